This design comes from an exercise in tuning for small area, a short achievable clock period and few clock cycles per item on the open sky130 flow, not from production work. Where RTL was checked, it was by simulation tests only, not by an equivalence proof against the original. Order is by start time. A run may have started before the one above it ended, and the first run may already hold edits. Not every run is shown, and edits may drop behaviour that the tests do not exercise. The RTL of runs 6 to 10, 18 and 19 was laid out without a check of its function.

### design.v
`timescale 1ns / 1ps
package rhc_pkg;
  localparam int COMP_BITS   = 8;
  localparam int HUE_BITS    = 16;
  localparam int HDIV_BITS   = COMP_BITS + 3;
  localparam int PIPE_DEPTH  = (HUE_BITS > COMP_BITS) ? HUE_BITS : COMP_BITS;
  localparam int QUEUE_DEPTH = 4;
  typedef struct packed {
    logic [COMP_BITS-1:0] red;
    logic [COMP_BITS-1:0] green;
    logic [COMP_BITS-1:0] blue;
    logic [COMP_BITS-1:0] alpha;
  } pix_in_t;
  typedef struct packed {
    logic [HUE_BITS-1:0]  hue;
    logic [COMP_BITS-1:0] saturation;
    logic [COMP_BITS-1:0] brightness;
    logic [COMP_BITS-1:0] alpha_out;
  } pix_out_t;
  typedef struct packed {
    logic                 grey;
    logic [COMP_BITS-1:0] brightness;
    logic [COMP_BITS-1:0] alpha;
    logic [COMP_BITS-1:0] sat_rem;
    logic [COMP_BITS-1:0] sat_low;
    logic [COMP_BITS-1:0] sat_div;
    logic [HDIV_BITS-1:0] hue_rem;
    logic [HDIV_BITS-1:0] hue_div;
  } job_t;
endpackage
`timescale 1ns / 1ps
module rhc_front #(
  parameter int DEPTH = rhc_pkg::QUEUE_DEPTH
) (
  input  logic            clk,
  input  logic            rst,
  input  logic            push,
  input  rhc_pkg::pix_in_t pixel,
  output logic            full,
  input  logic            take,
  output logic            job_valid,
  output rhc_pkg::job_t   job
);
  localparam int C  = rhc_pkg::COMP_BITS;
  localparam int HW = rhc_pkg::HDIV_BITS;
  localparam int PW = (DEPTH > 1) ? $clog2(DEPTH) : 1;
  localparam int CW = $clog2(DEPTH + 1);
  logic [1+5*C+2*HW-1:0] mem [DEPTH];
  rhc_pkg::job_t  cls;
  logic [PW-1:0]  wr_ptr;
  logic [PW-1:0]  rd_ptr;
  logic [CW-1:0]  count;
  logic           do_push;
  logic           do_pop;
  logic [C-1:0]    mx;
  logic [C-1:0]    mn;
  logic [C-1:0]    d;
  logic [HW-1:0]   d_ext;
  logic [HW-1:0]   six_d;
  logic [2*C-1:0]  prod;
  logic [HW-1:0]   hue_rem;
  always_comb begin
    mx = pixel.red;
    if (pixel.green > mx) mx = pixel.green;
    if (pixel.blue > mx) mx = pixel.blue;
    mn = pixel.red;
    if (pixel.green < mn) mn = pixel.green;
    if (pixel.blue < mn) mn = pixel.blue;
    d     = mx - mn;
    d_ext = {3'b000, d};
    six_d = (d_ext << 2) + (d_ext << 1);
    prod  = {d, {C{1'b0}}} - {{C{1'b0}}, d};
    priority if (mx == pixel.red) begin
      if (pixel.green >= pixel.blue) begin
        hue_rem = {3'b000, pixel.green - pixel.blue};
      end else begin
        hue_rem = six_d - {3'b000, pixel.blue - pixel.green};
      end
    end else if (mx == pixel.green) begin
      hue_rem = (d_ext << 1) + {3'b000, pixel.blue} - {3'b000, pixel.red};
    end else begin
      hue_rem = (d_ext << 2) + {3'b000, pixel.red} - {3'b000, pixel.green};
    end
  end
  assign cls = {(d == '0), mx, pixel.alpha, prod[2*C-1:C], prod[C-1:0], mx, hue_rem, six_d};
  assign full      = (count == CW'(DEPTH));
  assign job_valid = (count != '0);
  assign job       = mem[rd_ptr];
  assign do_push   = push && !full;
  assign do_pop    = take && job_valid;
  always_ff @(posedge clk) begin
    if (do_push) begin
      mem[wr_ptr] <= cls;
    end
  end
  always_ff @(posedge clk) begin
    if (rst) begin
      wr_ptr <= '0;
      rd_ptr <= '0;
      count  <= '0;
    end else begin
      if (do_push) begin
        wr_ptr <= (wr_ptr == PW'(DEPTH - 1)) ? '0 : wr_ptr + 1'b1;
      end
      if (do_pop) begin
        rd_ptr <= (rd_ptr == PW'(DEPTH - 1)) ? '0 : rd_ptr + 1'b1;
      end
      if (do_push && !do_pop) begin
        count <= count + 1'b1;
      end else if (do_pop && !do_push) begin
        count <= count - 1'b1;
      end
    end
  end
endmodule
`timescale 1ns / 1ps
module rhc_div #(
  parameter int W     = rhc_pkg::COMP_BITS,
  parameter int QBITS = rhc_pkg::COMP_BITS,
  parameter int DEPTH = rhc_pkg::PIPE_DEPTH
) (
  input  logic             clk,
  input  logic             en,
  input  logic [W-1:0]     rem_in,
  input  logic [QBITS-1:0] low_in,
  input  logic [W-1:0]     div_in,
  output logic [QBITS-1:0] quo
);
  logic [DEPTH-1:0][W-1:0]     rem_q;
  logic [DEPTH-1:0][QBITS-1:0] low_q;
  logic [DEPTH-1:0][W-1:0]     div_q;
  logic [DEPTH-1:0][W-1:0]     r_src;
  logic [DEPTH-1:0][QBITS-1:0] l_src;
  logic [DEPTH-1:0][W-1:0]     d_src;
  logic [DEPTH-1:0][W-1:0]     r_nxt;
  logic [DEPTH-1:0][QBITS-1:0] l_nxt;
  for (genvar i = 0; i < DEPTH; i++) begin : g_stage
    logic [W:0] t;
    logic [W:0] diff;
    logic       ge;
    if (i == 0) begin : g_first
      assign r_src[i] = rem_in;
      assign l_src[i] = low_in;
      assign d_src[i] = div_in;
    end else begin : g_rest
      assign r_src[i] = rem_q[i-1];
      assign l_src[i] = low_q[i-1];
      assign d_src[i] = div_q[i-1];
    end
    assign t    = {r_src[i], l_src[i][QBITS-1]};
    assign diff = t - {1'b0, d_src[i]};
    assign ge   = (t >= {1'b0, d_src[i]});
    if (i < QBITS) begin : g_work
      assign r_nxt[i] = ge ? diff[W-1:0] : t[W-1:0];
      assign l_nxt[i] = {l_src[i][QBITS-2:0], ge};
    end else begin : g_pad
      assign r_nxt[i] = r_src[i];
      assign l_nxt[i] = l_src[i];
    end
    always_ff @(posedge clk) begin
      if (en) begin
        rem_q[i] <= r_nxt[i];
        low_q[i] <= l_nxt[i];
        div_q[i] <= d_src[i];
      end
    end
  end
  assign quo = low_q[DEPTH-1];
endmodule
`timescale 1ns / 1ps
module rhc_back (
  input  logic             clk,
  input  logic             rst,
  input  logic             job_valid,
  input  rhc_pkg::job_t    job,
  output logic             take,
  output logic             empty,
  input  logic             pop,
  output rhc_pkg::pix_out_t hsv
);
  localparam int C  = rhc_pkg::COMP_BITS;
  localparam int H  = rhc_pkg::HUE_BITS;
  localparam int HW = rhc_pkg::HDIV_BITS;
  localparam int N  = rhc_pkg::PIPE_DEPTH;
  logic [N-1:0]        vld;
  logic [N-1:0]        grey;
  logic [N-1:0][C-1:0] bright;
  logic [N-1:0][C-1:0] alpha;
  logic         en;
  logic [H-1:0] hue_q;
  logic [C-1:0] sat_q;
  assign en   = !vld[N-1] || pop;
  assign take = en;
  rhc_div #(.W(HW), .QBITS(H), .DEPTH(N)) u_hue_div (
    .clk    (clk),
    .en     (en),
    .rem_in (job.hue_rem),
    .low_in ('0),
    .div_in (job.hue_div),
    .quo    (hue_q)
  );
  rhc_div #(.W(C), .QBITS(C), .DEPTH(N)) u_sat_div (
    .clk    (clk),
    .en     (en),
    .rem_in (job.sat_rem),
    .low_in (job.sat_low),
    .div_in (job.sat_div),
    .quo    (sat_q)
  );
  always_ff @(posedge clk) begin
    if (rst) begin
      vld <= '0;
    end else if (en) begin
      vld <= {vld[N-2:0], job_valid};
    end
  end
  always_ff @(posedge clk) begin
    if (en) begin
      grey   <= {grey[N-2:0], job.grey};
      bright <= {bright[N-2:0], job.brightness};
      alpha  <= {alpha[N-2:0], job.alpha};
    end
  end
  assign empty          = !vld[N-1];
  assign hsv.hue        = grey[N-1] ? '0 : hue_q;
  assign hsv.saturation = grey[N-1] ? '0 : sat_q;
  assign hsv.brightness = bright[N-1];
  assign hsv.alpha_out  = alpha[N-1];
endmodule
`timescale 1ns / 1ps
module rgb_to_hsv_converter_top #(
  parameter int QUEUE_DEPTH = rhc_pkg::QUEUE_DEPTH
) (
  input  logic        clk,
  input  logic        rst,
  input  logic        push,
  input  logic [31:0] pixel,
  output logic        full,
  output logic        empty,
  input  logic        pop,
  output logic [39:0] hsv
);
  logic              take;
  logic              job_valid;
  rhc_pkg::job_t     job;
  rhc_pkg::pix_in_t  pix_s;
  rhc_pkg::pix_out_t hsv_s;
  assign pix_s = pixel;
  assign hsv   = hsv_s;
  rhc_front #(.DEPTH(QUEUE_DEPTH)) u_front (
    .clk       (clk),
    .rst       (rst),
    .push      (push),
    .pixel     (pix_s),
    .full      (full),
    .take      (take),
    .job_valid (job_valid),
    .job       (job)
  );
  rhc_back u_back (
    .clk       (clk),
    .rst       (rst),
    .job_valid (job_valid),
    .job       (job),
    .take      (take),
    .empty     (empty),
    .pop       (pop),
    .hsv       (hsv_s)
  );
endmodule
### run.sh
#!/bin/bash
# synth_recipe.tcl (not shown) runs the flow's synth.tcl, then flattens the netlist and writes it again
# the make line also repeats each setting of config.mk as NAME=value (left out here)
make -C /OpenROAD-flow-scripts/flow DESIGN_CONFIG=/design/flow/config.mk WORK_HOME=/design/flow/orfs CLKGATE_MAP_FILE= SYNTH_SCRIPT=/design/flow/synth_recipe.tcl finish
### config.mk
export PLATFORM = sky130hd
export DESIGN_NAME = rgb_to_hsv_converter_top
export DESIGN_NICKNAME = rgb_to_hsv_converter_top
export VERILOG_FILES = /design/flow/design.v
export SDC_FILE = /design/flow/constraint.sdc
export NUM_CORES = 4
export LEC_CHECK = 0
export CAP_MARGIN = 20
export CORE_MARGIN = 2
export CORE_UTILIZATION = 40
export SLEW_MARGIN = 20
### constraint.sdc
create_clock -name core_clock -period 8.5 [get_ports {clk}]
set_input_delay 1.7000 -clock core_clock [delete_from_list [all_inputs] [get_ports {clk}]]
set_output_delay 1.7000 -clock core_clock [all_outputs]
set_load 0.01 [all_outputs]
==> results of run 1 <==
sequential cells by signal, indices dropped and copies added (netlist names), named ones only:
| register | count |
|---|---|
| u_back.alpha | 128 |
| u_back.u_hue_div.low_q | 136 |
| u_front.count | 3 |
| u_front.rd_ptr | 2 |
| u_back.u_hue_div.rem_q | 150 |
| u_back.vld | 16 |
| u_back.bright | 128 |
| u_back.u_sat_div.low_q | 126 |
| u_back.grey | 16 |
| u_front.wr_ptr | 2 |
| u_back.u_sat_div.rem_q | 56 |
| u_back.u_hue_div.div_q | 139 |
| u_front.mem | 208 |
critical path: cells and delay by family:
family,cells,cell delay (ps)
AND/OR/NAND/NOR,9,1450
adder cells (fa/ha/maj),5,1270
buffers and inverters,7,730
AO/OA/AOI/OAI,17,3110
multiplexers,1,290
XOR/XNOR,1,80
through the flow:
stage	worst slack [ps]	hold WS [ps]	instances
global placement	-907	400	5547
finish	350	393	5780
floorplan	-104	400	3631
global route	-27.1	393	5780
CTS	24.8	397	5770
detailed placement	-1050	405	5547
cells in the mapped netlist (25+ instances only):
master,instances
nand4_1,46
inv_1,438
o21ai_0,198
mux2_2,25
and2_1,37
mux4_2,52
o31ai_1,32
a21oi_1,243
ha_1,324
dfxtp_1,25
nor2b_1,69
xor2_1,50
fa_1,37
a21o_1,84
edfxtp_1,1087
xnor2_1,147
nor2_1,183
clkbuf_1,51
nand2_1,208
nand2b_1,48
area by class of cell:
class / instances / share of cell area (%)
tap: 1650 / 3.46
clock inverter: 73 / 1.21
sequential: 1112 / 55.5
multi-input combinational: 2006 / 27.0
clock buffer: 146 / 5.05
timing repair buffer: 353 / 4.95
inverter: 440 / 2.80
worst min path at each step:
stage / startpoint / endpoint / slack, ps / cells past startpoint
finish: u_back.u_hue_div.low_q[129]$_DFFE_PP_ / u_back.u_hue_div.low_q[146]$_DFFE_PP_ / 390 / 0
global route: u_back.u_sat_div.low_q[50]$_DFFE_PP_ / u_back.u_sat_div.low_q[59]$_DFFE_PP_ / 390 / 0
CTS: u_back.u_sat_div.low_q[61]$_DFFE_PP_ / u_back.u_sat_div.low_q[69]$_DFFE_PP_ / 400 / 0
detailed placement: u_back.alpha[98]$_DFFE_PP_ / u_back.alpha[106]$_DFFE_PP_ / 400 / 0
global placement: u_back.alpha[63]$_DFFE_PP_ / u_back.alpha[71]$_DFFE_PP_ / 400 / 0
floorplan: u_back.alpha[92]$_DFFE_PP_ / u_back.alpha[100]$_DFFE_PP_ / 400 / 0
what timing repair did:
item / 4_1_cts / 5_1_grt
pin swaps: 3 / 34
resized for setup: 6 / 57
setup endpoints to repair: 16 / 20
gates cloned: 1 / 0
setup buffers: 3 / 9
cell families after synthesis:
group	Yosys count
buffers and inverters	514
adders and majority gates	361
muxes	93
AOI/OAI and AO/OA	691
and+or+nand+nor	662
DFF	1112
xor gates and xnor gates	198
metal layers:
metal  track usage (%)  vias up
met1              16.7    13500
met2              24.4      388
met5                 0        -
met4              4.79        0
met3              2.11      153
li1                  -    14000
==> key figures, run 1 <==
Drt
  – Detail Route met3 WL: 3070 um
  – WL final: ~90,000 um
  – Via count: 28.1k
  – DRC Markers: 0
  – Pre-antenna DRT Iters: 5
  – Antenna-violating nets left: 0
  – M1 WL: 37,800 um
  – Iter 0 DRT Violations: between 1.5k and 2k
  – Met2 WL: approximately 45,000 um
  – Highest metal used: met4
  – Drt wl/cell: 15.3 um
  – Vias per cell: 4.86

Place
  – Post-detail-place hpwl: 61,000 um
  – Buffers on Ports: 77
  – Placer's final routability congestion estimate: 0.857
  – Placed Instance Area: 55,600 um^2

Logic synthesis
  – Distinct cells, synth: 81
  – #FFs+latches synth: around 1.1k
  – Adder-cell area share of the yosys netlist: 9.45%
  – Compound-Gate Fraction of Synth Area: around 8.3%
  – Syn_area_per_cell: 14.0 um^2
  – XOR/XNOR Fraction of Synth Area: 3.46%
  – Seq/Total Area, Yosys: 65.4%
  – Synthesized area: 50,700 um^2
  – Mux cell area share after synthesis: 3.18%
  – Area leader, netlist: edfxtp_1
  – Syn nets: a little over 4k
  – Simple-Gate Fraction of Synth Area: about 6.3%
  – Main combinational cell family by area after synthesis: adder cells
  – Post-synthesis async set-or-reset flop share: 0%
  – Ys flop type: edfxtp_1
  – Synth top area cells: edfxtp_1, ha_1, inv_1
  – Top cell type's share of synthesized area: 64.4%
  – Post-synth EDFFs: 1,087
  – YS warnings: 4
  – Synthesized instance count: 3,631

Die
  – Total core area: 126,000 um^2
  – Cell row count: 130
  – Die X-Extent: 360 um
  – Chip Height: 360 um
  – Num ports: 78
  – Starting Density: 40.3%
  – Die area: 130,000 um^2

Cells and area
  – Share of layout cells above drive strength 1: 15.2%
  – Area growth, synth to finish: 17.7%
  – Most frequent cells in the layout: edfxtp_1, inv_1, ha_1, buf_4, a21oi_1
  – Seq. cell area: 33,100 um^2
  – Filler cells: between 10k and 15k
  – Most common cell after layout, fill and taps aside: edfxtp_1
  – Diodes inserted: 0
  – Final instance area: 59,700 um^2
  – Multi-input gate area: 16,100 um^2
  – Layout Utilization: 47.5%
  – Nets: 4,426

Critical path
  – CP startpoint kind: input port
  – CP Class: in2reg
  – Crit path launch: pixel[17]
  – Data required, critical path: ~9000 ps
  – Largest stage delay, worst path: between 500 and 600 ps
  – Worst R2R Path Depth: 14
  – Crit-path max FO: 5
  – Slowest cell on the critical path: or4_4
  – Critical Path Sink Type: register
  – Reg2reg setup slack: slightly above 4000 ps
  – Worst r2r dst: u_back.u_sat_div.rem_q[6]$_DFFE_PP_
  – CP arrival: 8630 ps
  – Worst Setup EP: u_front.mem[3][21]$_DFFE_PP_

STA
  – Post-Route Setup TNS: 0 ps
  – Fin Clk Skew: ~54 ps
  – FMAX: 123 MHz
  – Worst-Margin Slew: 1070 ps
  – Worst rel slew slack: 28.7%
  – Final hold vios: 0
  – Minimum clock period: 8150 ps
  – Final setup viols: 0
  – Final period util: 95.9%
  – Max Slew Vio Count: 0

CTS
  – CTS Sinks: 1,112
  – Clock-pin slew on the worst setup and hold paths: about 60 ps
  – Root buffer cell: clkbuf_16
  – H-Tree Depth: 3
  – CTS tree: built
  – Total CTS buffers: 116
  – CTS Buffer Depth: 3
  – CTS Hold Bufs: 0
  – Worst-Skew Late Latency: 720 ps

GRT
  – Largest net degree at the start of global routing: about 200
  – First-pass GRT wire length: approximately 140,000 um
  – Total gr overflow: 0
  – Vias in the first global route: 28.4k
  – Total track usage: 13.7%
  – Initial antenna violation count: 0

Flow run
  – Max-capacitance violation count: 0

Outcome
  – Status: no timing/DRC/antenna violations

Min path
  – Worst Hold Class: reg2reg
Testbench counts, summed over its fixed seeds: cycles 8,328, items 8,192.
Power of run 1 is not shown: the default activity estimate is doubtful for this run.
==> run 2: changes to the inputs <==
==> design.v (replaced) <==
`timescale 1ns / 1ps
module rgb_to_hsv_converter_top (
  input  logic        clk,
  input  logic        rst,
  input  logic        push,
  input  logic [31:0] pixel,
  output logic        full,
  output logic        empty,
  input  logic        pop,
  output logic [39:0] hsv
);
  logic en;
  logic s0_vld;
  logic [31:0] s0_pix;
  logic s1_vld;
  logic [7:0] s1_alpha;
  logic [7:0] s1_mx;
  logic [7:0] s1_d;
  logic [2:0] s1_hq;
  logic [7:0] s1_hr;
  logic [1:0] s1_m3;
  logic s2_vld;
  logic [7:0] s2_alpha;
  logic [7:0] s2_mx;
  logic [7:0] s2_d;
  logic [5:0] s2_hq;
  logic [7:0] s2_hr;
  logic [1:0] s2_m3;
  logic s3_vld;
  logic [7:0] s3_alpha;
  logic [7:0] s3_mx;
  logic [7:0] s3_d;
  logic [8:0] s3_hq;
  logic [7:0] s3_hr;
  logic [1:0] s3_m3;
  logic [7:0] s3_sr;
  logic [1:0] s3_sq;
  logic s4_vld;
  logic [7:0] s4_alpha;
  logic [7:0] s4_mx;
  logic [7:0] s4_d;
  logic [11:0] s4_hq;
  logic [7:0] s4_hr;
  logic [1:0] s4_m3;
  logic [7:0] s4_sr;
  logic [4:0] s4_sq;
  logic s5_vld;
  logic [7:0] s5_alpha;
  logic [7:0] s5_mx;
  logic [15:0] s5_hue;
  logic [7:0] s5_sat;
  assign en    = !s5_vld || pop;
  assign full  = !en;
  assign empty = !s5_vld;
  assign hsv   = {s5_hue, s5_sat, s5_mx, s5_alpha};
  always_ff @(posedge clk) begin
    if (rst) begin
      s0_vld <= 1'b0;
      s1_vld <= 1'b0;
      s2_vld <= 1'b0;
      s3_vld <= 1'b0;
      s4_vld <= 1'b0;
      s5_vld <= 1'b0;
    end else if (en) begin
      s0_vld <= push;
      s1_vld <= s0_vld;
      s2_vld <= s1_vld;
      s3_vld <= s2_vld;
      s4_vld <= s3_vld;
      s5_vld <= s4_vld;
    end
  end
  always_ff @(posedge clk) begin
    if (en) begin
      s0_pix <= pixel;
      s1_alpha <= s0_pix[7:0];
      s1_mx <= c1_mx;
      s1_d <= c1_d0;
      s1_hq <= c1_h1_hq;
      s1_hr <= c1_h1_hr;
      s1_m3 <= c1_h1_m3;
      s2_alpha <= s1_alpha;
      s2_mx <= s1_mx;
      s2_d <= s1_d;
      s2_hq <= c2_h4_hq;
      s2_hr <= c2_h4_hr;
      s2_m3 <= c2_h4_m3;
      s3_alpha <= s2_alpha;
      s3_mx <= s2_mx;
      s3_d <= s2_d;
      s3_hq <= c3_h7_hq;
      s3_hr <= c3_h7_hr;
      s3_m3 <= c3_h7_m3;
      s3_sr <= c3_s1_sr;
      s3_sq <= c3_s1_sq;
      s4_alpha <= s3_alpha;
      s4_mx <= s3_mx;
      s4_d <= s3_d;
      s4_hq <= c4_h10_hq;
      s4_hr <= c4_h10_hr;
      s4_m3 <= c4_h10_m3;
      s4_sr <= c4_s4_sr;
      s4_sq <= c4_s4_sq;
      s5_alpha <= s4_alpha;
      s5_mx <= s4_mx;
      s5_hue <= c5_hue;
      s5_sat <= c5_sat;
    end
  end
  logic [7:0] f_r, f_g, f_b;
  logic [8:0] f_rg, f_gr, f_gb, f_bg, f_br, f_rb;
  logic ge_rg, ge_gr, ge_gb, ge_bg, ge_br, ge_rb;
  logic c_0, c_1, c_2, c_3, c_4, c_5;
  assign f_r = s0_pix[31:24];
  assign f_g = s0_pix[23:16];
  assign f_b = s0_pix[15:8];
  assign f_rg = {1'b0, f_r} - {1'b0, f_g};
  assign f_gr = {1'b0, f_g} - {1'b0, f_r};
  assign f_gb = {1'b0, f_g} - {1'b0, f_b};
  assign f_bg = {1'b0, f_b} - {1'b0, f_g};
  assign f_br = {1'b0, f_b} - {1'b0, f_r};
  assign f_rb = {1'b0, f_r} - {1'b0, f_b};
  assign ge_rg = !f_rg[8];
  assign ge_gr = !f_gr[8];
  assign ge_gb = !f_gb[8];
  assign ge_bg = !f_bg[8];
  assign ge_br = !f_br[8];
  assign ge_rb = !f_rb[8];
  assign c_0 = !ge_gr &  ge_gb;    
  assign c_1 =  ge_gr & !ge_br;    
  assign c_2 = !ge_bg &  ge_br;    
  assign c_3 =  ge_bg & !ge_rg;    
  assign c_4 = !ge_rb &  ge_rg;    
  assign c_5 =  ge_rb & !ge_gb;    
  logic [7:0] c1_d0, c1_hr0, c1_mx;
  logic [1:0] c1_m30;
  logic [0:0] c1_hq0;
  assign c1_d0 = ({8{c_0}} & f_rb[7:0]) | ({8{c_1}} & f_gb[7:0]) | ({8{c_2}} & f_gr[7:0])
           | ({8{c_3}} & f_br[7:0]) | ({8{c_4}} & f_bg[7:0]) | ({8{c_5}} & f_rg[7:0]);
  assign c1_hr0 = ({8{c_0}} & f_gb[7:0]) | ({8{c_1}} & f_gr[7:0]) | ({8{c_2}} & f_br[7:0])
            | ({8{c_3}} & f_bg[7:0]) | ({8{c_4}} & f_rg[7:0]) | ({8{c_5}} & f_rb[7:0]);
  assign c1_mx = (c_1 | c_2) ? f_g : (c_3 | c_4) ? f_b : f_r;
  assign c1_m30 = {c_2 | c_5, c_1 | c_4};
  assign c1_hq0 = c_3 | c_4 | c_5;
  logic [9:0] c1_h0_sub; logic c1_h0_q; logic [7:0] c1_h0_hr; logic [1:0] c1_h0_m3; logic c1_h0_hb;
  assign c1_h0_sub = {1'b0, c1_hr0, 1'b0} - {2'b00, c1_d0};
  assign c1_h0_q = !c1_h0_sub[9];
  assign c1_h0_hr = c1_h0_q ? c1_h0_sub[7:0] : {c1_hr0[6:0], 1'b0};
  assign c1_h0_hb = c1_m30[1] | (c1_m30[0] & c1_h0_q);
  assign c1_h0_m3 = {(c1_m30 == 2'd1 && !c1_h0_q) || (c1_m30 == 2'd2 && c1_h0_q), (c1_m30 == 2'd0 && c1_h0_q) || (c1_m30 == 2'd2 && !c1_h0_q)};
  logic [1:0] c1_h0_hq;
  assign c1_h0_hq = {c1_hq0, c1_h0_hb};
  logic [9:0] c1_h1_sub; logic c1_h1_q; logic [7:0] c1_h1_hr; logic [1:0] c1_h1_m3; logic c1_h1_hb;
  assign c1_h1_sub = {1'b0, c1_h0_hr, 1'b0} - {2'b00, c1_d0};
  assign c1_h1_q = !c1_h1_sub[9];
  assign c1_h1_hr = c1_h1_q ? c1_h1_sub[7:0] : {c1_h0_hr[6:0], 1'b0};
  assign c1_h1_hb = c1_h0_m3[1] | (c1_h0_m3[0] & c1_h1_q);
  assign c1_h1_m3 = {(c1_h0_m3 == 2'd1 && !c1_h1_q) || (c1_h0_m3 == 2'd2 && c1_h1_q), (c1_h0_m3 == 2'd0 && c1_h1_q) || (c1_h0_m3 == 2'd2 && !c1_h1_q)};
  logic [2:0] c1_h1_hq;
  assign c1_h1_hq = {c1_h0_hq, c1_h1_hb};
  logic [9:0] c2_h2_sub; logic c2_h2_q; logic [7:0] c2_h2_hr; logic [1:0] c2_h2_m3; logic c2_h2_hb;
  assign c2_h2_sub = {1'b0, s1_hr, 1'b0} - {2'b00, s1_d};
  assign c2_h2_q = !c2_h2_sub[9];
  assign c2_h2_hr = c2_h2_q ? c2_h2_sub[7:0] : {s1_hr[6:0], 1'b0};
  assign c2_h2_hb = s1_m3[1] | (s1_m3[0] & c2_h2_q);
  assign c2_h2_m3 = {(s1_m3 == 2'd1 && !c2_h2_q) || (s1_m3 == 2'd2 && c2_h2_q), (s1_m3 == 2'd0 && c2_h2_q) || (s1_m3 == 2'd2 && !c2_h2_q)};
  logic [3:0] c2_h2_hq;
  assign c2_h2_hq = {s1_hq, c2_h2_hb};
  logic [9:0] c2_h3_sub; logic c2_h3_q; logic [7:0] c2_h3_hr; logic [1:0] c2_h3_m3; logic c2_h3_hb;
  assign c2_h3_sub = {1'b0, c2_h2_hr, 1'b0} - {2'b00, s1_d};
  assign c2_h3_q = !c2_h3_sub[9];
  assign c2_h3_hr = c2_h3_q ? c2_h3_sub[7:0] : {c2_h2_hr[6:0], 1'b0};
  assign c2_h3_hb = c2_h2_m3[1] | (c2_h2_m3[0] & c2_h3_q);
  assign c2_h3_m3 = {(c2_h2_m3 == 2'd1 && !c2_h3_q) || (c2_h2_m3 == 2'd2 && c2_h3_q), (c2_h2_m3 == 2'd0 && c2_h3_q) || (c2_h2_m3 == 2'd2 && !c2_h3_q)};
  logic [4:0] c2_h3_hq;
  assign c2_h3_hq = {c2_h2_hq, c2_h3_hb};
  logic [9:0] c2_h4_sub; logic c2_h4_q; logic [7:0] c2_h4_hr; logic [1:0] c2_h4_m3; logic c2_h4_hb;
  assign c2_h4_sub = {1'b0, c2_h3_hr, 1'b0} - {2'b00, s1_d};
  assign c2_h4_q = !c2_h4_sub[9];
  assign c2_h4_hr = c2_h4_q ? c2_h4_sub[7:0] : {c2_h3_hr[6:0], 1'b0};
  assign c2_h4_hb = c2_h3_m3[1] | (c2_h3_m3[0] & c2_h4_q);
  assign c2_h4_m3 = {(c2_h3_m3 == 2'd1 && !c2_h4_q) || (c2_h3_m3 == 2'd2 && c2_h4_q), (c2_h3_m3 == 2'd0 && c2_h4_q) || (c2_h3_m3 == 2'd2 && !c2_h4_q)};
  logic [5:0] c2_h4_hq;
  assign c2_h4_hq = {c2_h3_hq, c2_h4_hb};
  logic [9:0] c3_h5_sub; logic c3_h5_q; logic [7:0] c3_h5_hr; logic [1:0] c3_h5_m3; logic c3_h5_hb;
  assign c3_h5_sub = {1'b0, s2_hr, 1'b0} - {2'b00, s2_d};
  assign c3_h5_q = !c3_h5_sub[9];
  assign c3_h5_hr = c3_h5_q ? c3_h5_sub[7:0] : {s2_hr[6:0], 1'b0};
  assign c3_h5_hb = s2_m3[1] | (s2_m3[0] & c3_h5_q);
  assign c3_h5_m3 = {(s2_m3 == 2'd1 && !c3_h5_q) || (s2_m3 == 2'd2 && c3_h5_q), (s2_m3 == 2'd0 && c3_h5_q) || (s2_m3 == 2'd2 && !c3_h5_q)};
  logic [6:0] c3_h5_hq;
  assign c3_h5_hq = {s2_hq, c3_h5_hb};
  logic [9:0] c3_h6_sub; logic c3_h6_q; logic [7:0] c3_h6_hr; logic [1:0] c3_h6_m3; logic c3_h6_hb;
  assign c3_h6_sub = {1'b0, c3_h5_hr, 1'b0} - {2'b00, s2_d};
  assign c3_h6_q = !c3_h6_sub[9];
  assign c3_h6_hr = c3_h6_q ? c3_h6_sub[7:0] : {c3_h5_hr[6:0], 1'b0};
  assign c3_h6_hb = c3_h5_m3[1] | (c3_h5_m3[0] & c3_h6_q);
  assign c3_h6_m3 = {(c3_h5_m3 == 2'd1 && !c3_h6_q) || (c3_h5_m3 == 2'd2 && c3_h6_q), (c3_h5_m3 == 2'd0 && c3_h6_q) || (c3_h5_m3 == 2'd2 && !c3_h6_q)};
  logic [7:0] c3_h6_hq;
  assign c3_h6_hq = {c3_h5_hq, c3_h6_hb};
  logic [9:0] c3_h7_sub; logic c3_h7_q; logic [7:0] c3_h7_hr; logic [1:0] c3_h7_m3; logic c3_h7_hb;
  assign c3_h7_sub = {1'b0, c3_h6_hr, 1'b0} - {2'b00, s2_d};
  assign c3_h7_q = !c3_h7_sub[9];
  assign c3_h7_hr = c3_h7_q ? c3_h7_sub[7:0] : {c3_h6_hr[6:0], 1'b0};
  assign c3_h7_hb = c3_h6_m3[1] | (c3_h6_m3[0] & c3_h7_q);
  assign c3_h7_m3 = {(c3_h6_m3 == 2'd1 && !c3_h7_q) || (c3_h6_m3 == 2'd2 && c3_h7_q), (c3_h6_m3 == 2'd0 && c3_h7_q) || (c3_h6_m3 == 2'd2 && !c3_h7_q)};
  logic [8:0] c3_h7_hq;
  assign c3_h7_hq = {c3_h6_hq, c3_h7_hb};
  logic [7:0] c3_sr0;
  assign c3_sr0 = s2_d - 8'd1;
  logic [9:0] c3_s0_sub; logic c3_s0_q; logic [7:0] c3_s0_sr;
  assign c3_s0_sub = {1'b0, c3_sr0, (s2_d[7] ^ (|s2_d[6:0]))} - {2'b00, s2_mx};
  assign c3_s0_q = !c3_s0_sub[9];
  assign c3_s0_sr = c3_s0_q ? c3_s0_sub[7:0] : {c3_sr0[6:0], (s2_d[7] ^ (|s2_d[6:0]))};
  logic [0:0] c3_s0_sq;
  assign c3_s0_sq = c3_s0_q;
  logic [9:0] c3_s1_sub; logic c3_s1_q; logic [7:0] c3_s1_sr;
  assign c3_s1_sub = {1'b0, c3_s0_sr, (s2_d[6] ^ (|s2_d[5:0]))} - {2'b00, s2_mx};
  assign c3_s1_q = !c3_s1_sub[9];
  assign c3_s1_sr = c3_s1_q ? c3_s1_sub[7:0] : {c3_s0_sr[6:0], (s2_d[6] ^ (|s2_d[5:0]))};
  logic [1:0] c3_s1_sq;
  assign c3_s1_sq = {c3_s0_sq, c3_s1_q};
  logic [9:0] c4_h8_sub; logic c4_h8_q; logic [7:0] c4_h8_hr; logic [1:0] c4_h8_m3; logic c4_h8_hb;
  assign c4_h8_sub = {1'b0, s3_hr, 1'b0} - {2'b00, s3_d};
  assign c4_h8_q = !c4_h8_sub[9];
  assign c4_h8_hr = c4_h8_q ? c4_h8_sub[7:0] : {s3_hr[6:0], 1'b0};
  assign c4_h8_hb = s3_m3[1] | (s3_m3[0] & c4_h8_q);
  assign c4_h8_m3 = {(s3_m3 == 2'd1 && !c4_h8_q) || (s3_m3 == 2'd2 && c4_h8_q), (s3_m3 == 2'd0 && c4_h8_q) || (s3_m3 == 2'd2 && !c4_h8_q)};
  logic [9:0] c4_h8_hq;
  assign c4_h8_hq = {s3_hq, c4_h8_hb};
  logic [9:0] c4_h9_sub; logic c4_h9_q; logic [7:0] c4_h9_hr; logic [1:0] c4_h9_m3; logic c4_h9_hb;
  assign c4_h9_sub = {1'b0, c4_h8_hr, 1'b0} - {2'b00, s3_d};
  assign c4_h9_q = !c4_h9_sub[9];
  assign c4_h9_hr = c4_h9_q ? c4_h9_sub[7:0] : {c4_h8_hr[6:0], 1'b0};
  assign c4_h9_hb = c4_h8_m3[1] | (c4_h8_m3[0] & c4_h9_q);
  assign c4_h9_m3 = {(c4_h8_m3 == 2'd1 && !c4_h9_q) || (c4_h8_m3 == 2'd2 && c4_h9_q), (c4_h8_m3 == 2'd0 && c4_h9_q) || (c4_h8_m3 == 2'd2 && !c4_h9_q)};
  logic [10:0] c4_h9_hq;
  assign c4_h9_hq = {c4_h8_hq, c4_h9_hb};
  logic [9:0] c4_h10_sub; logic c4_h10_q; logic [7:0] c4_h10_hr; logic [1:0] c4_h10_m3; logic c4_h10_hb;
  assign c4_h10_sub = {1'b0, c4_h9_hr, 1'b0} - {2'b00, s3_d};
  assign c4_h10_q = !c4_h10_sub[9];
  assign c4_h10_hr = c4_h10_q ? c4_h10_sub[7:0] : {c4_h9_hr[6:0], 1'b0};
  assign c4_h10_hb = c4_h9_m3[1] | (c4_h9_m3[0] & c4_h10_q);
  assign c4_h10_m3 = {(c4_h9_m3 == 2'd1 && !c4_h10_q) || (c4_h9_m3 == 2'd2 && c4_h10_q), (c4_h9_m3 == 2'd0 && c4_h10_q) || (c4_h9_m3 == 2'd2 && !c4_h10_q)};
  logic [11:0] c4_h10_hq;
  assign c4_h10_hq = {c4_h9_hq, c4_h10_hb};
  logic [9:0] c4_s2_sub; logic c4_s2_q; logic [7:0] c4_s2_sr;
  assign c4_s2_sub = {1'b0, s3_sr, (s3_d[5] ^ (|s3_d[4:0]))} - {2'b00, s3_mx};
  assign c4_s2_q = !c4_s2_sub[9];
  assign c4_s2_sr = c4_s2_q ? c4_s2_sub[7:0] : {s3_sr[6:0], (s3_d[5] ^ (|s3_d[4:0]))};
  logic [2:0] c4_s2_sq;
  assign c4_s2_sq = {s3_sq, c4_s2_q};
  logic [9:0] c4_s3_sub; logic c4_s3_q; logic [7:0] c4_s3_sr;
  assign c4_s3_sub = {1'b0, c4_s2_sr, (s3_d[4] ^ (|s3_d[3:0]))} - {2'b00, s3_mx};
  assign c4_s3_q = !c4_s3_sub[9];
  assign c4_s3_sr = c4_s3_q ? c4_s3_sub[7:0] : {c4_s2_sr[6:0], (s3_d[4] ^ (|s3_d[3:0]))};
  logic [3:0] c4_s3_sq;
  assign c4_s3_sq = {c4_s2_sq, c4_s3_q};
  logic [9:0] c4_s4_sub; logic c4_s4_q; logic [7:0] c4_s4_sr;
  assign c4_s4_sub = {1'b0, c4_s3_sr, (s3_d[3] ^ (|s3_d[2:0]))} - {2'b00, s3_mx};
  assign c4_s4_q = !c4_s4_sub[9];
  assign c4_s4_sr = c4_s4_q ? c4_s4_sub[7:0] : {c4_s3_sr[6:0], (s3_d[3] ^ (|s3_d[2:0]))};
  logic [4:0] c4_s4_sq;
  assign c4_s4_sq = {c4_s3_sq, c4_s4_q};
  logic [9:0] c5_h11_sub; logic c5_h11_q; logic [7:0] c5_h11_hr; logic [1:0] c5_h11_m3; logic c5_h11_hb;
  assign c5_h11_sub = {1'b0, s4_hr, 1'b0} - {2'b00, s4_d};
  assign c5_h11_q = !c5_h11_sub[9];
  assign c5_h11_hr = c5_h11_q ? c5_h11_sub[7:0] : {s4_hr[6:0], 1'b0};
  assign c5_h11_hb = s4_m3[1] | (s4_m3[0] & c5_h11_q);
  assign c5_h11_m3 = {(s4_m3 == 2'd1 && !c5_h11_q) || (s4_m3 == 2'd2 && c5_h11_q), (s4_m3 == 2'd0 && c5_h11_q) || (s4_m3 == 2'd2 && !c5_h11_q)};
  logic [12:0] c5_h11_hq;
  assign c5_h11_hq = {s4_hq, c5_h11_hb};
  logic [9:0] c5_h12_sub; logic c5_h12_q; logic [7:0] c5_h12_hr; logic [1:0] c5_h12_m3; logic c5_h12_hb;
  assign c5_h12_sub = {1'b0, c5_h11_hr, 1'b0} - {2'b00, s4_d};
  assign c5_h12_q = !c5_h12_sub[9];
  assign c5_h12_hr = c5_h12_q ? c5_h12_sub[7:0] : {c5_h11_hr[6:0], 1'b0};
  assign c5_h12_hb = c5_h11_m3[1] | (c5_h11_m3[0] & c5_h12_q);
  assign c5_h12_m3 = {(c5_h11_m3 == 2'd1 && !c5_h12_q) || (c5_h11_m3 == 2'd2 && c5_h12_q), (c5_h11_m3 == 2'd0 && c5_h12_q) || (c5_h11_m3 == 2'd2 && !c5_h12_q)};
  logic [13:0] c5_h12_hq;
  assign c5_h12_hq = {c5_h11_hq, c5_h12_hb};
  logic [9:0] c5_h13_sub; logic c5_h13_q; logic [7:0] c5_h13_hr; logic [1:0] c5_h13_m3; logic c5_h13_hb;
  assign c5_h13_sub = {1'b0, c5_h12_hr, 1'b0} - {2'b00, s4_d};
  assign c5_h13_q = !c5_h13_sub[9];
  assign c5_h13_hr = c5_h13_q ? c5_h13_sub[7:0] : {c5_h12_hr[6:0], 1'b0};
  assign c5_h13_hb = c5_h12_m3[1] | (c5_h12_m3[0] & c5_h13_q);
  assign c5_h13_m3 = {(c5_h12_m3 == 2'd1 && !c5_h13_q) || (c5_h12_m3 == 2'd2 && c5_h13_q), (c5_h12_m3 == 2'd0 && c5_h13_q) || (c5_h12_m3 == 2'd2 && !c5_h13_q)};
  logic [14:0] c5_h13_hq;
  assign c5_h13_hq = {c5_h12_hq, c5_h13_hb};
  logic [9:0] c5_h14_sub; logic c5_h14_q; logic [7:0] c5_h14_hr; logic [1:0] c5_h14_m3; logic c5_h14_hb;
  assign c5_h14_sub = {1'b0, c5_h13_hr, 1'b0} - {2'b00, s4_d};
  assign c5_h14_q = !c5_h14_sub[9];
  assign c5_h14_hr = c5_h14_q ? c5_h14_sub[7:0] : {c5_h13_hr[6:0], 1'b0};
  assign c5_h14_hb = c5_h13_m3[1] | (c5_h13_m3[0] & c5_h14_q);
  assign c5_h14_m3 = {(c5_h13_m3 == 2'd1 && !c5_h14_q) || (c5_h13_m3 == 2'd2 && c5_h14_q), (c5_h13_m3 == 2'd0 && c5_h14_q) || (c5_h13_m3 == 2'd2 && !c5_h14_q)};
  logic [15:0] c5_h14_hq;
  assign c5_h14_hq = {c5_h13_hq, c5_h14_hb};
  logic [9:0] c5_s5_sub; logic c5_s5_q; logic [7:0] c5_s5_sr;
  assign c5_s5_sub = {1'b0, s4_sr, (s4_d[2] ^ (|s4_d[1:0]))} - {2'b00, s4_mx};
  assign c5_s5_q = !c5_s5_sub[9];
  assign c5_s5_sr = c5_s5_q ? c5_s5_sub[7:0] : {s4_sr[6:0], (s4_d[2] ^ (|s4_d[1:0]))};
  logic [5:0] c5_s5_sq;
  assign c5_s5_sq = {s4_sq, c5_s5_q};
  logic [9:0] c5_s6_sub; logic c5_s6_q; logic [7:0] c5_s6_sr;
  assign c5_s6_sub = {1'b0, c5_s5_sr, (s4_d[1] ^ (|s4_d[0:0]))} - {2'b00, s4_mx};
  assign c5_s6_q = !c5_s6_sub[9];
  assign c5_s6_sr = c5_s6_q ? c5_s6_sub[7:0] : {c5_s5_sr[6:0], (s4_d[1] ^ (|s4_d[0:0]))};
  logic [6:0] c5_s6_sq;
  assign c5_s6_sq = {c5_s5_sq, c5_s6_q};
  logic [9:0] c5_s7_sub; logic c5_s7_q; logic [7:0] c5_s7_sr;
  assign c5_s7_sub = {1'b0, c5_s6_sr, s4_d[0]} - {2'b00, s4_mx};
  assign c5_s7_q = !c5_s7_sub[9];
  assign c5_s7_sr = c5_s7_q ? c5_s7_sub[7:0] : {c5_s6_sr[6:0], s4_d[0]};
  logic [7:0] c5_s7_sq;
  assign c5_s7_sq = {c5_s6_sq, c5_s7_q};
  logic c5_grey;
  assign c5_grey = (s4_d == 8'd0);
  logic [15:0] c5_hue; logic [7:0] c5_sat;
  assign c5_hue = c5_grey ? 16'd0 : c5_h14_hq;
  assign c5_sat = c5_grey ? 8'd0 : c5_s7_sq;
endmodule
==> run 2 against run 1 <==
- global-route usage rose by 4.5 points
- synthesized cell count fell by 42%
- sequential share of layout area fell by 21 points
- utilization fell by 2.2 points
- die area fell by 59%
- largest cell class is now multi-input combinational cells
- critical endpoint is now s4_sr[2]$_DFFE_PN_
- worst hold slack improved by 20 ps
- first-iteration DRC count fell by 45%
- clock skew fell by 32 ps
- setup slack improved by 460 ps
- via count fell by 44%
==> key figures, run 2 <==
Outcome
  – Status: no timing/DRC/antenna violations (unchanged)

Logic synthesis
  – Area leader, netlist: edfxtp_1 (unchanged)
  – Ys flop type: edfxtp_1 (unchanged)
  – Top cell type's share of synthesized area: 38.2% (was 64.4%)
  – YS warnings: 1 (was 4)
  – Post-synthesis async set-or-reset flop share: 0% (unchanged)
  – Synthesized instance count: 2,104 (was 3,631)
  – Post-synth EDFFs: 261 (was 1,087)
  – Syn nets: 2,378 (was 4,028)
  – #FFs+latches synth: 267 (was 1,112)
  – Synth top cells by count: edfxtp_1, ha_1, a21oi_1, nor2_1, inv_1 (was edfxtp_1, inv_1, ha_1, a21oi_1, nand2_1)
  – Seq/Total Area, Yosys: 38.8% (was 65.4%)
  – Synth top area cells: edfxtp_1, ha_1, a21oi_1 (was edfxtp_1, ha_1, inv_1)
  – Syn_area_per_cell: 9.76 um^2 (was 14.0 um^2)
  – Synthesized area: 20,500 um^2 (was 50,700 um^2)
  – Count leader, synth: edfxtp_1 (unchanged)
  – Distinct cells, synth: 85 (was 81)

Cells and area
  – Diodes inserted: 0 (unchanged)
  – Most frequent cells in the layout: edfxtp_1, ha_1, a21oi_1, nor2_1, inv_1 (was edfxtp_1, inv_1, ha_1, buf_4, a21oi_1)
  – Filler cells: 4,736 (was 10.9k)
  – Largest register FFs: 32 (was 208)
  – Nets: 2,438 (was 4,426)
  – Most common cell after layout, fill and taps aside: edfxtp_1 (unchanged)
  – Area growth, synth to finish: 12.4% (was 17.7%)
  – Top flop regs: s0_pix x32, s5_hue x16, s4_hq x12 (was u_front.mem x208, u_back.u_hue_div.rem_q x150, u_back.u_hue_div.div_q x139)
  – Largest register by flop count: s0_pix (was u_front.mem)
  – Share of layout cells above drive strength 1: 7.22% (was 15.2%)

STA
  – Final setup viols: 0 (unchanged)
  – Max Slew Vio Count: 0 (unchanged)
  – RSZ-0062 raised after global routing: false
  – Fin Clk Skew: 21.8 ps (was 54.0 ps)
  – Worst rel slew slack: 33.1% (was 28.7%)
  – FMAX: 130 MHz (was 123 MHz)
  – Worst-Margin Slew: 1000 ps (was 1070 ps)
  – Final Hold Slack: 413 ps (was 393 ps)
  – Final hold vios: 0 (unchanged)
  – Final period util: 90.4% (was 95.9%)
  – Post-Route Setup TNS: 0 ps (unchanged)
  – Minimum clock period: 7690 ps (was 8150 ps)

Place
  – Placer's final routability congestion estimate: 0.915 (was 0.857)
  – Post-detail-place hpwl: 36,000 um (was 61,000 um)
  – Buffers on Ports: 77 (unchanged)

Critical path
  – Critical Path Sink Type: register (unchanged)
  – Crit path launch: s3_d[0]$_DFFE_PN_ (was pixel[17])
  – Crit path top cell by count: o21ai_0
  – Slowest cell on the critical path: edfxtp_1 (was or4_4)
  – CP arrival: 7970 ps (was 8630 ps)
  – Largest stage delay, worst path: 550 ps (was 560 ps)
  – Crit-path max FO: 13 (was 5)
  – FF-to-FF Start: s3_d[0]$_DFFE_PN_
  – Data required, critical path: 8780 ps (was 8980 ps)
  – CP Class: reg2reg (was in2reg)
  – CP startpoint kind: register (was input port)

CTS
  – Total CTS buffers: 34 (was 116)
  – H-Tree Depth: 2 (was 3)
  – Root buffer cell: clkbuf_16 (unchanged)
  – CTS tree: built (unchanged)
  – Post-cts gate resize count: 0 (was 6)
  – Buffer count from post-CTS setup fixing: 0 (was 3)
  – CTS Buffer Depth: 3 (unchanged)
  – Worst-Skew Late Latency: 550 ps (was 720 ps)
  – CTS Hold Bufs: 0 (unchanged)
  – Clock-pin slew on the worst setup and hold paths: 60 ps (about the same)
  – CTS Sinks: 267 (was 1,112)

Die
  – Num ports: 78 (unchanged)
  – Starting Density: 40.3% (about the same)
  – Die area: 53,200 um^2 (was 130,000 um^2)
  – Die X-Extent: 231 um (was 360 um)
  – Total core area: 51,000 um^2 (was 126,000 um^2)
  – Chip Height: 231 um (was 360 um)
  – Cell row count: 83 (was 130)

GRT
  – Vias in the first global route: 15.7k (was 28.4k)
  – First-pass GRT wire length: 79,400 um (was 144,000 um)
  – Total track usage: 18.2% (was 13.7%)
  – Largest net degree at the start of global routing: 126 (was 203)
  – Initial antenna violation count: 1 (was 0)
  – Total gr overflow: 0 (unchanged)

Drt
  – Via count: 15.7k (was 28.1k)
  – Antenna-violating nets left: 0 (unchanged)
  – Vias per cell: 5.49 (was 4.86)
  – Detail Route met3 WL: 2100 um (was 3070 um)
  – Drt wl/cell: 16.7 um (was 15.3 um)
  – Iter 0 DRT Violations: 878 (was 1,589)
  – DRC Markers: 0 (unchanged)
  – Highest metal used: met4 (unchanged)
  – WL final: 48,000 um (was 88,600 um)
  – Met2 WL: 23,700 um (was 45,300 um)
  – M1 WL: 20,800 um (was 37,800 um)
  – Pre-antenna DRT Iters: 5 (unchanged)

Flow run
  – Max-capacitance violation count: 0 (unchanged)

Min path
  – Min-Delay Startpoint: s3_hq[2]$_DFFE_PN_ (was u_back.u_hue_div.low_q[129]$_DFFE_PP_)
  – Worst Hold Class: reg2reg (unchanged)
-- run 2: kinds of logic after synthesis --
| kind of cell | count (synthesis) | share of synthesized area (%) |
|---|---|---|
| compound gates | 592 | 18.8 |
| xor+xnor | 130 | 5.55 |
| fa+ha+maj | 244 | 15.5 |
| buf+inv | 233 | 4.51 |
| flops | 267 | 38.8 |
| mux | 72 | 3.81 |
| simple gates | 566 | 13.2 |
-- run 2: path summary, 6_finish.rpt --
check	to	slack, ps	cells after the start
setup / recovery	s4_sr[2]$_DFFE_PN_	810	34
hold / removal	s4_hq[5]$_DFFE_PN_	410	0
setup reg to reg	s4_sr[2]$_DFFE_PN_	810	34
hold reg to reg	s4_hq[5]$_DFFE_PN_	410	0
-- run 2: area by class of cell --
type | count | area [um^2] | share of cell area, %
Inverter | 167 | 639 | 2.77
Timing Repair Buffer | 90 | 868 | 3.76
Tap cell | 680 | 851 | 3.69
Sequential cell | 267 | 7960 | 34.5
Clock inverter | 21 | 210 | 0.911
Clock buffer | 39 | 891 | 3.86
Multi-Input combinational cell | 1604 | 11700 | 50.5
-- run 2: worst max-delay path: cells and delay by family, from the launching register on --
| family | cells | cell delay (ps) |
|---|---|---|
| flops | 1 | 550 |
| fa+ha+maj | 4 | 1030 |
| buf+inv | 2 | 310 |
| compound gates | 16 | 2760 |
| simple gates | 8 | 1440 |
| mux | 3 | 1070 |
| xor+xnor | 1 | 250 |
-- run 2: routing by layer --
layer / global-route usage, % / vias up
met5: 0 / -
met4: 5.85 / 0
met3: 3.11 / 90
met2: 32.6 / 358
met1: 22.0 / 7493
li1: - / 7794
-- run 2: stage by stage --
step / area (um^2) / cells / util (%) / setup WS (ps)
after floorplan: 20500 / 2104 / - / 978
after global placement: 22000 / 2808 / 43.1 / 940
after detailed placement: 22000 / 2808 / 43.1 / 783
after CTS: 23100 / 2868 / 45.2 / 725
after global routing: 23100 / 2868 / 45.3 / 81.6
final: 23100 / 2868 / 45.3 / 814
Testbench counts for the RTL of run 2, summed over its fixed seeds: cycles 8,240, items 8,192.
Power of run 2 is not shown: default switching activity piles up to over one toggle a cycle in this logic, so the estimate is an artifact.
==> run 3: changes to the inputs <==
==> design.v (replaced) <==
`timescale 1ns / 1ps
module rgb_to_hsv_converter_top (
  input  logic        clk,
  input  logic        rst,
  input  logic        push,
  input  logic [31:0] pixel,
  output logic        full,
  output logic        empty,
  input  logic        pop,
  output logic [39:0] hsv
);
  logic en;
  logic s0_vld;
  logic [31:0] s0_pix;
  logic s1_vld;
  logic [7:0] s1_alpha;
  logic [7:0] s1_mx;
  logic [7:0] s1_d;
  logic [1:0] s1_hq;
  logic [7:0] s1_hr;
  logic [1:0] s1_m3;
  logic s2_vld;
  logic [7:0] s2_alpha;
  logic [7:0] s2_mx;
  logic [7:0] s2_d;
  logic [3:0] s2_hq;
  logic [7:0] s2_hr;
  logic [1:0] s2_m3;
  logic s3_vld;
  logic [7:0] s3_alpha;
  logic [7:0] s3_mx;
  logic [7:0] s3_d;
  logic [5:0] s3_hq;
  logic [7:0] s3_hr;
  logic [1:0] s3_m3;
  logic s4_vld;
  logic [7:0] s4_alpha;
  logic [7:0] s4_mx;
  logic [7:0] s4_d;
  logic [7:0] s4_hq;
  logic [7:0] s4_hr;
  logic [1:0] s4_m3;
  logic [7:0] s4_sr;
  logic s4_sq;
  logic s5_vld;
  logic [7:0] s5_alpha;
  logic [7:0] s5_mx;
  logic [7:0] s5_d;
  logic [9:0] s5_hq;
  logic [7:0] s5_hr;
  logic [1:0] s5_m3;
  logic [7:0] s5_sr;
  logic [2:0] s5_sq;
  logic s6_vld;
  logic [7:0] s6_alpha;
  logic [7:0] s6_mx;
  logic [7:0] s6_d;
  logic [11:0] s6_hq;
  logic [7:0] s6_hr;
  logic [1:0] s6_m3;
  logic [7:0] s6_sr;
  logic [4:0] s6_sq;
  logic s7_vld;
  logic [7:0] s7_alpha;
  logic [7:0] s7_mx;
  logic [7:0] s7_d;
  logic [13:0] s7_hq;
  logic [7:0] s7_hr;
  logic [1:0] s7_m3;
  logic [7:0] s7_sr;
  logic [6:0] s7_sq;
  logic s8_vld;
  logic [7:0] s8_alpha;
  logic [7:0] s8_mx;
  logic [15:0] s8_hue;
  logic [7:0] s8_sat;
  assign en    = !s8_vld || pop;
  assign full  = !en;
  assign empty = !s8_vld;
  assign hsv   = {s8_hue, s8_sat, s8_mx, s8_alpha};
  always_ff @(posedge clk) begin
    if (rst) begin
      s0_vld <= 1'b0;
      s1_vld <= 1'b0;
      s2_vld <= 1'b0;
      s3_vld <= 1'b0;
      s4_vld <= 1'b0;
      s5_vld <= 1'b0;
      s6_vld <= 1'b0;
      s7_vld <= 1'b0;
      s8_vld <= 1'b0;
    end else if (en) begin
      s0_vld <= push;
      s1_vld <= s0_vld;
      s2_vld <= s1_vld;
      s3_vld <= s2_vld;
      s4_vld <= s3_vld;
      s5_vld <= s4_vld;
      s6_vld <= s5_vld;
      s7_vld <= s6_vld;
      s8_vld <= s7_vld;
    end
  end
  always_ff @(posedge clk) begin
    if (en) begin
      s0_pix <= pixel;
      s1_alpha <= s0_pix[7:0];
      s1_mx <= c1_mx;
      s1_d <= c1_d0;
      s1_hq <= c1_h0_hq;
      s1_hr <= c1_h0_hr;
      s1_m3 <= c1_h0_m3;
      s2_alpha <= s1_alpha;
      s2_mx <= s1_mx;
      s2_d <= s1_d;
      s2_hq <= c2_h2_hq;
      s2_hr <= c2_h2_hr;
      s2_m3 <= c2_h2_m3;
      s3_alpha <= s2_alpha;
      s3_mx <= s2_mx;
      s3_d <= s2_d;
      s3_hq <= c3_h4_hq;
      s3_hr <= c3_h4_hr;
      s3_m3 <= c3_h4_m3;
      s4_alpha <= s3_alpha;
      s4_mx <= s3_mx;
      s4_d <= s3_d;
      s4_hq <= c4_h6_hq;
      s4_hr <= c4_h6_hr;
      s4_m3 <= c4_h6_m3;
      s4_sr <= c4_s0_sr;
      s4_sq <= c4_s0_sq;
      s5_alpha <= s4_alpha;
      s5_mx <= s4_mx;
      s5_d <= s4_d;
      s5_hq <= c5_h8_hq;
      s5_hr <= c5_h8_hr;
      s5_m3 <= c5_h8_m3;
      s5_sr <= c5_s2_sr;
      s5_sq <= c5_s2_sq;
      s6_alpha <= s5_alpha;
      s6_mx <= s5_mx;
      s6_d <= s5_d;
      s6_hq <= c6_h10_hq;
      s6_hr <= c6_h10_hr;
      s6_m3 <= c6_h10_m3;
      s6_sr <= c6_s4_sr;
      s6_sq <= c6_s4_sq;
      s7_alpha <= s6_alpha;
      s7_mx <= s6_mx;
      s7_d <= s6_d;
      s7_hq <= c7_h12_hq;
      s7_hr <= c7_h12_hr;
      s7_m3 <= c7_h12_m3;
      s7_sr <= c7_s6_sr;
      s7_sq <= c7_s6_sq;
      s8_alpha <= s7_alpha;
      s8_mx <= s7_mx;
      s8_hue <= c8_hue;
      s8_sat <= c8_sat;
    end
  end
  logic [7:0] f_r, f_g, f_b;
  logic [8:0] f_rg, f_gr, f_gb, f_bg, f_br, f_rb;
  logic ge_rg, ge_gr, ge_gb, ge_bg, ge_br, ge_rb;
  logic c_0, c_1, c_2, c_3, c_4, c_5;
  assign f_r = s0_pix[31:24];
  assign f_g = s0_pix[23:16];
  assign f_b = s0_pix[15:8];
  assign f_rg = {1'b0, f_r} - {1'b0, f_g};
  assign f_gr = {1'b0, f_g} - {1'b0, f_r};
  assign f_gb = {1'b0, f_g} - {1'b0, f_b};
  assign f_bg = {1'b0, f_b} - {1'b0, f_g};
  assign f_br = {1'b0, f_b} - {1'b0, f_r};
  assign f_rb = {1'b0, f_r} - {1'b0, f_b};
  assign ge_rg = !f_rg[8];
  assign ge_gr = !f_gr[8];
  assign ge_gb = !f_gb[8];
  assign ge_bg = !f_bg[8];
  assign ge_br = !f_br[8];
  assign ge_rb = !f_rb[8];
  assign c_0 = !ge_gr &  ge_gb;    
  assign c_1 =  ge_gr & !ge_br;    
  assign c_2 = !ge_bg &  ge_br;    
  assign c_3 =  ge_bg & !ge_rg;    
  assign c_4 = !ge_rb &  ge_rg;    
  assign c_5 =  ge_rb & !ge_gb;    
  logic [7:0] c1_d0, c1_hr0, c1_mx;
  logic [1:0] c1_m30;
  logic [0:0] c1_hq0;
  assign c1_d0 = ({8{c_0}} & f_rb[7:0]) | ({8{c_1}} & f_gb[7:0]) | ({8{c_2}} & f_gr[7:0])
           | ({8{c_3}} & f_br[7:0]) | ({8{c_4}} & f_bg[7:0]) | ({8{c_5}} & f_rg[7:0]);
  assign c1_hr0 = ({8{c_0}} & f_gb[7:0]) | ({8{c_1}} & f_gr[7:0]) | ({8{c_2}} & f_br[7:0])
            | ({8{c_3}} & f_bg[7:0]) | ({8{c_4}} & f_rg[7:0]) | ({8{c_5}} & f_rb[7:0]);
  assign c1_mx = (c_1 | c_2) ? f_g : (c_3 | c_4) ? f_b : f_r;
  assign c1_m30 = {c_2 | c_5, c_1 | c_4};
  assign c1_hq0 = c_3 | c_4 | c_5;
  logic [9:0] c1_h0_sub; logic c1_h0_q; logic [7:0] c1_h0_hr; logic [1:0] c1_h0_m3; logic c1_h0_hb;
  assign c1_h0_sub = {1'b0, c1_hr0, 1'b0} - {2'b00, c1_d0};
  assign c1_h0_q = !c1_h0_sub[9];
  assign c1_h0_hr = c1_h0_q ? c1_h0_sub[7:0] : {c1_hr0[6:0], 1'b0};
  assign c1_h0_hb = c1_m30[1] | (c1_m30[0] & c1_h0_q);
  assign c1_h0_m3 = {(c1_m30 == 2'd1 && !c1_h0_q) || (c1_m30 == 2'd2 && c1_h0_q), (c1_m30 == 2'd0 && c1_h0_q) || (c1_m30 == 2'd2 && !c1_h0_q)};
  logic [1:0] c1_h0_hq;
  assign c1_h0_hq = {c1_hq0, c1_h0_hb};
  logic [9:0] c2_h1_sub; logic c2_h1_q; logic [7:0] c2_h1_hr; logic [1:0] c2_h1_m3; logic c2_h1_hb;
  assign c2_h1_sub = {1'b0, s1_hr, 1'b0} - {2'b00, s1_d};
  assign c2_h1_q = !c2_h1_sub[9];
  assign c2_h1_hr = c2_h1_q ? c2_h1_sub[7:0] : {s1_hr[6:0], 1'b0};
  assign c2_h1_hb = s1_m3[1] | (s1_m3[0] & c2_h1_q);
  assign c2_h1_m3 = {(s1_m3 == 2'd1 && !c2_h1_q) || (s1_m3 == 2'd2 && c2_h1_q), (s1_m3 == 2'd0 && c2_h1_q) || (s1_m3 == 2'd2 && !c2_h1_q)};
  logic [2:0] c2_h1_hq;
  assign c2_h1_hq = {s1_hq, c2_h1_hb};
  logic [9:0] c2_h2_sub; logic c2_h2_q; logic [7:0] c2_h2_hr; logic [1:0] c2_h2_m3; logic c2_h2_hb;
  assign c2_h2_sub = {1'b0, c2_h1_hr, 1'b0} - {2'b00, s1_d};
  assign c2_h2_q = !c2_h2_sub[9];
  assign c2_h2_hr = c2_h2_q ? c2_h2_sub[7:0] : {c2_h1_hr[6:0], 1'b0};
  assign c2_h2_hb = c2_h1_m3[1] | (c2_h1_m3[0] & c2_h2_q);
  assign c2_h2_m3 = {(c2_h1_m3 == 2'd1 && !c2_h2_q) || (c2_h1_m3 == 2'd2 && c2_h2_q), (c2_h1_m3 == 2'd0 && c2_h2_q) || (c2_h1_m3 == 2'd2 && !c2_h2_q)};
  logic [3:0] c2_h2_hq;
  assign c2_h2_hq = {c2_h1_hq, c2_h2_hb};
  logic [9:0] c3_h3_sub; logic c3_h3_q; logic [7:0] c3_h3_hr; logic [1:0] c3_h3_m3; logic c3_h3_hb;
  assign c3_h3_sub = {1'b0, s2_hr, 1'b0} - {2'b00, s2_d};
  assign c3_h3_q = !c3_h3_sub[9];
  assign c3_h3_hr = c3_h3_q ? c3_h3_sub[7:0] : {s2_hr[6:0], 1'b0};
  assign c3_h3_hb = s2_m3[1] | (s2_m3[0] & c3_h3_q);
  assign c3_h3_m3 = {(s2_m3 == 2'd1 && !c3_h3_q) || (s2_m3 == 2'd2 && c3_h3_q), (s2_m3 == 2'd0 && c3_h3_q) || (s2_m3 == 2'd2 && !c3_h3_q)};
  logic [4:0] c3_h3_hq;
  assign c3_h3_hq = {s2_hq, c3_h3_hb};
  logic [9:0] c3_h4_sub; logic c3_h4_q; logic [7:0] c3_h4_hr; logic [1:0] c3_h4_m3; logic c3_h4_hb;
  assign c3_h4_sub = {1'b0, c3_h3_hr, 1'b0} - {2'b00, s2_d};
  assign c3_h4_q = !c3_h4_sub[9];
  assign c3_h4_hr = c3_h4_q ? c3_h4_sub[7:0] : {c3_h3_hr[6:0], 1'b0};
  assign c3_h4_hb = c3_h3_m3[1] | (c3_h3_m3[0] & c3_h4_q);
  assign c3_h4_m3 = {(c3_h3_m3 == 2'd1 && !c3_h4_q) || (c3_h3_m3 == 2'd2 && c3_h4_q), (c3_h3_m3 == 2'd0 && c3_h4_q) || (c3_h3_m3 == 2'd2 && !c3_h4_q)};
  logic [5:0] c3_h4_hq;
  assign c3_h4_hq = {c3_h3_hq, c3_h4_hb};
  logic [9:0] c4_h5_sub; logic c4_h5_q; logic [7:0] c4_h5_hr; logic [1:0] c4_h5_m3; logic c4_h5_hb;
  assign c4_h5_sub = {1'b0, s3_hr, 1'b0} - {2'b00, s3_d};
  assign c4_h5_q = !c4_h5_sub[9];
  assign c4_h5_hr = c4_h5_q ? c4_h5_sub[7:0] : {s3_hr[6:0], 1'b0};
  assign c4_h5_hb = s3_m3[1] | (s3_m3[0] & c4_h5_q);
  assign c4_h5_m3 = {(s3_m3 == 2'd1 && !c4_h5_q) || (s3_m3 == 2'd2 && c4_h5_q), (s3_m3 == 2'd0 && c4_h5_q) || (s3_m3 == 2'd2 && !c4_h5_q)};
  logic [6:0] c4_h5_hq;
  assign c4_h5_hq = {s3_hq, c4_h5_hb};
  logic [9:0] c4_h6_sub; logic c4_h6_q; logic [7:0] c4_h6_hr; logic [1:0] c4_h6_m3; logic c4_h6_hb;
  assign c4_h6_sub = {1'b0, c4_h5_hr, 1'b0} - {2'b00, s3_d};
  assign c4_h6_q = !c4_h6_sub[9];
  assign c4_h6_hr = c4_h6_q ? c4_h6_sub[7:0] : {c4_h5_hr[6:0], 1'b0};
  assign c4_h6_hb = c4_h5_m3[1] | (c4_h5_m3[0] & c4_h6_q);
  assign c4_h6_m3 = {(c4_h5_m3 == 2'd1 && !c4_h6_q) || (c4_h5_m3 == 2'd2 && c4_h6_q), (c4_h5_m3 == 2'd0 && c4_h6_q) || (c4_h5_m3 == 2'd2 && !c4_h6_q)};
  logic [7:0] c4_h6_hq;
  assign c4_h6_hq = {c4_h5_hq, c4_h6_hb};
  logic [7:0] c4_sr0;
  assign c4_sr0 = s3_d - 8'd1;
  logic [9:0] c4_s0_sub; logic c4_s0_q; logic [7:0] c4_s0_sr;
  assign c4_s0_sub = {1'b0, c4_sr0, (s3_d[7] ^ (|s3_d[6:0]))} - {2'b00, s3_mx};
  assign c4_s0_q = !c4_s0_sub[9];
  assign c4_s0_sr = c4_s0_q ? c4_s0_sub[7:0] : {c4_sr0[6:0], (s3_d[7] ^ (|s3_d[6:0]))};
  logic [0:0] c4_s0_sq;
  assign c4_s0_sq = c4_s0_q;
  logic [9:0] c5_h7_sub; logic c5_h7_q; logic [7:0] c5_h7_hr; logic [1:0] c5_h7_m3; logic c5_h7_hb;
  assign c5_h7_sub = {1'b0, s4_hr, 1'b0} - {2'b00, s4_d};
  assign c5_h7_q = !c5_h7_sub[9];
  assign c5_h7_hr = c5_h7_q ? c5_h7_sub[7:0] : {s4_hr[6:0], 1'b0};
  assign c5_h7_hb = s4_m3[1] | (s4_m3[0] & c5_h7_q);
  assign c5_h7_m3 = {(s4_m3 == 2'd1 && !c5_h7_q) || (s4_m3 == 2'd2 && c5_h7_q), (s4_m3 == 2'd0 && c5_h7_q) || (s4_m3 == 2'd2 && !c5_h7_q)};
  logic [8:0] c5_h7_hq;
  assign c5_h7_hq = {s4_hq, c5_h7_hb};
  logic [9:0] c5_h8_sub; logic c5_h8_q; logic [7:0] c5_h8_hr; logic [1:0] c5_h8_m3; logic c5_h8_hb;
  assign c5_h8_sub = {1'b0, c5_h7_hr, 1'b0} - {2'b00, s4_d};
  assign c5_h8_q = !c5_h8_sub[9];
  assign c5_h8_hr = c5_h8_q ? c5_h8_sub[7:0] : {c5_h7_hr[6:0], 1'b0};
  assign c5_h8_hb = c5_h7_m3[1] | (c5_h7_m3[0] & c5_h8_q);
  assign c5_h8_m3 = {(c5_h7_m3 == 2'd1 && !c5_h8_q) || (c5_h7_m3 == 2'd2 && c5_h8_q), (c5_h7_m3 == 2'd0 && c5_h8_q) || (c5_h7_m3 == 2'd2 && !c5_h8_q)};
  logic [9:0] c5_h8_hq;
  assign c5_h8_hq = {c5_h7_hq, c5_h8_hb};
  logic [9:0] c5_s1_sub; logic c5_s1_q; logic [7:0] c5_s1_sr;
  assign c5_s1_sub = {1'b0, s4_sr, (s4_d[6] ^ (|s4_d[5:0]))} - {2'b00, s4_mx};
  assign c5_s1_q = !c5_s1_sub[9];
  assign c5_s1_sr = c5_s1_q ? c5_s1_sub[7:0] : {s4_sr[6:0], (s4_d[6] ^ (|s4_d[5:0]))};
  logic [1:0] c5_s1_sq;
  assign c5_s1_sq = {s4_sq, c5_s1_q};
  logic [9:0] c5_s2_sub; logic c5_s2_q; logic [7:0] c5_s2_sr;
  assign c5_s2_sub = {1'b0, c5_s1_sr, (s4_d[5] ^ (|s4_d[4:0]))} - {2'b00, s4_mx};
  assign c5_s2_q = !c5_s2_sub[9];
  assign c5_s2_sr = c5_s2_q ? c5_s2_sub[7:0] : {c5_s1_sr[6:0], (s4_d[5] ^ (|s4_d[4:0]))};
  logic [2:0] c5_s2_sq;
  assign c5_s2_sq = {c5_s1_sq, c5_s2_q};
  logic [9:0] c6_h9_sub; logic c6_h9_q; logic [7:0] c6_h9_hr; logic [1:0] c6_h9_m3; logic c6_h9_hb;
  assign c6_h9_sub = {1'b0, s5_hr, 1'b0} - {2'b00, s5_d};
  assign c6_h9_q = !c6_h9_sub[9];
  assign c6_h9_hr = c6_h9_q ? c6_h9_sub[7:0] : {s5_hr[6:0], 1'b0};
  assign c6_h9_hb = s5_m3[1] | (s5_m3[0] & c6_h9_q);
  assign c6_h9_m3 = {(s5_m3 == 2'd1 && !c6_h9_q) || (s5_m3 == 2'd2 && c6_h9_q), (s5_m3 == 2'd0 && c6_h9_q) || (s5_m3 == 2'd2 && !c6_h9_q)};
  logic [10:0] c6_h9_hq;
  assign c6_h9_hq = {s5_hq, c6_h9_hb};
  logic [9:0] c6_h10_sub; logic c6_h10_q; logic [7:0] c6_h10_hr; logic [1:0] c6_h10_m3; logic c6_h10_hb;
  assign c6_h10_sub = {1'b0, c6_h9_hr, 1'b0} - {2'b00, s5_d};
  assign c6_h10_q = !c6_h10_sub[9];
  assign c6_h10_hr = c6_h10_q ? c6_h10_sub[7:0] : {c6_h9_hr[6:0], 1'b0};
  assign c6_h10_hb = c6_h9_m3[1] | (c6_h9_m3[0] & c6_h10_q);
  assign c6_h10_m3 = {(c6_h9_m3 == 2'd1 && !c6_h10_q) || (c6_h9_m3 == 2'd2 && c6_h10_q), (c6_h9_m3 == 2'd0 && c6_h10_q) || (c6_h9_m3 == 2'd2 && !c6_h10_q)};
  logic [11:0] c6_h10_hq;
  assign c6_h10_hq = {c6_h9_hq, c6_h10_hb};
  logic [9:0] c6_s3_sub; logic c6_s3_q; logic [7:0] c6_s3_sr;
  assign c6_s3_sub = {1'b0, s5_sr, (s5_d[4] ^ (|s5_d[3:0]))} - {2'b00, s5_mx};
  assign c6_s3_q = !c6_s3_sub[9];
  assign c6_s3_sr = c6_s3_q ? c6_s3_sub[7:0] : {s5_sr[6:0], (s5_d[4] ^ (|s5_d[3:0]))};
  logic [3:0] c6_s3_sq;
  assign c6_s3_sq = {s5_sq, c6_s3_q};
  logic [9:0] c6_s4_sub; logic c6_s4_q; logic [7:0] c6_s4_sr;
  assign c6_s4_sub = {1'b0, c6_s3_sr, (s5_d[3] ^ (|s5_d[2:0]))} - {2'b00, s5_mx};
  assign c6_s4_q = !c6_s4_sub[9];
  assign c6_s4_sr = c6_s4_q ? c6_s4_sub[7:0] : {c6_s3_sr[6:0], (s5_d[3] ^ (|s5_d[2:0]))};
  logic [4:0] c6_s4_sq;
  assign c6_s4_sq = {c6_s3_sq, c6_s4_q};
  logic [9:0] c7_h11_sub; logic c7_h11_q; logic [7:0] c7_h11_hr; logic [1:0] c7_h11_m3; logic c7_h11_hb;
  assign c7_h11_sub = {1'b0, s6_hr, 1'b0} - {2'b00, s6_d};
  assign c7_h11_q = !c7_h11_sub[9];
  assign c7_h11_hr = c7_h11_q ? c7_h11_sub[7:0] : {s6_hr[6:0], 1'b0};
  assign c7_h11_hb = s6_m3[1] | (s6_m3[0] & c7_h11_q);
  assign c7_h11_m3 = {(s6_m3 == 2'd1 && !c7_h11_q) || (s6_m3 == 2'd2 && c7_h11_q), (s6_m3 == 2'd0 && c7_h11_q) || (s6_m3 == 2'd2 && !c7_h11_q)};
  logic [12:0] c7_h11_hq;
  assign c7_h11_hq = {s6_hq, c7_h11_hb};
  logic [9:0] c7_h12_sub; logic c7_h12_q; logic [7:0] c7_h12_hr; logic [1:0] c7_h12_m3; logic c7_h12_hb;
  assign c7_h12_sub = {1'b0, c7_h11_hr, 1'b0} - {2'b00, s6_d};
  assign c7_h12_q = !c7_h12_sub[9];
  assign c7_h12_hr = c7_h12_q ? c7_h12_sub[7:0] : {c7_h11_hr[6:0], 1'b0};
  assign c7_h12_hb = c7_h11_m3[1] | (c7_h11_m3[0] & c7_h12_q);
  assign c7_h12_m3 = {(c7_h11_m3 == 2'd1 && !c7_h12_q) || (c7_h11_m3 == 2'd2 && c7_h12_q), (c7_h11_m3 == 2'd0 && c7_h12_q) || (c7_h11_m3 == 2'd2 && !c7_h12_q)};
  logic [13:0] c7_h12_hq;
  assign c7_h12_hq = {c7_h11_hq, c7_h12_hb};
  logic [9:0] c7_s5_sub; logic c7_s5_q; logic [7:0] c7_s5_sr;
  assign c7_s5_sub = {1'b0, s6_sr, (s6_d[2] ^ (|s6_d[1:0]))} - {2'b00, s6_mx};
  assign c7_s5_q = !c7_s5_sub[9];
  assign c7_s5_sr = c7_s5_q ? c7_s5_sub[7:0] : {s6_sr[6:0], (s6_d[2] ^ (|s6_d[1:0]))};
  logic [5:0] c7_s5_sq;
  assign c7_s5_sq = {s6_sq, c7_s5_q};
  logic [9:0] c7_s6_sub; logic c7_s6_q; logic [7:0] c7_s6_sr;
  assign c7_s6_sub = {1'b0, c7_s5_sr, (s6_d[1] ^ (|s6_d[0:0]))} - {2'b00, s6_mx};
  assign c7_s6_q = !c7_s6_sub[9];
  assign c7_s6_sr = c7_s6_q ? c7_s6_sub[7:0] : {c7_s5_sr[6:0], (s6_d[1] ^ (|s6_d[0:0]))};
  logic [6:0] c7_s6_sq;
  assign c7_s6_sq = {c7_s5_sq, c7_s6_q};
  logic [9:0] c8_h13_sub; logic c8_h13_q; logic [7:0] c8_h13_hr; logic [1:0] c8_h13_m3; logic c8_h13_hb;
  assign c8_h13_sub = {1'b0, s7_hr, 1'b0} - {2'b00, s7_d};
  assign c8_h13_q = !c8_h13_sub[9];
  assign c8_h13_hr = c8_h13_q ? c8_h13_sub[7:0] : {s7_hr[6:0], 1'b0};
  assign c8_h13_hb = s7_m3[1] | (s7_m3[0] & c8_h13_q);
  assign c8_h13_m3 = {(s7_m3 == 2'd1 && !c8_h13_q) || (s7_m3 == 2'd2 && c8_h13_q), (s7_m3 == 2'd0 && c8_h13_q) || (s7_m3 == 2'd2 && !c8_h13_q)};
  logic [14:0] c8_h13_hq;
  assign c8_h13_hq = {s7_hq, c8_h13_hb};
  logic [9:0] c8_h14_sub; logic c8_h14_q; logic [7:0] c8_h14_hr; logic [1:0] c8_h14_m3; logic c8_h14_hb;
  assign c8_h14_sub = {1'b0, c8_h13_hr, 1'b0} - {2'b00, s7_d};
  assign c8_h14_q = !c8_h14_sub[9];
  assign c8_h14_hr = c8_h14_q ? c8_h14_sub[7:0] : {c8_h13_hr[6:0], 1'b0};
  assign c8_h14_hb = c8_h13_m3[1] | (c8_h13_m3[0] & c8_h14_q);
  assign c8_h14_m3 = {(c8_h13_m3 == 2'd1 && !c8_h14_q) || (c8_h13_m3 == 2'd2 && c8_h14_q), (c8_h13_m3 == 2'd0 && c8_h14_q) || (c8_h13_m3 == 2'd2 && !c8_h14_q)};
  logic [15:0] c8_h14_hq;
  assign c8_h14_hq = {c8_h13_hq, c8_h14_hb};
  logic [9:0] c8_s7_sub; logic c8_s7_q; logic [7:0] c8_s7_sr;
  assign c8_s7_sub = {1'b0, s7_sr, s7_d[0]} - {2'b00, s7_mx};
  assign c8_s7_q = !c8_s7_sub[9];
  assign c8_s7_sr = c8_s7_q ? c8_s7_sub[7:0] : {s7_sr[6:0], s7_d[0]};
  logic [7:0] c8_s7_sq;
  assign c8_s7_sq = {s7_sq, c8_s7_q};
  logic c8_grey;
  assign c8_grey = (s7_d == 8'd0);
  logic [15:0] c8_hue; logic [7:0] c8_sat;
  assign c8_hue = c8_grey ? 16'd0 : c8_h14_hq;
  assign c8_sat = c8_grey ? 8'd0 : c8_s7_sq;
endmodule
==> run 3 against run 2 <==
- die area increased by 22%
- critical endpoint is now s1_hr[5]$_DFFE_PN_
- critical path type unchanged
- via count increased by 4.9%
- still clean
- fmax increased by 28%
- non-clock buffer count decreased by 7
- critical path depth decreased by 14
- final cell count increased by 10%
- cell area increased by 24%
- first-iteration DRC count decreased by 8.5%
- clock skew decreased by 5.9 ps
==> key figures, run 3 <==
Flow run
  – Max-capacitance violation count: 0 (unchanged)

Drt
  – Antenna-violating nets left: 0 (unchanged)
  – Iter 0 DRT Violations: 803 (was 878)
  – WL final: 51,000 um (was 48,000 um)
  – Via count: 16.5k (was 15.7k)
  – Vias per cell: 5.22 (was 5.49)
  – Drt wl/cell: 16.1 um (was 16.7 um)
  – DRC Markers: 0 (unchanged)
  – Pre-antenna DRT Iters: 5 (unchanged)

STA
  – Worst-Margin Slew: 1170 ps (was 1000 ps)
  – RSZ-0062 raised after global routing: false (unchanged)
  – FMAX: 166 MHz (was 130 MHz)
  – Minimum clock period: 6010 ps (was 7690 ps)
  – Final hold vios: 0 (unchanged)
  – Worst rel slew slack: 21.7% (was 33.1%)
  – Max Slew Vio Count: 0 (unchanged)
  – Final setup viols: 0 (unchanged)
  – Post-Route Setup TNS: 0 ps (unchanged)
  – Fin Clk Skew: 15.9 ps (was 21.8 ps)
  – Final Hold Slack: 416 ps (was 413 ps)
  – Final period util: 70.7% (was 90.4%)

Logic synthesis
  – Simple-Gate Fraction of Synth Area: 9.59% (was 13.2%)
  – Synthesized area: 25,200 um^2 (was 20,500 um^2)
  – Seq/Total Area, Yosys: 50.1% (was 38.8%)
  – Synthesized instance count: 2,206 (was 2,104)
  – Synth top area cells: edfxtp_1, ha_1, mux2_2 (was edfxtp_1, ha_1, a21oi_1)
  – XOR/XNOR Fraction of Synth Area: 4.52% (was 5.55%)
  – Mux cell area share after synthesis: 4.84% (was 3.81%)
  – Syn_area_per_cell: 11.4 um^2 (was 9.76 um^2)
  – Synth top cells by count: edfxtp_1, ha_1, inv_1, a21oi_1, nand2_1 (was edfxtp_1, ha_1, a21oi_1, nor2_1, inv_1)
  – #FFs+latches synth: 423 (was 267)
  – Distinct cells, synth: 70 (was 85)
  – Adder-cell area share of the yosys netlist: 12.6% (was 15.5%)
  – Ys flop type: edfxtp_1 (unchanged)
  – Count leader, synth: edfxtp_1 (unchanged)
  – Post-synth EDFFs: 414 (was 261)
  – Compound-Gate Fraction of Synth Area: 14.4% (was 18.8%)
  – Post-synthesis async set-or-reset flop share: 0% (unchanged)
  – YS warnings: 1 (unchanged)
  – Main combinational cell family by area after synthesis: compound AO/OA/AOI/OAI gates (unchanged)
  – Area leader, netlist: edfxtp_1 (unchanged)
  – Top cell type's share of synthesized area: 49.4% (was 38.2%)
  – Syn nets: 2,482 (was 2,378)

GRT
  – Vias in the first global route: 16.8k (was 15.7k)
  – Largest net degree at the start of global routing: 180 (was 126)
  – Total gr overflow: 0 (unchanged)
  – Initial antenna violation count: 0 (was 1)
  – First-pass GRT wire length: 83,200 um (was 79,400 um)
  – Total track usage: 15.9% (was 18.2%)

Cells and area
  – Top flop regs: s0_pix x32, s8_hue x16, s7_hq x14 (was s0_pix x32, s5_hue x16, s4_hq x12)
  – Largest register FFs: 32 (unchanged)
  – Share of layout cells above drive strength 1: 9.30% (was 7.22%)
  – Most common cell after layout, fill and taps aside: edfxtp_1 (unchanged)
  – Largest register by flop count: s0_pix (unchanged)
  – Nets: 2,561 (was 2,438)
  – Area growth, synth to finish: 13.2% (was 12.4%)
  – Filler cells: 5,627 (was 4,736)
  – Final instance area: 28,500 um^2 (was 23,100 um^2)
  – Layout Utilization: 46.0% (was 45.3%)
  – Diodes inserted: 0 (unchanged)
  – Most frequent cells in the layout: edfxtp_1, ha_1, inv_1, a21oi_1, nand2_1 (was edfxtp_1, ha_1, a21oi_1, nor2_1, inv_1)

Place
  – Buffers on Ports: 77 (unchanged)
  – Post-detail-place hpwl: 38,100 um (was 36,000 um)
  – Placed Instance Area: 26,800 um^2 (was 22,000 um^2)
  – Placer's final routability congestion estimate: 0.887 (was 0.915)

Critical path
  – Critical Path Sink Type: register (unchanged)
  – Crit-path max FO: 15 (was 13)
  – Sequence of cells on the critical path: inv_1 > ha_1 > inv_1 > fa_1 > nand3_1 > nand2_1 > a221oi_2 > and2_0 > a22oi_1 > nor2_1 > a221oi_1 > o211ai_1 > inv_1 > ha_1 > a21o_1 > a21o_1 > a21o_1 > o21a_2 > nor2b_1 > mux2_4
  – Data required, critical path: 8850 ps (was 8780 ps)
  – CP bufs+invs: 3 (was 2)
  – CP startpoint kind: register (unchanged)
  – Slowest cell on the critical path: nor2b_1 (was edfxtp_1)
  – Delay-heaviest family, CP: simple AND/OR/NAND/NOR gates (was compound AO/OA/AOI/OAI gates)
  – CP arrival: 6350 ps (was 7970 ps)
  – Largest stage delay, worst path: 810 ps (was 550 ps)
  – CP Class: reg2reg (unchanged)

Die
  – Die X-Extent: 255 um (was 231 um)
  – Cell row count: 91 (was 83)
  – Starting Density: 40.7% (was 40.3%)
  – Num ports: 78 (unchanged)
  – Total core area: 61,900 um^2 (was 51,000 um^2)
  – Chip Height: 255 um (was 231 um)
  – Die area: 65,000 um^2 (was 53,200 um^2)

CTS
  – Worst-Skew Late Latency: 590 ps (was 550 ps)
  – Root buffer cell: clkbuf_16 (unchanged)
  – CTS Buffer Depth: 3 (unchanged)
  – Post-cts gate resize count: 0 (unchanged)
  – CTS tree: built (unchanged)
  – CTS Sinks: 423 (was 267)
  – CTS Hold Bufs: 0 (unchanged)
  – Clock-pin slew on the worst setup and hold paths: 60 ps (about the same)
  – Buffer count from post-CTS setup fixing: 0 (unchanged)
  – Total CTS buffers: 49 (was 34)
  – H-Tree Depth: 2 (unchanged)

Min path
  – Worst Hold Class: reg2reg (unchanged)

Outcome
  – Status: no timing/DRC/antenna violations (unchanged)
-- run 3: changes by cell type in the layout (fill, tap and decap cells not counted), moves of 11 or more --
cell and delta:
clkbuf_16 +15, a21o_1 -13, nor2_1 -62, mux2_2 +39, inv_1 +42, a21boi_0 +11
nand3_1 -15, o21ai_0 -12, edfxtp_1 +153, a21oi_1 -41, or3_1 -12
-- run 3: worst register-to-register path, delay by kind of cell, from the launching register on --
kind	cells	cell delay [ps]
flops	1	420
compound gates	8	1690
mux	1	360
simple gates	5	2030
fa+ha+maj	3	990
buf+inv	3	270
-- run 3: kinds of logic after synthesis --
logic type / Yosys count
AND/OR/NAND/NOR: 497
adder cells (fa/ha/maj): 240
buffers and inverters: 263
AO/OA/AOI/OAI: 545
multiplexers: 108
flip-flops: 423
XOR/XNOR: 130
-- run 3: final timing paths --
check                        from            endpoint  slack, ps  cells past startpoint
max          s0_pix[24]$_DFFE_PN_  s1_hr[5]$_DFFE_PN_       2490                     20
min            s5_hq[0]$_DFFE_PN_  s6_hq[2]$_DFFE_PN_        420                      0
max reg2reg  s0_pix[24]$_DFFE_PN_  s1_hr[5]$_DFFE_PN_       2490                     20
min reg2reg    s5_hq[0]$_DFFE_PN_  s6_hq[2]$_DFFE_PN_        420                      0
-- run 3: final cells by class --
cell class	count	area [um^2]	share of cell area [%]
flip-flops and latches	423	12600	44.2
multi-input cells	1520	11600	40.6
clock buffers	54	1270	4.44
well taps	837	1050	3.67
repair buffers	83	828	2.91
inverters	208	781	2.74
clock inverters	35	403	1.41
-- run 3: through the flow --
step	std cells	setup WS, ps
6_report	3160	2490
3_3_place_gp	3071	2650
3_5_place_dp	3071	2530
4_1_cts	3160	2520
5_1_grt	3160	2070
2_1_floorplan	2206	789
-- run 3: per-layer routing --
metal  global-route usage [%]  up-vias  part of all wire [%]
met4                     6.45        0                   3.7
li1                         -     8223                     -
met1                     18.9     7881                    43
met2                     28.3      281                    50
met3                     2.82      118                   3.8
met5                        0        -                     0
Testbench counts for the RTL of run 3, summed over its fixed seeds: cycles 8,264, items 8,192.
Power of run 3 is not shown: the default activity estimate is doubtful for this run.
==> run 4: changes to the inputs <==
--- a/config.mk
+++ b/config.mk
@@ -8,4 +8,5 @@
 export CAP_MARGIN = 20
 export CORE_MARGIN = 2
 export CORE_UTILIZATION = 40
+export SETUP_SLACK_MARGIN = 4.0
 export SLEW_MARGIN = 20
==> run 4 against run 3 <==
- flip-flop and latch count unchanged
- via count is 4.7% higher
- critical path depth up 1
- critical path type unchanged
- worst hold slack worse by 11 ps
- critical endpoint is now s1_hr[3]$_DFFE_PN_
- routed wire length up 7.2%
- non-clock buffer count increased by 144
- setup slack improved by 1500 ps
- die area unchanged
==> key figures, run 4 <==
Outcome
  – Status: no timing/DRC/antenna violations (unchanged)

Die
  – Chip Height: 255 um (unchanged)
  – Num ports: 78 (unchanged)
  – Starting Density: 40.7% (unchanged)
  – Total core area: 61,900 um^2 (unchanged)
  – Die area: 65,000 um^2 (unchanged)
  – Die X-Extent: 255 um (unchanged)
  – Cell row count: 91 (unchanged)

GRT
  – Vias in the first global route: 17.3k (was 16.8k)
  – Total gr overflow: 0 (unchanged)
  – Largest net degree at the start of global routing: 178 (was 180)
  – First-pass GRT wire length: 87,000 um (was 83,200 um)
  – Initial antenna violation count: 0 (unchanged)
  – Total track usage: 16.7% (was 15.9%)

CTS
  – CTS Sinks: 423 (unchanged)
  – CTS Hold Bufs: 0 (unchanged)
  – Total CTS buffers: 48 (was 49)
  – CTS Buffer Depth: 3 (unchanged)
  – H-Tree Depth: 2 (unchanged)
  – Clock-pin slew on the worst setup and hold paths: 60 ps (about the same)
  – Root buffer cell: clkbuf_16 (unchanged)
  – CTS tree: built (unchanged)
  – Worst-Skew Late Latency: 590 ps (about the same)

Drt
  – Vias per cell: 5.23 (was 5.22)
  – Pre-antenna DRT Iters: 6 (was 5)
  – Drt wl/cell: 16.5 um (was 16.1 um)
  – Antenna-violating nets left: 0 (unchanged)
  – Via count: 17.3k (was 16.5k)
  – Iter 0 DRT Violations: 823 (was 803)
  – WL final: 54,700 um (was 51,000 um)
  – DRC Markers: 0 (unchanged)

Min path
  – Worst Hold Class: reg2reg (unchanged)

Place
  – Post-detail-place hpwl: 38,700 um (was 38,100 um)
  – Placed Instance Area: 27,000 um^2 (was 26,800 um^2)
  – Placer's final routability congestion estimate: 0.839 (was 0.887)
  – Buffers on Ports: 77 (unchanged)
  – Placement Setup Slack: 2480 ps (was 2530 ps)

STA
  – Final period util: 53.5% (was 70.7%)
  – Minimum clock period: 4550 ps (was 6010 ps)
  – Worst-Margin Slew: 1000 ps (was 1170 ps)
  – Fin Clk Skew: 28.3 ps (was 15.9 ps)
  – Worst setup margin: 3950 ps (was 2490 ps)
  – Post-Route Setup TNS: 0 ps (unchanged)
  – Max Slew Vio Count: 0 (unchanged)
  – FMAX: 220 MHz (was 166 MHz)
  – Worst rel slew slack: 33.4% (was 21.7%)
  – Final hold vios: 0 (unchanged)
  – RSZ-0062 raised after global routing: true (was false)
  – Final setup viols: 0 (unchanged)
  – Final Hold Slack: 405 ps (was 416 ps)

Logic synthesis
  – Synthesized area: 25,200 um^2 (unchanged)
  – Post-synth EDFFs: 414 (unchanged)
  – Top cell type's share of synthesized area: 49.4% (unchanged)
  – Synth top cells by count: edfxtp_1, ha_1, inv_1, a21oi_1, nand2_1 (unchanged)
  – Synth top area cells: edfxtp_1, ha_1, mux2_2 (unchanged)
  – Ys flop type: edfxtp_1 (unchanged)
  – Post-synthesis async set-or-reset flop share: 0% (unchanged)
  – Distinct cells, synth: 70 (unchanged)
  – Syn_area_per_cell: 11.4 um^2 (unchanged)
  – Seq/Total Area, Yosys: 50.1% (unchanged)
  – Area leader, netlist: edfxtp_1 (unchanged)
  – #FFs+latches synth: 423 (unchanged)
  – YS warnings: 1 (unchanged)
  – Synthesized instance count: 2,206 (unchanged)
  – Count leader, synth: edfxtp_1 (unchanged)
  – Syn nets: 2,482 (unchanged)

Flow run
  – Max-capacitance violation count: 0 (unchanged)

Critical path
  – CP Class: reg2reg (unchanged)
  – Data required, critical path: 8840 ps (was 8850 ps)
  – CP startpoint kind: register (unchanged)
  – Crit-path max FO: 8 (was 15)
  – CP arrival: 4880 ps (was 6350 ps)
  – Critical Path Sink Type: register (unchanged)

Cells and area
  – Share of layout cells above drive strength 1: 20.5% (was 9.30%)
  – Most common cell after layout, fill and taps aside: edfxtp_1 (unchanged)
  – Top flop regs: s0_pix x32, s8_hue x16, s7_hq x14 (unchanged)
  – Largest register FFs: 32 (unchanged)
  – Largest register by flop count: s0_pix (unchanged)
  – Area growth, synth to finish: 21.4% (was 13.2%)
  – Diodes inserted: 0 (unchanged)
  – Most frequent cells in the layout: edfxtp_1, ha_1, inv_1, buf_4, a21oi_1 (was edfxtp_1, ha_1, inv_1, a21oi_1, nand2_1)
  – Nets: 2,706 (was 2,561)
  – Final instance area: 30,600 um^2 (was 28,500 um^2)
==> run 4: final timing paths <==
| path | start | endpoint | slack, ps | cells past startpoint |
|---|---|---|---|---|
| worst max-delay path | s0_pix[8]$_DFFE_PN_ | s1_hr[3]$_DFFE_PN_ | 3950 | 21 |
| worst min-delay path | s6_hq[9]$_DFFE_PN_ | s7_hq[11]$_DFFE_PN_ | 400 | 0 |
| worst max register to register | s0_pix[8]$_DFFE_PN_ | s1_hr[3]$_DFFE_PN_ | 3950 | 21 |
| worst min register to register | s6_hq[9]$_DFFE_PN_ | s7_hq[11]$_DFFE_PN_ | 400 | 0 |
==> run 4: cell families after synthesis <==
family                     Yosys count  share of synthesized area, %
AOI/OAI and AO/OA                  545                          14.4
xor gates and xnor gates           130                          4.52
adders and majority gates          240                          12.6
buffers and inverters              263                          4.05
DFF                                423                          50.1
muxes                              108                          4.84
and+or+nand+nor                    497                          9.59
==> run 4: final cells by class <==
class,instances,area (um^2)
Tap cell,837,1050
Multi-Input combinational cell,1522,12400
Sequential cell,423,12600
Clock buffer,53,1220
Fill cell,5505,31400
Clock inverter,36,504
Timing Repair Buffer,227,1950
Inverter,208,796
==> run 4: routing by layer <==
| layer | part of all wire [%] | GRT usage, % |
|---|---|---|
| met5 | 0 | 0 |
| met4 | 3.2 | 5.91 |
| met3 | 3.6 | 2.43 |
| met2 | 52 | 31.2 |
| met1 | 41 | 19.3 |
==> run 4: repair_timing <==
| action | 4_1_cts | 5_1_grt |
|---|---|---|
| setup buffers | 85 | 58 |
| pin swaps | 52 | 73 |
| gates cloned | 2 | 0 |
| setup endpoints to repair | 102 | 100 |
| gates resized for setup | 143 | 85 |
==> run 4: worst max-delay path: stages (launching register included) <==
cell      delay (ps)
edfxtp_1         390
buf_4            150
buf_4            130
ha_1             170
inv_1            100
fa_2             250
nand3_1          120
nand2_4          140
a221o_1          280
nor2_4            90
a221o_1          350
a221oi_2         320
o211ai_1         170
inv_1            120
ha_4             220
a21o_1           190
a21o_1           150
a21o_1           160
o21a_2           220
nor2b_4          140
buf_12           140
mux2_4           290
==> run 4: per-stage QoR <==
stage | utilization [%] | cells
2_1_floorplan | - | 2206
3_3_place_gp | 43.6 | 3072
3_5_place_dp | 43.6 | 3072
4_1_cts | 48.2 | 3248
5_1_grt | 49.4 | 3306
6_report | 49.4 | 3306
Power of run 4 is not shown: the default activity estimate is doubtful for this run.
==> run 5: changes to the inputs <==
--- a/config.mk
+++ b/config.mk
@@ -8,5 +8,5 @@
 export CAP_MARGIN = 20
 export CORE_MARGIN = 2
 export CORE_UTILIZATION = 40
-export SETUP_SLACK_MARGIN = 4.0
+export SETUP_SLACK_MARGIN = 5.0
 export SLEW_MARGIN = 20
==> run 5 against run 4 <==
- still clean on timing, DRC and antenna
- routed wire length rose by 8.1%
- area after synthesis did not move
- first-iteration DRC count increased by 41%
- die area is the same
- fmax up 1.6%
- synthesized cell count stayed put
- setup slack gained 72 ps
- global-route usage increased by 0.97 points
- non-clock buffer count increased by 119
- utilization grew 3.7 points
- flip-flop and latch count unchanged
==> key figures, run 5 <==
Outcome
  – Status: no timing/DRC/antenna violations (unchanged)

Logic synthesis
  – Synthesized instance count: 2,206 (unchanged)
  – Seq/Total Area, Yosys: 50.1% (unchanged)
  – Top cell type's share of synthesized area: 49.4% (unchanged)
  – Distinct cells, synth: 70 (unchanged)
  – Synthesized area: 25,200 um^2 (unchanged)
  – Syn_area_per_cell: 11.4 um^2 (unchanged)
  – #FFs+latches synth: 423 (unchanged)
  – Count leader, synth: edfxtp_1 (unchanged)
  – YS warnings: 1 (unchanged)
  – Syn nets: 2,482 (unchanged)
  – Area leader, netlist: edfxtp_1 (unchanged)
  – Synth top area cells: edfxtp_1, ha_1, mux2_2 (unchanged)
  – Synth top cells by count: edfxtp_1, ha_1, inv_1, a21oi_1, nand2_1 (unchanged)
  – Post-synth EDFFs: 414 (unchanged)
  – Post-synthesis async set-or-reset flop share: 0% (unchanged)
  – Ys flop type: edfxtp_1 (unchanged)

CTS
  – Total CTS buffers: 48 (unchanged)
  – Root buffer cell: clkbuf_16 (unchanged)
  – CTS tree: built (unchanged)
  – CTS Sinks: 423 (unchanged)
  – Clock-pin slew on the worst setup and hold paths: 60 ps (about the same)
  – H-Tree Depth: 2 (unchanged)
  – Worst-Skew Late Latency: 600 ps (was 590 ps)
  – CTS Buffer Depth: 3 (unchanged)

Cells and area
  – Final instance area: 32,900 um^2 (was 30,600 um^2)
  – Layout Utilization: 53.0% (was 49.4%)
  – Share of layout cells above drive strength 1: 30.6% (was 20.5%)
  – Area growth, synth to finish: 30.5% (was 21.4%)
  – Multi-input gate area: 13,800 um^2 (was 12,400 um^2)
  – Filler cells: 5,180 (was 5,505)
  – Top flop regs: s0_pix x32, s8_hue x16, s7_hq x14 (unchanged)
  – Seq. cell area: 12,600 um^2 (unchanged)
  – Most frequent cells in the layout: edfxtp_1, buf_4, inv_1, ha_1, a21oi_1 (was edfxtp_1, ha_1, inv_1, buf_4, a21oi_1)
  – Most common cell after layout, fill and taps aside: edfxtp_1 (unchanged)
  – Diodes inserted: 0 (unchanged)
  – Largest register by flop count: s0_pix (unchanged)
  – Largest register FFs: 32 (unchanged)
  – Nets: 2,826 (was 2,706)

Critical path
  – CP startpoint kind: register (unchanged)
  – FF-to-FF Start: s0_pix[24]$_DFFE_PN_ (was s0_pix[8]$_DFFE_PN_)
  – Slowest cell on the critical path: edfxtp_1 (unchanged)
  – CP Class: reg2reg (unchanged)
  – CP arrival: 4810 ps (was 4880 ps)
  – Data required, critical path: 8840 ps (about the same)
  – Sequence of cells on the critical path: inv_2 > ha_4 > inv_4 > fa_2 > nand3_2 > nand2_2 > a221o_2 > buf_4 > nor2_4 > buf_4 > a221o_1 > a22oi_1 > o21ai_2 > ha_4 > nand4_1 > inv_1 > a31o_1 > o21a_2 > nor2b_4 > buf_12 > mux2_4 (was buf_4 > buf_4 > ha_1 > inv_1 > fa_2 > nand3_1 > nand2_4 > a221o_1 > nor2_4 > a221o_1 > a221oi_2 > o211ai_1 > inv_1 > ha_4 > a21o_1 > a21o_1 > a21o_1 > o21a_2 > nor2b_4 > buf_12 > mux2_4)
  – Critical Path Sink Type: register (unchanged)
  – Worst R2R Path Depth: 21 (unchanged)
  – Largest stage delay, worst path: 450 ps (was 390 ps)
  – Crit path launch: s0_pix[24]$_DFFE_PN_ (was s0_pix[8]$_DFFE_PN_)
  – Crit-path max FO: 8 (unchanged)

GRT
  – Initial antenna violation count: 1 (was 0)
  – Total gr overflow: 0 (unchanged)
  – Total track usage: 17.6% (was 16.7%)
  – Vias in the first global route: 18.3k (was 17.3k)
  – First-pass GRT wire length: 91,900 um (was 87,000 um)
  – Largest net degree at the start of global routing: 167 (was 178)

STA
  – RSZ-0062 raised after global routing: true (unchanged)
  – Final hold vios: 0 (unchanged)
  – Final setup viols: 0 (unchanged)
  – Post-Route Setup TNS: 0 ps (unchanged)
  – Minimum clock period: 4470 ps (was 4550 ps)
  – FMAX: 224 MHz (was 220 MHz)
  – Final period util: 52.6% (was 53.5%)
  – Final Hold Slack: 404 ps (was 405 ps)
  – Max Slew Vio Count: 0 (unchanged)
  – Worst-Margin Slew: 1010 ps (was 1000 ps)
  – Worst rel slew slack: 32.8% (was 33.4%)
  – Fin Clk Skew: 17.1 ps (was 28.3 ps)

Die
  – Die area: 65,000 um^2 (unchanged)
  – Cell row count: 91 (unchanged)
  – Total core area: 61,900 um^2 (unchanged)
  – Chip Height: 255 um (unchanged)
  – Starting Density: 40.7% (unchanged)
  – Die X-Extent: 255 um (unchanged)
  – Num ports: 78 (unchanged)

Min path
  – Worst Hold Class: reg2reg (unchanged)
  – Min-Delay Startpoint: s4_hq[4]$_DFFE_PN_ (was s6_hq[9]$_DFFE_PN_)
  – Hold path cells: 0 (unchanged)

Drt
  – Iter 0 DRT Violations: 1,164 (was 823)
  – Drt wl/cell: 17.2 um (was 16.5 um)
  – Pre-antenna DRT Iters: 5 (was 6)
  – Via count: 18.0k (was 17.3k)
  – Antenna-violating nets left: 0 (unchanged)
  – WL final: 59,100 um (was 54,700 um)
  – DRC Markers: 0 (unchanged)
  – Vias per cell: 5.26 (was 5.23)

Flow run
  – Max-capacitance violation count: 0 (unchanged)

Place
  – Buffers on Ports: 77 (unchanged)
  – Post-detail-place hpwl: 39,300 um (was 38,700 um)
  – Placer's final routability congestion estimate: 0.851 (was 0.839)
  – Placed Instance Area: 27,300 um^2 (was 27,000 um^2)
run 5: cell counts after synthesis:
Identical to the previous run, type by type.
run 5: final timing paths:
| path | endpoint | slack [ps] |
|---|---|---|
| min reg2reg | s5_hq[6]$_DFFE_PN_ | 400 |
| max reg2reg | s1_hr[2]$_DFFE_PN_ | 4030 |
| max | s1_hr[2]$_DFFE_PN_ | 4030 |
| min | s5_hq[6]$_DFFE_PN_ | 400 |
run 5: area by class of cell:
class	count	area share (%)
tap	837	3.19
clock buffer	61	3.99
sequential	423	38.4
timing repair buffer	346	9.14
inverter	208	2.47
clock inverter	28	0.773
multi-input combinational	1523	42.0
run 5: through the flow:
step	instances	worst slack, ps
floorplan	2206	3740
global placement	3073	2740
detailed placement	3073	2540
CTS	3347	4020
global route	3426	3840
finish	3426	4030
run 5: cells by family (layout without fill, tap and decap cells):
kind of cell / count (synthesis) / count (layout) / synth area share, %
and+or+nand+nor: 497 / 500 / 9.59
muxes: 108 / 108 / 4.84
xor gates and xnor gates: 130 / 130 / 4.52
AOI/OAI and AO/OA: 545 / 545 / 14.4
adders and majority gates: 240 / 240 / 12.6
buffers and inverters: 263 / 643 / 4.05
DFF: 423 / 423 / 50.1
run 5: layer usage:
layer	vias up	part of all wire (%)	wire length [um]	track usage (%)
met2	345	52	30900	32.9
met5	-	0	0	0
met1	8784	41	24100	20.6
met4	0	3.4	2040	6.38
li1	8775	-	-	-
met3	119	3.5	2050	2.37
run 5: repair_timing:
item	in CTS	in global routing
hold buffers	0	0
endpoints found under the setup margin	360	342
resized for setup	265	166
pin swaps	122	113
setup buffers	183	78
gates cloned	2	1
run 5: worst max-delay path: cells and delay by family (launching register included):
family	cells	cell delay, ps
fa+ha+maj	3	820
buf+inv	6	710
compound gates	6	1290
flops	1	450
mux	1	300
simple gates	5	640
Power of run 5 is not shown: the default activity estimate is doubtful for this run.
==> run 6: changes to the inputs <==
==> design.v (replaced) <==
`timescale 1ns / 1ps
module rgb_to_hsv_converter_top (
  input  logic        clk,
  input  logic        rst,
  input  logic        push,
  input  logic [31:0] pixel,
  output logic        full,
  output logic        empty,
  input  logic        pop,
  output logic [39:0] hsv
);
  logic en;
  logic s1_vld;
  logic [7:0] s1_alpha;
  logic [7:0] s1_mx;
  logic [7:0] s1_d;
  logic s1_hq;
  logic [7:0] s1_hr;
  logic [1:0] s1_m3;
  logic s2_vld;
  logic [7:0] s2_alpha;
  logic [7:0] s2_mx;
  logic [7:0] s2_d;
  logic [2:0] s2_hq;
  logic [7:0] s2_hr;
  logic [1:0] s2_m3;
  logic s3_vld;
  logic [7:0] s3_alpha;
  logic [7:0] s3_mx;
  logic [7:0] s3_d;
  logic [4:0] s3_hq;
  logic [7:0] s3_hr;
  logic [1:0] s3_m3;
  logic s4_vld;
  logic [7:0] s4_alpha;
  logic [7:0] s4_mx;
  logic [7:0] s4_d;
  logic [6:0] s4_hq;
  logic [7:0] s4_hr;
  logic [1:0] s4_m3;
  logic s5_vld;
  logic [7:0] s5_alpha;
  logic [7:0] s5_mx;
  logic [7:0] s5_d;
  logic [8:0] s5_hq;
  logic [7:0] s5_hr;
  logic [1:0] s5_m3;
  logic [7:0] s5_sr;
  logic s5_sq;
  logic s6_vld;
  logic [7:0] s6_alpha;
  logic [7:0] s6_mx;
  logic [7:0] s6_d;
  logic [10:0] s6_hq;
  logic [7:0] s6_hr;
  logic [1:0] s6_m3;
  logic [7:0] s6_sr;
  logic [2:0] s6_sq;
  logic s7_vld;
  logic [7:0] s7_alpha;
  logic [7:0] s7_mx;
  logic [7:0] s7_d;
  logic [12:0] s7_hq;
  logic [7:0] s7_hr;
  logic [1:0] s7_m3;
  logic [7:0] s7_sr;
  logic [4:0] s7_sq;
  logic s8_vld;
  logic [7:0] s8_alpha;
  logic [7:0] s8_mx;
  logic [7:0] s8_d;
  logic [14:0] s8_hq;
  logic [7:0] s8_hr;
  logic [1:0] s8_m3;
  logic [7:0] s8_sr;
  logic [6:0] s8_sq;
  logic s9_vld;
  logic [7:0] s9_alpha;
  logic [7:0] s9_mx;
  logic [15:0] s9_hue;
  logic [7:0] s9_sat;
  assign en    = !s9_vld || pop;
  assign full  = !en;
  assign empty = !s9_vld;
  assign hsv   = {s9_hue, s9_sat, s9_mx, s9_alpha};
  always_ff @(posedge clk) begin
    if (rst) begin
      s1_vld <= 1'b0;
      s2_vld <= 1'b0;
      s3_vld <= 1'b0;
      s4_vld <= 1'b0;
      s5_vld <= 1'b0;
      s6_vld <= 1'b0;
      s7_vld <= 1'b0;
      s8_vld <= 1'b0;
      s9_vld <= 1'b0;
    end else if (en) begin
      s1_vld <= push;
      s2_vld <= s1_vld;
      s3_vld <= s2_vld;
      s4_vld <= s3_vld;
      s5_vld <= s4_vld;
      s6_vld <= s5_vld;
      s7_vld <= s6_vld;
      s8_vld <= s7_vld;
      s9_vld <= s8_vld;
    end
  end
  always_ff @(posedge clk) begin
    if (en) begin
      s1_alpha <= pixel[7:0];
      s1_mx <= c1_mx;
      s1_d <= c1_d0;
      s1_hq <= c1_hq0;
      s1_hr <= c1_hr0;
      s1_m3 <= c1_m30;
      s2_alpha <= s1_alpha;
      s2_mx <= s1_mx;
      s2_d <= s1_d;
      s2_hq <= c2_h1_hq;
      s2_hr <= c2_h1_hr;
      s2_m3 <= c2_h1_m3;
      s3_alpha <= s2_alpha;
      s3_mx <= s2_mx;
      s3_d <= s2_d;
      s3_hq <= c3_h3_hq;
      s3_hr <= c3_h3_hr;
      s3_m3 <= c3_h3_m3;
      s4_alpha <= s3_alpha;
      s4_mx <= s3_mx;
      s4_d <= s3_d;
      s4_hq <= c4_h5_hq;
      s4_hr <= c4_h5_hr;
      s4_m3 <= c4_h5_m3;
      s5_alpha <= s4_alpha;
      s5_mx <= s4_mx;
      s5_d <= s4_d;
      s5_hq <= c5_h7_hq;
      s5_hr <= c5_h7_hr;
      s5_m3 <= c5_h7_m3;
      s5_sr <= c5_s0_sr;
      s5_sq <= c5_s0_sq;
      s6_alpha <= s5_alpha;
      s6_mx <= s5_mx;
      s6_d <= s5_d;
      s6_hq <= c6_h9_hq;
      s6_hr <= c6_h9_hr;
      s6_m3 <= c6_h9_m3;
      s6_sr <= c6_s2_sr;
      s6_sq <= c6_s2_sq;
      s7_alpha <= s6_alpha;
      s7_mx <= s6_mx;
      s7_d <= s6_d;
      s7_hq <= c7_h11_hq;
      s7_hr <= c7_h11_hr;
      s7_m3 <= c7_h11_m3;
      s7_sr <= c7_s4_sr;
      s7_sq <= c7_s4_sq;
      s8_alpha <= s7_alpha;
      s8_mx <= s7_mx;
      s8_d <= s7_d;
      s8_hq <= c8_h13_hq;
      s8_hr <= c8_h13_hr;
      s8_m3 <= c8_h13_m3;
      s8_sr <= c8_s6_sr;
      s8_sq <= c8_s6_sq;
      s9_alpha <= s8_alpha;
      s9_mx <= s8_mx;
      s9_hue <= c9_hue;
      s9_sat <= c9_sat;
    end
  end
  logic [7:0] f_r, f_g, f_b;
  logic [8:0] f_rg, f_gr, f_gb, f_bg, f_br, f_rb;
  logic ge_rg, ge_gr, ge_gb, ge_bg, ge_br, ge_rb;
  logic c_0, c_1, c_2, c_3, c_4, c_5;
  assign f_r = pixel[31:24];
  assign f_g = pixel[23:16];
  assign f_b = pixel[15:8];
  assign f_rg = {1'b0, f_r} - {1'b0, f_g};
  assign f_gr = {1'b0, f_g} - {1'b0, f_r};
  assign f_gb = {1'b0, f_g} - {1'b0, f_b};
  assign f_bg = {1'b0, f_b} - {1'b0, f_g};
  assign f_br = {1'b0, f_b} - {1'b0, f_r};
  assign f_rb = {1'b0, f_r} - {1'b0, f_b};
  assign ge_rg = !f_rg[8];
  assign ge_gr = !f_gr[8];
  assign ge_gb = !f_gb[8];
  assign ge_bg = !f_bg[8];
  assign ge_br = !f_br[8];
  assign ge_rb = !f_rb[8];
  assign c_0 = !ge_gr &  ge_gb;    
  assign c_1 =  ge_gr & !ge_br;    
  assign c_2 = !ge_bg &  ge_br;    
  assign c_3 =  ge_bg & !ge_rg;    
  assign c_4 = !ge_rb &  ge_rg;    
  assign c_5 =  ge_rb & !ge_gb;    
  logic [7:0] c1_d0, c1_hr0, c1_mx;
  logic [1:0] c1_m30;
  logic [0:0] c1_hq0;
  assign c1_d0 = ({8{c_0}} & f_rb[7:0]) | ({8{c_1}} & f_gb[7:0]) | ({8{c_2}} & f_gr[7:0])
           | ({8{c_3}} & f_br[7:0]) | ({8{c_4}} & f_bg[7:0]) | ({8{c_5}} & f_rg[7:0]);
  assign c1_hr0 = ({8{c_0}} & f_gb[7:0]) | ({8{c_1}} & f_gr[7:0]) | ({8{c_2}} & f_br[7:0])
            | ({8{c_3}} & f_bg[7:0]) | ({8{c_4}} & f_rg[7:0]) | ({8{c_5}} & f_rb[7:0]);
  assign c1_mx = (c_1 | c_2) ? f_g : (c_3 | c_4) ? f_b : f_r;
  assign c1_m30 = {c_2 | c_5, c_1 | c_4};
  assign c1_hq0 = c_3 | c_4 | c_5;
  logic [9:0] c2_h0_sub; logic c2_h0_q; logic [7:0] c2_h0_hr; logic [1:0] c2_h0_m3; logic c2_h0_hb;
  assign c2_h0_sub = {1'b0, s1_hr, 1'b0} - {2'b00, s1_d};
  assign c2_h0_q = !c2_h0_sub[9];
  assign c2_h0_hr = c2_h0_q ? c2_h0_sub[7:0] : {s1_hr[6:0], 1'b0};
  assign c2_h0_hb = s1_m3[1] | (s1_m3[0] & c2_h0_q);
  assign c2_h0_m3 = {(s1_m3 == 2'd1 && !c2_h0_q) || (s1_m3 == 2'd2 && c2_h0_q), (s1_m3 == 2'd0 && c2_h0_q) || (s1_m3 == 2'd2 && !c2_h0_q)};
  logic [1:0] c2_h0_hq;
  assign c2_h0_hq = {s1_hq, c2_h0_hb};
  logic [9:0] c2_h1_sub; logic c2_h1_q; logic [7:0] c2_h1_hr; logic [1:0] c2_h1_m3; logic c2_h1_hb;
  assign c2_h1_sub = {1'b0, c2_h0_hr, 1'b0} - {2'b00, s1_d};
  assign c2_h1_q = !c2_h1_sub[9];
  assign c2_h1_hr = c2_h1_q ? c2_h1_sub[7:0] : {c2_h0_hr[6:0], 1'b0};
  assign c2_h1_hb = c2_h0_m3[1] | (c2_h0_m3[0] & c2_h1_q);
  assign c2_h1_m3 = {(c2_h0_m3 == 2'd1 && !c2_h1_q) || (c2_h0_m3 == 2'd2 && c2_h1_q), (c2_h0_m3 == 2'd0 && c2_h1_q) || (c2_h0_m3 == 2'd2 && !c2_h1_q)};
  logic [2:0] c2_h1_hq;
  assign c2_h1_hq = {c2_h0_hq, c2_h1_hb};
  logic [9:0] c3_h2_sub; logic c3_h2_q; logic [7:0] c3_h2_hr; logic [1:0] c3_h2_m3; logic c3_h2_hb;
  assign c3_h2_sub = {1'b0, s2_hr, 1'b0} - {2'b00, s2_d};
  assign c3_h2_q = !c3_h2_sub[9];
  assign c3_h2_hr = c3_h2_q ? c3_h2_sub[7:0] : {s2_hr[6:0], 1'b0};
  assign c3_h2_hb = s2_m3[1] | (s2_m3[0] & c3_h2_q);
  assign c3_h2_m3 = {(s2_m3 == 2'd1 && !c3_h2_q) || (s2_m3 == 2'd2 && c3_h2_q), (s2_m3 == 2'd0 && c3_h2_q) || (s2_m3 == 2'd2 && !c3_h2_q)};
  logic [3:0] c3_h2_hq;
  assign c3_h2_hq = {s2_hq, c3_h2_hb};
  logic [9:0] c3_h3_sub; logic c3_h3_q; logic [7:0] c3_h3_hr; logic [1:0] c3_h3_m3; logic c3_h3_hb;
  assign c3_h3_sub = {1'b0, c3_h2_hr, 1'b0} - {2'b00, s2_d};
  assign c3_h3_q = !c3_h3_sub[9];
  assign c3_h3_hr = c3_h3_q ? c3_h3_sub[7:0] : {c3_h2_hr[6:0], 1'b0};
  assign c3_h3_hb = c3_h2_m3[1] | (c3_h2_m3[0] & c3_h3_q);
  assign c3_h3_m3 = {(c3_h2_m3 == 2'd1 && !c3_h3_q) || (c3_h2_m3 == 2'd2 && c3_h3_q), (c3_h2_m3 == 2'd0 && c3_h3_q) || (c3_h2_m3 == 2'd2 && !c3_h3_q)};
  logic [4:0] c3_h3_hq;
  assign c3_h3_hq = {c3_h2_hq, c3_h3_hb};
  logic [9:0] c4_h4_sub; logic c4_h4_q; logic [7:0] c4_h4_hr; logic [1:0] c4_h4_m3; logic c4_h4_hb;
  assign c4_h4_sub = {1'b0, s3_hr, 1'b0} - {2'b00, s3_d};
  assign c4_h4_q = !c4_h4_sub[9];
  assign c4_h4_hr = c4_h4_q ? c4_h4_sub[7:0] : {s3_hr[6:0], 1'b0};
  assign c4_h4_hb = s3_m3[1] | (s3_m3[0] & c4_h4_q);
  assign c4_h4_m3 = {(s3_m3 == 2'd1 && !c4_h4_q) || (s3_m3 == 2'd2 && c4_h4_q), (s3_m3 == 2'd0 && c4_h4_q) || (s3_m3 == 2'd2 && !c4_h4_q)};
  logic [5:0] c4_h4_hq;
  assign c4_h4_hq = {s3_hq, c4_h4_hb};
  logic [9:0] c4_h5_sub; logic c4_h5_q; logic [7:0] c4_h5_hr; logic [1:0] c4_h5_m3; logic c4_h5_hb;
  assign c4_h5_sub = {1'b0, c4_h4_hr, 1'b0} - {2'b00, s3_d};
  assign c4_h5_q = !c4_h5_sub[9];
  assign c4_h5_hr = c4_h5_q ? c4_h5_sub[7:0] : {c4_h4_hr[6:0], 1'b0};
  assign c4_h5_hb = c4_h4_m3[1] | (c4_h4_m3[0] & c4_h5_q);
  assign c4_h5_m3 = {(c4_h4_m3 == 2'd1 && !c4_h5_q) || (c4_h4_m3 == 2'd2 && c4_h5_q), (c4_h4_m3 == 2'd0 && c4_h5_q) || (c4_h4_m3 == 2'd2 && !c4_h5_q)};
  logic [6:0] c4_h5_hq;
  assign c4_h5_hq = {c4_h4_hq, c4_h5_hb};
  logic [9:0] c5_h6_sub; logic c5_h6_q; logic [7:0] c5_h6_hr; logic [1:0] c5_h6_m3; logic c5_h6_hb;
  assign c5_h6_sub = {1'b0, s4_hr, 1'b0} - {2'b00, s4_d};
  assign c5_h6_q = !c5_h6_sub[9];
  assign c5_h6_hr = c5_h6_q ? c5_h6_sub[7:0] : {s4_hr[6:0], 1'b0};
  assign c5_h6_hb = s4_m3[1] | (s4_m3[0] & c5_h6_q);
  assign c5_h6_m3 = {(s4_m3 == 2'd1 && !c5_h6_q) || (s4_m3 == 2'd2 && c5_h6_q), (s4_m3 == 2'd0 && c5_h6_q) || (s4_m3 == 2'd2 && !c5_h6_q)};
  logic [7:0] c5_h6_hq;
  assign c5_h6_hq = {s4_hq, c5_h6_hb};
  logic [9:0] c5_h7_sub; logic c5_h7_q; logic [7:0] c5_h7_hr; logic [1:0] c5_h7_m3; logic c5_h7_hb;
  assign c5_h7_sub = {1'b0, c5_h6_hr, 1'b0} - {2'b00, s4_d};
  assign c5_h7_q = !c5_h7_sub[9];
  assign c5_h7_hr = c5_h7_q ? c5_h7_sub[7:0] : {c5_h6_hr[6:0], 1'b0};
  assign c5_h7_hb = c5_h6_m3[1] | (c5_h6_m3[0] & c5_h7_q);
  assign c5_h7_m3 = {(c5_h6_m3 == 2'd1 && !c5_h7_q) || (c5_h6_m3 == 2'd2 && c5_h7_q), (c5_h6_m3 == 2'd0 && c5_h7_q) || (c5_h6_m3 == 2'd2 && !c5_h7_q)};
  logic [8:0] c5_h7_hq;
  assign c5_h7_hq = {c5_h6_hq, c5_h7_hb};
  logic [7:0] c5_sr0;
  assign c5_sr0 = s4_d - 8'd1;
  logic [9:0] c5_s0_sub; logic c5_s0_q; logic [7:0] c5_s0_sr;
  assign c5_s0_sub = {1'b0, c5_sr0, (s4_d[7] ^ (|s4_d[6:0]))} - {2'b00, s4_mx};
  assign c5_s0_q = !c5_s0_sub[9];
  assign c5_s0_sr = c5_s0_q ? c5_s0_sub[7:0] : {c5_sr0[6:0], (s4_d[7] ^ (|s4_d[6:0]))};
  logic [0:0] c5_s0_sq;
  assign c5_s0_sq = c5_s0_q;
  logic [9:0] c6_h8_sub; logic c6_h8_q; logic [7:0] c6_h8_hr; logic [1:0] c6_h8_m3; logic c6_h8_hb;
  assign c6_h8_sub = {1'b0, s5_hr, 1'b0} - {2'b00, s5_d};
  assign c6_h8_q = !c6_h8_sub[9];
  assign c6_h8_hr = c6_h8_q ? c6_h8_sub[7:0] : {s5_hr[6:0], 1'b0};
  assign c6_h8_hb = s5_m3[1] | (s5_m3[0] & c6_h8_q);
  assign c6_h8_m3 = {(s5_m3 == 2'd1 && !c6_h8_q) || (s5_m3 == 2'd2 && c6_h8_q), (s5_m3 == 2'd0 && c6_h8_q) || (s5_m3 == 2'd2 && !c6_h8_q)};
  logic [9:0] c6_h8_hq;
  assign c6_h8_hq = {s5_hq, c6_h8_hb};
  logic [9:0] c6_h9_sub; logic c6_h9_q; logic [7:0] c6_h9_hr; logic [1:0] c6_h9_m3; logic c6_h9_hb;
  assign c6_h9_sub = {1'b0, c6_h8_hr, 1'b0} - {2'b00, s5_d};
  assign c6_h9_q = !c6_h9_sub[9];
  assign c6_h9_hr = c6_h9_q ? c6_h9_sub[7:0] : {c6_h8_hr[6:0], 1'b0};
  assign c6_h9_hb = c6_h8_m3[1] | (c6_h8_m3[0] & c6_h9_q);
  assign c6_h9_m3 = {(c6_h8_m3 == 2'd1 && !c6_h9_q) || (c6_h8_m3 == 2'd2 && c6_h9_q), (c6_h8_m3 == 2'd0 && c6_h9_q) || (c6_h8_m3 == 2'd2 && !c6_h9_q)};
  logic [10:0] c6_h9_hq;
  assign c6_h9_hq = {c6_h8_hq, c6_h9_hb};
  logic [9:0] c6_s1_sub; logic c6_s1_q; logic [7:0] c6_s1_sr;
  assign c6_s1_sub = {1'b0, s5_sr, (s5_d[6] ^ (|s5_d[5:0]))} - {2'b00, s5_mx};
  assign c6_s1_q = !c6_s1_sub[9];
  assign c6_s1_sr = c6_s1_q ? c6_s1_sub[7:0] : {s5_sr[6:0], (s5_d[6] ^ (|s5_d[5:0]))};
  logic [1:0] c6_s1_sq;
  assign c6_s1_sq = {s5_sq, c6_s1_q};
  logic [9:0] c6_s2_sub; logic c6_s2_q; logic [7:0] c6_s2_sr;
  assign c6_s2_sub = {1'b0, c6_s1_sr, (s5_d[5] ^ (|s5_d[4:0]))} - {2'b00, s5_mx};
  assign c6_s2_q = !c6_s2_sub[9];
  assign c6_s2_sr = c6_s2_q ? c6_s2_sub[7:0] : {c6_s1_sr[6:0], (s5_d[5] ^ (|s5_d[4:0]))};
  logic [2:0] c6_s2_sq;
  assign c6_s2_sq = {c6_s1_sq, c6_s2_q};
  logic [9:0] c7_h10_sub; logic c7_h10_q; logic [7:0] c7_h10_hr; logic [1:0] c7_h10_m3; logic c7_h10_hb;
  assign c7_h10_sub = {1'b0, s6_hr, 1'b0} - {2'b00, s6_d};
  assign c7_h10_q = !c7_h10_sub[9];
  assign c7_h10_hr = c7_h10_q ? c7_h10_sub[7:0] : {s6_hr[6:0], 1'b0};
  assign c7_h10_hb = s6_m3[1] | (s6_m3[0] & c7_h10_q);
  assign c7_h10_m3 = {(s6_m3 == 2'd1 && !c7_h10_q) || (s6_m3 == 2'd2 && c7_h10_q), (s6_m3 == 2'd0 && c7_h10_q) || (s6_m3 == 2'd2 && !c7_h10_q)};
  logic [11:0] c7_h10_hq;
  assign c7_h10_hq = {s6_hq, c7_h10_hb};
  logic [9:0] c7_h11_sub; logic c7_h11_q; logic [7:0] c7_h11_hr; logic [1:0] c7_h11_m3; logic c7_h11_hb;
  assign c7_h11_sub = {1'b0, c7_h10_hr, 1'b0} - {2'b00, s6_d};
  assign c7_h11_q = !c7_h11_sub[9];
  assign c7_h11_hr = c7_h11_q ? c7_h11_sub[7:0] : {c7_h10_hr[6:0], 1'b0};
  assign c7_h11_hb = c7_h10_m3[1] | (c7_h10_m3[0] & c7_h11_q);
  assign c7_h11_m3 = {(c7_h10_m3 == 2'd1 && !c7_h11_q) || (c7_h10_m3 == 2'd2 && c7_h11_q), (c7_h10_m3 == 2'd0 && c7_h11_q) || (c7_h10_m3 == 2'd2 && !c7_h11_q)};
  logic [12:0] c7_h11_hq;
  assign c7_h11_hq = {c7_h10_hq, c7_h11_hb};
  logic [9:0] c7_s3_sub; logic c7_s3_q; logic [7:0] c7_s3_sr;
  assign c7_s3_sub = {1'b0, s6_sr, (s6_d[4] ^ (|s6_d[3:0]))} - {2'b00, s6_mx};
  assign c7_s3_q = !c7_s3_sub[9];
  assign c7_s3_sr = c7_s3_q ? c7_s3_sub[7:0] : {s6_sr[6:0], (s6_d[4] ^ (|s6_d[3:0]))};
  logic [3:0] c7_s3_sq;
  assign c7_s3_sq = {s6_sq, c7_s3_q};
  logic [9:0] c7_s4_sub; logic c7_s4_q; logic [7:0] c7_s4_sr;
  assign c7_s4_sub = {1'b0, c7_s3_sr, (s6_d[3] ^ (|s6_d[2:0]))} - {2'b00, s6_mx};
  assign c7_s4_q = !c7_s4_sub[9];
  assign c7_s4_sr = c7_s4_q ? c7_s4_sub[7:0] : {c7_s3_sr[6:0], (s6_d[3] ^ (|s6_d[2:0]))};
  logic [4:0] c7_s4_sq;
  assign c7_s4_sq = {c7_s3_sq, c7_s4_q};
  logic [9:0] c8_h12_sub; logic c8_h12_q; logic [7:0] c8_h12_hr; logic [1:0] c8_h12_m3; logic c8_h12_hb;
  assign c8_h12_sub = {1'b0, s7_hr, 1'b0} - {2'b00, s7_d};
  assign c8_h12_q = !c8_h12_sub[9];
  assign c8_h12_hr = c8_h12_q ? c8_h12_sub[7:0] : {s7_hr[6:0], 1'b0};
  assign c8_h12_hb = s7_m3[1] | (s7_m3[0] & c8_h12_q);
  assign c8_h12_m3 = {(s7_m3 == 2'd1 && !c8_h12_q) || (s7_m3 == 2'd2 && c8_h12_q), (s7_m3 == 2'd0 && c8_h12_q) || (s7_m3 == 2'd2 && !c8_h12_q)};
  logic [13:0] c8_h12_hq;
  assign c8_h12_hq = {s7_hq, c8_h12_hb};
  logic [9:0] c8_h13_sub; logic c8_h13_q; logic [7:0] c8_h13_hr; logic [1:0] c8_h13_m3; logic c8_h13_hb;
  assign c8_h13_sub = {1'b0, c8_h12_hr, 1'b0} - {2'b00, s7_d};
  assign c8_h13_q = !c8_h13_sub[9];
  assign c8_h13_hr = c8_h13_q ? c8_h13_sub[7:0] : {c8_h12_hr[6:0], 1'b0};
  assign c8_h13_hb = c8_h12_m3[1] | (c8_h12_m3[0] & c8_h13_q);
  assign c8_h13_m3 = {(c8_h12_m3 == 2'd1 && !c8_h13_q) || (c8_h12_m3 == 2'd2 && c8_h13_q), (c8_h12_m3 == 2'd0 && c8_h13_q) || (c8_h12_m3 == 2'd2 && !c8_h13_q)};
  logic [14:0] c8_h13_hq;
  assign c8_h13_hq = {c8_h12_hq, c8_h13_hb};
  logic [9:0] c8_s5_sub; logic c8_s5_q; logic [7:0] c8_s5_sr;
  assign c8_s5_sub = {1'b0, s7_sr, (s7_d[2] ^ (|s7_d[1:0]))} - {2'b00, s7_mx};
  assign c8_s5_q = !c8_s5_sub[9];
  assign c8_s5_sr = c8_s5_q ? c8_s5_sub[7:0] : {s7_sr[6:0], (s7_d[2] ^ (|s7_d[1:0]))};
  logic [5:0] c8_s5_sq;
  assign c8_s5_sq = {s7_sq, c8_s5_q};
  logic [9:0] c8_s6_sub; logic c8_s6_q; logic [7:0] c8_s6_sr;
  assign c8_s6_sub = {1'b0, c8_s5_sr, (s7_d[1] ^ (|s7_d[0:0]))} - {2'b00, s7_mx};
  assign c8_s6_q = !c8_s6_sub[9];
  assign c8_s6_sr = c8_s6_q ? c8_s6_sub[7:0] : {c8_s5_sr[6:0], (s7_d[1] ^ (|s7_d[0:0]))};
  logic [6:0] c8_s6_sq;
  assign c8_s6_sq = {c8_s5_sq, c8_s6_q};
  logic [9:0] c9_h14_sub; logic c9_h14_q; logic [7:0] c9_h14_hr; logic [1:0] c9_h14_m3; logic c9_h14_hb;
  assign c9_h14_sub = {1'b0, s8_hr, 1'b0} - {2'b00, s8_d};
  assign c9_h14_q = !c9_h14_sub[9];
  assign c9_h14_hr = c9_h14_q ? c9_h14_sub[7:0] : {s8_hr[6:0], 1'b0};
  assign c9_h14_hb = s8_m3[1] | (s8_m3[0] & c9_h14_q);
  assign c9_h14_m3 = {(s8_m3 == 2'd1 && !c9_h14_q) || (s8_m3 == 2'd2 && c9_h14_q), (s8_m3 == 2'd0 && c9_h14_q) || (s8_m3 == 2'd2 && !c9_h14_q)};
  logic [15:0] c9_h14_hq;
  assign c9_h14_hq = {s8_hq, c9_h14_hb};
  logic [9:0] c9_s7_sub; logic c9_s7_q; logic [7:0] c9_s7_sr;
  assign c9_s7_sub = {1'b0, s8_sr, s8_d[0]} - {2'b00, s8_mx};
  assign c9_s7_q = !c9_s7_sub[9];
  assign c9_s7_sr = c9_s7_q ? c9_s7_sub[7:0] : {s8_sr[6:0], s8_d[0]};
  logic [7:0] c9_s7_sq;
  assign c9_s7_sq = {s8_sq, c9_s7_q};
  logic c9_grey;
  assign c9_grey = (s8_d == 8'd0);
  logic [15:0] c9_hue; logic [7:0] c9_sat;
  assign c9_hue = c9_grey ? 16'd0 : c9_h14_hq;
  assign c9_sat = c9_grey ? 8'd0 : c9_s7_sq;
endmodule
--- a/config.mk
+++ b/config.mk
@@ -8,5 +8,5 @@
 export CAP_MARGIN = 20
 export CORE_MARGIN = 2
 export CORE_UTILIZATION = 40
-export SETUP_SLACK_MARGIN = 5.0
+export SETUP_SLACK_MARGIN = 4.0
 export SLEW_MARGIN = 20
==> run 6 against run 5 <==
- flip-flop and latch count up 10
- via count down 0.70%
- cell area fell by 5.5%
- fmax shrank 0.44%
- final cell count decreased by 1.8%
- critical path depth increased by 1
- utilization shrank 4.6 points
- sequential share of layout area up 3.2 points
- critical path type unchanged
==> key figures, run 6 <==
Logic synthesis
  – Syn_area_per_cell: 11.4 um^2 (about the same)
  – Syn nets: 2,550 (was 2,482)
  – #FFs+latches synth: 433 (was 423)
  – Area leader, netlist: edfxtp_1 (unchanged)
  – Count leader, synth: edfxtp_1 (unchanged)
  – Mux cell area share after synthesis: 4.41% (was 4.84%)
  – Synth top area cells: edfxtp_1, ha_1, mux2_2 (unchanged)
  – Synthesized area: 25,800 um^2 (was 25,200 um^2)
  – Top cell type's share of synthesized area: 49.3% (was 49.4%)
  – Synthesized instance count: 2,275 (was 2,206)
  – Post-synth EDFFs: 424 (was 414)
  – Synth top cells by count: edfxtp_1, ha_1, inv_1, nor2_1, a21oi_1 (was edfxtp_1, ha_1, inv_1, a21oi_1, nand2_1)
  – YS warnings: 1 (unchanged)
  – Seq/Total Area, Yosys: 50.0% (was 50.1%)
  – Ys flop type: edfxtp_1 (unchanged)
  – Distinct cells, synth: 77 (was 70)
  – Compound-Gate Fraction of Synth Area: 14.8% (was 14.4%)
  – XOR/XNOR Fraction of Synth Area: 4.17% (was 4.52%)
  – Post-synthesis async set-or-reset flop share: 0% (unchanged)
  – Simple-Gate Fraction of Synth Area: 10.9% (was 9.59%)
  – Adder-cell area share of the yosys netlist: 12.2% (was 12.6%)
  – Main combinational cell family by area after synthesis: compound AO/OA/AOI/OAI gates (unchanged)

Die
  – Die X-Extent: 258 um (was 255 um)
  – Num ports: 78 (unchanged)
  – Die area: 66,700 um^2 (was 65,000 um^2)
  – Total core area: 64,100 um^2 (was 61,900 um^2)
  – Starting Density: 40.3% (was 40.7%)
  – Cell row count: 93 (was 91)
  – Chip Height: 258 um (was 255 um)

Place
  – Buffers on Ports: 77 (unchanged)
  – Placed Instance Area: 27,600 um^2 (was 27,300 um^2)
  – Post-detail-place hpwl: 38,600 um (was 39,300 um)
  – Placer's final routability congestion estimate: 0.881 (was 0.851)

Drt
  – Via count: 17.9k (was 18.0k)
  – DRC Markers: 0 (unchanged)
  – Vias per cell: 5.32 (was 5.26)
  – Antenna-violating nets left: 0 (unchanged)
  – Drt wl/cell: 16.6 um (was 17.2 um)
  – Iter 0 DRT Violations: 962 (was 1,164)
  – WL final: 55,800 um (was 59,100 um)
  – Pre-antenna DRT Iters: 8 (was 5)

CTS
  – Total CTS buffers: 50 (was 48)
  – Clock-pin slew on the worst setup and hold paths: 60 ps (about the same)
  – CTS Sinks: 433 (was 423)
  – Worst-Skew Late Latency: 610 ps (was 600 ps)
  – CTS Hold Bufs: 0 (unchanged)
  – H-Tree Depth: 2 (unchanged)
  – CTS tree: built (unchanged)
  – Root buffer cell: clkbuf_16 (unchanged)
  – CTS Buffer Depth: 3 (unchanged)

STA
  – Worst rel slew slack: 33.0% (was 32.8%)
  – Final hold vios: 0 (unchanged)
  – Final period util: 52.9% (was 52.6%)
  – RSZ-0062 raised after global routing: true (unchanged)
  – Post-Route Setup TNS: 0 ps (unchanged)
  – Max Slew Vio Count: 0 (unchanged)
  – Fin Clk Skew: 31.9 ps (was 17.1 ps)
  – Minimum clock period: 4490 ps (was 4470 ps)
  – FMAX: 223 MHz (was 224 MHz)
  – Worst-Margin Slew: 1010 ps (about the same)
  – Final setup viols: 0 (unchanged)

Critical path
  – Crit-path max FO: 4 (was 8)
  – Data required, critical path: 8850 ps (was 8840 ps)
  – CP Class: reg2reg (unchanged)
  – Reg2reg setup slack: 4010 ps (was 4030 ps)
  – CP arrival: 4840 ps (was 4810 ps)
  – CP startpoint kind: register (unchanged)
  – Critical Path Sink Type: register (unchanged)

Cells and area
  – Area growth, synth to finish: 20.1% (was 30.5%)
  – Final instance area: 31,000 um^2 (was 32,900 um^2)
  – Most common cell after layout, fill and taps aside: edfxtp_1 (unchanged)
  – Largest register by flop count: s9_hue (was s0_pix)
  – Largest register FFs: 16 (was 32)
  – Nets: 2,744 (was 2,826)
  – Most frequent cells in the layout: edfxtp_1, ha_1, inv_1, nor2_1, a21oi_1 (was edfxtp_1, buf_4, inv_1, ha_1, a21oi_1)
  – Share of layout cells above drive strength 1: 16.9% (was 30.6%)
  – Top flop regs: s9_hue x16, s8_hq x15, s7_hq x13 (was s0_pix x32, s8_hue x16, s7_hq x14)
  – Layout Utilization: 48.4% (was 53.0%)
  – Diodes inserted: 0 (unchanged)

GRT
  – Initial antenna violation count: 0 (was 1)
  – Total track usage: 16.4% (was 17.6%)
  – Grt met2 use: 30.1% (was 32.9%)
  – Total gr overflow: 0 (unchanged)
  – Largest net degree at the start of global routing: 164 (was 167)
  – Busiest layer in global routing: met2 (unchanged)
  – First-pass GRT wire length: 90,200 um (was 91,900 um)
  – Vias in the first global route: 18.0k (was 18.3k)
  – M1 GR Usage: 19.4% (was 20.6%)
  – GRT met3 Usage: 2.51% (was 2.37%)

Min path
  – Worst Hold Class: reg2reg (unchanged)

Flow run
  – Max-capacitance violation count: 0 (unchanged)

Outcome
  – Status: no timing/DRC/antenna violations (unchanged)
[run 6: cell count changes in the layout (fill, tap and decap cells not counted), moves of 23 or more]
cell,change
buf_4,-136
o21ai_0,+82
nor2_1,+44
o21a_1,+37
o21ai_2,-37
ha_1,+31
mux2_4,-31
nand2_1,-29
ha_4,-28
buf_6,-25
nand3_1,+23
[run 6: path summary, 6_finish.rpt]
path	start	endpoint	cells after the start
worst max register to register	s5_d[0]$_DFFE_PN_	s6_sr[1]$_DFFE_PN_	22
worst min register to register	s3_alpha[2]$_DFFE_PN_	s4_alpha[2]$_DFFE_PN_	0
worst min-delay path	s3_alpha[2]$_DFFE_PN_	s4_alpha[2]$_DFFE_PN_	0
worst max-delay path	s5_d[0]$_DFFE_PN_	s6_sr[1]$_DFFE_PN_	22
[run 6: timing repair]
action,CTS,global route
setup endpoints to repair,101,105
pin swaps,36,46
resized for setup,76,95
setup buffers,54,45
cloned,2,0
[run 6: kinds of logic after synthesis]
logic type / after synthesis
compound gates: 579
xor+xnor: 123
fa+ha+maj: 240
buf+inv: 243
flops: 433
mux: 104
simple gates: 553
[run 6: layer usage]
| metal | wire length [um] | share of wire (%) |
|---|---|---|
| met3 | 1870 | 3.4 |
| met4 | 1830 | 3.3 |
| met5 | 0 | 0 |
| met1 | 23700 | 42 |
| met2 | 28400 | 51 |
[run 6: worst max-delay path: stages, from the launching register on]
cell and delay (ps):
edfxtp_1 420, nor2_2 160, nand3_2 110, nor3_4 170, xnor2_2 150, ha_2 250
nor2b_4 50, o2111ai_2 200, a21o_1 160, a21oi_2 70, nor4_4 150, buf_6 170
buf_6 110, mux2i_4 280, ha_4 240, o21a_1 190, o31ai_4 80, a21oi_2 110
o21a_1 190, o21a_1 210, a2111oi_4 280, buf_4 200, mux2_4 290
[run 6: layout make-up]
class / count / area, um^2
inverters: 201 / 767
flip-flops and latches: 433 / 12900
well taps: 855 / 1070
multi-input cells: 1600 / 12800
clock buffers: 62 / 1340
repair buffers: 183 / 1650
clock inverters: 31 / 477
fillers: 5600 / 33100
[run 6: metrics by stage]
step	std cells	worst slack (ps)	hold slack, ps
6_report	3365	4010	414
5_1_grt	3365	3810	418
4_1_cts	3320	3950	414
3_5_place_dp	3171	3060	405
3_3_place_gp	3171	3200	402
2_1_floorplan	2275	3720	400
Power of run 6 is left out: the tool's default activity adds up to more than one toggle a clock period on the data nets, which glitch-free logic cannot reach.
==> run 7: changes to the inputs <==
--- a/design.v
+++ b/design.v
@@ -75,14 +75,16 @@
   logic [7:0] s8_sr;
   logic [6:0] s8_sq;
   logic s9_vld;
-  logic [7:0] s9_alpha;
-  logic [7:0] s9_mx;
-  logic [15:0] s9_hue;
-  logic [7:0] s9_sat;
-  assign en    = !s9_vld || pop;
-  assign full  = !en;
+  logic [39:0] s9_hsv;
+  logic en0, en_o, k_vld;
+  logic [39:0] k_hsv, res_hsv;
+  assign en    = !k_vld;
+  assign en0   = en || !s1_vld;
+  assign en_o  = !s9_vld || pop;
+  assign full  = !en0;
+  assign res_hsv = {c9_hue, c9_sat, s8_mx, s8_alpha};
   assign empty = !s9_vld;
-  assign hsv   = {s9_hue, s9_sat, s9_mx, s9_alpha};
+  assign hsv   = s9_hsv;
   always_ff @(posedge clk) begin
     if (rst) begin
       s1_vld <= 1'b0;
@@ -94,26 +96,33 @@
       s7_vld <= 1'b0;
       s8_vld <= 1'b0;
       s9_vld <= 1'b0;
-    end else if (en) begin
-      s1_vld <= push;
-      s2_vld <= s1_vld;
-      s3_vld <= s2_vld;
-      s4_vld <= s3_vld;
-      s5_vld <= s4_vld;
-      s6_vld <= s5_vld;
-      s7_vld <= s6_vld;
-      s8_vld <= s7_vld;
-      s9_vld <= s8_vld;
+      k_vld <= 1'b0;
+    end else begin
+      if (en0) s1_vld <= push;
+      if (en) begin
+        s2_vld <= s1_vld;
+        s3_vld <= s2_vld;
+        s4_vld <= s3_vld;
+        s5_vld <= s4_vld;
+        s6_vld <= s5_vld;
+        s7_vld <= s6_vld;
+        s8_vld <= s7_vld;
+      end
+      if (en_o) s9_vld <= k_vld || s8_vld;
+      if (en_o) k_vld <= 1'b0;
+      else if (!k_vld && s8_vld) k_vld <= 1'b1;
     end
   end
   always_ff @(posedge clk) begin
-    if (en) begin
+    if (en0) begin
       s1_alpha <= pixel[7:0];
       s1_mx <= c1_mx;
       s1_d <= c1_d0;
       s1_hq <= c1_hq0;
       s1_hr <= c1_hr0;
       s1_m3 <= c1_m30;
+    end
+    if (en) begin
       s2_alpha <= s1_alpha;
       s2_mx <= s1_mx;
       s2_d <= s1_d;
@@ -164,11 +173,9 @@
       s8_m3 <= c8_h13_m3;
       s8_sr <= c8_s6_sr;
       s8_sq <= c8_s6_sq;
-      s9_alpha <= s8_alpha;
-      s9_mx <= s8_mx;
-      s9_hue <= c9_hue;
-      s9_sat <= c9_sat;
     end
+    if (!k_vld) k_hsv <= res_hsv;
+    if (en_o) s9_hsv <= k_vld ? k_hsv : res_hsv;
   end
   logic [7:0] f_r, f_g, f_b;
   logic [8:0] f_rg, f_gr, f_gb, f_bg, f_br, f_rb;
--- a/config.mk
+++ b/config.mk
@@ -8,5 +8,5 @@
 export CAP_MARGIN = 20
 export CORE_MARGIN = 2
 export CORE_UTILIZATION = 40
-export SETUP_SLACK_MARGIN = 4.0
+export SETUP_SLACK_MARGIN = 5.0
 export SLEW_MARGIN = 20
==> run 7 against run 6 <==
- sequential share of layout area decreased by 3.0 points
- still clean
- register-to-register slack improved by 270 ps
- die area increased by 3.5%
- final cell count increased by 6.3%
- utilization increased by 5.6 points
- flip-flop and latch count increased by 41
- non-clock buffer count increased by 228
- worst hold slack got worse by 1.5 ps
==> key figures, run 7 <==
Critical path
  – CP Class: reg2reg (unchanged)
  – Crit-path max FO: 7 (was 4)
  – Worst r2r dst: s8_sr[2]$_DFFE_PN_ (was s6_sr[1]$_DFFE_PN_)
  – Reg2reg setup slack: 4280 ps (was 4010 ps)
  – Sequence of cells on the critical path: inv_2 > ha_4 > xor2_4 > ha_4 > nor2b_4 > o31a_1 > o21a_1 > nor2_4 > o211ai_4 > mux2_2 > ha_1 > o211ai_1 > nand3b_1 > or3_1 > a31o_4 > a21boi_4 > buf_12 > mux2_4 (was nor2_2 > nand3_2 > nor3_4 > xnor2_2 > ha_2 > nor2b_4 > o2111ai_2 > a21o_1 > a21oi_2 > nor4_4 > buf_6 > buf_6 > mux2i_4 > ha_4 > o21a_1 > o31ai_4 > a21oi_2 > o21a_1 > o21a_1 > a2111oi_4 > buf_4 > mux2_4)
  – Worst R2R Path Depth: 18 (was 22)
  – Crit path top cell by count: ha_4 (was o21a_1)
  – Data required, critical path: 8860 ps (was 8850 ps)
  – Slowest cell on the critical path: mux2_2 (was edfxtp_1)
  – Largest stage delay, worst path: 410 ps (was 420 ps)
  – CP arrival: 4580 ps (was 4840 ps)
  – FF-to-FF Start: s7_d[1]$_DFFE_PN_ (was s5_d[0]$_DFFE_PN_)
  – Delay-heaviest family, CP: compound AO/OA/AOI/OAI gates (unchanged)
  – CP startpoint kind: register (unchanged)
  – Crit path launch: s7_d[1]$_DFFE_PN_ (was s5_d[0]$_DFFE_PN_)
  – CP bufs+invs: 2 (was 3)
  – Critical Path Sink Type: register (unchanged)

STA
  – Final setup viols: 0 (unchanged)
  – RSZ-0062 raised after global routing: true (unchanged)
  – Post-Route Setup TNS: 0 ps (unchanged)
  – Max Slew Vio Count: 0 (unchanged)
  – Fin Clk Skew: 26.3 ps (was 31.9 ps)
  – Worst rel slew slack: 15.6% (was 33.0%)
  – Worst-Margin Slew: 1250 ps (was 1010 ps)
  – Minimum clock period: 4220 ps (was 4490 ps)
  – FMAX: 237 MHz (was 223 MHz)
  – Final hold vios: 0 (unchanged)
  – Final period util: 49.7% (was 52.9%)

GRT
  – Total gr overflow: 0 (unchanged)
  – Largest net degree at the start of global routing: 184 (was 164)
  – Vias in the first global route: 19.7k (was 18.0k)
  – Initial antenna violation count: 0 (unchanged)
  – Total track usage: 17.8% (was 16.4%)
  – First-pass GRT wire length: 101,000 um (was 90,200 um)

Min path
  – Min-Delay Startpoint: s4_hq[3]$_DFFE_PN_ (was s3_alpha[2]$_DFFE_PN_)
  – Hold endpoint: s5_hq[5]$_DFFE_PN_ (was s4_alpha[2]$_DFFE_PN_)
  – Hold path cells: 0 (unchanged)
  – Worst Hold Class: reg2reg (unchanged)

Cells and area
  – Nets: 2,948 (was 2,744)
  – Area growth, synth to finish: 33.2% (was 20.1%)
  – Post-route insts no fill: 3,578 (was 3,365)
  – Share of layout cells above drive strength 1: 35.7% (was 16.9%)
  – Most common cell after layout, fill and taps aside: edfxtp_1 (unchanged)
  – Diodes inserted: 0 (unchanged)
  – Most frequent cells in the layout: edfxtp_1, buf_4, nor2_1, ha_1, inv_1 (was edfxtp_1, ha_1, inv_1, nor2_1, a21oi_1)
  – Filler cells: 5,311 (was 5,600)
  – Final instance area: 35,600 um^2 (was 31,000 um^2)
  – Top flop regs: k_hsv x40, s9_hsv x40, s8_hq x15 (was s9_hue x16, s8_hq x15, s7_hq x13)
  – Layout Utilization: 54.0% (was 48.4%)

Die
  – Die area: 69,000 um^2 (was 66,700 um^2)
  – Starting Density: 40.6% (was 40.3%)
  – Die X-Extent: 263 um (was 258 um)
  – Num ports: 78 (unchanged)
  – Total core area: 66,000 um^2 (was 64,100 um^2)
  – Chip Height: 263 um (was 258 um)
  – Cell row count: 94 (was 93)

Logic synthesis
  – Ys flop type: edfxtp_1 (unchanged)
  – Post-synthesis async set-or-reset flop share: 0% (unchanged)
  – Synth top area cells: edfxtp_1, ha_1, mux2_2 (unchanged)
  – Post-synth EDFFs: 424 (unchanged)
  – Synthesized instance count: 2,260 (was 2,275)
  – Top cell type's share of synthesized area: 47.6% (was 49.3%)
  – Seq/Total Area, Yosys: 51.3% (was 50.0%)
  – Synthesized area: 26,800 um^2 (was 25,800 um^2)
  – Distinct cells, synth: 89 (was 77)
  – #FFs+latches synth: 474 (was 433)
  – Syn nets: 2,535 (was 2,550)
  – Count leader, synth: edfxtp_1 (unchanged)
  – Synth top cells by count: edfxtp_1, ha_1, nor2_1, inv_1, a21oi_1 (was edfxtp_1, ha_1, inv_1, nor2_1, a21oi_1)
  – Area leader, netlist: edfxtp_1 (unchanged)
  – Syn_area_per_cell: 11.8 um^2 (was 11.4 um^2)
  – YS warnings: 1 (unchanged)

Place
  – Placed Instances: 3,149 (was 3,171)
  – Placer's final routability congestion estimate: 0.850 (was 0.881)
  – Buffers on Ports: 77 (unchanged)
  – Post-detail-place hpwl: 40,500 um (was 38,600 um)
  – Placed Instance Area: 29,100 um^2 (was 27,600 um^2)

CTS
  – Root buffer cell: clkbuf_16 (unchanged)
  – CTS Hold Bufs: 0 (unchanged)
  – CTS Sinks: 474 (was 433)
  – CTS tree: built (unchanged)
  – H-Tree Depth: 2 (unchanged)
  – CTS Buffer Depth: 3 (unchanged)
  – Total CTS buffers: 51 (was 50)
  – Clock-pin slew on the worst setup and hold paths: 60 ps (about the same)
  – Worst-Skew Late Latency: 610 ps (about the same)

Drt
  – Iter 0 DRT Violations: 1,090 (was 962)
  – Vias per cell: 5.32 (about the same)
  – Drt wl/cell: 17.9 um (was 16.6 um)
  – DRC Markers: 0 (unchanged)
  – WL final: 63,900 um (was 55,800 um)
  – Via count: 19.0k (was 17.9k)
  – Pre-antenna DRT Iters: 5 (was 8)
  – Antenna-violating nets left: 0 (unchanged)

Flow run
  – Max-capacitance violation count: 0 (unchanged)

Outcome
  – Status: no timing/DRC/antenna violations (unchanged)
[run 7: cell count changes after synthesis, sizes merged, moves of 18 or more]
| cell | before | now |
|---|---|---|
| a22o | 1 | 24 |
| and3 | 25 | 7 |
| buf | 16 | 36 |
| dfxtp | 9 | 50 |
| inv | 200 | 171 |
| mux2 | 80 | 98 |
| nor2 | 165 | 191 |
| o21ai | 135 | 92 |
[run 7: worst reg2reg max path: cells and delay by family, from the launching register on]
family / cells / cell delay [ps]
xor gates and xnor gates: 1 / 190
and+or+nand+nor: 4 / 640
DFF: 1 / 370
AOI/OAI and AO/OA: 6 / 1170
muxes: 2 / 720
buffers and inverters: 2 / 200
adders and majority gates: 3 / 710
[run 7: worst max-delay path by stage]
stage / endpoint / slack (ps) / cells after the start
after floorplan: s2_alpha[0]$_DFFE_PN_ / 2150 / 4
after global placement: s1_mx[0]$_DFFE_PN_ / 3110 / 12
after detailed placement: s1_mx[0]$_DFFE_PN_ / 3040 / 12
after CTS: s8_sr[2]$_DFFE_PN_ / 4250 / 19
after global routing: s8_sr[2]$_DFFE_PN_ / 4150 / 19
final: s8_sr[2]$_DFFE_PN_ / 4280 / 18
[run 7: what timing repair did]
action / CTS / global route
pin swaps: 128 / 133
setup endpoints to repair: 130 / 128
gates cloned: 10 / 1
setup buffers: 239 / 85
gates resized for setup: 344 / 218
[run 7: through the flow]
step	worst slack, ps	hold slack, ps
final	4280	412
after global routing	4150	420
after CTS	4250	410
after detailed placement	3040	405
after global placement	3110	401
after floorplan	2150	400
[run 7: layer usage]
layer  GRT usage (%)  share of wire [%]
met3            2.49                3.2
met1            20.9                 41
met2            32.8                 52
met4            6.97                3.6
met5               0                  0
[run 7: cells by family (layout without fill, tap and decap cells)]
| group | count (synthesis) | count (layout) | synth area share (%) |
|---|---|---|---|
| compound gates | 555 | 558 | 14.6 |
| simple gates | 495 | 500 | 9.17 |
| flops | 474 | 474 | 51.3 |
| fa+ha+maj | 246 | 246 | 12.0 |
| buf+inv | 230 | 676 | 3.42 |
| xor+xnor | 140 | 140 | 4.58 |
| mux | 120 | 120 | 4.95 |
[run 7: area by class of cell]
cell class | count | area, um^2 | share of cell area [%]
Inverter | 171 | 706 | 1.98
Clock inverter | 24 | 230 | 0.646
Tap cell | 864 | 1080 | 3.03
Timing Repair Buffer | 411 | 3610 | 10.1
Sequential cell | 474 | 13700 | 38.5
Clock buffer | 70 | 1360 | 3.81
Multi-Input combinational cell | 1564 | 14900 | 41.9
Power of run 7 is left out for the same reason.
==> run 8: changes to the inputs <==
--- a/design.v
+++ b/design.v
@@ -75,16 +75,14 @@
   logic [7:0] s8_sr;
   logic [6:0] s8_sq;
   logic s9_vld;
-  logic [39:0] s9_hsv;
-  logic en0, en_o, k_vld;
-  logic [39:0] k_hsv, res_hsv;
-  assign en    = !k_vld;
-  assign en0   = en || !s1_vld;
-  assign en_o  = !s9_vld || pop;
-  assign full  = !en0;
-  assign res_hsv = {c9_hue, c9_sat, s8_mx, s8_alpha};
+  logic [7:0] s9_alpha;
+  logic [7:0] s9_mx;
+  logic [15:0] s9_hue;
+  logic [7:0] s9_sat;
+  assign en    = !s9_vld || pop;
+  assign full  = !en;
   assign empty = !s9_vld;
-  assign hsv   = s9_hsv;
+  assign hsv   = {s9_hue, s9_sat, s9_mx, s9_alpha};
   always_ff @(posedge clk) begin
     if (rst) begin
       s1_vld <= 1'b0;
@@ -96,33 +94,26 @@
       s7_vld <= 1'b0;
       s8_vld <= 1'b0;
       s9_vld <= 1'b0;
-      k_vld <= 1'b0;
-    end else begin
-      if (en0) s1_vld <= push;
-      if (en) begin
-        s2_vld <= s1_vld;
-        s3_vld <= s2_vld;
-        s4_vld <= s3_vld;
-        s5_vld <= s4_vld;
-        s6_vld <= s5_vld;
-        s7_vld <= s6_vld;
-        s8_vld <= s7_vld;
-      end
-      if (en_o) s9_vld <= k_vld || s8_vld;
-      if (en_o) k_vld <= 1'b0;
-      else if (!k_vld && s8_vld) k_vld <= 1'b1;
+    end else if (en) begin
+      s1_vld <= push;
+      s2_vld <= s1_vld;
+      s3_vld <= s2_vld;
+      s4_vld <= s3_vld;
+      s5_vld <= s4_vld;
+      s6_vld <= s5_vld;
+      s7_vld <= s6_vld;
+      s8_vld <= s7_vld;
+      s9_vld <= s8_vld;
     end
   end
   always_ff @(posedge clk) begin
-    if (en0) begin
+    if (en) begin
       s1_alpha <= pixel[7:0];
       s1_mx <= c1_mx;
       s1_d <= c1_d0;
       s1_hq <= c1_hq0;
       s1_hr <= c1_hr0;
       s1_m3 <= c1_m30;
-    end
-    if (en) begin
       s2_alpha <= s1_alpha;
       s2_mx <= s1_mx;
       s2_d <= s1_d;
@@ -173,9 +164,11 @@
       s8_m3 <= c8_h13_m3;
       s8_sr <= c8_s6_sr;
       s8_sq <= c8_s6_sq;
+      s9_alpha <= s8_alpha;
+      s9_mx <= s8_mx;
+      s9_hue <= c9_hue;
+      s9_sat <= c9_sat;
     end
-    if (!k_vld) k_hsv <= res_hsv;
-    if (en_o) s9_hsv <= k_vld ? k_hsv : res_hsv;
   end
   logic [7:0] f_r, f_g, f_b;
   logic [8:0] f_rg, f_gr, f_gb, f_bg, f_br, f_rb;
--- a/config.mk
+++ b/config.mk
@@ -7,6 +7,6 @@
 export LEC_CHECK = 0
 export CAP_MARGIN = 20
 export CORE_MARGIN = 2
-export CORE_UTILIZATION = 40
-export SETUP_SLACK_MARGIN = 5.0
+export CORE_UTILIZATION = 60
+export SETUP_SLACK_MARGIN = 4.0
 export SLEW_MARGIN = 20
==> run 8 against run 7 <==
- still clean on timing, DRC and antenna
- area after synthesis down 3.4%
- clock skew down 9.4 ps
- global-route usage up 6.1 points
- die area down 35%
- cell area down 15%
- via count down 6.6%
- clock-buffer cell count down 11
- synthesized cell count up 0.66%
- fmax down 8.4%
- register-to-register slack worse by 390 ps
- flip-flop and latch count down 41
- critical path type unchanged
- critical endpoint is now s6_sr[1]$_DFFE_PN_
- largest cell class is now flip-flops and latches
- highest routed layer unchanged
==> key figures, run 8 <==
Outcome
  – Status: no timing/DRC/antenna violations (unchanged)

CTS
  – Worst-Skew Late Latency: 580 ps (was 610 ps)
  – CTS Buffer Depth: 3 (unchanged)
  – Clock-pin slew on the worst setup and hold paths: 60 ps (about the same)
  – CTS Hold Bufs: 0 (unchanged)
  – Root buffer cell: clkbuf_16 (unchanged)
  – Total CTS buffers: 46 (was 51)
  – CTS Sinks: 433 (was 474)
  – CTS tree: built (unchanged)
  – H-Tree Depth: 2 (unchanged)

Critical path
  – FF-to-FF Start: s5_d[0]$_DFFE_PN_ (was s7_d[1]$_DFFE_PN_)
  – Critical Path Sink Type: register (unchanged)
  – Reg2reg setup slack: 3890 ps (was 4280 ps)
  – CP Class: reg2reg (unchanged)
  – CP arrival: 4930 ps (was 4580 ps)
  – Worst r2r dst: s6_sr[1]$_DFFE_PN_ (was s8_sr[2]$_DFFE_PN_)
  – Crit-path max FO: 3 (was 7)
  – Data required, critical path: 8820 ps (was 8860 ps)
  – CP startpoint kind: register (unchanged)
  – Worst R2R Path Depth: 21 (was 18)

Place
  – Placer's final routability congestion estimate: 0.885 (was 0.850)
  – Placement Setup Slack: 3130 ps (was 3040 ps)
  – Buffers on Ports: 77 (unchanged)
  – Placed Instance Area: 27,200 um^2 (was 29,100 um^2)
  – Post-detail-place hpwl: 37,700 um (was 40,500 um)

GRT
  – Largest net degree at the start of global routing: 87 (was 184)
  – Vias in the first global route: 17.5k (was 19.7k)
  – Initial antenna violation count: 0 (unchanged)
  – Total track usage: 23.9% (was 17.8%)
  – Total gr overflow: 0 (unchanged)
  – First-pass GRT wire length: 85,900 um (was 101,000 um)

Logic synthesis
  – Synth top area cells: edfxtp_1, ha_1, mux2_2 (unchanged)
  – Count leader, synth: edfxtp_1 (unchanged)
  – Area leader, netlist: edfxtp_1 (unchanged)
  – Top cell type's share of synthesized area: 49.3% (was 47.6%)
  – Seq/Total Area, Yosys: 50.0% (was 51.3%)
  – Synthesized instance count: 2,275 (was 2,260)
  – Synth top cells by count: edfxtp_1, ha_1, inv_1, nor2_1, a21oi_1 (was edfxtp_1, ha_1, nor2_1, inv_1, a21oi_1)
  – Synthesized area: 25,800 um^2 (was 26,800 um^2)
  – Syn nets: 2,550 (was 2,535)
  – Post-synth EDFFs: 424 (unchanged)
  – Post-synthesis async set-or-reset flop share: 0% (unchanged)
  – Distinct cells, synth: 77 (was 89)
  – Ys flop type: edfxtp_1 (unchanged)
  – Syn_area_per_cell: 11.4 um^2 (was 11.8 um^2)
  – #FFs+latches synth: 433 (was 474)
  – YS warnings: 1 (unchanged)

Cells and area
  – Area growth, synth to finish: 17.3% (was 33.2%)
  – Nets: 2,744 (was 2,948)
  – Most frequent cells in the layout: edfxtp_1, ha_1, inv_1, nor2_1, a21oi_1 (was edfxtp_1, buf_4, nor2_1, ha_1, inv_1)
  – Top flop regs: s9_hue x16, s8_hq x15, s7_hq x13 (was k_hsv x40, s9_hsv x40, s8_hq x15)
  – Largest register FFs: 16
  – Largest register by flop count: s9_hue
  – Share of layout cells above drive strength 1: 16.3% (was 35.7%)
  – Diodes inserted: 0 (unchanged)
  – Final instance area: 30,300 um^2 (was 35,600 um^2)
  – Most common cell after layout, fill and taps aside: edfxtp_1 (unchanged)

STA
  – RSZ-0062 raised after global routing: true (unchanged)
  – Fin Clk Skew: 16.9 ps (was 26.3 ps)
  – Worst setup margin: 3890 ps (was 4280 ps)
  – Final setup viols: 0 (unchanged)
  – Worst rel slew slack: 29.7% (was 15.6%)
  – Max Slew Vio Count: 0 (unchanged)
  – Minimum clock period: 4610 ps (was 4220 ps)
  – Final hold vios: 0 (unchanged)
  – FMAX: 217 MHz (was 237 MHz)
  – Final period util: 54.2% (was 49.7%)
  – Worst-Margin Slew: 1050 ps (was 1250 ps)
  – Final Hold Slack: 410 ps (was 412 ps)
  – Post-Route Setup TNS: 0 ps (unchanged)

Min path
  – Min-Delay Startpoint: s3_hq[0]$_DFFE_PN_ (was s4_hq[3]$_DFFE_PN_)
  – Hold path cells: 0 (unchanged)
  – Worst Hold Class: reg2reg (unchanged)
  – Hold endpoint: s4_hq[2]$_DFFE_PN_ (was s5_hq[5]$_DFFE_PN_)

Drt
  – DRC Markers: 0 (unchanged)
  – Iter 0 DRT Violations: 1,151 (was 1,090)
  – Drt wl/cell: 17.5 um (was 17.9 um)
  – Vias per cell: 5.83 (was 5.32)
  – Via count: 17.8k (was 19.0k)
  – Antenna-violating nets left: 0 (unchanged)
  – WL final: 53,400 um (was 63,900 um)
  – Pre-antenna DRT Iters: 5 (unchanged)

Die
  – Die X-Extent: 212 um (was 263 um)
  – Total core area: 42,800 um^2 (was 66,000 um^2)
  – Starting Density: 60.4% (was 40.6%)
  – Chip Height: 212 um (was 263 um)
  – Cell row count: 76 (was 94)
  – Num ports: 78 (unchanged)
  – Die area: 44,800 um^2 (was 69,000 um^2)

Flow run
  – Max-capacitance violation count: 0 (unchanged)
## run 8: cells by family (layout without fill, tap and decap cells)
kind of cell    after synthesis  after routing  synth area share [%]
compound gates              579            579                  14.8
buf+inv                     243            469                  3.61
mux                         104            104                  4.41
fa+ha+maj                   240            240                  12.2
xor+xnor                    123            123                  4.17
simple gates                553            555                  10.9
flops                       433            433                  50.0
## run 8: critical path: stages, from the launching register on
cell and delay (ps):
edfxtp_1 410, nor2_2 160, nand3_2 120, nor3_4 190, xnor2_2 150, ha_2 230
nor2b_2 50, o2111ai_2 200, a21o_1 160, a21oi_2 70, nor4_4 420, buf_4 230
mux2i_4 280, ha_4 230, o21a_1 190, o31ai_4 70, a21oi_2 90, o21a_1 180
o21a_1 200, a2111oi_4 240, buf_4 180, mux2_4 280
## run 8: repair_timing
action | CTS | global route
pin swaps | 31 | 40
gates cloned | 2 | 0
gates resized for setup | 58 | 85
endpoints found under the setup margin | 177 | 112
setup buffers | 63 | 39
## run 8: stage by stage
step,util [%],instances
floorplan,-,2275
global placement,63.6,2863
detailed placement,63.6,2863
CTS,69.3,3010
global route,70.8,3049
finish,70.8,3049
## run 8: how the worst max path moves through the flow
stage / from / endpoint / depth (start not counted)
after global routing: s5_d[0]$_DFFE_PN_ / s6_sr[1]$_DFFE_PN_ / 21
after detailed placement: pixel[17] / s1_mx[2]$_DFFE_PN_ / 10
after global placement: pixel[17] / s1_mx[2]$_DFFE_PN_ / 10
after floorplan: pop / full / 3
after CTS: s5_d[1]$_DFFE_PN_ / s6_sr[1]$_DFFE_PN_ / 21
final: s5_d[0]$_DFFE_PN_ / s6_sr[1]$_DFFE_PN_ / 21
## run 8: area by class of cell
| class | count | area, um^2 |
|---|---|---|
| Multi-Input combinational cell | 1601 | 12700 |
| Clock inverter | 23 | 283 |
| Timing Repair Buffer | 186 | 1630 |
| Inverter | 201 | 767 |
| Sequential cell | 433 | 12900 |
| Tap cell | 546 | 683 |
| Fill cell | 3061 | 12500 |
| Clock buffer | 59 | 1330 |
## run 8: per-layer routing
layer	up-vias	share of wire (%)	GRT usage (%)
li1	8821	-	-
met1	8506	42	28.9
met2	331	51	43.1
met3	108	3.6	3.72
met4	0	3.3	8.50
met5	-	0	0
Power of run 8 is left out for the same reason.
==> run 9: changes to the inputs <==
--- a/config.mk
+++ b/config.mk
@@ -7,6 +7,8 @@
 export LEC_CHECK = 0
 export CAP_MARGIN = 20
 export CORE_MARGIN = 2
-export CORE_UTILIZATION = 60
+export CORE_UTILIZATION = 40
+export CTS_BUF_LIST = sky130_fd_sc_hd__clkbuf_4
+export CTS_CLUSTER_SIZE = 20
 export SETUP_SLACK_MARGIN = 4.0
 export SLEW_MARGIN = 20
==> run 9 against run 8 <==
- area after synthesis stayed put
- synthesized cell count stayed put
- flip-flop and latch count stayed put
- sequential share of layout area is 0.49 points lower
==> key figures, run 9 <==
Outcome
  – Status: no timing/DRC/antenna violations (unchanged)

STA
  – Final hold vios: 0 (unchanged)
  – Worst setup margin: 3940 ps (was 3890 ps)
  – Worst-Margin Slew: 997 ps (was 1050 ps)
  – Final Hold Slack: 387 ps (was 410 ps)
  – Fin Clk Skew: 71.7 ps (was 16.9 ps)
  – Final period util: 53.7% (was 54.2%)
  – Final setup viols: 0 (unchanged)
  – Worst rel slew slack: 33.5% (was 29.7%)
  – RSZ-0062 raised after global routing: true (unchanged)
  – Minimum clock period: 4560 ps (was 4610 ps)
  – FMAX: 219 MHz (was 217 MHz)
  – Max Slew Vio Count: 0 (unchanged)
  – Post-Route Setup TNS: 0 ps (unchanged)

GRT
  – First-pass GRT wire length: 90,900 um (was 85,900 um)
  – Total gr overflow: 0 (unchanged)
  – Largest net degree at the start of global routing: 164 (was 87)
  – Total track usage: 16.6% (was 23.9%)
  – Vias in the first global route: 18.6k (was 17.5k)
  – Initial antenna violation count: 1 (was 0)

Place
  – Post-detail-place hpwl: 38,600 um (was 37,700 um)
  – Placer's final routability congestion estimate: 0.881 (was 0.885)
  – Placement Setup Slack: 3060 ps (was 3130 ps)
  – Buffers on Ports: 77 (unchanged)

Die
  – Starting Density: 40.3% (was 60.4%)
  – Die area: 66,700 um^2 (was 44,800 um^2)
  – Total core area: 64,100 um^2 (was 42,800 um^2)
  – Die X-Extent: 258 um (was 212 um)
  – Cell row count: 93 (was 76)
  – Chip Height: 258 um (was 212 um)
  – Num ports: 78 (unchanged)

Critical path
  – Critical Path Sink Type: register (unchanged)
  – Sequence of cells on the critical path: nor2_2 > nand3_2 > nor3_4 > xnor2_2 > ha_2 > nor2b_2 > o2111ai_2 > a21o_1 > a21oi_2 > nor4_4 > buf_4 > buf_6 > mux2i_4 > ha_4 > o21a_1 > o31ai_4 > a21oi_2 > o21a_1 > o21a_1 > a2111oi_4 > buf_4 > mux2_4 (was nor2_2 > nand3_2 > nor3_4 > xnor2_2 > ha_2 > nor2b_2 > o2111ai_2 > a21o_1 > a21oi_2 > nor4_4 > buf_4 > mux2i_4 > ha_4 > o21a_1 > o31ai_4 > a21oi_2 > o21a_1 > o21a_1 > a2111oi_4 > buf_4 > mux2_4)
  – Data required, critical path: 9090 ps (was 8820 ps)
  – Largest stage delay, worst path: 410 ps (was 420 ps)
  – CP arrival: 5150 ps (was 4930 ps)
  – CP Class: reg2reg (unchanged)
  – Slowest cell on the critical path: edfxtp_1 (was nor4_4)
  – Crit-path max FO: 4 (was 3)
  – Crit path top cell by count: o21a_1 (unchanged)
  – CP startpoint kind: register (unchanged)

Logic synthesis
  – Post-synthesis async set-or-reset flop share: 0% (unchanged)
  – Synthesized area: 25,800 um^2 (unchanged)
  – Synth top area cells: edfxtp_1, ha_1, mux2_2 (unchanged)
  – Synth top cells by count: edfxtp_1, ha_1, inv_1, nor2_1, a21oi_1 (unchanged)
  – Syn nets: 2,550 (unchanged)
  – Count leader, synth: edfxtp_1 (unchanged)
  – Post-synth EDFFs: 424 (unchanged)
  – Ys flop type: edfxtp_1 (unchanged)
  – #FFs+latches synth: 433 (unchanged)
  – Synthesized instance count: 2,275 (unchanged)
  – Seq/Total Area, Yosys: 50.0% (unchanged)
  – Top cell type's share of synthesized area: 49.3% (unchanged)
  – Area leader, netlist: edfxtp_1 (unchanged)
  – Syn_area_per_cell: 11.4 um^2 (unchanged)
  – Distinct cells, synth: 77 (unchanged)
  – YS warnings: 1 (unchanged)

Cells and area
  – Area growth, synth to finish: 18.6% (was 17.3%)
  – Most common cell after layout, fill and taps aside: edfxtp_1 (unchanged)
  – Largest register FFs: 16 (unchanged)
  – Filler cells: 5,701 (was 3,061)
  – Most frequent cells in the layout: edfxtp_1, ha_1, inv_1, nor2_1, clkbuf_4 (was edfxtp_1, ha_1, inv_1, nor2_1, a21oi_1)
  – Largest register by flop count: s9_hue (unchanged)
  – Nets: 2,815 (was 2,744)
  – Share of layout cells above drive strength 1: 19.3% (was 16.3%)
  – Layout Utilization: 47.8% (was 70.8%)
  – Top flop regs: s9_hue x16, s8_hq x15, s7_hq x13 (unchanged)

CTS
  – CTS tree: built (unchanged)
  – CTS Hold Bufs: 0 (unchanged)
  – CTS Sinks: 433 (unchanged)
  – Total CTS buffers: 113 (was 46)
  – Root buffer cell: clkbuf_4 (was clkbuf_16)
  – H-Tree Depth: 3 (was 2)
  – Clock-pin slew on the worst setup and hold paths: 70 ps (was 60 ps)
  – CTS Buffer Depth: 3 (unchanged)
  – Worst-Skew Late Latency: 880 ps (was 580 ps)

Drt
  – DRC Markers: 0 (unchanged)
  – WL final: 55,900 um (was 53,400 um)
  – Pre-antenna DRT Iters: 5 (unchanged)
  – Drt wl/cell: 16.0 um (was 17.5 um)
  – Iter 0 DRT Violations: 918 (was 1,151)
  – Antenna-violating nets left: 0 (unchanged)
  – Via count: 18.3k (was 17.8k)
  – Vias per cell: 5.24 (was 5.83)

Flow run
  – Max-capacitance violation count: 0 (unchanged)

Min path
  – Worst Hold Class: reg2reg (unchanged)
[run 9: cell counts after synthesis]
Identical to the previous run, type by type.
[run 9: critical path, delay by kind of cell, from the launching register on]
family / cells / cell delay [ps]
AO/OA/AOI/OAI: 9 / 1450
XOR/XNOR: 1 / 160
adder cells (fa/ha/maj): 2 / 470
buffers and inverters: 3 / 500
flip-flops: 1 / 410
multiplexers: 2 / 550
AND/OR/NAND/NOR: 5 / 750
[run 9: logic make-up after synthesis]
group	synth area share (%)
xor+xnor	4.17
mux	4.41
buf+inv	3.61
fa+ha+maj	12.2
simple gates	10.9
flops	50.0
compound gates	14.8
[run 9: cell type report]
class / instances / area (um^2) / share of cell area, %
Sequential cell: 433 / 12900 / 42.1
Multi-Input combinational cell: 1600 / 12800 / 41.6
Timing Repair Buffer: 191 / 1690 / 5.50
Clock buffer: 154 / 1160 / 3.77
Tap cell: 855 / 1070 / 3.49
Inverter: 201 / 767 / 2.50
Clock inverter: 53 / 290 / 0.947
Antenna cell: 4 / 10.0 / 0.0326
[run 9: metal layers]
layer  part of all wire (%)  wire (um)  global-route usage (%)  vias to the layer above
li1                       -          -                       -                     9065
met5                      0          0                       0                        -
met1                     42      23400                    19.0                     8762
met4                    3.4       1930                    7.95                        0
met3                    3.8       2140                    3.18                      117
met2                     51      28400                    29.7                      366
[run 9: path summary, 6_finish.rpt]
kind,cells past startpoint,start,to,slack (ps)
worst min register to register,0,s2_d[6]$_DFFE_PN_,s3_d[6]$_DFFE_PN_,390
worst min-delay path,0,s2_d[6]$_DFFE_PN_,s3_d[6]$_DFFE_PN_,390
worst max register to register,22,s5_d[0]$_DFFE_PN_,s6_sr[1]$_DFFE_PN_,3940
worst max-delay path,22,s5_d[0]$_DFFE_PN_,s6_sr[1]$_DFFE_PN_,3940
[run 9: stage by stage]
| step | instances | instance area, um^2 |
|---|---|---|
| floorplan | 2275 | 25900 |
| global placement | 3171 | 27600 |
| detailed placement | 3171 | 27600 |
| CTS | 3440 | 29900 |
| global route | 3491 | 30700 |
| finish | 3491 | 30700 |
[run 9: timing repair]
| item | CTS | global route |
|---|---|---|
| gates resized for setup | 73 | 73 |
| setup buffers | 60 | 47 |
| gates cloned | 2 | 0 |
| endpoints found under the setup margin | 91 | 94 |
| hold endpoints to repair | 0 | 0 |
| pin swaps | 29 | 47 |
Power of run 9 is left out for the same reason.
==> run 10: changes to the inputs <==
--- a/config.mk
+++ b/config.mk
@@ -8,7 +8,6 @@
 export CAP_MARGIN = 20
 export CORE_MARGIN = 2
 export CORE_UTILIZATION = 40
-export CTS_BUF_LIST = sky130_fd_sc_hd__clkbuf_4
-export CTS_CLUSTER_SIZE = 20
+export CTS_BUF_LIST = sky130_fd_sc_hd__clkbuf_8
 export SETUP_SLACK_MARGIN = 4.0
 export SLEW_MARGIN = 20
==> run 10 against run 9 <==
- still clean
- synthesized cell count did not move
- cell area fell by 0.49%
- global-route usage fell by 0.082 points
- critical path type unchanged
- highest routed layer unchanged
==> key figures, run 10 <==
Critical path
  – Slowest cell on the critical path: edfxtp_1 (unchanged)
  – FF-to-FF Start: s7_d[1]$_DFFE_PN_ (was s5_d[0]$_DFFE_PN_)
  – Sequence of cells on the critical path: inv_2 > ha_4 > xor2_4 > ha_4 > nor2b_2 > o31a_1 > o31a_1 > o211ai_1 > nand3_2 > mux2_4 > ha_4 > o21a_1 > o31a_1 > o31a_1 > o21a_1 > o21ai_2 > nand2_4 > mux2_4 (was nor2_2 > nand3_2 > nor3_4 > xnor2_2 > ha_2 > nor2b_2 > o2111ai_2 > a21o_1 > a21oi_2 > nor4_4 > buf_4 > buf_6 > mux2i_4 > ha_4 > o21a_1 > o31ai_4 > a21oi_2 > o21a_1 > o21a_1 > a2111oi_4 > buf_4 > mux2_4)
  – CP Class: reg2reg (unchanged)
  – Crit path launch: s7_d[1]$_DFFE_PN_ (was s5_d[0]$_DFFE_PN_)
  – Crit path top cell by count: o31a_1 (was o21a_1)
  – Delay-heaviest family, CP: compound AO/OA/AOI/OAI gates (unchanged)
  – CP arrival: 4900 ps (was 5150 ps)
  – Worst Setup EP: s8_sr[3]$_DFFE_PN_ (was s6_sr[1]$_DFFE_PN_)
  – Reg2reg setup slack: 4000 ps (was 3940 ps)
  – Crit-path max FO: 8 (was 4)
  – Worst R2R Path Depth: 18 (was 22)
  – Largest stage delay, worst path: 410 ps (about the same)
  – Stages on worst setup path: 18 (was 22)
  – Data required, critical path: 8900 ps (was 9090 ps)
  – Worst r2r dst: s8_sr[3]$_DFFE_PN_ (was s6_sr[1]$_DFFE_PN_)
  – Critical Path Sink Type: register (unchanged)
  – CP bufs+invs: 1 (was 3)
  – CP startpoint kind: register (unchanged)

STA
  – Post-Route Setup TNS: 0 ps (unchanged)
  – Max Slew Vio Count: 0 (unchanged)
  – Final setup viols: 0 (unchanged)
  – RSZ-0062 raised after global routing: true (unchanged)
  – Final hold vios: 0 (unchanged)
  – FMAX: 222 MHz (was 219 MHz)
  – Final period util: 52.9% (was 53.7%)
  – Minimum clock period: 4500 ps (was 4560 ps)
  – Worst rel slew slack: 33.7% (was 33.5%)
  – Fin Clk Skew: 38.1 ps (was 71.7 ps)
  – Worst-Margin Slew: 995 ps (was 997 ps)

Logic synthesis
  – Synthesized instance count: 2,275 (unchanged)
  – Compound-Gate Fraction of Synth Area: 14.8% (unchanged)
  – Top cell type's share of synthesized area: 49.3% (unchanged)
  – Synth top area cells: edfxtp_1, ha_1, mux2_2 (unchanged)
  – Ys flop type: edfxtp_1 (unchanged)
  – Simple-Gate Fraction of Synth Area: 10.9% (unchanged)
  – #FFs+latches synth: 433 (unchanged)
  – YS warnings: 1 (unchanged)
  – Post-synth EDFFs: 424 (unchanged)
  – Post-synthesis async set-or-reset flop share: 0% (unchanged)
  – Syn nets: 2,550 (unchanged)
  – Count leader, synth: edfxtp_1 (unchanged)
  – Synthesized area: 25,800 um^2 (unchanged)
  – Syn_area_per_cell: 11.4 um^2 (unchanged)
  – Mux cell area share after synthesis: 4.41% (unchanged)
  – Seq/Total Area, Yosys: 50.0% (unchanged)
  – Area leader, netlist: edfxtp_1 (unchanged)
  – Main combinational cell family by area after synthesis: compound AO/OA/AOI/OAI gates (unchanged)
  – Adder-cell area share of the yosys netlist: 12.2% (unchanged)
  – Distinct cells, synth: 77 (unchanged)
  – XOR/XNOR Fraction of Synth Area: 4.17% (unchanged)
  – Synth top cells by count: edfxtp_1, ha_1, inv_1, nor2_1, a21oi_1 (unchanged)

GRT
  – Largest net degree at the start of global routing: 164 (unchanged)
  – Total track usage: 16.5% (was 16.6%)
  – Total gr overflow: 0 (unchanged)
  – Vias in the first global route: 18.2k (was 18.6k)
  – First-pass GRT wire length: 90,200 um (was 90,900 um)
  – Initial antenna violation count: 0 (was 1)

Place
  – Placer's final routability congestion estimate: 0.881 (unchanged)
  – Buffers on Ports: 77 (unchanged)
  – Placed Instances: 3,171 (unchanged)
  – Post-detail-place hpwl: 38,600 um (unchanged)

CTS
  – Root buffer cell: clkbuf_8 (was clkbuf_4)
  – CTS Sinks: 433 (unchanged)
  – Total CTS buffers: 77 (was 113)
  – CTS tree: built (unchanged)
  – H-Tree Depth: 3 (unchanged)
  – Worst-Skew Late Latency: 660 ps (was 880 ps)
  – Clock-pin slew on the worst setup and hold paths: 60 ps (was 70 ps)
  – CTS Hold Bufs: 0 (unchanged)
  – CTS Buffer Depth: 3 (unchanged)

Drt
  – Drt wl/cell: 16.2 um (was 16.0 um)
  – Vias per cell: 5.27 (was 5.24)
  – Via count: 17.9k (was 18.3k)
  – Iter 0 DRT Violations: 920 (was 918)
  – Pre-antenna DRT Iters: 6 (was 5)
  – Antenna-violating nets left: 0 (unchanged)
  – DRC Markers: 0 (unchanged)
  – WL final: 55,300 um (was 55,900 um)

Die
  – Die area: 66,700 um^2 (unchanged)
  – Total core area: 64,100 um^2 (unchanged)
  – Cell row count: 93 (unchanged)
  – Chip Height: 258 um (unchanged)
  – Starting Density: 40.3% (unchanged)
  – Die X-Extent: 258 um (unchanged)
  – Num ports: 78 (unchanged)

Cells and area
  – Share of layout cells above drive strength 1: 16.7% (was 19.3%)
  – Most frequent cells in the layout: edfxtp_1, inv_1, ha_1, nor2_1, a21oi_1 (was edfxtp_1, ha_1, inv_1, nor2_1, clkbuf_4)
  – Nets: 2,770 (was 2,815)
  – Diodes inserted: 0 (was 4)
  – Area growth, synth to finish: 18.0% (was 18.6%)
  – Top flop regs: s9_hue x16, s8_hq x15, s7_hq x13 (unchanged)
  – Post-route insts no fill: 3,406 (was 3,491)
  – Most common cell after layout, fill and taps aside: edfxtp_1 (unchanged)
  – Largest register FFs: 16 (unchanged)
  – Largest register by flop count: s9_hue (unchanged)

Min path
  – Hold path cells: 0 (unchanged)
  – Worst Hold Class: reg2reg (unchanged)
  – Min-Delay Startpoint: s2_mx[1]$_DFFE_PN_ (was s2_d[6]$_DFFE_PN_)

Flow run
  – Max-capacitance violation count: 0 (unchanged)

Outcome
  – Status: no timing/DRC/antenna violations (unchanged)
==> run 10: cell types whose count changed in the layout (fill, tap and decap cells not counted), moves of 3 or more <==
cell and delta:
clkbuf_4 -154, clkbuf_8 +80, inv_1 +20, clkinv_1 -13, mux2_2 +11, mux2_4 -11
clkinv_2 -10, buf_4 -9, diode_2 -4, clkinvlp_4 +3
==> run 10: kinds of logic (layout without fill, tap and decap cells) <==
| logic type | count (synthesis) | count (layout) |
|---|---|---|
| AND/OR/NAND/NOR | 553 | 554 |
| flip-flops | 433 | 433 |
| XOR/XNOR | 123 | 123 |
| AO/OA/AOI/OAI | 579 | 579 |
| adder cells (fa/ha/maj) | 240 | 240 |
| multiplexers | 104 | 104 |
| buffers and inverters | 243 | 518 |
==> run 10: metrics by stage <==
step	setup slack (ps)	instance area (um^2)	utilization [%]	hold slack [ps]
after detailed placement	3060	27600	43.1	405
after global placement	3200	27600	43.1	402
after CTS	3950	29800	46.5	405
after floorplan	3720	25900	-	400
after global routing	3840	30500	47.6	413
final	4000	30500	47.6	405
==> run 10: layer usage <==
layer / share of wire, % / global-route usage, %
met5: 0 / 0
met4: 3.5 / 7.51
met3: 3.4 / 2.79
met2: 51 / 29.7
met1: 42 / 19.2
==> run 10: final cells by class <==
| type | instances | area (um^2) |
|---|---|---|
| repair buffers | 182 | 1620 |
| inverters | 201 | 767 |
| flip-flops and latches | 433 | 12900 |
| clock buffers | 80 | 1100 |
| multi-input cells | 1600 | 12700 |
| fillers | 5687 | 33600 |
| well taps | 855 | 1070 |
| clock inverters | 55 | 309 |
==> run 10: worst min path at each step <==
stage | to | slack (ps)
floorplan | s2_alpha[0]$_DFFE_PN_ | 400
global placement | s4_alpha[5]$_DFFE_PN_ | 400
detailed placement | s2_mx[0]$_DFFE_PN_ | 400
CTS | s3_mx[1]$_DFFE_PN_ | 410
global route | s8_hq[7]$_DFFE_PN_ | 410
finish | s3_mx[1]$_DFFE_PN_ | 400
==> run 10: what timing repair did <==
item / CTS / global route
pin swaps: 34 / 43
gates cloned: 2 / 0
endpoints found under the hold margin: 0 / 0
setup buffers: 52 / 46
gates resized for setup: 74 / 69
endpoints found under the setup margin: 99 / 108
Power of run 10 is left out for the same reason.
==> run 11: changes to the inputs <==
--- a/design.v
+++ b/design.v
@@ -38,6 +38,7 @@
   logic [6:0] s4_hq;
   logic [7:0] s4_hr;
   logic [1:0] s4_m3;
+  logic [0:0] s4_lb;
   logic s5_vld;
   logic [7:0] s5_alpha;
   logic [7:0] s5_mx;
@@ -47,6 +48,7 @@
   logic [1:0] s5_m3;
   logic [7:0] s5_sr;
   logic s5_sq;
+  logic [1:0] s5_lb;
   logic s6_vld;
   logic [7:0] s6_alpha;
   logic [7:0] s6_mx;
@@ -56,6 +58,7 @@
   logic [1:0] s6_m3;
   logic [7:0] s6_sr;
   logic [2:0] s6_sq;
+  logic [1:0] s6_lb;
   logic s7_vld;
   logic [7:0] s7_alpha;
   logic [7:0] s7_mx;
@@ -65,6 +68,7 @@
   logic [1:0] s7_m3;
   logic [7:0] s7_sr;
   logic [4:0] s7_sq;
+  logic [1:0] s7_lb;
   logic s8_vld;
   logic [7:0] s8_alpha;
   logic [7:0] s8_mx;
@@ -74,6 +78,7 @@
   logic [1:0] s8_m3;
   logic [7:0] s8_sr;
   logic [6:0] s8_sq;
+  logic [0:0] s8_lb;
   logic s9_vld;
   logic [7:0] s9_alpha;
   logic [7:0] s9_mx;
@@ -132,6 +137,7 @@
       s4_hq <= c4_h5_hq;
       s4_hr <= c4_h5_hr;
       s4_m3 <= c4_h5_m3;
+      s4_lb <= {(s3_d[7] ^ (|s3_d[6:0]))};
       s5_alpha <= s4_alpha;
       s5_mx <= s4_mx;
       s5_d <= s4_d;
@@ -140,6 +146,7 @@
       s5_m3 <= c5_h7_m3;
       s5_sr <= c5_s0_sr;
       s5_sq <= c5_s0_sq;
+      s5_lb <= {(s4_d[6] ^ (|s4_d[5:0])), (s4_d[5] ^ (|s4_d[4:0]))};
       s6_alpha <= s5_alpha;
       s6_mx <= s5_mx;
       s6_d <= s5_d;
@@ -148,6 +155,7 @@
       s6_m3 <= c6_h9_m3;
       s6_sr <= c6_s2_sr;
       s6_sq <= c6_s2_sq;
+      s6_lb <= {(s5_d[4] ^ (|s5_d[3:0])), (s5_d[3] ^ (|s5_d[2:0]))};
       s7_alpha <= s6_alpha;
       s7_mx <= s6_mx;
       s7_d <= s6_d;
@@ -156,6 +164,7 @@
       s7_m3 <= c7_h11_m3;
       s7_sr <= c7_s4_sr;
       s7_sq <= c7_s4_sq;
+      s7_lb <= {(s6_d[2] ^ (|s6_d[1:0])), (s6_d[1] ^ (|s6_d[0:0]))};
       s8_alpha <= s7_alpha;
       s8_mx <= s7_mx;
       s8_d <= s7_d;
@@ -164,6 +173,7 @@
       s8_m3 <= c8_h13_m3;
       s8_sr <= c8_s6_sr;
       s8_sq <= c8_s6_sq;
+      s8_lb <= {s7_d[0]};
       s9_alpha <= s8_alpha;
       s9_mx <= s8_mx;
       s9_hue <= c9_hue;
@@ -272,9 +282,9 @@
   logic [7:0] c5_sr0;
   assign c5_sr0 = s4_d - 8'd1;
   logic [9:0] c5_s0_sub; logic c5_s0_q; logic [7:0] c5_s0_sr;
-  assign c5_s0_sub = {1'b0, c5_sr0, (s4_d[7] ^ (|s4_d[6:0]))} - {2'b00, s4_mx};
+  assign c5_s0_sub = {1'b0, c5_sr0, s4_lb[0]} - {2'b00, s4_mx};
   assign c5_s0_q = !c5_s0_sub[9];
-  assign c5_s0_sr = c5_s0_q ? c5_s0_sub[7:0] : {c5_sr0[6:0], (s4_d[7] ^ (|s4_d[6:0]))};
+  assign c5_s0_sr = c5_s0_q ? c5_s0_sub[7:0] : {c5_sr0[6:0], s4_lb[0]};
   logic [0:0] c5_s0_sq;
   assign c5_s0_sq = c5_s0_q;
   logic [9:0] c6_h8_sub; logic c6_h8_q; logic [7:0] c6_h8_hr; logic [1:0] c6_h8_m3; logic c6_h8_hb;
@@ -294,15 +304,15 @@
   logic [10:0] c6_h9_hq;
   assign c6_h9_hq = {c6_h8_hq, c6_h9_hb};
   logic [9:0] c6_s1_sub; logic c6_s1_q; logic [7:0] c6_s1_sr;
-  assign c6_s1_sub = {1'b0, s5_sr, (s5_d[6] ^ (|s5_d[5:0]))} - {2'b00, s5_mx};
+  assign c6_s1_sub = {1'b0, s5_sr, s5_lb[1]} - {2'b00, s5_mx};
   assign c6_s1_q = !c6_s1_sub[9];
-  assign c6_s1_sr = c6_s1_q ? c6_s1_sub[7:0] : {s5_sr[6:0], (s5_d[6] ^ (|s5_d[5:0]))};
+  assign c6_s1_sr = c6_s1_q ? c6_s1_sub[7:0] : {s5_sr[6:0], s5_lb[1]};
   logic [1:0] c6_s1_sq;
   assign c6_s1_sq = {s5_sq, c6_s1_q};
   logic [9:0] c6_s2_sub; logic c6_s2_q; logic [7:0] c6_s2_sr;
-  assign c6_s2_sub = {1'b0, c6_s1_sr, (s5_d[5] ^ (|s5_d[4:0]))} - {2'b00, s5_mx};
+  assign c6_s2_sub = {1'b0, c6_s1_sr, s5_lb[0]} - {2'b00, s5_mx};
   assign c6_s2_q = !c6_s2_sub[9];
-  assign c6_s2_sr = c6_s2_q ? c6_s2_sub[7:0] : {c6_s1_sr[6:0], (s5_d[5] ^ (|s5_d[4:0]))};
+  assign c6_s2_sr = c6_s2_q ? c6_s2_sub[7:0] : {c6_s1_sr[6:0], s5_lb[0]};
   logic [2:0] c6_s2_sq;
   assign c6_s2_sq = {c6_s1_sq, c6_s2_q};
   logic [9:0] c7_h10_sub; logic c7_h10_q; logic [7:0] c7_h10_hr; logic [1:0] c7_h10_m3; logic c7_h10_hb;
@@ -322,15 +332,15 @@
   logic [12:0] c7_h11_hq;
   assign c7_h11_hq = {c7_h10_hq, c7_h11_hb};
   logic [9:0] c7_s3_sub; logic c7_s3_q; logic [7:0] c7_s3_sr;
-  assign c7_s3_sub = {1'b0, s6_sr, (s6_d[4] ^ (|s6_d[3:0]))} - {2'b00, s6_mx};
+  assign c7_s3_sub = {1'b0, s6_sr, s6_lb[1]} - {2'b00, s6_mx};
   assign c7_s3_q = !c7_s3_sub[9];
-  assign c7_s3_sr = c7_s3_q ? c7_s3_sub[7:0] : {s6_sr[6:0], (s6_d[4] ^ (|s6_d[3:0]))};
+  assign c7_s3_sr = c7_s3_q ? c7_s3_sub[7:0] : {s6_sr[6:0], s6_lb[1]};
   logic [3:0] c7_s3_sq;
   assign c7_s3_sq = {s6_sq, c7_s3_q};
   logic [9:0] c7_s4_sub; logic c7_s4_q; logic [7:0] c7_s4_sr;
-  assign c7_s4_sub = {1'b0, c7_s3_sr, (s6_d[3] ^ (|s6_d[2:0]))} - {2'b00, s6_mx};
+  assign c7_s4_sub = {1'b0, c7_s3_sr, s6_lb[0]} - {2'b00, s6_mx};
   assign c7_s4_q = !c7_s4_sub[9];
-  assign c7_s4_sr = c7_s4_q ? c7_s4_sub[7:0] : {c7_s3_sr[6:0], (s6_d[3] ^ (|s6_d[2:0]))};
+  assign c7_s4_sr = c7_s4_q ? c7_s4_sub[7:0] : {c7_s3_sr[6:0], s6_lb[0]};
   logic [4:0] c7_s4_sq;
   assign c7_s4_sq = {c7_s3_sq, c7_s4_q};
   logic [9:0] c8_h12_sub; logic c8_h12_q; logic [7:0] c8_h12_hr; logic [1:0] c8_h12_m3; logic c8_h12_hb;
@@ -350,15 +360,15 @@
   logic [14:0] c8_h13_hq;
   assign c8_h13_hq = {c8_h12_hq, c8_h13_hb};
   logic [9:0] c8_s5_sub; logic c8_s5_q; logic [7:0] c8_s5_sr;
-  assign c8_s5_sub = {1'b0, s7_sr, (s7_d[2] ^ (|s7_d[1:0]))} - {2'b00, s7_mx};
+  assign c8_s5_sub = {1'b0, s7_sr, s7_lb[1]} - {2'b00, s7_mx};
   assign c8_s5_q = !c8_s5_sub[9];
-  assign c8_s5_sr = c8_s5_q ? c8_s5_sub[7:0] : {s7_sr[6:0], (s7_d[2] ^ (|s7_d[1:0]))};
+  assign c8_s5_sr = c8_s5_q ? c8_s5_sub[7:0] : {s7_sr[6:0], s7_lb[1]};
   logic [5:0] c8_s5_sq;
   assign c8_s5_sq = {s7_sq, c8_s5_q};
   logic [9:0] c8_s6_sub; logic c8_s6_q; logic [7:0] c8_s6_sr;
-  assign c8_s6_sub = {1'b0, c8_s5_sr, (s7_d[1] ^ (|s7_d[0:0]))} - {2'b00, s7_mx};
+  assign c8_s6_sub = {1'b0, c8_s5_sr, s7_lb[0]} - {2'b00, s7_mx};
   assign c8_s6_q = !c8_s6_sub[9];
-  assign c8_s6_sr = c8_s6_q ? c8_s6_sub[7:0] : {c8_s5_sr[6:0], (s7_d[1] ^ (|s7_d[0:0]))};
+  assign c8_s6_sr = c8_s6_q ? c8_s6_sub[7:0] : {c8_s5_sr[6:0], s7_lb[0]};
   logic [6:0] c8_s6_sq;
   assign c8_s6_sq = {c8_s5_sq, c8_s6_q};
   logic [9:0] c9_h14_sub; logic c9_h14_q; logic [7:0] c9_h14_hr; logic [1:0] c9_h14_m3; logic c9_h14_hb;
@@ -370,9 +380,9 @@
   logic [15:0] c9_h14_hq;
   assign c9_h14_hq = {s8_hq, c9_h14_hb};
   logic [9:0] c9_s7_sub; logic c9_s7_q; logic [7:0] c9_s7_sr;
-  assign c9_s7_sub = {1'b0, s8_sr, s8_d[0]} - {2'b00, s8_mx};
+  assign c9_s7_sub = {1'b0, s8_sr, s8_lb[0]} - {2'b00, s8_mx};
   assign c9_s7_q = !c9_s7_sub[9];
-  assign c9_s7_sr = c9_s7_q ? c9_s7_sub[7:0] : {s8_sr[6:0], s8_d[0]};
+  assign c9_s7_sr = c9_s7_q ? c9_s7_sub[7:0] : {s8_sr[6:0], s8_lb[0]};
   logic [7:0] c9_s7_sq;
   assign c9_s7_sq = {s8_sq, c9_s7_q};
   logic c9_grey;
--- a/config.mk
+++ b/config.mk
@@ -9,5 +9,5 @@
 export CORE_MARGIN = 2
 export CORE_UTILIZATION = 40
 export CTS_BUF_LIST = sky130_fd_sc_hd__clkbuf_8
-export SETUP_SLACK_MARGIN = 4.0
+export SETUP_SLACK_MARGIN = 4.4
 export SLEW_MARGIN = 20
==> run 11 against run 10 <==
- still clean
- utilization up 2.1 points
- routed wire length increased by 6.3%
- setup slack better by 300 ps
- global-route usage rose by 0.53 points
- sequential share of layout area decreased by 1.2 points
- cell area up 4.7%
- worst hold slack got worse by 2.0 ps
- register-to-register slack gained 300 ps
- first-iteration DRC count rose by 19%
- final cell count rose by 2.3%
- die area grew 0.44%
- flip-flop and latch count rose by 7
- critical endpoint is now s7_sr[1]$_DFFE_PN_
- largest cell class is now multi-input combinational cells
==> key figures, run 11 <==
Outcome
  – Status: no timing/DRC/antenna violations (unchanged)

Logic synthesis
  – Synth top area cells: edfxtp_1, ha_1, mux2_2 (unchanged)
  – #FFs+latches synth: 440 (was 433)
  – YS warnings: 1 (unchanged)
  – Synthesized area: 26,000 um^2 (was 25,800 um^2)
  – Post-synthesis async set-or-reset flop share: 0% (unchanged)
  – Seq/Total Area, Yosys: 50.5% (was 50.0%)
  – Syn nets: 2,568 (was 2,550)
  – Area leader, netlist: edfxtp_1 (unchanged)
  – Count leader, synth: edfxtp_1 (unchanged)
  – Synthesized instance count: 2,294 (was 2,275)
  – Top cell type's share of synthesized area: 49.8% (was 49.3%)
  – Syn_area_per_cell: 11.3 um^2 (was 11.4 um^2)
  – Synth top cells by count: edfxtp_1, ha_1, inv_1, nor2_1, a21oi_1 (unchanged)
  – Post-synth EDFFs: 431 (was 424)
  – Distinct cells, synth: 66 (was 77)
  – Ys flop type: edfxtp_1 (unchanged)

STA
  – Final hold vios: 0 (unchanged)
  – RSZ-0062 raised after global routing: true (unchanged)
  – Worst-Margin Slew: 931 ps (was 995 ps)
  – Final setup viols: 0 (unchanged)
  – Final period util: 49.4% (was 52.9%)
  – FMAX: 238 MHz (was 222 MHz)
  – Final Hold Slack: 403 ps (was 405 ps)
  – Minimum clock period: 4200 ps (was 4500 ps)
  – Fin Clk Skew: 23.5 ps (was 38.1 ps)
  – Post-Route Setup TNS: 0 ps (unchanged)
  – Max Slew Vio Count: 0 (unchanged)
  – Worst rel slew slack: 37.9% (was 33.7%)

GRT
  – Largest net degree at the start of global routing: 174 (was 164)
  – Vias in the first global route: 18.7k (was 18.2k)
  – Total track usage: 17.0% (was 16.5%)
  – Initial antenna violation count: 1 (was 0)
  – Total gr overflow: 0 (unchanged)
  – First-pass GRT wire length: 92,500 um (was 90,200 um)

Die
  – Total core area: 64,300 um^2 (was 64,100 um^2)
  – Num ports: 78 (unchanged)
  – Die X-Extent: 259 um (was 258 um)
  – Starting Density: 40.3% (about the same)
  – Chip Height: 259 um (was 258 um)
  – Die area: 67,000 um^2 (was 66,700 um^2)
  – Cell row count: 93 (unchanged)

CTS
  – CTS Sinks: 440 (was 433)
  – Clock-pin slew on the worst setup and hold paths: 60 ps (about the same)
  – CTS Buffer Depth: 3 (unchanged)
  – Worst-Skew Late Latency: 650 ps (was 660 ps)
  – CTS tree: built (unchanged)
  – Total CTS buffers: 81 (was 77)
  – Root buffer cell: clkbuf_8 (unchanged)
  – H-Tree Depth: 3 (unchanged)

Critical path
  – Data required, critical path: 8890 ps (was 8900 ps)
  – CP Class: reg2reg (unchanged)
  – Reg2reg setup slack: 4300 ps (was 4000 ps)
  – Crit-path max FO: 8 (unchanged)
  – Worst r2r dst: s7_sr[1]$_DFFE_PN_ (was s8_sr[3]$_DFFE_PN_)
  – Worst R2R Path Depth: 18 (unchanged)
  – CP arrival: 4580 ps (was 4900 ps)
  – Critical Path Sink Type: register (unchanged)
  – Delay-heaviest family, CP: compound AO/OA/AOI/OAI gates (unchanged)
  – Slowest cell on the critical path: edfxtp_1 (unchanged)
  – FF-to-FF Start: s6_mx[1]$_DFFE_PN_ (was s7_d[1]$_DFFE_PN_)
  – CP bufs+invs: 3 (was 1)
  – Crit path top cell by count: o31a_1 (unchanged)
  – Largest stage delay, worst path: 400 ps (was 410 ps)
  – Sequence of cells on the critical path: inv_2 > ha_4 > nor2b_4 > o31a_1 > o31ai_4 > a21oi_2 > a21oi_2 > inv_4 > a21oi_4 > ha_4 > nor2b_4 > o31a_1 > o31a_1 > o21a_1 > o21a_1 > a2111oi_4 > buf_12 > mux2_4 (was inv_2 > ha_4 > xor2_4 > ha_4 > nor2b_2 > o31a_1 > o31a_1 > o211ai_1 > nand3_2 > mux2_4 > ha_4 > o21a_1 > o31a_1 > o31a_1 > o21a_1 > o21ai_2 > nand2_4 > mux2_4)
  – CP startpoint kind: register (unchanged)

Cells and area
  – Nets: 2,844 (was 2,770)
  – Top flop regs: s9_hue x16, s8_hq x15, s7_hq x13 (unchanged)
  – Most frequent cells in the layout: edfxtp_1, inv_1, nor2_1, ha_1, buf_4 (was edfxtp_1, inv_1, ha_1, nor2_1, a21oi_1)
  – Area growth, synth to finish: 23.0% (was 18.0%)
  – Largest register by flop count: s9_hue (unchanged)
  – Share of layout cells above drive strength 1: 21.6% (was 16.7%)
  – Diodes inserted: 0 (unchanged)
  – Largest register FFs: 16 (unchanged)
  – Seq. cell area: 13,100 um^2 (was 12,900 um^2)
  – Most common cell after layout, fill and taps aside: edfxtp_1 (unchanged)
  – Filler cells: 5,592 (was 5,687)
  – Multi-input gate area: 13,300 um^2 (was 12,700 um^2)

Drt
  – WL final: 58,800 um (was 55,300 um)
  – Via count: 18.5k (was 17.9k)
  – Vias per cell: 5.30 (was 5.27)
  – Drt wl/cell: 16.9 um (was 16.2 um)
  – Pre-antenna DRT Iters: 5 (was 6)
  – DRC Markers: 0 (unchanged)
  – Iter 0 DRT Violations: 1,096 (was 920)
  – Antenna-violating nets left: 0 (unchanged)

Min path
  – Hold endpoint: s8_hq[2]$_DFFE_PN_ (was s3_mx[1]$_DFFE_PN_)
  – Hold path cells: 0 (unchanged)
  – Min-Delay Startpoint: s7_hq[0]$_DFFE_PN_ (was s2_mx[1]$_DFFE_PN_)
  – Worst Hold Class: reg2reg (unchanged)

Flow run
  – Max-capacitance violation count: 0 (unchanged)

Place
  – Buffers on Ports: 77 (unchanged)
  – Post-detail-place hpwl: 40,100 um (was 38,600 um)
  – Placer's final routability congestion estimate: 0.863 (was 0.881)
run 11: changes by cell type in the layout (fill, tap and decap cells not counted), moves of 14 or more:
cell	before	now
a21o_1	37	64
ha_4	10	37
o31a_1	13	31
or3_1	8	22
nand2_1	91	113
o21ai_0	126	106
inv_2	10	25
buf_4	96	147
nor2b_4	3	19
inv_1	213	192
mux2_2	76	51
ha_1	205	164
nor3_1	50	31
run 11: what timing repair did:
action | in CTS | in global routing
cloned | 2 | 2
setup buffers | 87 | 70
gates resized for setup | 157 | 129
setup endpoints to repair | 290 | 99
pin swaps | 45 | 73
hold buffers | 0 | 0
run 11: layout make-up:
type | count | share of cell area, %
well taps | 855 | 3.35
clock inverters | 60 | 1.26
inverters | 202 | 2.42
clock buffers | 84 | 3.62
flip-flops and latches | 440 | 41.1
repair buffers | 240 | 6.55
multi-input cells | 1605 | 41.7
run 11: cells by family after synthesis:
kind of cell,synth area share [%]
AO/OA/AOI/OAI,15.8
XOR/XNOR,4.05
adder cells (fa/ha/maj),12.1
buffers and inverters,3.69
flip-flops,50.5
multiplexers,3.68
AND/OR/NAND/NOR,10.1
run 11: worst max path at each step:
stage | from | end | slack, ps | depth (start not counted)
2_1_floorplan | pop | full | 3700 | 3
3_3_place_gp | pixel[17] | s1_mx[1]$_DFFE_PN_ | 2720 | 10
3_5_place_dp | pixel[9] | s1_mx[1]$_DFFE_PN_ | 2850 | 10
4_1_cts | s5_mx[1]$_DFFE_PN_ | s6_sr[1]$_DFFE_PN_ | 4230 | 19
5_1_grt | s6_mx[1]$_DFFE_PN_ | s7_sr[7]$_DFFE_PN_ | 4110 | 18
6_report | s6_mx[1]$_DFFE_PN_ | s7_sr[1]$_DFFE_PN_ | 4300 | 18
run 11: per-layer routing:
layer	global-route usage (%)	routed length [um]
met1	18.8	23600
met2	31.7	31100
met3	3.07	2060
met4	7.61	2080
met5	0	0
run 11: stage by stage:
stage                     setup WS (ps)  cell area (um^2)  instances  util [%]
final                              4300             31900       3486      49.6
after global routing               4110             31900       3486      49.6
after CTS                          4230             30800       3414      47.8
after detailed placement           2850             27800       3181      43.2
after global placement             2720             27800       3181      43.2
after floorplan                    3700             26100       2294         -
Testbench counts for the RTL of run 11, summed over its fixed seeds: cycles 8,264, items 8,192.
Power of run 11 is left out for the same reason.
==> run 12: changes to the inputs <==
--- a/config.mk
+++ b/config.mk
@@ -9,5 +9,5 @@
 export CORE_MARGIN = 2
 export CORE_UTILIZATION = 40
 export CTS_BUF_LIST = sky130_fd_sc_hd__clkbuf_8
-export SETUP_SLACK_MARGIN = 4.4
+export SETUP_SLACK_MARGIN = 4.0
 export SLEW_MARGIN = 20
==> run 12 against run 11 <==
- via count is 3.4% lower
- flip-flop and latch count unchanged
- critical path depth up 1
- clock skew increased by 7.1 ps
- clock-buffer cell count decreased by 4
- area after synthesis stayed put
- die area unchanged
- critical path type unchanged
==> key figures, run 12 <==
CTS
  – Root buffer cell: clkbuf_8 (unchanged)
  – Clock-pin slew on the worst setup and hold paths: 60 ps (about the same)
  – CTS Hold Bufs: 0 (unchanged)
  – CTS Sinks: 440 (unchanged)
  – H-Tree Depth: 3 (unchanged)
  – CTS Buffer Depth: 3 (unchanged)
  – Worst-Skew Late Latency: 670 ps (was 650 ps)
  – CTS tree: built (unchanged)
  – Total CTS buffers: 79 (was 81)

GRT
  – First-pass GRT wire length: 89,700 um (was 92,500 um)
  – Total gr overflow: 0 (unchanged)
  – Largest net degree at the start of global routing: 157 (was 174)
  – Vias in the first global route: 18.2k (was 18.7k)
  – Total track usage: 16.4% (was 17.0%)
  – Initial antenna violation count: 1 (unchanged)

Logic synthesis
  – #FFs+latches synth: 440 (unchanged)
  – Syn_area_per_cell: 11.3 um^2 (unchanged)
  – Count leader, synth: edfxtp_1 (unchanged)
  – Area leader, netlist: edfxtp_1 (unchanged)
  – Ys flop type: edfxtp_1 (unchanged)
  – Synthesized instance count: 2,294 (unchanged)
  – Post-synth EDFFs: 431 (unchanged)
  – YS warnings: 1 (unchanged)
  – Synth top area cells: edfxtp_1, ha_1, mux2_2 (unchanged)
  – Synth top cells by count: edfxtp_1, ha_1, inv_1, nor2_1, a21oi_1 (unchanged)
  – Synthesized area: 26,000 um^2 (unchanged)
  – Seq/Total Area, Yosys: 50.5% (unchanged)
  – Post-synthesis async set-or-reset flop share: 0% (unchanged)
  – Distinct cells, synth: 66 (unchanged)
  – Syn nets: 2,568 (unchanged)
  – Top cell type's share of synthesized area: 49.8% (unchanged)

Cells and area
  – Nets: 2,723 (was 2,844)
  – Filler cells: 5,783 (was 5,592)
  – Diodes inserted: 0 (unchanged)
  – Most frequent cells in the layout: edfxtp_1, inv_1, ha_1, nor2_1, a21oi_1 (was edfxtp_1, inv_1, nor2_1, ha_1, buf_4)
  – Largest register by flop count: s9_hue (unchanged)
  – Area growth, synth to finish: 15.6% (was 23.0%)
  – Most common cell after layout, fill and taps aside: edfxtp_1 (unchanged)
  – Largest register FFs: 16 (unchanged)
  – Share of layout cells above drive strength 1: 12.7% (was 21.6%)
  – Top flop regs: s9_hue x16, s8_hq x15, s7_hq x13 (unchanged)

Drt
  – WL final: 55,100 um (was 58,800 um)
  – Pre-antenna DRT Iters: 6 (was 5)
  – Antenna-violating nets left: 0 (unchanged)
  – DRC Markers: 0 (unchanged)
  – Via count: 17.8k (was 18.5k)
  – Vias per cell: 5.30 (about the same)
  – Iter 0 DRT Violations: 1,003 (was 1,096)
  – Drt wl/cell: 16.4 um (was 16.9 um)

STA
  – Max Slew Vio Count: 0 (unchanged)
  – Minimum clock period: 4440 ps (was 4200 ps)
  – FMAX: 225 MHz (was 238 MHz)
  – Worst-Margin Slew: 986 ps (was 931 ps)
  – Final hold vios: 0 (unchanged)
  – RSZ-0062 raised after global routing: true (unchanged)
  – Worst rel slew slack: 34.3% (was 37.9%)
  – Fin Clk Skew: 30.6 ps (was 23.5 ps)
  – Final period util: 52.3% (was 49.4%)
  – Final setup viols: 0 (unchanged)
  – Worst setup margin: 4060 ps (was 4300 ps)
  – Post-Route Setup TNS: 0 ps (unchanged)

Die
  – Cell row count: 93 (unchanged)
  – Die X-Extent: 259 um (unchanged)
  – Starting Density: 40.3% (unchanged)
  – Die area: 67,000 um^2 (unchanged)
  – Total core area: 64,300 um^2 (unchanged)
  – Num ports: 78 (unchanged)
  – Chip Height: 259 um (unchanged)

Min path
  – Worst Hold Class: reg2reg (unchanged)
  – Hold path cells: 0 (unchanged)

Critical path
  – Stages on worst setup path: 19 (was 18)
  – Delay-heaviest family, CP: compound AO/OA/AOI/OAI gates (unchanged)
  – Data required, critical path: 8900 ps (was 8890 ps)
  – Critical Path Sink Type: register (unchanged)
  – CP startpoint kind: register (unchanged)
  – Worst R2R Path Depth: 19 (was 18)
  – Sequence of cells on the critical path: inv_2 > ha_1 > nor2b_4 > o31a_1 > o31ai_2 > a21oi_2 > a21oi_2 > inv_4 > nor2_4 > a21oi_4 > ha_1 > nor2b_4 > o31a_1 > o31a_1 > o21a_1 > o21a_1 > a2111oi_4 > buf_12 > mux2_4 (was inv_2 > ha_4 > nor2b_4 > o31a_1 > o31ai_4 > a21oi_2 > a21oi_2 > inv_4 > a21oi_4 > ha_4 > nor2b_4 > o31a_1 > o31a_1 > o21a_1 > o21a_1 > a2111oi_4 > buf_12 > mux2_4)
  – CP bufs+invs: 3 (unchanged)
  – Crit-path max FO: 9 (was 8)
  – Largest stage delay, worst path: 420 ps (was 400 ps)
  – CP Class: reg2reg (unchanged)
  – CP arrival: 4840 ps (was 4580 ps)
  – Slowest cell on the critical path: edfxtp_1 (unchanged)
  – Crit path top cell by count: o31a_1 (unchanged)

Place
  – Placement Setup Slack: 3000 ps (was 2850 ps)
  – Post-detail-place hpwl: 39,600 um (was 40,100 um)
  – Buffers on Ports: 77 (unchanged)
  – Placer's final routability congestion estimate: 0.888 (was 0.863)

Flow run
  – Max-capacitance violation count: 0 (unchanged)

Outcome
  – Status: no timing/DRC/antenna violations (unchanged)
==> run 12: stage by stage <==
step / std cells / hold WS (ps) / cell area, um^2 / util (%)
2_1_floorplan: 2294 / 400 / 26100 / -
3_3_place_gp: 3181 / 401 / 27700 / 43.1
3_5_place_dp: 3183 / 405 / 27800 / 43.2
4_1_cts: 3348 / 404 / 29600 / 46.0
5_1_grt: 3365 / 406 / 30000 / 46.6
6_report: 3365 / 409 / 30000 / 46.6
==> run 12: final cells by class <==
| cell class | instances | area, um^2 | area share, % |
|---|---|---|---|
| Inverter | 202 | 773 | 2.58 |
| Clock buffer | 80 | 1100 | 3.67 |
| Sequential cell | 440 | 13100 | 43.7 |
| Timing Repair Buffer | 122 | 1160 | 3.88 |
| Clock inverter | 62 | 408 | 1.36 |
| Multi-Input combinational cell | 1603 | 12400 | 41.2 |
| Timing Repair inverter | 1 | 7.51 | 0.0250 |
| Tap cell | 855 | 1070 | 3.56 |
==> run 12: path summary, 6_finish.rpt <==
kind	from	end	slack, ps
max	s6_mx[1]$_DFFE_PN_	s7_sr[3]$_DFFE_PN_	4060
min	s5_hq[7]$_DFFE_PN_	s6_hq[9]$_DFFE_PN_	410
max reg2reg	s6_mx[1]$_DFFE_PN_	s7_sr[3]$_DFFE_PN_	4060
min reg2reg	s5_hq[7]$_DFFE_PN_	s6_hq[9]$_DFFE_PN_	410
==> run 12: repair_timing <==
item / 4_1_cts / 5_1_grt
setup endpoints to repair: 99 / 100
resized for setup: 40 / 60
setup buffers: 21 / 16
pin swaps: 9 / 10
cloned: 2 / 1
==> run 12: metal layers <==
metal	vias to the layer above	GRT usage, %	part of all wire (%)
met5	-	0	0
met4	0	7.84	3.8
met3	103	2.88	4.0
met2	369	29.6	51
met1	8545	18.8	41
li1	8832	-	-
==> run 12: worst register-to-register path, stage by stage (launching register included) <==
cell       delay [ps]
edfxtp_1          420
inv_2              80
ha_1              220
nor2b_4           130
o31a_1            280
o31ai_2           270
a21oi_2           110
a21oi_2           230
inv_4             100
nor2_4            110
a21oi_4            50
ha_1              280
nor2b_4           130
o31a_1            270
o31a_1            260
o21a_1            200
o21a_1            210
a2111oi_4         340
buf_12            180
mux2_4            300
==> run 12: cells by family after synthesis <==
family	Yosys count	share of synthesized area (%)
flops	440	50.5
compound gates	608	15.8
simple gates	546	10.1
buf+inv	253	3.69
mux	87	3.68
fa+ha+maj	240	12.1
xor+xnor	120	4.05
Power of run 12 is left out for the same reason.
==> run 13: changes to the inputs <==
--- a/config.mk
+++ b/config.mk
@@ -5,9 +5,9 @@
 export SDC_FILE = /design/flow/constraint.sdc
 export NUM_CORES = 4
 export LEC_CHECK = 0
-export CAP_MARGIN = 20
+export CAP_MARGIN = 0
 export CORE_MARGIN = 2
 export CORE_UTILIZATION = 40
 export CTS_BUF_LIST = sky130_fd_sc_hd__clkbuf_8
 export SETUP_SLACK_MARGIN = 4.0
-export SLEW_MARGIN = 20
+export SLEW_MARGIN = 0
==> run 13 against run 12 <==
- synthesized cell count unchanged
- utilization is 0.15 points higher
- non-clock buffer count up 19
- worst hold slack lost 16 ps
- register-to-register slack got worse by 100 ps
- area after synthesis is the same
- critical path depth shrank 1
- die area unchanged
- via count grew 0.51%
- largest cell class unchanged
==> key figures, run 13 <==
Logic synthesis
  – Synthesized area: 26,000 um^2 (unchanged)
  – Post-synthesis async set-or-reset flop share: 0% (unchanged)
  – Ys flop type: edfxtp_1 (unchanged)
  – Adder-cell area share of the yosys netlist: 12.1% (unchanged)
  – Simple-Gate Fraction of Synth Area: 10.1% (unchanged)
  – Synth top cells by count: edfxtp_1, ha_1, inv_1, nor2_1, a21oi_1 (unchanged)
  – Compound-Gate Fraction of Synth Area: 15.8% (unchanged)
  – Count leader, synth: edfxtp_1 (unchanged)
  – Mux cell area share after synthesis: 3.68% (unchanged)
  – XOR/XNOR Fraction of Synth Area: 4.05% (unchanged)
  – Post-synth EDFFs: 431 (unchanged)
  – Area leader, netlist: edfxtp_1 (unchanged)
  – Syn_area_per_cell: 11.3 um^2 (unchanged)
  – Synth top area cells: edfxtp_1, ha_1, mux2_2 (unchanged)
  – YS warnings: 1 (unchanged)
  – #FFs+latches synth: 440 (unchanged)
  – Top cell type's share of synthesized area: 49.8% (unchanged)
  – Distinct cells, synth: 66 (unchanged)
  – Syn nets: 2,568 (unchanged)
  – Seq/Total Area, Yosys: 50.5% (unchanged)
  – Main combinational cell family by area after synthesis: compound AO/OA/AOI/OAI gates (unchanged)
  – Synthesized instance count: 2,294 (unchanged)

STA
  – Fin Clk Skew: 27.2 ps (was 30.6 ps)
  – Worst-Margin Slew: 1090 ps (was 986 ps)
  – Post-Route Setup TNS: 0 ps (unchanged)
  – Final period util: 53.5% (was 52.3%)
  – FMAX: 220 MHz (was 225 MHz)
  – Worst setup margin: 3960 ps (was 4060 ps)
  – Final setup viols: 0 (unchanged)
  – Final hold vios: 0 (unchanged)
  – Worst rel slew slack: 27.2% (was 34.3%)
  – Max Slew Vio Count: 0 (unchanged)
  – RSZ-0062 raised after global routing: true (unchanged)
  – Final Hold Slack: 393 ps (was 409 ps)
  – Minimum clock period: 4540 ps (was 4440 ps)

Drt
  – Drt wl/cell: 16.5 um (was 16.4 um)
  – Pre-antenna DRT Iters: 5 (was 6)
  – Vias per cell: 5.30 (about the same)
  – Antenna-violating nets left: 0 (unchanged)
  – Iter 0 DRT Violations: 988 (was 1,003)
  – WL final: 55,800 um (was 55,100 um)
  – Via count: 17.9k (was 17.8k)
  – DRC Markers: 0 (unchanged)

Cells and area
  – Largest register FFs: 16 (unchanged)
  – Area growth, synth to finish: 16.0% (was 15.6%)
  – Most frequent cells in the layout: edfxtp_1, inv_1, ha_1, nor2_1, a21oi_1 (unchanged)
  – Most common cell after layout, fill and taps aside: edfxtp_1 (unchanged)
  – Top flop regs: s9_hue x16, s8_hq x15, s7_hq x13 (unchanged)
  – Share of layout cells above drive strength 1: 13.6% (was 12.7%)
  – Post-route insts no fill: 3,386 (was 3,365)
  – Nets: 2,744 (was 2,723)
  – Largest register by flop count: s9_hue (unchanged)

Die
  – Num ports: 78 (unchanged)
  – Die X-Extent: 259 um (unchanged)
  – Starting Density: 40.3% (unchanged)
  – Chip Height: 259 um (unchanged)
  – Total core area: 64,300 um^2 (unchanged)
  – Cell row count: 93 (unchanged)
  – Die area: 67,000 um^2 (unchanged)

Critical path
  – FF-to-FF Start: s6_mx[1]$_DFFE_PN_ (unchanged)
  – Crit path launch: s6_mx[1]$_DFFE_PN_ (unchanged)
  – Reg2reg setup slack: 3960 ps (was 4060 ps)
  – CP arrival: 4930 ps (was 4840 ps)
  – Worst r2r dst: s7_sr[3]$_DFFE_PN_ (unchanged)
  – CP startpoint kind: register (unchanged)
  – Crit-path max FO: 8 (was 9)
  – Data required, critical path: 8880 ps (was 8900 ps)
  – Worst Setup EP: s7_sr[3]$_DFFE_PN_ (unchanged)
  – Critical Path Sink Type: register (unchanged)
  – CP Class: reg2reg (unchanged)
  – Worst R2R Path Depth: 18 (was 19)

Flow run
  – Max-capacitance violation count: 0 (unchanged)

CTS
  – Root buffer cell: clkbuf_8 (unchanged)
  – CTS Hold Bufs: 0 (unchanged)
  – CTS Sinks: 440 (unchanged)
  – Clock-pin slew on the worst setup and hold paths: 50 ps (was 60 ps)
  – CTS Buffer Depth: 3 (unchanged)
  – Total CTS buffers: 79 (unchanged)
  – H-Tree Depth: 3 (unchanged)
  – CTS tree: built (unchanged)
  – Worst-Skew Late Latency: 660 ps (was 670 ps)

Place
  – Placer's final routability congestion estimate: 0.888 (unchanged)
  – Placement Setup Slack: 2990 ps (was 3000 ps)
  – Buffers on Ports: 77 (unchanged)
  – Post-detail-place hpwl: 39,500 um (was 39,600 um)
  – Placed Instances: 3,181 (was 3,183)

GRT
  – Initial antenna violation count: 1 (unchanged)
  – Total gr overflow: 0 (unchanged)
  – Largest net degree at the start of global routing: 157 (unchanged)
  – Vias in the first global route: 18.2k (about the same)
  – Total track usage: 16.4% (about the same)
  – First-pass GRT wire length: 89,600 um (was 89,700 um)

Min path
  – Min-Delay Startpoint: s6_alpha[5]$_DFFE_PN_ (was s5_hq[7]$_DFFE_PN_)
  – Worst Hold Class: reg2reg (unchanged)

Outcome
  – Status: no timing/DRC/antenna violations (unchanged)
## run 13: worst max-delay path: stages, from the launching register on
cell and delay (ps):
edfxtp_1 420, inv_2 110, ha_4 200, nor2b_4 120, o31a_1 330, o31ai_4 240, a21oi_2 120, a21oi_4 260
clkinvlp_4 210, a21oi_4 220, ha_4 240, o21a_1 170, o31a_1 130, o31a_1 270, o21a_1 200, o21a_1 210
a2111oi_4 340, buf_12 180, mux2_4 300
## run 13: cell families (layout without fill, tap and decap cells)
group                    after synthesis  count (layout)
AO/OA/AOI/OAI                        608             608
AND/OR/NAND/NOR                      546             549
flip-flops                           440             440
buffers and inverters                253             486
adder cells (fa/ha/maj)              240             240
XOR/XNOR                             120             120
multiplexers                          87              87
other                                  0               1
## run 13: repair_timing
item / 4_1_cts / 5_1_grt
pin swaps: 9 / 21
gates resized for setup: 41 / 72
gates cloned: 2 / 3
setup buffers: 23 / 35
endpoints found under the setup margin: 100 / 98
## run 13: per-stage QoR
| step | cell area (um^2) | util (%) |
|---|---|---|
| after global routing | 30100 | 46.8 |
| after CTS | 29500 | 45.8 |
| after floorplan | 26100 | - |
| after detailed placement | 27700 | 43.1 |
| after global placement | 27700 | 43.1 |
| final | 30100 | 46.8 |
## run 13: layout make-up
cell class | instances | area, um^2
fillers | 5777 | 34200
flip-flops and latches | 440 | 13100
repair buffers | 141 | 1290
multi-input cells | 1604 | 12400
inverters | 202 | 773
diodes | 1 | 2.50
clock inverters | 60 | 292
repair inverters | 2 | 15.0
well taps | 855 | 1070
clock buffers | 81 | 1110
## run 13: metal layers
| metal | track usage [%] | vias up | routed length [um] |
|---|---|---|---|
| li1 | - | 8866 | - |
| met1 | 18.7 | 8643 | 23100 |
| met2 | 30.0 | 319 | 28800 |
| met3 | 3.07 | 112 | 2110 |
| met4 | 6.65 | 0 | 1740 |
| met5 | 0 | - | 0 |
## run 13: worst min-delay path by stage
stage          slack, ps                    end  cells past startpoint
3_5_place_dp         400  s2_alpha[0]$_DFFE_PN_                      0
6_report             390  s7_alpha[5]$_DFFE_PN_                      0
2_1_floorplan        400  s2_alpha[0]$_DFFE_PN_                      0
5_1_grt              410  s7_alpha[5]$_DFFE_PN_                      0
4_1_cts              390  s7_alpha[5]$_DFFE_PN_                      0
3_3_place_gp         400  s5_alpha[4]$_DFFE_PN_                      0
Power of run 13 is left out for the same reason.
==> run 14: changes to the inputs <==
--- a/config.mk
+++ b/config.mk
@@ -5,9 +5,10 @@
 export SDC_FILE = /design/flow/constraint.sdc
 export NUM_CORES = 4
 export LEC_CHECK = 0
-export CAP_MARGIN = 0
+export CAP_MARGIN = 20
 export CORE_MARGIN = 2
-export CORE_UTILIZATION = 40
+export CORE_UTILIZATION = 65
 export CTS_BUF_LIST = sky130_fd_sc_hd__clkbuf_8
+export PLACE_DENSITY = 0.9
 export SETUP_SLACK_MARGIN = 4.0
-export SLEW_MARGIN = 0
+export SLEW_MARGIN = 20
==> run 14 against run 13 <==
- still clean on timing, DRC and antenna
- final cell count down 11%
- setup slack worse by 14 ps
- flip-flop and latch count unchanged
- utilization up 28 points
==> key figures, run 14 <==
CTS
  – Clock-pin slew on the worst setup and hold paths: 60 ps (was 50 ps)
  – CTS Sinks: 440 (unchanged)
  – CTS tree: built (unchanged)
  – CTS Buffer Depth: 3 (unchanged)
  – H-Tree Depth: 3 (unchanged)
  – Root buffer cell: clkbuf_8 (unchanged)
  – Total CTS buffers: 72 (was 79)
  – CTS Hold Bufs: 0 (unchanged)
  – Worst-Skew Late Latency: 640 ps (was 660 ps)

GRT
  – Total track usage: 27.2% (was 16.4%)
  – Vias in the first global route: 19.1k (was 18.2k)
  – First-pass GRT wire length: 91,000 um (was 89,600 um)
  – Total gr overflow: 0 (unchanged)
  – Initial antenna violation count: 0 (was 1)
  – Largest net degree at the start of global routing: 97 (was 157)

Critical path
  – FF-to-FF Start: s6_mx[1]$_DFFE_PN_ (unchanged)
  – Delay-heaviest family, CP: compound AO/OA/AOI/OAI gates (unchanged)
  – Crit path launch: s6_mx[1]$_DFFE_PN_ (unchanged)
  – Crit path top cell by count: o31a_1
  – Slowest cell on the critical path: edfxtp_1 (unchanged)
  – Largest stage delay, worst path: 450 ps (was 420 ps)
  – Critical Path Sink Type: register (unchanged)
  – Data required, critical path: 8880 ps (about the same)
  – CP bufs+invs: 4 (was 3)
  – Stages on worst setup path: 20 (was 18)
  – Sequence of cells on the critical path: inv_2 > ha_1 > nor2b_4 > o31a_1 > o31ai_4 > a21oi_2 > a21oi_2 > inv_4 > nor2_4 > a21oi_4 > ha_1 > nor2b_4 > o31a_1 > o31a_1 > o21a_1 > o21a_1 > a2111oi_4 > buf_4 > clkbuf_16 > mux2_4 (was inv_2 > ha_4 > nor2b_4 > o31a_1 > o31ai_4 > a21oi_2 > a21oi_4 > clkinvlp_4 > a21oi_4 > ha_4 > o21a_1 > o31a_1 > o31a_1 > o21a_1 > o21a_1 > a2111oi_4 > buf_12 > mux2_4)
  – CP Class: reg2reg (unchanged)
  – Worst R2R Path Depth: 20 (was 18)
  – Crit-path max FO: 9 (was 8)
  – CP startpoint kind: register (unchanged)
  – CP arrival: 4940 ps (was 4930 ps)

Logic synthesis
  – Syn_area_per_cell: 11.3 um^2 (unchanged)
  – Distinct cells, synth: 66 (unchanged)
  – Post-synth EDFFs: 431 (unchanged)
  – Synth top cells by count: edfxtp_1, ha_1, inv_1, nor2_1, a21oi_1 (unchanged)
  – Post-synthesis async set-or-reset flop share: 0% (unchanged)
  – Syn nets: 2,568 (unchanged)
  – Seq/Total Area, Yosys: 50.5% (unchanged)
  – #FFs+latches synth: 440 (unchanged)
  – Synthesized area: 26,000 um^2 (unchanged)
  – Top cell type's share of synthesized area: 49.8% (unchanged)
  – Ys flop type: edfxtp_1 (unchanged)
  – Area leader, netlist: edfxtp_1 (unchanged)
  – Synth top area cells: edfxtp_1, ha_1, mux2_2 (unchanged)
  – Count leader, synth: edfxtp_1 (unchanged)
  – YS warnings: 1 (unchanged)
  – Synthesized instance count: 2,294 (unchanged)

STA
  – Final period util: 53.6% (was 53.5%)
  – Minimum clock period: 4560 ps (was 4540 ps)
  – RSZ-0062 raised after global routing: true (unchanged)
  – Final Hold Slack: 388 ps (was 393 ps)
  – Worst rel slew slack: 30.1% (was 27.2%)
  – Post-Route Setup TNS: 0 ps (unchanged)
  – FMAX: 219 MHz (was 220 MHz)
  – Worst-Margin Slew: 1050 ps (was 1090 ps)
  – Final setup viols: 0 (unchanged)
  – Worst setup margin: 3940 ps (was 3960 ps)
  – Max Slew Vio Count: 0 (unchanged)
  – Final hold vios: 0 (unchanged)
  – Fin Clk Skew: 43.8 ps (was 27.2 ps)

Drt
  – Vias per cell: 6.20 (was 5.30)
  – Iter 0 DRT Violations: 1,312 (was 988)
  – Pre-antenna DRT Iters: 6 (was 5)
  – WL final: 57,000 um (was 55,800 um)
  – Drt wl/cell: 18.9 um (was 16.5 um)
  – Antenna-violating nets left: 0 (unchanged)
  – DRC Markers: 0 (unchanged)
  – Via count: 18.7k (was 17.9k)

Cells and area
  – Area growth, synth to finish: 13.2% (was 16.0%)
  – Most common cell after layout, fill and taps aside: edfxtp_1 (unchanged)
  – Largest register FFs: 16 (unchanged)
  – Largest register by flop count: s9_hue (unchanged)
  – Most frequent cells in the layout: edfxtp_1, ha_1, inv_1, nor2_1, a21oi_1 (was edfxtp_1, inv_1, ha_1, nor2_1, a21oi_1)
  – Nets: 2,718 (was 2,744)
  – Diodes inserted: 0 (was 1)
  – Share of layout cells above drive strength 1: 12.4% (was 13.6%)
  – Top flop regs: s9_hue x16, s8_hq x15, s7_hq x13 (unchanged)

Die
  – Die X-Extent: 204 um (was 259 um)
  – Chip Height: 204 um (was 259 um)
  – Cell row count: 73 (was 93)
  – Total core area: 39,500 um^2 (was 64,300 um^2)
  – Num ports: 78 (unchanged)
  – Die area: 41,600 um^2 (was 67,000 um^2)
  – Starting Density: 65.6% (was 40.3%)

Flow run
  – Max-capacitance violation count: 0 (unchanged)

Place
  – Placer's final routability congestion estimate: 0.944 (was 0.888)
  – Placement Setup Slack: 2960 ps (was 2990 ps)
  – Post-detail-place hpwl: 39,300 um (was 39,500 um)
  – Buffers on Ports: 77 (unchanged)

Min path
  – Min-Delay Startpoint: s2_alpha[0]$_DFFE_PN_ (was s6_alpha[5]$_DFFE_PN_)
  – Hold path cells: 0 (unchanged)
  – Worst Hold Class: reg2reg (unchanged)

Outcome
  – Status: no timing/DRC/antenna violations (unchanged)
==> run 14: cell counts after synthesis <==
No cell type changed its count.
==> run 14: cells by family (layout without fill, tap and decap cells) <==
group	after synthesis	after routing	synth area share, %
simple gates	546	550	10.1
flops	440	440	50.5
mux	87	87	3.68
buf+inv	253	445	3.69
xor+xnor	120	120	4.05
fa+ha+maj	240	240	12.1
compound gates	608	608	15.8
==> run 14: path summary, 6_finish.rpt <==
| kind | slack [ps] | endpoint |
|---|---|---|
| worst max-delay path | 3940 | s7_sr[2]$_DFFE_PN_ |
| worst min-delay path | 390 | s3_alpha[0]$_DFFE_PN_ |
| worst max register to register | 3940 | s7_sr[2]$_DFFE_PN_ |
| worst min register to register | 390 | s3_alpha[0]$_DFFE_PN_ |
==> run 14: per-layer routing <==
layer  GRT usage [%]  up-vias  part of all wire (%)
met5               0        -                     0
met4            12.7        0                   4.0
met3            4.66      202                   5.2
met2            50.2      702                    53
met1            30.4     8976                    38
li1                -     8824                     -
==> run 14: final cells by class <==
class	count	area [um^2]
well taps	525	657
clock inverters	48	273
inverters	202	773
flip-flops and latches	440	13100
repair buffers	123	1170
clock buffers	72	991
fillers	2460	10200
multi-input cells	1605	12400
==> run 14: stage by stage <==
stage,instances,cell area (um^2),util (%)
global route,3015,29400,74.3
global placement,2852,27300,69.1
floorplan,2294,26100,-
CTS,2997,28900,73.2
detailed placement,2852,27300,69.1
finish,3015,29400,74.3
==> run 14: timing repair <==
action | 4_1_cts | 5_1_grt
setup buffers | 22 | 16
endpoints found under the setup margin | 277 | 105
gates cloned | 3 | 2
gates resized for setup | 40 | 61
pin swaps | 9 | 10
Power of run 14 is left out for the same reason.
==> run 15: changes to the inputs <==
--- a/config.mk
+++ b/config.mk
@@ -7,8 +7,8 @@
 export LEC_CHECK = 0
 export CAP_MARGIN = 20
 export CORE_MARGIN = 2
-export CORE_UTILIZATION = 65
+export CORE_UTILIZATION = 55
 export CTS_BUF_LIST = sky130_fd_sc_hd__clkbuf_8
-export PLACE_DENSITY = 0.9
-export SETUP_SLACK_MARGIN = 4.0
+export PLACE_DENSITY = 0.8
+export SETUP_SLACK_MARGIN = 4.2
 export SLEW_MARGIN = 20
==> run 15 against run 14 <==
- setup slack gained 200 ps
- via count is 0.20% higher
- non-clock buffer count up 78
- cell area increased by 4.7%
- global-route usage down 4.6 points
- clock skew fell by 12 ps
- register-to-register slack better by 200 ps
- fmax increased by 4.5%
- worst hold slack improved by 20 ps
- die area is 18% higher
- final cell count increased by 5.9%
- sequential share of layout area shrank 2.0 points
- critical path type unchanged
- largest cell class unchanged
==> key figures, run 15 <==
Logic synthesis
  – Synthesized instance count: 2,294 (unchanged)
  – Synth top area cells: edfxtp_1, ha_1, mux2_2 (unchanged)
  – Area leader, netlist: edfxtp_1 (unchanged)
  – Syn nets: 2,568 (unchanged)
  – #FFs+latches synth: 440 (unchanged)
  – Seq/Total Area, Yosys: 50.5% (unchanged)
  – Syn_area_per_cell: 11.3 um^2 (unchanged)
  – Distinct cells, synth: 66 (unchanged)
  – YS warnings: 1 (unchanged)
  – Synthesized area: 26,000 um^2 (unchanged)
  – Count leader, synth: edfxtp_1 (unchanged)
  – Synth top cells by count: edfxtp_1, ha_1, inv_1, nor2_1, a21oi_1 (unchanged)
  – Post-synth EDFFs: 431 (unchanged)
  – Post-synthesis async set-or-reset flop share: 0% (unchanged)
  – Ys flop type: edfxtp_1 (unchanged)
  – Top cell type's share of synthesized area: 49.8% (unchanged)

Critical path
  – CP Class: reg2reg (unchanged)
  – Data required, critical path: 8900 ps (was 8880 ps)
  – CP arrival: 4760 ps (was 4940 ps)
  – CP startpoint kind: register (unchanged)
  – Crit-path max FO: 8 (was 9)
  – Sequence of cells on the critical path: inv_2 > ha_4 > nor2b_4 > o31a_1 > o31ai_4 > a21oi_2 > a21oi_2 > inv_4 > a21oi_4 > ha_4 > nor2b_4 > o31a_1 > o31a_1 > o21a_1 > o21a_1 > a2111oi_4 > buf_12 > mux2_4 (was inv_2 > ha_1 > nor2b_4 > o31a_1 > o31ai_4 > a21oi_2 > a21oi_2 > inv_4 > nor2_4 > a21oi_4 > ha_1 > nor2b_4 > o31a_1 > o31a_1 > o21a_1 > o21a_1 > a2111oi_4 > buf_4 > clkbuf_16 > mux2_4)
  – Slowest cell on the critical path: edfxtp_1 (unchanged)
  – Largest stage delay, worst path: 440 ps (was 450 ps)
  – Critical Path Sink Type: register (unchanged)
  – Delay-heaviest family, CP: compound AO/OA/AOI/OAI gates (unchanged)
  – Crit path top cell by count: o31a_1 (unchanged)
  – CP bufs+invs: 3 (was 4)

CTS
  – Total CTS buffers: 75 (was 72)
  – Clock-pin slew on the worst setup and hold paths: 60 ps (about the same)
  – Root buffer cell: clkbuf_8 (unchanged)
  – H-Tree Depth: 3 (unchanged)
  – Worst-Skew Late Latency: 670 ps (was 640 ps)
  – CTS tree: built (unchanged)
  – CTS Buffer Depth: 3 (unchanged)
  – CTS Hold Bufs: 0 (unchanged)
  – CTS Sinks: 440 (unchanged)

Place
  – Placer's final routability congestion estimate: 0.881 (was 0.944)
  – Placement Setup Slack: 2900 ps (was 2960 ps)
  – Post-detail-place hpwl: 39,700 um (was 39,300 um)
  – Buffers on Ports: 77 (unchanged)

Cells and area
  – Area growth, synth to finish: 18.6% (was 13.2%)
  – Diodes inserted: 0 (unchanged)
  – Largest register FFs: 16 (unchanged)
  – Share of layout cells above drive strength 1: 17.6% (was 12.4%)
  – Top flop regs: s9_hue x16, s8_hq x15, s7_hq x13 (unchanged)
  – Largest register by flop count: s9_hue (unchanged)
  – Nets: 2,798 (was 2,718)
  – Most frequent cells in the layout: edfxtp_1, inv_1, ha_1, nor2_1, a21oi_1 (was edfxtp_1, ha_1, inv_1, nor2_1, a21oi_1)
  – Most common cell after layout, fill and taps aside: edfxtp_1 (unchanged)

STA
  – FMAX: 229 MHz (was 219 MHz)
  – Post-Route Setup TNS: 0 ps (unchanged)
  – Worst rel slew slack: 34.3% (was 30.1%)
  – Final period util: 51.3% (was 53.6%)
  – Fin Clk Skew: 31.4 ps (was 43.8 ps)
  – Max Slew Vio Count: 0 (unchanged)
  – Minimum clock period: 4360 ps (was 4560 ps)
  – Final setup viols: 0 (unchanged)
  – Final hold vios: 0 (unchanged)
  – Worst setup margin: 4140 ps (was 3940 ps)
  – RSZ-0062 raised after global routing: true (unchanged)
  – Worst-Margin Slew: 986 ps (was 1050 ps)

Drt
  – Antenna-violating nets left: 0 (unchanged)
  – Pre-antenna DRT Iters: 6 (unchanged)
  – WL final: 58,300 um (was 57,000 um)
  – Vias per cell: 5.87 (was 6.20)
  – Drt wl/cell: 18.3 um (was 18.9 um)
  – DRC Markers: 0 (unchanged)
  – Iter 0 DRT Violations: 1,146 (was 1,312)
  – Via count: 18.7k (about the same)

Die
  – Starting Density: 55.8% (was 65.6%)
  – Die X-Extent: 221 um (was 204 um)
  – Chip Height: 221 um (was 204 um)
  – Num ports: 78 (unchanged)
  – Total core area: 46,600 um^2 (was 39,500 um^2)
  – Cell row count: 79 (was 73)
  – Die area: 49,000 um^2 (was 41,600 um^2)

GRT
  – Initial antenna violation count: 0 (unchanged)
  – First-pass GRT wire length: 90,500 um (was 91,000 um)
  – Total gr overflow: 0 (unchanged)
  – Vias in the first global route: 18.6k (was 19.1k)
  – Largest net degree at the start of global routing: 178 (was 97)
  – Total track usage: 22.5% (was 27.2%)

Min path
  – Worst Hold Class: reg2reg (unchanged)

Flow run
  – Max-capacitance violation count: 0 (unchanged)

Outcome
  – Status: no timing/DRC/antenna violations (unchanged)
[run 15: cell count changes in the layout (fill, tap and decap cells not counted), moves of 8 or more]
cell     delta
a21oi_1    -11
a21oi_2    +11
buf_4      +71
ha_1       -24
ha_2        +9
ha_4       +15
inv_2       +8
[run 15: layout make-up]
type | instances | area (um^2)
clock buffer | 79 | 1090
clock inverter | 59 | 492
fill | 3352 | 15800
inverter | 202 | 773
multi-input combinational | 1604 | 12800
sequential | 440 | 13100
tap | 607 | 759
timing repair buffer | 201 | 1770
[run 15: layer usage]
metal  vias up  wire [um]  global-route usage (%)
li1       8989          -                       -
met1      9043      22600                    24.8
met2       549      31000                    42.1
met3       160       2460                    3.48
met4         0       2300                    10.9
met5         -          0                       0
[run 15: path summary, 6_finish.rpt]
kind	cells past startpoint	from	endpoint	slack (ps)
worst max-delay path	18	s6_mx[1]$_DFFE_PN_	s7_sr[2]$_DFFE_PN_	4140
worst min-delay path	0	s7_hq[6]$_DFFE_PN_	s8_hq[8]$_DFFE_PN_	410
worst max register to register	18	s6_mx[1]$_DFFE_PN_	s7_sr[2]$_DFFE_PN_	4140
worst min register to register	0	s7_hq[6]$_DFFE_PN_	s8_hq[8]$_DFFE_PN_	410
[run 15: cells by family (layout without fill, tap and decap cells)]
logic type	Yosys count	after routing	share of synthesized area, %
multiplexers	87	87	3.68
flip-flops	440	440	50.5
AO/OA/AOI/OAI	608	608	15.8
AND/OR/NAND/NOR	546	549	10.1
buffers and inverters	253	541	3.69
XOR/XNOR	120	120	4.05
adder cells (fa/ha/maj)	240	240	12.1
[run 15: repair_timing]
item / 4_1_cts / 5_1_grt
gates cloned: 3 / 1
setup endpoints to repair: 118 / 94
setup buffers: 41 / 76
pin swaps: 16 / 44
resized for setup: 91 / 95
[run 15: per-stage QoR]
stage / std cells / utilization [%] / cell area [um^2] / hold WS, ps
final: 3192 / 66.1 / 30800 / 409
after global routing: 3192 / 66.1 / 30800 / 416
after CTS: 3115 / 63.9 / 29700 / 413
after detailed placement: 2933 / 58.9 / 27400 / 405
after global placement: 2933 / 58.9 / 27400 / 400
after floorplan: 2294 / - / 26100 / 400
Power of run 15 is left out for the same reason.
==> run 16: changes to the inputs <==
--- a/config.mk
+++ b/config.mk
@@ -10,5 +10,5 @@
 export CORE_UTILIZATION = 55
 export CTS_BUF_LIST = sky130_fd_sc_hd__clkbuf_8
 export PLACE_DENSITY = 0.8
-export SETUP_SLACK_MARGIN = 4.2
+export SETUP_SLACK_MARGIN = 4.0
 export SLEW_MARGIN = 20
==> run 16 against run 15 <==
- still clean
- synthesized cell count unchanged
- flip-flop and latch count unchanged
- area after synthesis unchanged
- first-iteration DRC count decreased by 2.0%
- setup slack improved by 24 ps
- die area unchanged
- register-to-register slack improved by 20 ps
- clock skew decreased by 2.0 ps
- critical path type unchanged
- largest cell class unchanged
==> key figures, run 16 <==
Logic synthesis
  – Top cell type's share of synthesized area: 49.8% (unchanged)
  – Post-synth EDFFs: 431 (unchanged)
  – Synthesized area: 26,000 um^2 (unchanged)
  – Ys flop type: edfxtp_1 (unchanged)
  – Distinct cells, synth: 66 (unchanged)
  – Syn_area_per_cell: 11.3 um^2 (unchanged)
  – Post-synthesis async set-or-reset flop share: 0% (unchanged)
  – #FFs+latches synth: 440 (unchanged)
  – Count leader, synth: edfxtp_1 (unchanged)
  – Synthesized instance count: 2,294 (unchanged)
  – YS warnings: 1 (unchanged)
  – Synth top cells by count: edfxtp_1, ha_1, inv_1, nor2_1, a21oi_1 (unchanged)
  – Syn nets: 2,568 (unchanged)
  – Synth top area cells: edfxtp_1, ha_1, mux2_2 (unchanged)
  – Area leader, netlist: edfxtp_1 (unchanged)
  – Seq/Total Area, Yosys: 50.5% (unchanged)

STA
  – Fin Clk Skew: 29.4 ps (was 31.4 ps)
  – Max Slew Vio Count: 0 (unchanged)
  – Final hold vios: 0 (unchanged)
  – FMAX: 231 MHz (was 229 MHz)
  – Worst-Margin Slew: 1060 ps (was 986 ps)
  – Minimum clock period: 4340 ps (was 4360 ps)
  – Worst rel slew slack: 29.6% (was 34.3%)
  – Final setup viols: 0 (unchanged)
  – RSZ-0062 raised after global routing: false (was true)
  – Worst setup margin: 4160 ps (was 4140 ps)
  – Post-Route Setup TNS: 0 ps (unchanged)
  – Final period util: 51.0% (was 51.3%)

Critical path
  – Sequence of cells on the critical path: inv_2 > ha_1 > nor2b_1 > o31a_1 > o31a_1 > nand2b_4 > mux2_2 > ha_1 > o21a_1 > o31a_1 > o31a_1 > o31ai_4 > nand3_2 > buf_4 > mux2i_1 > a221o_1 (was inv_2 > ha_4 > nor2b_4 > o31a_1 > o31ai_4 > a21oi_2 > a21oi_2 > inv_4 > a21oi_4 > ha_4 > nor2b_4 > o31a_1 > o31a_1 > o21a_1 > o21a_1 > a2111oi_4 > buf_12 > mux2_4)
  – Crit path top cell by count: o31a_1 (unchanged)
  – Data required, critical path: 8890 ps (was 8900 ps)
  – CP Class: reg2reg (unchanged)
  – Critical Path Sink Type: register (unchanged)
  – CP startpoint kind: register (unchanged)
  – Crit-path max FO: 13 (was 8)
  – CP arrival: 4730 ps (was 4760 ps)
  – Slowest cell on the critical path: edfxtp_1 (unchanged)
  – Largest stage delay, worst path: 440 ps (about the same)

Drt
  – Pre-antenna DRT Iters: 6 (unchanged)
  – DRC Markers: 0 (unchanged)
  – Drt wl/cell: 17.6 um (was 18.3 um)
  – Iter 0 DRT Violations: 1,123 (was 1,146)
  – Antenna-violating nets left: 0 (unchanged)
  – WL final: 54,400 um (was 58,300 um)
  – Vias per cell: 5.83 (was 5.87)
  – Via count: 18.0k (was 18.7k)

Cells and area
  – Top flop regs: s9_hue x16, s8_hq x15, s7_hq x13 (unchanged)
  – Area growth, synth to finish: 13.7% (was 18.6%)
  – Filler cells: 3,465 (was 3,352)
  – Nets: 2,712 (was 2,798)
  – Largest register FFs: 16 (unchanged)
  – Final instance area: 29,500 um^2 (was 30,800 um^2)
  – Diodes inserted: 0 (unchanged)
  – Most common cell after layout, fill and taps aside: edfxtp_1 (unchanged)
  – Share of layout cells above drive strength 1: 12.7% (was 17.6%)
  – Largest register by flop count: s9_hue (unchanged)
  – Multi-input gate area: 12,400 um^2 (was 12,800 um^2)
  – Most frequent cells in the layout: edfxtp_1, ha_1, inv_1, nor2_1, a21oi_1 (was edfxtp_1, inv_1, ha_1, nor2_1, a21oi_1)
  – Seq. cell area: 13,100 um^2 (unchanged)

GRT
  – Initial antenna violation count: 0 (unchanged)
  – Vias in the first global route: 18.4k (was 18.6k)
  – Total gr overflow: 0 (unchanged)
  – Largest net degree at the start of global routing: 184 (was 178)
  – Total track usage: 22.1% (was 22.5%)
  – First-pass GRT wire length: 88,800 um (was 90,500 um)

Place
  – Placer's final routability congestion estimate: 0.903 (was 0.881)
  – Post-detail-place hpwl: 39,500 um (was 39,700 um)
  – Buffers on Ports: 77 (unchanged)
  – Placed Instance Area: 27,400 um^2 (unchanged)
  – Placement Setup Slack: 3000 ps (was 2900 ps)

Die
  – Die area: 49,000 um^2 (unchanged)
  – Chip Height: 221 um (unchanged)
  – Cell row count: 79 (unchanged)
  – Num ports: 78 (unchanged)
  – Die X-Extent: 221 um (unchanged)
  – Total core area: 46,600 um^2 (unchanged)
  – Starting Density: 55.8% (unchanged)

CTS
  – H-Tree Depth: 3 (unchanged)
  – Worst-Skew Late Latency: 640 ps (was 670 ps)
  – CTS Buffer Depth: 3 (unchanged)
  – Clock-pin slew on the worst setup and hold paths: 60 ps (about the same)
  – Root buffer cell: clkbuf_8 (unchanged)
  – Total CTS buffers: 72 (was 75)
  – CTS tree: built (unchanged)
  – CTS Sinks: 440 (unchanged)
  – CTS Hold Bufs: 0 (unchanged)

Outcome
  – Status: no timing/DRC/antenna violations (unchanged)

Flow run
  – Max-capacitance violation count: 0 (unchanged)

Min path
  – Worst Hold Class: reg2reg (unchanged)
[run 16: cell types whose count changed in the layout (fill, tap and decap cells not counted), sizes merged]
cell           change
dlygate4sd2        -4
clkbuf             -6
dlymetal6s2s       +2
clkdlybuf4s50      +2
inv                -8
nand3              -1
bufinv             -4
clkinv             +2
buf               -82
[run 16: metal layers]
metal	vias to the layer above	wire length [um]	global-route usage, %
li1	8799	-	-
met1	8702	21900	24.8
met2	399	28700	41.3
met3	131	2080	3.36
met4	0	1790	9.66
met5	-	0	0
[run 16: stage by stage]
step	cells	utilization [%]	hold slack, ps
after CTS	3079	62.6	414
after floorplan	2294	-	400
after detailed placement	2934	58.9	405
after global placement	2934	58.9	401
after global routing	3093	63.4	418
final	3093	63.4	413
[run 16: logic make-up (layout without fill, tap and decap cells)]
group | after synthesis | count (layout) | share of synthesized area, %
flops | 440 | 440 | 50.5
compound gates | 608 | 608 | 15.8
mux | 87 | 87 | 3.68
fa+ha+maj | 240 | 240 | 12.1
simple gates | 546 | 548 | 10.1
buf+inv | 253 | 443 | 3.69
xor+xnor | 120 | 120 | 4.05
[run 16: worst max-delay path: cells and delay by family, from the launching register on]
family | cells | cell delay (ps)
AOI/OAI and AO/OA | 7 | 1900
adders and majority gates | 2 | 550
muxes | 2 | 450
DFF | 1 | 440
and+or+nand+nor | 3 | 440
buffers and inverters | 2 | 320
[run 16: worst paths after layout]
path	from	endpoint	slack [ps]	cells past startpoint
worst max-delay path	s1_d[1]$_DFFE_PN_	s2_m3[0]$_DFFE_PN_	4160	16
worst max register to register	s1_d[1]$_DFFE_PN_	s2_m3[0]$_DFFE_PN_	4160	16
worst min register to register	s4_alpha[4]$_DFFE_PN_	s5_alpha[4]$_DFFE_PN_	410	0
worst min-delay path	s4_alpha[4]$_DFFE_PN_	s5_alpha[4]$_DFFE_PN_	410	0
[run 16: cell type report]
cell class                 instances  share of cell area (%)
sequential                       440                    44.5
timing repair buffer             119                    3.85
tap                              607                    2.57
multi-input combinational       1603                    41.9
clock buffer                      73                    3.40
clock inverter                    49                    1.17
inverter                         202                    2.61
[run 16: timing repair]
item                                   CTS  global route
gates resized for setup                 46            58
cloned                                   2             0
setup endpoints to repair              102            98
pin swaps                                8             5
setup buffers                           21            14
endpoints found under the hold margin    0             0
Power of run 16 is left out for the same reason.
==> run 17: changes to the inputs <==
--- a/config.mk
+++ b/config.mk
@@ -10,5 +10,5 @@
 export CORE_UTILIZATION = 55
 export CTS_BUF_LIST = sky130_fd_sc_hd__clkbuf_8
 export PLACE_DENSITY = 0.8
-export SETUP_SLACK_MARGIN = 4.0
+export SETUP_SLACK_MARGIN = 3.8
 export SLEW_MARGIN = 20
==> run 17 against run 16 <==
- via count is 0.43% higher
- cell area is 0.65% lower
- die area stayed put
- clock skew is 2.6 ps higher
- fmax is 5.9% lower
- clock-buffer cell count is 1 higher
- first-iteration DRC count is 10% higher
- worst hold slack worse by 6.3 ps
- global-route usage hardly changed
- synthesized cell count stayed put
- critical path depth is 12 lower
- critical path type is now in2out
- critical endpoint is now full
==> key figures, run 17 <==
Outcome
  – Status: no timing/DRC/antenna violations (unchanged)

GRT
  – Initial antenna violation count: 0 (unchanged)
  – Busiest layer in global routing: met2 (unchanged)
  – Vias in the first global route: 18.4k (about the same)
  – Largest net degree at the start of global routing: 201 (was 184)
  – GRT met3 Usage: 3.45% (was 3.36%)
  – Total gr overflow: 0 (unchanged)
  – Grt met2 use: 40.4% (was 41.3%)
  – M1 GR Usage: 25.0% (was 24.8%)
  – First-pass GRT wire length: 88,800 um (about the same)
  – Total track usage: 22.1% (about the same)

Die
  – Die area: 49,000 um^2 (unchanged)
  – Starting Density: 55.8% (unchanged)
  – Total core area: 46,600 um^2 (unchanged)
  – Chip Height: 221 um (unchanged)
  – Num ports: 78 (unchanged)
  – Die X-Extent: 221 um (unchanged)
  – Cell row count: 79 (unchanged)

Drt
  – Iter 0 DRT Violations: 1,237 (was 1,123)
  – WL final: 54,500 um (was 54,400 um)
  – Antenna-violating nets left: 0 (unchanged)
  – Drt wl/cell: 17.6 um (about the same)
  – DRC Markers: 0 (unchanged)
  – Via count: 18.1k (was 18.0k)
  – Vias per cell: 5.84 (was 5.83)
  – Pre-antenna DRT Iters: 5 (was 6)

Logic synthesis
  – #FFs+latches synth: 440 (unchanged)
  – Synthesized area: 26,000 um^2 (unchanged)
  – Post-synth EDFFs: 431 (unchanged)
  – Distinct cells, synth: 66 (unchanged)
  – Synth top cells by count: edfxtp_1, ha_1, inv_1, nor2_1, a21oi_1 (unchanged)
  – Seq/Total Area, Yosys: 50.5% (unchanged)
  – Syn nets: 2,568 (unchanged)
  – Syn_area_per_cell: 11.3 um^2 (unchanged)
  – YS warnings: 1 (unchanged)
  – Area leader, netlist: edfxtp_1 (unchanged)
  – Top cell type's share of synthesized area: 49.8% (unchanged)
  – Ys flop type: edfxtp_1 (unchanged)
  – Synthesized instance count: 2,294 (unchanged)
  – Count leader, synth: edfxtp_1 (unchanged)
  – Post-synthesis async set-or-reset flop share: 0% (unchanged)
  – Synth top area cells: edfxtp_1, ha_1, mux2_2 (unchanged)

Critical path
  – Critical Path Sink Type: output port (was register)
  – Crit-path max FO: 10 (was 13)
  – Slowest cell on the critical path: clkdlybuf4s50_1 (was edfxtp_1)
  – CP startpoint kind: input port (was register)
  – CP arrival: 2910 ps (was 4730 ps)
  – Largest stage delay, worst path: 530 ps (was 440 ps)
  – Sequence of cells on the critical path: clkdlybuf4s50_1 > nand2b_4 > clkinv_8 > clkdlybuf4s50_1 (was inv_2 > ha_1 > nor2b_1 > o31a_1 > o31a_1 > nand2b_4 > mux2_2 > ha_1 > o21a_1 > o31a_1 > o31a_1 > o31ai_4 > nand3_2 > buf_4 > mux2i_1 > a221o_1)
  – Crit path top cell by count: clkdlybuf4s50_1 (was o31a_1)
  – Data required, critical path: 6800 ps (was 8890 ps)
  – CP Class: in2out (was reg2reg)
  – Worst R2R Path Depth: 19 (was 16)

STA
  – Post-Route Setup TNS: 0 ps (unchanged)
  – Worst rel slew slack: 27.7% (was 29.6%)
  – Minimum clock period: 4610 ps (was 4340 ps)
  – FMAX: 217 MHz (was 231 MHz)
  – Worst-Margin Slew: 1080 ps (was 1060 ps)
  – RSZ-0062 raised after global routing: false (unchanged)
  – Final hold vios: 0 (unchanged)
  – Final setup viols: 0 (unchanged)
  – Max Slew Vio Count: 0 (unchanged)
  – Fin Clk Skew: 32.0 ps (was 29.4 ps)
  – Final period util: 54.2% (was 51.0%)

CTS
  – Worst-Skew Late Latency: 660 ps (was 640 ps)
  – CTS Buffer Depth: 3 (unchanged)
  – Total CTS buffers: 73 (was 72)
  – CTS Hold Bufs: 0 (unchanged)
  – CTS tree: built (unchanged)
  – H-Tree Depth: 3 (unchanged)
  – CTS Sinks: 440 (unchanged)
  – Clock-pin slew on the worst setup and hold paths: 60 ps (about the same)
  – Root buffer cell: clkbuf_8 (unchanged)

Cells and area
  – Area growth, synth to finish: 12.9% (was 13.7%)
  – Most frequent cells in the layout: edfxtp_1, ha_1, inv_1, nor2_1, a21oi_1 (unchanged)
  – Diodes inserted: 0 (unchanged)
  – Largest register by flop count: s9_hue (unchanged)
  – Largest register FFs: 16 (unchanged)
  – Layout Utilization: 63.0% (was 63.4%)
  – Top flop regs: s9_hue x16, s8_hq x15, s7_hq x13 (unchanged)
  – Most common cell after layout, fill and taps aside: edfxtp_1 (unchanged)
  – Share of layout cells above drive strength 1: 11.7% (was 12.7%)
  – Nets: 2,711 (was 2,712)

Place
  – Post-detail-place hpwl: 39,100 um (was 39,500 um)
  – Placer's final routability congestion estimate: 0.894 (was 0.903)
  – Buffers on Ports: 77 (unchanged)

Flow run
  – Max-capacitance violation count: 0 (unchanged)

Min path
  – Hold path cells: 0 (unchanged)
  – Worst Hold Class: reg2reg (unchanged)
run 17: layer usage:
metal	vias up	part of all wire [%]
met3	140	4.0
met5	-	0
met1	8718	40
li1	8803	-
met4	0	4.1
met2	448	52
run 17: cells by family after synthesis:
group / after synthesis / synth area share [%]
AOI/OAI and AO/OA: 608 / 15.8
DFF: 440 / 50.5
and+or+nand+nor: 546 / 10.1
adders and majority gates: 240 / 12.1
xor gates and xnor gates: 120 / 4.05
muxes: 87 / 3.68
buffers and inverters: 253 / 3.69
run 17: repair_timing:
| action | CTS | global route |
|---|---|---|
| pin swaps | 8 | 7 |
| setup buffers | 18 | 16 |
| resized for setup | 22 | 46 |
| gates cloned | 1 | 0 |
| setup endpoints to repair | 68 | 91 |
run 17: metrics by stage:
| step | worst slack, ps | area (um^2) | instances | hold slack [ps] |
|---|---|---|---|---|
| 3_3_place_gp | 3190 | 27400 | 2934 | 400 |
| 5_1_grt | 3740 | 29300 | 3099 | 411 |
| 2_1_floorplan | 3700 | 26000 | 2294 | 400 |
| 3_5_place_dp | 3040 | 27400 | 2934 | 405 |
| 4_1_cts | 3800 | 29000 | 3083 | 399 |
| 6_report | 3890 | 29300 | 3099 | 407 |
run 17: path summary, 6_finish.rpt:
path	end	from	slack (ps)
setup / recovery	full	pop	3890
hold / removal	s5_alpha[7]$_DFFE_PN_	s4_alpha[7]$_DFFE_PN_	410
setup reg to reg	s7_sr[3]$_DFFE_PN_	s6_mx[1]$_DFFE_PN_	3920
hold reg to reg	s5_alpha[7]$_DFFE_PN_	s4_alpha[7]$_DFFE_PN_	410
run 17: cell type report:
| type | count | area (um^2) |
|---|---|---|
| fillers | 3511 | 17200 |
| flip-flops and latches | 440 | 13100 |
| multi-input cells | 1602 | 12200 |
| repair buffers | 118 | 1100 |
| clock buffers | 74 | 1020 |
| inverters | 202 | 776 |
| well taps | 607 | 759 |
| clock inverters | 56 | 380 |
run 17: worst max-delay path, delay by kind of cell:
kind	cells	cell delay (ps)
buf+inv	3	1020
simple gates	1	180
Power of run 17 is left out for the same reason.
==> run 18: changes to the inputs <==
==> design.v (replaced) <==
`timescale 1ns / 1ps
module rgb_to_hsv_converter_top (
  input  logic        clk,
  input  logic        rst,
  input  logic        push,
  input  logic [31:0] pixel,
  output logic        full,
  output logic        empty,
  input  logic        pop,
  output logic [39:0] hsv
);
  logic en;
  logic s1_vld;
  logic [7:0] s1_alpha;
  logic [7:0] s1_mx;
  logic [7:0] s1_mn;
  logic [7:0] s1_mid;
  logic s1_hq;
  logic [1:0] s1_m3;
  logic s2_vld;
  logic [7:0] s2_alpha;
  logic [7:0] s2_mx;
  logic [7:0] s2_d;
  logic [1:0] s2_hq;
  logic [7:0] s2_hr;
  logic [1:0] s2_m3;
  logic s3_vld;
  logic [7:0] s3_alpha;
  logic [7:0] s3_mx;
  logic [7:0] s3_d;
  logic [3:0] s3_hq;
  logic [7:0] s3_hr;
  logic [1:0] s3_m3;
  logic s4_vld;
  logic [7:0] s4_alpha;
  logic [7:0] s4_mx;
  logic [7:0] s4_d;
  logic [5:0] s4_hq;
  logic [7:0] s4_hr;
  logic [1:0] s4_m3;
  logic [0:0] s4_lb;
  logic s5_vld;
  logic [7:0] s5_alpha;
  logic [7:0] s5_mx;
  logic [7:0] s5_d;
  logic [7:0] s5_hq;
  logic [7:0] s5_hr;
  logic [1:0] s5_m3;
  logic [7:0] s5_sr;
  logic s5_sq;
  logic [1:0] s5_lb;
  logic s6_vld;
  logic [7:0] s6_alpha;
  logic [7:0] s6_mx;
  logic [7:0] s6_d;
  logic [9:0] s6_hq;
  logic [7:0] s6_hr;
  logic [1:0] s6_m3;
  logic [7:0] s6_sr;
  logic [2:0] s6_sq;
  logic [1:0] s6_lb;
  logic s7_vld;
  logic [7:0] s7_alpha;
  logic [7:0] s7_mx;
  logic [7:0] s7_d;
  logic [11:0] s7_hq;
  logic [7:0] s7_hr;
  logic [1:0] s7_m3;
  logic [7:0] s7_sr;
  logic [4:0] s7_sq;
  logic [1:0] s7_lb;
  logic s8_vld;
  logic [7:0] s8_alpha;
  logic [7:0] s8_mx;
  logic [7:0] s8_d;
  logic [13:0] s8_hq;
  logic [7:0] s8_hr;
  logic [1:0] s8_m3;
  logic [7:0] s8_sr;
  logic [6:0] s8_sq;
  logic [0:0] s8_lb;
  logic s9_vld;
  logic [7:0] s9_alpha;
  logic [7:0] s9_mx;
  logic [15:0] s9_hue;
  logic [7:0] s9_sat;
  assign en    = !s9_vld || pop;
  assign full  = !en;
  assign empty = !s9_vld;
  assign hsv   = {s9_hue, s9_sat, s9_mx, s9_alpha};
  always_ff @(posedge clk) begin
    if (rst) begin
      s1_vld <= 1'b0;
      s2_vld <= 1'b0;
      s3_vld <= 1'b0;
      s4_vld <= 1'b0;
      s5_vld <= 1'b0;
      s6_vld <= 1'b0;
      s7_vld <= 1'b0;
      s8_vld <= 1'b0;
      s9_vld <= 1'b0;
    end else if (en) begin
      s1_vld <= push;
      s2_vld <= s1_vld;
      s3_vld <= s2_vld;
      s4_vld <= s3_vld;
      s5_vld <= s4_vld;
      s6_vld <= s5_vld;
      s7_vld <= s6_vld;
      s8_vld <= s7_vld;
      s9_vld <= s8_vld;
    end
  end
  always_ff @(posedge clk) begin
    if (en) begin
      s1_alpha <= pixel[7:0];
      s1_mx <= c1_mx;
      s1_mn <= c1_mn;
      s1_mid <= c1_mid;
      s1_hq <= c1_hq0;
      s1_m3 <= c1_m30;
      s2_alpha <= s1_alpha;
      s2_mx <= s1_mx;
      s2_d <= c2_d0;
      s2_hq <= c2_h0_hq;
      s2_hr <= c2_h0_hr;
      s2_m3 <= c2_h0_m3;
      s3_alpha <= s2_alpha;
      s3_mx <= s2_mx;
      s3_d <= s2_d;
      s3_hq <= c3_h2_hq;
      s3_hr <= c3_h2_hr;
      s3_m3 <= c3_h2_m3;
      s4_alpha <= s3_alpha;
      s4_mx <= s3_mx;
      s4_d <= s3_d;
      s4_hq <= c4_h4_hq;
      s4_hr <= c4_h4_hr;
      s4_m3 <= c4_h4_m3;
      s4_lb <= {(s3_d[7] ^ (|s3_d[6:0]))};
      s5_alpha <= s4_alpha;
      s5_mx <= s4_mx;
      s5_d <= s4_d;
      s5_hq <= c5_h6_hq;
      s5_hr <= c5_h6_hr;
      s5_m3 <= c5_h6_m3;
      s5_sr <= c5_s0_sr;
      s5_sq <= c5_s0_sq;
      s5_lb <= {(s4_d[6] ^ (|s4_d[5:0])), (s4_d[5] ^ (|s4_d[4:0]))};
      s6_alpha <= s5_alpha;
      s6_mx <= s5_mx;
      s6_d <= s5_d;
      s6_hq <= c6_h8_hq;
      s6_hr <= c6_h8_hr;
      s6_m3 <= c6_h8_m3;
      s6_sr <= c6_s2_sr;
      s6_sq <= c6_s2_sq;
      s6_lb <= {(s5_d[4] ^ (|s5_d[3:0])), (s5_d[3] ^ (|s5_d[2:0]))};
      s7_alpha <= s6_alpha;
      s7_mx <= s6_mx;
      s7_d <= s6_d;
      s7_hq <= c7_h10_hq;
      s7_hr <= c7_h10_hr;
      s7_m3 <= c7_h10_m3;
      s7_sr <= c7_s4_sr;
      s7_sq <= c7_s4_sq;
      s7_lb <= {(s6_d[2] ^ (|s6_d[1:0])), (s6_d[1] ^ (|s6_d[0:0]))};
      s8_alpha <= s7_alpha;
      s8_mx <= s7_mx;
      s8_d <= s7_d;
      s8_hq <= c8_h12_hq;
      s8_hr <= c8_h12_hr;
      s8_m3 <= c8_h12_m3;
      s8_sr <= c8_s6_sr;
      s8_sq <= c8_s6_sq;
      s8_lb <= {s7_d[0]};
      s9_alpha <= s8_alpha;
      s9_mx <= s8_mx;
      s9_hue <= c9_hue;
      s9_sat <= c9_sat;
    end
  end
  logic [7:0] f_r, f_g, f_b;
  logic ge_rg, ge_gr, ge_gb, ge_bg, ge_br, ge_rb;
  logic c_0, c_1, c_2, c_3, c_4, c_5;
  assign f_r = pixel[31:24];
  assign f_g = pixel[23:16];
  assign f_b = pixel[15:8];
  assign ge_rg = (f_r >= f_g);
  assign ge_gr = (f_g >= f_r);
  assign ge_gb = (f_g >= f_b);
  assign ge_bg = (f_b >= f_g);
  assign ge_br = (f_b >= f_r);
  assign ge_rb = (f_r >= f_b);
  assign c_0 = !ge_gr &  ge_gb;    
  assign c_1 =  ge_gr & !ge_br;    
  assign c_2 = !ge_bg &  ge_br;    
  assign c_3 =  ge_bg & !ge_rg;    
  assign c_4 = !ge_rb &  ge_rg;    
  assign c_5 =  ge_rb & !ge_gb;    
  logic [7:0] c1_mx, c1_mn, c1_mid;
  logic [1:0] c1_m30;
  logic c1_hq0;
  assign c1_mx  = (c_1 | c_2) ? f_g : (c_3 | c_4) ? f_b : f_r;
  assign c1_mn  = (c_2 | c_3) ? f_r : (c_4 | c_5) ? f_g : (c_0 | c_1) ? f_b : f_r;
  assign c1_mid = (c_0 | c_3) ? f_g : (c_1 | c_4) ? f_r : (c_2 | c_5) ? f_b : f_r;
  assign c1_m30 = {c_2 | c_5, c_1 | c_4};
  assign c1_hq0 = c_3 | c_4 | c_5;
  logic [7:0] c2_d0, c2_ea, c2_eb, c2_hr0;
  logic c2_odd;
  assign c2_d0  = s1_mx - s1_mn;
  assign c2_odd = s1_hq ^ s1_m3[0];
  assign c2_ea  = c2_odd ? s1_mx : s1_mid;
  assign c2_eb  = c2_odd ? s1_mid : s1_mn;
  assign c2_hr0 = c2_ea - c2_eb;
  logic [9:0] c2_h0_sub; logic c2_h0_q; logic [7:0] c2_h0_hr; logic [1:0] c2_h0_m3; logic c2_h0_hb;
  assign c2_h0_sub = {1'b0, c2_hr0, 1'b0} - {2'b00, c2_d0};
  assign c2_h0_q = !c2_h0_sub[9];
  assign c2_h0_hr = c2_h0_q ? c2_h0_sub[7:0] : {c2_hr0[6:0], 1'b0};
  assign c2_h0_hb = s1_m3[1] | (s1_m3[0] & c2_h0_q);
  assign c2_h0_m3 = {(s1_m3 == 2'd1 && !c2_h0_q) || (s1_m3 == 2'd2 && c2_h0_q), (s1_m3 == 2'd0 && c2_h0_q) || (s1_m3 == 2'd2 && !c2_h0_q)};
  logic [1:0] c2_h0_hq;
  assign c2_h0_hq = {s1_hq, c2_h0_hb};
  logic [9:0] c3_h1_sub; logic c3_h1_q; logic [7:0] c3_h1_hr; logic [1:0] c3_h1_m3; logic c3_h1_hb;
  assign c3_h1_sub = {1'b0, s2_hr, 1'b0} - {2'b00, s2_d};
  assign c3_h1_q = !c3_h1_sub[9];
  assign c3_h1_hr = c3_h1_q ? c3_h1_sub[7:0] : {s2_hr[6:0], 1'b0};
  assign c3_h1_hb = s2_m3[1] | (s2_m3[0] & c3_h1_q);
  assign c3_h1_m3 = {(s2_m3 == 2'd1 && !c3_h1_q) || (s2_m3 == 2'd2 && c3_h1_q), (s2_m3 == 2'd0 && c3_h1_q) || (s2_m3 == 2'd2 && !c3_h1_q)};
  logic [2:0] c3_h1_hq;
  assign c3_h1_hq = {s2_hq, c3_h1_hb};
  logic [9:0] c3_h2_sub; logic c3_h2_q; logic [7:0] c3_h2_hr; logic [1:0] c3_h2_m3; logic c3_h2_hb;
  assign c3_h2_sub = {1'b0, c3_h1_hr, 1'b0} - {2'b00, s2_d};
  assign c3_h2_q = !c3_h2_sub[9];
  assign c3_h2_hr = c3_h2_q ? c3_h2_sub[7:0] : {c3_h1_hr[6:0], 1'b0};
  assign c3_h2_hb = c3_h1_m3[1] | (c3_h1_m3[0] & c3_h2_q);
  assign c3_h2_m3 = {(c3_h1_m3 == 2'd1 && !c3_h2_q) || (c3_h1_m3 == 2'd2 && c3_h2_q), (c3_h1_m3 == 2'd0 && c3_h2_q) || (c3_h1_m3 == 2'd2 && !c3_h2_q)};
  logic [3:0] c3_h2_hq;
  assign c3_h2_hq = {c3_h1_hq, c3_h2_hb};
  logic [9:0] c4_h3_sub; logic c4_h3_q; logic [7:0] c4_h3_hr; logic [1:0] c4_h3_m3; logic c4_h3_hb;
  assign c4_h3_sub = {1'b0, s3_hr, 1'b0} - {2'b00, s3_d};
  assign c4_h3_q = !c4_h3_sub[9];
  assign c4_h3_hr = c4_h3_q ? c4_h3_sub[7:0] : {s3_hr[6:0], 1'b0};
  assign c4_h3_hb = s3_m3[1] | (s3_m3[0] & c4_h3_q);
  assign c4_h3_m3 = {(s3_m3 == 2'd1 && !c4_h3_q) || (s3_m3 == 2'd2 && c4_h3_q), (s3_m3 == 2'd0 && c4_h3_q) || (s3_m3 == 2'd2 && !c4_h3_q)};
  logic [4:0] c4_h3_hq;
  assign c4_h3_hq = {s3_hq, c4_h3_hb};
  logic [9:0] c4_h4_sub; logic c4_h4_q; logic [7:0] c4_h4_hr; logic [1:0] c4_h4_m3; logic c4_h4_hb;
  assign c4_h4_sub = {1'b0, c4_h3_hr, 1'b0} - {2'b00, s3_d};
  assign c4_h4_q = !c4_h4_sub[9];
  assign c4_h4_hr = c4_h4_q ? c4_h4_sub[7:0] : {c4_h3_hr[6:0], 1'b0};
  assign c4_h4_hb = c4_h3_m3[1] | (c4_h3_m3[0] & c4_h4_q);
  assign c4_h4_m3 = {(c4_h3_m3 == 2'd1 && !c4_h4_q) || (c4_h3_m3 == 2'd2 && c4_h4_q), (c4_h3_m3 == 2'd0 && c4_h4_q) || (c4_h3_m3 == 2'd2 && !c4_h4_q)};
  logic [5:0] c4_h4_hq;
  assign c4_h4_hq = {c4_h3_hq, c4_h4_hb};
  logic [9:0] c5_h5_sub; logic c5_h5_q; logic [7:0] c5_h5_hr; logic [1:0] c5_h5_m3; logic c5_h5_hb;
  assign c5_h5_sub = {1'b0, s4_hr, 1'b0} - {2'b00, s4_d};
  assign c5_h5_q = !c5_h5_sub[9];
  assign c5_h5_hr = c5_h5_q ? c5_h5_sub[7:0] : {s4_hr[6:0], 1'b0};
  assign c5_h5_hb = s4_m3[1] | (s4_m3[0] & c5_h5_q);
  assign c5_h5_m3 = {(s4_m3 == 2'd1 && !c5_h5_q) || (s4_m3 == 2'd2 && c5_h5_q), (s4_m3 == 2'd0 && c5_h5_q) || (s4_m3 == 2'd2 && !c5_h5_q)};
  logic [6:0] c5_h5_hq;
  assign c5_h5_hq = {s4_hq, c5_h5_hb};
  logic [9:0] c5_h6_sub; logic c5_h6_q; logic [7:0] c5_h6_hr; logic [1:0] c5_h6_m3; logic c5_h6_hb;
  assign c5_h6_sub = {1'b0, c5_h5_hr, 1'b0} - {2'b00, s4_d};
  assign c5_h6_q = !c5_h6_sub[9];
  assign c5_h6_hr = c5_h6_q ? c5_h6_sub[7:0] : {c5_h5_hr[6:0], 1'b0};
  assign c5_h6_hb = c5_h5_m3[1] | (c5_h5_m3[0] & c5_h6_q);
  assign c5_h6_m3 = {(c5_h5_m3 == 2'd1 && !c5_h6_q) || (c5_h5_m3 == 2'd2 && c5_h6_q), (c5_h5_m3 == 2'd0 && c5_h6_q) || (c5_h5_m3 == 2'd2 && !c5_h6_q)};
  logic [7:0] c5_h6_hq;
  assign c5_h6_hq = {c5_h5_hq, c5_h6_hb};
  logic [7:0] c5_sr0;
  assign c5_sr0 = s4_d - 8'd1;
  logic [9:0] c5_s0_sub; logic c5_s0_q; logic [7:0] c5_s0_sr;
  assign c5_s0_sub = {1'b0, c5_sr0, s4_lb[0]} - {2'b00, s4_mx};
  assign c5_s0_q = !c5_s0_sub[9];
  assign c5_s0_sr = c5_s0_q ? c5_s0_sub[7:0] : {c5_sr0[6:0], s4_lb[0]};
  logic [0:0] c5_s0_sq;
  assign c5_s0_sq = c5_s0_q;
  logic [9:0] c6_h7_sub; logic c6_h7_q; logic [7:0] c6_h7_hr; logic [1:0] c6_h7_m3; logic c6_h7_hb;
  assign c6_h7_sub = {1'b0, s5_hr, 1'b0} - {2'b00, s5_d};
  assign c6_h7_q = !c6_h7_sub[9];
  assign c6_h7_hr = c6_h7_q ? c6_h7_sub[7:0] : {s5_hr[6:0], 1'b0};
  assign c6_h7_hb = s5_m3[1] | (s5_m3[0] & c6_h7_q);
  assign c6_h7_m3 = {(s5_m3 == 2'd1 && !c6_h7_q) || (s5_m3 == 2'd2 && c6_h7_q), (s5_m3 == 2'd0 && c6_h7_q) || (s5_m3 == 2'd2 && !c6_h7_q)};
  logic [8:0] c6_h7_hq;
  assign c6_h7_hq = {s5_hq, c6_h7_hb};
  logic [9:0] c6_h8_sub; logic c6_h8_q; logic [7:0] c6_h8_hr; logic [1:0] c6_h8_m3; logic c6_h8_hb;
  assign c6_h8_sub = {1'b0, c6_h7_hr, 1'b0} - {2'b00, s5_d};
  assign c6_h8_q = !c6_h8_sub[9];
  assign c6_h8_hr = c6_h8_q ? c6_h8_sub[7:0] : {c6_h7_hr[6:0], 1'b0};
  assign c6_h8_hb = c6_h7_m3[1] | (c6_h7_m3[0] & c6_h8_q);
  assign c6_h8_m3 = {(c6_h7_m3 == 2'd1 && !c6_h8_q) || (c6_h7_m3 == 2'd2 && c6_h8_q), (c6_h7_m3 == 2'd0 && c6_h8_q) || (c6_h7_m3 == 2'd2 && !c6_h8_q)};
  logic [9:0] c6_h8_hq;
  assign c6_h8_hq = {c6_h7_hq, c6_h8_hb};
  logic [9:0] c6_s1_sub; logic c6_s1_q; logic [7:0] c6_s1_sr;
  assign c6_s1_sub = {1'b0, s5_sr, s5_lb[1]} - {2'b00, s5_mx};
  assign c6_s1_q = !c6_s1_sub[9];
  assign c6_s1_sr = c6_s1_q ? c6_s1_sub[7:0] : {s5_sr[6:0], s5_lb[1]};
  logic [1:0] c6_s1_sq;
  assign c6_s1_sq = {s5_sq, c6_s1_q};
  logic [9:0] c6_s2_sub; logic c6_s2_q; logic [7:0] c6_s2_sr;
  assign c6_s2_sub = {1'b0, c6_s1_sr, s5_lb[0]} - {2'b00, s5_mx};
  assign c6_s2_q = !c6_s2_sub[9];
  assign c6_s2_sr = c6_s2_q ? c6_s2_sub[7:0] : {c6_s1_sr[6:0], s5_lb[0]};
  logic [2:0] c6_s2_sq;
  assign c6_s2_sq = {c6_s1_sq, c6_s2_q};
  logic [9:0] c7_h9_sub; logic c7_h9_q; logic [7:0] c7_h9_hr; logic [1:0] c7_h9_m3; logic c7_h9_hb;
  assign c7_h9_sub = {1'b0, s6_hr, 1'b0} - {2'b00, s6_d};
  assign c7_h9_q = !c7_h9_sub[9];
  assign c7_h9_hr = c7_h9_q ? c7_h9_sub[7:0] : {s6_hr[6:0], 1'b0};
  assign c7_h9_hb = s6_m3[1] | (s6_m3[0] & c7_h9_q);
  assign c7_h9_m3 = {(s6_m3 == 2'd1 && !c7_h9_q) || (s6_m3 == 2'd2 && c7_h9_q), (s6_m3 == 2'd0 && c7_h9_q) || (s6_m3 == 2'd2 && !c7_h9_q)};
  logic [10:0] c7_h9_hq;
  assign c7_h9_hq = {s6_hq, c7_h9_hb};
  logic [9:0] c7_h10_sub; logic c7_h10_q; logic [7:0] c7_h10_hr; logic [1:0] c7_h10_m3; logic c7_h10_hb;
  assign c7_h10_sub = {1'b0, c7_h9_hr, 1'b0} - {2'b00, s6_d};
  assign c7_h10_q = !c7_h10_sub[9];
  assign c7_h10_hr = c7_h10_q ? c7_h10_sub[7:0] : {c7_h9_hr[6:0], 1'b0};
  assign c7_h10_hb = c7_h9_m3[1] | (c7_h9_m3[0] & c7_h10_q);
  assign c7_h10_m3 = {(c7_h9_m3 == 2'd1 && !c7_h10_q) || (c7_h9_m3 == 2'd2 && c7_h10_q), (c7_h9_m3 == 2'd0 && c7_h10_q) || (c7_h9_m3 == 2'd2 && !c7_h10_q)};
  logic [11:0] c7_h10_hq;
  assign c7_h10_hq = {c7_h9_hq, c7_h10_hb};
  logic [9:0] c7_s3_sub; logic c7_s3_q; logic [7:0] c7_s3_sr;
  assign c7_s3_sub = {1'b0, s6_sr, s6_lb[1]} - {2'b00, s6_mx};
  assign c7_s3_q = !c7_s3_sub[9];
  assign c7_s3_sr = c7_s3_q ? c7_s3_sub[7:0] : {s6_sr[6:0], s6_lb[1]};
  logic [3:0] c7_s3_sq;
  assign c7_s3_sq = {s6_sq, c7_s3_q};
  logic [9:0] c7_s4_sub; logic c7_s4_q; logic [7:0] c7_s4_sr;
  assign c7_s4_sub = {1'b0, c7_s3_sr, s6_lb[0]} - {2'b00, s6_mx};
  assign c7_s4_q = !c7_s4_sub[9];
  assign c7_s4_sr = c7_s4_q ? c7_s4_sub[7:0] : {c7_s3_sr[6:0], s6_lb[0]};
  logic [4:0] c7_s4_sq;
  assign c7_s4_sq = {c7_s3_sq, c7_s4_q};
  logic [9:0] c8_h11_sub; logic c8_h11_q; logic [7:0] c8_h11_hr; logic [1:0] c8_h11_m3; logic c8_h11_hb;
  assign c8_h11_sub = {1'b0, s7_hr, 1'b0} - {2'b00, s7_d};
  assign c8_h11_q = !c8_h11_sub[9];
  assign c8_h11_hr = c8_h11_q ? c8_h11_sub[7:0] : {s7_hr[6:0], 1'b0};
  assign c8_h11_hb = s7_m3[1] | (s7_m3[0] & c8_h11_q);
  assign c8_h11_m3 = {(s7_m3 == 2'd1 && !c8_h11_q) || (s7_m3 == 2'd2 && c8_h11_q), (s7_m3 == 2'd0 && c8_h11_q) || (s7_m3 == 2'd2 && !c8_h11_q)};
  logic [12:0] c8_h11_hq;
  assign c8_h11_hq = {s7_hq, c8_h11_hb};
  logic [9:0] c8_h12_sub; logic c8_h12_q; logic [7:0] c8_h12_hr; logic [1:0] c8_h12_m3; logic c8_h12_hb;
  assign c8_h12_sub = {1'b0, c8_h11_hr, 1'b0} - {2'b00, s7_d};
  assign c8_h12_q = !c8_h12_sub[9];
  assign c8_h12_hr = c8_h12_q ? c8_h12_sub[7:0] : {c8_h11_hr[6:0], 1'b0};
  assign c8_h12_hb = c8_h11_m3[1] | (c8_h11_m3[0] & c8_h12_q);
  assign c8_h12_m3 = {(c8_h11_m3 == 2'd1 && !c8_h12_q) || (c8_h11_m3 == 2'd2 && c8_h12_q), (c8_h11_m3 == 2'd0 && c8_h12_q) || (c8_h11_m3 == 2'd2 && !c8_h12_q)};
  logic [13:0] c8_h12_hq;
  assign c8_h12_hq = {c8_h11_hq, c8_h12_hb};
  logic [9:0] c8_s5_sub; logic c8_s5_q; logic [7:0] c8_s5_sr;
  assign c8_s5_sub = {1'b0, s7_sr, s7_lb[1]} - {2'b00, s7_mx};
  assign c8_s5_q = !c8_s5_sub[9];
  assign c8_s5_sr = c8_s5_q ? c8_s5_sub[7:0] : {s7_sr[6:0], s7_lb[1]};
  logic [5:0] c8_s5_sq;
  assign c8_s5_sq = {s7_sq, c8_s5_q};
  logic [9:0] c8_s6_sub; logic c8_s6_q; logic [7:0] c8_s6_sr;
  assign c8_s6_sub = {1'b0, c8_s5_sr, s7_lb[0]} - {2'b00, s7_mx};
  assign c8_s6_q = !c8_s6_sub[9];
  assign c8_s6_sr = c8_s6_q ? c8_s6_sub[7:0] : {c8_s5_sr[6:0], s7_lb[0]};
  logic [6:0] c8_s6_sq;
  assign c8_s6_sq = {c8_s5_sq, c8_s6_q};
  logic [9:0] c9_h13_sub; logic c9_h13_q; logic [7:0] c9_h13_hr; logic [1:0] c9_h13_m3; logic c9_h13_hb;
  assign c9_h13_sub = {1'b0, s8_hr, 1'b0} - {2'b00, s8_d};
  assign c9_h13_q = !c9_h13_sub[9];
  assign c9_h13_hr = c9_h13_q ? c9_h13_sub[7:0] : {s8_hr[6:0], 1'b0};
  assign c9_h13_hb = s8_m3[1] | (s8_m3[0] & c9_h13_q);
  assign c9_h13_m3 = {(s8_m3 == 2'd1 && !c9_h13_q) || (s8_m3 == 2'd2 && c9_h13_q), (s8_m3 == 2'd0 && c9_h13_q) || (s8_m3 == 2'd2 && !c9_h13_q)};
  logic [14:0] c9_h13_hq;
  assign c9_h13_hq = {s8_hq, c9_h13_hb};
  logic [9:0] c9_h14_sub; logic c9_h14_q; logic [7:0] c9_h14_hr; logic [1:0] c9_h14_m3; logic c9_h14_hb;
  assign c9_h14_sub = {1'b0, c9_h13_hr, 1'b0} - {2'b00, s8_d};
  assign c9_h14_q = !c9_h14_sub[9];
  assign c9_h14_hr = c9_h14_q ? c9_h14_sub[7:0] : {c9_h13_hr[6:0], 1'b0};
  assign c9_h14_hb = c9_h13_m3[1] | (c9_h13_m3[0] & c9_h14_q);
  assign c9_h14_m3 = {(c9_h13_m3 == 2'd1 && !c9_h14_q) || (c9_h13_m3 == 2'd2 && c9_h14_q), (c9_h13_m3 == 2'd0 && c9_h14_q) || (c9_h13_m3 == 2'd2 && !c9_h14_q)};
  logic [15:0] c9_h14_hq;
  assign c9_h14_hq = {c9_h13_hq, c9_h14_hb};
  logic [9:0] c9_s7_sub; logic c9_s7_q; logic [7:0] c9_s7_sr;
  assign c9_s7_sub = {1'b0, s8_sr, s8_lb[0]} - {2'b00, s8_mx};
  assign c9_s7_q = !c9_s7_sub[9];
  assign c9_s7_sr = c9_s7_q ? c9_s7_sub[7:0] : {s8_sr[6:0], s8_lb[0]};
  logic [7:0] c9_s7_sq;
  assign c9_s7_sq = {s8_sq, c9_s7_q};
  logic c9_grey;
  assign c9_grey = (s8_d == 8'd0);
  logic [15:0] c9_hue; logic [7:0] c9_sat;
  assign c9_hue = c9_grey ? 16'd0 : c9_h14_hq;
  assign c9_sat = c9_grey ? 8'd0 : c9_s7_sq;
endmodule
--- a/config.mk
+++ b/config.mk
@@ -10,5 +10,5 @@
 export CORE_UTILIZATION = 55
 export CTS_BUF_LIST = sky130_fd_sc_hd__clkbuf_8
 export PLACE_DENSITY = 0.8
-export SETUP_SLACK_MARGIN = 3.8
+export SETUP_SLACK_MARGIN = 4.0
 export SLEW_MARGIN = 20
==> run 18 against run 17 <==
- still clean on timing, DRC and antenna
- clock-buffer cell count unchanged
- fmax up 3.1%
- flip-flop and latch count down 7
- synthesized cell count down 4.8%
- critical path type is now reg2reg
- critical endpoint is now s6_hr[4]$_DFFE_PN_
==> key figures, run 18 <==
Outcome
  – Status: no timing/DRC/antenna violations (unchanged)

STA
  – Worst-Margin Slew: 1140 ps (was 1080 ps)
  – RSZ-0062 raised after global routing: true (was false)
  – Max Slew Vio Count: 0 (unchanged)
  – FMAX: 224 MHz (was 217 MHz)
  – Final hold vios: 0 (unchanged)
  – Fin Clk Skew: 39.8 ps (was 32.0 ps)
  – Final setup viols: 0 (unchanged)
  – Final period util: 52.6% (was 54.2%)
  – Minimum clock period: 4470 ps (was 4610 ps)
  – Worst rel slew slack: 24.0% (was 27.7%)
  – Post-Route Setup TNS: 0 ps (unchanged)

CTS
  – CTS tree: built (unchanged)
  – Worst-Skew Late Latency: 660 ps (about the same)
  – Clock-pin slew on the worst setup and hold paths: 60 ps (about the same)
  – CTS Buffer Depth: 3 (unchanged)
  – CTS Hold Bufs: 0 (unchanged)
  – CTS Sinks: 433 (was 440)
  – H-Tree Depth: 3 (unchanged)
  – Total CTS buffers: 73 (unchanged)
  – Root buffer cell: clkbuf_8 (unchanged)

GRT
  – Total gr overflow: 0 (unchanged)
  – Initial antenna violation count: 0 (unchanged)
  – Total track usage: 20.6% (was 22.1%)
  – Largest net degree at the start of global routing: 94 (was 201)
  – First-pass GRT wire length: 79,900 um (was 88,800 um)
  – Vias in the first global route: 17.0k (was 18.4k)

Logic synthesis
  – #FFs+latches synth: 433 (was 440)
  – Synthesized instance count: 2,184 (was 2,294)
  – Synthesized area: 25,100 um^2 (was 26,000 um^2)
  – Top cell type's share of synthesized area: 50.7% (was 49.8%)
  – Ys flop type: edfxtp_1 (unchanged)
  – Post-synthesis async set-or-reset flop share: 0% (unchanged)
  – Area leader, netlist: edfxtp_1 (unchanged)
  – Syn_area_per_cell: 11.5 um^2 (was 11.3 um^2)
  – Synth top area cells: edfxtp_1, ha_1, mux2_2 (unchanged)
  – Syn nets: 2,445 (was 2,568)
  – Count leader, synth: edfxtp_1 (unchanged)
  – Seq/Total Area, Yosys: 51.4% (was 50.5%)
  – Distinct cells, synth: 75 (was 66)
  – YS warnings: 1 (unchanged)
  – Synth top cells by count: edfxtp_1, inv_1, ha_1, nor2_1, a21oi_1 (was edfxtp_1, ha_1, inv_1, nor2_1, a21oi_1)
  – Post-synth EDFFs: 424 (was 431)

Drt
  – WL final: 49,200 um (was 54,500 um)
  – Iter 0 DRT Violations: 1,054 (was 1,237)
  – Vias per cell: 5.70 (was 5.84)
  – Drt wl/cell: 16.2 um (was 17.6 um)
  – DRC Markers: 0 (unchanged)
  – Antenna-violating nets left: 0 (unchanged)
  – Via count: 17.3k (was 18.1k)
  – Pre-antenna DRT Iters: 6 (was 5)

Critical path
  – Worst R2R Path Depth: 16 (was 19)
  – Sequence of cells on the critical path: inv_1 > ha_1 > nor2b_1 > o21ai_0 > o221a_2 > o21ai_1 > buf_4 > mux2_2 > ha_1 > o21a_1 > o31ai_2 > a21oi_1 > o31ai_4 > nand4b_2 > buf_4 > mux2_2 (was clkdlybuf4s50_1 > nand2b_4 > clkinv_8 > clkdlybuf4s50_1)
  – Largest stage delay, worst path: 400 ps (was 530 ps)
  – CP arrival: 4850 ps (was 2910 ps)
  – Critical Path Sink Type: register (was output port)
  – Slowest cell on the critical path: edfxtp_1 (was clkdlybuf4s50_1)
  – Data required, critical path: 8880 ps (was 6800 ps)
  – CP startpoint kind: register (was input port)
  – FF-to-FF Start: s5_d[1]$_DFFE_PN_ (was s6_mx[1]$_DFFE_PN_)
  – Worst r2r dst: s6_hr[4]$_DFFE_PN_ (was s7_sr[3]$_DFFE_PN_)
  – CP Class: reg2reg (was in2out)
  – Reg2reg setup slack: 4030 ps (was 3920 ps)
  – Crit-path max FO: 17 (was 10)

Min path
  – Min-Delay Startpoint: s2_hq[0]$_DFFE_PN_ (was s4_alpha[7]$_DFFE_PN_)
  – Hold path cells: 0 (unchanged)
  – Hold endpoint: s3_hq[2]$_DFFE_PN_ (was s5_alpha[7]$_DFFE_PN_)
  – Worst Hold Class: reg2reg (unchanged)

Cells and area
  – Layout Utilization: 63.4% (was 63.0%)
  – Share of layout cells above drive strength 1: 12.1% (was 11.7%)
  – Largest register FFs: 16 (unchanged)
  – Most frequent cells in the layout: edfxtp_1, inv_1, ha_1, nor2_1, a21oi_1 (was edfxtp_1, ha_1, inv_1, nor2_1, a21oi_1)
  – Nets: 2,633 (was 2,711)
  – Largest register by flop count: s9_hue (unchanged)
  – Top flop regs: s9_hue x16, s8_hq x14, s7_hq x12 (was s9_hue x16, s8_hq x15, s7_hq x13)
  – Area growth, synth to finish: 14.1% (was 12.9%)
  – Most common cell after layout, fill and taps aside: edfxtp_1 (unchanged)
  – Diodes inserted: 0 (unchanged)

Die
  – Starting Density: 55.6% (was 55.8%)
  – Chip Height: 218 um (was 221 um)
  – Die area: 47,400 um^2 (was 49,000 um^2)
  – Cell row count: 78 (was 79)
  – Die X-Extent: 218 um (was 221 um)
  – Num ports: 78 (unchanged)
  – Total core area: 45,200 um^2 (was 46,600 um^2)

Place
  – Placer's final routability congestion estimate: 0.874 (was 0.894)
  – Post-detail-place hpwl: 34,400 um (was 39,100 um)
  – Buffers on Ports: 77 (unchanged)

Flow run
  – Max-capacitance violation count: 0 (unchanged)
[run 18: cells by family (layout without fill, tap and decap cells)]
family                     after synthesis  after routing  share of synthesized area (%)
adders and majority gates              225            225                           11.7
xor gates and xnor gates               104            104                           3.63
and+or+nand+nor                        535            539                           10.8
AOI/OAI and AO/OA                      537            537                           14.1
DFF                                    433            433                           51.4
muxes                                  107            107                           4.72
buffers and inverters                  243            483                           3.67
[run 18: critical path: cells and delay by family, from the launching register on]
kind | cells | cell delay [ps]
AO/OA/AOI/OAI | 7 | 1520
multiplexers | 2 | 630
AND/OR/NAND/NOR | 2 | 440
adder cells (fa/ha/maj) | 2 | 610
buffers and inverters | 3 | 580
flip-flops | 1 | 400
[run 18: what timing repair did]
item                       CTS  global route
cloned                       2             3
gates resized for setup      9            30
setup buffers               13            32
pin swaps                    4            13
hold endpoints to repair     0             0
setup endpoints to repair   79            64
[run 18: metal layers]
| layer | wire length (um) | vias to the layer above | global-route usage, % |
|---|---|---|---|
| met2 | 25300 | 393 | 37.4 |
| met4 | 1640 | 0 | 9.13 |
| met3 | 1980 | 135 | 3.32 |
| li1 | - | 8476 | - |
| met1 | 20200 | 8268 | 23.9 |
| met5 | 0 | - | 0 |
[run 18: cell type report]
class / count / area (um^2)
fill: 3403 / 16500
sequential: 433 / 12900
multi-input combinational: 1512 / 11500
timing repair buffer: 139 / 1260
clock buffer: 74 / 1020
inverter: 213 / 812
tap: 600 / 751
clock inverter: 57 / 378
[run 18: worst max path at each step]
stage | to | cells past startpoint | start | slack (ps)
detailed placement | full | 4 | pop | 3250
finish | s6_hr[4]$_DFFE_PN_ | 16 | s5_d[1]$_DFFE_PN_ | 4030
CTS | full | 4 | pop | 3670
floorplan | full | 3 | pop | 3720
global placement | full | 4 | pop | 3330
global route | s6_hr[4]$_DFFE_PN_ | 16 | s5_d[1]$_DFFE_PN_ | 3890
[run 18: metrics by stage]
step           cells  hold WS (ps)  cell area (um^2)  setup WS [ps]
2_1_floorplan   2184           400             25200           3720
3_3_place_gp    2846           400             26700           3330
3_5_place_dp    2846           405             26700           3250
4_1_cts         2992           401             28200           3670
5_1_grt         3028           415             28700           3890
6_report        3028           408             28700           4030
Power of run 18 is left out for the same reason.
==> run 19: changes to the inputs <==
--- a/design.v
+++ b/design.v
@@ -120,7 +120,7 @@
       s1_hq <= c1_hq0;
       s1_m3 <= c1_m30;
       s2_alpha <= s1_alpha;
-      s2_mx <= s1_mx;
+      s2_mx <= (~s1_mx);
       s2_d <= c2_d0;
       s2_hq <= c2_h0_hq;
       s2_hr <= c2_h0_hr;
@@ -137,7 +137,7 @@
       s4_hq <= c4_h4_hq;
       s4_hr <= c4_h4_hr;
       s4_m3 <= c4_h4_m3;
-      s4_lb <= {(s3_d[7] ^ (|s3_d[6:0]))};
+      s4_lb <= {(s3_d[7] ^ (&s3_d[6:0]))};
       s5_alpha <= s4_alpha;
       s5_mx <= s4_mx;
       s5_d <= s4_d;
@@ -146,7 +146,7 @@
       s5_m3 <= c5_h6_m3;
       s5_sr <= c5_s0_sr;
       s5_sq <= c5_s0_sq;
-      s5_lb <= {(s4_d[6] ^ (|s4_d[5:0])), (s4_d[5] ^ (|s4_d[4:0]))};
+      s5_lb <= {(s4_d[6] ^ (&s4_d[5:0])), (s4_d[5] ^ (&s4_d[4:0]))};
       s6_alpha <= s5_alpha;
       s6_mx <= s5_mx;
       s6_d <= s5_d;
@@ -155,7 +155,7 @@
       s6_m3 <= c6_h8_m3;
       s6_sr <= c6_s2_sr;
       s6_sq <= c6_s2_sq;
-      s6_lb <= {(s5_d[4] ^ (|s5_d[3:0])), (s5_d[3] ^ (|s5_d[2:0]))};
+      s6_lb <= {(s5_d[4] ^ (&s5_d[3:0])), (s5_d[3] ^ (&s5_d[2:0]))};
       s7_alpha <= s6_alpha;
       s7_mx <= s6_mx;
       s7_d <= s6_d;
@@ -164,7 +164,7 @@
       s7_m3 <= c7_h10_m3;
       s7_sr <= c7_s4_sr;
       s7_sq <= c7_s4_sq;
-      s7_lb <= {(s6_d[2] ^ (|s6_d[1:0])), (s6_d[1] ^ (|s6_d[0:0]))};
+      s7_lb <= {(s6_d[2] ^ (&s6_d[1:0])), (s6_d[1] ^ (&s6_d[0:0]))};
       s8_alpha <= s7_alpha;
       s8_mx <= s7_mx;
       s8_d <= s7_d;
@@ -173,9 +173,9 @@
       s8_m3 <= c8_h12_m3;
       s8_sr <= c8_s6_sr;
       s8_sq <= c8_s6_sq;
-      s8_lb <= {s7_d[0]};
+      s8_lb <= {(~s7_d[0])};
       s9_alpha <= s8_alpha;
-      s9_mx <= s8_mx;
+      s9_mx <= (~s8_mx);
       s9_hue <= c9_hue;
       s9_sat <= c9_sat;
     end
@@ -201,20 +201,20 @@
   logic [7:0] c1_mx, c1_mn, c1_mid;
   logic [1:0] c1_m30;
   logic c1_hq0;
-  assign c1_mx  = (c_1 | c_2) ? f_g : (c_3 | c_4) ? f_b : f_r;
-  assign c1_mn  = (c_2 | c_3) ? f_r : (c_4 | c_5) ? f_g : (c_0 | c_1) ? f_b : f_r;
-  assign c1_mid = (c_0 | c_3) ? f_g : (c_1 | c_4) ? f_r : (c_2 | c_5) ? f_b : f_r;
+  assign c1_mx  = ({8{c_1 | c_2}} & f_g) | ({8{c_3 | c_4}} & f_b) | ({8{!(c_1 | c_2 | c_3 | c_4)}} & f_r);
+  assign c1_mn  = ({8{c_4 | c_5}} & f_g) | ({8{c_0 | c_1}} & f_b) | ({8{!(c_0 | c_1 | c_4 | c_5)}} & f_r);
+  assign c1_mid = ({8{c_0 | c_3}} & f_g) | ({8{c_2 | c_5}} & f_b) | ({8{!(c_0 | c_2 | c_3 | c_5)}} & f_r);
   assign c1_m30 = {c_2 | c_5, c_1 | c_4};
   assign c1_hq0 = c_3 | c_4 | c_5;
   logic [7:0] c2_d0, c2_ea, c2_eb, c2_hr0;
   logic c2_odd;
-  assign c2_d0  = s1_mx - s1_mn;
+  assign c2_d0  = s1_mn + ~s1_mx;
   assign c2_odd = s1_hq ^ s1_m3[0];
   assign c2_ea  = c2_odd ? s1_mx : s1_mid;
   assign c2_eb  = c2_odd ? s1_mid : s1_mn;
   assign c2_hr0 = c2_ea - c2_eb;
   logic [9:0] c2_h0_sub; logic c2_h0_q; logic [7:0] c2_h0_hr; logic [1:0] c2_h0_m3; logic c2_h0_hb;
-  assign c2_h0_sub = {1'b0, c2_hr0, 1'b0} - {2'b00, c2_d0};
+  assign c2_h0_sub = {1'b0, c2_hr0, 1'b0} + {2'b11, c2_d0} + 10'd1;
   assign c2_h0_q = !c2_h0_sub[9];
   assign c2_h0_hr = c2_h0_q ? c2_h0_sub[7:0] : {c2_hr0[6:0], 1'b0};
   assign c2_h0_hb = s1_m3[1] | (s1_m3[0] & c2_h0_q);
@@ -222,7 +222,7 @@
   logic [1:0] c2_h0_hq;
   assign c2_h0_hq = {s1_hq, c2_h0_hb};
   logic [9:0] c3_h1_sub; logic c3_h1_q; logic [7:0] c3_h1_hr; logic [1:0] c3_h1_m3; logic c3_h1_hb;
-  assign c3_h1_sub = {1'b0, s2_hr, 1'b0} - {2'b00, s2_d};
+  assign c3_h1_sub = {1'b0, s2_hr, 1'b0} + {2'b11, s2_d} + 10'd1;
   assign c3_h1_q = !c3_h1_sub[9];
   assign c3_h1_hr = c3_h1_q ? c3_h1_sub[7:0] : {s2_hr[6:0], 1'b0};
   assign c3_h1_hb = s2_m3[1] | (s2_m3[0] & c3_h1_q);
@@ -230,7 +230,7 @@
   logic [2:0] c3_h1_hq;
   assign c3_h1_hq = {s2_hq, c3_h1_hb};
   logic [9:0] c3_h2_sub; logic c3_h2_q; logic [7:0] c3_h2_hr; logic [1:0] c3_h2_m3; logic c3_h2_hb;
-  assign c3_h2_sub = {1'b0, c3_h1_hr, 1'b0} - {2'b00, s2_d};
+  assign c3_h2_sub = {1'b0, c3_h1_hr, 1'b0} + {2'b11, s2_d} + 10'd1;
   assign c3_h2_q = !c3_h2_sub[9];
   assign c3_h2_hr = c3_h2_q ? c3_h2_sub[7:0] : {c3_h1_hr[6:0], 1'b0};
   assign c3_h2_hb = c3_h1_m3[1] | (c3_h1_m3[0] & c3_h2_q);
@@ -238,7 +238,7 @@
   logic [3:0] c3_h2_hq;
   assign c3_h2_hq = {c3_h1_hq, c3_h2_hb};
   logic [9:0] c4_h3_sub; logic c4_h3_q; logic [7:0] c4_h3_hr; logic [1:0] c4_h3_m3; logic c4_h3_hb;
-  assign c4_h3_sub = {1'b0, s3_hr, 1'b0} - {2'b00, s3_d};
+  assign c4_h3_sub = {1'b0, s3_hr, 1'b0} + {2'b11, s3_d} + 10'd1;
   assign c4_h3_q = !c4_h3_sub[9];
   assign c4_h3_hr = c4_h3_q ? c4_h3_sub[7:0] : {s3_hr[6:0], 1'b0};
   assign c4_h3_hb = s3_m3[1] | (s3_m3[0] & c4_h3_q);
@@ -246,7 +246,7 @@
   logic [4:0] c4_h3_hq;
   assign c4_h3_hq = {s3_hq, c4_h3_hb};
   logic [9:0] c4_h4_sub; logic c4_h4_q; logic [7:0] c4_h4_hr; logic [1:0] c4_h4_m3; logic c4_h4_hb;
-  assign c4_h4_sub = {1'b0, c4_h3_hr, 1'b0} - {2'b00, s3_d};
+  assign c4_h4_sub = {1'b0, c4_h3_hr, 1'b0} + {2'b11, s3_d} + 10'd1;
   assign c4_h4_q = !c4_h4_sub[9];
   assign c4_h4_hr = c4_h4_q ? c4_h4_sub[7:0] : {c4_h3_hr[6:0], 1'b0};
   assign c4_h4_hb = c4_h3_m3[1] | (c4_h3_m3[0] & c4_h4_q);
@@ -254,7 +254,7 @@
   logic [5:0] c4_h4_hq;
   assign c4_h4_hq = {c4_h3_hq, c4_h4_hb};
   logic [9:0] c5_h5_sub; logic c5_h5_q; logic [7:0] c5_h5_hr; logic [1:0] c5_h5_m3; logic c5_h5_hb;
-  assign c5_h5_sub = {1'b0, s4_hr, 1'b0} - {2'b00, s4_d};
+  assign c5_h5_sub = {1'b0, s4_hr, 1'b0} + {2'b11, s4_d} + 10'd1;
   assign c5_h5_q = !c5_h5_sub[9];
   assign c5_h5_hr = c5_h5_q ? c5_h5_sub[7:0] : {s4_hr[6:0], 1'b0};
   assign c5_h5_hb = s4_m3[1] | (s4_m3[0] & c5_h5_q);
@@ -262,7 +262,7 @@
   logic [6:0] c5_h5_hq;
   assign c5_h5_hq = {s4_hq, c5_h5_hb};
   logic [9:0] c5_h6_sub; logic c5_h6_q; logic [7:0] c5_h6_hr; logic [1:0] c5_h6_m3; logic c5_h6_hb;
-  assign c5_h6_sub = {1'b0, c5_h5_hr, 1'b0} - {2'b00, s4_d};
+  assign c5_h6_sub = {1'b0, c5_h5_hr, 1'b0} + {2'b11, s4_d} + 10'd1;
   assign c5_h6_q = !c5_h6_sub[9];
   assign c5_h6_hr = c5_h6_q ? c5_h6_sub[7:0] : {c5_h5_hr[6:0], 1'b0};
   assign c5_h6_hb = c5_h5_m3[1] | (c5_h5_m3[0] & c5_h6_q);
@@ -270,15 +270,15 @@
   logic [7:0] c5_h6_hq;
   assign c5_h6_hq = {c5_h5_hq, c5_h6_hb};
   logic [7:0] c5_sr0;
-  assign c5_sr0 = s4_d - 8'd1;
+  assign c5_sr0 = ~(s4_d + 8'd1);
   logic [9:0] c5_s0_sub; logic c5_s0_q; logic [7:0] c5_s0_sr;
-  assign c5_s0_sub = {1'b0, c5_sr0, s4_lb[0]} - {2'b00, s4_mx};
+  assign c5_s0_sub = {1'b0, c5_sr0, s4_lb[0]} + {2'b11, s4_mx} + 10'd1;
   assign c5_s0_q = !c5_s0_sub[9];
   assign c5_s0_sr = c5_s0_q ? c5_s0_sub[7:0] : {c5_sr0[6:0], s4_lb[0]};
   logic [0:0] c5_s0_sq;
   assign c5_s0_sq = c5_s0_q;
   logic [9:0] c6_h7_sub; logic c6_h7_q; logic [7:0] c6_h7_hr; logic [1:0] c6_h7_m3; logic c6_h7_hb;
-  assign c6_h7_sub = {1'b0, s5_hr, 1'b0} - {2'b00, s5_d};
+  assign c6_h7_sub = {1'b0, s5_hr, 1'b0} + {2'b11, s5_d} + 10'd1;
   assign c6_h7_q = !c6_h7_sub[9];
   assign c6_h7_hr = c6_h7_q ? c6_h7_sub[7:0] : {s5_hr[6:0], 1'b0};
   assign c6_h7_hb = s5_m3[1] | (s5_m3[0] & c6_h7_q);
@@ -286,7 +286,7 @@
   logic [8:0] c6_h7_hq;
   assign c6_h7_hq = {s5_hq, c6_h7_hb};
   logic [9:0] c6_h8_sub; logic c6_h8_q; logic [7:0] c6_h8_hr; logic [1:0] c6_h8_m3; logic c6_h8_hb;
-  assign c6_h8_sub = {1'b0, c6_h7_hr, 1'b0} - {2'b00, s5_d};
+  assign c6_h8_sub = {1'b0, c6_h7_hr, 1'b0} + {2'b11, s5_d} + 10'd1;
   assign c6_h8_q = !c6_h8_sub[9];
   assign c6_h8_hr = c6_h8_q ? c6_h8_sub[7:0] : {c6_h7_hr[6:0], 1'b0};
   assign c6_h8_hb = c6_h7_m3[1] | (c6_h7_m3[0] & c6_h8_q);
@@ -294,19 +294,19 @@
   logic [9:0] c6_h8_hq;
   assign c6_h8_hq = {c6_h7_hq, c6_h8_hb};
   logic [9:0] c6_s1_sub; logic c6_s1_q; logic [7:0] c6_s1_sr;
-  assign c6_s1_sub = {1'b0, s5_sr, s5_lb[1]} - {2'b00, s5_mx};
+  assign c6_s1_sub = {1'b0, s5_sr, s5_lb[1]} + {2'b11, s5_mx} + 10'd1;
   assign c6_s1_q = !c6_s1_sub[9];
   assign c6_s1_sr = c6_s1_q ? c6_s1_sub[7:0] : {s5_sr[6:0], s5_lb[1]};
   logic [1:0] c6_s1_sq;
   assign c6_s1_sq = {s5_sq, c6_s1_q};
   logic [9:0] c6_s2_sub; logic c6_s2_q; logic [7:0] c6_s2_sr;
-  assign c6_s2_sub = {1'b0, c6_s1_sr, s5_lb[0]} - {2'b00, s5_mx};
+  assign c6_s2_sub = {1'b0, c6_s1_sr, s5_lb[0]} + {2'b11, s5_mx} + 10'd1;
   assign c6_s2_q = !c6_s2_sub[9];
   assign c6_s2_sr = c6_s2_q ? c6_s2_sub[7:0] : {c6_s1_sr[6:0], s5_lb[0]};
   logic [2:0] c6_s2_sq;
   assign c6_s2_sq = {c6_s1_sq, c6_s2_q};
   logic [9:0] c7_h9_sub; logic c7_h9_q; logic [7:0] c7_h9_hr; logic [1:0] c7_h9_m3; logic c7_h9_hb;
-  assign c7_h9_sub = {1'b0, s6_hr, 1'b0} - {2'b00, s6_d};
+  assign c7_h9_sub = {1'b0, s6_hr, 1'b0} + {2'b11, s6_d} + 10'd1;
   assign c7_h9_q = !c7_h9_sub[9];
   assign c7_h9_hr = c7_h9_q ? c7_h9_sub[7:0] : {s6_hr[6:0], 1'b0};
   assign c7_h9_hb = s6_m3[1] | (s6_m3[0] & c7_h9_q);
@@ -314,7 +314,7 @@
   logic [10:0] c7_h9_hq;
   assign c7_h9_hq = {s6_hq, c7_h9_hb};
   logic [9:0] c7_h10_sub; logic c7_h10_q; logic [7:0] c7_h10_hr; logic [1:0] c7_h10_m3; logic c7_h10_hb;
-  assign c7_h10_sub = {1'b0, c7_h9_hr, 1'b0} - {2'b00, s6_d};
+  assign c7_h10_sub = {1'b0, c7_h9_hr, 1'b0} + {2'b11, s6_d} + 10'd1;
   assign c7_h10_q = !c7_h10_sub[9];
   assign c7_h10_hr = c7_h10_q ? c7_h10_sub[7:0] : {c7_h9_hr[6:0], 1'b0};
   assign c7_h10_hb = c7_h9_m3[1] | (c7_h9_m3[0] & c7_h10_q);
@@ -322,19 +322,19 @@
   logic [11:0] c7_h10_hq;
   assign c7_h10_hq = {c7_h9_hq, c7_h10_hb};
   logic [9:0] c7_s3_sub; logic c7_s3_q; logic [7:0] c7_s3_sr;
-  assign c7_s3_sub = {1'b0, s6_sr, s6_lb[1]} - {2'b00, s6_mx};
+  assign c7_s3_sub = {1'b0, s6_sr, s6_lb[1]} + {2'b11, s6_mx} + 10'd1;
   assign c7_s3_q = !c7_s3_sub[9];
   assign c7_s3_sr = c7_s3_q ? c7_s3_sub[7:0] : {s6_sr[6:0], s6_lb[1]};
   logic [3:0] c7_s3_sq;
   assign c7_s3_sq = {s6_sq, c7_s3_q};
   logic [9:0] c7_s4_sub; logic c7_s4_q; logic [7:0] c7_s4_sr;
-  assign c7_s4_sub = {1'b0, c7_s3_sr, s6_lb[0]} - {2'b00, s6_mx};
+  assign c7_s4_sub = {1'b0, c7_s3_sr, s6_lb[0]} + {2'b11, s6_mx} + 10'd1;
   assign c7_s4_q = !c7_s4_sub[9];
   assign c7_s4_sr = c7_s4_q ? c7_s4_sub[7:0] : {c7_s3_sr[6:0], s6_lb[0]};
   logic [4:0] c7_s4_sq;
   assign c7_s4_sq = {c7_s3_sq, c7_s4_q};
   logic [9:0] c8_h11_sub; logic c8_h11_q; logic [7:0] c8_h11_hr; logic [1:0] c8_h11_m3; logic c8_h11_hb;
-  assign c8_h11_sub = {1'b0, s7_hr, 1'b0} - {2'b00, s7_d};
+  assign c8_h11_sub = {1'b0, s7_hr, 1'b0} + {2'b11, s7_d} + 10'd1;
   assign c8_h11_q = !c8_h11_sub[9];
   assign c8_h11_hr = c8_h11_q ? c8_h11_sub[7:0] : {s7_hr[6:0], 1'b0};
   assign c8_h11_hb = s7_m3[1] | (s7_m3[0] & c8_h11_q);
@@ -342,7 +342,7 @@
   logic [12:0] c8_h11_hq;
   assign c8_h11_hq = {s7_hq, c8_h11_hb};
   logic [9:0] c8_h12_sub; logic c8_h12_q; logic [7:0] c8_h12_hr; logic [1:0] c8_h12_m3; logic c8_h12_hb;
-  assign c8_h12_sub = {1'b0, c8_h11_hr, 1'b0} - {2'b00, s7_d};
+  assign c8_h12_sub = {1'b0, c8_h11_hr, 1'b0} + {2'b11, s7_d} + 10'd1;
   assign c8_h12_q = !c8_h12_sub[9];
   assign c8_h12_hr = c8_h12_q ? c8_h12_sub[7:0] : {c8_h11_hr[6:0], 1'b0};
   assign c8_h12_hb = c8_h11_m3[1] | (c8_h11_m3[0] & c8_h12_q);
@@ -350,19 +350,19 @@
   logic [13:0] c8_h12_hq;
   assign c8_h12_hq = {c8_h11_hq, c8_h12_hb};
   logic [9:0] c8_s5_sub; logic c8_s5_q; logic [7:0] c8_s5_sr;
-  assign c8_s5_sub = {1'b0, s7_sr, s7_lb[1]} - {2'b00, s7_mx};
+  assign c8_s5_sub = {1'b0, s7_sr, s7_lb[1]} + {2'b11, s7_mx} + 10'd1;
   assign c8_s5_q = !c8_s5_sub[9];
   assign c8_s5_sr = c8_s5_q ? c8_s5_sub[7:0] : {s7_sr[6:0], s7_lb[1]};
   logic [5:0] c8_s5_sq;
   assign c8_s5_sq = {s7_sq, c8_s5_q};
   logic [9:0] c8_s6_sub; logic c8_s6_q; logic [7:0] c8_s6_sr;
-  assign c8_s6_sub = {1'b0, c8_s5_sr, s7_lb[0]} - {2'b00, s7_mx};
+  assign c8_s6_sub = {1'b0, c8_s5_sr, s7_lb[0]} + {2'b11, s7_mx} + 10'd1;
   assign c8_s6_q = !c8_s6_sub[9];
   assign c8_s6_sr = c8_s6_q ? c8_s6_sub[7:0] : {c8_s5_sr[6:0], s7_lb[0]};
   logic [6:0] c8_s6_sq;
   assign c8_s6_sq = {c8_s5_sq, c8_s6_q};
   logic [9:0] c9_h13_sub; logic c9_h13_q; logic [7:0] c9_h13_hr; logic [1:0] c9_h13_m3; logic c9_h13_hb;
-  assign c9_h13_sub = {1'b0, s8_hr, 1'b0} - {2'b00, s8_d};
+  assign c9_h13_sub = {1'b0, s8_hr, 1'b0} + {2'b11, s8_d} + 10'd1;
   assign c9_h13_q = !c9_h13_sub[9];
   assign c9_h13_hr = c9_h13_q ? c9_h13_sub[7:0] : {s8_hr[6:0], 1'b0};
   assign c9_h13_hb = s8_m3[1] | (s8_m3[0] & c9_h13_q);
@@ -370,7 +370,7 @@
   logic [14:0] c9_h13_hq;
   assign c9_h13_hq = {s8_hq, c9_h13_hb};
   logic [9:0] c9_h14_sub; logic c9_h14_q; logic [7:0] c9_h14_hr; logic [1:0] c9_h14_m3; logic c9_h14_hb;
-  assign c9_h14_sub = {1'b0, c9_h13_hr, 1'b0} - {2'b00, s8_d};
+  assign c9_h14_sub = {1'b0, c9_h13_hr, 1'b0} + {2'b11, s8_d} + 10'd1;
   assign c9_h14_q = !c9_h14_sub[9];
   assign c9_h14_hr = c9_h14_q ? c9_h14_sub[7:0] : {c9_h13_hr[6:0], 1'b0};
   assign c9_h14_hb = c9_h13_m3[1] | (c9_h13_m3[0] & c9_h14_q);
@@ -378,13 +378,13 @@
   logic [15:0] c9_h14_hq;
   assign c9_h14_hq = {c9_h13_hq, c9_h14_hb};
   logic [9:0] c9_s7_sub; logic c9_s7_q; logic [7:0] c9_s7_sr;
-  assign c9_s7_sub = {1'b0, s8_sr, s8_lb[0]} - {2'b00, s8_mx};
+  assign c9_s7_sub = {1'b0, s8_sr, s8_lb[0]} + {2'b11, s8_mx} + 10'd1;
   assign c9_s7_q = !c9_s7_sub[9];
   assign c9_s7_sr = c9_s7_q ? c9_s7_sub[7:0] : {s8_sr[6:0], s8_lb[0]};
   logic [7:0] c9_s7_sq;
   assign c9_s7_sq = {s8_sq, c9_s7_q};
   logic c9_grey;
-  assign c9_grey = (s8_d == 8'd0);
+  assign c9_grey = (s8_d == 8'hff);
   logic [15:0] c9_hue; logic [7:0] c9_sat;
   assign c9_hue = c9_grey ? 16'd0 : c9_h14_hq;
   assign c9_sat = c9_grey ? 8'd0 : c9_s7_sq;
==> run 19 against run 18 <==
- register-to-register slack improved by 160 ps
- clock skew fell by 7.3 ps
- die area fell by 1.8%
- cell area fell by 2.2%
- flip-flop and latch count rose by 1
- worst hold slack got worse by 5.9 ps
- first-iteration DRC count fell by 5.8%
- global-route usage fell by 0.45 points
- non-clock buffer count fell by 18
- final cell count fell by 4.6%
==> key figures, run 19 <==
STA
  – Worst-Margin Slew: 1010 ps (was 1140 ps)
  – Final setup viols: 0 (unchanged)
  – Minimum clock period: 4330 ps (was 4470 ps)
  – Max Slew Vio Count: 0 (unchanged)
  – Worst rel slew slack: 32.6% (was 24.0%)
  – FMAX: 231 MHz (was 224 MHz)
  – Final hold vios: 0 (unchanged)
  – Final period util: 50.9% (was 52.6%)
  – Fin Clk Skew: 32.5 ps (was 39.8 ps)
  – RSZ-0062 raised after global routing: true (unchanged)
  – Post-Route Setup TNS: 0 ps (unchanged)

Logic synthesis
  – XOR/XNOR Fraction of Synth Area: 3.94% (was 3.63%)
  – Top cell type's share of synthesized area: 51.7% (was 50.7%)
  – YS warnings: 1 (unchanged)
  – Main combinational cell family by area after synthesis: compound AO/OA/AOI/OAI gates (unchanged)
  – Seq/Total Area, Yosys: 52.5% (was 51.4%)
  – Compound-Gate Fraction of Synth Area: 14.7% (was 14.1%)
  – Synth top area cells: edfxtp_1, ha_1, mux2_2 (unchanged)
  – Adder-cell area share of the yosys netlist: 12.0% (was 11.7%)
  – Synthesized area: 24,700 um^2 (was 25,100 um^2)
  – #FFs+latches synth: 434 (was 433)
  – Ys flop type: edfxtp_1 (unchanged)
  – Syn_area_per_cell: 11.8 um^2 (was 11.5 um^2)
  – Area leader, netlist: edfxtp_1 (unchanged)
  – Distinct cells, synth: 69 (was 75)
  – Synthesized instance count: 2,088 (was 2,184)
  – Synth top cells by count: edfxtp_1, ha_1, nor2_1, a21oi_1, o21ai_0 (was edfxtp_1, inv_1, ha_1, nor2_1, a21oi_1)
  – Simple-Gate Fraction of Synth Area: 10.4% (was 10.8%)
  – Syn nets: 2,350 (was 2,445)
  – Post-synthesis async set-or-reset flop share: 0% (unchanged)
  – Mux cell area share after synthesis: 3.96% (was 4.72%)
  – Count leader, synth: edfxtp_1 (unchanged)
  – Post-synth EDFFs: 425 (was 424)

Die
  – Starting Density: 55.8% (was 55.6%)
  – Total core area: 44,200 um^2 (was 45,200 um^2)
  – Die X-Extent: 216 um (was 218 um)
  – Num ports: 78 (unchanged)
  – Cell row count: 77 (was 78)
  – Die area: 46,600 um^2 (was 47,400 um^2)
  – Chip Height: 216 um (was 218 um)

Drt
  – DRC Markers: 0 (unchanged)
  – Iter 0 DRT Violations: 993 (was 1,054)
  – WL final: 46,200 um (was 49,200 um)
  – Via count: 16.7k (was 17.3k)
  – Antenna-violating nets left: 0 (unchanged)
  – Vias per cell: 5.77 (was 5.70)
  – Pre-antenna DRT Iters: 5 (was 6)
  – Drt wl/cell: 16.0 um (was 16.2 um)

CTS
  – CTS Sinks: 434 (was 433)
  – Total CTS buffers: 73 (unchanged)
  – Clock-pin slew on the worst setup and hold paths: 60 ps (about the same)
  – CTS Hold Bufs: 0 (unchanged)
  – CTS Buffer Depth: 3 (unchanged)
  – CTS tree: built (unchanged)
  – Worst-Skew Late Latency: 640 ps (was 660 ps)
  – H-Tree Depth: 3 (unchanged)
  – Root buffer cell: clkbuf_8 (unchanged)

Cells and area
  – Largest register FFs: 16 (unchanged)
  – Share of layout cells above drive strength 1: 11.7% (was 12.1%)
  – Top flop regs: s9_hue x16, s8_hq x14, s7_hq x12 (unchanged)
  – Diodes inserted: 0 (unchanged)
  – Area growth, synth to finish: 13.6% (was 14.1%)
  – Filler cells: 3,269 (was 3,403)
  – Most common cell after layout, fill and taps aside: edfxtp_1 (unchanged)
  – Nets: 2,504 (was 2,633)
  – Most frequent cells in the layout: edfxtp_1, ha_1, nor2_1, a21oi_1, inv_1 (was edfxtp_1, inv_1, ha_1, nor2_1, a21oi_1)
  – Largest register by flop count: s9_hue (unchanged)

Critical path
  – Crit path launch: pixel[9] (was s5_d[1]$_DFFE_PN_)
  – Worst R2R Path Depth: 13 (was 16)
  – CP arrival: 4750 ps (was 4850 ps)
  – Delay-heaviest family, CP: compound AO/OA/AOI/OAI gates (unchanged)
  – Stages on worst setup path: 10 (was 16)
  – Sequence of cells on the critical path: clkdlybuf4s50_1 > inv_1 > ha_1 > nor2b_1 > o31ai_1 > a31oi_1 > a211oi_1 > mux2_2 > or2_2 > o21ai_0 (was inv_1 > ha_1 > nor2b_1 > o21ai_0 > o221a_2 > o21ai_1 > buf_4 > mux2_2 > ha_1 > o21a_1 > o31ai_2 > a21oi_1 > o31ai_4 > nand4b_2 > buf_4 > mux2_2)
  – Crit-path max FO: 10 (was 17)
  – Critical Path Sink Type: register (unchanged)
  – CP startpoint kind: input port (was register)
  – Slowest cell on the critical path: clkdlybuf4s50_1 (was edfxtp_1)
  – Reg2reg setup slack: 4190 ps (was 4030 ps)
  – Worst Setup EP: s1_mn[1]$_DFFE_PN_ (was s6_hr[4]$_DFFE_PN_)
  – Worst r2r dst: s3_m3[0]$_DFFE_PN_ (was s6_hr[4]$_DFFE_PN_)
  – CP bufs+invs: 2 (was 3)
  – CP Class: in2reg (was reg2reg)
  – FF-to-FF Start: s2_d[6]$_DFFE_PN_ (was s5_d[1]$_DFFE_PN_)
  – Largest stage delay, worst path: 560 ps (was 400 ps)
  – Data required, critical path: 8930 ps (was 8880 ps)

GRT
  – Total track usage: 20.2% (was 20.6%)
  – First-pass GRT wire length: 78,000 um (was 79,900 um)
  – Largest net degree at the start of global routing: 164 (was 94)
  – Vias in the first global route: 16.9k (was 17.0k)
  – Total gr overflow: 0 (unchanged)
  – Initial antenna violation count: 0 (unchanged)

Flow run
  – Max-capacitance violation count: 0 (unchanged)

Min path
  – Worst Hold Class: reg2reg (unchanged)

Place
  – Post-detail-place hpwl: 32,800 um (was 34,400 um)
  – Buffers on Ports: 77 (unchanged)
  – Placer's final routability congestion estimate: 0.918 (was 0.874)

Outcome
  – Status: no timing/DRC/antenna violations (unchanged)
run 19: stage by stage:
| step | std cells | hold WS (ps) | setup WS (ps) | util (%) | instance area [um^2] |
|---|---|---|---|---|---|
| 2_1_floorplan | 2088 | 400 | 3710 | - | 24700 |
| 3_3_place_gp | 2724 | 401 | 3460 | 59.0 | 26100 |
| 3_5_place_dp | 2724 | 405 | 3310 | 59.0 | 26100 |
| 4_1_cts | 2870 | 392 | 4010 | 62.8 | 27800 |
| 5_1_grt | 2889 | 405 | 3890 | 63.3 | 28000 |
| 6_report | 2889 | 403 | 4170 | 63.3 | 28000 |
run 19: routing by layer:
| layer | part of all wire [%] | global-route usage (%) | wire length (um) | vias up |
|---|---|---|---|---|
| li1 | - | - | - | 8216 |
| met1 | 41 | 23.5 | 19200 | 7939 |
| met2 | 51 | 36.1 | 23700 | 373 |
| met3 | 3.9 | 3.92 | 1810 | 129 |
| met4 | 3.3 | 8.69 | 1530 | 0 |
| met5 | 0 | 0 | 0 | - |
run 19: layout make-up:
type	instances	area (um^2)	share of cell area (%)
sequential	434	12900	46.2
clock inverter	54	422	1.51
timing repair buffer	121	1130	4.05
clock buffer	76	1050	3.73
multi-input combinational	1503	11300	40.4
inverter	109	422	1.51
tap	592	741	2.64
run 19: repair_timing:
action                     in CTS  in global routing
pin swaps                       5                  5
cloned                          2                  0
gates resized for setup        22                 32
setup endpoints to repair      61                 53
setup buffers                  14                 19
run 19: kinds of logic (layout without fill, tap and decap cells):
group / count (synthesis) / after routing
adders and majority gates: 226 / 226
DFF: 434 / 434
AOI/OAI and AO/OA: 561 / 561
muxes: 89 / 89
buffers and inverters: 153 / 360
and+or+nand+nor: 514 / 516
xor gates and xnor gates: 111 / 111
run 19: worst reg2reg max path, delay by kind of cell, from the launching register on:
family          cells  cell delay, ps
flops               1             440
fa+ha+maj           2             740
compound gates      8            2210
mux                 1             110
simple gates        2             540
run 19: how the worst min path moves through the flow:
stage                                     start               endpoint  slack [ps]  cells past startpoint
after floorplan           s1_alpha[0]$_DFFE_PN_  s2_alpha[0]$_DFFE_PN_         400                      0
after global placement       s3_mx[7]$_DFFE_PN_     s4_mx[7]$_DFFE_PN_         400                      0
after detailed placement  s2_alpha[3]$_DFFE_PN_  s3_alpha[3]$_DFFE_PN_         400                      0
after CTS                 s6_alpha[0]$_DFFE_PN_  s7_alpha[0]$_DFFE_PN_         390                      0
after global routing      s7_alpha[1]$_DFFE_PN_  s8_alpha[1]$_DFFE_PN_         410                      0
final                     s6_alpha[0]$_DFFE_PN_  s7_alpha[0]$_DFFE_PN_         400                      0
Power of run 19 is left out for the same reason.
==> run 20: changes to the inputs <==
--- a/design.v
+++ b/design.v
@@ -201,9 +201,9 @@
   logic [7:0] c1_mx, c1_mn, c1_mid;
   logic [1:0] c1_m30;
   logic c1_hq0;
-  assign c1_mx  = ({8{c_1 | c_2}} & f_g) | ({8{c_3 | c_4}} & f_b) | ({8{!(c_1 | c_2 | c_3 | c_4)}} & f_r);
-  assign c1_mn  = ({8{c_4 | c_5}} & f_g) | ({8{c_0 | c_1}} & f_b) | ({8{!(c_0 | c_1 | c_4 | c_5)}} & f_r);
-  assign c1_mid = ({8{c_0 | c_3}} & f_g) | ({8{c_2 | c_5}} & f_b) | ({8{!(c_0 | c_2 | c_3 | c_5)}} & f_r);
+  assign c1_mx  = (c_1 | c_2) ? f_g : (c_3 | c_4) ? f_b : f_r;
+  assign c1_mn  = (c_2 | c_3) ? f_r : (c_4 | c_5) ? f_g : (c_0 | c_1) ? f_b : f_r;
+  assign c1_mid = (c_0 | c_3) ? f_g : (c_1 | c_4) ? f_r : (c_2 | c_5) ? f_b : f_r;
   assign c1_m30 = {c_2 | c_5, c_1 | c_4};
   assign c1_hq0 = c_3 | c_4 | c_5;
   logic [7:0] c2_d0, c2_ea, c2_eb, c2_hr0;
==> run 20 against run 19 <==
- worst hold slack better by 6.9 ps
- final cell count is 0.93% higher
- utilization is 0.20 points higher
- fmax is 0.86% lower
- non-clock buffer count is 21 higher
- synthesized cell count is 0.38% lower
- highest routed layer unchanged
- critical endpoint is now full
- via count is 1.2% higher
- still clean on timing, DRC and antenna
- clock-buffer cell count is 2 higher
- routed wire length is 4.0% higher
- cell area is 0.10% higher
==> key figures, run 20 <==
Die
  – Die X-Extent: 215 um (was 216 um)
  – Starting Density: 55.7% (was 55.8%)
  – Die area: 46,400 um^2 (was 46,600 um^2)
  – Cell row count: 77 (unchanged)
  – Num ports: 78 (unchanged)
  – Chip Height: 215 um (was 216 um)
  – Total core area: 44,100 um^2 (was 44,200 um^2)

CTS
  – Root buffer cell: clkbuf_8 (unchanged)
  – CTS Hold Bufs: 0 (unchanged)
  – CTS tree: built (unchanged)
  – Total CTS buffers: 73 (unchanged)
  – CTS Sinks: 434 (unchanged)
  – Worst-Skew Late Latency: 640 ps (about the same)
  – CTS Buffer Depth: 3 (unchanged)
  – H-Tree Depth: 3 (unchanged)
  – Clock-pin slew on the worst setup and hold paths: 60 ps (about the same)

GRT
  – GRT met3 Usage: 3.69% (was 3.92%)
  – M1 GR Usage: 23.5% (about the same)
  – Total track usage: 20.6% (was 20.2%)
  – Vias in the first global route: 17.0k (was 16.9k)
  – First-pass GRT wire length: 78,900 um (was 78,000 um)
  – Total gr overflow: 0 (unchanged)
  – Initial antenna violation count: 0 (unchanged)
  – Busiest layer in global routing: met2 (unchanged)
  – Grt met2 use: 37.6% (was 36.1%)
  – Largest net degree at the start of global routing: 157 (was 164)

Logic synthesis
  – Post-synthesis async set-or-reset flop share: 0% (unchanged)
  – Syn_area_per_cell: 11.8 um^2 (about the same)
  – Synth top cells by count: edfxtp_1, ha_1, o21ai_0, nor2_1, a21oi_1 (was edfxtp_1, ha_1, nor2_1, a21oi_1, o21ai_0)
  – Synthesized area: 24,600 um^2 (was 24,700 um^2)
  – Seq/Total Area, Yosys: 52.7% (was 52.5%)
  – Synth top area cells: edfxtp_1, ha_1, o21ai_0 (was edfxtp_1, ha_1, mux2_2)
  – YS warnings: 1 (unchanged)
  – Syn nets: 2,342 (was 2,350)
  – Synthesized instance count: 2,080 (was 2,088)
  – Post-synth EDFFs: 425 (unchanged)
  – Distinct cells, synth: 80 (was 69)
  – #FFs+latches synth: 434 (unchanged)
  – Ys flop type: edfxtp_1 (unchanged)
  – Area leader, netlist: edfxtp_1 (unchanged)
  – Top cell type's share of synthesized area: 52.0% (was 51.7%)
  – Count leader, synth: edfxtp_1 (unchanged)

Outcome
  – Status: no timing/DRC/antenna violations (unchanged)

STA
  – Max Slew Vio Count: 0 (unchanged)
  – Final hold vios: 0 (unchanged)
  – Post-Route Setup TNS: 0 ps (unchanged)
  – Fin Clk Skew: 25.5 ps (was 32.5 ps)
  – Worst-Margin Slew: 1020 ps (was 1010 ps)
  – FMAX: 229 MHz (was 231 MHz)
  – Final period util: 51.3% (was 50.9%)
  – Minimum clock period: 4360 ps (was 4330 ps)
  – Final setup viols: 0 (unchanged)
  – RSZ-0062 raised after global routing: true (unchanged)
  – Worst rel slew slack: 32.0% (was 32.6%)

Cells and area
  – Most frequent cells in the layout: edfxtp_1, ha_1, o21ai_0, nor2_1, inv_1 (was edfxtp_1, ha_1, nor2_1, a21oi_1, inv_1)
  – Most common cell after layout, fill and taps aside: edfxtp_1 (unchanged)
  – Nets: 2,530 (was 2,504)
  – Largest register FFs: 16 (unchanged)
  – Largest register by flop count: s9_hue (unchanged)
  – Share of layout cells above drive strength 1: 11.7% (about the same)
  – Top flop regs: s9_hue x16, s8_hq x14, s7_hq x12 (unchanged)
  – Area growth, synth to finish: 14.2% (was 13.6%)
  – Diodes inserted: 0 (unchanged)

Critical path
  – Data required, critical path: 6800 ps (was 8930 ps)
  – Reg2reg setup slack: 4200 ps (was 4190 ps)
  – CP startpoint kind: input port (unchanged)
  – Worst R2R Path Depth: 16 (was 13)
  – Worst r2r dst: s7_sr[2]$_DFFE_PN_ (was s3_m3[0]$_DFFE_PN_)
  – CP Class: in2out (was in2reg)
  – Critical Path Sink Type: output port (was register)
  – CP arrival: 2660 ps (was 4750 ps)
  – FF-to-FF Start: s6_mx[1]$_DFFE_PN_ (was s2_d[6]$_DFFE_PN_)
  – Sequence of cells on the critical path: dlymetal6s2s_1 > nand2b_4 > clkinv_8 > clkdlybuf4s50_1 (was clkdlybuf4s50_1 > inv_1 > ha_1 > nor2b_1 > o31ai_1 > a31oi_1 > a211oi_1 > mux2_2 > or2_2 > o21ai_0)
  – Slowest cell on the critical path: clkdlybuf4s50_1 (unchanged)
  – Largest stage delay, worst path: 530 ps (was 560 ps)
  – Crit-path max FO: 10 (unchanged)
  – Delay-heaviest family, CP: buffers and inverters (was compound AO/OA/AOI/OAI gates)
  – CP bufs+invs: 3 (was 2)

Place
  – Placer's final routability congestion estimate: 0.889 (was 0.918)
  – Buffers on Ports: 77 (unchanged)
  – Post-detail-place hpwl: 33,700 um (was 32,800 um)

Drt
  – WL final: 48,100 um (was 46,200 um)
  – Iter 0 DRT Violations: 1,017 (was 993)
  – Via count: 16.9k (was 16.7k)
  – Vias per cell: 5.78 (was 5.77)
  – Antenna-violating nets left: 0 (unchanged)
  – Drt wl/cell: 16.5 um (was 16.0 um)
  – DRC Markers: 0 (unchanged)
  – Pre-antenna DRT Iters: 8 (was 5)

Min path
  – Hold path cells: 0 (unchanged)
  – Hold endpoint: s9_alpha[2]$_DFFE_PN_ (was s7_alpha[0]$_DFFE_PN_)
  – Min-Delay Startpoint: s8_alpha[2]$_DFFE_PN_ (was s6_alpha[0]$_DFFE_PN_)
  – Worst Hold Class: reg2reg (unchanged)

Flow run
  – Max-capacitance violation count: 0 (unchanged)
-- run 20: worst reg2reg max path, delay by kind of cell (launching register included) --
kind | cells | cell delay (ps)
adder cells (fa/ha/maj) | 2 | 550
flip-flops | 1 | 430
AO/OA/AOI/OAI | 8 | 1880
multiplexers | 2 | 680
AND/OR/NAND/NOR | 3 | 460
buffers and inverters | 1 | 70
-- run 20: repair_timing --
action | in CTS | in global routing
setup endpoints to repair | 65 | 73
gates resized for setup | 17 | 20
cloned | 2 | 2
pin swaps | 4 | 11
setup buffers | 15 | 40
-- run 20: final cells by class --
| cell class | instances | area [um^2] |
|---|---|---|
| inverter | 127 | 489 |
| multi-input combinational | 1490 | 11200 |
| clock buffer | 78 | 1070 |
| tap | 592 | 741 |
| fill | 3363 | 16100 |
| clock inverter | 53 | 350 |
| sequential | 434 | 12900 |
| timing repair buffer | 142 | 1280 |
-- run 20: cells by family after synthesis --
kind of cell	after synthesis	synth area share [%]
and+or+nand+nor	478	9.36
adders and majority gates	231	12.2
DFF	434	52.7
xor gates and xnor gates	119	4.24
AOI/OAI and AO/OA	567	14.8
muxes	92	4.11
buffers and inverters	159	2.56
-- run 20: metrics by stage --
| step | instance area, um^2 | hold slack (ps) | cells | worst slack [ps] | util (%) |
|---|---|---|---|---|---|
| 6_report | 28000 | 409 | 2916 | 4140 | 63.6 |
| 5_1_grt | 28000 | 418 | 2916 | 3970 | 63.6 |
| 4_1_cts | 27600 | 415 | 2873 | 3800 | 62.7 |
| 3_5_place_dp | 26000 | 405 | 2725 | 3380 | 59.0 |
| 3_3_place_gp | 26000 | 400 | 2725 | 3400 | 59.0 |
| 2_1_floorplan | 24600 | 400 | 2080 | 3710 | - |
-- run 20: worst max path at each step --
stage	from	end	cells past startpoint
6_report	pop	full	4
5_1_grt	s5_d[1]$_DFFE_PN_	s6_m3[1]$_DFFE_PN_	16
4_1_cts	pop	full	4
3_5_place_dp	pop	full	4
3_3_place_gp	pop	full	4
2_1_floorplan	pop	full	3
-- run 20: per-layer routing --
metal / up-vias / wire length (um)
met2: 427 / 25000
met3: 130 / 1960
met4: 0 / 1650
met1: 8061 / 19500
li1: 8235 / -
met5: - / 0
Testbench counts for the RTL of run 20, summed over its fixed seeds: cycles 8,264, items 8,192.
Power of run 20 is left out for the same reason.
==> run 21: changes to the inputs <==
--- a/config.mk
+++ b/config.mk
@@ -7,8 +7,8 @@
 export LEC_CHECK = 0
 export CAP_MARGIN = 20
 export CORE_MARGIN = 2
-export CORE_UTILIZATION = 55
+export CORE_UTILIZATION = 60
 export CTS_BUF_LIST = sky130_fd_sc_hd__clkbuf_8
-export PLACE_DENSITY = 0.8
+export PLACE_DENSITY = 0.85
 export SETUP_SLACK_MARGIN = 4.0
 export SLEW_MARGIN = 20
==> run 21 against run 20 <==
- global-route usage increased by 1.8 points
- cell area decreased by 0.90%
- clock-buffer cell count down 1
- worst hold slack got worse by 8.1 ps
- flip-flop and latch count stayed put
- largest cell class unchanged
- routed wire length fell by 1.9%
- critical path depth unchanged
- clock skew up 0.85 ps
- sequential share of layout area up 0.42 points
- final cell count is 2.8% lower
- non-clock buffer count down 17
- utilization is 4.8 points higher
==> key figures, run 21 <==
Outcome
  – Status: no timing/DRC/antenna violations (unchanged)

Cells and area
  – Top flop regs: s9_hue x16, s8_hq x14, s7_hq x12 (unchanged)
  – Largest register by flop count: s9_hue (unchanged)
  – Most frequent cells in the layout: edfxtp_1, ha_1, o21ai_0, nor2_1, inv_1 (unchanged)
  – Diodes inserted: 0 (unchanged)
  – Largest register FFs: 16 (unchanged)
  – Nets: 2,510 (was 2,530)
  – Most common cell after layout, fill and taps aside: edfxtp_1 (unchanged)
  – Area growth, synth to finish: 13.1% (was 14.2%)
  – Share of layout cells above drive strength 1: 10.7% (was 11.7%)

Min path
  – Worst Hold Class: reg2reg (unchanged)
  – Min-Delay Startpoint: s6_hq[1]$_DFFE_PN_ (was s8_alpha[2]$_DFFE_PN_)

Logic synthesis
  – Ys flop type: edfxtp_1 (unchanged)
  – Synth top cells by count: edfxtp_1, ha_1, o21ai_0, nor2_1, a21oi_1 (unchanged)
  – YS warnings: 1 (unchanged)
  – Synth top area cells: edfxtp_1, ha_1, o21ai_0 (unchanged)
  – Synthesized area: 24,600 um^2 (unchanged)
  – Post-synthesis async set-or-reset flop share: 0% (unchanged)
  – Seq/Total Area, Yosys: 52.7% (unchanged)
  – Distinct cells, synth: 80 (unchanged)
  – Count leader, synth: edfxtp_1 (unchanged)
  – Post-synth EDFFs: 425 (unchanged)
  – Top cell type's share of synthesized area: 52.0% (unchanged)
  – Syn nets: 2,342 (unchanged)
  – #FFs+latches synth: 434 (unchanged)
  – Area leader, netlist: edfxtp_1 (unchanged)
  – Syn_area_per_cell: 11.8 um^2 (unchanged)
  – Synthesized instance count: 2,080 (unchanged)

STA
  – RSZ-0062 raised after global routing: false (was true)
  – Final period util: 51.5% (was 51.3%)
  – FMAX: 229 MHz (about the same)
  – Worst-Margin Slew: 1020 ps (about the same)
  – Final hold vios: 0 (unchanged)
  – Fin Clk Skew: 26.4 ps (was 25.5 ps)
  – Final setup viols: 0 (unchanged)
  – Minimum clock period: 4380 ps (was 4360 ps)
  – Max Slew Vio Count: 0 (unchanged)
  – Worst rel slew slack: 32.0% (about the same)
  – Post-Route Setup TNS: 0 ps (unchanged)

CTS
  – Worst-Skew Late Latency: 630 ps (was 640 ps)
  – Root buffer cell: clkbuf_8 (unchanged)
  – CTS Sinks: 434 (unchanged)
  – CTS Buffer Depth: 3 (unchanged)
  – Total CTS buffers: 72 (was 73)
  – Clock-pin slew on the worst setup and hold paths: 50 ps (was 60 ps)
  – CTS tree: built (unchanged)
  – H-Tree Depth: 3 (unchanged)

Critical path
  – CP arrival: 2680 ps (was 2660 ps)
  – CP startpoint kind: input port (unchanged)
  – Data required, critical path: 6800 ps (about the same)
  – FF-to-FF Start: s1_m3[0]$_DFFE_PN_ (was s6_mx[1]$_DFFE_PN_)
  – Crit path launch: pop (unchanged)
  – CP Class: in2out (unchanged)
  – Critical Path Sink Type: output port (unchanged)
  – Crit-path max FO: 10 (unchanged)

GRT
  – Largest net degree at the start of global routing: 189 (was 157)
  – First-pass GRT wire length: 77,300 um (was 78,900 um)
  – Initial antenna violation count: 0 (unchanged)
  – Total track usage: 22.4% (was 20.6%)
  – Total gr overflow: 0 (unchanged)
  – Vias in the first global route: 17.0k (about the same)

Place
  – Post-detail-place hpwl: 33,100 um (was 33,700 um)
  – Placer's final routability congestion estimate: 0.906 (was 0.889)
  – Buffers on Ports: 77 (unchanged)

Flow run
  – Max-capacitance violation count: 0 (unchanged)

Drt
  – Vias per cell: 5.90 (was 5.78)
  – DRC Markers: 0 (unchanged)
  – Pre-antenna DRT Iters: 5 (was 8)
  – Via count: 16.7k (was 16.9k)
  – Drt wl/cell: 16.6 um (was 16.5 um)
  – Antenna-violating nets left: 0 (unchanged)
  – Iter 0 DRT Violations: 1,045 (was 1,017)
  – WL final: 47,200 um (was 48,100 um)

Die
  – Starting Density: 60.4% (was 55.7%)
  – Die area: 42,600 um^2 (was 46,400 um^2)
  – Cell row count: 74 (was 77)
  – Chip Height: 206 um (was 215 um)
  – Total core area: 40,600 um^2 (was 44,100 um^2)
  – Die X-Extent: 206 um (was 215 um)
  – Num ports: 78 (unchanged)
run 21: cell type report:
cell class	instances	area (um^2)
Tap cell	532	666
Clock inverter	52	350
Fill cell	2756	12900
Clock buffer	77	1060
Multi-Input combinational cell	1488	11100
Sequential cell	434	12900
Timing Repair Buffer	125	1140
Inverter	127	489
run 21: worst paths after layout:
kind | to | slack, ps | cells past startpoint
worst max-delay path | full | 4120 | 4
worst min register to register | s7_hq[3]$_DFFE_PN_ | 400 | 0
worst min-delay path | s7_hq[3]$_DFFE_PN_ | 400 | 0
worst max register to register | s2_hr[6]$_DFFE_PN_ | 4140 | 14
run 21: metrics by stage:
stage	util, %	worst slack, ps	std cells	hold slack [ps]	area (um^2)
global placement	63.8	3640	2664	401	25900
detailed placement	63.9	3510	2664	405	26000
finish	68.4	4120	2835	401	27800
global route	68.4	3990	2835	420	27800
CTS	67.9	4000	2814	406	27600
floorplan	-	3710	2080	400	24600
run 21: cells by family after synthesis:
group                    synth area share [%]
AO/OA/AOI/OAI                            14.8
AND/OR/NAND/NOR                          9.36
flip-flops                               52.7
adder cells (fa/ha/maj)                  12.2
buffers and inverters                    2.56
XOR/XNOR                                 4.24
multiplexers                             4.11
run 21: worst max-delay path, stage by stage:
cell	delay, ps
clkdlybuf4s50_1	460
nand2b_4	160
clkinv_8	70
dlygate4sd2_1	280
run 21: what timing repair did:
item                                    CTS  global route
endpoints found under the setup margin   60            52
cloned                                    1             0
pin swaps                                 5             6
gates resized for setup                  16            12
setup buffers                            20            20
hold buffers                              0             0
run 21: routing by layer:
metal / up-vias / GRT usage [%] / part of all wire, %
met5: - / 0 / 0
li1: 8182 / - / -
met1: 8032 / 24.9 / 40
met4: 0 / 9.82 / 3.4
met2: 387 / 41.8 / 53
met3: 121 / 3.97 / 3.6
Power of run 21 is left out for the same reason.
==> run 22: changes to the inputs <==
--- a/config.mk
+++ b/config.mk
@@ -7,8 +7,9 @@
 export LEC_CHECK = 0
 export CAP_MARGIN = 20
 export CORE_MARGIN = 2
-export CORE_UTILIZATION = 60
+export CORE_UTILIZATION = 55
 export CTS_BUF_LIST = sky130_fd_sc_hd__clkbuf_8
-export PLACE_DENSITY = 0.85
+export PLACE_DENSITY = 0.8
 export SETUP_SLACK_MARGIN = 4.0
 export SLEW_MARGIN = 20
+export TNS_END_PERCENT = 20
==> run 22 against run 21 <==
- largest cell class unchanged
- area after synthesis is the same
- register-to-register slack got worse by 110 ps
- worst hold slack better by 6.1 ps
==> key figures, run 22 <==
Outcome
  – Status: no timing/DRC/antenna violations (unchanged)

Logic synthesis
  – Synth top cells by count: edfxtp_1, ha_1, o21ai_0, nor2_1, a21oi_1 (unchanged)
  – Post-synthesis async set-or-reset flop share: 0% (unchanged)
  – YS warnings: 1 (unchanged)
  – Post-synth EDFFs: 425 (unchanged)
  – Ys flop type: edfxtp_1 (unchanged)
  – Synth top area cells: edfxtp_1, ha_1, o21ai_0 (unchanged)
  – Area leader, netlist: edfxtp_1 (unchanged)
  – Synthesized area: 24,600 um^2 (unchanged)
  – Syn nets: 2,342 (unchanged)
  – #FFs+latches synth: 434 (unchanged)
  – Synthesized instance count: 2,080 (unchanged)
  – Top cell type's share of synthesized area: 52.0% (unchanged)
  – Distinct cells, synth: 80 (unchanged)
  – Count leader, synth: edfxtp_1 (unchanged)
  – Syn_area_per_cell: 11.8 um^2 (unchanged)
  – Seq/Total Area, Yosys: 52.7% (unchanged)

Cells and area
  – Filler cells: 3,361 (was 2,756)
  – Most common cell after layout, fill and taps aside: edfxtp_1 (unchanged)
  – Most frequent cells in the layout: edfxtp_1, ha_1, o21ai_0, nor2_1, inv_1 (unchanged)
  – Multi-input gate area: 11,200 um^2 (was 11,100 um^2)
  – Largest register by flop count: s9_hue (unchanged)
  – Seq. cell area: 12,900 um^2 (unchanged)
  – Largest register FFs: 16 (unchanged)
  – Top flop regs: s9_hue x16, s8_hq x14, s7_hq x12 (unchanged)
  – Share of layout cells above drive strength 1: 11.4% (was 10.7%)
  – Area growth, synth to finish: 14.0% (was 13.1%)
  – Nets: 2,526 (was 2,510)
  – Final instance area: 28,000 um^2 (was 27,800 um^2)
  – Diodes inserted: 0 (unchanged)

GRT
  – Initial antenna violation count: 0 (unchanged)
  – Grt met2 use: 37.3% (was 41.8%)
  – GRT met3 Usage: 3.88% (was 3.97%)
  – Busiest layer in global routing: met2 (unchanged)
  – Total track usage: 20.5% (was 22.4%)
  – First-pass GRT wire length: 78,400 um (was 77,300 um)
  – M1 GR Usage: 23.4% (was 24.9%)
  – Largest net degree at the start of global routing: 157 (was 189)
  – Vias in the first global route: 16.9k (was 17.0k)
  – Total gr overflow: 0 (unchanged)

Drt
  – Iter 0 DRT Violations: 899 (was 1,045)
  – DRC Markers: 0 (unchanged)
  – Antenna-violating nets left: 0 (unchanged)
  – WL final: 47,800 um (was 47,200 um)
  – Vias per cell: 5.80 (was 5.90)
  – Via count: 16.9k (was 16.7k)
  – Drt wl/cell: 16.4 um (was 16.6 um)
  – Pre-antenna DRT Iters: 6 (was 5)

STA
  – RSZ-0062 raised after global routing: true (was false)
  – Final period util: 52.6% (was 51.5%)
  – Post-Route Setup TNS: 0 ps (unchanged)
  – Max Slew Vio Count: 0 (unchanged)
  – Final setup viols: 0 (unchanged)
  – Fin Clk Skew: 26.9 ps (was 26.4 ps)
  – Final hold vios: 0 (unchanged)
  – FMAX: 224 MHz (was 229 MHz)
  – Worst rel slew slack: 31.6% (was 32.0%)
  – Worst-Margin Slew: 1030 ps (was 1020 ps)
  – Minimum clock period: 4470 ps (was 4380 ps)

Place
  – Buffers on Ports: 77 (unchanged)
  – Post-detail-place hpwl: 33,700 um (was 33,100 um)
  – Placer's final routability congestion estimate: 0.889 (was 0.906)
  – Placed Instance Area: 26,000 um^2 (about the same)

CTS
  – CTS Sinks: 434 (unchanged)
  – H-Tree Depth: 3 (unchanged)
  – CTS Hold Bufs: 0 (unchanged)
  – Clock-pin slew on the worst setup and hold paths: 60 ps (was 50 ps)
  – CTS Buffer Depth: 3 (unchanged)
  – Worst-Skew Late Latency: 640 ps (was 630 ps)
  – Total CTS buffers: 73 (was 72)
  – Root buffer cell: clkbuf_8 (unchanged)
  – CTS tree: built (unchanged)

Die
  – Num ports: 78 (unchanged)
  – Die area: 46,400 um^2 (was 42,600 um^2)
  – Die X-Extent: 215 um (was 206 um)
  – Starting Density: 55.7% (was 60.4%)
  – Chip Height: 215 um (was 206 um)
  – Total core area: 44,100 um^2 (was 40,600 um^2)
  – Cell row count: 77 (was 74)

Critical path
  – CP arrival: 4840 ps (was 2680 ps)
  – Data required, critical path: 8870 ps (was 6800 ps)
  – Largest stage delay, worst path: 430 ps (was 460 ps)
  – Crit-path max FO: 8 (was 10)
  – Crit path top cell by count: ha_1
  – Critical Path Sink Type: register (was output port)
  – Sequence of cells on the critical path: ha_1 > nor2b_4 > o31a_1 > o2111a_1 > o21ai_1 > and2_4 > mux2_2 > inv_1 > ha_1 > nor2b_1 > o21ai_0 > a21boi_0 > o21a_1 > o41a_2 > a21bo_4 > mux2_4 (was clkdlybuf4s50_1 > nand2b_4 > clkinv_8 > dlygate4sd2_1)
  – Reg2reg setup slack: 4030 ps (was 4140 ps)
  – CP Class: reg2reg (was in2out)
  – Slowest cell on the critical path: edfxtp_1 (was clkdlybuf4s50_1)
  – CP startpoint kind: register (was input port)

Flow run
  – Max-capacitance violation count: 0 (unchanged)

Min path
  – Worst Hold Class: reg2reg (unchanged)
==> run 22: cell counts after synthesis <==
Identical to the previous run, type by type.
==> run 22: kinds of logic after synthesis <==
group,Yosys count,synth area share (%)
xor+xnor,119,4.24
buf+inv,159,2.56
mux,92,4.11
flops,434,52.7
compound gates,567,14.8
simple gates,478,9.36
fa+ha+maj,231,12.2
==> run 22: final timing paths <==
check	to	start	cells past startpoint
setup reg to reg	s7_sr[2]$_DFFE_PN_	s6_mx[1]$_DFFE_PN_	16
hold reg to reg	s9_alpha[2]$_DFFE_PN_	s8_alpha[2]$_DFFE_PN_	0
setup / recovery	s7_sr[2]$_DFFE_PN_	s6_mx[1]$_DFFE_PN_	16
hold / removal	s9_alpha[2]$_DFFE_PN_	s8_alpha[2]$_DFFE_PN_	0
==> run 22: critical path: cells and delay by family (launching register included) <==
kind,cells,cell delay [ps]
DFF,1,430
muxes,2,670
buffers and inverters,1,70
adders and majority gates,2,550
and+or+nand+nor,3,480
AOI/OAI and AO/OA,8,2020
==> run 22: what timing repair did <==
item / in CTS / in global routing
setup buffers: 4 / 47
gates cloned: 2 / 2
resized for setup: 11 / 21
endpoints found under the setup margin: 65 / 89
pin swaps: 1 / 9
==> run 22: area by class of cell <==
type | count | area share [%]
clock buffers | 78 | 3.83
clock inverters | 53 | 1.25
inverters | 127 | 1.75
multi-input cells | 1490 | 39.8
flip-flops and latches | 434 | 46.2
well taps | 592 | 2.64
repair buffers | 138 | 4.48
==> run 22: per-stage QoR <==
step / utilization [%] / instances / setup WS [ps] / hold slack [ps]
floorplan: - / 2080 / 3710 / 400
global placement: 59.0 / 2725 / 3400 / 400
detailed placement: 59.0 / 2725 / 3380 / 405
CTS: 62.4 / 2862 / 3790 / 415
global route: 63.5 / 2912 / 3770 / 418
finish: 63.5 / 2912 / 4030 / 407
==> run 22: routing by layer <==
metal / wire length [um] / part of all wire, % / vias up
met1: 19400 / 41 / 8088
met2: 24800 / 52 / 428
met3: 1960 / 4.1 / 127
li1: - / - / 8234
met5: 0 / 0 / -
met4: 1630 / 3.4 / 0
Power of run 22 is left out for the same reason.
==> run 23: changes to the inputs <==
--- a/config.mk
+++ b/config.mk
@@ -9,7 +9,7 @@
 export CORE_MARGIN = 2
 export CORE_UTILIZATION = 55
 export CTS_BUF_LIST = sky130_fd_sc_hd__clkbuf_8
+export GPL_ROUTABILITY_DRIVEN = 0
 export PLACE_DENSITY = 0.8
 export SETUP_SLACK_MARGIN = 4.0
 export SLEW_MARGIN = 20
-export TNS_END_PERCENT = 20
==> run 23 against run 22 <==
- still clean
- global-route usage increased by 0.075 points
- synthesized cell count is the same
- die area stayed put
- sequential share of layout area increased by 0.089 points
- routed wire length about the same
- cell area decreased by 0.19%
- final cell count stayed put
- register-to-register slack improved by 150 ps
==> key figures, run 23 <==
CTS
  – CTS Sinks: 434 (unchanged)
  – Total CTS buffers: 72 (was 73)
  – CTS Buffer Depth: 3 (unchanged)
  – Worst-Skew Late Latency: 610 ps (was 640 ps)
  – H-Tree Depth: 3 (unchanged)
  – Root buffer cell: clkbuf_8 (unchanged)
  – CTS tree: built (unchanged)
  – Clock-pin slew on the worst setup and hold paths: 60 ps (about the same)

GRT
  – First-pass GRT wire length: 79,000 um (was 78,400 um)
  – Vias in the first global route: 17.0k (was 16.9k)
  – Total track usage: 20.5% (about the same)
  – Largest net degree at the start of global routing: 87 (was 157)
  – Total gr overflow: 0 (unchanged)
  – Initial antenna violation count: 1 (was 0)

Drt
  – Drt wl/cell: 16.4 um (about the same)
  – DRC Markers: 0 (unchanged)
  – WL final: 47,800 um (about the same)
  – Via count: 16.9k (about the same)
  – Antenna-violating nets left: 0 (unchanged)
  – Iter 0 DRT Violations: 1,065 (was 899)
  – Pre-antenna DRT Iters: 6 (unchanged)
  – Vias per cell: 5.82 (was 5.80)

Logic synthesis
  – Area leader, netlist: edfxtp_1 (unchanged)
  – Main combinational cell family by area after synthesis: compound AO/OA/AOI/OAI gates (unchanged)
  – #FFs+latches synth: 434 (unchanged)
  – Synthesized area: 24,600 um^2 (unchanged)
  – Ys flop type: edfxtp_1 (unchanged)
  – Post-synthesis async set-or-reset flop share: 0% (unchanged)
  – Mux cell area share after synthesis: 4.11% (unchanged)
  – Simple-Gate Fraction of Synth Area: 9.36% (unchanged)
  – Distinct cells, synth: 80 (unchanged)
  – Adder-cell area share of the yosys netlist: 12.2% (unchanged)
  – Compound-Gate Fraction of Synth Area: 14.8% (unchanged)
  – Synth top area cells: edfxtp_1, ha_1, o21ai_0 (unchanged)
  – XOR/XNOR Fraction of Synth Area: 4.24% (unchanged)
  – Post-synth EDFFs: 425 (unchanged)
  – Top cell type's share of synthesized area: 52.0% (unchanged)
  – Synthesized instance count: 2,080 (unchanged)
  – Syn nets: 2,342 (unchanged)
  – Count leader, synth: edfxtp_1 (unchanged)
  – YS warnings: 1 (unchanged)
  – Synth top cells by count: edfxtp_1, ha_1, o21ai_0, nor2_1, a21oi_1 (unchanged)
  – Syn_area_per_cell: 11.8 um^2 (unchanged)
  – Seq/Total Area, Yosys: 52.7% (unchanged)

Die
  – Die X-Extent: 215 um (unchanged)
  – Cell row count: 77 (unchanged)
  – Num ports: 78 (unchanged)
  – Total core area: 44,100 um^2 (unchanged)
  – Starting Density: 55.7% (unchanged)
  – Die area: 46,400 um^2 (unchanged)
  – Chip Height: 215 um (unchanged)

Cells and area
  – Share of layout cells above drive strength 1: 11.3% (was 11.4%)
  – Most frequent cells in the layout: edfxtp_1, ha_1, inv_1, o21ai_0, nor2_1 (was edfxtp_1, ha_1, o21ai_0, nor2_1, inv_1)
  – Filler cells: 3,285 (was 3,361)
  – Area growth, synth to finish: 13.8% (was 14.0%)
  – Largest register FFs: 16 (unchanged)
  – Diodes inserted: 0 (unchanged)
  – Top flop regs: s9_hue x16, s8_hq x14, s7_hq x12 (unchanged)
  – Nets: 2,531 (was 2,526)
  – Multi-input gate area: 11,200 um^2 (about the same)
  – Most common cell after layout, fill and taps aside: edfxtp_1 (unchanged)
  – Seq. cell area: 12,900 um^2 (unchanged)
  – Largest register by flop count: s9_hue (unchanged)

STA
  – Post-Route Setup TNS: 0 ps (unchanged)
  – Max Slew Vio Count: 0 (unchanged)
  – Fin Clk Skew: 28.4 ps (was 26.9 ps)
  – Final setup viols: 0 (unchanged)
  – Final period util: 51.7% (was 52.6%)
  – Minimum clock period: 4400 ps (was 4470 ps)
  – FMAX: 227 MHz (was 224 MHz)
  – Final hold vios: 0 (unchanged)
  – Worst-Margin Slew: 1020 ps (was 1030 ps)
  – RSZ-0062 raised after global routing: true (unchanged)
  – Worst rel slew slack: 31.8% (was 31.6%)

Critical path
  – Delay-heaviest family, CP: buffers and inverters (was compound AO/OA/AOI/OAI gates)
  – CP bufs+invs: 3 (was 1)
  – Worst r2r dst: s3_hr[5]$_DFFE_PN_ (was s7_sr[2]$_DFFE_PN_)
  – Data required, critical path: 6800 ps (was 8870 ps)
  – Largest stage delay, worst path: 530 ps (was 430 ps)
  – Worst Setup EP: full (was s7_sr[2]$_DFFE_PN_)
  – CP Class: in2out (was reg2reg)
  – Critical Path Sink Type: output port (was register)
  – Crit-path max FO: 10 (was 8)
  – Reg2reg setup slack: 4180 ps (was 4030 ps)
  – Slowest cell on the critical path: clkdlybuf4s50_1 (was edfxtp_1)
  – Worst R2R Path Depth: 14 (was 16)
  – FF-to-FF Start: s2_d[0]$_DFFE_PN_ (was s6_mx[1]$_DFFE_PN_)
  – Crit path launch: pop (was s6_mx[1]$_DFFE_PN_)
  – Sequence of cells on the critical path: clkbuf_2 > nand2b_4 > clkinv_8 > clkdlybuf4s50_1 (was ha_1 > nor2b_4 > o31a_1 > o2111a_1 > o21ai_1 > and2_4 > mux2_2 > inv_1 > ha_1 > nor2b_1 > o21ai_0 > a21boi_0 > o21a_1 > o41a_2 > a21bo_4 > mux2_4)
  – CP startpoint kind: input port (was register)
  – Stages on worst setup path: 4 (was 16)
  – CP arrival: 2700 ps (was 4840 ps)

Outcome
  – Status: no timing/DRC/antenna violations (unchanged)

Place
  – Post-detail-place hpwl: 33,300 um (was 33,700 um)
  – Buffers on Ports: 77 (unchanged)

Flow run
  – Max-capacitance violation count: 0 (unchanged)

Min path
  – Worst Hold Class: reg2reg (unchanged)
-- run 23: cell counts after synthesis --
Identical to the previous run, type by type.
-- run 23: what timing repair did --
| action | 4_1_cts | 5_1_grt |
|---|---|---|
| pin swaps | 3 | 7 |
| resized for setup | 16 | 17 |
| setup endpoints to repair | 59 | 61 |
| gates cloned | 3 | 2 |
| setup buffers | 15 | 41 |
| hold buffers | 0 | 0 |
-- run 23: stage by stage --
step / hold slack [ps] / cell area, um^2 / util (%) / worst slack (ps) / instances
after CTS: 402 / 27600 / 62.5 / 3900 / 2868
after global placement: 400 / 26000 / 59.0 / 3220 / 2725
after detailed placement: 405 / 26000 / 59.0 / 3190 / 2725
after floorplan: 400 / 24600 / - / 3710 / 2080
final: 408 / 28000 / 63.3 / 4100 / 2912
after global routing: 423 / 28000 / 63.3 / 3940 / 2912
-- run 23: how the worst min path moves through the flow --
stage	start	cells after the start	endpoint	slack, ps
after global placement	s5_alpha[4]$_DFFE_PN_	0	s6_alpha[4]$_DFFE_PN_	400
after CTS	s3_mx[0]$_DFFE_PN_	0	s4_mx[0]$_DFFE_PN_	400
after detailed placement	s1_alpha[0]$_DFFE_PN_	0	s2_alpha[0]$_DFFE_PN_	400
final	s3_mx[0]$_DFFE_PN_	0	s4_mx[0]$_DFFE_PN_	410
after global routing	s7_hq[11]$_DFFE_PN_	0	s8_hq[13]$_DFFE_PN_	420
after floorplan	s1_alpha[0]$_DFFE_PN_	0	s2_alpha[0]$_DFFE_PN_	400
-- run 23: logic make-up after synthesis --
kind of cell               after synthesis
DFF                                    434
and+or+nand+nor                        478
adders and majority gates              231
AOI/OAI and AO/OA                      567
muxes                                   92
buffers and inverters                  159
xor gates and xnor gates               119
-- run 23: area by class of cell --
cell class | count | area share, %
clock buffer | 76 | 3.74
clock inverter | 49 | 1.09
sequential | 434 | 46.3
inverter | 127 | 1.75
timing repair buffer | 142 | 4.48
tap | 592 | 2.65
multi-input combinational | 1492 | 40.0
-- run 23: metal layers --
metal	vias up	wire [um]	global-route usage (%)
met5	-	18	0
met4	2	1970	9.75
met3	152	2020	3.43
met2	467	24500	37.5
met1	8098	19300	23.3
li1	8229	-	-
-- run 23: worst register-to-register path, cell delays in order (launching register included) --
cell      delay [ps]
edfxtp_1         590
fa_1             530
a21o_1           190
a21oi_1          250
o21bai_1         110
a21oi_1          190
xor2_1           160
o21ai_0          140
ha_1             250
nor3_1           300
nand2_1          100
a21o_1           170
a32o_1           350
nor2_4           330
mux2_2           390
Power of run 23 is left out for the same reason.
==> run 24: changes to the inputs <==
==> flow/run.sh (new file) <==
#!/bin/bash
set -euo pipefail
export BUFFER_PORTS_ARGS="-buffer_cell sky130_fd_sc_hd__buf_1"
bash standard.sh > standard.log 2>&1
==> standard.sh (new file) <==
#!/bin/bash
# synth_recipe.tcl (not shown) runs the flow's synth.tcl, then flattens the netlist and writes it again
# the make line also repeats each setting of config.mk as NAME=value (left out here)
make -C /OpenROAD-flow-scripts/flow DESIGN_CONFIG=/design/flow/config.mk WORK_HOME=/design/flow/orfs CLKGATE_MAP_FILE= SYNTH_SCRIPT=/design/flow/synth_recipe.tcl "${@:-finish}"
--- a/config.mk
+++ b/config.mk
@@ -9,7 +9,6 @@
 export CORE_MARGIN = 2
 export CORE_UTILIZATION = 55
 export CTS_BUF_LIST = sky130_fd_sc_hd__clkbuf_8
-export GPL_ROUTABILITY_DRIVEN = 0
 export PLACE_DENSITY = 0.8
 export SETUP_SLACK_MARGIN = 4.0
 export SLEW_MARGIN = 20
removed: run.sh
==> run 24 against run 23 <==
- first-iteration DRC count decreased by 0.94%
- sequential share of layout area increased by 1.1 points
- synthesized cell count unchanged
- utilization decreased by 1.4 points
- clock-buffer cell count decreased by 1
- via count decreased by 1.5%
- setup slack improved by 36 ps
- non-clock buffer count decreased by 13
- clock skew decreased by 7.0 ps
- largest cell class unchanged
- highest routed layer is now met4
==> key figures, run 24 <==
Critical path
  – Slowest cell on the critical path: edfxtp_1 (was clkdlybuf4s50_1)
  – Largest stage delay, worst path: 570 ps (was 530 ps)
  – Crit path top cell by count: a21oi_1
  – Sequence of cells on the critical path: fa_1 > a21o_1 > a21oi_1 > o21bai_1 > a21oi_1 > xor2_1 > o21ai_0 > ha_1 > nor3_1 > nand2_1 > or3_1 > a32o_1 > nor2_4 > buf_4 > mux2i_1 > o31ai_1 (was clkbuf_2 > nand2b_4 > clkinv_8 > clkdlybuf4s50_1)
  – Data required, critical path: 8840 ps (was 6800 ps)
  – CP Class: reg2reg (was in2out)
  – CP startpoint kind: register (was input port)
  – Critical Path Sink Type: register (was output port)
  – Crit-path max FO: 11 (was 10)
  – CP arrival: 4710 ps (was 2700 ps)

GRT
  – First-pass GRT wire length: 78,400 um (was 79,000 um)
  – Total track usage: 20.4% (was 20.5%)
  – Total gr overflow: 0 (unchanged)
  – Largest net degree at the start of global routing: 186 (was 87)
  – Initial antenna violation count: 0 (was 1)
  – Vias in the first global route: 16.8k (was 17.0k)

Logic synthesis
  – Synth top cells by count: edfxtp_1, ha_1, o21ai_0, nor2_1, a21oi_1 (unchanged)
  – Post-synth EDFFs: 425 (unchanged)
  – #FFs+latches synth: 434 (unchanged)
  – Post-synthesis async set-or-reset flop share: 0% (unchanged)
  – YS warnings: 1 (unchanged)
  – Synthesized area: 24,600 um^2 (unchanged)
  – XOR/XNOR Fraction of Synth Area: 4.24% (unchanged)
  – Seq/Total Area, Yosys: 52.7% (unchanged)
  – Synth top area cells: edfxtp_1, ha_1, o21ai_0 (unchanged)
  – Distinct cells, synth: 80 (unchanged)
  – Main combinational cell family by area after synthesis: compound AO/OA/AOI/OAI gates (unchanged)
  – Mux cell area share after synthesis: 4.11% (unchanged)
  – Ys flop type: edfxtp_1 (unchanged)
  – Adder-cell area share of the yosys netlist: 12.2% (unchanged)
  – Synthesized instance count: 2,080 (unchanged)
  – Syn_area_per_cell: 11.8 um^2 (unchanged)
  – Compound-Gate Fraction of Synth Area: 14.8% (unchanged)
  – Top cell type's share of synthesized area: 52.0% (unchanged)
  – Simple-Gate Fraction of Synth Area: 9.36% (unchanged)
  – Count leader, synth: edfxtp_1 (unchanged)
  – Syn nets: 2,342 (unchanged)
  – Area leader, netlist: edfxtp_1 (unchanged)

STA
  – Worst rel slew slack: 23.7% (was 31.8%)
  – Final period util: 51.3% (was 51.7%)
  – Worst-Margin Slew: 1150 ps (was 1020 ps)
  – Fin Clk Skew: 21.3 ps (was 28.4 ps)
  – Final setup viols: 0 (unchanged)
  – Post-Route Setup TNS: 0 ps (unchanged)
  – FMAX: 229 MHz (was 227 MHz)
  – RSZ-0062 raised after global routing: false (was true)
  – Final hold vios: 0 (unchanged)
  – Max Slew Vio Count: 0 (unchanged)
  – Minimum clock period: 4360 ps (was 4400 ps)

Die
  – Die X-Extent: 215 um (unchanged)
  – Die area: 46,400 um^2 (unchanged)
  – Cell row count: 77 (unchanged)
  – Total core area: 44,100 um^2 (unchanged)
  – Starting Density: 55.7% (unchanged)
  – Num ports: 78 (unchanged)
  – Chip Height: 215 um (unchanged)

Cells and area
  – Diodes inserted: 0 (unchanged)
  – Largest register FFs: 16 (unchanged)
  – Top flop regs: s9_hue x16, s8_hq x14, s7_hq x12 (unchanged)
  – Largest register by flop count: s9_hue (unchanged)
  – Filler cells: 3,409 (was 3,285)
  – Nets: 2,516 (was 2,531)
  – Area growth, synth to finish: 11.2% (was 13.8%)
  – Most frequent cells in the layout: edfxtp_1, ha_1, inv_1, o21ai_0, nor2_1 (unchanged)
  – Most common cell after layout, fill and taps aside: edfxtp_1 (unchanged)
  – Share of layout cells above drive strength 1: 10.7% (was 11.3%)

Drt
  – Vias per cell: 5.76 (was 5.82)
  – WL final: 47,400 um (was 47,800 um)
  – DRC Markers: 0 (unchanged)
  – Via count: 16.7k (was 16.9k)
  – Antenna-violating nets left: 0 (unchanged)
  – Pre-antenna DRT Iters: 5 (was 6)
  – Iter 0 DRT Violations: 1,055 (was 1,065)
  – Drt wl/cell: 16.4 um (about the same)

Place
  – Post-detail-place hpwl: 33,700 um (was 33,300 um)
  – Placer's final routability congestion estimate: 0.879
  – Buffers on Ports: 77 (unchanged)

CTS
  – CTS Hold Bufs: 0 (unchanged)
  – Worst-Skew Late Latency: 630 ps (was 610 ps)
  – Clock-pin slew on the worst setup and hold paths: 50 ps (was 60 ps)
  – CTS tree: built (unchanged)
  – H-Tree Depth: 3 (unchanged)
  – CTS Sinks: 434 (unchanged)
  – CTS Buffer Depth: 3 (unchanged)
  – Total CTS buffers: 74 (was 72)
  – Root buffer cell: clkbuf_8 (unchanged)

Outcome
  – Status: no timing/DRC/antenna violations (unchanged)

Min path
  – Worst Hold Class: reg2reg (unchanged)

Flow run
  – Max-capacitance violation count: 0 (unchanged)
[run 24: cell counts after synthesis]
No cell type changed its count.
[run 24: area by class of cell]
type | count | area, um^2 | share of cell area (%)
flip-flops and latches | 434 | 12900 | 47.4
inverters | 127 | 489 | 1.79
multi-input cells | 1488 | 11200 | 40.8
well taps | 592 | 741 | 2.71
clock inverters | 52 | 259 | 0.948
repair buffers | 129 | 704 | 2.58
clock buffers | 75 | 1030 | 3.78
[run 24: logic make-up (layout without fill, tap and decap cells)]
group           after synthesis  in the layout
xor+xnor                    119            120
fa+ha+maj                   231            231
compound gates              567            567
flops                       434            434
buf+inv                     159            383
simple gates                478            478
mux                          92             92
[run 24: metal layers]
metal / global-route usage, % / up-vias / wire, um
li1: - / 8188 / -
met1: 23.8 / 7917 / 19500
met2: 36.8 / 433 / 24200
met3: 3.17 / 151 / 1740
met4: 9.66 / 0 / 1940
met5: 0 / - / 0
[run 24: final timing paths]
path                         startpoint                     to  slack (ps)  cells past startpoint
setup / recovery      s7_d[0]$_DFFE_PN_     s8_m3[1]$_DFFE_PN_        4140                     16
hold / removal    s4_alpha[2]$_DFFE_PN_  s5_alpha[2]$_DFFE_PN_         410                      0
setup reg to reg      s7_d[0]$_DFFE_PN_     s8_m3[1]$_DFFE_PN_        4140                     16
hold reg to reg   s4_alpha[2]$_DFFE_PN_  s5_alpha[2]$_DFFE_PN_         410                      0
[run 24: worst max-delay path: cells and delay by family, from the launching register on]
kind / cells / cell delay, ps
AO/OA/AOI/OAI: 7 / 1250
AND/OR/NAND/NOR: 4 / 910
adder cells (fa/ha/maj): 2 / 820
flip-flops: 1 / 570
multiplexers: 1 / 210
XOR/XNOR: 1 / 160
buffers and inverters: 1 / 160
[run 24: what timing repair did]
action / CTS / global route
gates resized for setup: 17 / 16
gates cloned: 1 / 0
pin swaps: 4 / 7
setup endpoints to repair: 59 / 74
setup buffers: 9 / 36
[run 24: per-stage QoR]
stage / worst slack, ps / utilization [%] / std cells / hold slack (ps) / cell area, um^2
after floorplan: 3710 / - / 2080 / 400 / 24600
after CTS: 3970 / 61.2 / 2861 / 413 / 27000
after global routing: 3950 / 61.9 / 2897 / 416 / 27300
final: 4140 / 61.9 / 2897 / 412 / 27300
after detailed placement: 3380 / 57.9 / 2724 / 405 / 25500
after global placement: 3610 / 57.9 / 2724 / 401 / 25500
Power of run 24 is left out for the same reason.

-- port drivers added, routing unchanged --
No port has a modelled driver above. Below, the same layouts with a new extraction and two added sets of constraints.
Step 1, drivers: a clkbuf_16 drives clk and a buf_2 each remaining input, both assumed.
Step 2 moves the port delays by t, midway between the first and last clock arrival at a register: inputs arrive t later, outputs are due t later. That takes back most of the time a late clock gives input paths.
a / b / c = no drivers / after step 1 / after step 2; a / b = the first two.
| run | t (ns) | setup slack, ns | worst setup path after step 2 | clock arrival spread, ns | worst register clock-pin slew, ns |
|---|---|---|---|---|---|
| run 1 | 0.762 | 0.350 / 0.398 / -0.364 | input to register | 0.054 / 0.054 | 0.06 / 0.06 |
| run 2 | 0.589 | 0.814 / 0.814 / 0.814 | register to register | 0.024 / 0.024 | 0.06 / 0.06 |
| run 3 | 0.651 | 2.491 / 2.491 / 2.491 | register to register | 0.024 / 0.024 | 0.06 / 0.06 |
| run 4 | 0.640 | 3.954 / 3.954 / 3.954 | register to register | 0.029 / 0.028 | 0.06 / 0.06 |
| run 5 | 0.648 | 4.026 / 4.026 / 4.026 | register to register | 0.018 / 0.018 | 0.07 / 0.07 |
| run 6 | 0.649 | 4.007 / 4.007 / 3.550 | input to register | 0.037 / 0.037 | 0.07 / 0.07 |
| run 7 | 0.658 | 4.279 / 4.279 / 4.279 | register to register | 0.026 / 0.026 | 0.07 / 0.07 |
| run 8 | 0.628 | 3.893 / 3.893 / 3.578 | input to register | 0.018 / 0.018 | 0.07 / 0.07 |
| run 9 | 0.898 | 3.936 / 3.936 / 3.283 | input to register | 0.078 / 0.078 | 0.07 / 0.07 |
| run 10 | 0.698 | 4.000 / 4.000 / 3.495 | input to register | 0.038 / 0.038 | 0.06 / 0.06 |
| run 11 | 0.696 | 4.304 / 4.304 / 3.789 | input to register | 0.028 / 0.028 | 0.07 / 0.07 |
| run 12 | 0.708 | 4.057 / 4.057 / 3.481 | input to register | 0.031 / 0.031 | 0.07 / 0.07 |
| run 13 | 0.697 | 3.956 / 3.956 / 3.499 | input to register | 0.035 / 0.034 | 0.07 / 0.07 |
| run 14 | 0.672 | 3.941 / 3.941 / 3.522 | input to register | 0.045 / 0.045 | 0.07 / 0.07 |
| run 15 | 0.706 | 4.139 / 4.139 / 3.670 | input to register | 0.035 / 0.035 | 0.07 / 0.07 |
| run 16 | 0.677 | 4.163 / 4.163 / 3.531 | input to register | 0.035 / 0.035 | 0.07 / 0.07 |
| run 17 | 0.697 | 3.890 / 3.866 / 3.335 | input to register | 0.040 / 0.040 | 0.07 / 0.07 |
| run 18 | 0.696 | 4.026 / 4.026 / 3.483 | input to register | 0.054 / 0.054 | 0.07 / 0.07 |
| run 19 | 0.671 | 4.174 / 4.193 / 3.530 | input to register | 0.034 / 0.033 | 0.07 / 0.07 |
| run 20 | 0.675 | 4.136 / 4.117 / 3.613 | input to register | 0.029 / 0.029 | 0.07 / 0.07 |
| run 21 | 0.662 | 4.124 / 4.089 / 3.699 | input to register | 0.033 / 0.034 | 0.06 / 0.06 |
| run 22 | 0.680 | 4.033 / 4.033 / 3.565 | input to register | 0.032 / 0.032 | 0.07 / 0.07 |
| run 23 | 0.648 | 4.102 / 4.080 / 3.519 | input to register | 0.034 / 0.034 | 0.07 / 0.07 |
| run 24 | 0.663 | 4.138 / 4.138 / 3.950 | input to register | 0.027 / 0.026 | 0.06 / 0.06 |
With both steps, setup timing fails in run 1, where it was met with ideal ports. The setup slack of run 1, which loses most, moves by +0.048 ns with the drivers and by -0.714 ns with both steps.
